This is an optimization exercise on Yosys and OpenROAD, whose aim is small area, a short achievable clock period and few clock cycles per item, not a production implementation.
RTL that was checked went through simulation tests only; none was proved equivalent to the original.
Order is by start time. A run may have started before the one above it ended, and the first run may already hold edits.
Not every run is shown, and edits may drop behaviour that the tests do not exercise.
Only the layout flow was run in runs 4 to 11 and 18 to 21; the RTL was not checked for function there.

==> flow/run.sh <==
#!/bin/bash
# synth_recipe.tcl (not shown) runs the flow's synth.tcl, then flattens the netlist and writes it again
# the make line also repeats each setting of config.mk as NAME=value (left out here)
make -C /OpenROAD-flow-scripts/flow DESIGN_CONFIG=/design/flow/config.mk WORK_HOME=/design/flow/orfs CLKGATE_MAP_FILE= SYNTH_SCRIPT=/design/flow/synth_recipe.tcl finish
==> flow/config.mk <==
export PLATFORM = sky130hd
export DESIGN_NAME = systolic_top
export DESIGN_NICKNAME = systolic_top
export VERILOG_FILES = /design/flow/design.v
export SDC_FILE = /design/flow/constraint.sdc
export NUM_CORES = 4
export LEC_CHECK = 0
export CAP_MARGIN = 20
export CORE_MARGIN = 2
export CORE_UTILIZATION = 40
export SLEW_MARGIN = 20
==> flow/constraint.sdc <==
create_clock -name core_clock -period 5.0 [get_ports {clk}]
set_input_delay 1.0000 -clock core_clock [delete_from_list [all_inputs] [get_ports {clk}]]
set_output_delay 1.0000 -clock core_clock [all_outputs]
set_load 0.01 [all_outputs]
==> flow/design.v <==
`timescale 1ns/1ps
`default_nettype none
package systolic_pkg;
	localparam int DATA_W = 8;
	localparam int N_ROWS = 3;
	localparam int N_COLS = 4;
	localparam int N_OBLI = N_ROWS + N_COLS - 1;
	localparam int ACC_W = 2 * DATA_W + $clog2(N_ROWS);
	localparam int COL_IDX_W = $clog2(N_COLS);
	localparam int FIFO_DEPTH = 16;
	localparam int BANK_LATENCY = N_ROWS;
	localparam int IN_FLIGHT_MAX = BANK_LATENCY + 1;
	typedef logic [DATA_W-1:0] data_t;
	typedef struct packed {
		data_t [N_OBLI-1:0] obli;
		data_t [N_ROWS-1:0] horz;
	} operand_t;
	typedef struct packed {
		data_t [N_COLS-1:0] col;
	} out_row_t;
endpackage
`default_nettype wire
`timescale 1ns/1ps
`default_nettype none
module stream_fifo #(
	parameter int WIDTH = 8,
	parameter int DEPTH = 16
) (
	input wire logic clk,
	input wire logic rst,
	input wire logic wr_en,
	input wire logic [WIDTH-1:0] wr_data,
	input wire logic rd_en,
	output logic [WIDTH-1:0] rd_data,
	output logic empty,
	output logic almost_full,
	output logic [$clog2(DEPTH+1)-1:0] free
);
	localparam int AW = $clog2(DEPTH);
	localparam int CW = $clog2(DEPTH + 1);
	logic [WIDTH-1:0] mem [DEPTH];
	logic [AW-1:0] wr_ptr;
	logic [AW-1:0] rd_ptr;
	logic [CW-1:0] count;
	always_ff @(posedge clk) begin
		if (!rst) begin
			wr_ptr <= '0;
			rd_ptr <= '0;
			count <= '0;
		end else begin
			if (wr_en) begin
				wr_ptr <= (wr_ptr == AW'(DEPTH - 1)) ? '0 : wr_ptr + 1'b1;
			end
			if (rd_en) begin
				rd_ptr <= (rd_ptr == AW'(DEPTH - 1)) ? '0 : rd_ptr + 1'b1;
			end
			case ({wr_en, rd_en})
				2'b10: count <= count + 1'b1;
				2'b01: count <= count - 1'b1;
				default: count <= count;
			endcase
		end
	end
	always_ff @(posedge clk) begin
		if (wr_en) begin
			mem[wr_ptr] <= wr_data;
		end
		if (rd_en) begin
			rd_data <= mem[rd_ptr];
		end
	end
	assign empty = (count == '0);
	assign almost_full = (count >= CW'(DEPTH - 1));
	assign free = CW'(DEPTH) - count;
endmodule
`default_nettype wire
`timescale 1ns/1ps
`default_nettype none
module operand_feeder (
	input wire logic clk,
	input wire logic rst,
	input wire systolic_pkg::data_t [systolic_pkg::N_ROWS-1:0] horz_data,
	input wire logic [systolic_pkg::N_ROWS-1:0] horz_we,
	output logic [systolic_pkg::N_ROWS-1:0] horz_wrdy,
	input wire systolic_pkg::data_t [systolic_pkg::N_OBLI-1:0] obli_data,
	input wire logic [systolic_pkg::N_OBLI-1:0] obli_we,
	output logic [systolic_pkg::N_OBLI-1:0] obli_wrdy,
	input wire logic result_room,
	output systolic_pkg::operand_t operands,
	output logic operand_en
);
	systolic_pkg::data_t horz_q [systolic_pkg::N_ROWS];
	systolic_pkg::data_t obli_q [systolic_pkg::N_OBLI];
	logic [systolic_pkg::N_ROWS-1:0] horz_empty;
	logic [systolic_pkg::N_OBLI-1:0] obli_empty;
	logic [systolic_pkg::N_ROWS-1:0] horz_afull;
	logic [systolic_pkg::N_OBLI-1:0] obli_afull;
	logic pop;
	for (genvar r = 0; r < systolic_pkg::N_ROWS; r++) begin : g_horz
		stream_fifo #(
			.WIDTH(systolic_pkg::DATA_W),
			.DEPTH(systolic_pkg::FIFO_DEPTH)
		) u_fifo (
			.clk(clk),
			.rst(rst),
			.wr_en(horz_we[r]),
			.wr_data(horz_data[r]),
			.rd_en(pop),
			.rd_data(horz_q[r]),
			.empty(horz_empty[r]),
			.almost_full(horz_afull[r]),
			.free()
		);
	end
	for (genvar k = 0; k < systolic_pkg::N_OBLI; k++) begin : g_obli
		stream_fifo #(
			.WIDTH(systolic_pkg::DATA_W),
			.DEPTH(systolic_pkg::FIFO_DEPTH)
		) u_fifo (
			.clk(clk),
			.rst(rst),
			.wr_en(obli_we[k]),
			.wr_data(obli_data[k]),
			.rd_en(pop),
			.rd_data(obli_q[k]),
			.empty(obli_empty[k]),
			.almost_full(obli_afull[k]),
			.free()
		);
	end
	assign horz_wrdy = ~horz_afull;
	assign obli_wrdy = ~obli_afull;
	assign pop = ~(|horz_empty) & ~(|obli_empty) & result_room;
	always_ff @(posedge clk) begin
		if (!rst) begin
			operand_en <= 1'b0;
		end else begin
			operand_en <= pop;
		end
	end
	always_comb begin
		for (int r = 0; r < systolic_pkg::N_ROWS; r++) begin
			operands.horz[r] = horz_q[r];
		end
		for (int k = 0; k < systolic_pkg::N_OBLI; k++) begin
			operands.obli[k] = obli_q[k];
		end
	end
endmodule
`default_nettype wire
`timescale 1ns/1ps
`default_nettype none
module conv_bank (
	input wire logic clk,
	input wire logic rst,
	input systolic_pkg::operand_t operands,
	input wire logic operand_en,
	output systolic_pkg::out_row_t row,
	output logic row_en
);
	logic [systolic_pkg::N_ROWS-1:0] stage_en;
	logic [systolic_pkg::ACC_W-1:0] stage_sum [systolic_pkg::N_ROWS][systolic_pkg::N_COLS];
	logic [systolic_pkg::N_ROWS-2:0][systolic_pkg::N_ROWS-1:0][systolic_pkg::DATA_W-1:0] stage_horz;
	logic [systolic_pkg::N_ROWS-2:0][systolic_pkg::N_OBLI-1:0][systolic_pkg::DATA_W-1:0] stage_obli;
	always_ff @(posedge clk) begin
		if (!rst) begin
			stage_en <= '0;
		end else begin
			stage_en <= {stage_en[systolic_pkg::N_ROWS-2:0], operand_en};
		end
	end
	always_ff @(posedge clk) begin
		if (operand_en) begin
			stage_horz[0] <= operands.horz;
			stage_obli[0] <= operands.obli;
		end
		for (int r = 1; r < systolic_pkg::N_ROWS - 1; r++) begin
			if (stage_en[r-1]) begin
				stage_horz[r] <= stage_horz[r-1];
				stage_obli[r] <= stage_obli[r-1];
			end
		end
	end
	always_ff @(posedge clk) begin
		if (operand_en) begin
			for (int c = 0; c < systolic_pkg::N_COLS; c++) begin
				stage_sum[0][c] <= operands.horz[0] * operands.obli[c];
			end
		end
		for (int r = 1; r < systolic_pkg::N_ROWS; r++) begin
			if (stage_en[r-1]) begin
				for (int c = 0; c < systolic_pkg::N_COLS; c++) begin
					stage_sum[r][c] <= stage_sum[r-1][c]
						+ stage_horz[r-1][r] * stage_obli[r-1][r+c];
				end
			end
		end
	end
	always_comb begin
		for (int c = 0; c < systolic_pkg::N_COLS; c++) begin
			row.col[c] = stage_sum[systolic_pkg::N_ROWS-1][c][systolic_pkg::DATA_W-1:0];
		end
	end
	assign row_en = stage_en[systolic_pkg::N_ROWS-1];
endmodule
`default_nettype wire
`timescale 1ns/1ps
`default_nettype none
module result_serializer (
	input wire logic clk,
	input wire logic rst,
	input systolic_pkg::out_row_t row,
	input wire logic row_en,
	output logic result_room,
	output systolic_pkg::data_t dout,
	output logic dout_en
);
	systolic_pkg::out_row_t fifo_row;
	systolic_pkg::out_row_t shift_reg;
	logic fifo_empty;
	logic [$clog2(systolic_pkg::FIFO_DEPTH+1)-1:0] fifo_free;
	logic load;
	logic fill;
	logic [systolic_pkg::COL_IDX_W-1:0] shift_cnt;
	stream_fifo #(
		.WIDTH(systolic_pkg::DATA_W * systolic_pkg::N_COLS),
		.DEPTH(systolic_pkg::FIFO_DEPTH)
	) u_result_fifo (
		.clk(clk),
		.rst(rst),
		.wr_en(row_en),
		.wr_data(row),
		.rd_en(load),
		.rd_data(fifo_row),
		.empty(fifo_empty),
		.almost_full(),
		.free(fifo_free)
	);
	assign result_room = (fifo_free > systolic_pkg::IN_FLIGHT_MAX);
	assign load = !fifo_empty && !fill && !dout_en;
	always_ff @(posedge clk) begin
		if (!rst) begin
			fill <= 1'b0;
			dout_en <= 1'b0;
			shift_cnt <= '0;
		end else begin
			fill <= load;
			if (fill) begin
				dout_en <= 1'b1;
			end else if (shift_cnt == systolic_pkg::COL_IDX_W'(systolic_pkg::N_COLS - 1)) begin
				dout_en <= 1'b0;
			end
			if (dout_en) begin
				shift_cnt <= shift_cnt + 1'b1;
			end
		end
	end
	always_ff @(posedge clk) begin
		if (fill) begin
			shift_reg <= fifo_row;
		end else if (dout_en) begin
			shift_reg <= systolic_pkg::out_row_t'(shift_reg >> systolic_pkg::DATA_W);
		end
	end
	assign dout = shift_reg.col[0];
endmodule
`default_nettype wire
`timescale 1ns/1ps
`default_nettype none
module systolic_top (
	input wire logic clk,
	input wire logic rst,
	input wire systolic_pkg::data_t [systolic_pkg::N_ROWS-1:0] horz_data,
	input wire logic [systolic_pkg::N_ROWS-1:0] horz_we,
	output logic [systolic_pkg::N_ROWS-1:0] horz_wrdy,
	input wire systolic_pkg::data_t [systolic_pkg::N_OBLI-1:0] obli_data,
	input wire logic [systolic_pkg::N_OBLI-1:0] obli_we,
	output logic [systolic_pkg::N_OBLI-1:0] obli_wrdy,
	output systolic_pkg::data_t dout,
	output logic dout_en
);
	systolic_pkg::operand_t operands;
	logic operand_en;
	systolic_pkg::out_row_t row;
	logic row_en;
	logic result_room;
	operand_feeder u_operand_feeder (
		.clk(clk),
		.rst(rst),
		.horz_data(horz_data),
		.horz_we(horz_we),
		.horz_wrdy(horz_wrdy),
		.obli_data(obli_data),
		.obli_we(obli_we),
		.obli_wrdy(obli_wrdy),
		.result_room(result_room),
		.operands(operands),
		.operand_en(operand_en)
	);
	conv_bank u_conv_bank (
		.clk(clk),
		.rst(rst),
		.operands(operands),
		.operand_en(operand_en),
		.row(row),
		.row_en(row_en)
	);
	result_serializer u_result_serializer (
		.clk(clk),
		.rst(rst),
		.row(row),
		.row_en(row_en),
		.result_room(result_room),
		.dout(dout),
		.dout_en(dout_en)
	);
endmodule
`default_nettype wire
==> results by group, run 1 <==
Run status
  – Status: no timing/DRC/antenna violations

Clock tree
  – Clock Tree Buf Depth: 3
  – TritonCTS clock tree: built
  – CTS sink cnt: 2130
  – H-tree depth: 4
  – Clk pin slew, worst setup/hold paths: 60 ps
  – Postcts setup bufs: 0
  – TritonCTS Buffers: 219
  – Clock Latency Late Sink: 890 ps
  – Post-CTS sizing: 0
  – Root buffer cell: clkbuf_16
  – Hold bufs inserted after CTS: 0

Placement
  – IO Port Bufs: 100
  – Placed cell count: 8804
  – Gpl congestion: 0.796
  – Post-DP HPWL: 125000 um
  – Pre-CTS setup slack: 836 ps

Worst setup path
  – CP Max Fanout: 20
  – WP data required: 5590 ps
  – CP Class: reg2reg
  – Worst setup EP type: register
  – CP arrival: 4790 ps
  – Crit start category: register

Global routing
  – Largest net degree at the start of global routing: 94
  – First-pass GRT wire length: 302000 um
  – Vias in the first global route: 48.6k
  – Global Route Usage Sum: 16.6%
  – Initial antenna violation count: 7
  – Gr ovfl total: 0

Floorplanning
  – Core ar.: 235000 sq um
  – Die height: roughly 490 um
  – Row count: around 180
  – I/O pin cnt: between 100 and 150
  – Die width: around 490 um
  – Initial cell density of the core: 40.1%
  – Die area: approximately 240000 sq um

Detailed routing
  – DR pass1 iterations: 5
  – Vias: 47.1k
  – DRC: 0
  – Wire length per cell: ~22 um
  – Vias per inst: 5.12
  – Detail Route Antenna Nets: 0
  – Final WL: a little under 200000 um
  – Initial DRC count: 3616

STA
  – Max Fclk: 0.238 GHz
  – Tmin final: 4200 ps
  – RSZ-0062 raised after global routing: false
  – Period utilization: 84.1%
  – Worst hold slack: 414 ps
  – Final Hold Fails: 0
  – TNS Setup: 0 ps
  – Worst Tran Pin Value: 1080 ps
  – PnR worst setup slack: 795 ps
  – Final setup violation count: 0
  – Rel. slew slack: 27.7%
  – Slew Viols, Final: 0
  – Clock skew: about 110 ps

Synthesis
  – Netlist Area Pre-Place: 94100 sq um
  – Post-synth EDFFs: 1992
  – Post-synth ARST share: 0%
  – Flops & latches, synth: between 2k and 2.5k
  – Post-synthesis sequential area ratio: 66.5%
  – Unique masters post-synth: 42
  – Net Count, Synth: roughly 6.3k
  – Top_reg_cell synth: edfxtp_1
  – Synth Instances: between 5k and 6k
  – Mean Syn Cell Area: about 16 sq um
  – Warnings, synthesis: 8

Cells and area
  – Share of layout cells above drive strength 1: a little over an eighth
  – Layout net count: around 6.5k
  – Max reg flops: 768
  – Layout Cells excl Fill: 9214
  – Regs by FF count: u_operand_feeder.g_obli.u_fifo.mem x768, u_result_serializer.u_result_fifo.mem x512, u_operand_feeder.g_horz.u_fifo.mem x384
  – Fill cell count: 20.2k
  – Synthesis-to-finish area growth: 12.6%
  – Largest Register: u_operand_feeder.g_obli.u_fifo.mem

Hold path
  – Hold WC Path Type: reg2reg

Flow run
  – Max-cap viol count: 0
==> placed cells by master, fill, tap and decap left out, types with 59 or more instances in the layout <==
| master | count |
|---|---|
| buf_4 | 61 |
| clkdlybuf4s50_1 | 99 |
| nand2_1 | 457 |
| clkbuf_16 | 219 |
| o21ai_0 | 77 |
| nor2_1 | 137 |
| edfxtp_1 | 1992 |
| inv_1 | 446 |
| ha_1 | 292 |
| fa_1 | 202 |
| and2_1 | 353 |
| xnor2_1 | 212 |
| dfxtp_1 | 121 |
| a21oi_1 | 157 |
| mux4_2 | 352 |
| xor2_1 | 59 |
| mux2i_1 | 256 |
==> worst max-delay path, stage by stage, from the launching register on <==
cell and delay [ps]:
edfxtp_1 860, nand2_1 160, fa_1 540, inv_1 40
ha_1 270, ha_1 290, inv_1 70, fa_1 410
inv_1 70, ha_1 160, inv_1 60, fa_1 460
inv_1 80, a21o_1 100, a21oi_1 70, xnor2_1 130
xnor2_1 120
==> synthesized netlist by cell type, types with 2 or more instances <==
cell      number  area [sq um]
xor2_1        59           517
and2_1       369          2310
nand4b_1       2          17.5
a31oi_1       11          68.8
mux2i_1      256          2560
mux4_2       352          7930
and4b_1        7          70.1
a32o_1         8          80.1
edfxtp_1    1992         59800
nand3_1       18          90.1
nor3_1        35           175
o21ai_0       77           385
nor2_1       137           514
nand2_1      457          1720
and3_1        17           106
a22oi_1       56           420
a41oi_1        9          78.8
clkbuf_1     174           653
a21oi_1      157           786
dfxtp_1      138          2760
ha_1         292          3650
inv_1        448          1680
nor4_1        17           106
nor3b_1        9          67.6
xnor2_1      212          1860
nor2b_1       21           131
buf_1         15          56.3
buf_4          9          67.6
fa_1         202          4040
or3_1          5          31.3
a221oi_1      56           490
or4_1          2          15.0
a21o_1        38           285
mux2_2        24           270
buf_2         49           245
==> cell families (layout without fill, tap and decap cells) <==
| family | after synthesis | in the layout | share of synthesized area [%] |
|---|---|---|---|
| simple gates | 1099 | 1099 | 5.71 |
| other cells | 0 | 2 | 0 |
| mux | 632 | 632 | 11.4 |
| buf+inv | 696 | 1021 | 2.88 |
| flops | 2130 | 2130 | 66.5 |
| xor+xnor | 271 | 271 | 2.52 |
| compound gates | 415 | 415 | 2.78 |
| fa+ha+maj | 494 | 494 | 8.18 |
==> final timing paths <==
path	from	end	slack (ps)	cells past startpoint
max reg2reg	u_conv_bank.stage_horz[43]	u_conv_bank.stage_sum[10][7]	800	16
max	u_conv_bank.stage_horz[43]	u_conv_bank.stage_sum[10][7]	800	16
min	u_operand_feeder.g_horz[2].u_fifo.rd_data[2]	u_conv_bank.stage_horz[18]	410	0
min reg2reg	u_operand_feeder.g_horz[2].u_fifo.rd_data[2]	u_conv_bank.stage_horz[18]	410	0
==> routing by layer <==
layer | global-route usage, % | share of wire, % | routed length (um)
met4 | 4.94 | 2.6 | 5070
met3 | 2.77 | 4.6 | 9170
met5 | 0 | 0.023 | 46
met1 | 22.9 | 44 | 88000
met2 | 27.1 | 48 | 95900
==> metrics by stage <==
| stage | utilization (%) | instance area, sq um |
|---|---|---|
| after global routing | 45.2 | 106000 |
| after global placement | 42.1 | 98600 |
| final | 45.2 | 106000 |
| after floorplan | - | 94100 |
| after detailed placement | 42.1 | 98600 |
| after CTS | 45.2 | 106000 |
==> area by class of cell <==
class                   instances  area, sq um  area share (%)
diodes                          2         5.00         0.00472
repair buffers                165         1530            1.45
clock buffers                 282         5890            5.55
inverters                     448         1690            1.59
clock inverters               126         1490            1.40
flip-flops and latches       2130        62600            59.1
well taps                    3150         3940            3.72
multi-input cells            2911        28900            27.2
Testbench counts, summed over its fixed seeds: cycles 5,813, sets 960.
Power of run 1 is not shown: the default activity estimate is doubtful for this run.
==> inputs of run 2 (changes only) <==
==> flow/design.v (replaced) <==
`timescale 1ns/1ps
`default_nettype none
package systolic_pkg;
	localparam int DATA_W = 8;
	localparam int N_ROWS = 3;
	localparam int N_COLS = 4;
	localparam int N_OBLI = N_ROWS + N_COLS - 1;
endpackage
`default_nettype wire
`timescale 1ns/1ps
`default_nettype none
module systolic_top (
	input wire logic clk,
	input wire logic rst,
	input wire logic [23:0] horz_data,
	input wire logic [2:0] horz_we,
	output logic [2:0] horz_wrdy,
	input wire logic [47:0] obli_data,
	input wire logic [5:0] obli_we,
	output logic [5:0] obli_wrdy,
	output logic [7:0] dout,
	output logic dout_en
);
	logic [7:0] hl [3];
	logic [2:0] hl_e;
	logic [7:0] ol [6];
	logic [5:0] ol_e;
	logic [7:0] hw [3];
	logic [2:0] hw_v;
	logic [1:0] c0;
	logic s0_v, s1_v;
	logic [1:0] s0_c, s1_c;
	logic [7:0] s0_p, s1_p;
	logic [2:0] o0_i, o1_i, o2_i;
	logic [7:0] o0, o1, o2;
	logic av0, av1, av2;
	logic adv, go0;
	logic [2:0] fin, hw_ld;
	logic [5:0] o_use;
	always_comb begin
		o0_i = {1'b0, c0};
		o1_i = {1'b0, s0_c} + 3'd1;
		o2_i = {1'b0, s1_c} + 3'd2;
		o0 = ol[o0_i];
		o1 = ol[o1_i];
		o2 = ol[o2_i];
		av0 = hw_v[0] & ~ol_e[o0_i];
		av1 = hw_v[1] & ~ol_e[o1_i];
		av2 = hw_v[2] & ~ol_e[o2_i];
		adv = ~((c0 != 2'd0) & ~av0) & ~(s0_v & ~av1) & ~(s1_v & ~av2);
		go0 = adv & av0;
		o_use = '0;
		if (go0) o_use[o0_i] = 1'b1;
		if (adv & s0_v) o_use[o1_i] = 1'b1;
		if (adv & s1_v) o_use[o2_i] = 1'b1;
		fin[0] = go0 & (c0 == 2'd3);
		fin[1] = adv & s0_v & (s0_c == 2'd3);
		fin[2] = adv & s1_v & (s1_c == 2'd3);
		for (int r = 0; r < 3; r++) begin
			hw_ld[r] = ~hl_e[r] & (~hw_v[r] | fin[r]);
		end
	end
	always_ff @(posedge clk) begin
		if (!rst) begin
			hl_e <= '1;
			ol_e <= '1;
			hw_v <= '0;
			c0 <= '0;
			s0_v <= 1'b0;
			s1_v <= 1'b0;
			dout_en <= 1'b0;
		end else begin
			hl_e <= (hl_e & ~horz_we) | hw_ld;
			ol_e <= (ol_e & ~obli_we) | o_use;
			hw_v <= hw_ld | (hw_v & ~fin);
			c0 <= c0 + {1'b0, go0};
			if (adv) begin
				s0_v <= go0;
				s1_v <= s0_v;
			end
			dout_en <= adv & s1_v;
		end
	end
	always_ff @(posedge clk) begin
		for (int r = 0; r < 3; r++) begin
			if (horz_we[r]) hl[r] <= horz_data[8*r +: 8];
			if (hw_ld[r]) hw[r] <= hl[r];
		end
		for (int k = 0; k < 6; k++) begin
			if (obli_we[k]) ol[k] <= obli_data[8*k +: 8];
		end
		if (adv) begin
			s0_c <= c0;
			s0_p <= hw[0] * o0;
			s1_c <= s0_c;
			s1_p <= s0_p + hw[1] * o1;
		end
		dout <= s1_p + hw[2] * o2;
	end
	assign horz_wrdy = hl_e;
	assign obli_wrdy = ol_e;
endmodule
`default_nettype wire
==> run 2 against run 1 <==
- worst hold slack better by 3.8 ps
- sequential cell count shrank 1989
- sequential share of layout area is 20 points lower
- still clean on timing, DRC and antenna
- global-route usage increased by 1.6 points
==> results by group, run 2 <==
Run status
  – Status: no timing/DRC/antenna violations (unchanged)

Worst setup path
  – Crit start category: register (unchanged)
  – Worst setup EP type: register (unchanged)
  – CP Class: reg2reg (unchanged)
  – CP Max Fanout: 7 (was 20)
  – CP arrival: 4960 ps (was 4790 ps)
  – WP data required: 5160 ps (was 5590 ps)

Floorplanning
  – Core ar.: 20100 sq um (was 235000 sq um)
  – Row count: 52 (was 178)
  – Die height: 147 um (was 489 um)
  – I/O pin cnt: 101 (unchanged)
  – Die width: 147 um (was 489 um)
  – Die area: 21500 sq um (was 239000 sq um)
  – Initial cell density of the core: 40.5% (was 40.1%)

STA
  – Rel. slew slack: 49.2% (was 27.7%)
  – Worst Tran Pin Value: 762 ps (was 1080 ps)
  – Final Hold Fails: 0 (unchanged)
  – TNS Setup: 0 ps (unchanged)
  – RSZ-0062 raised after global routing: true (was false)
  – Final setup violation count: 0 (unchanged)
  – Slew Viols, Final: 0 (unchanged)
  – Tmin final: 4790 ps (was 4200 ps)
  – Worst hold slack: 418 ps (was 414 ps)
  – Clock skew: 11.6 ps (was 106 ps)
  – PnR worst setup slack: 208 ps (was 795 ps)
  – Period utilization: 95.8% (was 84.1%)
  – Max Fclk: 0.209 GHz (was 0.238 GHz)

Synthesis
  – Post-synth EDFFs: 116 (was 1992)
  – Synth Instances: 632 (was 5737)
  – Warnings, synthesis: 4 (was 8)
  – Top-count cell post-synth: edfxtp_1 (unchanged)
  – Top_reg_cell synth: edfxtp_1 (unchanged)
  – Post-synth ARST share: 0% (unchanged)
  – Synth area leaders: edfxtp_1, fa_1, ha_1 (was edfxtp_1, mux4_2, fa_1)
  – Unique masters post-synth: 44 (was 42)
  – Net Count, Synth: 820 (was 6314)
  – Post-synthesis sequential area ratio: 48.9% (was 66.5%)
  – Area leader, netlist: edfxtp_1 (unchanged)
  – Mean Syn Cell Area: 12.9 sq um (was 16.4 sq um)
  – Yosys top cell area share: 42.7% (was 63.6%)
  – Netlist Area Pre-Place: 8150 sq um (was 94100 sq um)
  – Post-synth top cells: edfxtp_1, inv_1, nand2_1 (was edfxtp_1, nand2_1, inv_1)
  – Flops & latches, synth: 141 (was 2130)

Global routing
  – Vias in the first global route: 5398 (was 48.6k)
  – First-pass GRT wire length: 29700 um (was 302000 um)
  – Global Route Usage Sum: 18.2% (was 16.6%)
  – Largest net degree at the start of global routing: 26 (was 94)
  – Gr ovfl total: 0 (unchanged)
  – Initial antenna violation count: 1 (was 7)

Cells and area
  – Most common cell after layout, fill and taps aside: edfxtp_1 (unchanged)
  – Layout net count: 954 (was 6452)
  – Share of layout cells above drive strength 1: 11.0% (was 13.4%)
  – Commonest cells after routing, fill and taps aside: edfxtp_1, inv_1, clkdlybuf4s50_1, nand2_1, ha_1 (was edfxtp_1, nand2_1, inv_1, and2_1, mux4_2)
  – Regs by FF count: ol x48, hl x24, hw x24 (was u_operand_feeder.g_obli.u_fifo.mem x768, u_result_serializer.u_result_fifo.mem x512, u_operand_feeder.g_horz.u_fifo.mem x384)
  – Synthesis-to-finish area growth: 26.6% (was 12.6%)
  – Max reg flops: 48 (was 768)
  – Largest Register: ol (was u_operand_feeder.g_obli.u_fifo.mem)
  – ANT cells: 0 (was 2)

Clock tree
  – Root buffer cell: clkbuf_16 (unchanged)
  – Clock Tree Buf Depth: 2 (was 3)
  – TritonCTS Buffers: 17 (was 219)
  – H-tree depth: 4 (unchanged)
  – CTS sink cnt: 141 (was 2130)
  – TritonCTS clock tree: built (unchanged)
  – Clock Latency Late Sink: 420 ps (was 890 ps)
  – Clk pin slew, worst setup/hold paths: 60 ps (about the same)
  – Hold bufs inserted after CTS: 0 (unchanged)

Detailed routing
  – Final WL: 18700 um (was 198000 um)
  – Vias per inst: 4.98 (was 5.12)
  – DR pass1 iterations: 6 (was 5)
  – Wire length per cell: 17.9 um (was 21.5 um)
  – Detail Route Antenna Nets: 0 (unchanged)
  – DRC: 0 (unchanged)
  – Vias: 5228 (was 47.1k)
  – Initial DRC count: 357 (was 3616)

Placement
  – Gpl congestion: 0.915 (was 0.796)
  – IO Port Bufs: 100 (unchanged)
  – Post-DP HPWL: 14900 um (was 125000 um)
  – Pre-CTS setup slack: 24.9 ps (was 836 ps)

Flow run
  – Max-cap viol count: 0 (unchanged)

Hold path
  – Hold WC Path Type: reg2reg (unchanged)
-- run 2: per-stage QoR --
| stage | cells | area [sq um] | utilization [%] |
|---|---|---|---|
| after CTS | 1038 | 10200 | 50.8 |
| after floorplan | 632 | 8150 | - |
| final | 1049 | 10300 | 51.3 |
| after global routing | 1049 | 10300 | 51.3 |
| after global placement | 1006 | 9550 | 47.5 |
| after detailed placement | 1006 | 9550 | 47.5 |
-- run 2: critical path, stage by stage (launching register included) --
cell	delay [ps]
edfxtp_1	460
mux4_2	600
and2_1	220
fa_1	510
inv_1	60
fa_1	500
inv_1	40
ha_1	260
inv_1	50
fa_1	520
fa_1	470
inv_1	90
a21o_1	120
a21oi_1	80
xnor3_1	200
xnor3_1	370
-- run 2: cell type report --
cell class / instances / area [sq um]
Clock buffer: 18 / 429
Clock inverter: 14 / 230
Fill cell: 1718 / 9780
Inverter: 112 / 424
Multi-Input combinational cell: 369 / 3720
Sequential cell: 141 / 3990
Tap cell: 270 / 338
Timing Repair Buffer: 125 / 1190
-- run 2: what timing repair did --
action	4_1_cts	5_1_grt
endpoints found under the setup margin	0	3
setup buffers	0	11
resized for setup	0	10
hold endpoints to repair	0	0
-- run 2: path summary, 6_finish.rpt --
| path | end | cells after the start | slack (ps) | from |
|---|---|---|---|---|
| worst min-delay path | hw[2][6] | 0 | 420 | hl[2][6] |
| worst min register to register | hw[2][6] | 0 | 420 | hl[2][6] |
| worst max-delay path | s1_p[7] | 15 | 210 | ol[1][1] |
| worst max register to register | s1_p[7] | 15 | 210 | ol[1][1] |
-- run 2: cells by family after synthesis --
| group | synth area share (%) |
|---|---|
| AOI/OAI and AO/OA | 5.54 |
| adders and majority gates | 20.5 |
| xor gates and xnor gates | 6.06 |
| and+or+nand+nor | 7.92 |
| buffers and inverters | 5.76 |
| DFF | 48.9 |
| muxes | 5.30 |
-- run 2: metal layers --
layer / track usage (%) / share of wire (%) / wire, um / vias up
met1: 24.6 / 44 / 8330 / 2595
met3: 3.91 / 5.9 / 1100 / 23
met2: 30.0 / 48 / 9080 / 185
met5: 0 / 0 / 0 / -
met4: 4.90 / 1.2 / 217 / 0
li1: - / - / - / 2425
Testbench counts for the RTL of run 2, summed over its fixed seeds: cycles 3,909, sets 960.
Power of run 2 is not shown: the default activity estimate is doubtful for this run.
==> inputs of run 3 (changes only) <==
==> flow/design.v (replaced) <==
`timescale 1ns/1ps
`default_nettype none
package systolic_pkg;
	localparam int DATA_W = 8;
	localparam int N_ROWS = 3;
	localparam int N_COLS = 4;
	localparam int N_OBLI = N_ROWS + N_COLS - 1;
endpackage
`default_nettype wire
`timescale 1ns/1ps
`default_nettype none
module booth_cs (
	input wire logic [3:0] one,
	input wire logic [3:0] two,
	input wire logic [3:0] neg,
	input wire logic [7:0] o,
	output logic [7:0] s,
	output logic [7:0] c
);
	wire p0_0, p0_1, p0_2, p0_3, p0_4, p0_5, p0_6, p0_7, p1_0, p1_1, p1_2, p1_3, p1_4, p1_5, p2_0, p2_1, p2_2, p2_3, p3_0, p3_1;
	wire t1, t2, t3, t4, t5, t6, t7, t8, t9, t10, t11, t12, t13, t14, t15, t16, t17, t18, t19, t20, t21, t22, t23, t24;
	assign p0_0 = ((one[0] & o[0]) | 1'b0) ^ neg[0];
	assign p0_1 = ((one[0] & o[1]) | (two[0] & o[0])) ^ neg[0];
	assign p0_2 = ((one[0] & o[2]) | (two[0] & o[1])) ^ neg[0];
	assign p0_3 = ((one[0] & o[3]) | (two[0] & o[2])) ^ neg[0];
	assign p0_4 = ((one[0] & o[4]) | (two[0] & o[3])) ^ neg[0];
	assign p0_5 = ((one[0] & o[5]) | (two[0] & o[4])) ^ neg[0];
	assign p0_6 = ((one[0] & o[6]) | (two[0] & o[5])) ^ neg[0];
	assign p0_7 = ((one[0] & o[7]) | (two[0] & o[6])) ^ neg[0];
	assign p1_0 = ((one[1] & o[0]) | 1'b0) ^ neg[1];
	assign p1_1 = ((one[1] & o[1]) | (two[1] & o[0])) ^ neg[1];
	assign p1_2 = ((one[1] & o[2]) | (two[1] & o[1])) ^ neg[1];
	assign p1_3 = ((one[1] & o[3]) | (two[1] & o[2])) ^ neg[1];
	assign p1_4 = ((one[1] & o[4]) | (two[1] & o[3])) ^ neg[1];
	assign p1_5 = ((one[1] & o[5]) | (two[1] & o[4])) ^ neg[1];
	assign p2_0 = ((one[2] & o[0]) | 1'b0) ^ neg[2];
	assign p2_1 = ((one[2] & o[1]) | (two[2] & o[0])) ^ neg[2];
	assign p2_2 = ((one[2] & o[2]) | (two[2] & o[1])) ^ neg[2];
	assign p2_3 = ((one[2] & o[3]) | (two[2] & o[2])) ^ neg[2];
	assign p3_0 = ((one[3] & o[0]) | 1'b0) ^ neg[3];
	assign p3_1 = ((one[3] & o[1]) | (two[3] & o[0])) ^ neg[3];
	assign t1 = neg[1] ^ p0_2;
	assign t2 = neg[1] & p0_2;
	assign t3 = p0_3 ^ p1_1;
	assign t4 = p0_3 & p1_1;
	assign t5 = neg[2] ^ p0_4 ^ p1_2;
	assign t6 = (neg[2] & p0_4) | (neg[2] & p1_2) | (p0_4 & p1_2);
	assign t7 = p2_0 ^ t4;
	assign t8 = p2_0 & t4;
	assign t9 = p0_5 ^ p1_3 ^ p2_1;
	assign t10 = (p0_5 & p1_3) | (p0_5 & p2_1) | (p1_3 & p2_1);
	assign t11 = t8 ^ t6;
	assign t12 = t8 & t6;
	assign t13 = neg[3] ^ p0_6 ^ p1_4;
	assign t14 = (neg[3] & p0_6) | (neg[3] & p1_4) | (p0_6 & p1_4);
	assign t15 = p2_2 ^ p3_0 ^ t10;
	assign t16 = (p2_2 & p3_0) | (p2_2 & t10) | (p3_0 & t10);
	assign t17 = t13 ^ t12;
	assign t18 = t13 & t12;
	assign t19 = p0_7 ^ p1_5 ^ p2_3;
	assign t20 = (p0_7 & p1_5) | (p0_7 & p2_3) | (p1_5 & p2_3);
	assign t21 = p3_1 ^ t14 ^ t19;
	assign t22 = (p3_1 & t14) | (p3_1 & t19) | (t14 & t19);
	assign t23 = t16 ^ t18;
	assign t24 = t16 & t18;
	assign s[0] = p0_0;
	assign c[0] = neg[0];
	assign s[1] = p0_1;
	assign c[1] = 1'b0;
	assign s[2] = p1_0;
	assign c[2] = t1;
	assign s[3] = t2;
	assign c[3] = t3;
	assign s[4] = t5;
	assign c[4] = t7;
	assign s[5] = t9;
	assign c[5] = t11;
	assign s[6] = t15;
	assign c[6] = t17;
	assign s[7] = t21;
	assign c[7] = t23;
endmodule
module add4_cs (
	input wire logic [7:0] a_s,
	input wire logic [7:0] a_c,
	input wire logic [7:0] b_s,
	input wire logic [7:0] b_c,
	output logic [7:0] s,
	output logic [7:0] c
);
	wire t1, t2, t3, t4, t5, t6, t7, t8, t9, t10, t11, t12, t13, t14, t15, t16, t17, t18, t19, t20, t21, t22, t23, t24, t25, t26, t27, t28, t29, t30;
	assign t1 = a_s[0] ^ a_c[0] ^ b_s[0];
	assign t2 = (a_s[0] & a_c[0]) | (a_s[0] & b_s[0]) | (a_c[0] & b_s[0]);
	assign t3 = a_s[1] ^ a_c[1] ^ b_s[1];
	assign t4 = (a_s[1] & a_c[1]) | (a_s[1] & b_s[1]) | (a_c[1] & b_s[1]);
	assign t5 = b_c[1] ^ t2;
	assign t6 = b_c[1] & t2;
	assign t7 = a_s[2] ^ a_c[2] ^ b_s[2];
	assign t8 = (a_s[2] & a_c[2]) | (a_s[2] & b_s[2]) | (a_c[2] & b_s[2]);
	assign t9 = b_c[2] ^ t4 ^ t7;
	assign t10 = (b_c[2] & t4) | (b_c[2] & t7) | (t4 & t7);
	assign t11 = a_s[3] ^ a_c[3] ^ b_s[3];
	assign t12 = (a_s[3] & a_c[3]) | (a_s[3] & b_s[3]) | (a_c[3] & b_s[3]);
	assign t13 = b_c[3] ^ t8 ^ t11;
	assign t14 = (b_c[3] & t8) | (b_c[3] & t11) | (t8 & t11);
	assign t15 = a_s[4] ^ a_c[4] ^ b_s[4];
	assign t16 = (a_s[4] & a_c[4]) | (a_s[4] & b_s[4]) | (a_c[4] & b_s[4]);
	assign t17 = b_c[4] ^ t12 ^ t15;
	assign t18 = (b_c[4] & t12) | (b_c[4] & t15) | (t12 & t15);
	assign t19 = a_s[5] ^ a_c[5] ^ b_s[5];
	assign t20 = (a_s[5] & a_c[5]) | (a_s[5] & b_s[5]) | (a_c[5] & b_s[5]);
	assign t21 = b_c[5] ^ t16 ^ t19;
	assign t22 = (b_c[5] & t16) | (b_c[5] & t19) | (t16 & t19);
	assign t23 = a_s[6] ^ a_c[6] ^ b_s[6];
	assign t24 = (a_s[6] & a_c[6]) | (a_s[6] & b_s[6]) | (a_c[6] & b_s[6]);
	assign t25 = b_c[6] ^ t20 ^ t23;
	assign t26 = (b_c[6] & t20) | (b_c[6] & t23) | (t20 & t23);
	assign t27 = a_s[7] ^ a_c[7] ^ b_s[7];
	assign t28 = (a_s[7] & a_c[7]) | (a_s[7] & b_s[7]) | (a_c[7] & b_s[7]);
	assign t29 = b_c[7] ^ t24 ^ t27;
	assign t30 = (b_c[7] & t24) | (b_c[7] & t27) | (t24 & t27);
	assign s[0] = b_c[0];
	assign c[0] = t1;
	assign s[1] = t3;
	assign c[1] = t5;
	assign s[2] = t6;
	assign c[2] = t9;
	assign s[3] = t10;
	assign c[3] = t13;
	assign s[4] = t14;
	assign c[4] = t17;
	assign s[5] = t18;
	assign c[5] = t21;
	assign s[6] = t22;
	assign c[6] = t25;
	assign s[7] = t26;
	assign c[7] = t29;
endmodule
`default_nettype wire
`timescale 1ns/1ps
`default_nettype none
module systolic_top (
	input wire logic clk,
	input wire logic rst,
	input wire logic [23:0] horz_data,
	input wire logic [2:0] horz_we,
	output logic [2:0] horz_wrdy,
	input wire logic [47:0] obli_data,
	input wire logic [5:0] obli_we,
	output logic [5:0] obli_wrdy,
	output logic [7:0] dout,
	output logic dout_en
);
	logic [7:0] hl [3];
	logic [2:0] hl_e;
	logic [7:0] ol [6];
	logic [5:0] ol_e;
	logic [3:0] hw_one [3];
	logic [3:0] hw_two [3];
	logic [3:0] hw_neg [3];
	logic [2:0] hw_v;
	logic [3:0] c0;
	logic s0_v, s1_v;
	logic [3:0] s0_c, s1_c;
	logic [7:0] p_s [3];
	logic [7:0] p_c [3];
	logic a_d, v2_d;
	logic [7:0] q0, q1;
	logic [7:0] o_op [3];
	logic [7:0] m_s [3];
	logic [7:0] m_c [3];
	logic av0, av1, av2;
	logic adv, go0;
	logic [2:0] fin, hw_ld;
	logic [5:0] o_use;
	logic [3:0] enc_one [3];
	logic [3:0] enc_two [3];
	logic [3:0] enc_neg [3];
	always_comb begin
		for (int r = 0; r < 3; r++) begin
			o_op[r] = '0;
		end
		av0 = 1'b0;
		av1 = 1'b0;
		av2 = 1'b0;
		for (int c = 0; c < 4; c++) begin
			o_op[0] = o_op[0] | ({8{c0[c]}} & ol[c]);
			o_op[1] = o_op[1] | ({8{s0_c[c]}} & ol[c + 1]);
			o_op[2] = o_op[2] | ({8{s1_c[c]}} & ol[c + 2]);
			av0 = av0 | (c0[c] & ~ol_e[c]);
			av1 = av1 | (s0_c[c] & ~ol_e[c + 1]);
			av2 = av2 | (s1_c[c] & ~ol_e[c + 2]);
		end
		av0 = av0 & hw_v[0];
		av1 = av1 & hw_v[1];
		av2 = av2 & hw_v[2];
		adv = ~(~c0[0] & ~av0) & ~(s0_v & ~av1) & ~(s1_v & ~av2);
		go0 = adv & av0;
		o_use = '0;
		for (int c = 0; c < 4; c++) begin
			o_use[c] = o_use[c] | (go0 & c0[c]);
			o_use[c + 1] = o_use[c + 1] | (adv & s0_v & s0_c[c]);
			o_use[c + 2] = o_use[c + 2] | (adv & s1_v & s1_c[c]);
		end
		fin[0] = go0 & c0[3];
		fin[1] = adv & s0_v & s0_c[3];
		fin[2] = adv & s1_v & s1_c[3];
		for (int r = 0; r < 3; r++) begin
			hw_ld[r] = ~hl_e[r] & (~hw_v[r] | fin[r]);
		end
	end
	always_comb begin
		for (int r = 0; r < 3; r++) begin
			for (int i = 0; i < 4; i++) begin
				logic b2, b1, b0;
				b2 = hl[r][2*i+1];
				b1 = hl[r][2*i];
				b0 = (i == 0) ? 1'b0 : hl[r][2*i-1];
				enc_one[r][i] = b1 ^ b0;
				enc_two[r][i] = (b2 & ~b1 & ~b0) | (~b2 & b1 & b0);
				enc_neg[r][i] = b2 & ~(b1 & b0);
			end
		end
	end
	always_ff @(posedge clk) begin
		if (!rst) begin
			hl_e <= '1;
			ol_e <= '1;
			hw_v <= '0;
			c0 <= 4'b0001;
			s0_v <= 1'b0;
			s1_v <= 1'b0;
			a_d <= 1'b0;
			v2_d <= 1'b0;
			dout_en <= 1'b0;
		end else begin
			hl_e <= (hl_e & ~horz_we) | hw_ld;
			ol_e <= (ol_e & ~obli_we) | o_use;
			hw_v <= hw_ld | (hw_v & ~fin);
			if (go0) c0 <= {c0[2:0], c0[3]};
			if (adv) begin
				s0_v <= go0;
				s1_v <= s0_v;
			end
			a_d <= adv;
			v2_d <= adv & s1_v;
			dout_en <= v2_d;
		end
	end
	always_ff @(posedge clk) begin
		for (int r = 0; r < 3; r++) begin
			if (horz_we[r]) hl[r] <= horz_data[8*r +: 8];
			if (hw_ld[r]) begin
				hw_one[r] <= enc_one[r];
				hw_two[r] <= enc_two[r];
				hw_neg[r] <= enc_neg[r];
			end
			p_s[r] <= m_s[r];
			p_c[r] <= m_c[r];
		end
		for (int k = 0; k < 6; k++) begin
			if (obli_we[k]) ol[k] <= obli_data[8*k +: 8];
		end
		if (adv) begin
			s0_c <= c0;
			s1_c <= s0_c;
		end
		if (a_d) begin
			q0 <= p_s[0] + p_c[0];
			q1 <= q0 + p_s[1] + p_c[1];
		end
		dout <= q1 + p_s[2] + p_c[2];
	end
	for (genvar r = 0; r < 3; r++) begin : g_row
		booth_cs u_mul (
			.one(hw_one[r]),
			.two(hw_two[r]),
			.neg(hw_neg[r]),
			.o(o_op[r]),
			.s(m_s[r]),
			.c(m_c[r])
		);
	end
	assign horz_wrdy = hl_e;
	assign obli_wrdy = ol_e;
endmodule
`default_nettype wire
==> run 3 against run 2 <==
- maximum frequency rose by 59%
- worst hold slack better by 33 ps
- highest routed layer unchanged
- synthesized cell count is 12% higher
- sequential share of layout area is 8.6 points higher
- setup slack improved by 1800 ps
- global-route usage decreased by 1.4 points
- non-clock buffer count shrank 22
- count of clock-buffer cells in the layout increased by 18
- core utilization is 2.1 points lower
==> results by group, run 3 <==
Cells and area
  – Commonest cells after routing, fill and taps aside: edfxtp_1, clkdlybuf4s50_1, a22oi_1, dfxtp_1, xnor2_1 (was edfxtp_1, inv_1, clkdlybuf4s50_1, nand2_1, ha_1)
  – Final Util: 49.2% (was 51.3%)
  – Largest Register: ol (unchanged)
  – ANT cells: 0 (unchanged)
  – Regs by FF count: ol x48, hl x24, p_s x24 (was ol x48, hl x24, hw x24)
  – Most common cell after layout, fill and taps aside: edfxtp_1 (unchanged)
  – Layout Cells excl Fill: 1144 (was 1049)
  – Layout net count: 962 (was 954)
  – Share of layout cells above drive strength 1: 6.18% (was 11.0%)
  – Synthesis-to-finish area growth: 21.0% (was 26.6%)
  – Max reg flops: 48 (unchanged)

STA
  – Slew Viols, Final: 0 (unchanged)
  – Final setup violation count: 0 (unchanged)
  – Worst Tran Pin Value: 908 ps (was 762 ps)
  – Final Hold Fails: 0 (unchanged)
  – RSZ-0062 raised after global routing: false (was true)
  – Period utilization: 60.4% (was 95.8%)
  – Max Fclk: 0.331 GHz (was 0.209 GHz)
  – TNS Setup: 0 ps (unchanged)
  – Clock skew: 15.4 ps (was 11.6 ps)
  – Tmin final: 3020 ps (was 4790 ps)
  – Worst hold slack: 451 ps (was 418 ps)
  – Rel. slew slack: 39.3% (was 49.2%)

Clock tree
  – Postcts setup bufs: 0 (unchanged)
  – Root buffer cell: clkbuf_16 (unchanged)
  – TritonCTS Buffers: 23 (was 17)
  – H-tree depth: 1 (was 4)
  – Clock Tree Buf Depth: 3 (was 2)
  – Clk pin slew, worst setup/hold paths: 60 ps (about the same)
  – Hold bufs inserted after CTS: 0 (unchanged)
  – CTS sink cnt: 206 (was 141)
  – Clock Latency Late Sink: 510 ps (was 420 ps)
  – TritonCTS clock tree: built (unchanged)
  – Post-CTS sizing: 0 (unchanged)

Detailed routing
  – Vias per inst: 5.10 (was 4.98)
  – DRC: 0 (unchanged)
  – Initial DRC count: 478 (was 357)
  – Detail Route Antenna Nets: 0 (unchanged)
  – DR pass1 iterations: 5 (was 6)
  – Vias: 5837 (was 5228)
  – Wire length per cell: 17.6 um (was 17.9 um)
  – Final WL: 20100 um (was 18700 um)

Synthesis
  – Top-count cell post-synth: edfxtp_1 (unchanged)
  – Post-synth ARST share: 0% (unchanged)
  – Post-synthesis sequential area ratio: 57.2% (was 48.9%)
  – Synth area leaders: edfxtp_1, dfxtp_1, a22oi_1 (was edfxtp_1, fa_1, ha_1)
  – Net Count, Synth: 863 (was 820)
  – Netlist Area Pre-Place: 9520 sq um (was 8150 sq um)
  – Flops & latches, synth: 206 (was 141)
  – Top_reg_cell synth: edfxtp_1 (unchanged)
  – Mean Syn Cell Area: 13.4 sq um (was 12.9 sq um)
  – Yosys top cell area share: 41.6% (was 42.7%)
  – Synth Instances: 709 (was 632)
  – Unique masters post-synth: 46 (was 44)
  – Simple-gate share of the synthesized area: 6.11% (was 7.92%)
  – Compound-Gate Fraction of Synth Area: 12.7% (was 5.54%)
  – Largest family of logic cells by synthesized area: compound AO/OA/AOI/OAI gates (was adder cells)
  – Post-synth EDFFs: 132 (was 116)
  – Warnings, synthesis: 25 (was 4)
  – Area leader, netlist: edfxtp_1 (unchanged)
  – Post-synth top cells: edfxtp_1, a22oi_1, dfxtp_1 (was edfxtp_1, inv_1, nand2_1)
  – XOR/XNOR share of the synthesized area: 9.08% (was 6.06%)
  – Adder-cell share of the synthesized area: 11.4% (was 20.5%)
  – Mux contribution to synthesized area: 0.210% (was 5.30%)

Floorplanning
  – Initial cell density of the core: 40.7% (was 40.5%)
  – Row count: 56 (was 52)
  – I/O pin cnt: 101 (unchanged)
  – Die width: 158 um (was 147 um)
  – Die area: 25100 sq um (was 21500 sq um)
  – Die height: 158 um (was 147 um)
  – Core ar.: 23400 sq um (was 20100 sq um)

Global routing
  – Initial antenna violation count: 0 (was 1)
  – Gr ovfl total: 0 (unchanged)
  – Largest net degree at the start of global routing: 24 (was 26)
  – Vias in the first global route: 6047 (was 5398)
  – Global Route Usage Sum: 16.8% (was 18.2%)
  – First-pass GRT wire length: 32500 um (was 29700 um)

Hold path
  – Hold EP: dout_en (was hw[2][6])
  – Hold depth: 1 (was 0)
  – Hold WC Path Type: reg2reg (unchanged)
  – Hold_sp: v2_d (was hl[2][6])

Worst setup path
  – Worst r2r src: s0_c[3] (was ol[1][1])
  – CP arrival: 3410 ps (was 4960 ps)
  – CP Class: reg2reg (unchanged)
  – FF-to-FF setup slack: 1980 ps (was 210 ps)
  – WP data required: 5390 ps (was 5160 ps)
  – Worst r2r dst: p_s[1][7] (was s1_p[7])
  – Worst setup EP type: register (unchanged)
  – Crit start category: register (unchanged)
  – R2r worst-path depth: 10 (was 15)
  – CP Max Fanout: 12 (was 7)

Placement
  – Placed cell count: 1102 (was 1006)
  – Gpl congestion: 0.828 (was 0.915)
  – IO Port Bufs: 100 (unchanged)
  – Post-DP HPWL: 15400 um (was 14900 um)

Flow run
  – Max-cap viol count: 0 (unchanged)

Run status
  – Status: no timing/DRC/antenna violations (unchanged)
run 3: worst max-delay path by stage:
stage                 start           end  slack [ps]
floorplan           s0_c[3]     p_s[1][7]        2350
global placement    s0_c[3]  hw_one[1][0]        2120
detailed placement  s0_c[3]  hw_one[1][0]        2010
CTS                 s0_c[3]     p_s[1][7]        1980
global route        s0_c[3]     p_s[1][7]        1720
finish              s0_c[3]     p_s[1][7]        1980
run 3: area by class of cell:
| type | instances | area, sq um |
|---|---|---|
| clock inverters | 6 | 40.0 |
| clock buffers | 36 | 701 |
| inverters | 40 | 150 |
| fillers | 2093 | 11900 |
| well taps | 319 | 399 |
| repair buffers | 103 | 1020 |
| multi-input cells | 434 | 3760 |
| flip-flops and latches | 206 | 5450 |
run 3: metrics by stage:
stage                     cell area, sq um  worst slack (ps)
after floorplan                       9520              2350
after global placement               10800              2120
after detailed placement             10800              2010
after CTS                            11500              1980
after global routing                 11500              1720
final                                11500              1980
run 3: critical path: stages, from the launching register on:
cell and delay [ps]:
edfxtp_1 590, a22oi_1 240, nand2_1 180, a22oi_1 250, xor2_1 120, fa_1 420, xnor2_1 220, xnor2_1 160
xnor2_1 150, xnor3_1 420, xnor2_1 130
run 3: logic make-up (layout without fill, tap and decap cells):
| family | count (synthesis) | in the layout |
|---|---|---|
| muxes | 2 | 2 |
| DFF | 206 | 206 |
| adders and majority gates | 71 | 71 |
| and+or+nand+nor | 108 | 108 |
| buffers and inverters | 69 | 185 |
| xor gates and xnor gates | 94 | 94 |
| AOI/OAI and AO/OA | 159 | 159 |
run 3: metal layers:
| metal | global-route usage (%) | vias to the layer above | share of wire, % |
|---|---|---|---|
| met5 | 0 | - | 0 |
| met4 | 5.32 | 0 | 2.3 |
| met3 | 3.10 | 36 | 6.0 |
| met2 | 28.7 | 192 | 49 |
| met1 | 21.8 | 2840 | 43 |
| li1 | - | 2769 | - |
Testbench counts for the RTL of run 3, summed over its fixed seeds: cycles 3,917, sets 960.
Power of run 3 is not shown: the default activity estimate is doubtful for this run.
==> inputs of run 4 (changes only) <==
--- a/flow/design.v
+++ b/flow/design.v
@@ -15,10 +15,11 @@
 	input wire logic [3:0] neg,
 	input wire logic [7:0] o,
 	output logic [7:0] s,
-	output logic [7:0] c
+	output logic [7:0] c,
+	output logic [1:0] e
 );
 	wire p0_0, p0_1, p0_2, p0_3, p0_4, p0_5, p0_6, p0_7, p1_0, p1_1, p1_2, p1_3, p1_4, p1_5, p2_0, p2_1, p2_2, p2_3, p3_0, p3_1;
-	wire t1, t2, t3, t4, t5, t6, t7, t8, t9, t10, t11, t12, t13, t14, t15, t16, t17, t18, t19, t20, t21, t22, t23, t24;
+	wire t1, t2, t3, t4, t5, t6, t7, t8, t9, t10, t11, t12, t13, t14, t15, t16, t17, t18, t19, t20, t21;
 	assign p0_0 = ((one[0] & o[0]) | 1'b0) ^ neg[0];
 	assign p0_1 = ((one[0] & o[1]) | (two[0] & o[0])) ^ neg[0];
 	assign p0_2 = ((one[0] & o[2]) | (two[0] & o[1])) ^ neg[0];
@@ -57,12 +58,9 @@
 	assign t16 = (p2_2 & p3_0) | (p2_2 & t10) | (p3_0 & t10);
 	assign t17 = t13 ^ t12;
 	assign t18 = t13 & t12;
-	assign t19 = p0_7 ^ p1_5 ^ p2_3;
-	assign t20 = (p0_7 & p1_5) | (p0_7 & p2_3) | (p1_5 & p2_3);
-	assign t21 = p3_1 ^ t14 ^ t19;
-	assign t22 = (p3_1 & t14) | (p3_1 & t19) | (t14 & t19);
-	assign t23 = t16 ^ t18;
-	assign t24 = t16 & t18;
+	assign t19 = p0_7 ^ p1_5;
+	assign t20 = p2_3 ^ p3_1;
+	assign t21 = t19 ^ t20;
 	assign s[0] = p0_0;
 	assign c[0] = neg[0];
 	assign s[1] = p0_1;
@@ -78,7 +76,9 @@
 	assign s[6] = t15;
 	assign c[6] = t17;
 	assign s[7] = t21;
-	assign c[7] = t23;
+	assign c[7] = t14;
+	assign e[0] = t16;
+	assign e[1] = t18;
 endmodule
 module add4_cs (
 	input wire logic [7:0] a_s,
@@ -155,20 +155,21 @@
 	logic [2:0] hl_e;
 	logic [7:0] ol [6];
 	logic [5:0] ol_e;
-	logic [3:0] hw_one [3];
-	logic [3:0] hw_two [3];
-	logic [3:0] hw_neg [3];
+	logic [7:0] hw [3];
 	logic [2:0] hw_v;
 	logic [3:0] c0;
 	logic s0_v, s1_v;
 	logic [3:0] s0_c, s1_c;
 	logic [7:0] p_s [3];
 	logic [7:0] p_c [3];
+	logic [1:0] p_e [3];
 	logic a_d, v2_d;
 	logic [7:0] q0, q1;
 	logic [7:0] o_op [3];
 	logic [7:0] m_s [3];
 	logic [7:0] m_c [3];
+	logic [1:0] m_e [3];
+	logic [7:0] t_q0, t_q1, t_y;
 	logic av0, av1, av2;
 	logic adv, go0;
 	logic [2:0] fin, hw_ld;
@@ -209,13 +210,16 @@
 			hw_ld[r] = ~hl_e[r] & (~hw_v[r] | fin[r]);
 		end
 	end
+	assign t_q0 = p_s[0] + p_c[0];
+	assign t_q1 = q0 + p_s[1] + p_c[1];
+	assign t_y = q1 + p_s[2] + p_c[2];
 	always_comb begin
 		for (int r = 0; r < 3; r++) begin
 			for (int i = 0; i < 4; i++) begin
 				logic b2, b1, b0;
-				b2 = hl[r][2*i+1];
-				b1 = hl[r][2*i];
-				b0 = (i == 0) ? 1'b0 : hl[r][2*i-1];
+				b2 = hw[r][2*i+1];
+				b1 = hw[r][2*i];
+				b0 = (i == 0) ? 1'b0 : hw[r][2*i-1];
 				enc_one[r][i] = b1 ^ b0;
 				enc_two[r][i] = (b2 & ~b1 & ~b0) | (~b2 & b1 & b0);
 				enc_neg[r][i] = b2 & ~(b1 & b0);
@@ -250,13 +254,10 @@
 	always_ff @(posedge clk) begin
 		for (int r = 0; r < 3; r++) begin
 			if (horz_we[r]) hl[r] <= horz_data[8*r +: 8];
-			if (hw_ld[r]) begin
-				hw_one[r] <= enc_one[r];
-				hw_two[r] <= enc_two[r];
-				hw_neg[r] <= enc_neg[r];
-			end
+			if (hw_ld[r]) hw[r] <= hl[r];
 			p_s[r] <= m_s[r];
 			p_c[r] <= m_c[r];
+			p_e[r] <= m_e[r];
 		end
 		for (int k = 0; k < 6; k++) begin
 			if (obli_we[k]) ol[k] <= obli_data[8*k +: 8];
@@ -266,19 +267,20 @@
 			s1_c <= s0_c;
 		end
 		if (a_d) begin
-			q0 <= p_s[0] + p_c[0];
-			q1 <= q0 + p_s[1] + p_c[1];
-		end
-		dout <= q1 + p_s[2] + p_c[2];
+			q0 <= t_q0 ^ {^p_e[0], 7'd0};
+			q1 <= t_q1 ^ {^p_e[1], 7'd0};
+		end
+		dout <= t_y ^ {^p_e[2], 7'd0};
 	end
 	for (genvar r = 0; r < 3; r++) begin : g_row
 		booth_cs u_mul (
-			.one(hw_one[r]),
-			.two(hw_two[r]),
-			.neg(hw_neg[r]),
+			.one(enc_one[r]),
+			.two(enc_two[r]),
+			.neg(enc_neg[r]),
 			.o(o_op[r]),
 			.s(m_s[r]),
-			.c(m_c[r])
+			.c(m_c[r]),
+			.e(m_e[r])
 		);
 	end
 	assign horz_wrdy = hl_e;
==> run 4 against run 3 <==
- sequential share of layout area hardly changed
- first-iteration DRC count down 13%
- register-to-register slack improved by 260 ps
- core utilization is 0.70 points lower
- cell area down 4.3%
- cell count down 2.4%
- worst hold slack got worse by 29 ps
- highest routed layer unchanged
==> results by group, run 4 <==
Synthesis
  – Post-synth top cells: edfxtp_1, dfxtp_1, xnor2_1 (was edfxtp_1, a22oi_1, dfxtp_1)
  – Synth Instances: 726 (was 709)
  – Post-synthesis sequential area ratio: 56.2% (was 57.2%)
  – Yosys top cell area share: 38.9% (was 41.6%)
  – Post-synth EDFFs: 120 (was 132)
  – Netlist Area Pre-Place: 9260 sq um (was 9520 sq um)
  – Flops & latches, synth: 200 (was 206)
  – Top_reg_cell synth: edfxtp_1 (unchanged)
  – Area leader, netlist: edfxtp_1 (unchanged)
  – Warnings, synthesis: 24 (was 25)
  – Post-synth ARST share: 0% (unchanged)
  – Top-count cell post-synth: edfxtp_1 (unchanged)
  – Unique masters post-synth: 49 (was 46)
  – Synth area leaders: edfxtp_1, dfxtp_1, xnor2_1 (was edfxtp_1, dfxtp_1, a22oi_1)
  – Mean Syn Cell Area: 12.7 sq um (was 13.4 sq um)
  – Net Count, Synth: 880 (was 863)

Global routing
  – Gr ovfl total: 0 (unchanged)
  – Largest net degree at the start of global routing: 20 (was 24)
  – First-pass GRT wire length: 30600 um (was 32500 um)
  – Global Route Usage Sum: 16.7% (was 16.8%)
  – Vias in the first global route: 5626 (was 6047)
  – Initial antenna violation count: 0 (unchanged)

Cells and area
  – ANT cells: 0 (unchanged)
  – Fill cell count: 2066 (was 2093)
  – Synthesis-to-finish area growth: 19.1% (was 21.0%)
  – Max reg flops: 48 (unchanged)
  – Share of layout cells above drive strength 1: 5.17% (was 6.18%)
  – Most common cell after layout, fill and taps aside: edfxtp_1 (unchanged)
  – Layout net count: 972 (was 962)
  – Largest Register: ol (unchanged)
  – Commonest cells after routing, fill and taps aside: edfxtp_1, clkdlybuf4s50_1, dfxtp_1, xnor2_1, a22oi_1 (was edfxtp_1, clkdlybuf4s50_1, a22oi_1, dfxtp_1, xnor2_1)

Hold path
  – Hold depth: 0 (was 1)
  – Hold WC Path Type: reg2reg (unchanged)
  – Hold EP: hw[0][3] (was dout_en)
  – Hold_sp: hl[0][3] (was v2_d)

Worst setup path
  – CP arrival: 3060 ps (was 3410 ps)
  – CP Max Fanout: 13 (was 12)
  – CP Class: reg2reg (unchanged)
  – R2r worst-path depth: 5 (was 10)
  – FF-to-FF setup slack: 2240 ps (was 1980 ps)
  – Worst setup EP type: register (unchanged)
  – WP data required: 5300 ps (was 5390 ps)
  – Worst r2r src: hw[0][1] (was s0_c[3])
  – Crit start category: register (unchanged)
  – Worst r2r dst: p_s[0][6] (was p_s[1][7])

Floorplanning
  – Die height: 156 um (was 158 um)
  – Initial cell density of the core: 40.8% (was 40.7%)
  – Row count: 55 (was 56)
  – Die width: 156 um (was 158 um)
  – I/O pin cnt: 101 (unchanged)
  – Die area: 24400 sq um (was 25100 sq um)
  – Core ar.: 22700 sq um (was 23400 sq um)

Run status
  – Status: no timing/DRC/antenna violations (unchanged)

Clock tree
  – Root buffer cell: clkbuf_16 (unchanged)
  – CTS sink cnt: 200 (was 206)
  – TritonCTS clock tree: built (unchanged)
  – Postcts setup bufs: 0 (unchanged)
  – Post-CTS sizing: 0 (unchanged)
  – Clock Latency Late Sink: 440 ps (was 510 ps)
  – TritonCTS Buffers: 17 (was 23)
  – Clk pin slew, worst setup/hold paths: 80 ps (was 60 ps)
  – Clock Tree Buf Depth: 2 (was 3)
  – Hold bufs inserted after CTS: 0 (unchanged)
  – H-tree depth: 4 (was 1)

STA
  – Tmin final: 2760 ps (was 3020 ps)
  – Worst Tran Pin Value: 864 ps (was 908 ps)
  – Period utilization: 55.2% (was 60.4%)
  – Slew Viols, Final: 0 (unchanged)
  – TNS Setup: 0 ps (unchanged)
  – Rel. slew slack: 42.2% (was 39.3%)
  – Final setup violation count: 0 (unchanged)
  – Clock skew: 13.8 ps (was 15.4 ps)
  – Max Fclk: 0.362 GHz (was 0.331 GHz)
  – Final Hold Fails: 0 (unchanged)
  – RSZ-0062 raised after global routing: false (unchanged)

Detailed routing
  – Vias: 5582 (was 5837)
  – Detail Route Antenna Nets: 0 (unchanged)
  – DR pass1 iterations: 5 (unchanged)
  – Vias per inst: 5.00 (was 5.10)
  – Initial DRC count: 416 (was 478)
  – DRC: 0 (unchanged)
  – Final WL: 19300 um (was 20100 um)
  – Wire length per cell: 17.3 um (was 17.6 um)

Placement
  – Gpl congestion: 0.883 (was 0.828)
  – IO Port Bufs: 100 (unchanged)
  – Post-DP HPWL: 14900 um (was 15400 um)

Flow run
  – Max-cap viol count: 0 (unchanged)
-- run 4: changes by cell type after synthesis, moves of 7 or more --
| cell | previous run | this run |
|---|---|---|
| a22oi_1 | 96 | 66 |
| nand2_1 | 40 | 58 |
| edfxtp_1 | 132 | 120 |
| a21oi_1 | 12 | 23 |
| o21ai_0 | 12 | 23 |
| inv_1 | 40 | 48 |
| a221oi_1 | 0 | 7 |
| nor2_1 | 4 | 11 |
-- run 4: worst max-delay path by stage --
stage,cells past startpoint,from,endpoint,slack (ps)
finish,5,hw[0][1],p_s[0][6],2240
global route,8,s0_c[3],hw[2][5],2050
CTS,5,hw[0][1],p_s[0][6],2210
detailed placement,5,hw[0][1],p_s[0][6],2230
global placement,5,hw[0][1],p_s[0][6],2280
floorplan,12,q0[0],q1[7],2660
-- run 4: cell type report --
type                    count  area [sq um]  area share (%)
flip-flops and latches    200          5200            47.2
multi-input cells         449          3700            33.6
repair buffers            101          1010            9.15
clock buffers              18           429            3.89
well taps                 285           357            3.24
inverters                  49           186            1.69
clock inverters            14           134            1.21
-- run 4: layer usage --
metal	vias to the layer above	routed length, um	track usage [%]	share of wire, %
met5	-	0	0	0
met4	0	402	6.25	2.1
met3	28	701	2.81	3.6
met2	145	9060	26.5	47
met1	2646	9150	23.0	47
li1	2763	-	-	-
-- run 4: stage by stage --
step	hold WS [ps]	area [sq um]	setup WS, ps	cells	util [%]
2_1_floorplan	391	9260	2660	726	-
3_5_place_dp	405	10500	2230	1084	46.0
4_1_cts	424	11000	2210	1116	48.5
3_3_place_gp	402	10500	2280	1084	46.0
6_report	422	11000	2240	1116	48.5
5_1_grt	428	11000	2050	1116	48.5
-- run 4: kinds of logic (layout without fill, tap and decap cells) --
kind of cell / count (synthesis) / after routing / share of synthesized area [%]
AO/OA/AOI/OAI: 157 / 157 / 12.3
XOR/XNOR: 97 / 97 / 9.18
adder cells (fa/ha/maj): 71 / 71 / 11.7
buffers and inverters: 77 / 182 / 3.79
flip-flops: 200 / 200 / 56.2
multiplexers: 2 / 2 / 0.216
AND/OR/NAND/NOR: 122 / 122 / 6.61
-- run 4: critical path, stage by stage (launching register included) --
cell and delay [ps]:
edfxtp_1 610, ha_1 300, nor2b_1 580, xnor2_1 200, fa_1 450, fa_1 490
Power of run 4 is not shown: the default activity estimate is doubtful for this run.
==> inputs of run 5 (changes only) <==
--- a/flow/config.mk
+++ b/flow/config.mk
@@ -8,4 +8,5 @@
 export CAP_MARGIN = 20
 export CORE_MARGIN = 2
 export CORE_UTILIZATION = 40
+export SETUP_SLACK_MARGIN = 2.6
 export SLEW_MARGIN = 20
==> run 5 against run 4 <==
- sequential cell count unchanged
- count of clock-buffer cells in the layout unchanged
- wire length increased by 6.9%
- setup slack improved by 380 ps
- maximum frequency is 16% higher
- via count rose by 4.9%
- area after synthesis is the same
- critical path depth increased by 2
- non-clock buffer count rose by 50
- first-iteration DRC count rose by 13%
- cell area increased by 6.9%
- clock skew down 1.3 ps
- critical path type unchanged
- largest cell class unchanged
==> results by group, run 5 <==
Floorplanning
  – Die area: 24400 sq um (unchanged)
  – Core ar.: 22700 sq um (unchanged)
  – Die width: 156 um (unchanged)
  – I/O pin cnt: 101 (unchanged)
  – Row count: 55 (unchanged)
  – Initial cell density of the core: 40.8% (unchanged)
  – Die height: 156 um (unchanged)

Clock tree
  – Root buffer cell: clkbuf_16 (unchanged)
  – H-tree depth: 4 (unchanged)
  – Clk pin slew, worst setup/hold paths: 80 ps (about the same)
  – TritonCTS Buffers: 17 (unchanged)
  – Clock Tree Buf Depth: 2 (unchanged)
  – CTS sink cnt: 200 (unchanged)
  – Clock Latency Late Sink: 440 ps (about the same)
  – Hold bufs inserted after CTS: 0 (unchanged)
  – TritonCTS clock tree: built (unchanged)

Cells and area
  – Layout net count: 1022 (was 972)
  – ANT cells: 0 (unchanged)
  – Most common cell after layout, fill and taps aside: edfxtp_1 (unchanged)
  – Share of layout cells above drive strength 1: 20.0% (was 5.17%)
  – Commonest cells after routing, fill and taps aside: edfxtp_1, clkdlybuf4s50_1, xnor2_1, dfxtp_1, buf_4 (was edfxtp_1, clkdlybuf4s50_1, dfxtp_1, xnor2_1, a22oi_1)
  – Max reg flops: 48 (unchanged)
  – Largest Register: ol (unchanged)
  – Synthesis-to-finish area growth: 27.3% (was 19.1%)

Worst setup path
  – WP data required: 5320 ps (was 5300 ps)
  – Crit-path cells: buf_4, a221oi_4, xnor2_1, nand2_1, o21ai_1, fa_1, ha_1 (was ha_1, nor2b_1, xnor2_1, fa_1, fa_1)
  – CP peak stage delay: 560 ps (was 610 ps)
  – R2r worst-path depth: 7 (was 5)
  – CP Class: reg2reg (unchanged)
  – Worst setup EP type: register (unchanged)
  – Crit start category: register (unchanged)
  – CP arrival: 2700 ps (was 3060 ps)
  – Worst path slowest cell: edfxtp_1 (unchanged)
  – CP Max Fanout: 8 (was 13)

Detailed routing
  – Final WL: 20600 um (was 19300 um)
  – Vias: 5858 (was 5582)
  – Wire length per cell: 17.7 um (was 17.3 um)
  – Initial DRC count: 468 (was 416)
  – Detail Route Antenna Nets: 0 (unchanged)
  – Vias per inst: 5.02 (was 5.00)
  – DR pass1 iterations: 5 (unchanged)
  – DRC: 0 (unchanged)

Synthesis
  – Top_reg_cell synth: edfxtp_1 (unchanged)
  – Mean Syn Cell Area: 12.7 sq um (unchanged)
  – Post-synth EDFFs: 120 (unchanged)
  – Synth area leaders: edfxtp_1, dfxtp_1, xnor2_1 (unchanged)
  – Adder-cell share of the synthesized area: 11.7% (unchanged)
  – Netlist Area Pre-Place: 9260 sq um (unchanged)
  – Top-count cell post-synth: edfxtp_1 (unchanged)
  – Unique masters post-synth: 49 (unchanged)
  – Post-synthesis sequential area ratio: 56.2% (unchanged)
  – Net Count, Synth: 880 (unchanged)
  – Synth Instances: 726 (unchanged)
  – Yosys top cell area share: 38.9% (unchanged)
  – Warnings, synthesis: 24 (unchanged)
  – Post-synth ARST share: 0% (unchanged)
  – Post-synth top cells: edfxtp_1, dfxtp_1, xnor2_1 (unchanged)
  – Compound-Gate Fraction of Synth Area: 12.3% (unchanged)
  – Mux contribution to synthesized area: 0.216% (unchanged)
  – Largest family of logic cells by synthesized area: compound AO/OA/AOI/OAI gates (unchanged)
  – Area leader, netlist: edfxtp_1 (unchanged)
  – XOR/XNOR share of the synthesized area: 9.18% (unchanged)
  – Flops & latches, synth: 200 (unchanged)
  – Simple-gate share of the synthesized area: 6.61% (unchanged)

Hold path
  – Hold depth: 0 (unchanged)
  – Hold WC Path Type: reg2reg (unchanged)

Flow run
  – Max-cap viol count: 0 (unchanged)

STA
  – Final Hold Fails: 0 (unchanged)
  – Clock skew: 12.5 ps (was 13.8 ps)
  – RSZ-0062 raised after global routing: true (was false)
  – Worst Tran Pin Value: 761 ps (was 864 ps)
  – Slew Viols, Final: 0 (unchanged)
  – Final setup violation count: 0 (unchanged)
  – Rel. slew slack: 49.2% (was 42.2%)
  – Tmin final: 2380 ps (was 2760 ps)
  – Max Fclk: 0.420 GHz (was 0.362 GHz)
  – Period utilization: 47.7% (was 55.2%)
  – TNS Setup: 0 ps (unchanged)

Global routing
  – Initial antenna violation count: 0 (unchanged)
  – Largest net degree at the start of global routing: 20 (unchanged)
  – Vias in the first global route: 5730 (was 5626)
  – Gr ovfl total: 0 (unchanged)
  – First-pass GRT wire length: 31200 um (was 30600 um)
  – Global Route Usage Sum: 17.0% (was 16.7%)

Run status
  – Status: no timing/DRC/antenna violations (unchanged)

Placement
  – IO Port Bufs: 100 (unchanged)
  – Post-DP HPWL: 14900 um (unchanged)
  – Gpl congestion: 0.883 (unchanged)
## run 5: cell types whose count changed in the layout (fill, tap and decap cells not counted), moves of 7 or more
cell             before  now
buf_4                 1   46
a22oi_1              66   43
a22oi_2               1   24
nand2_1              58   42
nand2_2               0   13
dfxtp_1              80   68
dfxtp_2               0   11
nor2b_1              21   13
clkdlybuf4s50_1     100   93
nor2b_2               0    7
## run 5: worst max-delay path, delay by kind of cell (launching register included)
kind	cells	cell delay [ps]
buf+inv	1	230
flops	1	560
simple gates	1	70
xor+xnor	1	170
fa+ha+maj	2	740
compound gates	2	490
## run 5: final cells by class
type	instances	area (sq um)
Fill cell	2004	10900
Multi-Input combinational cell	449	4050
Clock buffer	18	429
Tap cell	285	357
Inverter	49	196
Clock inverter	14	134
Sequential cell	200	5220
Timing Repair Buffer	151	1390
## run 5: final timing paths
path,from,end,slack (ps)
worst min-delay path,hl[0][3],hw[0][3],420
worst max-delay path,s0_c[2],p_c[1][6],2620
worst max register to register,s0_c[2],p_c[1][6],2620
worst min register to register,hl[0][3],hw[0][3],420
## run 5: cells by family after synthesis
| group | count (synthesis) |
|---|---|
| multiplexers | 2 |
| AO/OA/AOI/OAI | 157 |
| buffers and inverters | 77 |
| adder cells (fa/ha/maj) | 71 |
| flip-flops | 200 |
| AND/OR/NAND/NOR | 122 |
| XOR/XNOR | 97 |
## run 5: timing repair
| action | CTS | global route |
|---|---|---|
| resized for setup | 37 | 75 |
| setup buffers | 20 | 30 |
| endpoints found under the setup margin | 50 | 44 |
| cloned | 0 | 0 |
| pin swaps | 3 | 29 |
## run 5: stage by stage
stage / instance area (sq um) / setup WS, ps / hold slack, ps / util (%) / cells
2_1_floorplan: 9260 / 2660 / 391 / - / 726
3_3_place_gp: 10500 / 2280 / 402 / 46.0 / 1084
3_5_place_dp: 10500 / 2230 / 405 / 46.0 / 1084
4_1_cts: 11300 / 2540 / 424 / 49.6 / 1136
5_1_grt: 11800 / 2530 / 428 / 51.9 / 1166
6_report: 11800 / 2620 / 422 / 51.9 / 1166
## run 5: layer usage
layer,track usage [%],wire length (um),vias to the layer above
met4,6.77,444,0
li1,-,-,2866
met1,23.4,9510,2777
met3,2.89,889,30
met2,26.8,9810,185
met5,0,0,-
Power of run 5 is not shown: the default activity estimate is doubtful for this run.
==> inputs of run 6 (changes only) <==
==> flow/flow/run.sh (new file) <==
#!/bin/bash
# Standard layout (standard.sh: standard synthesis through finish),
# with one change: ports get a small plain buffer (buf_1/buf_2) rather than
# the delay buffer buffer_ports picks by default. Every input and output port
# is still buffered, and the resizer may still upsize these buffers.
set -euo pipefail
export BUFFER_PORTS_ARGS="-buffer_cell sky130_fd_sc_hd__buf_2"
bash standard.sh finish > standard_sh.log 2>&1
==> flow/standard.sh (new file) <==
#!/bin/bash
# synth_recipe.tcl (not shown) runs the flow's synth.tcl, then flattens the netlist and writes it again
# the make line also repeats each setting of config.mk as NAME=value (left out here)
make -C /OpenROAD-flow-scripts/flow DESIGN_CONFIG=/design/flow/config.mk WORK_HOME=/design/flow/orfs CLKGATE_MAP_FILE= SYNTH_SCRIPT=/design/flow/synth_recipe.tcl "${@:-finish}"
removed: flow/run.sh
==> run 6 against run 5 <==
- critical path depth unchanged
- setup slack worse by 23 ps
- wire length decreased by 7.2%
- count of clock-buffer cells in the layout is 3 higher
- cell area fell by 6.7%
- register-to-register slack worse by 20 ps
- maximum frequency shrank 0.96%
==> results by group, run 6 <==
Floorplanning
  – Initial cell density of the core: 40.8% (unchanged)
  – I/O pin cnt: 101 (unchanged)
  – Die area: 24400 sq um (unchanged)
  – Die width: 156 um (unchanged)
  – Core ar.: 22700 sq um (unchanged)
  – Die height: 156 um (unchanged)
  – Row count: 55 (unchanged)

Placement
  – IO Port Bufs: 100 (unchanged)
  – Post-DP HPWL: 14500 um (was 14900 um)
  – Gpl congestion: 0.885 (was 0.883)

Cells and area
  – ANT cells: 0 (unchanged)
  – Largest Register: ol (unchanged)
  – Commonest cells after routing, fill and taps aside: edfxtp_1, buf_2, dfxtp_1, xnor2_1, a22oi_1 (was edfxtp_1, clkdlybuf4s50_1, xnor2_1, dfxtp_1, buf_4)
  – Max reg flops: 48 (unchanged)
  – Layout net count: 1005 (was 1022)
  – FF/Latch Area: 5210 sq um (was 5220 sq um)
  – Synthesis-to-finish area growth: 18.8% (was 27.3%)
  – Area occupied by multi-input gates: 3930 sq um (was 4050 sq um)
  – Most common cell after layout, fill and taps aside: edfxtp_1 (unchanged)
  – Fill cell count: 2056 (was 2004)
  – Share of layout cells above drive strength 1: 26.2% (was 20.0%)

STA
  – Final Hold Fails: 0 (unchanged)
  – Period utilization: 48.1% (was 47.7%)
  – TNS Setup: 0 ps (unchanged)
  – Clock skew: 14.9 ps (was 12.5 ps)
  – Max Fclk: 0.416 GHz (was 0.420 GHz)
  – Slew Viols, Final: 0 (unchanged)
  – Tmin final: 2410 ps (was 2380 ps)
  – Worst Tran Pin Value: 797 ps (was 761 ps)
  – Final setup violation count: 0 (unchanged)
  – Rel. slew slack: 46.8% (was 49.2%)
  – RSZ-0062 raised after global routing: true (unchanged)

Synthesis
  – Top-count cell post-synth: edfxtp_1 (unchanged)
  – Post-synthesis sequential area ratio: 56.2% (unchanged)
  – Mean Syn Cell Area: 12.7 sq um (unchanged)
  – Warnings, synthesis: 24 (unchanged)
  – Synth Instances: 726 (unchanged)
  – Synth area leaders: edfxtp_1, dfxtp_1, xnor2_1 (unchanged)
  – Unique masters post-synth: 49 (unchanged)
  – Netlist Area Pre-Place: 9260 sq um (unchanged)
  – Net Count, Synth: 880 (unchanged)
  – Yosys top cell area share: 38.9% (unchanged)
  – Area leader, netlist: edfxtp_1 (unchanged)
  – Post-synth ARST share: 0% (unchanged)
  – Flops & latches, synth: 200 (unchanged)
  – Top_reg_cell synth: edfxtp_1 (unchanged)
  – Post-synth top cells: edfxtp_1, dfxtp_1, xnor2_1 (unchanged)
  – Post-synth EDFFs: 120 (unchanged)

Worst setup path
  – CP peak stage delay: 570 ps (was 560 ps)
  – CP Max Fanout: 8 (unchanged)
  – Crit-path cells: a22oi_2, nand2_1, xor2_1, nand2_1, o21ai_0, fa_1, fa_1 (was buf_4, a221oi_4, xnor2_1, nand2_1, o21ai_1, fa_1, ha_1)
  – Critical path's top delay family: adder cells (unchanged)
  – Crit start category: register (unchanged)
  – Worst path slowest cell: edfxtp_1 (unchanged)
  – CP arrival: 2710 ps (was 2700 ps)
  – CP Class: reg2reg (unchanged)
  – WP data required: 5300 ps (was 5320 ps)
  – CP Buf/Inv Count: 0 (was 1)
  – Worst setup EP type: register (unchanged)

Detailed routing
  – Detail Route Antenna Nets: 0 (unchanged)
  – Vias per inst: 4.96 (was 5.02)
  – Initial DRC count: 440 (was 468)
  – Final WL: 19200 um (was 20600 um)
  – Vias: 5698 (was 5858)
  – Wire length per cell: 16.7 um (was 17.7 um)
  – DRC: 0 (unchanged)
  – DR pass1 iterations: 5 (unchanged)

Clock tree
  – Clock Latency Late Sink: 430 ps (was 440 ps)
  – TritonCTS Buffers: 17 (unchanged)
  – H-tree depth: 4 (unchanged)
  – Root buffer cell: clkbuf_16 (unchanged)
  – Hold bufs inserted after CTS: 0 (unchanged)
  – Clk pin slew, worst setup/hold paths: 70 ps (was 80 ps)
  – CTS sink cnt: 200 (unchanged)
  – Clock Tree Buf Depth: 2 (unchanged)
  – TritonCTS clock tree: built (unchanged)

Global routing
  – Initial antenna violation count: 0 (unchanged)
  – Gr ovfl total: 0 (unchanged)
  – Largest net degree at the start of global routing: 20 (unchanged)
  – First-pass GRT wire length: 29900 um (was 31200 um)
  – Global Route Usage Sum: 16.1% (was 17.0%)
  – Vias in the first global route: 5572 (was 5730)

Flow run
  – Max-cap viol count: 0 (unchanged)

Run status
  – Status: no timing/DRC/antenna violations (unchanged)

Hold path
  – Hold WC Path Type: reg2reg (unchanged)
[run 6: cell types whose count changed in the layout (fill, tap and decap cells not counted), moves of 4 or more]
cell / before / now
buf_4: 46 / 31
dlygate4sd2_1: 4 / 0
dfxtp_2: 11 / 4
buf_2: 1 / 102
clkdlybuf4s50_1: 93 / 0
nand2_1: 42 / 46
dfxtp_1: 68 / 76
a22oi_1: 43 / 54
a22oi_2: 24 / 13
[run 6: final cells by class]
cell class                      count  share of cell area, %
Inverter                           49                   1.74
Clock inverter                     11                  0.945
Sequential cell                   200                   47.4
Timing Repair Buffer              134                   6.86
Multi-Input combinational cell    449                   35.7
Tap cell                          285                   3.24
Clock buffer                       21                   4.10
[run 6: repair_timing]
action                     CTS  global route
setup endpoints to repair   40            40
setup buffers               22            11
pin swaps                    2            11
gates cloned                 0             0
resized for setup           20            45
[run 6: metal layers]
layer	global-route usage (%)	wire [um]	up-vias	part of all wire, %
met3	3.58	948	18	4.9
li1	-	-	2829	-
met1	21.8	8920	2662	47
met4	4.50	243	0	1.3
met2	26.3	9040	189	47
met5	0	0	-	0
[run 6: worst paths after layout]
check | end | slack (ps) | from | depth (start not counted)
max reg2reg | p_s[2][6] | 2590 | s1_c[1] | 7
max | p_s[2][6] | 2590 | s1_c[1] | 7
min reg2reg | hw[2][5] | 420 | hl[2][5] | 0
min | hw[2][5] | 420 | hl[2][5] | 0
[run 6: cell families (layout without fill, tap and decap cells)]
family	after synthesis	count (layout)	synth area share, %
flip-flops	200	200	56.2
AO/OA/AOI/OAI	157	157	12.3
AND/OR/NAND/NOR	122	122	6.61
XOR/XNOR	97	97	9.18
buffers and inverters	77	215	3.79
adder cells (fa/ha/maj)	71	71	11.7
multiplexers	2	2	0.216
[run 6: stage by stage]
| step | hold WS [ps] | cell area, sq um | worst slack (ps) | std cells | utilization, % |
|---|---|---|---|---|---|
| after CTS | 423 | 10700 | 2560 | 1138 | 47.3 |
| after floorplan | 391 | 9260 | 2660 | 726 | - |
| final | 422 | 11000 | 2590 | 1149 | 48.4 |
| after global placement | 401 | 9960 | 2330 | 1084 | 43.8 |
| after global routing | 428 | 11000 | 2550 | 1149 | 48.4 |
| after detailed placement | 405 | 9960 | 2300 | 1084 | 43.8 |
Power of run 6 is not shown: the default activity estimate is doubtful for this run.
==> inputs of run 7 (changes only) <==
==> flow/run.sh (new file) <==
#!/bin/bash
# synth_recipe.tcl (not shown) runs the flow's synth.tcl, then flattens the netlist and writes it again
# the make line also repeats each setting of config.mk as NAME=value (left out here)
make -C /OpenROAD-flow-scripts/flow DESIGN_CONFIG=/design/flow/config.mk WORK_HOME=/design/flow/orfs CLKGATE_MAP_FILE= SYNTH_SCRIPT=/design/flow/synth_recipe.tcl finish
--- a/flow/config.mk
+++ b/flow/config.mk
@@ -8,5 +8,5 @@
 export CAP_MARGIN = 20
 export CORE_MARGIN = 2
 export CORE_UTILIZATION = 40
-export SETUP_SLACK_MARGIN = 2.6
+export SETUP_SLACK_MARGIN = 3.0
 export SLEW_MARGIN = 20
removed: flow/flow/run.sh
removed: flow/standard.sh
==> run 7 against run 6 <==
- cell count rose by 4.1%
- sequential share of layout area down 5.3 points
- wire length rose by 13%
- non-clock buffer count rose by 47
- critical path type unchanged
- global-route usage increased by 1.8 points
- area after synthesis unchanged
==> results by group, run 7 <==
Run status
  – Status: no timing/DRC/antenna violations (unchanged)

Cells and area
  – ANT cells: 0 (unchanged)
  – Design area: 12500 sq um (was 11000 sq um)
  – Max reg flops: 48 (unchanged)
  – FF/Latch Area: 5250 sq um (was 5210 sq um)
  – Most common cell after layout, fill and taps aside: edfxtp_1 (unchanged)
  – Area occupied by multi-input gates: 4530 sq um (was 3930 sq um)
  – Share of layout cells above drive strength 1: 33.9% (was 26.2%)
  – Largest Register: ol (unchanged)
  – Final Util: 54.9% (was 48.4%)
  – Commonest cells after routing, fill and taps aside: edfxtp_1, clkdlybuf4s50_1, dfxtp_1, buf_4, xnor2_1 (was edfxtp_1, buf_2, dfxtp_1, xnor2_1, a22oi_1)
  – Fill cell count: 1827 (was 2056)
  – Layout net count: 1052 (was 1005)
  – Synthesis-to-finish area growth: 34.6% (was 18.8%)

Floorplanning
  – Die area: 24400 sq um (unchanged)
  – Initial cell density of the core: 40.8% (unchanged)
  – Die height: 156 um (unchanged)
  – Row count: 55 (unchanged)
  – I/O pin cnt: 101 (unchanged)
  – Die width: 156 um (unchanged)
  – Core ar.: 22700 sq um (unchanged)

Synthesis
  – Synth area leaders: edfxtp_1, dfxtp_1, xnor2_1 (unchanged)
  – Post-synth ARST share: 0% (unchanged)
  – Area leader, netlist: edfxtp_1 (unchanged)
  – Synth Instances: 726 (unchanged)
  – Post-synthesis sequential area ratio: 56.2% (unchanged)
  – Warnings, synthesis: 24 (unchanged)
  – Mean Syn Cell Area: 12.7 sq um (unchanged)
  – Net Count, Synth: 880 (unchanged)
  – Top-count cell post-synth: edfxtp_1 (unchanged)
  – Post-synth top cells: edfxtp_1, dfxtp_1, xnor2_1 (unchanged)
  – Post-synth EDFFs: 120 (unchanged)
  – Flops & latches, synth: 200 (unchanged)
  – Yosys top cell area share: 38.9% (unchanged)
  – Top_reg_cell synth: edfxtp_1 (unchanged)
  – Unique masters post-synth: 49 (unchanged)
  – Netlist Area Pre-Place: 9260 sq um (unchanged)

Detailed routing
  – DR pass1 iterations: 5 (unchanged)
  – Wire length per cell: 18.2 um (was 16.7 um)
  – Final WL: 21700 um (was 19200 um)
  – DRC: 0 (unchanged)
  – Detail Route Antenna Nets: 0 (unchanged)
  – Vias per inst: 5.08 (was 4.96)
  – Vias: 6072 (was 5698)
  – Initial DRC count: 510 (was 440)

Global routing
  – Initial antenna violation count: 0 (unchanged)
  – Largest net degree at the start of global routing: 20 (unchanged)
  – Vias in the first global route: 6158 (was 5572)
  – Gr ovfl total: 0 (unchanged)
  – Global Route Usage Sum: 18.0% (was 16.1%)
  – First-pass GRT wire length: 33400 um (was 29900 um)

STA
  – RSZ-0062 raised after global routing: true (unchanged)
  – Max Fclk: 0.432 GHz (was 0.416 GHz)
  – Tmin final: 2320 ps (was 2410 ps)
  – Slew Viols, Final: 0 (unchanged)
  – Period utilization: 46.3% (was 48.1%)
  – Clock skew: 9.17 ps (was 14.9 ps)
  – TNS Setup: 0 ps (unchanged)
  – Rel. slew slack: 48.6% (was 46.8%)
  – Final setup violation count: 0 (unchanged)
  – Worst Tran Pin Value: 770 ps (was 797 ps)
  – Final Hold Fails: 0 (unchanged)

Clock tree
  – Hold bufs inserted after CTS: 0 (unchanged)
  – TritonCTS Buffers: 17 (unchanged)
  – Root buffer cell: clkbuf_16 (unchanged)
  – TritonCTS clock tree: built (unchanged)
  – H-tree depth: 4 (unchanged)
  – Clock Tree Buf Depth: 2 (unchanged)
  – Clk pin slew, worst setup/hold paths: 80 ps (was 70 ps)
  – CTS sink cnt: 200 (unchanged)
  – Clock Latency Late Sink: 430 ps (about the same)

Worst setup path
  – CP arrival: 2490 ps (was 2710 ps)
  – Crit start category: register (unchanged)
  – WP data required: 5170 ps (was 5300 ps)
  – CP Max Fanout: 3 (was 8)
  – CP Class: reg2reg (unchanged)
  – Worst setup EP type: register (unchanged)

Placement
  – Post-DP HPWL: 15300 um (was 14500 um)
  – IO Port Bufs: 100 (unchanged)
  – Post-DP Area: 10800 sq um (was 9960 sq um)
  – Gpl congestion: 0.923 (was 0.885)

Hold path
  – Hold WC Path Type: reg2reg (unchanged)

Flow run
  – Max-cap viol count: 0 (unchanged)
-- run 7: cell counts after synthesis --
No cell type changed its count.
-- run 7: what timing repair did --
item                                    in CTS  in global routing
pin swaps                                   38                 47
gates resized for setup                    170                 50
endpoints found under the setup margin      94                 68
gates cloned                                 0                  1
setup buffers                               57                 23
-- run 7: area by class of cell --
cell class / count / share of cell area [%]
Timing Repair Buffer: 181 / 12.6
Clock buffer: 17 / 3.41
Sequential cell: 200 / 42.1
Multi-Input combinational cell: 449 / 36.3
Clock inverter: 15 / 1.17
Inverter: 49 / 1.54
Tap cell: 285 / 2.86
-- run 7: kinds of logic after synthesis --
family	Yosys count	share of synthesized area (%)
flip-flops	200	56.2
buffers and inverters	77	3.79
XOR/XNOR	97	9.18
multiplexers	2	0.216
adder cells (fa/ha/maj)	71	11.7
AND/OR/NAND/NOR	122	6.61
AO/OA/AOI/OAI	157	12.3
-- run 7: path summary, 6_finish.rpt --
check,start,to,slack (ps),cells after the start
max reg2reg,q0[3],q1[7],2680,8
min reg2reg,hl[0][5],hw[0][5],420,0
max,q0[3],q1[7],2680,8
min,hl[0][5],hw[0][5],420,0
-- run 7: per-stage QoR --
step           std cells  worst slack, ps  hold slack, ps
3_3_place_gp        1083             2390             405
2_1_floorplan        726             2820             391
4_1_cts             1172             2600             424
5_1_grt             1196             2570             430
6_report            1196             2680             422
3_5_place_dp        1083             2310             406
-- run 7: worst max-delay path, cell delays in order (launching register included) --
cell and delay (ps):
edfxtp_1 430, fa_1 490, ha_1 340, nor2b_2 180, o21ai_2 140, a21oi_2 80, o21a_1 170, nor2_2 140
xnor2_2 90
-- run 7: routing by layer --
layer	GRT usage (%)	share of wire [%]	wire [um]	vias to the layer above
met4	5.59	2.0	428	0
met1	24.5	46	9940	2943
met3	3.25	4.1	888	29
met5	0	0	0	-
li1	-	-	-	2927
met2	29.2	48	10500	173
Power of run 7 is not shown: the default activity estimate is doubtful for this run.
==> inputs of run 8 (changes only) <==
==> flow/flow/run.sh (new file) <==
#!/bin/bash
# Standard layout (standard.sh: standard synthesis through finish),
# with one change: ports get a small plain buffer (buf_1/buf_2) rather than
# the delay buffer buffer_ports picks by default. Every input and output port
# is still buffered, and the resizer may still upsize these buffers.
set -euo pipefail
export BUFFER_PORTS_ARGS="-buffer_cell sky130_fd_sc_hd__buf_1"
bash standard.sh finish > standard_sh.log 2>&1
==> flow/standard.sh (new file) <==
#!/bin/bash
# synth_recipe.tcl (not shown) runs the flow's synth.tcl, then flattens the netlist and writes it again
# the make line also repeats each setting of config.mk as NAME=value (left out here)
make -C /OpenROAD-flow-scripts/flow DESIGN_CONFIG=/design/flow/config.mk WORK_HOME=/design/flow/orfs CLKGATE_MAP_FILE= SYNTH_SCRIPT=/design/flow/synth_recipe.tcl "${@:-finish}"
--- a/flow/config.mk
+++ b/flow/config.mk
@@ -8,5 +8,8 @@
 export CAP_MARGIN = 20
 export CORE_MARGIN = 2
 export CORE_UTILIZATION = 40
-export SETUP_SLACK_MARGIN = 3.0
+export CTS_BUF_LIST = sky130_fd_sc_hd__clkbuf_8
+export CTS_CLUSTER_DIAMETER = 100
+export CTS_CLUSTER_SIZE = 30
+export SETUP_SLACK_MARGIN = 2.6
 export SLEW_MARGIN = 20
removed: flow/run.sh
==> run 8 against run 7 <==
- register-to-register slack worse by 60 ps
- critical endpoint is now p_s[0][6]
- core utilization down 7.4 points
- worst hold slack better by 6.3 ps
==> results by group, run 8 <==
Global routing
  – GR Util met3: 2.64% (was 3.25%)
  – GR peak layer: met2 (unchanged)
  – Met1 GRT Util: 21.5% (was 24.5%)
  – Largest net degree at the start of global routing: 20 (unchanged)
  – Grt met2 use: 26.7% (was 29.2%)
  – Global Route Usage Sum: 16.0% (was 18.0%)
  – Vias in the first global route: 5488 (was 6158)
  – First-pass GRT wire length: 29400 um (was 33400 um)
  – Initial antenna violation count: 0 (unchanged)
  – Gr ovfl total: 0 (unchanged)

Detailed routing
  – Detail Route Antenna Nets: 0 (unchanged)
  – Wire length per cell: 16.6 um (was 18.2 um)
  – Vias: 5803 (was 6072)
  – DRC: 0 (unchanged)
  – Final WL: 19300 um (was 21700 um)
  – DR pass1 iterations: 6 (was 5)
  – Vias per inst: 5.00 (was 5.08)
  – Initial DRC count: 363 (was 510)

Synthesis
  – Yosys top cell area share: 38.9% (unchanged)
  – Synth Instances: 726 (unchanged)
  – Netlist Area Pre-Place: 9260 sq um (unchanged)
  – Mean Syn Cell Area: 12.7 sq um (unchanged)
  – Flops & latches, synth: 200 (unchanged)
  – Net Count, Synth: 880 (unchanged)
  – Synth area leaders: edfxtp_1, dfxtp_1, xnor2_1 (unchanged)
  – Post-synth EDFFs: 120 (unchanged)
  – Unique masters post-synth: 49 (unchanged)
  – Top_reg_cell synth: edfxtp_1 (unchanged)
  – Post-synthesis sequential area ratio: 56.2% (unchanged)
  – Post-synth top cells: edfxtp_1, dfxtp_1, xnor2_1 (unchanged)
  – Warnings, synthesis: 24 (unchanged)
  – Post-synth ARST share: 0% (unchanged)
  – Top-count cell post-synth: edfxtp_1 (unchanged)
  – Area leader, netlist: edfxtp_1 (unchanged)

Worst setup path
  – Crit start category: register (unchanged)
  – Critical path's top delay family: adder cells (unchanged)
  – Worst path slowest cell: fa_1 (unchanged)
  – FF-to-FF setup slack: 2620 ps (was 2680 ps)
  – Critical Path Sink: p_s[0][6] (was q1[7])
  – CP Max Fanout: 7 (was 3)
  – CP arrival: 2720 ps (was 2490 ps)
  – CP peak stage delay: 480 ps (was 490 ps)
  – CP Buf/Inv Count: 0 (unchanged)
  – Crit-path cells: a22oi_1, nand2_1, a22oi_1, xnor2_1, fa_1, fa_1 (was fa_1, ha_1, nor2b_2, o21ai_2, a21oi_2, o21a_1, nor2_2, xnor2_2)
  – R2r worst-path depth: 6 (was 8)
  – Worst setup EP type: register (unchanged)
  – WP data required: 5350 ps (was 5170 ps)
  – CP Depth: 6 (was 8)
  – CP Class: reg2reg (unchanged)
  – Worst r2r src: ol[2][1] (was q0[3])
  – Worst r2r dst: p_s[0][6] (was q1[7])
  – Critical Path Start: ol[2][1] (was q0[3])

Floorplanning
  – Core ar.: 22700 sq um (unchanged)
  – Row count: 55 (unchanged)
  – Die height: 156 um (unchanged)
  – Initial cell density of the core: 40.8% (unchanged)
  – Die area: 24400 sq um (unchanged)
  – Die width: 156 um (unchanged)
  – I/O pin cnt: 101 (unchanged)

Placement
  – Placed cell count: 1084 (was 1083)
  – IO Port Bufs: 100 (unchanged)
  – Gpl congestion: 0.879 (was 0.923)
  – Post-DP Area: 9830 sq um (was 10800 sq um)
  – Post-DP HPWL: 14500 um (was 15300 um)

Hold path
  – Hold_sp: hl[2][7] (was hl[0][5])
  – Hold WC Path Type: reg2reg (unchanged)

STA
  – Max Fclk: 0.421 GHz (was 0.432 GHz)
  – RSZ-0062 raised after global routing: true (unchanged)
  – Final Hold Fails: 0 (unchanged)
  – Rel. slew slack: 47.6% (was 48.6%)
  – Slew Viols, Final: 0 (unchanged)
  – Final setup violation count: 0 (unchanged)
  – Clock skew: 16.9 ps (was 9.17 ps)
  – TNS Setup: 0 ps (unchanged)
  – Worst Tran Pin Value: 785 ps (was 770 ps)
  – Tmin final: 2380 ps (was 2320 ps)
  – Period utilization: 47.5% (was 46.3%)

Cells and area
  – Commonest cells after routing, fill and taps aside: edfxtp_1, buf_1, dfxtp_1, xnor2_1, a22oi_1 (was edfxtp_1, clkdlybuf4s50_1, dfxtp_1, buf_4, xnor2_1)
  – Share of layout cells above drive strength 1: 16.8% (was 33.9%)
  – Most common cell after layout, fill and taps aside: edfxtp_1 (unchanged)
  – Largest Register: ol (unchanged)
  – FF/Latch Area: 5210 sq um (was 5250 sq um)
  – Max reg flops: 48 (unchanged)
  – Final Util: 47.5% (was 54.9%)
  – Synthesis-to-finish area growth: 16.5% (was 34.6%)
  – Area occupied by multi-input gates: 3960 sq um (was 4530 sq um)
  – Layout net count: 1016 (was 1052)
  – Fill cell count: 2027 (was 1827)
  – ANT cells: 0 (unchanged)
  – Design area: 10800 sq um (was 12500 sq um)
  – Layout Cells excl Fill: 1160 (was 1196)

Flow run
  – Max-cap viol count: 0 (unchanged)

Clock tree
  – CTS sink cnt: 200 (unchanged)
  – TritonCTS Buffers: 17 (unchanged)
  – Clock Latency Late Sink: 470 ps (was 430 ps)
  – Clock Tree Buf Depth: 2 (unchanged)
  – Root buffer cell: clkbuf_8 (was clkbuf_16)
  – H-tree depth: 4 (unchanged)
  – TritonCTS clock tree: built (unchanged)
  – Clk pin slew, worst setup/hold paths: 100 ps (was 80 ps)

Run status
  – Status: no timing/DRC/antenna violations (unchanged)
==> run 8: cell counts after synthesis <==
Identical to the previous run, type by type.
==> run 8: final cells by class <==
| cell class | instances | share of cell area, % |
|---|---|---|
| clock buffer | 17 | 2.17 |
| tap | 285 | 3.31 |
| multi-input combinational | 449 | 36.7 |
| sequential | 200 | 48.3 |
| clock inverter | 15 | 1.22 |
| inverter | 49 | 1.75 |
| timing repair buffer | 145 | 6.56 |
==> run 8: timing repair <==
action,CTS,global route
cloned,0,0
setup buffers,29,15
resized for setup,19,53
hold buffers,0,0
pin swaps,3,11
endpoints found under the hold margin,0,0
setup endpoints to repair,40,40
==> run 8: cell families (layout without fill, tap and decap cells) <==
kind of cell,Yosys count,in the layout,synth area share [%]
xor+xnor,97,97,9.18
fa+ha+maj,71,71,11.7
compound gates,157,157,12.3
buf+inv,77,226,3.79
flops,200,200,56.2
simple gates,122,122,6.61
mux,2,2,0.216
==> run 8: worst min-delay path by stage <==
| stage | to | depth (start not counted) |
|---|---|---|
| after floorplan | p_c[0][0] | 0 |
| after global placement | hw[0][7] | 0 |
| after detailed placement | hw[2][7] | 0 |
| after CTS | hw[2][7] | 0 |
| after global routing | hw[2][1] | 0 |
| final | hw[2][7] | 0 |
==> run 8: metrics by stage <==
stage	setup slack, ps	hold WS (ps)
6_report	2620	429
2_1_floorplan	2660	391
3_5_place_dp	2250	405
4_1_cts	2540	430
5_1_grt	2540	435
3_3_place_gp	2330	401
==> run 8: metal layers <==
layer,vias to the layer above,part of all wire (%)
li1,2850,-
met1,2755,46
met2,168,48
met3,30,4.5
met4,0,1.6
met5,-,0
Power of run 8 is not shown: the default activity estimate is doubtful for this run.
==> inputs of run 9 (changes only) <==
--- a/flow/config.mk
+++ b/flow/config.mk
@@ -8,8 +8,7 @@
 export CAP_MARGIN = 20
 export CORE_MARGIN = 2
 export CORE_UTILIZATION = 40
-export CTS_BUF_LIST = sky130_fd_sc_hd__clkbuf_8
 export CTS_CLUSTER_DIAMETER = 100
-export CTS_CLUSTER_SIZE = 30
+export CTS_CLUSTER_SIZE = 40
 export SETUP_SLACK_MARGIN = 2.6
 export SLEW_MARGIN = 20
==> run 9 against run 8 <==
- sequential share of layout area down 0.96 points
- largest cell class unchanged
- setup slack gained 26 ps
- count of clock-buffer cells in the layout is 1 higher
- via count is 0.24% higher
- first-iteration DRC count shrank 2.2%
- non-clock buffer count is 2 higher
- sequential cell count did not move
- wire length up 0.72%
- still clean on timing, DRC and antenna
- critical path type unchanged
- worst hold slack worse by 7.4 ps
- maximum frequency increased by 1.1%
==> results by group, run 9 <==
Run status
  – Status: no timing/DRC/antenna violations (unchanged)

STA
  – Max Fclk: 0.426 GHz (was 0.421 GHz)
  – Tmin final: 2350 ps (was 2380 ps)
  – Worst Tran Pin Value: 781 ps (was 785 ps)
  – TNS Setup: 0 ps (unchanged)
  – Final setup violation count: 0 (unchanged)
  – Period utilization: 47.0% (was 47.5%)
  – Slew Viols, Final: 0 (unchanged)
  – Rel. slew slack: 47.9% (was 47.6%)
  – Clock skew: 10.8 ps (was 16.9 ps)
  – PnR worst setup slack: 2650 ps (was 2620 ps)
  – Final Hold Fails: 0 (unchanged)
  – RSZ-0062 raised after global routing: true (unchanged)

Worst setup path
  – CP arrival: 2650 ps (was 2720 ps)
  – CP Buf/Inv Count: 0 (unchanged)
  – Worst path slowest cell: edfxtp_1 (was fa_1)
  – Worst setup EP type: register (unchanged)
  – CP Max Fanout: 6 (was 7)
  – FF-to-FF setup slack: 2650 ps (was 2620 ps)
  – CP peak stage delay: 490 ps (was 480 ps)
  – Crit start category: register (unchanged)
  – WP data required: 5300 ps (was 5350 ps)
  – CP Depth: 6 (unchanged)
  – Worst r2r dst: p_s[0][6] (unchanged)
  – Critical Path Sink: p_s[0][6] (unchanged)
  – R2r worst-path depth: 6 (unchanged)
  – Crit-path cells: a22oi_1, nand2_2, a22oi_1, xnor2_1, fa_1, fa_1 (was a22oi_1, nand2_1, a22oi_1, xnor2_1, fa_1, fa_1)
  – CP Class: reg2reg (unchanged)
  – Critical path's top delay family: adder cells (unchanged)
  – Worst r2r src: ol[2][2] (was ol[2][1])
  – Critical Path Start: ol[2][2] (was ol[2][1])

Synthesis
  – Netlist Area Pre-Place: 9260 sq um (unchanged)
  – Unique masters post-synth: 49 (unchanged)
  – Post-synth EDFFs: 120 (unchanged)
  – Area leader, netlist: edfxtp_1 (unchanged)
  – Warnings, synthesis: 24 (unchanged)
  – Yosys top cell area share: 38.9% (unchanged)
  – Flops & latches, synth: 200 (unchanged)
  – Net Count, Synth: 880 (unchanged)
  – Post-synth top cells: edfxtp_1, dfxtp_1, xnor2_1 (unchanged)
  – Post-synth ARST share: 0% (unchanged)
  – Mean Syn Cell Area: 12.7 sq um (unchanged)
  – Post-synthesis sequential area ratio: 56.2% (unchanged)
  – Synth Instances: 726 (unchanged)
  – Top_reg_cell synth: edfxtp_1 (unchanged)
  – Synth area leaders: edfxtp_1, dfxtp_1, xnor2_1 (unchanged)
  – Top-count cell post-synth: edfxtp_1 (unchanged)

Cells and area
  – Synthesis-to-finish area growth: 18.9% (was 16.5%)
  – FF/Latch Area: 5210 sq um (unchanged)
  – Share of layout cells above drive strength 1: 17.4% (was 16.8%)
  – Max reg flops: 48 (unchanged)
  – Largest Register: ol (unchanged)
  – Most common cell after layout, fill and taps aside: edfxtp_1 (unchanged)
  – Layout net count: 1018 (was 1016)
  – Fill cell count: 2009 (was 2027)
  – Layout Cells excl Fill: 1162 (was 1160)
  – Area occupied by multi-input gates: 3970 sq um (was 3960 sq um)
  – ANT cells: 0 (unchanged)
  – Commonest cells after routing, fill and taps aside: edfxtp_1, buf_1, dfxtp_1, xnor2_1, a22oi_1 (unchanged)
  – Final Util: 48.4% (was 47.5%)

Clock tree
  – Hold bufs inserted after CTS: 0 (unchanged)
  – Clock Tree Buf Depth: 2 (unchanged)
  – Root buffer cell: clkbuf_16 (was clkbuf_8)
  – TritonCTS Buffers: 17 (unchanged)
  – CTS sink cnt: 200 (unchanged)
  – Clock Latency Late Sink: 430 ps (was 470 ps)
  – H-tree depth: 4 (unchanged)
  – TritonCTS clock tree: built (unchanged)
  – Clk pin slew, worst setup/hold paths: 70 ps (was 100 ps)

Detailed routing
  – DR pass1 iterations: 5 (was 6)
  – Detail Route Antenna Nets: 0 (unchanged)
  – Vias per inst: 5.01 (was 5.00)
  – DRC: 0 (unchanged)
  – Initial DRC count: 355 (was 363)
  – Vias: 5817 (was 5803)
  – Wire length per cell: 16.7 um (was 16.6 um)
  – Final WL: 19400 um (was 19300 um)

Placement
  – Placed cell count: 1084 (unchanged)
  – IO Port Bufs: 100 (unchanged)
  – Gpl congestion: 0.879 (unchanged)
  – Post-DP HPWL: 14500 um (unchanged)
  – Pre-CTS setup slack: 2250 ps (unchanged)

Floorplanning
  – Core ar.: 22700 sq um (unchanged)
  – Die height: 156 um (unchanged)
  – I/O pin cnt: 101 (unchanged)
  – Row count: 55 (unchanged)
  – Die area: 24400 sq um (unchanged)
  – Initial cell density of the core: 40.8% (unchanged)
  – Die width: 156 um (unchanged)

Global routing
  – Initial antenna violation count: 0 (unchanged)
  – Vias in the first global route: 5464 (was 5488)
  – First-pass GRT wire length: 29600 um (was 29400 um)
  – Global Route Usage Sum: 16.1% (was 16.0%)
  – Gr ovfl total: 0 (unchanged)
  – Largest net degree at the start of global routing: 20 (unchanged)

Hold path
  – Hold WC Path Type: reg2reg (unchanged)

Flow run
  – Max-cap viol count: 0 (unchanged)
## run 9: cell counts after synthesis
No cell type changed its count.
## run 9: worst min-delay path by stage
stage / start / end / slack (ps) / cells past startpoint
finish: hl[0][7] / hw[0][7] / 420 / 0
global route: hl[2][1] / hw[2][1] / 430 / 0
CTS: hl[2][7] / hw[2][7] / 420 / 0
detailed placement: hl[2][7] / hw[2][7] / 400 / 0
global placement: hl[0][7] / hw[0][7] / 400 / 0
floorplan: hw[0][1] / p_c[0][0] / 390 / 0
## run 9: logic make-up (layout without fill, tap and decap cells)
family,count (synthesis),after routing,share of synthesized area [%]
AO/OA/AOI/OAI,157,157,12.3
XOR/XNOR,97,97,9.18
adder cells (fa/ha/maj),71,71,11.7
buffers and inverters,77,228,3.79
flip-flops,200,200,56.2
multiplexers,2,2,0.216
AND/OR/NAND/NOR,122,122,6.61
## run 9: metrics by stage
stage          cell area (sq um)  hold WS (ps)
2_1_floorplan               9260           391
3_3_place_gp                9830           401
3_5_place_dp                9830           405
4_1_cts                    10600           422
5_1_grt                    11000           427
6_report                   11000           421
## run 9: cell type report
type,instances,area share (%)
clock buffer,18,3.90
clock inverter,14,1.16
inverter,49,1.69
multi-input combinational,449,36.1
sequential,200,47.4
tap,285,3.24
timing repair buffer,147,6.58
## run 9: layer usage
| layer | wire length, um | global-route usage, % | share of wire, % |
|---|---|---|---|
| met2 | 9450 | 27.2 | 49 |
| met1 | 8910 | 21.5 | 46 |
| met5 | 0 | 0 | 0 |
| met3 | 811 | 3.19 | 4.2 |
| met4 | 228 | 3.63 | 1.2 |
## run 9: what timing repair did
item | 4_1_cts | 5_1_grt
setup endpoints to repair | 40 | 40
gates cloned | 0 | 0
gates resized for setup | 19 | 59
setup buffers | 26 | 20
pin swaps | 3 | 18
Power of run 9 is not shown: the default activity estimate is doubtful for this run.
==> inputs of run 10 (changes only) <==
--- a/flow/config.mk
+++ b/flow/config.mk
@@ -8,7 +8,8 @@
 export CAP_MARGIN = 20
 export CORE_MARGIN = 2
 export CORE_UTILIZATION = 40
+export CTS_BUF_LIST = sky130_fd_sc_hd__clkbuf_8
 export CTS_CLUSTER_DIAMETER = 100
-export CTS_CLUSTER_SIZE = 40
-export SETUP_SLACK_MARGIN = 2.6
+export CTS_CLUSTER_SIZE = 30
+export SETUP_SLACK_MARGIN = 2.8
 export SLEW_MARGIN = 20
==> run 10 against run 9 <==
- setup slack better by 29 ps
- largest cell class unchanged
- critical endpoint is now p_c[1][6]
- wire length grew 10%
- non-clock buffer count increased by 51
- first-iteration DRC count grew 1.7%
- global-route usage grew 1.6 points
- highest routed layer unchanged
==> results by group, run 10 <==
Placement
  – Pre-CTS setup slack: 2250 ps (about the same)
  – IO Port Bufs: 100 (unchanged)
  – Gpl congestion: 0.957 (was 0.879)
  – Post-DP HPWL: 14700 um (was 14500 um)

Cells and area
  – Most common cell after layout, fill and taps aside: edfxtp_1 (unchanged)
  – Largest Register: ol (unchanged)
  – FF/Latch Area: 5220 sq um (was 5210 sq um)
  – Max reg flops: 48 (unchanged)
  – Commonest cells after routing, fill and taps aside: edfxtp_1, buf_1, buf_4, dfxtp_1, xnor2_1 (was edfxtp_1, buf_1, dfxtp_1, xnor2_1, a22oi_1)
  – Layout net count: 1069 (was 1018)
  – Synthesis-to-finish area growth: 25.9% (was 18.9%)
  – Share of layout cells above drive strength 1: 29.5% (was 17.4%)
  – Final Util: 51.3% (was 48.4%)
  – ANT cells: 0 (unchanged)
  – Area occupied by multi-input gates: 4310 sq um (was 3970 sq um)
  – Fill cell count: 1947 (was 2009)

Detailed routing
  – Wire length per cell: 17.6 um (was 16.7 um)
  – Detail Route Antenna Nets: 0 (unchanged)
  – Vias per inst: 4.98 (was 5.01)
  – Final WL: 21400 um (was 19400 um)
  – DR pass1 iterations: 5 (unchanged)
  – Vias: 6046 (was 5817)
  – DRC: 0 (unchanged)
  – Initial DRC count: 361 (was 355)

Flow run
  – Max-cap viol count: 0 (unchanged)

Synthesis
  – Netlist Area Pre-Place: 9260 sq um (unchanged)
  – Post-synthesis sequential area ratio: 56.2% (unchanged)
  – Post-synth EDFFs: 120 (unchanged)
  – Post-synth top cells: edfxtp_1, dfxtp_1, xnor2_1 (unchanged)
  – Top_reg_cell synth: edfxtp_1 (unchanged)
  – Yosys top cell area share: 38.9% (unchanged)
  – Unique masters post-synth: 49 (unchanged)
  – Mean Syn Cell Area: 12.7 sq um (unchanged)
  – Synth area leaders: edfxtp_1, dfxtp_1, xnor2_1 (unchanged)
  – Synth Instances: 726 (unchanged)
  – Warnings, synthesis: 24 (unchanged)
  – Area leader, netlist: edfxtp_1 (unchanged)
  – Flops & latches, synth: 200 (unchanged)
  – Net Count, Synth: 880 (unchanged)
  – Post-synth ARST share: 0% (unchanged)
  – Top-count cell post-synth: edfxtp_1 (unchanged)

Hold path
  – Hold WC Path Type: reg2reg (unchanged)

Clock tree
  – Hold bufs inserted after CTS: 0 (unchanged)
  – CTS sink cnt: 200 (unchanged)
  – TritonCTS clock tree: built (unchanged)
  – Clock Tree Buf Depth: 2 (unchanged)
  – Clock Latency Late Sink: 480 ps (was 430 ps)
  – Root buffer cell: clkbuf_8 (was clkbuf_16)
  – Clk pin slew, worst setup/hold paths: 120 ps (was 70 ps)
  – H-tree depth: 4 (unchanged)
  – TritonCTS Buffers: 17 (unchanged)

Worst setup path
  – CP arrival: 2680 ps (was 2650 ps)
  – Crit-path cells: nand2b_1, o22ai_4, buf_4, a22oi_2, xor2_2, fa_2, inv_1, ha_1, ha_2 (was a22oi_1, nand2_2, a22oi_1, xnor2_1, fa_1, fa_1)
  – CP Max Fanout: 5 (was 6)
  – Crit start category: register (unchanged)
  – Worst setup EP type: register (unchanged)
  – CP Buf/Inv Count: 2 (was 0)
  – Critical path's top delay family: adder cells (unchanged)
  – CP Class: reg2reg (unchanged)
  – Worst path slowest cell: edfxtp_1 (unchanged)
  – WP data required: 5360 ps (was 5300 ps)
  – CP peak stage delay: 470 ps (was 490 ps)

Floorplanning
  – Core ar.: 22700 sq um (unchanged)
  – I/O pin cnt: 101 (unchanged)
  – Die width: 156 um (unchanged)
  – Row count: 55 (unchanged)
  – Die area: 24400 sq um (unchanged)
  – Die height: 156 um (unchanged)
  – Initial cell density of the core: 40.8% (unchanged)

Global routing
  – Largest net degree at the start of global routing: 21 (was 20)
  – Initial antenna violation count: 0 (unchanged)
  – Vias in the first global route: 6014 (was 5464)
  – First-pass GRT wire length: 32700 um (was 29600 um)
  – Gr ovfl total: 0 (unchanged)
  – Global Route Usage Sum: 17.7% (was 16.1%)

STA
  – Rel. slew slack: 49.6% (was 47.9%)
  – Clock skew: 27.5 ps (was 10.8 ps)
  – RSZ-0062 raised after global routing: true (unchanged)
  – Worst Tran Pin Value: 756 ps (was 781 ps)
  – TNS Setup: 0 ps (unchanged)
  – Final Hold Fails: 0 (unchanged)
  – PnR worst setup slack: 2680 ps (was 2650 ps)
  – Period utilization: 46.4% (was 47.0%)
  – Tmin final: 2320 ps (was 2350 ps)
  – Max Fclk: 0.431 GHz (was 0.426 GHz)
  – Final setup violation count: 0 (unchanged)
  – Worst hold slack: 423 ps (was 421 ps)
  – Slew Viols, Final: 0 (unchanged)

Run status
  – Status: no timing/DRC/antenna violations (unchanged)
[run 10: worst paths after layout]
check	start	to	slack (ps)	cells after the start
setup / recovery	hw[1][1]	p_c[1][6]	2680	9
hold reg to reg	hl[0][0]	hw[0][0]	420	0
hold / removal	hl[0][0]	hw[0][0]	420	0
setup reg to reg	hw[1][1]	p_c[1][6]	2680	9
[run 10: metrics by stage]
step / std cells / cell area, sq um
after floorplan: 726 / 9270
after global placement: 1084 / 9840
after detailed placement: 1084 / 9840
after CTS: 1178 / 11100
after global routing: 1213 / 11700
final: 1213 / 11700
[run 10: cells by family after synthesis]
family | count (synthesis) | share of synthesized area [%]
AOI/OAI and AO/OA | 157 | 12.3
xor gates and xnor gates | 97 | 9.18
adders and majority gates | 71 | 11.7
buffers and inverters | 77 | 3.79
DFF | 200 | 56.2
muxes | 2 | 0.216
and+or+nand+nor | 122 | 6.61
[run 10: metal layers]
layer | track usage (%) | part of all wire [%]
met5 | 0 | 0
met4 | 5.37 | 1.8
met3 | 3.64 | 4.4
met2 | 29.5 | 49
met1 | 23.5 | 45
[run 10: layout make-up]
cell class | instances | area share [%]
inverters | 49 | 1.64
clock inverters | 14 | 1.50
repair buffers | 198 | 9.91
well taps | 285 | 3.06
clock buffers | 18 | 2.13
multi-input cells | 449 | 37.0
flip-flops and latches | 200 | 44.8
[run 10: repair_timing]
action / 4_1_cts / 5_1_grt
setup endpoints to repair: 57 / 47
setup buffers: 62 / 35
resized for setup: 109 / 73
pin swaps: 39 / 47
Power of run 10 is not shown: the default activity estimate is doubtful for this run.
==> inputs of run 11 (changes only) <==
--- a/flow/config.mk
+++ b/flow/config.mk
@@ -7,9 +7,9 @@
 export LEC_CHECK = 0
 export CAP_MARGIN = 20
 export CORE_MARGIN = 2
-export CORE_UTILIZATION = 40
+export CORE_UTILIZATION = 60
 export CTS_BUF_LIST = sky130_fd_sc_hd__clkbuf_8
 export CTS_CLUSTER_DIAMETER = 100
 export CTS_CLUSTER_SIZE = 30
-export SETUP_SLACK_MARGIN = 2.8
+export SETUP_SLACK_MARGIN = 2.6
 export SLEW_MARGIN = 20
==> run 11 against run 10 <==
- maximum frequency shrank 4.4%
- cell count is 11% lower
- register-to-register slack got worse by 110 ps
- cell area is 6.9% lower
- wire length shrank 9.8%
- global-route usage is 6.0 points higher
- via count fell by 1.1%
- critical endpoint is now p_s[2][6]
- still clean
- critical path depth decreased by 2
==> results by group, run 11 <==
Cells and area
  – Largest Register: ol (unchanged)
  – Max reg flops: 48 (unchanged)
  – Layout net count: 1028 (was 1069)
  – Commonest cells after routing, fill and taps aside: edfxtp_1, buf_1, dfxtp_1, xnor2_1, buf_4 (was edfxtp_1, buf_1, buf_4, dfxtp_1, xnor2_1)
  – Synthesis-to-finish area growth: 17.3% (was 25.9%)
  – Share of layout cells above drive strength 1: 18.5% (was 29.5%)
  – Most common cell after layout, fill and taps aside: edfxtp_1 (unchanged)
  – ANT cells: 0 (unchanged)

Global routing
  – Global Route Usage Sum: 23.8% (was 17.7%)
  – Grt met2 use: 36.9% (was 29.5%)
  – First-pass GRT wire length: 29400 um (was 32700 um)
  – Vias in the first global route: 5580 (was 6014)
  – GR peak layer: met2 (unchanged)
  – Largest net degree at the start of global routing: 22 (was 21)
  – Gr ovfl total: 0 (unchanged)
  – Met1 GRT Util: 33.6% (was 23.5%)
  – Initial antenna violation count: 0 (unchanged)
  – GR Util met3: 5.30% (was 3.64%)

Floorplanning
  – Core ar.: 15100 sq um (was 22700 sq um)
  – Row count: 45 (was 55)
  – Die height: 128 um (was 156 um)
  – Die width: 128 um (was 156 um)
  – Die area: 16400 sq um (was 24400 sq um)
  – Initial cell density of the core: 61.1% (was 40.8%)
  – I/O pin cnt: 101 (unchanged)

Worst setup path
  – WP data required: 5340 ps (was 5360 ps)
  – Critical Path Start: s1_c[1] (was hw[1][1])
  – FF-to-FF setup slack: 2570 ps (was 2680 ps)
  – Worst r2r src: s1_c[1] (was hw[1][1])
  – CP peak stage delay: 450 ps (was 470 ps)
  – Worst setup EP type: register (unchanged)
  – Worst r2r dst: p_s[2][6] (was p_c[1][6])
  – R2r worst-path depth: 7 (was 9)
  – CP Class: reg2reg (unchanged)
  – CP Max Fanout: 6 (was 5)
  – Critical Path Sink: p_s[2][6] (was p_c[1][6])
  – Crit start category: register (unchanged)
  – CP arrival: 2770 ps (was 2680 ps)
  – Crit-path cells: buf_4, a22oi_1, nand2_2, a22oi_1, xnor2_1, fa_1, fa_1 (was nand2b_1, o22ai_4, buf_4, a22oi_2, xor2_2, fa_2, inv_1, ha_1, ha_2)
  – Worst path slowest cell: edfxtp_1 (unchanged)

Detailed routing
  – DRC: 0 (unchanged)
  – Initial DRC count: 519 (was 361)
  – Vias per inst: 5.56 (was 4.98)
  – Final WL: 19300 um (was 21400 um)
  – Wire length per cell: 17.9 um (was 17.6 um)
  – Detail Route Antenna Nets: 0 (unchanged)
  – DR pass1 iterations: 5 (unchanged)
  – Vias: 5977 (was 6046)

STA
  – Max Fclk: 0.412 GHz (was 0.431 GHz)
  – Final setup violation count: 0 (unchanged)
  – Period utilization: 48.6% (was 46.4%)
  – Rel. slew slack: 50.8% (was 49.6%)
  – Worst hold slack: 432 ps (was 423 ps)
  – RSZ-0062 raised after global routing: true (unchanged)
  – Clock skew: 20.4 ps (was 27.5 ps)
  – Final Hold Fails: 0 (unchanged)
  – Tmin final: 2430 ps (was 2320 ps)
  – TNS Setup: 0 ps (unchanged)
  – Slew Viols, Final: 0 (unchanged)
  – Worst Tran Pin Value: 737 ps (was 756 ps)

Synthesis
  – Flops & latches, synth: 200 (unchanged)
  – Post-synth EDFFs: 120 (unchanged)
  – Post-synthesis sequential area ratio: 56.2% (unchanged)
  – Post-synth top cells: edfxtp_1, dfxtp_1, xnor2_1 (unchanged)
  – Post-synth ARST share: 0% (unchanged)
  – Area leader, netlist: edfxtp_1 (unchanged)
  – Net Count, Synth: 880 (unchanged)
  – Top-count cell post-synth: edfxtp_1 (unchanged)
  – Synth Instances: 726 (unchanged)
  – Mean Syn Cell Area: 12.7 sq um (unchanged)
  – Warnings, synthesis: 24 (unchanged)
  – Synth area leaders: edfxtp_1, dfxtp_1, xnor2_1 (unchanged)
  – Top_reg_cell synth: edfxtp_1 (unchanged)
  – Unique masters post-synth: 49 (unchanged)
  – Yosys top cell area share: 38.9% (unchanged)
  – Netlist Area Pre-Place: 9260 sq um (unchanged)

Clock tree
  – H-tree depth: 4 (unchanged)
  – TritonCTS Buffers: 17 (unchanged)
  – Clock Tree Buf Depth: 2 (unchanged)
  – TritonCTS clock tree: built (unchanged)
  – Clock Latency Late Sink: 470 ps (was 480 ps)
  – Clk pin slew, worst setup/hold paths: 120 ps (about the same)
  – Hold bufs inserted after CTS: 0 (unchanged)
  – CTS sink cnt: 200 (unchanged)
  – Root buffer cell: clkbuf_8 (unchanged)

Hold path
  – Hold WC Path Type: reg2reg (unchanged)
  – Hold_sp: hl[1][4] (was hl[0][0])

Placement
  – Gpl congestion: 0.870 (was 0.957)
  – IO Port Bufs: 100 (unchanged)
  – Post-DP HPWL: 14000 um (was 14700 um)

Run status
  – Status: no timing/DRC/antenna violations (unchanged)

Flow run
  – Max-cap viol count: 0 (unchanged)
## run 11: cells by family (layout without fill, tap and decap cells)
kind of cell | after synthesis | count (layout) | synth area share (%)
compound gates | 157 | 157 | 12.3
xor+xnor | 97 | 97 | 9.18
fa+ha+maj | 71 | 71 | 11.7
buf+inv | 77 | 238 | 3.79
flops | 200 | 200 | 56.2
mux | 2 | 2 | 0.216
simple gates | 122 | 122 | 6.61
## run 11: metal layers
layer / part of all wire [%] / vias up
li1: - / 2877
met1: 46 / 2841
met2: 47 / 218
met3: 4.8 / 41
met4: 2.3 / 0
met5: 0 / -
## run 11: layout make-up
| class | count | area [sq um] |
|---|---|---|
| clock inverters | 15 | 164 |
| repair buffers | 157 | 798 |
| flip-flops and latches | 200 | 5210 |
| clock buffers | 17 | 234 |
| well taps | 188 | 235 |
| fillers | 1046 | 4290 |
| inverters | 49 | 191 |
| multi-input cells | 449 | 4020 |
## run 11: critical path: cells and delay by family (launching register included)
kind / cells / cell delay [ps]
XOR/XNOR: 1 / 110
adder cells (fa/ha/maj): 2 / 860
buffers and inverters: 1 / 180
flip-flops: 1 / 450
AO/OA/AOI/OAI: 2 / 500
AND/OR/NAND/NOR: 1 / 170
## run 11: what timing repair did
| action | CTS | global route |
|---|---|---|
| resized for setup | 24 | 60 |
| setup buffers | 22 | 35 |
| pin swaps | 2 | 20 |
| endpoints found under the setup margin | 41 | 41 |
## run 11: worst min-delay path by stage
stage	to	cells after the start
2_1_floorplan	p_c[0][0]	0
3_3_place_gp	hw[1][2]	0
3_5_place_dp	hw[1][2]	0
4_1_cts	hw[1][6]	0
5_1_grt	hw[0][5]	0
6_report	hw[1][4]	0
## run 11: per-stage QoR
| step | utilization [%] | instances | instance area (sq um) | worst slack, ps |
|---|---|---|---|---|
| detailed placement | 64.1 | 986 | 9700 | 2190 |
| CTS | 68.3 | 1040 | 10300 | 2580 |
| finish | 71.7 | 1075 | 10900 | 2570 |
| global route | 71.7 | 1075 | 10900 | 2500 |
| floorplan | - | 726 | 9260 | 2660 |
| global placement | 64.1 | 986 | 9700 | 2310 |
Power of run 11 is not shown: the default activity estimate is doubtful for this run.
==> inputs of run 12 (changes only) <==
--- a/flow/design.v
+++ b/flow/design.v
@@ -177,6 +177,7 @@
 	logic [3:0] enc_one [3];
 	logic [3:0] enc_two [3];
 	logic [3:0] enc_neg [3];
+	assign s0_c = {c0[0], c0[3:1]};
 	always_comb begin
 		for (int r = 0; r < 3; r++) begin
 			o_op[r] = '0;
@@ -263,7 +264,6 @@
 			if (obli_we[k]) ol[k] <= obli_data[8*k +: 8];
 		end
 		if (adv) begin
-			s0_c <= c0;
 			s1_c <= s0_c;
 		end
 		if (a_d) begin
--- a/flow/config.mk
+++ b/flow/config.mk
@@ -7,7 +7,7 @@
 export LEC_CHECK = 0
 export CAP_MARGIN = 20
 export CORE_MARGIN = 2
-export CORE_UTILIZATION = 60
+export CORE_UTILIZATION = 40
 export CTS_BUF_LIST = sky130_fd_sc_hd__clkbuf_8
 export CTS_CLUSTER_DIAMETER = 100
 export CTS_CLUSTER_SIZE = 30
==> run 12 against run 11 <==
- still clean on timing, DRC and antenna
- core utilization fell by 24 points
- count of clock-buffer cells in the layout stayed put
- worst hold slack lost 15 ps
- global-route usage down 8.2 points
- non-clock buffer count down 20
- clock skew fell by 2.8 ps
- maximum frequency rose by 2.4%
- via count shrank 6.7%
- critical path type unchanged
- critical endpoint unchanged
- largest cell class unchanged
==> results by group, run 12 <==
Clock tree
  – Clock Latency Late Sink: 470 ps (about the same)
  – TritonCTS clock tree: built (unchanged)
  – Root buffer cell: clkbuf_8 (unchanged)
  – Clk pin slew, worst setup/hold paths: 110 ps (was 120 ps)
  – Hold bufs inserted after CTS: 0 (unchanged)
  – Clock Tree Buf Depth: 2 (unchanged)
  – CTS sink cnt: 196 (was 200)
  – TritonCTS Buffers: 17 (unchanged)
  – H-tree depth: 4 (unchanged)

Worst setup path
  – Critical path's most frequent cell: nand2_1
  – CP peak stage delay: 530 ps (was 450 ps)
  – Critical path's top delay family: adder cells (unchanged)
  – WP data required: 5350 ps (was 5340 ps)
  – Crit start category: register (unchanged)
  – CP Class: reg2reg (unchanged)
  – Worst setup EP type: register (unchanged)
  – Crit-path cells: buf_4, a22oi_1, nand2_1, xor2_1, nand2_1, o21ai_0, fa_2, fa_1 (was buf_4, a22oi_1, nand2_2, a22oi_1, xnor2_1, fa_1, fa_1)
  – CP arrival: 2720 ps (was 2770 ps)
  – Worst path slowest cell: edfxtp_1 (unchanged)
  – CP Max Fanout: 6 (unchanged)
  – CP Buf/Inv Count: 1 (unchanged)

Global routing
  – Vias in the first global route: 5398 (was 5580)
  – Gr ovfl total: 0 (unchanged)
  – First-pass GRT wire length: 28400 um (was 29400 um)
  – Largest net degree at the start of global routing: 25 (was 22)
  – Initial antenna violation count: 0 (unchanged)
  – Global Route Usage Sum: 15.6% (was 23.8%)

Detailed routing
  – Met3 routed WL: 762 um (was 925 um)
  – Initial DRC count: 268 (was 519)
  – Wire length per cell: 16.1 um (was 17.9 um)
  – Vias: 5575 (was 5977)
  – Vias per inst: 4.91 (was 5.56)
  – Final WL: 18300 um (was 19300 um)
  – Met2 wire len: 8790 um (was 9010 um)
  – DR pass1 iterations: 4 (was 5)
  – DRC: 0 (unchanged)
  – Detail Route Antenna Nets: 0 (unchanged)
  – Max Used Layer: met4 (unchanged)
  – WL met1: 8430 um (was 8910 um)

Synthesis
  – Post-synth top cells: edfxtp_1, dfxtp_1, xnor2_1 (unchanged)
  – Area leader, netlist: edfxtp_1 (unchanged)
  – Yosys top cell area share: 38.7% (was 38.9%)
  – Post-synthesis sequential area ratio: 56.4% (was 56.2%)
  – Post-synth EDFFs: 116 (was 120)
  – Net Count, Synth: 861 (was 880)
  – Synth Instances: 707 (was 726)
  – Mean Syn Cell Area: 12.7 sq um (about the same)
  – Synth area leaders: edfxtp_1, dfxtp_1, xnor2_1 (unchanged)
  – Post-synth ARST share: 0% (unchanged)
  – Unique masters post-synth: 54 (was 49)
  – Flops & latches, synth: 196 (was 200)
  – Top_reg_cell synth: edfxtp_1 (unchanged)
  – Netlist Area Pre-Place: 9010 sq um (was 9260 sq um)
  – Top-count cell post-synth: edfxtp_1 (unchanged)
  – Warnings, synthesis: 24 (unchanged)

Run status
  – Status: no timing/DRC/antenna violations (unchanged)

Floorplanning
  – Initial cell density of the core: 41.0% (was 61.1%)
  – Die height: 154 um (was 128 um)
  – Die width: 154 um (was 128 um)
  – I/O pin cnt: 101 (unchanged)
  – Core ar.: 22000 sq um (was 15100 sq um)
  – Row count: 54 (was 45)
  – Die area: 23700 sq um (was 16400 sq um)

STA
  – Clock skew: 17.6 ps (was 20.4 ps)
  – Rel. slew slack: 50.7% (was 50.8%)
  – Final setup violation count: 0 (unchanged)
  – Max Fclk: 0.422 GHz (was 0.412 GHz)
  – Period utilization: 47.4% (was 48.6%)
  – Final Hold Fails: 0 (unchanged)
  – Worst Tran Pin Value: 739 ps (was 737 ps)
  – TNS Setup: 0 ps (unchanged)
  – Worst hold slack: 417 ps (was 432 ps)
  – RSZ-0062 raised after global routing: true (unchanged)
  – Slew Viols, Final: 0 (unchanged)
  – PnR worst setup slack: 2630 ps (was 2570 ps)
  – Tmin final: 2370 ps (was 2430 ps)

Cells and area
  – Largest Register: ol (unchanged)
  – Share of layout cells above drive strength 1: 16.6% (was 18.5%)
  – Synthesis-to-finish area growth: 17.2% (was 17.3%)
  – Layout net count: 996 (was 1028)
  – Max reg flops: 48 (unchanged)
  – Final Util: 48.1% (was 71.7%)
  – FF/Latch Area: 5090 sq um (was 5210 sq um)
  – Area occupied by multi-input gates: 3910 sq um (was 4020 sq um)
  – Commonest cells after routing, fill and taps aside: edfxtp_1, buf_1, xnor2_1, dfxtp_1, nand2_1 (was edfxtp_1, buf_1, dfxtp_1, xnor2_1, buf_4)
  – ANT cells: 0 (unchanged)
  – Fill cell count: 1988 (was 1046)
  – Most common cell after layout, fill and taps aside: edfxtp_1 (unchanged)

Placement
  – Pre-CTS setup slack: 2230 ps (was 2190 ps)
  – Gpl congestion: 0.887 (was 0.870)
  – IO Port Bufs: 100 (unchanged)
  – Post-DP HPWL: 13500 um (was 14000 um)

Flow run
  – Max-cap viol count: 0 (unchanged)

Hold path
  – Hold WC Path Type: reg2reg (unchanged)
-- run 12: area by class of cell --
cell class | count | share of cell area (%)
Timing Repair Buffer | 137 | 6.27
Multi-Input combinational cell | 440 | 37.0
Clock inverter | 15 | 1.18
Tap cell | 280 | 3.32
Clock buffer | 17 | 2.22
Inverter | 50 | 1.80
Sequential cell | 196 | 48.2
-- run 12: metrics by stage --
stage	instances	area, sq um
CTS	1105	10100
finish	1135	10600
floorplan	707	9010
global route	1135	10600
global placement	1067	9630
detailed placement	1067	9630
-- run 12: cell families (layout without fill, tap and decap cells) --
family	after synthesis	count (layout)	synth area share [%]
adders and majority gates	71	71	12.0
muxes	3	3	0.333
xor gates and xnor gates	97	97	9.43
DFF	196	196	56.4
and+or+nand+nor	129	129	7.28
AOI/OAI and AO/OA	140	140	11.2
buffers and inverters	71	219	3.31
-- run 12: path summary, 6_finish.rpt --
kind | start | end | slack, ps | cells after the start
worst max-delay path | s1_c[2] | p_s[2][6] | 2630 | 8
worst min-delay path | hl[0][3] | hw[0][3] | 420 | 0
worst max register to register | s1_c[2] | p_s[2][6] | 2630 | 8
worst min register to register | hl[0][3] | hw[0][3] | 420 | 0
-- run 12: repair_timing --
action | 4_1_cts | 5_1_grt
pin swaps | 5 | 18
setup buffers | 6 | 30
gates resized for setup | 29 | 45
setup endpoints to repair | 41 | 31
-- run 12: routing by layer --
metal / GRT usage [%] / vias to the layer above
met4: 6.14 / 0
met1: 20.9 / 2633
met2: 25.1 / 148
li1: - / 2768
met3: 2.96 / 26
met5: 0 / -
Testbench counts for the RTL of run 12, summed over its fixed seeds: cycles 3,917, sets 960.
Power of run 12 is not shown: the default activity estimate is doubtful for this run.
==> inputs of run 13 (changes only) <==
--- a/flow/config.mk
+++ b/flow/config.mk
@@ -9,7 +9,7 @@
 export CORE_MARGIN = 2
 export CORE_UTILIZATION = 40
 export CTS_BUF_LIST = sky130_fd_sc_hd__clkbuf_8
-export CTS_CLUSTER_DIAMETER = 100
-export CTS_CLUSTER_SIZE = 30
+export CTS_CLUSTER_DIAMETER = 50
+export CTS_CLUSTER_SIZE = 20
 export SETUP_SLACK_MARGIN = 2.6
 export SLEW_MARGIN = 20
==> run 13 against run 12 <==
- still clean on timing, DRC and antenna
- cell count unchanged
- critical path depth stayed put
- sequential share of layout area stayed put
- worst hold slack unchanged
- global-route usage did not move
- maximum frequency unchanged
- setup slack unchanged
- sequential cell count did not move
- highest routed layer unchanged
==> results by group, run 13 <==
Run status
  – Status: no timing/DRC/antenna violations (unchanged)

STA
  – Worst hold slack: 417 ps (unchanged)
  – TNS Setup: 0 ps (unchanged)
  – Slew Viols, Final: 0 (unchanged)
  – RSZ-0062 raised after global routing: true (unchanged)
  – Rel. slew slack: 50.7% (unchanged)
  – Clock skew: 17.6 ps (unchanged)
  – Tmin final: 2370 ps (unchanged)
  – Final setup violation count: 0 (unchanged)
  – Period utilization: 47.4% (unchanged)
  – Max Fclk: 0.422 GHz (unchanged)
  – Worst Tran Pin Value: 739 ps (unchanged)
  – Final Hold Fails: 0 (unchanged)

Synthesis
  – Unique masters post-synth: 54 (unchanged)
  – Netlist Area Pre-Place: 9010 sq um (unchanged)
  – Post-synthesis sequential area ratio: 56.4% (unchanged)
  – Warnings, synthesis: 24 (unchanged)
  – Yosys top cell area share: 38.7% (unchanged)
  – Post-synth ARST share: 0% (unchanged)
  – Synth Instances: 707 (unchanged)
  – Top-count cell post-synth: edfxtp_1 (unchanged)
  – Post-synth top cells: edfxtp_1, dfxtp_1, xnor2_1 (unchanged)
  – Area leader, netlist: edfxtp_1 (unchanged)
  – Top_reg_cell synth: edfxtp_1 (unchanged)
  – Post-synth EDFFs: 116 (unchanged)
  – Synth area leaders: edfxtp_1, dfxtp_1, xnor2_1 (unchanged)
  – Flops & latches, synth: 196 (unchanged)
  – Mean Syn Cell Area: 12.7 sq um (unchanged)
  – Net Count, Synth: 861 (unchanged)

Detailed routing
  – Initial DRC count: 268 (unchanged)
  – Wire length per cell: 16.1 um (unchanged)
  – DR pass1 iterations: 4 (unchanged)
  – Detail Route Antenna Nets: 0 (unchanged)
  – DRC: 0 (unchanged)
  – Vias: 5575 (unchanged)
  – Final WL: 18300 um (unchanged)
  – Vias per inst: 4.91 (unchanged)

Cells and area
  – Layout net count: 996 (unchanged)
  – Commonest cells after routing, fill and taps aside: edfxtp_1, buf_1, xnor2_1, dfxtp_1, nand2_1 (unchanged)
  – Largest Register: ol (unchanged)
  – ANT cells: 0 (unchanged)
  – Most common cell after layout, fill and taps aside: edfxtp_1 (unchanged)
  – Max reg flops: 48 (unchanged)
  – Share of layout cells above drive strength 1: 16.6% (unchanged)
  – Synthesis-to-finish area growth: 17.2% (unchanged)

Floorplanning
  – Die area: 23700 sq um (unchanged)
  – I/O pin cnt: 101 (unchanged)
  – Core ar.: 22000 sq um (unchanged)
  – Die height: 154 um (unchanged)
  – Die width: 154 um (unchanged)
  – Row count: 54 (unchanged)
  – Initial cell density of the core: 41.0% (unchanged)

Flow run
  – Max-cap viol count: 0 (unchanged)

Clock tree
  – TritonCTS clock tree: built (unchanged)
  – Root buffer cell: clkbuf_8 (unchanged)
  – Clock Latency Late Sink: 470 ps (about the same)
  – Hold bufs inserted after CTS: 0 (unchanged)
  – CTS sink cnt: 196 (unchanged)
  – Clock Tree Buf Depth: 2 (unchanged)
  – Clk pin slew, worst setup/hold paths: 110 ps (about the same)
  – TritonCTS Buffers: 17 (unchanged)
  – H-tree depth: 4 (unchanged)

Worst setup path
  – Critical path's most frequent cell: nand2_1 (unchanged)
  – CP arrival: 2720 ps (about the same)
  – CP Max Fanout: 6 (unchanged)
  – Crit start category: register (unchanged)
  – CP peak stage delay: 530 ps (about the same)
  – WP data required: 5350 ps (about the same)
  – Worst path slowest cell: edfxtp_1 (unchanged)
  – CP Class: reg2reg (unchanged)
  – Worst setup EP type: register (unchanged)
  – Crit-path cells: buf_4, a22oi_1, nand2_1, xor2_1, nand2_1, o21ai_0, fa_2, fa_1 (unchanged)

Global routing
  – Global Route Usage Sum: 15.6% (unchanged)
  – Gr ovfl total: 0 (unchanged)
  – Initial antenna violation count: 0 (unchanged)
  – Vias in the first global route: 5398 (unchanged)
  – First-pass GRT wire length: 28400 um (unchanged)
  – Largest net degree at the start of global routing: 25 (unchanged)

Placement
  – Gpl congestion: 0.887 (unchanged)
  – IO Port Bufs: 100 (unchanged)
  – Post-DP HPWL: 13500 um (unchanged)

Hold path
  – Hold WC Path Type: reg2reg (unchanged)
run 13: cell counts after synthesis:
Identical to the previous run, type by type.
run 13: final timing paths:
path | startpoint | end | slack (ps) | depth (start not counted)
max | s1_c[2] | p_s[2][6] | 2630 | 8
min | hl[0][3] | hw[0][3] | 420 | 0
max reg2reg | s1_c[2] | p_s[2][6] | 2630 | 8
min reg2reg | hl[0][3] | hw[0][3] | 420 | 0
run 13: stage by stage:
stage	std cells	setup slack, ps	cell area [sq um]	util, %
global route	1135	2550	10600	48.1
floorplan	707	2660	9010	-
global placement	1067	2240	9630	43.9
detailed placement	1067	2230	9630	43.9
finish	1135	2630	10600	48.1
CTS	1105	2590	10100	46.2
run 13: worst max-delay path, delay by kind of cell, from the launching register on:
family          cells  cell delay (ps)
fa+ha+maj           2              850
buf+inv             1              190
flops               1              530
simple gates        2              200
xor+xnor            1              160
compound gates      2              310
run 13: cell type report:
type / count / area, sq um
timing repair buffer: 137 / 662
fill: 1988 / 11400
clock buffer: 17 / 234
sequential: 196 / 5090
inverter: 50 / 190
tap: 280 / 350
clock inverter: 15 / 125
multi-input combinational: 440 / 3910
run 13: cells by family after synthesis:
family          after synthesis  synth area share [%]
flops                       196                  56.4
xor+xnor                     97                  9.43
fa+ha+maj                    71                  12.0
simple gates                129                  7.28
buf+inv                      71                  3.31
mux                           3                 0.333
compound gates              140                  11.2
run 13: what timing repair did:
| item | in CTS | in global routing |
|---|---|---|
| setup buffers | 6 | 30 |
| pin swaps | 5 | 18 |
| resized for setup | 29 | 45 |
| setup endpoints to repair | 41 | 31 |
run 13: routing by layer:
| metal | up-vias | global-route usage [%] | part of all wire [%] |
|---|---|---|---|
| met2 | 148 | 25.1 | 48 |
| met4 | 0 | 6.14 | 1.8 |
| met1 | 2633 | 20.9 | 46 |
| li1 | 2768 | - | - |
| met5 | - | 0 | 0 |
| met3 | 26 | 2.96 | 4.2 |
Power of run 13 is not shown: the default activity estimate is doubtful for this run.
==> inputs of run 14 (changes only) <==
--- a/flow/config.mk
+++ b/flow/config.mk
@@ -5,6 +5,7 @@
 export SDC_FILE = /design/flow/constraint.sdc
 export NUM_CORES = 4
 export LEC_CHECK = 0
+export ABC_AREA = 1
 export CAP_MARGIN = 20
 export CORE_MARGIN = 2
 export CORE_UTILIZATION = 40
==> run 14 against run 13 <==
- non-clock buffer count shrank 7
- cell area grew 0.90%
- clock skew rose by 4.0 ps
- count of clock-buffer cells in the layout did not move
- sequential cell count did not move
- highest routed layer unchanged
- setup slack better by 34 ps
- synthesized cell count increased by 26%
- critical path type unchanged
==> results by group, run 14 <==
Detailed routing
  – Vias per inst: 4.64 (was 4.91)
  – Final WL: 19300 um (was 18300 um)
  – Vias: 6270 (was 5575)
  – Initial DRC count: 297 (was 268)
  – DRC: 0 (unchanged)
  – Wire length per cell: 14.3 um (was 16.1 um)
  – DR pass1 iterations: 5 (was 4)
  – Detail Route Antenna Nets: 0 (unchanged)

Cells and area
  – Layout net count: 1179 (was 996)
  – Design area: 10700 sq um (was 10600 sq um)
  – ANT cells: 0 (unchanged)
  – Layout Cells excl Fill: 1351 (was 1135)
  – Commonest cells after routing, fill and taps aside: nand2_1, edfxtp_1, inv_1, buf_1, dfxtp_1 (was edfxtp_1, buf_1, xnor2_1, dfxtp_1, nand2_1)
  – Max reg flops: 48 (unchanged)
  – Most common cell after layout, fill and taps aside: nand2_1 (was edfxtp_1)
  – Largest Register: ol (unchanged)
  – Fill cell count: 2167 (was 1988)
  – Share of layout cells above drive strength 1: 9.15% (was 16.6%)
  – Synthesis-to-finish area growth: 13.9% (was 17.2%)

Clock tree
  – TritonCTS clock tree: built (unchanged)
  – Root buffer cell: clkbuf_8 (unchanged)
  – Clk pin slew, worst setup/hold paths: 110 ps (about the same)
  – CTS sink cnt: 196 (unchanged)
  – Hold bufs inserted after CTS: 0 (unchanged)
  – Clock Tree Buf Depth: 2 (unchanged)
  – TritonCTS Buffers: 17 (unchanged)
  – Clock Latency Late Sink: 470 ps (about the same)
  – H-tree depth: 4 (unchanged)

Floorplanning
  – Core ar.: 22800 sq um (was 22000 sq um)
  – Row count: 55 (was 54)
  – Die area: 24600 sq um (was 23700 sq um)
  – Die width: 157 um (was 154 um)
  – I/O pin cnt: 101 (unchanged)
  – Die height: 157 um (was 154 um)
  – Initial cell density of the core: 41.0% (about the same)

Global routing
  – Global Route Usage Sum: 16.5% (was 15.6%)
  – First-pass GRT wire length: 30800 um (was 28400 um)
  – Largest net degree at the start of global routing: 23 (was 25)
  – Gr ovfl total: 0 (unchanged)
  – Vias in the first global route: 6080 (was 5398)
  – Initial antenna violation count: 0 (unchanged)

Placement
  – Gpl congestion: 0.927 (was 0.887)
  – IO Port Bufs: 100 (unchanged)
  – Post-DP HPWL: 14900 um (was 13500 um)
  – Post-DP Area: 10000 sq um (was 9630 sq um)
  – Placed cell count: 1289 (was 1067)

Synthesis
  – Top_reg_cell synth: edfxtp_1 (unchanged)
  – Yosys top cell area share: 37.3% (was 38.7%)
  – Post-synth ARST share: 0% (unchanged)
  – Post-synthesis sequential area ratio: 54.4% (was 56.4%)
  – Unique masters post-synth: 31 (was 54)
  – Top-count cell post-synth: nand2_1 (was edfxtp_1)
  – Warnings, synthesis: 24 (unchanged)
  – Netlist Area Pre-Place: 9350 sq um (was 9010 sq um)
  – Flops & latches, synth: 196 (unchanged)
  – Post-synth EDFFs: 116 (unchanged)
  – Synth area leaders: edfxtp_1, dfxtp_1, nand2_1 (was edfxtp_1, dfxtp_1, xnor2_1)
  – Area leader, netlist: edfxtp_1 (unchanged)
  – Net Count, Synth: 1046 (was 861)
  – Synth Instances: 892 (was 707)
  – Post-synth top cells: nand2_1, edfxtp_1, inv_1 (was edfxtp_1, dfxtp_1, xnor2_1)
  – Mean Syn Cell Area: 10.5 sq um (was 12.7 sq um)

Worst setup path
  – CP Max Fanout: 5 (was 6)
  – Worst setup EP type: register (unchanged)
  – CP arrival: 2670 ps (was 2720 ps)
  – WP data required: 5340 ps (was 5350 ps)
  – Crit start category: register (unchanged)
  – CP Class: reg2reg (unchanged)

STA
  – Worst Tran Pin Value: 734 ps (was 739 ps)
  – Final setup violation count: 0 (unchanged)
  – TNS Setup: 0 ps (unchanged)
  – Final Hold Fails: 0 (unchanged)
  – Max Fclk: 0.428 GHz (was 0.422 GHz)
  – Slew Viols, Final: 0 (unchanged)
  – Tmin final: 2340 ps (was 2370 ps)
  – Rel. slew slack: 51.0% (was 50.7%)
  – RSZ-0062 raised after global routing: true (unchanged)
  – Period utilization: 46.7% (was 47.4%)
  – Clock skew: 21.7 ps (was 17.6 ps)

Run status
  – Status: no timing/DRC/antenna violations (unchanged)

Hold path
  – Hold WC Path Type: reg2reg (unchanged)

Flow run
  – Max-cap viol count: 0 (unchanged)
[run 14: worst paths after layout]
kind,start,to,slack (ps),cells after the start
worst max-delay path,s1_c[2],p_s[2][6],2660,9
worst min-delay path,hl[1][0],hw[1][0],420,0
worst max register to register,s1_c[2],p_s[2][6],2660,9
worst min register to register,hl[1][0],hw[1][0],420,0
[run 14: critical path, cell delays in order, from the launching register on]
cell      delay (ps)
edfxtp_1         400
buf_4            170
buf_4            130
nand2_1           50
nand4_1          180
inv_1            120
o22ai_1           80
xor2_1           180
fa_1             450
fa_1             430
[run 14: metal layers]
metal,routed length [um],GRT usage (%),up-vias
met4,369,5.55,0
met1,8920,21.6,2878
met5,0,0,-
met3,791,3.22,26
li1,-,-,3201
met2,9230,27.4,165
[run 14: stage by stage]
step	utilization (%)	setup slack, ps	hold slack, ps
6_report	46.8	2660	424
5_1_grt	46.8	2550	444
2_1_floorplan	-	2700	378
3_3_place_gp	43.9	2370	406
4_1_cts	45.8	2550	429
3_5_place_dp	43.9	2320	398
[run 14: what timing repair did]
item	4_1_cts	5_1_grt
setup buffers	6	24
endpoints found under the setup margin	37	37
pin swaps	0	3
resized for setup	6	17
[run 14: cell type report]
| class | instances | area (sq um) | area share (%) |
|---|---|---|---|
| Sequential cell | 196 | 5100 | 47.8 |
| Clock inverter | 15 | 148 | 1.39 |
| Tap cell | 313 | 392 | 3.68 |
| Clock buffer | 17 | 234 | 2.20 |
| Multi-Input combinational cell | 567 | 3770 | 35.3 |
| Inverter | 113 | 424 | 3.98 |
| Timing Repair Buffer | 130 | 593 | 5.57 |
[run 14: cell families (layout without fill, tap and decap cells)]
group | Yosys count | count (layout) | share of synthesized area, %
buffers and inverters | 129 | 275 | 5.82
flip-flops | 196 | 196 | 54.4
AO/OA/AOI/OAI | 85 | 85 | 5.43
adder cells (fa/ha/maj) | 71 | 71 | 11.6
XOR/XNOR | 79 | 79 | 7.40
AND/OR/NAND/NOR | 332 | 332 | 15.4
Power of run 14 is not shown: the default activity estimate is doubtful for this run.
==> inputs of run 15 (changes only) <==
--- a/flow/design.v
+++ b/flow/design.v
@@ -19,7 +19,7 @@
 	output logic [1:0] e
 );
 	wire p0_0, p0_1, p0_2, p0_3, p0_4, p0_5, p0_6, p0_7, p1_0, p1_1, p1_2, p1_3, p1_4, p1_5, p2_0, p2_1, p2_2, p2_3, p3_0, p3_1;
-	wire t1, t2, t3, t4, t5, t6, t7, t8, t9, t10, t11, t12, t13, t14, t15, t16, t17, t18, t19, t20, t21;
+	wire t1, t2, t3, t4, t5, t6, t7, t8, t9, t10, t11, t12, t13, t14, t15, t16, t17, t18, t19, t20, t21, t22, t23, t24, t25, t26, t27;
 	assign p0_0 = ((one[0] & o[0]) | 1'b0) ^ neg[0];
 	assign p0_1 = ((one[0] & o[1]) | (two[0] & o[0])) ^ neg[0];
 	assign p0_2 = ((one[0] & o[2]) | (two[0] & o[1])) ^ neg[0];
@@ -40,45 +40,51 @@
 	assign p2_3 = ((one[2] & o[3]) | (two[2] & o[2])) ^ neg[2];
 	assign p3_0 = ((one[3] & o[0]) | 1'b0) ^ neg[3];
 	assign p3_1 = ((one[3] & o[1]) | (two[3] & o[0])) ^ neg[3];
-	assign t1 = neg[1] ^ p0_2;
-	assign t2 = neg[1] & p0_2;
-	assign t3 = p0_3 ^ p1_1;
-	assign t4 = p0_3 & p1_1;
-	assign t5 = neg[2] ^ p0_4 ^ p1_2;
-	assign t6 = (neg[2] & p0_4) | (neg[2] & p1_2) | (p0_4 & p1_2);
-	assign t7 = p2_0 ^ t4;
-	assign t8 = p2_0 & t4;
-	assign t9 = p0_5 ^ p1_3 ^ p2_1;
-	assign t10 = (p0_5 & p1_3) | (p0_5 & p2_1) | (p1_3 & p2_1);
-	assign t11 = t8 ^ t6;
-	assign t12 = t8 & t6;
-	assign t13 = neg[3] ^ p0_6 ^ p1_4;
-	assign t14 = (neg[3] & p0_6) | (neg[3] & p1_4) | (p0_6 & p1_4);
-	assign t15 = p2_2 ^ p3_0 ^ t10;
-	assign t16 = (p2_2 & p3_0) | (p2_2 & t10) | (p3_0 & t10);
-	assign t17 = t13 ^ t12;
-	assign t18 = t13 & t12;
-	assign t19 = p0_7 ^ p1_5;
-	assign t20 = p2_3 ^ p3_1;
-	assign t21 = t19 ^ t20;
-	assign s[0] = p0_0;
-	assign c[0] = neg[0];
-	assign s[1] = p0_1;
+	assign t1 = neg[0] ^ p0_0;
+	assign t2 = neg[0] & p0_0;
+	assign t3 = p0_1 ^ t2;
+	assign t4 = p0_1 & t2;
+	assign t5 = neg[1] ^ p0_2 ^ p1_0;
+	assign t6 = (neg[1] & p0_2) | (neg[1] & p1_0) | (p0_2 & p1_0);
+	assign t7 = t4 ^ t5;
+	assign t8 = t4 & t5;
+	assign t9 = p0_3 ^ p1_1 ^ t6;
+	assign t10 = (p0_3 & p1_1) | (p0_3 & t6) | (p1_1 & t6);
+	assign t11 = neg[2] ^ p0_4 ^ p1_2;
+	assign t12 = (neg[2] & p0_4) | (neg[2] & p1_2) | (p0_4 & p1_2);
+	assign t13 = p2_0 ^ t11;
+	assign t14 = p2_0 & t11;
+	assign t15 = p0_5 ^ p1_3 ^ p2_1;
+	assign t16 = (p0_5 & p1_3) | (p0_5 & p2_1) | (p1_3 & p2_1);
+	assign t17 = t12 ^ t15;
+	assign t18 = t12 & t15;
+	assign t19 = neg[3] ^ p0_6 ^ p1_4;
+	assign t20 = (neg[3] & p0_6) | (neg[3] & p1_4) | (p0_6 & p1_4);
+	assign t21 = p2_2 ^ p3_0 ^ t16;
+	assign t22 = (p2_2 & p3_0) | (p2_2 & t16) | (p3_0 & t16);
+	assign t23 = t19 ^ t18;
+	assign t24 = t19 & t18;
+	assign t25 = p0_7 ^ p1_5;
+	assign t26 = p2_3 ^ p3_1;
+	assign t27 = t25 ^ t26;
+	assign s[0] = t1;
+	assign c[0] = 1'b0;
+	assign s[1] = t3;
 	assign c[1] = 1'b0;
-	assign s[2] = p1_0;
-	assign c[2] = t1;
-	assign s[3] = t2;
-	assign c[3] = t3;
-	assign s[4] = t5;
-	assign c[4] = t7;
-	assign s[5] = t9;
-	assign c[5] = t11;
-	assign s[6] = t15;
-	assign c[6] = t17;
-	assign s[7] = t21;
-	assign c[7] = t14;
-	assign e[0] = t16;
-	assign e[1] = t18;
+	assign s[2] = t7;
+	assign c[2] = 1'b0;
+	assign s[3] = t8;
+	assign c[3] = t9;
+	assign s[4] = t10;
+	assign c[4] = t13;
+	assign s[5] = t14;
+	assign c[5] = t17;
+	assign s[6] = t21;
+	assign c[6] = t23;
+	assign s[7] = t27;
+	assign c[7] = t20;
+	assign e[0] = t22;
+	assign e[1] = t24;
 endmodule
 module add4_cs (
 	input wire logic [7:0] a_s,
==> flow/config.mk (replaced) <==
export PLATFORM = sky130hd
export DESIGN_NAME = systolic_top
export DESIGN_NICKNAME = systolic_top
export VERILOG_FILES = /design/flow/design.v
export SDC_FILE = /design/flow/constraint.sdc
export NUM_CORES = 4
export LEC_CHECK = 0
export CAP_MARGIN = 20
export CORE_MARGIN = 2
export CORE_UTILIZATION = 40
export CTS_BUF_LIST = sky130_fd_sc_hd__clkbuf_8
export CTS_CLUSTER_DIAMETER = 100
export CTS_CLUSTER_SIZE = 30
export SETUP_SLACK_MARGIN = 2.6
export SLEW_MARGIN = 20
==> run 15 against run 14 <==
- synthesized cell count down 23%
- sequential share of layout area shrank 0.73 points
- register-to-register slack worse by 98 ps
- critical path depth down 1
- global-route usage decreased by 0.62 points
- die area decreased by 5.4%
- cell count shrank 18%
- area after synthesis decreased by 5.5%
- worst hold slack lost 5.2 ps
- critical endpoint is now p_c[0][6]
==> results by group, run 15 <==
Detailed routing
  – Detail Route Antenna Nets: 0 (unchanged)
  – Vias: 5577 (was 6270)
  – Final WL: 18200 um (was 19300 um)
  – Vias per inst: 5.01 (was 4.64)
  – Initial DRC count: 384 (was 297)
  – DR pass1 iterations: 5 (unchanged)
  – DRC: 0 (unchanged)
  – Wire length per cell: 16.4 um (was 14.3 um)

Clock tree
  – Hold bufs inserted after CTS: 0 (unchanged)
  – Root buffer cell: clkbuf_8 (unchanged)
  – TritonCTS Buffers: 17 (unchanged)
  – Clk pin slew, worst setup/hold paths: 100 ps (was 110 ps)
  – H-tree depth: 4 (unchanged)
  – TritonCTS clock tree: built (unchanged)
  – Clock Latency Late Sink: 470 ps (about the same)
  – CTS sink cnt: 190 (was 196)
  – Clock Tree Buf Depth: 2 (unchanged)

Worst setup path
  – R2r worst-path depth: 8 (was 9)
  – Worst setup EP type: register (unchanged)
  – Worst r2r src: c0[1] (was s1_c[2])
  – WP data required: 5360 ps (was 5340 ps)
  – CP Class: reg2reg (unchanged)
  – CP Max Fanout: 4 (was 5)
  – Crit start category: register (unchanged)
  – Worst r2r dst: p_c[0][6] (was p_s[2][6])
  – CP arrival: 2800 ps (was 2670 ps)
  – FF-to-FF setup slack: 2570 ps (was 2660 ps)

Synthesis
  – Netlist Area Pre-Place: 8840 sq um (was 9350 sq um)
  – Unique masters post-synth: 50 (was 31)
  – Top-count cell post-synth: edfxtp_1 (was nand2_1)
  – Synth area leaders: edfxtp_1, dfxtp_1, ha_1 (was edfxtp_1, dfxtp_1, nand2_1)
  – Post-synthesis sequential area ratio: 56.2% (was 54.4%)
  – Net Count, Synth: 841 (was 1046)
  – Yosys top cell area share: 39.4% (was 37.3%)
  – Post-synth ARST share: 0% (unchanged)
  – Mean Syn Cell Area: 12.9 sq um (was 10.5 sq um)
  – Post-synth top cells: edfxtp_1, dfxtp_1, nand2_1, xnor2_1, a22oi_1 (was nand2_1, edfxtp_1, inv_1)
  – Warnings, synthesis: 24 (unchanged)
  – Flops & latches, synth: 190 (was 196)
  – Synth Instances: 683 (was 892)
  – Top_reg_cell synth: edfxtp_1 (unchanged)
  – Post-synth EDFFs: 116 (unchanged)
  – Area leader, netlist: edfxtp_1 (unchanged)

Global routing
  – Global Route Usage Sum: 15.8% (was 16.5%)
  – Initial antenna violation count: 0 (unchanged)
  – Vias in the first global route: 5490 (was 6080)
  – First-pass GRT wire length: 28700 um (was 30800 um)
  – Largest net degree at the start of global routing: 25 (was 23)
  – Gr ovfl total: 0 (unchanged)

Floorplanning
  – I/O pin cnt: 101 (unchanged)
  – Die width: 153 um (was 157 um)
  – Die height: 153 um (was 157 um)
  – Die area: 23300 sq um (was 24600 sq um)
  – Core ar.: 21800 sq um (was 22800 sq um)
  – Initial cell density of the core: 40.6% (was 41.0%)
  – Row count: 54 (was 55)

Cells and area
  – Share of layout cells above drive strength 1: 18.8% (was 9.15%)
  – ANT cells: 0 (unchanged)
  – Largest Register: ol (unchanged)
  – Layout net count: 979 (was 1179)
  – Most common cell after layout, fill and taps aside: edfxtp_1 (was nand2_1)
  – Max reg flops: 48 (unchanged)
  – Commonest cells after routing, fill and taps aside: edfxtp_1, buf_1, dfxtp_1, xnor2_1, nand2_1 (was nand2_1, edfxtp_1, inv_1, buf_1, dfxtp_1)
  – Synthesis-to-finish area growth: 19.6% (was 13.9%)

STA
  – Period utilization: 48.7% (was 46.7%)
  – TNS Setup: 0 ps (unchanged)
  – Final setup violation count: 0 (unchanged)
  – Tmin final: 2430 ps (was 2340 ps)
  – Slew Viols, Final: 0 (unchanged)
  – Clock skew: 14.4 ps (was 21.7 ps)
  – RSZ-0062 raised after global routing: true (unchanged)
  – Max Fclk: 0.411 GHz (was 0.428 GHz)
  – Worst Tran Pin Value: 811 ps (was 734 ps)
  – Rel. slew slack: 45.9% (was 51.0%)
  – Final Hold Fails: 0 (unchanged)

Hold path
  – Hold depth: 0 (unchanged)
  – Hold_sp: hl[1][0] (unchanged)
  – Hold WC Path Type: reg2reg (unchanged)
  – Hold EP: hw[1][0] (unchanged)

Placement
  – IO Port Bufs: 100 (unchanged)
  – Post-DP HPWL: 13500 um (was 14900 um)
  – Gpl congestion: 0.900 (was 0.927)

Run status
  – Status: no timing/DRC/antenna violations (unchanged)

Flow run
  – Max-cap viol count: 0 (unchanged)
-- run 15: changes by cell type after synthesis, moves of 10 or more --
cell	delta
nand3_1	-18
nor2_1	-24
nand2_1	-167
inv_1	-86
nor2b_1	+17
nand2b_1	+10
xor2_1	-54
nand4_1	-14
a22oi_1	+59
clkbuf_1	+10
mux2i_1	+13
xnor2_1	+49
-- run 15: through the flow --
stage                     cell area (sq um)  util [%]  hold slack (ps)  setup slack [ps]  std cells
final                                 10600      48.6              418              2570       1114
after global routing                  10600      48.6              420              2500       1114
after CTS                             10100      46.5              423              2530       1089
after detailed placement               9430      43.4              398              2130       1036
after global placement                 9430      43.4              391              2180       1036
after floorplan                        8840         -              386              2650        683
-- run 15: routing by layer --
| metal | wire [um] | track usage, % |
|---|---|---|
| met1 | 8250 | 20.8 |
| met2 | 8730 | 25.7 |
| met3 | 832 | 3.98 |
| met4 | 412 | 5.51 |
| met5 | 0 | 0 |
-- run 15: logic make-up after synthesis --
kind of cell,Yosys count,synth area share (%)
compound gates,143,11.7
xor+xnor,74,7.34
fa+ha+maj,75,12.8
buf+inv,51,2.49
flops,190,56.2
mux,13,1.47
simple gates,137,7.94
-- run 15: worst max path at each step --
stage,slack [ps],from,endpoint
finish,2570,c0[1],p_c[0][6]
CTS,2530,s1_c[3],hw[0][3]
global route,2500,s1_c[2],p_c[2][6]
detailed placement,2130,c0[0],hw[0][6]
global placement,2180,c0[0],hw[0][6]
floorplan,2650,hw[0][1],p_c[0][6]
-- run 15: layout make-up --
type                    instances  area, sq um
repair buffers                146          742
clock buffers                  17          234
fillers                      1938        11200
multi-input cells             442         4010
flip-flops and latches        190         4980
inverters                      24         92.6
clock inverters                15          155
well taps                     280          350
-- run 15: timing repair --
| action | in CTS | in global routing |
|---|---|---|
| gates resized for setup | 39 | 46 |
| pin swaps | 7 | 26 |
| setup endpoints to repair | 39 | 29 |
| setup buffers | 21 | 25 |
-- run 15: critical path: stages (launching register included) --
cell and delay (ps):
dfxtp_4 360, buf_6 120, buf_4 130, a222oi_1 390, buf_4 220, nand2_1 70
a22o_1 260, fa_1 570, ha_4 210
Testbench counts for the RTL of run 15, summed over its fixed seeds: cycles 3,917, sets 960.
Power of run 15 is not shown: the default activity estimate is doubtful for this run.
==> inputs of run 16 (changes only) <==
--- a/flow/config.mk
+++ b/flow/config.mk
@@ -11,5 +11,5 @@
 export CTS_BUF_LIST = sky130_fd_sc_hd__clkbuf_8
 export CTS_CLUSTER_DIAMETER = 100
 export CTS_CLUSTER_SIZE = 30
-export SETUP_SLACK_MARGIN = 2.6
+export SETUP_SLACK_MARGIN = 2.5
 export SLEW_MARGIN = 20
==> run 16 against run 15 <==
- still clean on timing, DRC and antenna
- clock skew grew 4.1 ps
- core utilization shrank 1.7 points
- sequential share of layout area grew 1.6 points
- area after synthesis is the same
- cell count shrank 1.7%
- critical path type unchanged
==> results by group, run 16 <==
STA
  – Max Fclk: 0.413 GHz (was 0.411 GHz)
  – TNS Setup: 0 ps (unchanged)
  – Tmin final: 2420 ps (was 2430 ps)
  – Period utilization: 48.4% (was 48.7%)
  – Slew Viols, Final: 0 (unchanged)
  – Worst Tran Pin Value: 794 ps (was 811 ps)
  – Rel. slew slack: 47.1% (was 45.9%)
  – RSZ-0062 raised after global routing: true (unchanged)
  – Final setup violation count: 0 (unchanged)
  – Final Hold Fails: 0 (unchanged)
  – Clock skew: 18.5 ps (was 14.4 ps)

Floorplanning
  – Die width: 153 um (unchanged)
  – I/O pin cnt: 101 (unchanged)
  – Die height: 153 um (unchanged)
  – Initial cell density of the core: 40.6% (unchanged)
  – Core ar.: 21800 sq um (unchanged)
  – Row count: 54 (unchanged)
  – Die area: 23300 sq um (unchanged)

Cells and area
  – Max reg flops: 48 (unchanged)
  – Largest Register: ol (unchanged)
  – Layout net count: 960 (was 979)
  – Commonest cells after routing, fill and taps aside: edfxtp_1, buf_1, dfxtp_1, xnor2_1, nand2_1 (unchanged)
  – ANT cells: 0 (unchanged)
  – Share of layout cells above drive strength 1: 13.7% (was 18.8%)
  – Most common cell after layout, fill and taps aside: edfxtp_1 (unchanged)
  – Synthesis-to-finish area growth: 15.4% (was 19.6%)
  – Fill cell count: 1986 (was 1938)

Flow run
  – Max-cap viol count: 0 (unchanged)

Synthesis
  – Net Count, Synth: 841 (unchanged)
  – Top-count cell post-synth: edfxtp_1 (unchanged)
  – Synth Instances: 683 (unchanged)
  – Unique masters post-synth: 50 (unchanged)
  – XOR/XNOR share of the synthesized area: 7.34% (unchanged)
  – Top_reg_cell synth: edfxtp_1 (unchanged)
  – Post-synth EDFFs: 116 (unchanged)
  – Post-synthesis sequential area ratio: 56.2% (unchanged)
  – Synth area leaders: edfxtp_1, dfxtp_1, ha_1 (unchanged)
  – Simple-gate share of the synthesized area: 7.94% (unchanged)
  – Netlist Area Pre-Place: 8840 sq um (unchanged)
  – Yosys top cell area share: 39.4% (unchanged)
  – Warnings, synthesis: 24 (unchanged)
  – Area leader, netlist: edfxtp_1 (unchanged)
  – Adder-cell share of the synthesized area: 12.8% (unchanged)
  – Mux contribution to synthesized area: 1.47% (unchanged)
  – Largest family of logic cells by synthesized area: adder cells (unchanged)
  – Flops & latches, synth: 190 (unchanged)
  – Post-synth top cells: edfxtp_1, dfxtp_1, nand2_1, xnor2_1, a22oi_1 (unchanged)
  – Compound-Gate Fraction of Synth Area: 11.7% (unchanged)
  – Mean Syn Cell Area: 12.9 sq um (unchanged)
  – Post-synth ARST share: 0% (unchanged)

Hold path
  – Hold WC Path Type: reg2reg (unchanged)

Worst setup path
  – Critical path's top delay family: adder cells (unchanged)
  – CP Class: reg2reg (unchanged)
  – Crit-path cells: buf_4, a22oi_1, nand2_1, a22oi_2, xor2_1, fa_1, inv_1, ha_1, ha_1 (was buf_6, buf_4, a222oi_1, buf_4, nand2_1, a22o_1, fa_1, ha_4)
  – Critical path's most frequent cell: ha_1 (was buf_4)
  – Worst path slowest cell: fa_1 (unchanged)
  – CP Max Fanout: 5 (was 4)
  – Worst setup EP type: register (unchanged)
  – FF-to-FF setup slack: 2580 ps (was 2570 ps)
  – Crit start category: register (unchanged)
  – CP Buf/Inv Count: 2 (was 3)
  – CP peak stage delay: 510 ps (was 570 ps)
  – CP arrival: 2790 ps (was 2800 ps)
  – WP data required: 5360 ps (about the same)

Detailed routing
  – Final WL: 17800 um (was 18200 um)
  – DRC: 0 (unchanged)
  – DR pass1 iterations: 7 (was 5)
  – Detail Route Antenna Nets: 0 (unchanged)
  – Wire length per cell: 16.2 um (was 16.4 um)
  – Initial DRC count: 365 (was 384)
  – Vias per inst: 5.05 (was 5.01)
  – Vias: 5529 (was 5577)

Global routing
  – Gr ovfl total: 0 (unchanged)
  – Global Route Usage Sum: 15.5% (was 15.8%)
  – First-pass GRT wire length: 28100 um (was 28700 um)
  – Initial antenna violation count: 0 (unchanged)
  – Vias in the first global route: 5383 (was 5490)
  – Largest net degree at the start of global routing: 25 (unchanged)

Clock tree
  – Clk pin slew, worst setup/hold paths: 100 ps (about the same)
  – CTS sink cnt: 190 (unchanged)
  – Clock Tree Buf Depth: 2 (unchanged)
  – H-tree depth: 4 (unchanged)
  – Clock Latency Late Sink: 480 ps (was 470 ps)
  – TritonCTS clock tree: built (unchanged)
  – Root buffer cell: clkbuf_8 (unchanged)
  – TritonCTS Buffers: 17 (unchanged)
  – Hold bufs inserted after CTS: 0 (unchanged)

Placement
  – Post-DP HPWL: 13500 um (unchanged)
  – Gpl congestion: 0.900 (unchanged)
  – IO Port Bufs: 100 (unchanged)

Run status
  – Status: no timing/DRC/antenna violations (unchanged)
## run 16: cell counts after synthesis
Identical to the previous run, type by type.
## run 16: worst paths after layout
kind	start	to	cells after the start
worst max register to register	s1_c[0]	p_c[2][6]	9
worst max-delay path	s1_c[0]	p_c[2][6]	9
worst min-delay path	hl[1][0]	hw[1][0]	0
worst min register to register	hl[1][0]	hw[1][0]	0
## run 16: per-stage QoR
stage	setup WS, ps	cells	util, %	area [sq um]	hold slack (ps)
detailed placement	2130	1036	43.4	9430	398
global placement	2180	1036	43.4	9430	391
CTS	2500	1076	45.8	9960	423
floorplan	2650	683	-	8840	386
global route	2440	1095	46.9	10200	430
finish	2580	1095	46.9	10200	419
## run 16: cells by family after synthesis
logic type                 after synthesis
buffers and inverters                   51
muxes                                   13
xor gates and xnor gates                74
DFF                                    190
and+or+nand+nor                        137
AOI/OAI and AO/OA                      143
adders and majority gates               75
## run 16: layer usage
| metal | part of all wire [%] | track usage, % |
|---|---|---|
| met5 | 0 | 0 |
| met4 | 2.4 | 6.44 |
| met3 | 4.6 | 3.61 |
| met2 | 48 | 24.9 |
| met1 | 45 | 20.4 |
## run 16: final cells by class
cell class              instances  area, sq um  share of cell area, %
clock buffers                  17          234                   2.29
flip-flops and latches        190         4970                   48.7
multi-input cells             442         3810                   37.4
well taps                     280          350                   3.43
repair buffers                127          582                   5.70
clock inverters                15          155                   1.52
inverters                      24         92.6                  0.908
## run 16: worst reg2reg max path, stage by stage (launching register included)
cell,delay [ps]
edfxtp_1,430
buf_4,170
a22oi_1,240
nand2_1,200
a22oi_2,180
xor2_1,100
fa_1,510
inv_1,40
ha_1,170
ha_1,270
## run 16: repair_timing
item                       4_1_cts  5_1_grt
setup buffers                    8       19
cloned                           0        0
pin swaps                        1        4
setup endpoints to repair       35       19
gates resized for setup         24       22
Power of run 16 is not shown: the default activity estimate is doubtful for this run.
==> inputs of run 17 (changes only) <==
--- a/flow/config.mk
+++ b/flow/config.mk
@@ -11,5 +11,6 @@
 export CTS_BUF_LIST = sky130_fd_sc_hd__clkbuf_8
 export CTS_CLUSTER_DIAMETER = 100
 export CTS_CLUSTER_SIZE = 30
+export PLACE_DENSITY = 0.75
 export SETUP_SLACK_MARGIN = 2.5
 export SLEW_MARGIN = 20
==> run 17 against run 16 <==
- critical endpoint is now hw[2][5]
- critical path type unchanged
- critical path depth rose by 2
- setup slack got worse by 61 ps
- wire length increased by 2.3%
- sequential share of layout area is 0.50 points lower
==> results by group, run 17 <==
Detailed routing
  – Detail Route Antenna Nets: 0 (unchanged)
  – Initial DRC count: 499 (was 365)
  – DR pass1 iterations: 5 (was 7)
  – Final WL: 18200 um (was 17800 um)
  – Vias: 5667 (was 5529)
  – Wire length per cell: 16.6 um (was 16.2 um)
  – DRC: 0 (unchanged)
  – Vias per inst: 5.18 (was 5.05)

Synthesis
  – Flops & latches, synth: 190 (unchanged)
  – Top_reg_cell synth: edfxtp_1 (unchanged)
  – Netlist Area Pre-Place: 8840 sq um (unchanged)
  – Warnings, synthesis: 24 (unchanged)
  – Post-synth EDFFs: 116 (unchanged)
  – Post-synth ARST share: 0% (unchanged)
  – Synth Instances: 683 (unchanged)
  – Unique masters post-synth: 50 (unchanged)
  – Top-count cell post-synth: edfxtp_1 (unchanged)
  – Yosys top cell area share: 39.4% (unchanged)
  – Area leader, netlist: edfxtp_1 (unchanged)
  – Post-synthesis sequential area ratio: 56.2% (unchanged)
  – Synth area leaders: edfxtp_1, dfxtp_1, ha_1 (unchanged)
  – Mean Syn Cell Area: 12.9 sq um (unchanged)
  – Post-synth top cells: edfxtp_1, dfxtp_1, nand2_1, xnor2_1, a22oi_1 (unchanged)
  – Net Count, Synth: 841 (unchanged)

Cells and area
  – Layout net count: 958 (was 960)
  – Synthesis-to-finish area growth: 16.7% (was 15.4%)
  – Max reg flops: 48 (unchanged)
  – ANT cells: 0 (unchanged)
  – FF/Latch Area: 4970 sq um (about the same)
  – Area occupied by multi-input gates: 3910 sq um (was 3810 sq um)
  – Fill cell count: 1894 (was 1986)
  – Commonest cells after routing, fill and taps aside: edfxtp_1, buf_1, dfxtp_1, xnor2_1, nand2_1 (unchanged)
  – Most common cell after layout, fill and taps aside: edfxtp_1 (unchanged)
  – Largest Register: ol (unchanged)
  – Share of layout cells above drive strength 1: 15.3% (was 13.7%)

Worst setup path
  – CP peak stage delay: 450 ps (was 510 ps)
  – Critical path's top delay family: compound AO/OA/AOI/OAI gates (was adder cells)
  – Crit-path cells: clkbuf_2, buf_4, and2b_1, o41ai_4, a22oi_2, nand2_4, inv_4, and2_4, nand2_2, a21oi_4, buf_12 (was buf_4, a22oi_1, nand2_1, a22oi_2, xor2_1, fa_1, inv_1, ha_1, ha_1)
  – CP Max Fanout: 8 (was 5)
  – Worst r2r src: s1_c[2] (was s1_c[0])
  – Critical Path Start: s1_c[2] (was s1_c[0])
  – Worst r2r dst: hw[2][5] (was p_c[2][6])
  – Worst setup EP type: register (unchanged)
  – CP arrival: 2730 ps (was 2790 ps)
  – Crit start category: register (unchanged)
  – CP Class: reg2reg (unchanged)
  – CP Depth: 11 (was 9)
  – WP data required: 5240 ps (was 5360 ps)
  – FF-to-FF setup slack: 2520 ps (was 2580 ps)
  – R2r worst-path depth: 11 (was 9)
  – CP Buf/Inv Count: 4 (was 2)
  – Critical Path Sink: hw[2][5] (was p_c[2][6])
  – Worst path slowest cell: o41ai_4 (was fa_1)

Global routing
  – Global Route Usage Sum: 15.6% (was 15.5%)
  – Initial antenna violation count: 0 (unchanged)
  – Vias in the first global route: 5518 (was 5383)
  – Largest net degree at the start of global routing: 25 (unchanged)
  – Gr ovfl total: 0 (unchanged)
  – First-pass GRT wire length: 28300 um (was 28100 um)

Clock tree
  – Clock Latency Late Sink: 480 ps (about the same)
  – TritonCTS clock tree: built (unchanged)
  – TritonCTS Buffers: 17 (unchanged)
  – Clk pin slew, worst setup/hold paths: 100 ps (about the same)
  – Hold bufs inserted after CTS: 0 (unchanged)
  – Root buffer cell: clkbuf_8 (unchanged)
  – H-tree depth: 4 (unchanged)
  – CTS sink cnt: 190 (unchanged)
  – Clock Tree Buf Depth: 2 (unchanged)

STA
  – Rel. slew slack: 43.5% (was 47.1%)
  – Final setup violation count: 0 (unchanged)
  – Slew Viols, Final: 0 (unchanged)
  – Final Hold Fails: 0 (unchanged)
  – Max Fclk: 0.403 GHz (was 0.413 GHz)
  – RSZ-0062 raised after global routing: true (unchanged)
  – Clock skew: 15.6 ps (was 18.5 ps)
  – TNS Setup: 0 ps (unchanged)
  – Worst Tran Pin Value: 847 ps (was 794 ps)
  – PnR worst setup slack: 2520 ps (was 2580 ps)
  – Tmin final: 2480 ps (was 2420 ps)
  – Period utilization: 49.7% (was 48.4%)

Placement
  – Post-DP HPWL: 13400 um (was 13500 um)
  – Gpl congestion: 0.863 (was 0.900)
  – IO Port Bufs: 100 (unchanged)
  – Pre-CTS setup slack: 2140 ps (was 2130 ps)

Run status
  – Status: no timing/DRC/antenna violations (unchanged)

Flow run
  – Max-cap viol count: 0 (unchanged)

Hold path
  – Hold WC Path Type: reg2reg (unchanged)

Floorplanning
  – Die height: 153 um (unchanged)
  – Core ar.: 21800 sq um (unchanged)
  – Die area: 23300 sq um (unchanged)
  – Die width: 153 um (unchanged)
  – I/O pin cnt: 101 (unchanged)
  – Initial cell density of the core: 40.6% (unchanged)
  – Row count: 54 (unchanged)
[run 17: layout make-up]
type	instances	share of cell area, %
well taps	280	3.40
clock buffers	17	2.27
clock inverters	15	1.66
flip-flops and latches	190	48.2
repair buffers	125	5.59
multi-input cells	442	37.9
inverters	24	0.898
[run 17: how the worst min path moves through the flow]
stage / cells after the start / start / slack (ps) / endpoint
finish: 0 / p_s[0][1] / 410 / q0[1]
global route: 0 / hl[0][4] / 430 / hw[0][4]
CTS: 0 / p_s[0][1] / 410 / q0[1]
detailed placement: 0 / p_s[0][1] / 390 / q0[1]
global placement: 0 / p_s[0][1] / 390 / q0[1]
floorplan: 0 / p_s[0][0] / 390 / q0[0]
[run 17: cell families after synthesis]
logic type	after synthesis	share of synthesized area [%]
buffers and inverters	51	2.49
muxes	13	1.47
and+or+nand+nor	137	7.94
xor gates and xnor gates	74	7.34
AOI/OAI and AO/OA	143	11.7
adders and majority gates	75	12.8
DFF	190	56.2
[run 17: repair_timing]
action,CTS,global route
setup buffers,9,16
endpoints found under the setup margin,33,34
gates resized for setup,25,44
hold endpoints to repair,0,0
pin swaps,1,9
[run 17: worst register-to-register path: stages, from the launching register on]
cell and delay [ps]:
edfxtp_1 420, clkbuf_2 190, buf_4 160, and2b_1 170
o41ai_4 450, a22oi_2 150, nand2_4 130, inv_4 60
and2_4 170, nand2_2 120, a21oi_4 80, buf_12 150
[run 17: stage by stage]
| stage | instance area (sq um) | util, % | hold slack [ps] | std cells |
|---|---|---|---|---|
| floorplan | 8840 | - | 386 | 683 |
| global placement | 9430 | 43.4 | 389 | 1036 |
| detailed placement | 9430 | 43.4 | 390 | 1036 |
| CTS | 10000 | 46.0 | 412 | 1077 |
| global route | 10300 | 47.4 | 431 | 1093 |
| finish | 10300 | 47.4 | 411 | 1093 |
[run 17: metal layers]
metal	GRT usage (%)	up-vias	routed length, um
li1	-	2722	-
met1	19.3	2706	7670
met2	25.8	204	8820
met3	3.98	35	1220
met4	6.88	0	490
met5	0	-	0
Power of run 17 is not shown: the default activity estimate is doubtful for this run.
==> inputs of run 18 (changes only) <==
--- a/flow/design.v
+++ b/flow/design.v
@@ -183,7 +183,6 @@
 	logic [3:0] enc_one [3];
 	logic [3:0] enc_two [3];
 	logic [3:0] enc_neg [3];
-	assign s0_c = {c0[0], c0[3:1]};
 	always_comb begin
 		for (int r = 0; r < 3; r++) begin
 			o_op[r] = '0;
@@ -270,6 +269,7 @@
 			if (obli_we[k]) ol[k] <= obli_data[8*k +: 8];
 		end
 		if (adv) begin
+			s0_c <= c0;
 			s1_c <= s0_c;
 		end
 		if (a_d) begin
--- a/flow/config.mk
+++ b/flow/config.mk
@@ -11,6 +11,5 @@
 export CTS_BUF_LIST = sky130_fd_sc_hd__clkbuf_8
 export CTS_CLUSTER_DIAMETER = 100
 export CTS_CLUSTER_SIZE = 30
-export PLACE_DENSITY = 0.75
 export SETUP_SLACK_MARGIN = 2.5
 export SLEW_MARGIN = 20
==> run 18 against run 17 <==
- maximum frequency down 1.2%
- largest cell class unchanged
- sequential share of layout area increased by 0.46 points
- critical endpoint is now p_c[2][6]
- worst hold slack improved by 1.1 ps
- still clean
- core utilization fell by 0.96 points
- via count is 0.83% lower
- first-iteration DRC count shrank 23%
- sequential cell count up 4
==> results by group, run 18 <==
STA
  – Slew Viols, Final: 0 (unchanged)
  – Final Hold Fails: 0 (unchanged)
  – Clock skew: 19.7 ps (was 15.6 ps)
  – Period utilization: 50.3% (was 49.7%)
  – Rel. slew slack: 46.9% (was 43.5%)
  – Final setup violation count: 0 (unchanged)
  – Max Fclk: 0.398 GHz (was 0.403 GHz)
  – Worst Tran Pin Value: 796 ps (was 847 ps)
  – TNS Setup: 0 ps (unchanged)
  – RSZ-0062 raised after global routing: true (unchanged)
  – Tmin final: 2510 ps (was 2480 ps)

Detailed routing
  – Vias: 5620 (was 5667)
  – Initial DRC count: 382 (was 499)
  – Vias per inst: 5.02 (was 5.18)
  – Final WL: 19000 um (was 18200 um)
  – Detail Route Antenna Nets: 0 (unchanged)
  – DR pass1 iterations: 6 (was 5)
  – DRC: 0 (unchanged)
  – Wire length per cell: 16.9 um (was 16.6 um)

Synthesis
  – Netlist Area Pre-Place: 9140 sq um (was 8840 sq um)
  – Unique masters post-synth: 52 (was 50)
  – Yosys top cell area share: 39.4% (about the same)
  – Top_reg_cell synth: edfxtp_1 (unchanged)
  – Post-synthesis sequential area ratio: 55.7% (was 56.2%)
  – Top-count cell post-synth: edfxtp_1 (unchanged)
  – Warnings, synthesis: 24 (unchanged)
  – Area leader, netlist: edfxtp_1 (unchanged)
  – Mean Syn Cell Area: 13.0 sq um (was 12.9 sq um)
  – Post-synth ARST share: 0% (unchanged)
  – Flops & latches, synth: 194 (was 190)
  – Synth area leaders: edfxtp_1, dfxtp_1, a22oi_1 (was edfxtp_1, dfxtp_1, ha_1)
  – Post-synth top cells: edfxtp_1, a22oi_1, dfxtp_1 (was edfxtp_1, dfxtp_1, nand2_1, xnor2_1, a22oi_1)
  – Net Count, Synth: 862 (was 841)
  – Post-synth EDFFs: 120 (was 116)
  – Synth Instances: 704 (was 683)

Global routing
  – Global Route Usage Sum: 16.2% (was 15.6%)
  – Gr ovfl total: 0 (unchanged)
  – Initial antenna violation count: 0 (unchanged)
  – Vias in the first global route: 5600 (was 5518)
  – First-pass GRT wire length: 29900 um (was 28300 um)
  – Largest net degree at the start of global routing: 20 (was 25)

Cells and area
  – ANT cells: 0 (unchanged)
  – Max reg flops: 48 (unchanged)
  – Commonest cells after routing, fill and taps aside: edfxtp_1, buf_1, dfxtp_1, a22oi_1, xnor2_1 (was edfxtp_1, buf_1, dfxtp_1, xnor2_1, nand2_1)
  – Design area: 10500 sq um (was 10300 sq um)
  – Largest Register: ol (unchanged)
  – Most common cell after layout, fill and taps aside: edfxtp_1 (unchanged)
  – Share of layout cells above drive strength 1: 14.1% (was 15.3%)
  – Final Util: 46.4% (was 47.4%)
  – Layout net count: 980 (was 958)
  – Synthesis-to-finish area growth: 14.4% (was 16.7%)

Worst setup path
  – Worst path slowest cell: edfxtp_1 (was o41ai_4)
  – CP Buf/Inv Count: 1 (was 4)
  – Critical Path Start: s1_c[0] (was s1_c[2])
  – Worst setup EP type: register (unchanged)
  – Crit-path cells: a22oi_1, nand2_1, a22oi_1, xor2_1, fa_1, inv_1, ha_1, ha_1 (was clkbuf_2, buf_4, and2b_1, o41ai_4, a22oi_2, nand2_4, inv_4, and2_4, nand2_2, a21oi_4, buf_12)
  – Critical path's top delay family: adder cells (was compound AO/OA/AOI/OAI gates)
  – CP arrival: 2870 ps (was 2730 ps)
  – Crit start category: register (unchanged)
  – Worst r2r src: s1_c[0] (was s1_c[2])
  – CP Class: reg2reg (unchanged)
  – CP peak stage delay: 530 ps (was 450 ps)
  – CP Max Fanout: 7 (was 8)
  – WP data required: 5350 ps (was 5240 ps)

Clock tree
  – TritonCTS clock tree: built (unchanged)
  – CTS sink cnt: 194 (was 190)
  – Clock Tree Buf Depth: 2 (unchanged)
  – TritonCTS Buffers: 17 (unchanged)
  – H-tree depth: 4 (unchanged)
  – Clk pin slew, worst setup/hold paths: 100 ps (about the same)
  – Hold bufs inserted after CTS: 0 (unchanged)
  – Root buffer cell: clkbuf_8 (unchanged)
  – Clock Latency Late Sink: 470 ps (was 480 ps)

Hold path
  – Hold_sp: p_s[0][1] (unchanged)
  – Hold WC Path Type: reg2reg (unchanged)

Placement
  – Gpl congestion: 0.859 (was 0.863)
  – Post-DP Area: 9690 sq um (was 9430 sq um)
  – IO Port Bufs: 100 (unchanged)
  – Post-DP HPWL: 14600 um (was 13400 um)

Run status
  – Status: no timing/DRC/antenna violations (unchanged)

Floorplanning
  – I/O pin cnt: 101 (unchanged)
  – Initial cell density of the core: 40.6% (about the same)
  – Core ar.: 22500 sq um (was 21800 sq um)
  – Row count: 55 (was 54)
  – Die area: 24100 sq um (was 23300 sq um)
  – Die width: 155 um (was 153 um)
  – Die height: 155 um (was 153 um)

Flow run
  – Max-cap viol count: 0 (unchanged)
## run 18: cell count changes in the layout (fill, tap and decap cells not counted), sizes merged, moves of 3 or more
cell | before | now
mux2i | 13 | 1
edfxtp | 116 | 120
nand2b | 10 | 13
o2111ai | 0 | 3
o21ai | 25 | 30
nand2 | 62 | 50
clkinv | 2 | 5
a22oi | 60 | 88
buf | 124 | 128
a221o | 4 | 1
## run 18: layout make-up
cell class | count | area, sq um
Clock buffer | 17 | 234
Inverter | 24 | 92.6
Fill cell | 2012 | 12100
Timing Repair Buffer | 129 | 586
Sequential cell | 194 | 5090
Clock inverter | 15 | 146
Tap cell | 285 | 357
Multi-Input combinational cell | 456 | 3950
## run 18: path summary, 6_finish.rpt
path                to  slack [ps]  cells after the start
max          p_c[2][6]        2490                      8
min              q0[1]         410                      0
max reg2reg  p_c[2][6]        2490                      8
min reg2reg      q0[1]         410                      0
## run 18: metrics by stage
| step | hold WS (ps) | cells | worst slack, ps |
|---|---|---|---|
| 3_5_place_dp | 394 | 1059 | 2160 |
| 6_report | 412 | 1120 | 2490 |
| 2_1_floorplan | 386 | 704 | 2730 |
| 4_1_cts | 415 | 1105 | 2470 |
| 5_1_grt | 416 | 1120 | 2390 |
| 3_3_place_gp | 390 | 1059 | 2280 |
## run 18: cells by family (layout without fill, tap and decap cells)
group / after synthesis / in the layout / share of synthesized area (%)
AOI/OAI and AO/OA: 175 / 175 / 14.1
xor gates and xnor gates: 74 / 74 / 7.09
muxes: 1 / 1 / 0.110
DFF: 194 / 194 / 55.7
and+or+nand+nor: 131 / 131 / 7.67
adders and majority gates: 75 / 75 / 12.4
buffers and inverters: 54 / 185 / 2.90
## run 18: per-layer routing
layer	up-vias	track usage, %	wire length [um]
li1	2821	-	-
met1	2636	22.1	8930
met2	139	26.1	8970
met3	24	2.67	721
met4	0	5.64	330
met5	-	0	0
## run 18: what timing repair did
action,in CTS,in global routing
setup buffers,14,15
pin swaps,0,4
gates resized for setup,12,33
setup endpoints to repair,33,30
## run 18: worst register-to-register path: stages, from the launching register on
cell and delay [ps]:
edfxtp_1 530, a22oi_1 300, nand2_1 230, a22oi_1 270
xor2_1 120, fa_1 500, inv_1 40, ha_1 170
ha_1 270
Power of run 18 is not shown: the default activity estimate is doubtful for this run.
==> inputs of run 19 (changes only) <==
==> flow/design.v (replaced) <==
`timescale 1ns/1ps
`default_nettype none
package systolic_pkg;
	localparam int DATA_W = 8;
	localparam int N_ROWS = 3;
	localparam int N_COLS = 4;
	localparam int N_OBLI = N_ROWS + N_COLS - 1;
endpackage
`default_nettype wire
`timescale 1ns/1ps
`default_nettype none
module booth_csd (
	input wire logic [3:0] one,
	input wire logic [3:0] two,
	input wire logic [3:0] neg,
	input wire logic [7:0] o,
	output logic [7:0] s,
	output logic [7:0] c,
	output logic [7:0] d,
	output logic [0:0] e
);
	wire p0_0, p0_1, p0_2, p0_3, p0_4, p0_5, p0_6, p0_7, p1_0, p1_1, p1_2, p1_3, p1_4, p1_5, p2_0, p2_1, p2_2, p2_3, p3_0, p3_1;
	wire t1, t2, t3, t4, t5, t6, t7, t8, t9, t10, t11, t12, t13, t14, t15, t16, t17, t18, t19, t20, t21;
	assign p0_0 = ((one[0] & o[0]) | 1'b0) ^ neg[0];
	assign p0_1 = ((one[0] & o[1]) | (two[0] & o[0])) ^ neg[0];
	assign p0_2 = ((one[0] & o[2]) | (two[0] & o[1])) ^ neg[0];
	assign p0_3 = ((one[0] & o[3]) | (two[0] & o[2])) ^ neg[0];
	assign p0_4 = ((one[0] & o[4]) | (two[0] & o[3])) ^ neg[0];
	assign p0_5 = ((one[0] & o[5]) | (two[0] & o[4])) ^ neg[0];
	assign p0_6 = ((one[0] & o[6]) | (two[0] & o[5])) ^ neg[0];
	assign p0_7 = ((one[0] & o[7]) | (two[0] & o[6])) ^ neg[0];
	assign p1_0 = ((one[1] & o[0]) | 1'b0) ^ neg[1];
	assign p1_1 = ((one[1] & o[1]) | (two[1] & o[0])) ^ neg[1];
	assign p1_2 = ((one[1] & o[2]) | (two[1] & o[1])) ^ neg[1];
	assign p1_3 = ((one[1] & o[3]) | (two[1] & o[2])) ^ neg[1];
	assign p1_4 = ((one[1] & o[4]) | (two[1] & o[3])) ^ neg[1];
	assign p1_5 = ((one[1] & o[5]) | (two[1] & o[4])) ^ neg[1];
	assign p2_0 = ((one[2] & o[0]) | 1'b0) ^ neg[2];
	assign p2_1 = ((one[2] & o[1]) | (two[2] & o[0])) ^ neg[2];
	assign p2_2 = ((one[2] & o[2]) | (two[2] & o[1])) ^ neg[2];
	assign p2_3 = ((one[2] & o[3]) | (two[2] & o[2])) ^ neg[2];
	assign p3_0 = ((one[3] & o[0]) | 1'b0) ^ neg[3];
	assign p3_1 = ((one[3] & o[1]) | (two[3] & o[0])) ^ neg[3];
	assign t1 = neg[0] ^ p0_0;
	assign t2 = neg[0] & p0_0;
	assign t3 = p0_1 ^ t2;
	assign t4 = p0_1 & t2;
	assign t5 = neg[1] ^ p0_2 ^ p1_0;
	assign t6 = (neg[1] & p0_2) | (neg[1] & p1_0) | (p0_2 & p1_0);
	assign t7 = t4 ^ t5;
	assign t8 = t4 & t5;
	assign t9 = p0_3 ^ p1_1;
	assign t10 = p0_3 & p1_1;
	assign t11 = neg[2] ^ p0_4 ^ p1_2;
	assign t12 = (neg[2] & p0_4) | (neg[2] & p1_2) | (p0_4 & p1_2);
	assign t13 = p0_5 ^ p1_3;
	assign t14 = p0_5 & p1_3;
	assign t15 = neg[3] ^ p0_6 ^ p1_4;
	assign t16 = (neg[3] & p0_6) | (neg[3] & p1_4) | (p0_6 & p1_4);
	assign t17 = p2_2 ^ p3_0;
	assign t18 = p2_2 & p3_0;
	assign t19 = p0_7 ^ p1_5;
	assign t20 = p2_3 ^ p3_1;
	assign t21 = t19 ^ t20;
	assign s[0] = t1;
	assign s[1] = t3;
	assign s[2] = t7;
	assign s[3] = t6;
	assign s[4] = p2_0;
	assign s[5] = p2_1;
	assign s[6] = t14;
	assign s[7] = t21;
	assign c[0] = 1'b0;
	assign c[1] = 1'b0;
	assign c[2] = 1'b0;
	assign c[3] = t8;
	assign c[4] = t10;
	assign c[5] = t12;
	assign c[6] = t15;
	assign c[7] = t16;
	assign d[0] = 1'b0;
	assign d[1] = 1'b0;
	assign d[2] = 1'b0;
	assign d[3] = t9;
	assign d[4] = t11;
	assign d[5] = t13;
	assign d[6] = t17;
	assign d[7] = t18;
endmodule
module csa_q1 (
	input wire logic [7:0] a,
	input wire logic [7:0] b_s,
	input wire logic [7:0] b_c,
	input wire logic [7:0] b_d,
	input wire logic [0:0] e,
	output logic [7:0] s,
	output logic [7:0] c
);
	wire t1, t2, t3, t4, t5, t6, t7, t8, t9, t10, t11, t12, t13, t14, t15, t16, t17, t18, t19, t20, t21, t22, t23, t24, t25, t26, t27, t28, t29, t30, t31, t32;
	assign t1 = a[0] ^ b_s[0] ^ b_c[0];
	assign t2 = (a[0] & b_s[0]) | (a[0] & b_c[0]) | (b_s[0] & b_c[0]);
	assign t3 = a[1] ^ b_s[1] ^ b_c[1];
	assign t4 = (a[1] & b_s[1]) | (a[1] & b_c[1]) | (b_s[1] & b_c[1]);
	assign t5 = b_d[1] ^ t2;
	assign t6 = b_d[1] & t2;
	assign t7 = a[2] ^ b_s[2] ^ b_c[2];
	assign t8 = (a[2] & b_s[2]) | (a[2] & b_c[2]) | (b_s[2] & b_c[2]);
	assign t9 = b_d[2] ^ t4 ^ t7;
	assign t10 = (b_d[2] & t4) | (b_d[2] & t7) | (t4 & t7);
	assign t11 = a[3] ^ b_s[3] ^ b_c[3];
	assign t12 = (a[3] & b_s[3]) | (a[3] & b_c[3]) | (b_s[3] & b_c[3]);
	assign t13 = b_d[3] ^ t8 ^ t11;
	assign t14 = (b_d[3] & t8) | (b_d[3] & t11) | (t8 & t11);
	assign t15 = a[4] ^ b_s[4] ^ b_c[4];
	assign t16 = (a[4] & b_s[4]) | (a[4] & b_c[4]) | (b_s[4] & b_c[4]);
	assign t17 = b_d[4] ^ t12 ^ t15;
	assign t18 = (b_d[4] & t12) | (b_d[4] & t15) | (t12 & t15);
	assign t19 = a[5] ^ b_s[5] ^ b_c[5];
	assign t20 = (a[5] & b_s[5]) | (a[5] & b_c[5]) | (b_s[5] & b_c[5]);
	assign t21 = b_d[5] ^ t16 ^ t19;
	assign t22 = (b_d[5] & t16) | (b_d[5] & t19) | (t16 & t19);
	assign t23 = a[6] ^ b_s[6] ^ b_c[6];
	assign t24 = (a[6] & b_s[6]) | (a[6] & b_c[6]) | (b_s[6] & b_c[6]);
	assign t25 = b_d[6] ^ t20 ^ t23;
	assign t26 = (b_d[6] & t20) | (b_d[6] & t23) | (t20 & t23);
	assign t27 = a[7] ^ b_s[7];
	assign t28 = b_c[7] ^ b_d[7];
	assign t29 = e[0] ^ t27;
	assign t30 = t28 ^ t24;
	assign t31 = t29 ^ t30;
	assign t32 = t31 ^ t26;
	assign s[0] = b_d[0];
	assign s[1] = t3;
	assign s[2] = t6;
	assign s[3] = t10;
	assign s[4] = t14;
	assign s[5] = t18;
	assign s[6] = t22;
	assign s[7] = t32;
	assign c[0] = t1;
	assign c[1] = t5;
	assign c[2] = t9;
	assign c[3] = t13;
	assign c[4] = t17;
	assign c[5] = t21;
	assign c[6] = t25;
	assign c[7] = 1'b0;
endmodule
module csa_s2 (
	input wire logic [7:0] a_s,
	input wire logic [7:0] a_c,
	input wire logic [7:0] b_s,
	input wire logic [7:0] b_c,
	input wire logic [7:0] b_d,
	input wire logic [0:0] e,
	output logic [7:0] s,
	output logic [7:0] c
);
	wire t1, t2, t3, t4, t5, t6, t7, t8, t9, t10, t11, t12, t13, t14, t15, t16, t17, t18, t19, t20, t21, t22, t23, t24, t25, t26, t27, t28, t29, t30, t31, t32, t33, t34, t35, t36, t37, t38, t39, t40, t41, t42, t43, t44, t45, t46, t47, t48;
	assign t1 = a_s[0] ^ a_c[0] ^ b_s[0];
	assign t2 = (a_s[0] & a_c[0]) | (a_s[0] & b_s[0]) | (a_c[0] & b_s[0]);
	assign t3 = b_c[0] ^ b_d[0];
	assign t4 = b_c[0] & b_d[0];
	assign t5 = a_s[1] ^ a_c[1] ^ b_s[1];
	assign t6 = (a_s[1] & a_c[1]) | (a_s[1] & b_s[1]) | (a_c[1] & b_s[1]);
	assign t7 = b_c[1] ^ b_d[1] ^ t4;
	assign t8 = (b_c[1] & b_d[1]) | (b_c[1] & t4) | (b_d[1] & t4);
	assign t9 = t2 ^ t5;
	assign t10 = t2 & t5;
	assign t11 = a_s[2] ^ a_c[2] ^ b_s[2];
	assign t12 = (a_s[2] & a_c[2]) | (a_s[2] & b_s[2]) | (a_c[2] & b_s[2]);
	assign t13 = b_c[2] ^ b_d[2] ^ t6;
	assign t14 = (b_c[2] & b_d[2]) | (b_c[2] & t6) | (b_d[2] & t6);
	assign t15 = t11 ^ t8 ^ t10;
	assign t16 = (t11 & t8) | (t11 & t10) | (t8 & t10);
	assign t17 = a_s[3] ^ a_c[3] ^ b_s[3];
	assign t18 = (a_s[3] & a_c[3]) | (a_s[3] & b_s[3]) | (a_c[3] & b_s[3]);
	assign t19 = b_c[3] ^ b_d[3] ^ t12;
	assign t20 = (b_c[3] & b_d[3]) | (b_c[3] & t12) | (b_d[3] & t12);
	assign t21 = t17 ^ t14 ^ t19;
	assign t22 = (t17 & t14) | (t17 & t19) | (t14 & t19);
	assign t23 = a_s[4] ^ a_c[4] ^ b_s[4];
	assign t24 = (a_s[4] & a_c[4]) | (a_s[4] & b_s[4]) | (a_c[4] & b_s[4]);
	assign t25 = b_c[4] ^ b_d[4] ^ t18;
	assign t26 = (b_c[4] & b_d[4]) | (b_c[4] & t18) | (b_d[4] & t18);
	assign t27 = t23 ^ t20 ^ t25;
	assign t28 = (t23 & t20) | (t23 & t25) | (t20 & t25);
	assign t29 = a_s[5] ^ a_c[5] ^ b_s[5];
	assign t30 = (a_s[5] & a_c[5]) | (a_s[5] & b_s[5]) | (a_c[5] & b_s[5]);
	assign t31 = b_c[5] ^ b_d[5] ^ t24;
	assign t32 = (b_c[5] & b_d[5]) | (b_c[5] & t24) | (b_d[5] & t24);
	assign t33 = t29 ^ t26 ^ t31;
	assign t34 = (t29 & t26) | (t29 & t31) | (t26 & t31);
	assign t35 = a_s[6] ^ a_c[6] ^ b_s[6];
	assign t36 = (a_s[6] & a_c[6]) | (a_s[6] & b_s[6]) | (a_c[6] & b_s[6]);
	assign t37 = b_c[6] ^ b_d[6] ^ t30;
	assign t38 = (b_c[6] & b_d[6]) | (b_c[6] & t30) | (b_d[6] & t30);
	assign t39 = t35 ^ t32 ^ t37;
	assign t40 = (t35 & t32) | (t35 & t37) | (t32 & t37);
	assign t41 = a_s[7] ^ a_c[7];
	assign t42 = b_s[7] ^ b_c[7];
	assign t43 = b_d[7] ^ e[0];
	assign t44 = t41 ^ t42;
	assign t45 = t43 ^ t36;
	assign t46 = t44 ^ t45;
	assign t47 = t38 ^ t46;
	assign t48 = t47 ^ t40;
	assign s[0] = t1;
	assign s[1] = t7;
	assign s[2] = t13;
	assign s[3] = t16;
	assign s[4] = t22;
	assign s[5] = t28;
	assign s[6] = t34;
	assign s[7] = t48;
	assign c[0] = t3;
	assign c[1] = t9;
	assign c[2] = t15;
	assign c[3] = t21;
	assign c[4] = t27;
	assign c[5] = t33;
	assign c[6] = t39;
	assign c[7] = 1'b0;
endmodule
`default_nettype wire
`timescale 1ns/1ps
`default_nettype none
module systolic_top (
	input wire logic clk,
	input wire logic rst,
	input wire logic [23:0] horz_data,
	input wire logic [2:0] horz_we,
	output logic [2:0] horz_wrdy,
	input wire logic [47:0] obli_data,
	input wire logic [5:0] obli_we,
	output logic [5:0] obli_wrdy,
	output logic [7:0] dout,
	output logic dout_en
);
	logic [7:0] hl [3];
	logic [2:0] hl_e;
	logic [7:0] ol [6];
	logic [5:0] ol_e;
	logic [7:0] hw [3];
	logic [2:0] hw_v;
	logic [3:0] c0;
	logic s0_v, s1_v;
	logic [3:0] s0_c, s1_c;
	logic [7:0] p_s [3];
	logic [7:0] p_c [3];
	logic [7:0] p_d [3];
	logic [0:0] p_e [3];
	logic a_d, v2_d, v3_d;
	logic [7:0] q0, q1_s, q1_c, s2_s, s2_c;
	logic [7:0] o_op [3];
	logic [7:0] m_s [3];
	logic [7:0] m_c [3];
	logic [7:0] m_d [3];
	logic [0:0] m_e [3];
	logic [7:0] t_q0, n1_s, n1_c, n2_s, n2_c;
	logic av0, av1, av2;
	logic adv, go0;
	logic [2:0] fin, hw_ld;
	logic [5:0] o_use;
	logic [3:0] enc_one [3];
	logic [3:0] enc_two [3];
	logic [3:0] enc_neg [3];
	assign s0_c = {c0[0], c0[3:1]};
	always_comb begin
		for (int r = 0; r < 3; r++) begin
			o_op[r] = '0;
		end
		av0 = 1'b0;
		av1 = 1'b0;
		av2 = 1'b0;
		for (int c = 0; c < 4; c++) begin
			o_op[0] = o_op[0] | ({8{c0[c]}} & ol[c]);
			o_op[1] = o_op[1] | ({8{s0_c[c]}} & ol[c + 1]);
			o_op[2] = o_op[2] | ({8{s1_c[c]}} & ol[c + 2]);
			av0 = av0 | (c0[c] & ~ol_e[c]);
			av1 = av1 | (s0_c[c] & ~ol_e[c + 1]);
			av2 = av2 | (s1_c[c] & ~ol_e[c + 2]);
		end
		av0 = av0 & hw_v[0];
		av1 = av1 & hw_v[1];
		av2 = av2 & hw_v[2];
		adv = ~(~c0[0] & ~av0) & ~(s0_v & ~av1) & ~(s1_v & ~av2);
		go0 = adv & av0;
		o_use = '0;
		for (int c = 0; c < 4; c++) begin
			o_use[c] = o_use[c] | (go0 & c0[c]);
			o_use[c + 1] = o_use[c + 1] | (adv & s0_v & s0_c[c]);
			o_use[c + 2] = o_use[c + 2] | (adv & s1_v & s1_c[c]);
		end
		fin[0] = go0 & c0[3];
		fin[1] = adv & s0_v & s0_c[3];
		fin[2] = adv & s1_v & s1_c[3];
		for (int r = 0; r < 3; r++) begin
			hw_ld[r] = ~hl_e[r] & (~hw_v[r] | fin[r]);
		end
	end
	assign t_q0 = p_s[0] + p_c[0] + p_d[0];
	always_comb begin
		for (int r = 0; r < 3; r++) begin
			for (int i = 0; i < 4; i++) begin
				logic b2, b1, b0;
				b2 = hw[r][2*i+1];
				b1 = hw[r][2*i];
				b0 = (i == 0) ? 1'b0 : hw[r][2*i-1];
				enc_one[r][i] = b1 ^ b0;
				enc_two[r][i] = (b2 & ~b1 & ~b0) | (~b2 & b1 & b0);
				enc_neg[r][i] = b2 & ~(b1 & b0);
			end
		end
	end
	always_ff @(posedge clk) begin
		if (!rst) begin
			hl_e <= '1;
			ol_e <= '1;
			hw_v <= '0;
			c0 <= 4'b0001;
			s0_v <= 1'b0;
			s1_v <= 1'b0;
			a_d <= 1'b0;
			v2_d <= 1'b0;
			v3_d <= 1'b0;
			dout_en <= 1'b0;
		end else begin
			hl_e <= (hl_e & ~horz_we) | hw_ld;
			ol_e <= (ol_e & ~obli_we) | o_use;
			hw_v <= hw_ld | (hw_v & ~fin);
			if (go0) c0 <= {c0[2:0], c0[3]};
			if (adv) begin
				s0_v <= go0;
				s1_v <= s0_v;
			end
			a_d <= adv;
			v2_d <= adv & s1_v;
			v3_d <= v2_d;
			dout_en <= v3_d;
		end
	end
	always_ff @(posedge clk) begin
		for (int r = 0; r < 3; r++) begin
			if (horz_we[r]) hl[r] <= horz_data[8*r +: 8];
			if (hw_ld[r]) hw[r] <= hl[r];
			p_s[r] <= m_s[r];
			p_c[r] <= m_c[r];
			p_d[r] <= m_d[r];
			p_e[r] <= m_e[r];
		end
		for (int k = 0; k < 6; k++) begin
			if (obli_we[k]) ol[k] <= obli_data[8*k +: 8];
		end
		if (adv) begin
			s1_c <= s0_c;
		end
		if (a_d) begin
			q0 <= t_q0 ^ {p_e[0], 7'd0};
			q1_s <= n1_s;
			q1_c <= n1_c;
		end
		s2_s <= n2_s;
		s2_c <= n2_c;
		dout <= s2_s + s2_c;
	end
	for (genvar r = 0; r < 3; r++) begin : g_row
		booth_csd u_mul (
			.one(enc_one[r]),
			.two(enc_two[r]),
			.neg(enc_neg[r]),
			.o(o_op[r]),
			.s(m_s[r]),
			.c(m_c[r]),
			.d(m_d[r]),
			.e(m_e[r])
		);
	end
	csa_q1 u_add1 (.a(q0), .b_s(p_s[1]), .b_c(p_c[1]), .b_d(p_d[1]), .e(p_e[1]), .s(n1_s), .c(n1_c));
	csa_s2 u_add2 (.a_s(q1_s), .a_c(q1_c), .b_s(p_s[2]), .b_c(p_c[2]), .b_d(p_d[2]), .e(p_e[2]),
		.s(n2_s), .c(n2_c));
	assign horz_wrdy = hl_e;
	assign obli_wrdy = ol_e;
endmodule
`default_nettype wire
--- a/flow/config.mk
+++ b/flow/config.mk
@@ -8,8 +8,5 @@
 export CAP_MARGIN = 20
 export CORE_MARGIN = 2
 export CORE_UTILIZATION = 40
-export CTS_BUF_LIST = sky130_fd_sc_hd__clkbuf_8
-export CTS_CLUSTER_DIAMETER = 100
-export CTS_CLUSTER_SIZE = 30
-export SETUP_SLACK_MARGIN = 2.5
+export SETUP_SLACK_MARGIN = 3.0
 export SLEW_MARGIN = 20
==> run 19 against run 18 <==
- setup slack better by 410 ps
- core utilization is 4.5 points higher
- maximum frequency is 19% higher
- register-to-register slack better by 410 ps
- wire length is 4.9% lower
- clock skew rose by 8.9 ps
- critical endpoint is now p_c[1][6]
- worst hold slack got worse by 84 ps
==> results by group, run 19 <==
Run status
  – Status: no timing/DRC/antenna violations (unchanged)

Clock tree
  – TritonCTS Buffers: 24 (was 17)
  – Clk pin slew, worst setup/hold paths: 60 ps (was 100 ps)
  – Root buffer cell: clkbuf_16 (was clkbuf_8)
  – Clock Latency Late Sink: 520 ps (was 470 ps)
  – CTS sink cnt: 210 (was 194)
  – Clock Tree Buf Depth: 3 (was 2)
  – TritonCTS clock tree: built (unchanged)
  – H-tree depth: 1 (was 4)

Cells and area
  – Most common cell after layout, fill and taps aside: edfxtp_1 (unchanged)
  – Share of layout cells above drive strength 1: 21.8% (was 14.1%)
  – Area occupied by multi-input gates: 3510 sq um (was 3950 sq um)
  – Max reg flops: 46 (was 48)
  – Synthesis-to-finish area growth: 24.6% (was 14.4%)
  – ANT cells: 0 (unchanged)
  – Commonest cells after routing, fill and taps aside: edfxtp_1, buf_1, dfxtp_1, inv_1, xnor2_1 (was edfxtp_1, buf_1, dfxtp_1, a22oi_1, xnor2_1)
  – FF/Latch Area: 5430 sq um (was 5090 sq um)
  – Layout net count: 979 (was 980)
  – Regs by FF count: ol x46, hl x24, hw x24
  – Fill cell count: 1936 (was 2012)
  – Largest Register: ol (unchanged)

Worst setup path
  – Worst r2r dst: p_c[1][6] (was p_c[2][6])
  – Worst r2r src: c0[2] (was s1_c[0])
  – Crit start category: register (unchanged)
  – CP Max Fanout: 7 (unchanged)
  – CP Class: reg2reg (unchanged)
  – Worst setup EP type: register (unchanged)
  – CP arrival: 2480 ps (was 2870 ps)
  – FF-to-FF setup slack: 2900 ps (was 2490 ps)
  – WP data required: 5380 ps (was 5350 ps)
  – R2r worst-path depth: 7 (was 8)

Hold path
  – Hold EP: dout[1] (was q0[1])
  – Hold depth: 0 (unchanged)
  – Hold WC Path Type: reg2reg (unchanged)
  – Hold_sp: s2_c[1] (was p_s[0][1])

Synthesis
  – Mux contribution to synthesized area: 0.587% (was 0.110%)
  – Net Count, Synth: 828 (was 862)
  – Unique masters post-synth: 51 (was 52)
  – Synth area leaders: edfxtp_1, dfxtp_1, fa_1 (was edfxtp_1, dfxtp_1, a22oi_1)
  – XOR/XNOR share of the synthesized area: 5.38% (was 7.09%)
  – Netlist Area Pre-Place: 8950 sq um (was 9140 sq um)
  – Area leader, netlist: edfxtp_1 (unchanged)
  – Top_reg_cell synth: edfxtp_1 (unchanged)
  – Post-synthesis sequential area ratio: 60.1% (was 55.7%)
  – Largest family of logic cells by synthesized area: adder cells (was compound AO/OA/AOI/OAI gates)
  – Compound-Gate Fraction of Synth Area: 10.5% (was 14.1%)
  – Top-count cell post-synth: edfxtp_1 (unchanged)
  – Flops & latches, synth: 210 (was 194)
  – Yosys top cell area share: 39.6% (was 39.4%)
  – Synth Instances: 675 (was 704)
  – Mean Syn Cell Area: 13.3 sq um (was 13.0 sq um)
  – Post-synth EDFFs: 118 (was 120)
  – Post-synth top cells: edfxtp_1, dfxtp_1, nand2_1 (was edfxtp_1, a22oi_1, dfxtp_1)
  – Adder-cell share of the synthesized area: 12.3% (was 12.4%)
  – Warnings, synthesis: 30 (was 24)
  – Post-synth ARST share: 0% (unchanged)
  – Simple-gate share of the synthesized area: 7.46% (was 7.67%)

Floorplanning
  – I/O pin cnt: 101 (unchanged)
  – Die width: 154 um (was 155 um)
  – Die height: 154 um (was 155 um)
  – Row count: 54 (was 55)
  – Initial cell density of the core: 40.9% (was 40.6%)
  – Core ar.: 21900 sq um (was 22500 sq um)
  – Die area: 23600 sq um (was 24100 sq um)

Detailed routing
  – DRC: 0 (unchanged)
  – Vias per inst: 4.90 (was 5.02)
  – Vias: 5508 (was 5620)
  – Initial DRC count: 398 (was 382)
  – Final WL: 18000 um (was 19000 um)
  – Detail Route Antenna Nets: 0 (unchanged)
  – DR pass1 iterations: 4 (was 6)
  – Wire length per cell: 16.0 um (was 16.9 um)

Placement
  – IO Port Bufs: 98 (was 100)
  – Gpl congestion: 0.820 (was 0.859)
  – Post-DP HPWL: 12500 um (was 14600 um)

STA
  – TNS Setup: 0 ps (unchanged)
  – Worst Tran Pin Value: 929 ps (was 796 ps)
  – RSZ-0062 raised after global routing: true (unchanged)
  – Slew Viols, Final: 0 (unchanged)
  – Final setup violation count: 0 (unchanged)
  – Max Fclk: 0.475 GHz (was 0.398 GHz)
  – Tmin final: 2100 ps (was 2510 ps)
  – Clock skew: 28.6 ps (was 19.7 ps)
  – Rel. slew slack: 38.0% (was 46.9%)
  – Final Hold Fails: 0 (unchanged)
  – Period utilization: 42.1% (was 50.3%)

Flow run
  – Max-cap viol count: 0 (unchanged)

Global routing
  – Global Route Usage Sum: 15.0% (was 16.2%)
  – Gr ovfl total: 0 (unchanged)
  – Largest net degree at the start of global routing: 23 (was 20)
  – Vias in the first global route: 5551 (was 5600)
  – Initial antenna violation count: 0 (unchanged)
  – First-pass GRT wire length: 28300 um (was 29900 um)
[run 19: cell types whose count changed after synthesis, moves of 5 or more]
cell,change
a222oi_1,+7
clkbuf_1,+7
xor2_1,-5
a22oi_1,-42
dfxtp_1,+18
buf_2,-12
ha_1,-9
xnor2_1,-14
nand2b_1,-6
nand2_1,+9
a21oi_1,-6
inv_1,+33
[run 19: kinds of logic after synthesis]
kind of cell               Yosys count
adders and majority gates           70
buffers and inverters               81
AOI/OAI and AO/OA                  125
muxes                                5
and+or+nand+nor                    129
xor gates and xnor gates            55
DFF                                210
[run 19: how the worst max path moves through the flow]
stage | startpoint | endpoint | slack (ps)
detailed placement | c0[3] | p_d[1][4] | 2320
floorplan | c0[2] | p_d[0][4] | 2990
global route | c0[2] | p_c[1][6] | 2830
global placement | c0[3] | p_d[1][4] | 2310
finish | c0[2] | p_c[1][6] | 2900
CTS | ol[2][2] | p_d[1][4] | 2910
[run 19: per-layer routing]
layer	up-vias	share of wire [%]	track usage [%]
met5	-	0	0
met1	2625	42	18.9
li1	2703	-	-
met3	32	5.6	3.02
met4	0	2.7	4.76
met2	148	50	26.0
[run 19: final cells by class]
class / instances / share of cell area [%]
Timing Repair Buffer: 150 / 7.85
Inverter: 56 / 1.93
Clock buffer: 29 / 5.64
Clock inverter: 15 / 1.35
Sequential cell: 210 / 48.6
Tap cell: 280 / 3.14
Multi-Input combinational cell: 384 / 31.4
[run 19: what timing repair did]
action                                 CTS  global route
pin swaps                               21            28
setup buffers                           33            17
setup endpoints to repair               80            59
resized for setup                       76            50
endpoints found under the hold margin    0             0
hold buffers                             0             0
[run 19: through the flow]
step / worst slack (ps) / utilization [%] / instances / hold WS, ps / cell area, sq um
2_1_floorplan: 2990 / - / 675 / 310 / 9000
3_3_place_gp: 2310 / 43.9 / 1030 / 314 / 9600
3_5_place_dp: 2320 / 43.9 / 1030 / 318 / 9600
4_1_cts: 2910 / 49.6 / 1107 / 330 / 10900
5_1_grt: 2830 / 51.0 / 1124 / 336 / 11200
6_report: 2900 / 51.0 / 1124 / 328 / 11200
[run 19: worst max-delay path, cell delays in order, from the launching register on]
cell and delay (ps):
dfxtp_4 380, buf_6 140, a222oi_1 430, buf_4 230, nand2_4 60, o21ai_2 120
a22o_1 190, fa_1 420
Power of run 19 is not shown: the default activity estimate is doubtful for this run.
==> inputs of run 20 (changes only) <==
--- a/flow/config.mk
+++ b/flow/config.mk
@@ -8,5 +8,5 @@
 export CAP_MARGIN = 20
 export CORE_MARGIN = 2
 export CORE_UTILIZATION = 40
-export SETUP_SLACK_MARGIN = 3.0
+export SETUP_SLACK_MARGIN = 2.8
 export SLEW_MARGIN = 20
==> run 20 against run 19 <==
- first-iteration DRC count shrank 7.8%
- critical path depth is 6 lower
- largest cell class unchanged
- setup slack got worse by 39 ps
- worst hold slack hardly changed
==> results by group, run 20 <==
Clock tree
  – Clock Tree Buf Depth: 3 (unchanged)
  – H-tree depth: 1 (unchanged)
  – Root buffer cell: clkbuf_16 (unchanged)
  – Hold bufs inserted after CTS: 0 (unchanged)
  – Clk pin slew, worst setup/hold paths: 60 ps (about the same)
  – TritonCTS clock tree: built (unchanged)
  – Clock Latency Late Sink: 520 ps (about the same)
  – CTS sink cnt: 210 (unchanged)
  – TritonCTS Buffers: 24 (unchanged)

Global routing
  – First-pass GRT wire length: 26800 um (was 28300 um)
  – Global Route Usage Sum: 14.2% (was 15.0%)
  – Largest net degree at the start of global routing: 23 (unchanged)
  – Gr ovfl total: 0 (unchanged)
  – Vias in the first global route: 5208 (was 5551)
  – Initial antenna violation count: 0 (unchanged)

STA
  – Worst hold slack: 328 ps (about the same)
  – Rel. slew slack: 38.2% (was 38.0%)
  – TNS Setup: 0 ps (unchanged)
  – Final setup violation count: 0 (unchanged)
  – Tmin final: 2140 ps (was 2100 ps)
  – Period utilization: 42.8% (was 42.1%)
  – PnR worst setup slack: 2860 ps (was 2900 ps)
  – Final Hold Fails: 0 (unchanged)
  – Clock skew: 32.1 ps (was 28.6 ps)
  – Worst Tran Pin Value: 925 ps (was 929 ps)
  – Max Fclk: 0.467 GHz (was 0.475 GHz)
  – RSZ-0062 raised after global routing: true (unchanged)
  – Slew Viols, Final: 0 (unchanged)

Floorplanning
  – Row count: 54 (unchanged)
  – Core ar.: 21900 sq um (unchanged)
  – Initial cell density of the core: 40.9% (unchanged)
  – Die height: 154 um (unchanged)
  – Die width: 154 um (unchanged)
  – I/O pin cnt: 101 (unchanged)
  – Die area: 23600 sq um (unchanged)

Detailed routing
  – Vias per inst: 4.87 (was 4.90)
  – Detail Route Antenna Nets: 0 (unchanged)
  – Vias: 5335 (was 5508)
  – DR pass1 iterations: 6 (was 4)
  – Final WL: 16900 um (was 18000 um)
  – DRC: 0 (unchanged)
  – Initial DRC count: 367 (was 398)
  – Wire length per cell: 15.4 um (was 16.0 um)

Worst setup path
  – R2r worst-path depth: 9 (was 7)
  – CP Class: reg2out (was reg2reg)
  – CP peak stage delay: 440 ps (was 430 ps)
  – CP arrival: 1140 ps (was 2480 ps)
  – Worst r2r src: s1_c[2] (was c0[2])
  – CP Buf/Inv Count: 1 (was 2)
  – Crit-path cells: buf_1 (was buf_6, a222oi_1, buf_4, nand2_4, o21ai_2, a22o_1, fa_1)
  – Crit start category: register (unchanged)
  – CP Max Fanout: 5 (was 7)
  – Critical path's top delay family: flip-flops (was compound AO/OA/AOI/OAI gates)
  – Worst setup EP type: output pin (was register)
  – CP Depth: 1 (was 7)
  – FF-to-FF setup slack: 2860 ps (was 2900 ps)
  – Worst path slowest cell: dfxtp_1 (was a222oi_1)
  – Worst r2r dst: hw[2][6] (was p_c[1][6])
  – WP data required: 4000 ps (was 5380 ps)

Synthesis
  – Compound-Gate Fraction of Synth Area: 10.5% (unchanged)
  – Mux contribution to synthesized area: 0.587% (unchanged)
  – XOR/XNOR share of the synthesized area: 5.38% (unchanged)
  – Netlist Area Pre-Place: 8950 sq um (unchanged)
  – Mean Syn Cell Area: 13.3 sq um (unchanged)
  – Net Count, Synth: 828 (unchanged)
  – Post-synth top cells: edfxtp_1, dfxtp_1, nand2_1 (unchanged)
  – Yosys top cell area share: 39.6% (unchanged)
  – Flops & latches, synth: 210 (unchanged)
  – Area leader, netlist: edfxtp_1 (unchanged)
  – Warnings, synthesis: 30 (unchanged)
  – Top_reg_cell synth: edfxtp_1 (unchanged)
  – Largest family of logic cells by synthesized area: adder cells (unchanged)
  – Synth area leaders: edfxtp_1, dfxtp_1, fa_1 (unchanged)
  – Top-count cell post-synth: edfxtp_1 (unchanged)
  – Post-synth EDFFs: 118 (unchanged)
  – Simple-gate share of the synthesized area: 7.46% (unchanged)
  – Synth Instances: 675 (unchanged)
  – Post-synthesis sequential area ratio: 60.1% (unchanged)
  – Post-synth ARST share: 0% (unchanged)
  – Unique masters post-synth: 51 (unchanged)
  – Adder-cell share of the synthesized area: 12.3% (unchanged)

Cells and area
  – Layout net count: 951 (was 979)
  – Commonest cells after routing, fill and taps aside: edfxtp_1, buf_1, dfxtp_1, inv_1, nand2_1 (was edfxtp_1, buf_1, dfxtp_1, inv_1, xnor2_1)
  – Most common cell after layout, fill and taps aside: edfxtp_1 (unchanged)
  – Regs by FF count: ol x46, hl x24, hw x24 (unchanged)
  – Synthesis-to-finish area growth: 19.2% (was 24.6%)
  – Max reg flops: 46 (unchanged)
  – Share of layout cells above drive strength 1: 11.9% (was 21.8%)
  – Design area: 10700 sq um (was 11200 sq um)
  – Largest Register: ol (unchanged)
  – ANT cells: 0 (unchanged)
  – Fill cell count: 1954 (was 1936)

Placement
  – Pre-CTS setup slack: 2260 ps (was 2320 ps)
  – Post-DP HPWL: 12600 um (was 12500 um)
  – IO Port Bufs: 98 (unchanged)
  – Gpl congestion: 0.805 (was 0.820)
  – Post-DP Area: 9580 sq um (was 9600 sq um)

Hold path
  – Hold EP: dout[1] (unchanged)
  – Hold_sp: s2_c[1] (unchanged)
  – Hold depth: 0 (unchanged)
  – Hold WC Path Type: reg2reg (unchanged)

Flow run
  – Max-cap viol count: 0 (unchanged)

Run status
  – Status: no timing/DRC/antenna violations (unchanged)
-- run 20: through the flow --
| stage | std cells | util [%] |
|---|---|---|
| after floorplan | 675 | - |
| after global placement | 1030 | 43.8 |
| after detailed placement | 1030 | 43.8 |
| after CTS | 1086 | 48.2 |
| after global routing | 1096 | 48.8 |
| final | 1096 | 48.8 |
-- run 20: per-layer routing --
metal | vias to the layer above | global-route usage (%) | routed length, um
li1 | 2643 | - | -
met1 | 2514 | 18.9 | 7440
met2 | 142 | 23.2 | 7950
met3 | 36 | 2.87 | 893
met4 | 0 | 5.24 | 608
met5 | - | 0 | 0
-- run 20: worst max-delay path by stage --
stage | start | endpoint
after floorplan | ol_e[1] | hw[2][0]
after global placement | c0[3] | hw[2][6]
after detailed placement | c0[3] | hw[2][4]
after CTS | ol_e[2] | obli_wrdy[2]
after global routing | c0[2] | hw[1][0]
final | hl_e[0] | horz_wrdy[0]
-- run 20: kinds of logic (layout without fill, tap and decap cells) --
| kind of cell | after synthesis | count (layout) |
|---|---|---|
| DFF | 210 | 210 |
| AOI/OAI and AO/OA | 125 | 125 |
| muxes | 5 | 5 |
| and+or+nand+nor | 129 | 129 |
| adders and majority gates | 70 | 70 |
| xor gates and xnor gates | 55 | 55 |
| buffers and inverters | 81 | 222 |
-- run 20: repair_timing --
action / CTS / global route
pin swaps: 7 / 5
setup buffers: 12 / 10
resized for setup: 14 / 14
setup endpoints to repair: 51 / 22
-- run 20: layout make-up --
type | instances | area [sq um] | share of cell area, %
clock inverter | 7 | 75.1 | 0.703
multi-input combinational | 384 | 3320 | 31.1
clock buffer | 37 | 743 | 6.96
timing repair buffer | 122 | 573 | 5.37
inverter | 56 | 213 | 1.99
sequential | 210 | 5400 | 50.6
tap | 280 | 350 | 3.28
Power of run 20 is not shown: the default activity estimate is doubtful for this run.
==> inputs of run 21 (changes only) <==
--- a/flow/config.mk
+++ b/flow/config.mk
@@ -8,5 +8,6 @@
 export CAP_MARGIN = 20
 export CORE_MARGIN = 2
 export CORE_UTILIZATION = 40
+export CTS_BUF_LIST = sky130_fd_sc_hd__clkbuf_8 sky130_fd_sc_hd__clkbuf_16
 export SETUP_SLACK_MARGIN = 2.8
 export SLEW_MARGIN = 20
==> run 21 against run 20 <==
- still clean on timing, DRC and antenna
- first-iteration DRC count shrank 0.27%
- clock skew is essentially flat
- count of clock-buffer cells in the layout shrank 7
==> results by group, run 21 <==
Run status
  – Status: no timing/DRC/antenna violations (unchanged)

Synthesis
  – Flops & latches, synth: 210 (unchanged)
  – Post-synthesis sequential area ratio: 60.1% (unchanged)
  – Mean Syn Cell Area: 13.3 sq um (unchanged)
  – Top-count cell post-synth: edfxtp_1 (unchanged)
  – Post-synth ARST share: 0% (unchanged)
  – Netlist Area Pre-Place: 8950 sq um (unchanged)
  – Warnings, synthesis: 30 (unchanged)
  – Top_reg_cell synth: edfxtp_1 (unchanged)
  – Post-synth EDFFs: 118 (unchanged)
  – Synth area leaders: edfxtp_1, dfxtp_1, fa_1 (unchanged)
  – Net Count, Synth: 828 (unchanged)
  – Post-synth top cells: edfxtp_1, dfxtp_1, nand2_1 (unchanged)
  – Yosys top cell area share: 39.6% (unchanged)
  – Synth Instances: 675 (unchanged)
  – Unique masters post-synth: 51 (unchanged)
  – Area leader, netlist: edfxtp_1 (unchanged)

Global routing
  – Gr ovfl total: 0 (unchanged)
  – Vias in the first global route: 5208 (unchanged)
  – Global Route Usage Sum: 14.2% (unchanged)
  – Largest net degree at the start of global routing: 23 (unchanged)
  – First-pass GRT wire length: 26800 um (unchanged)
  – Initial antenna violation count: 0 (unchanged)

STA
  – Worst Tran Pin Value: 925 ps (about the same)
  – Slew Viols, Final: 0 (unchanged)
  – TNS Setup: 0 ps (unchanged)
  – Final setup violation count: 0 (unchanged)
  – Rel. slew slack: 38.2% (about the same)
  – Final Hold Fails: 0 (unchanged)
  – RSZ-0062 raised after global routing: true (unchanged)
  – Max Fclk: 0.462 GHz (was 0.467 GHz)
  – Clock skew: 32.0 ps (was 32.1 ps)
  – Period utilization: 43.3% (was 42.8%)
  – Tmin final: 2160 ps (was 2140 ps)

Worst setup path
  – CP Max Fanout: 9 (was 5)
  – CP Depth: 6 (was 1)
  – Worst r2r src: s1_c[0] (was s1_c[2])
  – Crit-path cells: buf_4, a22oi_1, nand2_2, a22oi_1, xnor2_1, fa_1 (was buf_1)
  – Critical Path Start: s1_c[0] (was hl_e[0])
  – CP peak stage delay: 450 ps (was 440 ps)
  – R2r worst-path depth: 6 (was 9)
  – Critical path's top delay family: compound AO/OA/AOI/OAI gates (was flip-flops)
  – WP data required: 5370 ps (was 4000 ps)
  – CP Buf/Inv Count: 1 (unchanged)
  – Worst path slowest cell: fa_1 (was dfxtp_1)
  – CP Class: reg2reg (was reg2out)
  – Worst setup EP type: register (was output pin)
  – Critical path's most frequent cell: a22oi_1
  – CP arrival: 2540 ps (was 1140 ps)
  – Crit start category: register (unchanged)

Detailed routing
  – Detail Route Antenna Nets: 0 (unchanged)
  – Vias per inst: 4.86 (was 4.87)
  – DRC: 0 (unchanged)
  – Final WL: 16900 um (about the same)
  – Vias: 5328 (was 5335)
  – Wire length per cell: 15.4 um (about the same)
  – Initial DRC count: 366 (was 367)
  – DR pass1 iterations: 5 (was 6)

Floorplanning
  – Die area: 23600 sq um (unchanged)
  – Core ar.: 21900 sq um (unchanged)
  – Die width: 154 um (unchanged)
  – Die height: 154 um (unchanged)
  – I/O pin cnt: 101 (unchanged)
  – Initial cell density of the core: 40.9% (unchanged)
  – Row count: 54 (unchanged)

Clock tree
  – TritonCTS Buffers: 24 (unchanged)
  – Clk pin slew, worst setup/hold paths: 60 ps (about the same)
  – Clock Tree Buf Depth: 3 (unchanged)
  – TritonCTS clock tree: built (unchanged)
  – Root buffer cell: clkbuf_16 (unchanged)
  – CTS sink cnt: 210 (unchanged)
  – Clock Latency Late Sink: 520 ps (about the same)
  – Hold bufs inserted after CTS: 0 (unchanged)
  – H-tree depth: 1 (unchanged)

Flow run
  – Max-cap viol count: 0 (unchanged)

Cells and area
  – Synthesis-to-finish area growth: 19.2% (unchanged)
  – Commonest cells after routing, fill and taps aside: edfxtp_1, buf_1, dfxtp_1, inv_1, nand2_1 (unchanged)
  – ANT cells: 0 (unchanged)
  – Largest Register: ol (unchanged)
  – Layout net count: 951 (unchanged)
  – Max reg flops: 46 (unchanged)
  – Most common cell after layout, fill and taps aside: edfxtp_1 (unchanged)
  – Share of layout cells above drive strength 1: 11.9% (unchanged)
  – Regs by FF count: ol x46, hl x24, hw x24 (unchanged)
  – Layout Cells excl Fill: 1096 (unchanged)
  – Fill cell count: 1954 (unchanged)

Hold path
  – Hold WC Path Type: reg2reg (unchanged)
  – Hold depth: 0 (unchanged)
  – Hold_sp: s2_c[1] (unchanged)

Placement
  – Placed cell count: 1030 (unchanged)
  – Gpl congestion: 0.805 (unchanged)
  – IO Port Bufs: 98 (unchanged)
  – Post-DP HPWL: 12600 um (unchanged)
## run 21: changes by cell type in the layout (fill, tap and decap cells not counted)
cell,change
clkbuf_1,-7
inv_1,+7
## run 21: final timing paths
path | end | slack (ps)
max reg2reg | p_d[2][4] | 2840
min | dout[1] | 330
min reg2reg | dout[1] | 330
max | p_d[2][4] | 2840
## run 21: area by class of cell
class	count	area (sq um)	area share [%]
clock buffer	30	717	6.72
clock inverter	14	101	0.949
inverter	56	213	1.99
multi-input combinational	384	3320	31.1
sequential	210	5400	50.6
tap	280	350	3.28
timing repair buffer	122	573	5.37
## run 21: cells by family (layout without fill, tap and decap cells)
family	Yosys count	count (layout)	synth area share [%]
AOI/OAI and AO/OA	125	125	10.5
DFF	210	210	60.1
muxes	5	5	0.587
xor gates and xnor gates	55	55	5.38
and+or+nand+nor	129	129	7.46
adders and majority gates	70	70	12.3
buffers and inverters	81	222	3.68
## run 21: stage by stage
stage	area (sq um)	hold WS, ps	utilization (%)	setup slack [ps]
detailed placement	9580	320	43.8	2260
CTS	10600	332	48.2	2770
floorplan	8960	310	-	2950
global route	10700	343	48.8	2750
finish	10700	328	48.8	2840
global placement	9580	315	43.8	2300
## run 21: per-layer routing
layer	wire length [um]	GRT usage [%]	vias up
met5	0	0	-
met4	608	5.24	0
met3	889	2.87	36
met2	7950	23.2	138
met1	7450	18.9	2511
li1	-	-	2643
## run 21: timing repair
item,in CTS,in global routing
gates resized for setup,14,14
setup buffers,12,10
setup endpoints to repair,51,22
pin swaps,7,5
Power of run 21 is not shown: the default activity estimate is doubtful for this run.
==> inputs of run 22 (changes only) <==
--- a/flow/design.v
+++ b/flow/design.v
@@ -86,6 +86,7 @@
 	assign d[5] = t13;
 	assign d[6] = t17;
 	assign d[7] = t18;
+	assign e[0] = 1'b0;
 endmodule
 module csa_q1 (
 	input wire logic [7:0] a,
--- a/flow/config.mk
+++ b/flow/config.mk
@@ -8,6 +8,5 @@
 export CAP_MARGIN = 20
 export CORE_MARGIN = 2
 export CORE_UTILIZATION = 40
-export CTS_BUF_LIST = sky130_fd_sc_hd__clkbuf_8 sky130_fd_sc_hd__clkbuf_16
 export SETUP_SLACK_MARGIN = 2.8
 export SLEW_MARGIN = 20
==> run 22 against run 21 <==
- wire length rose by 12%
- sequential share of layout area decreased by 0.13 points
- synthesized cell count grew 7.6%
- register-to-register slack barely moved
- clock skew decreased by 1.1 ps
- area after synthesis is 6.4% higher
==> results by group, run 22 <==
Run status
  – Status: no timing/DRC/antenna violations (unchanged)

Clock tree
  – Clock Latency Late Sink: 520 ps (about the same)
  – CTS sink cnt: 218 (was 210)
  – TritonCTS clock tree: built (unchanged)
  – Clk pin slew, worst setup/hold paths: 60 ps (about the same)
  – H-tree depth: 1 (unchanged)
  – Root buffer cell: clkbuf_16 (unchanged)
  – TritonCTS Buffers: 24 (unchanged)
  – Clock Tree Buf Depth: 3 (unchanged)

Worst setup path
  – Critical path's most frequent cell: a22oi_1 (unchanged)
  – CP peak stage delay: 450 ps (about the same)
  – CP Depth: 5 (was 6)
  – Worst r2r dst: p_d[1][4] (was p_d[2][4])
  – Critical Path Start: ol[1][2] (was s1_c[0])
  – WP data required: 5370 ps (about the same)
  – Worst path slowest cell: fa_1 (unchanged)
  – CP Class: reg2reg (unchanged)
  – R2r worst-path depth: 5 (was 6)
  – Crit-path cells: a22oi_1, nand3_1, a22oi_1, xnor2_1, fa_1 (was buf_4, a22oi_1, nand2_2, a22oi_1, xnor2_1, fa_1)
  – Crit start category: register (unchanged)
  – Critical Path Sink: p_d[1][4] (was p_d[2][4])
  – Critical path's top delay family: compound AO/OA/AOI/OAI gates (unchanged)
  – Worst r2r src: ol[1][2] (was s1_c[0])
  – CP Buf/Inv Count: 0 (was 1)
  – Worst setup EP type: register (unchanged)
  – FF-to-FF setup slack: 2850 ps (was 2840 ps)
  – CP arrival: 2520 ps (was 2540 ps)
  – CP Max Fanout: 7 (was 9)

Synthesis
  – Flops & latches, synth: 218 (was 210)
  – Area leader, netlist: edfxtp_1 (unchanged)
  – Post-synth EDFFs: 121 (was 118)
  – Top_reg_cell synth: edfxtp_1 (unchanged)
  – Post-synthesis sequential area ratio: 58.5% (was 60.1%)
  – Mean Syn Cell Area: 13.1 sq um (was 13.3 sq um)
  – Top-count cell post-synth: edfxtp_1 (unchanged)
  – Unique masters post-synth: 51 (unchanged)
  – Post-synth top cells: edfxtp_1, dfxtp_1, xnor2_1 (was edfxtp_1, dfxtp_1, nand2_1)
  – Warnings, synthesis: 27 (was 30)
  – Netlist Area Pre-Place: 9520 sq um (was 8950 sq um)
  – Post-synth ARST share: 0% (unchanged)
  – Synth area leaders: edfxtp_1, dfxtp_1, fa_1 (unchanged)
  – Yosys top cell area share: 38.2% (was 39.6%)
  – Net Count, Synth: 885 (was 828)
  – Synth Instances: 726 (was 675)

Global routing
  – Gr ovfl total: 0 (unchanged)
  – First-pass GRT wire length: 30000 um (was 26800 um)
  – Met1 GRT Util: 20.5% (was 18.9%)
  – Initial antenna violation count: 1 (was 0)
  – Grt met2 use: 25.7% (was 23.2%)
  – Global Route Usage Sum: 15.7% (was 14.2%)
  – Largest net degree at the start of global routing: 25 (was 23)
  – GR peak layer: met2 (unchanged)
  – Vias in the first global route: 5602 (was 5208)
  – GR Util met3: 3.48% (was 2.87%)

STA
  – Period utilization: 43.0% (was 43.3%)
  – Max Fclk: 0.466 GHz (was 0.462 GHz)
  – Worst Tran Pin Value: 900 ps (was 925 ps)
  – Slew Viols, Final: 0 (unchanged)
  – Final setup violation count: 0 (unchanged)
  – Tmin final: 2150 ps (was 2160 ps)
  – TNS Setup: 0 ps (unchanged)
  – Rel. slew slack: 39.9% (was 38.2%)
  – RSZ-0062 raised after global routing: true (unchanged)
  – Clock skew: 30.9 ps (was 32.0 ps)
  – Final Hold Fails: 0 (unchanged)

Floorplanning
  – Row count: 56 (was 54)
  – Initial cell density of the core: 40.7% (was 40.9%)
  – Die height: 158 um (was 154 um)
  – Core ar.: 23400 sq um (was 21900 sq um)
  – Die area: 25100 sq um (was 23600 sq um)
  – Die width: 158 um (was 154 um)
  – I/O pin cnt: 101 (unchanged)

Detailed routing
  – Detail Route Antenna Nets: 0 (unchanged)
  – DR pass1 iterations: 6 (was 5)
  – Vias: 5695 (was 5328)
  – Wire length per cell: 16.2 um (was 15.4 um)
  – DRC: 0 (unchanged)
  – Vias per inst: 4.86 (about the same)
  – Final WL: 18900 um (was 16900 um)
  – Initial DRC count: 334 (was 366)

Cells and area
  – Commonest cells after routing, fill and taps aside: edfxtp_1, buf_1, dfxtp_1, xnor2_1, nand2_1 (was edfxtp_1, buf_1, dfxtp_1, inv_1, nand2_1)
  – Fill cell count: 2160 (was 1954)
  – Largest Register: ol (unchanged)
  – Max reg flops: 48 (was 46)
  – Design area: 11100 sq um (was 10700 sq um)
  – Most common cell after layout, fill and taps aside: edfxtp_1 (unchanged)
  – Synthesis-to-finish area growth: 16.4% (was 19.2%)
  – Layout net count: 994 (was 951)
  – ANT cells: 0 (unchanged)
  – Share of layout cells above drive strength 1: 10.4% (was 11.9%)
  – Layout Cells excl Fill: 1172 (was 1096)

Flow run
  – Max-cap viol count: 0 (unchanged)

Placement
  – IO Port Bufs: 100 (was 98)
  – Placed cell count: 1118 (was 1030)
  – Post-DP Area: 10200 sq um (was 9580 sq um)
  – Gpl congestion: 0.911 (was 0.805)
  – Post-DP HPWL: 14500 um (was 12600 um)

Hold path
  – Hold WC Path Type: reg2reg (unchanged)
==> run 22: cell types whose count changed after synthesis, moves of 4 or more <==
cell      previous run  this run
a222oi_1             7         2
a22oi_1             41        56
buf_2                3         7
dfxtp_1             92        97
ha_1                40        44
mux2i_1              3        14
nand3_1             20        24
o21ai_0             30        22
xnor2_1             46        63
xor2_1               9         5
==> run 22: logic make-up after synthesis <==
logic type,Yosys count,synth area share (%)
AOI/OAI and AO/OA,131,10.3
DFF,218,58.5
and+or+nand+nor,135,7.30
buffers and inverters,84,3.63
adders and majority gates,76,12.5
muxes,14,1.47
xor gates and xnor gates,68,6.25
==> run 22: layout make-up <==
| class | instances | area, sq um | share of cell area (%) |
|---|---|---|---|
| tap | 319 | 399 | 3.60 |
| inverter | 57 | 216 | 1.95 |
| clock buffer | 30 | 623 | 5.62 |
| clock inverter | 14 | 78.8 | 0.711 |
| sequential | 218 | 5600 | 50.5 |
| multi-input combinational | 424 | 3700 | 33.4 |
| timing repair buffer | 110 | 465 | 4.20 |
==> run 22: how the worst min path moves through the flow <==
stage	start	endpoint	cells after the start
2_1_floorplan	s2_s[0]	dout[0]	0
3_3_place_gp	s2_c[1]	dout[1]	0
3_5_place_dp	s2_s[0]	dout[0]	0
4_1_cts	s2_s[0]	dout[0]	0
5_1_grt	s2_s[0]	dout[0]	0
6_report	s2_s[0]	dout[0]	0
==> run 22: timing repair <==
| item | CTS | global route |
|---|---|---|
| pin swaps | 11 | 8 |
| endpoints found under the setup margin | 35 | 32 |
| gates resized for setup | 20 | 20 |
| hold buffers | 0 | 0 |
| setup buffers | 7 | 3 |
==> run 22: per-stage QoR <==
stage / hold slack [ps] / setup slack (ps) / util [%]
6_report: 330 / 2850 / 47.4
5_1_grt: 333 / 2800 / 47.4
3_5_place_dp: 318 / 2370 / 43.5
3_3_place_gp: 313 / 2390 / 43.5
4_1_cts: 332 / 2810 / 47.0
2_1_floorplan: 310 / 2880 / -
==> run 22: layer usage <==
layer  vias to the layer above  wire (um)
li1                       2806          -
met1                      2706       8350
met2                       146       8940
met3                        37       1070
met4                         0        585
met5                         -          0
==> run 22: worst register-to-register path, stage by stage (launching register included) <==
cell and delay [ps]:
edfxtp_1 400, a22oi_1 350, nand3_1 350, a22oi_1 270, xnor2_1 170, fa_1 450
Testbench counts for the RTL of run 22, summed over its fixed seeds: cycles 3,925, sets 960.
Power of run 22 is not shown: the default activity estimate is doubtful for this run.
==> inputs of run 23 (changes only) <==
==> flow/flow/run.sh (replaced) <==
#!/bin/bash
# Standard layout (standard.sh: standard synthesis through finish),
# with two changes to how the layout is made:
# - ports get a small plain buffer (buf_1) rather than the delay buffer that
#   buffer_ports picks by default; every input and output port is still
#   buffered, and the resizer may still upsize these buffers;
# - clock tree synthesis clusters up to 30 registers per leaf buffer and
#   inserts no dummy loads.
set -euo pipefail
export BUFFER_PORTS_ARGS="-buffer_cell sky130_fd_sc_hd__buf_1"
export CTS_ARGS="-sink_clustering_enable -repair_clock_nets -dont_use_dummy_load -sink_clustering_size 30 -sink_clustering_max_diameter 80"
bash standard.sh finish > standard_sh.log 2>&1
==> run 23 against run 22 <==
- still clean on timing, DRC and antenna
- setup slack got worse by 13 ps
- cell count decreased by 2.8%
- global-route usage decreased by 0.055 points
- core utilization decreased by 1.7 points
- sequential cell count unchanged
- cell area decreased by 3.6%
- via count decreased by 1.8%
- sequential share of layout area increased by 1.9 points
- first-iteration DRC count increased by 17%
- critical path depth unchanged
- worst hold slack improved by 10 ps
- count of clock-buffer cells in the layout decreased by 17
- critical path type unchanged
- critical endpoint unchanged
==> results by group, run 23 <==
Worst setup path
  – Crit start category: register (unchanged)
  – CP Max Fanout: 7 (unchanged)
  – Worst r2r dst: p_d[1][4] (unchanged)
  – CP Class: reg2reg (unchanged)
  – WP data required: 5350 ps (was 5370 ps)
  – FF-to-FF setup slack: 2840 ps (was 2850 ps)
  – R2r worst-path depth: 5 (unchanged)
  – Worst r2r src: ol[1][2] (unchanged)
  – CP arrival: 2510 ps (was 2520 ps)
  – Worst setup EP type: register (unchanged)

Synthesis
  – Top-count cell post-synth: edfxtp_1 (unchanged)
  – Post-synthesis sequential area ratio: 58.5% (unchanged)
  – Synth area leaders: edfxtp_1, dfxtp_1, fa_1 (unchanged)
  – Warnings, synthesis: 27 (unchanged)
  – Post-synth ARST share: 0% (unchanged)
  – Unique masters post-synth: 51 (unchanged)
  – Synth Instances: 726 (unchanged)
  – Mean Syn Cell Area: 13.1 sq um (unchanged)
  – Area leader, netlist: edfxtp_1 (unchanged)
  – Net Count, Synth: 885 (unchanged)
  – Post-synth top cells: edfxtp_1, dfxtp_1, xnor2_1 (unchanged)
  – Netlist Area Pre-Place: 9520 sq um (unchanged)
  – Post-synth EDFFs: 121 (unchanged)
  – Flops & latches, synth: 218 (unchanged)
  – Top_reg_cell synth: edfxtp_1 (unchanged)
  – Yosys top cell area share: 38.2% (unchanged)

Global routing
  – First-pass GRT wire length: 29700 um (was 30000 um)
  – Gr ovfl total: 0 (unchanged)
  – Initial antenna violation count: 1 (unchanged)
  – Largest net degree at the start of global routing: 31 (was 25)
  – Vias in the first global route: 5474 (was 5602)
  – Global Route Usage Sum: 15.6% (was 15.7%)

Floorplanning
  – Initial cell density of the core: 40.7% (unchanged)
  – I/O pin cnt: 101 (unchanged)
  – Die height: 158 um (unchanged)
  – Die width: 158 um (unchanged)
  – Core ar.: 23400 sq um (unchanged)
  – Row count: 56 (unchanged)
  – Die area: 25100 sq um (unchanged)

Detailed routing
  – Vias: 5591 (was 5695)
  – Met2 wire len: 8810 um (was 8940 um)
  – DRC: 0 (unchanged)
  – Max Used Layer: met4 (unchanged)
  – WL met1: 8500 um (was 8350 um)
  – Met3 routed WL: 947 um (was 1070 um)
  – Initial DRC count: 390 (was 334)
  – Detail Route Antenna Nets: 0 (unchanged)
  – Vias per inst: 4.91 (was 4.86)
  – Final WL: 18900 um (about the same)
  – DR pass1 iterations: 5 (was 6)
  – Wire length per cell: 16.6 um (was 16.2 um)

Cells and area
  – Commonest cells after routing, fill and taps aside: edfxtp_1, buf_1, dfxtp_1, xnor2_1, nand2_1 (unchanged)
  – Most common cell after layout, fill and taps aside: edfxtp_1 (unchanged)
  – Largest Register: ol (unchanged)
  – ANT cells: 0 (unchanged)
  – Design area: 10700 sq um (was 11100 sq um)
  – Synthesis-to-finish area growth: 12.2% (was 16.4%)
  – Max reg flops: 48 (unchanged)
  – Fill cell count: 2176 (was 2160)
  – Layout net count: 981 (was 994)
  – Share of layout cells above drive strength 1: 7.80% (was 10.4%)
  – Final Util: 45.7% (was 47.4%)

STA
  – Max Fclk: 0.463 GHz (was 0.466 GHz)
  – RSZ-0062 raised after global routing: true (unchanged)
  – Tmin final: 2160 ps (was 2150 ps)
  – Rel. slew slack: 40.5% (was 39.9%)
  – TNS Setup: 0 ps (unchanged)
  – Slew Viols, Final: 0 (unchanged)
  – Final setup violation count: 0 (unchanged)
  – PnR worst setup slack: 2840 ps (was 2850 ps)
  – Clock skew: 74.6 ps (was 30.9 ps)
  – Period utilization: 43.2% (was 43.0%)
  – Worst Tran Pin Value: 892 ps (was 900 ps)
  – Final Hold Fails: 0 (unchanged)

Placement
  – Gpl congestion: 0.911 (unchanged)
  – Post-DP HPWL: 14500 um (unchanged)
  – Post-DP Area: 10200 sq um (unchanged)
  – IO Port Bufs: 100 (unchanged)
  – Pre-CTS setup slack: 2370 ps (unchanged)

Hold path
  – Hold WC Path Type: reg2reg (unchanged)
  – Hold depth: 0 (unchanged)
  – Hold EP: dout[0] (unchanged)
  – Hold_sp: s2_s[0] (unchanged)

Clock tree
  – Root buffer cell: clkbuf_16 (unchanged)
  – TritonCTS Buffers: 13 (was 24)
  – Clock Latency Late Sink: 490 ps (was 520 ps)
  – Clk pin slew, worst setup/hold paths: 100 ps (was 60 ps)
  – Hold bufs inserted after CTS: 0 (unchanged)
  – Clock Tree Buf Depth: 3 (unchanged)
  – H-tree depth: 1 (unchanged)
  – CTS sink cnt: 218 (unchanged)
  – TritonCTS clock tree: built (unchanged)

Run status
  – Status: no timing/DRC/antenna violations (unchanged)

Flow run
  – Max-cap viol count: 0 (unchanged)
==> run 23: worst max-delay path: stages (launching register included) <==
cell and delay (ps):
edfxtp_1 420, a22oi_1 360, nand3_1 350, a22oi_1 270
xnor2_1 170, fa_1 450
==> run 23: stage by stage <==
step | hold WS, ps | std cells
floorplan | 310 | 726
global placement | 313 | 1118
detailed placement | 318 | 1118
CTS | 344 | 1137
global route | 346 | 1139
finish | 340 | 1139
==> run 23: worst max-delay path by stage <==
| stage | startpoint | end | slack (ps) | cells past startpoint |
|---|---|---|---|---|
| final | ol[1][2] | p_d[1][4] | 2840 | 5 |
| after global routing | p_s[2][5] | s2_s[7] | 2770 | 8 |
| after CTS | hl_e[2] | horz_wrdy[2] | 2800 | 1 |
| after detailed placement | c0[0] | hw[0][6] | 2370 | 5 |
| after global placement | c0[3] | hw[0][6] | 2390 | 5 |
| after floorplan | q1_s[5] | s2_s[7] | 2880 | 8 |
==> run 23: what timing repair did <==
action,CTS,global route
setup endpoints to repair,35,32
endpoints found under the hold margin,0,0
cloned,0,0
pin swaps,11,9
gates resized for setup,19,16
setup buffers,6,2
==> run 23: per-layer routing <==
metal | global-route usage [%] | vias up
met5 | 0 | -
met4 | 5.53 | 0
met3 | 3.16 | 35
met2 | 25.5 | 139
met1 | 20.8 | 2674
li1 | - | 2743
==> run 23: area by class of cell <==
cell class	instances	area, sq um	share of cell area (%)
tap	319	399	3.73
inverter	57	216	2.03
multi-input combinational	424	3700	34.6
sequential	218	5600	52.4
timing repair buffer	108	448	4.19
clock buffer	13	325	3.04
==> run 23: logic make-up after synthesis <==
family,synth area share (%)
compound gates,10.3
xor+xnor,6.25
fa+ha+maj,12.5
buf+inv,3.63
flops,58.5
mux,1.47
simple gates,7.30
Power of run 23 is not shown: the default activity estimate is doubtful for this run.
==> inputs of run 24 (changes only) <==
--- a/flow/config.mk
+++ b/flow/config.mk
@@ -8,5 +8,5 @@
 export CAP_MARGIN = 20
 export CORE_MARGIN = 2
 export CORE_UTILIZATION = 40
-export SETUP_SLACK_MARGIN = 2.8
+export SETUP_SLACK_MARGIN = 2.7
 export SLEW_MARGIN = 20
==> run 24 against run 23 <==
- still clean
- cell count grew 0.26%
- wire length shrank 2.6%
- non-clock buffer count grew 2
- setup slack lost 64 ps
- global-route usage shrank 0.41 points
==> results by group, run 24 <==
Detailed routing
  – Detail Route Antenna Nets: 0 (unchanged)
  – DRC: 0 (unchanged)
  – Vias: 5563 (was 5591)
  – Initial DRC count: 415 (was 390)
  – Vias per inst: 4.87 (was 4.91)
  – Final WL: 18400 um (was 18900 um)
  – Wire length per cell: 16.1 um (was 16.6 um)
  – DR pass1 iterations: 5 (unchanged)

Clock tree
  – Clock Latency Late Sink: 500 ps (was 490 ps)
  – Clk pin slew, worst setup/hold paths: 90 ps (was 100 ps)
  – TritonCTS clock tree: built (unchanged)
  – Clock Tree Buf Depth: 3 (unchanged)
  – TritonCTS Buffers: 14 (was 13)
  – H-tree depth: 1 (unchanged)
  – Root buffer cell: clkbuf_16 (unchanged)
  – CTS sink cnt: 218 (unchanged)

Cells and area
  – Commonest cells after routing, fill and taps aside: edfxtp_1, buf_1, dfxtp_1, xnor2_1 (was edfxtp_1, buf_1, dfxtp_1, xnor2_1, nand2_1)
  – Share of layout cells above drive strength 1: 6.80% (was 7.80%)
  – Largest Register: ol (unchanged)
  – Most common cell after layout, fill and taps aside: edfxtp_1 (unchanged)
  – ANT cells: 0 (unchanged)
  – Layout net count: 984 (was 981)
  – Fill cell count: 2149 (was 2176)
  – Synthesis-to-finish area growth: 12.2% (about the same)
  – Max reg flops: 48 (unchanged)

Synthesis
  – Net Count, Synth: 885 (unchanged)
  – Flops & latches, synth: 218 (unchanged)
  – Mean Syn Cell Area: 13.1 sq um (unchanged)
  – Area leader, netlist: edfxtp_1 (unchanged)
  – Post-synth top cells: edfxtp_1, dfxtp_1, xnor2_1 (unchanged)
  – Warnings, synthesis: 27 (unchanged)
  – Compound-Gate Fraction of Synth Area: 10.3% (unchanged)
  – Post-synth ARST share: 0% (unchanged)
  – Synth area leaders: edfxtp_1, dfxtp_1, fa_1 (unchanged)
  – XOR/XNOR share of the synthesized area: 6.25% (unchanged)
  – Yosys top cell area share: 38.2% (unchanged)
  – Post-synth EDFFs: 121 (unchanged)
  – Top_reg_cell synth: edfxtp_1 (unchanged)
  – Adder-cell share of the synthesized area: 12.5% (unchanged)
  – Mux contribution to synthesized area: 1.47% (unchanged)
  – Post-synthesis sequential area ratio: 58.5% (unchanged)
  – Largest family of logic cells by synthesized area: adder cells (unchanged)
  – Unique masters post-synth: 51 (unchanged)
  – Top-count cell post-synth: edfxtp_1 (unchanged)
  – Simple-gate share of the synthesized area: 7.30% (unchanged)
  – Synth Instances: 726 (unchanged)
  – Netlist Area Pre-Place: 9520 sq um (unchanged)

Worst setup path
  – CP Class: reg2reg (unchanged)
  – WP data required: 5360 ps (was 5350 ps)
  – Critical Path Start: p_s[2][5] (was ol[1][2])
  – CP Max Fanout: 1 (was 7)
  – Worst r2r src: p_s[2][5] (was ol[1][2])
  – CP arrival: 2580 ps (was 2510 ps)
  – Crit start category: register (unchanged)
  – Worst setup EP type: register (unchanged)

Floorplanning
  – Initial cell density of the core: 40.7% (unchanged)
  – Row count: 56 (unchanged)
  – Core ar.: 23400 sq um (unchanged)
  – I/O pin cnt: 101 (unchanged)
  – Die width: 158 um (unchanged)
  – Die height: 158 um (unchanged)
  – Die area: 25100 sq um (unchanged)

Run status
  – Status: no timing/DRC/antenna violations (unchanged)

STA
  – Slew Viols, Final: 0 (unchanged)
  – Clock skew: 77.1 ps (was 74.6 ps)
  – Rel. slew slack: 38.8% (was 40.5%)
  – Worst Tran Pin Value: 917 ps (was 892 ps)
  – Period utilization: 44.5% (was 43.2%)
  – Tmin final: 2230 ps (was 2160 ps)
  – RSZ-0062 raised after global routing: true (unchanged)
  – Final Hold Fails: 0 (unchanged)
  – Final setup violation count: 0 (unchanged)
  – Max Fclk: 0.449 GHz (was 0.463 GHz)
  – TNS Setup: 0 ps (unchanged)

Global routing
  – Largest net degree at the start of global routing: 31 (unchanged)
  – First-pass GRT wire length: 29500 um (was 29700 um)
  – Vias in the first global route: 5566 (was 5474)
  – Initial antenna violation count: 0 (was 1)
  – Gr ovfl total: 0 (unchanged)
  – Global Route Usage Sum: 15.2% (was 15.6%)

Placement
  – Gpl congestion: 0.862 (was 0.911)
  – IO Port Bufs: 100 (unchanged)
  – Post-DP HPWL: 14000 um (was 14500 um)

Hold path
  – Hold WC Path Type: reg2reg (unchanged)
  – Hold_sp: s2_s[0] (unchanged)

Flow run
  – Max-cap viol count: 0 (unchanged)
-- run 24: cell families (layout without fill, tap and decap cells) --
| kind of cell | count (synthesis) | count (layout) |
|---|---|---|
| flops | 218 | 218 |
| compound gates | 131 | 131 |
| fa+ha+maj | 76 | 76 |
| buf+inv | 84 | 181 |
| simple gates | 135 | 135 |
| xor+xnor | 68 | 68 |
| mux | 14 | 14 |
-- run 24: final cells by class --
type	instances	area [sq um]	area share [%]
Multi-Input combinational cell	424	3670	34.4
Inverter	57	216	2.03
Timing Repair Buffer	110	463	4.33
Sequential cell	218	5590	52.3
Clock buffer	14	350	3.28
Tap cell	319	399	3.73
-- run 24: critical path, cell delays in order (launching register included) --
cell	delay, ps
dfxtp_1	310
inv_1	50
fa_2	390
inv_2	60
fa_1	440
fa_2	410
xnor2_2	150
xnor2_1	180
xnor2_1	130
-- run 24: stage by stage --
stage / hold slack, ps / utilization (%) / area [sq um] / cells / worst slack [ps]
global placement: 316 / 43.5 / 10200 / 1118 / 2130
CTS: 316 / 45.4 / 10600 / 1138 / 2700
floorplan: 310 / - / 9520 / 726 / 2770
detailed placement: 318 / 43.5 / 10200 / 1118 / 2060
finish: 312 / 45.7 / 10700 / 1142 / 2770
global route: 320 / 45.7 / 10700 / 1142 / 2680
-- run 24: path summary, 6_finish.rpt --
check,end,slack [ps],cells after the start
max,s2_s[7],2770,8
min,dout[0],310,0
max reg2reg,s2_s[7],2770,8
min reg2reg,dout[0],310,0
-- run 24: what timing repair did --
item,in CTS,in global routing
gates resized for setup,10,15
cloned,0,0
setup buffers,6,4
pin swaps,1,9
hold buffers,0,0
endpoints found under the setup margin,24,25
-- run 24: layer usage --
metal  global-route usage, %  vias up  wire, um
li1                        -     2748         -
met1                    21.0     2636      8380
met2                    25.2      157      8720
met3                    2.45       22       878
met4                    3.86        0       407
met5                       0        -         0
Power of run 24 is not shown: the default activity estimate is doubtful for this run.
==> inputs of run 25 (changes only) <==
--- a/flow/config.mk
+++ b/flow/config.mk
@@ -8,5 +8,5 @@
 export CAP_MARGIN = 20
 export CORE_MARGIN = 2
 export CORE_UTILIZATION = 40
-export SETUP_SLACK_MARGIN = 2.7
+export SETUP_SLACK_MARGIN = 2.9
 export SLEW_MARGIN = 20
==> run 25 against run 24 <==
- still clean
- non-clock buffer count up 22
- cell count increased by 1.8%
- worst hold slack gained 25 ps
==> results by group, run 25 <==
Run status
  – Status: no timing/DRC/antenna violations (unchanged)

STA
  – Worst Tran Pin Value: 890 ps (was 917 ps)
  – Slew Viols, Final: 0 (unchanged)
  – Final setup violation count: 0 (unchanged)
  – Tmin final: 2130 ps (was 2230 ps)
  – TNS Setup: 0 ps (unchanged)
  – PnR worst setup slack: 2870 ps (was 2770 ps)
  – Final Hold Fails: 0 (unchanged)
  – Clock skew: 58.9 ps (was 77.1 ps)
  – Max Fclk: 0.468 GHz (was 0.449 GHz)
  – Rel. slew slack: 40.6% (was 38.8%)
  – Period utilization: 42.7% (was 44.5%)
  – RSZ-0062 raised after global routing: true (unchanged)

Synthesis
  – Post-synth EDFFs: 121 (unchanged)
  – Area leader, netlist: edfxtp_1 (unchanged)
  – Post-synth top cells: edfxtp_1, dfxtp_1, xnor2_1 (unchanged)
  – Post-synth ARST share: 0% (unchanged)
  – Unique masters post-synth: 51 (unchanged)
  – Synth area leaders: edfxtp_1, dfxtp_1, fa_1 (unchanged)
  – Synth Instances: 726 (unchanged)
  – Warnings, synthesis: 27 (unchanged)
  – Top-count cell post-synth: edfxtp_1 (unchanged)
  – Mean Syn Cell Area: 13.1 sq um (unchanged)
  – Netlist Area Pre-Place: 9520 sq um (unchanged)
  – Yosys top cell area share: 38.2% (unchanged)
  – Post-synthesis sequential area ratio: 58.5% (unchanged)
  – Flops & latches, synth: 218 (unchanged)
  – Top_reg_cell synth: edfxtp_1 (unchanged)
  – Net Count, Synth: 885 (unchanged)

Clock tree
  – Clock Tree Buf Depth: 3 (unchanged)
  – Clk pin slew, worst setup/hold paths: 100 ps (was 90 ps)
  – CTS sink cnt: 218 (unchanged)
  – Root buffer cell: clkbuf_16 (unchanged)
  – H-tree depth: 1 (unchanged)
  – TritonCTS clock tree: built (unchanged)
  – Clock Latency Late Sink: 490 ps (was 500 ps)
  – TritonCTS Buffers: 13 (was 14)
  – Hold bufs inserted after CTS: 0 (unchanged)

Global routing
  – Global Route Usage Sum: 15.3% (was 15.2%)
  – Vias in the first global route: 5606 (was 5566)
  – First-pass GRT wire length: 29500 um (about the same)
  – Largest net degree at the start of global routing: 31 (unchanged)
  – Gr ovfl total: 0 (unchanged)
  – Initial antenna violation count: 0 (unchanged)

Flow run
  – Max-cap viol count: 0 (unchanged)

Worst setup path
  – Crit start category: register (unchanged)
  – CP arrival: 2460 ps (was 2580 ps)
  – CP Class: reg2reg (unchanged)
  – Crit-path cells: inv_2, fa_2, inv_2, fa_1, fa_2, xnor2_2, xnor2_1, xnor2_1 (was inv_1, fa_2, inv_2, fa_1, fa_2, xnor2_2, xnor2_1, xnor2_1)
  – WP data required: 5320 ps (was 5360 ps)
  – CP peak stage delay: 420 ps (was 440 ps)
  – Worst setup EP type: register (unchanged)
  – CP Max Fanout: 1 (unchanged)
  – Worst path slowest cell: fa_1 (unchanged)

Floorplanning
  – Die area: 25100 sq um (unchanged)
  – Die width: 158 um (unchanged)
  – Row count: 56 (unchanged)
  – Core ar.: 23400 sq um (unchanged)
  – Die height: 158 um (unchanged)
  – Initial cell density of the core: 40.7% (unchanged)
  – I/O pin cnt: 101 (unchanged)

Cells and area
  – Commonest cells after routing, fill and taps aside: edfxtp_1, buf_1, dfxtp_1, xnor2_1, inv_1 (was edfxtp_1, buf_1, dfxtp_1, xnor2_1)
  – Most common cell after layout, fill and taps aside: edfxtp_1 (unchanged)
  – Share of layout cells above drive strength 1: 14.2% (was 6.80%)
  – Max reg flops: 48 (unchanged)
  – Layout net count: 1005 (was 984)
  – Layout Cells excl Fill: 1163 (was 1142)
  – Largest Register: ol (unchanged)
  – ANT cells: 0 (unchanged)
  – Synthesis-to-finish area growth: 15.5% (was 12.2%)
  – Design area: 11000 sq um (was 10700 sq um)

Detailed routing
  – Vias per inst: 4.87 (about the same)
  – Final WL: 18600 um (was 18400 um)
  – DRC: 0 (unchanged)
  – DR pass1 iterations: 5 (unchanged)
  – Initial DRC count: 360 (was 415)
  – Wire length per cell: 16.0 um (was 16.1 um)
  – Detail Route Antenna Nets: 0 (unchanged)
  – Vias: 5669 (was 5563)

Placement
  – IO Port Bufs: 100 (unchanged)
  – Gpl congestion: 0.862 (about the same)
  – Post-DP Area: 10200 sq um (about the same)
  – Post-DP HPWL: 14100 um (was 14000 um)
  – Pre-CTS setup slack: 2330 ps (was 2060 ps)
  – Placed cell count: 1118 (unchanged)

Hold path
  – Hold WC Path Type: reg2reg (unchanged)
[run 25: changes by cell type in the layout (fill, tap and decap cells not counted), sizes merged]
cell / delta
buf: +20
clkbuf: +1
[run 25: final timing paths]
check | start | depth (start not counted) | to | slack (ps)
worst max-delay path | p_s[2][5] | 8 | s2_s[7] | 2870
worst min register to register | s2_s[0] | 0 | dout[0] | 340
worst max register to register | p_s[2][5] | 8 | s2_s[7] | 2870
worst min-delay path | s2_s[0] | 0 | dout[0] | 340
[run 25: final cells by class]
cell class | count | area [sq um]
fill | 2138 | 12400
sequential | 218 | 5600
multi-input combinational | 424 | 3830
timing repair buffer | 132 | 634
tap | 319 | 399
clock buffer | 13 | 325
inverter | 57 | 219
[run 25: per-stage QoR]
stage / utilization [%] / hold WS, ps
after floorplan: - / 310
after global placement: 43.5 / 316
after detailed placement: 43.5 / 313
after CTS: 46.0 / 338
after global routing: 47.0 / 345
final: 47.0 / 338
[run 25: cells by family (layout without fill, tap and decap cells)]
| logic type | count (synthesis) | in the layout | synth area share, % |
|---|---|---|---|
| buffers and inverters | 84 | 202 | 3.63 |
| xor gates and xnor gates | 68 | 68 | 6.25 |
| and+or+nand+nor | 135 | 135 | 7.30 |
| muxes | 14 | 14 | 1.47 |
| DFF | 218 | 218 | 58.5 |
| adders and majority gates | 76 | 76 | 12.5 |
| AOI/OAI and AO/OA | 131 | 131 | 10.3 |
[run 25: per-layer routing]
| layer | vias to the layer above | routed length [um] | global-route usage [%] |
|---|---|---|---|
| li1 | 2794 | - | - |
| met2 | 156 | 8620 | 25.1 |
| met1 | 2690 | 8640 | 21.1 |
| met5 | - | 0 | 0 |
| met4 | 0 | 582 | 4.98 |
| met3 | 29 | 803 | 2.40 |
[run 25: critical path: cells and delay by family, from the launching register on]
family | cells | cell delay, ps
buffers and inverters | 2 | 110
xor gates and xnor gates | 3 | 390
DFF | 1 | 330
adders and majority gates | 3 | 1150
[run 25: repair_timing]
item                                   CTS  global route
setup endpoints to repair               55            49
pin swaps                               11            10
endpoints found under the hold margin    0             0
gates resized for setup                 42            28
setup buffers                           16            16
Power of run 25 is not shown: the default activity estimate is doubtful for this run.
==> inputs of run 26 (changes only) <==
--- a/flow/config.mk
+++ b/flow/config.mk
@@ -5,8 +5,9 @@
 export SDC_FILE = /design/flow/constraint.sdc
 export NUM_CORES = 4
 export LEC_CHECK = 0
+export ABC_AREA = 1
 export CAP_MARGIN = 20
 export CORE_MARGIN = 2
 export CORE_UTILIZATION = 40
-export SETUP_SLACK_MARGIN = 2.9
+export SETUP_SLACK_MARGIN = 2.8
 export SLEW_MARGIN = 20
==> run 26 against run 25 <==
- cell count increased by 15%
- sequential share of layout area down 0.13 points
- setup slack gained 34 ps
- synthesized cell count up 24%
- critical path type unchanged
- global-route usage fell by 0.56 points
==> results by group, run 26 <==
Cells and area
  – Share of layout cells above drive strength 1: 7.68% (was 14.2%)
  – Area occupied by multi-input gates: 3720 sq um (was 3830 sq um)
  – Synthesis-to-finish area growth: 11.7% (was 15.5%)
  – Commonest cells after routing, fill and taps aside: nand2_1, edfxtp_1, inv_1, buf_1, dfxtp_1 (was edfxtp_1, buf_1, dfxtp_1, xnor2_1, inv_1)
  – ANT cells: 0 (unchanged)
  – FF/Latch Area: 5580 sq um (was 5600 sq um)
  – Most common cell after layout, fill and taps aside: nand2_1 (was edfxtp_1)
  – Largest Register: ol (unchanged)
  – Layout net count: 1177 (was 1005)
  – Fill cell count: 2317 (was 2138)
  – Max reg flops: 48 (unchanged)

Clock tree
  – TritonCTS Buffers: 13 (unchanged)
  – H-tree depth: 1 (unchanged)
  – Clock Tree Buf Depth: 3 (unchanged)
  – CTS sink cnt: 218 (unchanged)
  – TritonCTS clock tree: built (unchanged)
  – Clk pin slew, worst setup/hold paths: 110 ps (was 100 ps)
  – Root buffer cell: clkbuf_16 (unchanged)
  – Clock Latency Late Sink: 490 ps (about the same)

Synthesis
  – Post-synth EDFFs: 121 (unchanged)
  – Flops & latches, synth: 218 (unchanged)
  – Area leader, netlist: edfxtp_1 (unchanged)
  – Post-synthesis sequential area ratio: 56.6% (was 58.5%)
  – Warnings, synthesis: 27 (unchanged)
  – Synth area leaders: edfxtp_1, dfxtp_1, nand2_1 (was edfxtp_1, dfxtp_1, fa_1)
  – Synth Instances: 900 (was 726)
  – Top_reg_cell synth: edfxtp_1 (unchanged)
  – Post-synth top cells: nand2_1, edfxtp_1, inv_1 (was edfxtp_1, dfxtp_1, xnor2_1)
  – Net Count, Synth: 1059 (was 885)
  – Netlist Area Pre-Place: 9840 sq um (was 9520 sq um)
  – Mean Syn Cell Area: 10.9 sq um (was 13.1 sq um)
  – Post-synth ARST share: 0% (unchanged)
  – Unique masters post-synth: 36 (was 51)
  – Yosys top cell area share: 36.9% (was 38.2%)
  – Top-count cell post-synth: nand2_1 (was edfxtp_1)

STA
  – RSZ-0062 raised after global routing: true (unchanged)
  – Period utilization: 42.0% (was 42.7%)
  – Max Fclk: 0.476 GHz (was 0.468 GHz)
  – TNS Setup: 0 ps (unchanged)
  – Tmin final: 2100 ps (was 2130 ps)
  – Final setup violation count: 0 (unchanged)
  – Rel. slew slack: 38.3% (was 40.6%)
  – Slew Viols, Final: 0 (unchanged)
  – Final Hold Fails: 0 (unchanged)
  – Clock skew: 65.7 ps (was 58.9 ps)
  – Worst Tran Pin Value: 924 ps (was 890 ps)

Run status
  – Status: no timing/DRC/antenna violations (unchanged)

Detailed routing
  – Wire length per cell: 14.2 um (was 16.0 um)
  – Detail Route Antenna Nets: 0 (unchanged)
  – DR pass1 iterations: 5 (unchanged)
  – Final WL: 19100 um (was 18600 um)
  – Vias per inst: 4.68 (was 4.87)
  – DRC: 0 (unchanged)
  – Vias: 6268 (was 5669)
  – Initial DRC count: 448 (was 360)

Floorplanning
  – I/O pin cnt: 101 (unchanged)
  – Die width: 161 um (was 158 um)
  – Core ar.: 24200 sq um (was 23400 sq um)
  – Die area: 25900 sq um (was 25100 sq um)
  – Initial cell density of the core: 40.6% (was 40.7%)
  – Row count: 57 (was 56)
  – Die height: 161 um (was 158 um)

Global routing
  – Largest net degree at the start of global routing: 31 (unchanged)
  – First-pass GRT wire length: 30200 um (was 29500 um)
  – Gr ovfl total: 0 (unchanged)
  – Global Route Usage Sum: 14.8% (was 15.3%)
  – Initial antenna violation count: 0 (unchanged)
  – Vias in the first global route: 5886 (was 5606)

Placement
  – Post-DP HPWL: 14800 um (was 14100 um)
  – Gpl congestion: 0.916 (was 0.862)
  – IO Port Bufs: 100 (unchanged)

Worst setup path
  – Worst setup EP type: register (unchanged)
  – R2r worst-path depth: 8 (unchanged)
  – CP Class: reg2reg (unchanged)
  – Crit start category: register (unchanged)
  – CP arrival: 2460 ps (about the same)
  – CP Max Fanout: 8 (was 1)
  – WP data required: 5350 ps (was 5320 ps)

Hold path
  – Hold depth: 0 (unchanged)
  – Hold WC Path Type: reg2reg (unchanged)

Flow run
  – Max-cap viol count: 0 (unchanged)
[run 26: cell count changes after synthesis, moves of 14 or more]
cell      before  now
nor2b_1       17    0
nand2_1       58  216
inv_1         56  116
xor2_1         5   47
clkbuf_1      16    2
nand4_1        0   16
nor2_1         5   31
xnor2_1       63   22
a22oi_1       56    1
mux2i_1       14    0
[run 26: routing by layer]
| metal | vias to the layer above | global-route usage (%) | share of wire [%] |
|---|---|---|---|
| li1 | 3170 | - | - |
| met1 | 2923 | 20.1 | 46 |
| met2 | 150 | 25.0 | 47 |
| met3 | 25 | 1.99 | 4.2 |
| met4 | 0 | 3.98 | 2.4 |
| met5 | - | 0 | 0 |
[run 26: worst max-delay path: stages, from the launching register on]
cell,delay [ps]
edfxtp_1,540
buf_4,200
nand2_1,50
nand4_1,250
inv_2,160
o22ai_1,110
xor2_1,160
ha_1,210
ha_1,290
[run 26: through the flow]
stage / worst slack (ps) / utilization, % / instance area [sq um] / hold slack [ps] / instances
after floorplan: 3010 / - / 9840 / 310 / 900
after global placement: 2570 / 43.3 / 10500 / 318 / 1308
after detailed placement: 2540 / 43.3 / 10500 / 319 / 1308
after CTS: 2800 / 44.8 / 10900 / 323 / 1325
after global routing: 2780 / 45.4 / 11000 / 330 / 1340
final: 2900 / 45.4 / 11000 / 325 / 1340
[run 26: layout make-up]
cell class / count / area share [%]
clock buffer: 13 / 2.96
inverter: 121 / 4.13
multi-input combinational: 546 / 33.8
sequential: 218 / 50.8
tap: 324 / 3.69
timing repair buffer: 118 / 4.64
[run 26: logic make-up after synthesis]
group,share of synthesized area (%)
DFF,56.6
adders and majority gates,12.1
buffers and inverters,5.90
AOI/OAI and AO/OA,4.77
and+or+nand+nor,14.5
xor gates and xnor gates,6.14
[run 26: what timing repair did]
item,CTS,global route
gates cloned,1,0
hold buffers,0,0
setup buffers,3,15
gates resized for setup,4,11
pin swaps,1,6
endpoints found under the setup margin,30,35
[run 26: final timing paths]
check / start / end / slack, ps
setup / recovery: s1_c[2] / p_s[2][2] / 2900
hold / removal: s2_c[1] / dout[1] / 320
setup reg to reg: s1_c[2] / p_s[2][2] / 2900
hold reg to reg: s2_c[1] / dout[1] / 320
Power of run 26 is not shown: the default activity estimate is doubtful for this run.
==> inputs of run 27 (changes only) <==
--- a/flow/config.mk
+++ b/flow/config.mk
@@ -5,9 +5,8 @@
 export SDC_FILE = /design/flow/constraint.sdc
 export NUM_CORES = 4
 export LEC_CHECK = 0
-export ABC_AREA = 1
 export CAP_MARGIN = 20
 export CORE_MARGIN = 2
-export CORE_UTILIZATION = 40
+export CORE_UTILIZATION = 55
 export SETUP_SLACK_MARGIN = 2.8
 export SLEW_MARGIN = 20
==> run 27 against run 26 <==
- worst hold slack gained 14 ps
- wire length shrank 1.0%
- global-route usage rose by 5.9 points
- count of clock-buffer cells in the layout fell by 1
- sequential cell count unchanged
- core utilization grew 17 points
- non-clock buffer count is 4 higher
- via count is 8.1% lower
- cell area down 2.7%
- die area is 29% lower
- cell count shrank 21%
- critical path depth decreased by 2
- critical path type unchanged
==> results by group, run 27 <==
Run status
  – Status: no timing/DRC/antenna violations (unchanged)

Clock tree
  – TritonCTS Buffers: 12 (was 13)
  – Hold bufs inserted after CTS: 0 (unchanged)
  – Root buffer cell: clkbuf_16 (unchanged)
  – H-tree depth: 1 (unchanged)
  – TritonCTS clock tree: built (unchanged)
  – Clock Latency Late Sink: 480 ps (was 490 ps)
  – Clock Tree Buf Depth: 3 (unchanged)
  – Clk pin slew, worst setup/hold paths: 100 ps (was 110 ps)
  – CTS sink cnt: 218 (unchanged)

Worst setup path
  – CP Class: reg2reg (unchanged)
  – Worst path slowest cell: a221oi_4 (was edfxtp_1)
  – Crit-path cells: and2b_2, o41ai_4, buf_4, a221oi_4, nand2_2, a21oi_4 (was buf_4, nand2_1, nand4_1, inv_2, o22ai_1, xor2_1, ha_1, ha_1)
  – CP Depth: 6 (was 8)
  – Worst r2r src: ol_e[2] (was s1_c[2])
  – FF-to-FF setup slack: 2810 ps (was 2900 ps)
  – Crit start category: register (unchanged)
  – CP arrival: 2360 ps (was 2460 ps)
  – CP peak stage delay: 500 ps (was 540 ps)
  – R2r worst-path depth: 6 (was 8)
  – CP Max Fanout: 8 (unchanged)
  – WP data required: 5170 ps (was 5350 ps)
  – Critical Path Start: ol_e[2] (was s1_c[2])
  – Worst r2r dst: hw[0][4] (was p_s[2][2])
  – Worst setup EP type: register (unchanged)
  – Critical Path Sink: hw[0][4] (was p_s[2][2])
  – Critical path's top delay family: compound AO/OA/AOI/OAI gates (was flip-flops)
  – CP Buf/Inv Count: 1 (was 2)

Floorplanning
  – Initial cell density of the core: 55.6% (was 40.6%)
  – Die height: 136 um (was 161 um)
  – Die width: 136 um (was 161 um)
  – Core ar.: 17100 sq um (was 24200 sq um)
  – I/O pin cnt: 101 (unchanged)
  – Die area: 18400 sq um (was 25900 sq um)
  – Row count: 48 (was 57)

Detailed routing
  – Initial DRC count: 518 (was 448)
  – Vias per inst: 5.45 (was 4.68)
  – DR pass1 iterations: 6 (was 5)
  – Detail Route Antenna Nets: 0 (unchanged)
  – Vias: 5763 (was 6268)
  – DRC: 0 (unchanged)
  – Wire length per cell: 17.8 um (was 14.2 um)
  – Final WL: 18900 um (was 19100 um)

Synthesis
  – Net Count, Synth: 885 (was 1059)
  – Post-synthesis sequential area ratio: 58.5% (was 56.6%)
  – Post-synth top cells: edfxtp_1, dfxtp_1, xnor2_1 (was nand2_1, edfxtp_1, inv_1)
  – Yosys top cell area share: 38.2% (was 36.9%)
  – Area leader, netlist: edfxtp_1 (unchanged)
  – Synth Instances: 726 (was 900)
  – Netlist Area Pre-Place: 9520 sq um (was 9840 sq um)
  – Warnings, synthesis: 27 (unchanged)
  – Flops & latches, synth: 218 (unchanged)
  – Top_reg_cell synth: edfxtp_1 (unchanged)
  – Unique masters post-synth: 51 (was 36)
  – Top-count cell post-synth: edfxtp_1 (was nand2_1)
  – Post-synth ARST share: 0% (unchanged)
  – Synth area leaders: edfxtp_1, dfxtp_1, fa_1 (was edfxtp_1, dfxtp_1, nand2_1)
  – Post-synth EDFFs: 121 (unchanged)
  – Mean Syn Cell Area: 13.1 sq um (was 10.9 sq um)

STA
  – Worst Tran Pin Value: 1010 ps (was 924 ps)
  – Max Fclk: 0.456 GHz (was 0.476 GHz)
  – Tmin final: 2190 ps (was 2100 ps)
  – RSZ-0062 raised after global routing: true (unchanged)
  – Clock skew: 43.1 ps (was 65.7 ps)
  – Period utilization: 43.9% (was 42.0%)
  – TNS Setup: 0 ps (unchanged)
  – Rel. slew slack: 32.7% (was 38.3%)
  – Slew Viols, Final: 0 (unchanged)
  – Final setup violation count: 0 (unchanged)
  – Final Hold Fails: 0 (unchanged)

Hold path
  – Hold WC Path Type: reg2reg (unchanged)

Global routing
  – Vias in the first global route: 5512 (was 5886)
  – Global Route Usage Sum: 20.7% (was 14.8%)
  – First-pass GRT wire length: 29100 um (was 30200 um)
  – Initial antenna violation count: 0 (unchanged)
  – Gr ovfl total: 0 (unchanged)
  – Largest net degree at the start of global routing: 31 (unchanged)

Cells and area
  – Layout Cells excl Fill: 1058 (was 1340)
  – Max reg flops: 48 (unchanged)
  – ANT cells: 0 (unchanged)
  – Fill cell count: 1331 (was 2317)
  – Most common cell after layout, fill and taps aside: edfxtp_1 (was nand2_1)
  – Commonest cells after routing, fill and taps aside: edfxtp_1, buf_1, dfxtp_1, xnor2_1, nand2_1 (was nand2_1, edfxtp_1, inv_1, buf_1, dfxtp_1)
  – Largest Register: ol (unchanged)
  – Layout net count: 994 (was 1177)
  – Synthesis-to-finish area growth: 12.3% (was 11.7%)
  – Share of layout cells above drive strength 1: 10.7% (was 7.68%)

Placement
  – IO Port Bufs: 100 (unchanged)
  – Post-DP HPWL: 14300 um (was 14800 um)
  – Placed cell count: 1024 (was 1308)
  – Gpl congestion: 0.889 (was 0.916)

Flow run
  – Max-cap viol count: 0 (unchanged)
==> run 27: cell types whose count changed after synthesis, sizes merged, moves of 9 or more <==
cell    delta
a22o       +9
a22oi     +56
clkbuf    +13
inv       -63
mux2i     +14
nand2    -162
nand2b    +10
nand3     -15
nand4     -24
nor2      -32
nor2b     +19
o21ai     -12
xnor2     +41
xor2      -42
==> run 27: worst register-to-register path: stages, from the launching register on <==
cell and delay [ps]:
dfxtp_1 360, and2b_2 270, o41ai_4 100, buf_4 160
a221oi_4 500, nand2_2 190, a21oi_4 310
==> run 27: area by class of cell <==
type	count	area, sq um	area share (%)
multi-input cells	424	3750	35.1
repair buffers	122	553	5.17
flip-flops and latches	218	5590	52.3
clock buffers	12	300	2.81
well taps	225	282	2.63
inverters	57	216	2.02
==> run 27: what timing repair did <==
action	4_1_cts	5_1_grt
gates cloned	0	0
pin swaps	6	14
gates resized for setup	18	30
setup buffers	6	16
setup endpoints to repair	31	27
==> run 27: kinds of logic after synthesis <==
logic type	count (synthesis)	share of synthesized area, %
AO/OA/AOI/OAI	131	10.3
XOR/XNOR	68	6.25
adder cells (fa/ha/maj)	76	12.5
buffers and inverters	84	3.63
flip-flops	218	58.5
multiplexers	14	1.47
AND/OR/NAND/NOR	135	7.30
==> run 27: metal layers <==
layer / global-route usage, % / share of wire [%]
met2: 32.6 / 46
met4: 7.12 / 3.7
met3: 3.93 / 6.7
met1: 29.0 / 44
met5: 0 / 0
==> run 27: per-stage QoR <==
stage	utilization (%)	instance area, sq um	hold slack [ps]	setup WS (ps)
2_1_floorplan	-	9530	310	2880
3_3_place_gp	58.8	10100	314	2510
3_5_place_dp	58.8	10100	312	2400
4_1_cts	61.2	10500	342	2790
5_1_grt	62.5	10700	344	2730
6_report	62.5	10700	339	2810
==> run 27: how the worst min path moves through the flow <==
stage                        from      end  cells after the start
after floorplan           s2_s[0]  dout[0]                      0
after global placement    s2_c[1]  dout[1]                      0
after detailed placement  s2_s[0]  dout[0]                      0
after CTS                 s2_c[1]  dout[1]                      0
after global routing      s2_c[1]  dout[1]                      0
final                     s2_c[1]  dout[1]                      0
Power of run 27 is not shown: the default activity estimate is doubtful for this run.
==> inputs of run 28 (changes only) <==
==> flow/config.mk (replaced) <==
export PLATFORM = sky130hd
export DESIGN_NAME = systolic_top
export DESIGN_NICKNAME = systolic_top
export VERILOG_FILES = /design/flow/design.v
export SDC_FILE = /design/flow/constraint.sdc
export NUM_CORES = 4
export LEC_CHECK = 0
export CAP_MARGIN = 5
export CORE_MARGIN = 2
export CORE_UTILIZATION = 40
export SETUP_SLACK_MARGIN = 2.8
export SLEW_MARGIN = 5
==> run 28 against run 27 <==
- still clean on timing, DRC and antenna
- register-to-register slack improved by 30 ps
- worst hold slack improved by 1.6 ps
- clock skew increased by 32 ps
- critical path depth decreased by 1
- global-route usage decreased by 5.1 points
- setup slack improved by 34 ps
==> results by group, run 28 <==
Run status
  – Status: no timing/DRC/antenna violations (unchanged)

Global routing
  – First-pass GRT wire length: 29700 um (was 29100 um)
  – Largest net degree at the start of global routing: 31 (unchanged)
  – Initial antenna violation count: 1 (was 0)
  – Gr ovfl total: 0 (unchanged)
  – Vias in the first global route: 5474 (was 5512)
  – Global Route Usage Sum: 15.6% (was 20.7%)

Detailed routing
  – DR pass1 iterations: 5 (was 6)
  – Wire length per cell: 16.6 um (was 17.8 um)
  – Vias per inst: 4.91 (was 5.45)
  – Detail Route Antenna Nets: 0 (unchanged)
  – DRC: 0 (unchanged)
  – Vias: 5591 (was 5763)
  – Initial DRC count: 390 (was 518)
  – Final WL: 18900 um (about the same)

Hold path
  – Hold WC Path Type: reg2reg (unchanged)
  – Hold depth: 0 (unchanged)

Synthesis
  – Flops & latches, synth: 218 (unchanged)
  – Net Count, Synth: 885 (unchanged)
  – Area leader, netlist: edfxtp_1 (unchanged)
  – Top_reg_cell synth: edfxtp_1 (unchanged)
  – Mean Syn Cell Area: 13.1 sq um (unchanged)
  – Warnings, synthesis: 27 (unchanged)
  – Yosys top cell area share: 38.2% (unchanged)
  – Netlist Area Pre-Place: 9520 sq um (unchanged)
  – Post-synth EDFFs: 121 (unchanged)
  – Post-synth top cells: edfxtp_1, dfxtp_1, xnor2_1 (unchanged)
  – Post-synth ARST share: 0% (unchanged)
  – Post-synthesis sequential area ratio: 58.5% (unchanged)
  – Synth area leaders: edfxtp_1, dfxtp_1, fa_1 (unchanged)
  – Synth Instances: 726 (unchanged)
  – Top-count cell post-synth: edfxtp_1 (unchanged)
  – Unique masters post-synth: 51 (unchanged)

Worst setup path
  – Crit-path cells: a22oi_1, nand3_1, a22oi_1, xnor2_1, fa_1 (was and2b_2, o41ai_4, buf_4, a221oi_4, nand2_2, a21oi_4)
  – Critical path's top delay family: compound AO/OA/AOI/OAI gates (unchanged)
  – Worst path slowest cell: fa_1 (was a221oi_4)
  – CP Max Fanout: 7 (was 8)
  – CP Class: reg2reg (unchanged)
  – WP data required: 5350 ps (was 5170 ps)
  – Worst setup EP type: register (unchanged)
  – CP arrival: 2510 ps (was 2360 ps)
  – Critical path's most frequent cell: a22oi_1
  – Crit start category: register (unchanged)
  – R2r worst-path depth: 5 (was 6)
  – CP Depth: 5 (was 6)
  – CP Buf/Inv Count: 0 (was 1)
  – CP peak stage delay: 450 ps (was 500 ps)

STA
  – Clock skew: 74.6 ps (was 43.1 ps)
  – Worst Tran Pin Value: 892 ps (was 1010 ps)
  – Tmin final: 2160 ps (was 2190 ps)
  – Final Hold Fails: 0 (unchanged)
  – Max Fclk: 0.463 GHz (was 0.456 GHz)
  – Slew Viols, Final: 0 (unchanged)
  – Final setup violation count: 0 (unchanged)
  – Rel. slew slack: 40.5% (was 32.7%)
  – TNS Setup: 0 ps (unchanged)
  – RSZ-0062 raised after global routing: true (unchanged)
  – Period utilization: 43.2% (was 43.9%)
  – Worst hold slack: 340 ps (was 339 ps)

Placement
  – Post-DP Area: 10200 sq um (was 10100 sq um)
  – Placed cell count: 1118 (was 1024)
  – IO Port Bufs: 100 (unchanged)
  – Post-DP HPWL: 14500 um (was 14300 um)
  – Gpl congestion: 0.911 (was 0.889)

Floorplanning
  – Core ar.: 23400 sq um (was 17100 sq um)
  – Initial cell density of the core: 40.7% (was 55.6%)
  – I/O pin cnt: 101 (unchanged)
  – Die width: 158 um (was 136 um)
  – Row count: 56 (was 48)
  – Die area: 25100 sq um (was 18400 sq um)
  – Die height: 158 um (was 136 um)

Cells and area
  – Max reg flops: 48 (unchanged)
  – Commonest cells after routing, fill and taps aside: edfxtp_1, buf_1, dfxtp_1, xnor2_1, nand2_1 (unchanged)
  – Largest Register: ol (unchanged)
  – Layout Cells excl Fill: 1139 (was 1058)
  – Most common cell after layout, fill and taps aside: edfxtp_1 (unchanged)
  – Layout net count: 981 (was 994)
  – Design area: 10700 sq um (about the same)
  – ANT cells: 0 (unchanged)
  – Share of layout cells above drive strength 1: 7.80% (was 10.7%)
  – Synthesis-to-finish area growth: 12.2% (was 12.3%)
  – Fill cell count: 2176 (was 1331)

Clock tree
  – Root buffer cell: clkbuf_16 (unchanged)
  – Clk pin slew, worst setup/hold paths: 100 ps (about the same)
  – Clock Tree Buf Depth: 3 (unchanged)
  – CTS sink cnt: 218 (unchanged)
  – Hold bufs inserted after CTS: 0 (unchanged)
  – TritonCTS clock tree: built (unchanged)
  – H-tree depth: 1 (unchanged)
  – TritonCTS Buffers: 13 (was 12)
  – Clock Latency Late Sink: 490 ps (was 480 ps)

Flow run
  – Max-cap viol count: 0 (unchanged)
run 28: repair_timing:
action                     CTS  global route
setup buffers                6             2
setup endpoints to repair   35            32
resized for setup           19            16
pin swaps                   11             9
run 28: path summary, 6_finish.rpt:
check            from         to  slack, ps
max reg2reg  ol[1][2]  p_d[1][4]       2840
min           s2_s[0]    dout[0]        340
max          ol[1][2]  p_d[1][4]       2840
min reg2reg   s2_s[0]    dout[0]        340
run 28: cells by family (layout without fill, tap and decap cells):
| family | count (synthesis) | count (layout) | share of synthesized area, % |
|---|---|---|---|
| simple gates | 135 | 135 | 7.30 |
| xor+xnor | 68 | 68 | 6.25 |
| mux | 14 | 14 | 1.47 |
| flops | 218 | 218 | 58.5 |
| buf+inv | 84 | 178 | 3.63 |
| compound gates | 131 | 131 | 10.3 |
| fa+ha+maj | 76 | 76 | 12.5 |
run 28: area by class of cell:
type / instances / area (sq um) / area share, %
tap: 319 / 399 / 3.73
clock buffer: 13 / 325 / 3.04
timing repair buffer: 108 / 448 / 4.19
sequential: 218 / 5600 / 52.4
multi-input combinational: 424 / 3700 / 34.6
inverter: 57 / 216 / 2.03
run 28: stage by stage:
stage / setup WS [ps] / utilization (%)
3_3_place_gp: 2390 / 43.5
6_report: 2840 / 45.7
4_1_cts: 2800 / 45.4
3_5_place_dp: 2370 / 43.5
2_1_floorplan: 2880 / -
5_1_grt: 2770 / 45.7
run 28: layer usage:
metal	global-route usage, %	wire length (um)	up-vias
met2	25.5	8810	139
met3	3.16	947	35
li1	-	-	2743
met4	5.53	612	0
met1	20.8	8500	2674
met5	0	0	-
run 28: worst register-to-register path, stage by stage, from the launching register on:
cell and delay (ps):
edfxtp_1 420, a22oi_1 360, nand3_1 350, a22oi_1 270, xnor2_1 170, fa_1 450
Power of run 28 is not shown: the default activity estimate is doubtful for this run.

==> afterwards: timing with drivers on the ports <==
The flow's constraints put no driver on any port. The routed layouts listed below were extracted and timed again, unchanged, in two steps.
Step 1 assumes that a clkbuf_16 drives the clock port and a buf_2 every other input.
Step 2 adds t to the input delays and takes it off the output delays; t is the mean of the earliest and latest rising clock arrival at the registers after step 1. Input paths then give back, and output paths get back, about the clock's delay inside the block.
Three values: ideal, step 1, step 2; two values: the first two.
run	t, ns	slack for setup (ns)	latest minus earliest clock arrival (ns)
run 1	0.932	0.795 / 0.795 / 0.795	0.122 / 0.122
run 2	0.457	0.208 / 0.208 / 0.208	0.011 / 0.012
run 3	0.552	1.979 / 1.979 / 1.979	0.015 / 0.015
run 4	0.474	2.238 / 2.238 / 2.238	0.014 / 0.014
run 5	0.476	2.617 / 2.574 / 2.295	0.013 / 0.013
run 6	0.463	2.594 / 2.594 / 2.594	0.015 / 0.015
run 7	0.475	2.684 / 2.684 / 2.622	0.010 / 0.010
run 8	0.499	2.625 / 2.625 / 2.487	0.017 / 0.018
run 9	0.466	2.650 / 2.650 / 2.472	0.011 / 0.011
run 10	0.507	2.679 / 2.679 / 2.490	0.028 / 0.028
run 11	0.497	2.572 / 2.572 / 2.537	0.021 / 0.021
run 12	0.506	2.630 / 2.630 / 2.630	0.018 / 0.018
run 13	0.506	2.630 / 2.630 / 2.630	0.018 / 0.018
run 14	0.497	2.664 / 2.664 / 2.664	0.023 / 0.022
run 15	0.501	2.566 / 2.566 / 2.566	0.014 / 0.014
run 16	0.508	2.578 / 2.578 / 2.578	0.018 / 0.018
run 17	0.512	2.517 / 2.517 / 2.517	0.017 / 0.017
run 18	0.495	2.487 / 2.487 / 2.454	0.020 / 0.020
run 19	0.555	2.897 / 2.897 / 2.664	0.030 / 0.031
run 20	0.553	2.858 / 2.811 / 2.642	0.032 / 0.032
run 21	0.553	2.837 / 2.810 / 2.643	0.032 / 0.032
run 22	0.556	2.852 / 2.825 / 2.566	0.031 / 0.032
run 23	0.500	2.839 / 2.832 / 2.620	0.075 / 0.075
run 24	0.507	2.775 / 2.775 / 2.662	0.077 / 0.078
run 25	0.508	2.865 / 2.865 / 2.697	0.060 / 0.060
run 26	0.504	2.899 / 2.875 / 2.898	0.066 / 0.066
run 27	0.503	2.805 / 2.805 / 2.571	0.044 / 0.044
run 28	0.500	2.839 / 2.832 / 2.620	0.075 / 0.075
After both steps setup and hold are still met in every run listed. For run 5, which loses most, drivers alone change the setup slack by -0.043 ns; drivers and shift together by -0.322 ns.
